From an optimization exercise on the open Yosys and OpenROAD flow, aimed at small area, a short achievable clock period and few clock cycles per item; shortcuts taken in it are not production practice.
At most, simulation tests tie the RTL to the original design; equivalence was not proved.
Runs are listed by start time; runs that overlapped did not see each other's results, and the first one shown may already differ from the original design.
Some runs may be left out. An edit can pass the tests and still lose a function that they never use.
No functional check of the RTL was part of runs 2 to 6, 8, 10 to 13 and 25.
No activity file was given, so power comes from the tool's default toggle rates.

==> flow/constraint.sdc <==
create_clock -name core_clock -period 9.0 [get_ports {aclk}]
set_input_delay 1.8000 -clock core_clock [delete_from_list [all_inputs] [get_ports {aclk}]]
set_output_delay 1.8000 -clock core_clock [all_outputs]
set_load 0.01 [all_outputs]
==> flow/config.mk <==
export PLATFORM = sky130hd
export DESIGN_NAME = compression_ratio_reset_monitor_unit
export DESIGN_NICKNAME = compression_ratio_reset_monitor_unit
export VERILOG_FILES = /design/flow/design.v
export SDC_FILE = /design/flow/constraint.sdc
export NUM_CORES = 4
export LEC_CHECK = 0
export CAP_MARGIN = 20
export CORE_MARGIN = 2
export CORE_UTILIZATION = 40
export SLEW_MARGIN = 20
==> flow/design.v <==
`timescale 1ns / 1ps
`default_nettype none
package crrm_pkg;
    localparam int COUNT_BITS   = 32;
    localparam int FRAC_BITS    = 16;
    localparam int RATIO_BITS   = FRAC_BITS + 3;
    localparam int GAIN_BITS    = (FRAC_BITS < 16) ? FRAC_BITS : 16;
    localparam int PAGES_BITS   = 7;
    localparam int DIV_CNT_BITS = $clog2(RATIO_BITS + 1);
    localparam int PROD_BITS    = RATIO_BITS + GAIN_BITS;
    localparam int ADDR_BITS    = 5;
    localparam int DATA_BITS    = 32;
    localparam int INDEX_BITS   = 3;
    localparam logic [PAGES_BITS-1:0] PAGES_MAX = {PAGES_BITS{1'b1}};
    localparam int SLOW_GAIN_INIT   = ((1 << FRAC_BITS) + 1000) / 2000;
    localparam int FAST_GAIN_INIT   = ((1 << FRAC_BITS) + 10) / 20;
    localparam int RATIO_LIMIT_INIT = (4 * (1 << FRAC_BITS) + 2) / 5;
    localparam int WARMUP_INIT      = 64;
    localparam logic [INDEX_BITS-1:0] REG_RESET_ENABLE = 3'd0;
    localparam logic [INDEX_BITS-1:0] REG_SLOW_GAIN    = 3'd1;
    localparam logic [INDEX_BITS-1:0] REG_FAST_GAIN    = 3'd2;
    localparam logic [INDEX_BITS-1:0] REG_RATIO_LIMIT  = 3'd3;
    localparam logic [INDEX_BITS-1:0] REG_WARMUP_PAGES = 3'd4;
    typedef struct packed {
        logic [COUNT_BITS-1:0] bytes_in_total;
        logic [COUNT_BITS-1:0] bytes_out_total;
    } in_t;
    typedef struct packed {
        logic [RATIO_BITS-1:0] page_ratio;
        logic [RATIO_BITS-1:0] slow_average;
        logic [RATIO_BITS-1:0] fast_average;
        logic                  clear_request;
    } out_t;
    typedef struct packed {
        logic                  reset_enable;
        logic [GAIN_BITS-1:0]  slow_gain;
        logic [GAIN_BITS-1:0]  fast_gain;
        logic [RATIO_BITS-1:0] ratio_limit;
        logic [PAGES_BITS-1:0] warmup_pages;
    } cfg_t;
    typedef struct packed {
        logic busy;
        logic done;
    } div_stat_t;
endpackage
`default_nettype wire
`timescale 1ns / 1ps
`default_nettype none
module crrm_front (
    input  wire logic          aclk,
    input  wire logic          aresetn,
    input  wire logic          s_valid,
    output logic               s_ready,
    input  wire crrm_pkg::in_t s_data,
    output logic               q_valid,
    output crrm_pkg::in_t      q_data,
    input  wire logic          q_pop
);
    logic [2*crrm_pkg::COUNT_BITS-1:0] mem_reg [0:1];
    logic       wr_ptr_reg;
    logic       rd_ptr_reg;
    logic [1:0] count_reg;
    logic       push;
    assign s_ready = (count_reg != 2'd2);
    assign push    = s_valid && s_ready;
    assign q_valid = (count_reg != 2'd0);
    assign q_data  = mem_reg[rd_ptr_reg];
    always_ff @(posedge aclk) begin
        if (push) begin
            mem_reg[wr_ptr_reg] <= s_data;
        end
    end
    always_ff @(posedge aclk) begin
        if (!aresetn) begin
            wr_ptr_reg <= 1'b0;
            rd_ptr_reg <= 1'b0;
            count_reg  <= 2'd0;
        end else begin
            if (push) begin
                wr_ptr_reg <= ~wr_ptr_reg;
            end
            if (q_pop) begin
                rd_ptr_reg <= ~rd_ptr_reg;
            end
            if (push && !q_pop) begin
                count_reg <= count_reg + 2'd1;
            end else if (!push && q_pop) begin
                count_reg <= count_reg - 2'd1;
            end
        end
    end
endmodule
`default_nettype wire
`timescale 1ns / 1ps
`default_nettype none
module crrm_div (
    input  wire logic                                 aclk,
    input  wire logic                                 aresetn,
    input  wire logic                                 start,
    input  wire logic [crrm_pkg::COUNT_BITS-1:0]      num,
    input  wire logic [crrm_pkg::COUNT_BITS-1:0]      den,
    output crrm_pkg::div_stat_t                       stat,
    output logic [crrm_pkg::RATIO_BITS-1:0]           quo
);
    logic                    busy_reg;
    logic                    done_reg;
    logic [crrm_pkg::DIV_CNT_BITS-1:0] cnt_reg;
    logic [crrm_pkg::COUNT_BITS+2:0]   rem_reg;
    logic [crrm_pkg::COUNT_BITS+2:0]   dvs_reg;
    logic [crrm_pkg::RATIO_BITS-1:0]   quo_reg;
    logic                    sat_reg;
    logic [crrm_pkg::COUNT_BITS+3:0]   shifted;
    logic [crrm_pkg::COUNT_BITS+3:0]   diff;
    logic                    ge;
    assign shifted = {rem_reg, 1'b0};
    assign diff    = shifted - {1'b0, dvs_reg};
    assign ge      = (shifted >= {1'b0, dvs_reg});
    assign stat.busy = busy_reg;
    assign stat.done = done_reg;
    assign quo       = sat_reg ? {crrm_pkg::RATIO_BITS{1'b1}} : quo_reg;
    always_ff @(posedge aclk) begin
        if (start) begin
            rem_reg <= {3'b000, num};
            dvs_reg <= {den, 3'b000};
            sat_reg <= ({3'b000, num} >= {den, 3'b000});
        end else if (busy_reg) begin
            rem_reg <= ge ? diff[crrm_pkg::COUNT_BITS+2:0] : shifted[crrm_pkg::COUNT_BITS+2:0];
            quo_reg <= {quo_reg[crrm_pkg::RATIO_BITS-2:0], ge};
        end
    end
    always_ff @(posedge aclk) begin
        if (!aresetn) begin
            busy_reg <= 1'b0;
            done_reg <= 1'b0;
            cnt_reg  <= '0;
        end else begin
            done_reg <= 1'b0;
            if (start) begin
                busy_reg <= 1'b1;
                cnt_reg  <= crrm_pkg::DIV_CNT_BITS'(crrm_pkg::RATIO_BITS);
            end else if (busy_reg) begin
                cnt_reg <= cnt_reg - 1'b1;
                if (cnt_reg == crrm_pkg::DIV_CNT_BITS'(1)) begin
                    busy_reg <= 1'b0;
                    done_reg <= 1'b1;
                end
            end
        end
    end
endmodule
`default_nettype wire
`timescale 1ns / 1ps
`default_nettype none
module crrm_back (
    input  wire logic                            aclk,
    input  wire logic                            aresetn,
    input  wire crrm_pkg::cfg_t                  cfg,
    input  wire logic                            q_valid,
    input  wire crrm_pkg::in_t                   q_data,
    output logic                                 q_pop,
    output logic                                 div_start,
    output logic [crrm_pkg::COUNT_BITS-1:0]      div_num,
    output logic [crrm_pkg::COUNT_BITS-1:0]      div_den,
    input  wire crrm_pkg::div_stat_t             div_stat,
    input  wire logic [crrm_pkg::RATIO_BITS-1:0] div_quo,
    output logic                                 m_valid,
    input  wire logic                            m_ready,
    output crrm_pkg::out_t                       m_data
);
    typedef enum logic [3:0] {
        ST_IDLE = 4'b0001,
        ST_DIV  = 4'b0010,
        ST_MUL  = 4'b0100,
        ST_UPD  = 4'b1000
    } state_t;
    state_t                state_reg;
    state_t                state_next;
    logic [crrm_pkg::COUNT_BITS-1:0] prev_in_reg;
    logic [crrm_pkg::COUNT_BITS-1:0] prev_out_reg;
    logic [crrm_pkg::RATIO_BITS-1:0] slow_avg_reg;
    logic [crrm_pkg::RATIO_BITS-1:0] fast_avg_reg;
    logic [crrm_pkg::PAGES_BITS-1:0] pages_reg;
    logic [crrm_pkg::RATIO_BITS-1:0] ratio_reg;
    logic [crrm_pkg::RATIO_BITS-1:0] slow_diff_reg;
    logic [crrm_pkg::RATIO_BITS-1:0] fast_diff_reg;
    logic                  slow_up_reg;
    logic                  fast_up_reg;
    logic [crrm_pkg::PROD_BITS-1:0]  slow_prod_reg;
    logic [crrm_pkg::PROD_BITS-1:0]  fast_prod_reg;
    logic                  m_valid_reg;
    crrm_pkg::out_t                  m_data_reg;
    logic                  slot_free;
    logic                  commit;
    logic                  warm;
    logic [crrm_pkg::RATIO_BITS-1:0] slow_delta;
    logic [crrm_pkg::RATIO_BITS-1:0] fast_delta;
    logic [crrm_pkg::RATIO_BITS-1:0] slow_new;
    logic [crrm_pkg::RATIO_BITS-1:0] fast_new;
    logic [crrm_pkg::RATIO_BITS+1:0] slow_x3;
    logic [crrm_pkg::RATIO_BITS+1:0] fast_x2;
    logic                  clear;
    assign q_pop     = (state_reg == ST_IDLE) && q_valid;
    assign div_start = q_pop;
    assign div_den   = q_data.bytes_in_total - prev_in_reg;
    assign div_num   = q_data.bytes_out_total - prev_out_reg;
    assign slot_free = !m_valid_reg || m_ready;
    assign commit    = (state_reg == ST_UPD) && slot_free;
    assign warm       = (pages_reg >= cfg.warmup_pages);
    assign slow_delta = slow_prod_reg[crrm_pkg::FRAC_BITS +: crrm_pkg::RATIO_BITS];
    assign fast_delta = fast_prod_reg[crrm_pkg::FRAC_BITS +: crrm_pkg::RATIO_BITS];
    assign slow_new   = !warm ? ratio_reg
                      : (slow_up_reg ? slow_avg_reg + slow_delta : slow_avg_reg - slow_delta);
    assign fast_new   = !warm ? ratio_reg
                      : (fast_up_reg ? fast_avg_reg + fast_delta : fast_avg_reg - fast_delta);
    assign slow_x3    = {2'b00, slow_new} + {1'b0, slow_new, 1'b0};
    assign fast_x2    = {1'b0, fast_new, 1'b0};
    assign clear      = cfg.reset_enable && warm
                        && ((slow_x3 < fast_x2) || (ratio_reg > cfg.ratio_limit));
    assign m_valid = m_valid_reg;
    assign m_data  = m_data_reg;
    always_comb begin
        state_next = state_reg;
        unique case (state_reg)
            ST_IDLE: begin
                if (q_valid) begin
                    state_next = ST_DIV;
                end
            end
            ST_DIV: begin
                if (div_stat.done) begin
                    state_next = ST_MUL;
                end
            end
            ST_MUL: begin
                state_next = ST_UPD;
            end
            ST_UPD: begin
                if (slot_free) begin
                    state_next = ST_IDLE;
                end
            end
            default: begin
                state_next = ST_IDLE;
            end
        endcase
    end
    always_ff @(posedge aclk) begin
        if (state_reg == ST_DIV && div_stat.done) begin
            ratio_reg     <= div_quo;
            slow_up_reg   <= (div_quo >= slow_avg_reg);
            fast_up_reg   <= (div_quo >= fast_avg_reg);
            slow_diff_reg <= (div_quo >= slow_avg_reg) ? div_quo - slow_avg_reg
                                                        : slow_avg_reg - div_quo;
            fast_diff_reg <= (div_quo >= fast_avg_reg) ? div_quo - fast_avg_reg
                                                        : fast_avg_reg - div_quo;
        end
        if (state_reg == ST_MUL) begin
            slow_prod_reg <= crrm_pkg::PROD_BITS'(slow_diff_reg) * crrm_pkg::PROD_BITS'(cfg.slow_gain);
            fast_prod_reg <= crrm_pkg::PROD_BITS'(fast_diff_reg) * crrm_pkg::PROD_BITS'(cfg.fast_gain);
        end
        if (commit) begin
            m_data_reg.page_ratio    <= ratio_reg;
            m_data_reg.slow_average  <= slow_new;
            m_data_reg.fast_average  <= fast_new;
            m_data_reg.clear_request <= clear;
        end
    end
    always_ff @(posedge aclk) begin
        if (!aresetn) begin
            state_reg    <= ST_IDLE;
            prev_in_reg  <= '0;
            prev_out_reg <= '0;
            slow_avg_reg <= '0;
            fast_avg_reg <= '0;
            pages_reg    <= '0;
            m_valid_reg  <= 1'b0;
        end else begin
            state_reg <= state_next;
            if (q_pop) begin
                prev_in_reg  <= q_data.bytes_in_total;
                prev_out_reg <= q_data.bytes_out_total;
            end
            if (commit) begin
                m_valid_reg <= 1'b1;
                if (clear) begin
                    prev_in_reg  <= '0;
                    prev_out_reg <= '0;
                    slow_avg_reg <= '0;
                    fast_avg_reg <= '0;
                    pages_reg    <= '0;
                end else begin
                    slow_avg_reg <= slow_new;
                    fast_avg_reg <= fast_new;
                    if (pages_reg != crrm_pkg::PAGES_MAX) begin
                        pages_reg <= pages_reg + 1'b1;
                    end
                end
            end else if (m_ready) begin
                m_valid_reg <= 1'b0;
            end
        end
    end
endmodule
`default_nettype wire
`timescale 1ns / 1ps
`default_nettype none
module compression_ratio_reset_monitor_unit (
    input  wire logic                               aclk,
    input  wire logic                               aresetn,
    input  wire logic                               s_valid,
    output logic                                    s_ready,
    input  wire logic [63:0]                        s_data,
    output logic                                    m_valid,
    input  wire logic                               m_ready,
    output logic [57:0]                             m_data,
    input  wire logic                               psel,
    input  wire logic                               penable,
    input  wire logic                               pwrite,
    input  wire logic [crrm_pkg::ADDR_BITS-1:0]     paddr,
    input  wire logic [crrm_pkg::DATA_BITS-1:0]     pwdata,
    output logic [crrm_pkg::DATA_BITS-1:0]          prdata,
    output logic                                    pready
);
    crrm_pkg::cfg_t                  cfg_reg;
    logic [crrm_pkg::INDEX_BITS-1:0] reg_index;
    logic                  cfg_write;
    logic                  q_valid;
    crrm_pkg::in_t                   q_data;
    logic                  q_pop;
    logic                  div_start;
    logic [crrm_pkg::COUNT_BITS-1:0] div_num;
    logic [crrm_pkg::COUNT_BITS-1:0] div_den;
    crrm_pkg::div_stat_t             div_stat;
    logic [crrm_pkg::RATIO_BITS-1:0] div_quo;
    crrm_pkg::in_t                   s_data_in;
    crrm_pkg::out_t                  m_data_out;
    assign s_data_in = crrm_pkg::in_t'(s_data);
    assign m_data    = m_data_out;
    assign pready    = 1'b1;
    assign reg_index = paddr[crrm_pkg::ADDR_BITS-1:2];
    assign cfg_write = psel && penable && pwrite && pready;
    always_ff @(posedge aclk) begin
        if (!aresetn) begin
            cfg_reg.reset_enable <= 1'b0;
            cfg_reg.slow_gain    <= crrm_pkg::GAIN_BITS'(crrm_pkg::SLOW_GAIN_INIT);
            cfg_reg.fast_gain    <= crrm_pkg::GAIN_BITS'(crrm_pkg::FAST_GAIN_INIT);
            cfg_reg.ratio_limit  <= crrm_pkg::RATIO_BITS'(crrm_pkg::RATIO_LIMIT_INIT);
            cfg_reg.warmup_pages <= crrm_pkg::PAGES_BITS'(crrm_pkg::WARMUP_INIT);
        end else if (cfg_write) begin
            unique case (reg_index)
                crrm_pkg::REG_RESET_ENABLE: cfg_reg.reset_enable <= pwdata[0];
                crrm_pkg::REG_SLOW_GAIN:    cfg_reg.slow_gain    <= pwdata[crrm_pkg::GAIN_BITS-1:0];
                crrm_pkg::REG_FAST_GAIN:    cfg_reg.fast_gain    <= pwdata[crrm_pkg::GAIN_BITS-1:0];
                crrm_pkg::REG_RATIO_LIMIT:  cfg_reg.ratio_limit  <= pwdata[crrm_pkg::RATIO_BITS-1:0];
                crrm_pkg::REG_WARMUP_PAGES: cfg_reg.warmup_pages <= pwdata[crrm_pkg::PAGES_BITS-1:0];
                default: begin
                end
            endcase
        end
    end
    always_comb begin
        prdata = '0;
        unique case (reg_index)
            crrm_pkg::REG_RESET_ENABLE: prdata = crrm_pkg::DATA_BITS'(cfg_reg.reset_enable);
            crrm_pkg::REG_SLOW_GAIN:    prdata = crrm_pkg::DATA_BITS'(cfg_reg.slow_gain);
            crrm_pkg::REG_FAST_GAIN:    prdata = crrm_pkg::DATA_BITS'(cfg_reg.fast_gain);
            crrm_pkg::REG_RATIO_LIMIT:  prdata = crrm_pkg::DATA_BITS'(cfg_reg.ratio_limit);
            crrm_pkg::REG_WARMUP_PAGES: prdata = crrm_pkg::DATA_BITS'(cfg_reg.warmup_pages);
            default:          prdata = '0;
        endcase
    end
    crrm_front u_front (
        .aclk    (aclk),
        .aresetn (aresetn),
        .s_valid (s_valid),
        .s_ready (s_ready),
        .s_data  (s_data_in),
        .q_valid (q_valid),
        .q_data  (q_data),
        .q_pop   (q_pop)
    );
    crrm_div u_div (
        .aclk    (aclk),
        .aresetn (aresetn),
        .start   (div_start),
        .num     (div_num),
        .den     (div_den),
        .stat    (div_stat),
        .quo     (div_quo)
    );
    crrm_back u_back (
        .aclk      (aclk),
        .aresetn   (aresetn),
        .cfg       (cfg_reg),
        .q_valid   (q_valid),
        .q_data    (q_data),
        .q_pop     (q_pop),
        .div_start (div_start),
        .div_num   (div_num),
        .div_den   (div_den),
        .div_stat  (div_stat),
        .div_quo   (div_quo),
        .m_valid   (m_valid),
        .m_ready   (m_ready),
        .m_data    (m_data_out)
    );
endmodule
`default_nettype wire
==> flow/run.sh <==
#!/bin/bash
# synth_recipe.tcl (not shown) runs the flow's synth.tcl, then flattens the netlist and writes it again
# the make line also repeats each setting of config.mk as NAME=value (left out here)
make -C /OpenROAD-flow-scripts/flow DESIGN_CONFIG=/design/flow/config.mk WORK_HOME=/design/flow/orfs CLKGATE_MAP_FILE= SYNTH_SCRIPT=/design/flow/synth_recipe.tcl finish
==> results of run 1 <==
[through the flow]
step	hold slack (ns)	worst slack, ns	cells	area [um2]
floorplan	0.4174	2.397	5475	52620
global placement	0.4259	1.047	7212	55970
finish	0.4470	0.8018	7336	58330
detailed placement	0.4239	0.9430	7212	55970
CTS	0.4404	0.9096	7336	58330
global route	0.4461	0.1296	7336	58330
[power breakdown]
part           switching (W)  total, W  internal (W)
sequential          0.000248   0.00372       0.00347
clock                0.00119   0.00290       0.00171
combinational        0.00429   0.00728       0.00299
[cell type report]
cell class	instances	area (um2)
sequential	555	14790
fill	12596	72630
timing repair buffer	231	2182
tap	1755	2196
clock buffer	93	1942
clock inverter	31	419.2
multi-input combinational	3865	33770
inverter	806	3033
[metal layers]
metal | up-vias | track usage | wire [um]
li1 | 18303 | - | -
met1 | 19135 | 0.2819 | 61740
met2 | 1069 | 0.3511 | 67160
met3 | 202 | 0.03731 | 8894
met4 | 2 | 0.06228 | 3893
met5 | - | 0 | 13
[worst max-delay path: cells and delay by family, from the launching register on]
kind,cells,cell delay [ns]
compound gates,18,4.24
simple gates,6,1.39
fa+ha+maj,4,1.07
flops,1,0.46
buf+inv,2,0.43
xor+xnor,3,0.43
[cell usage in the layout (no fill, tap or decap), types with 37 or more instances in the layout]
| master | synthesis | final |
|---|---|---|
| sky130_fd_sc_hd__mux2i_1 | 99 | 99 |
| sky130_fd_sc_hd__nand2_1 | 698 | 698 |
| sky130_fd_sc_hd__and2_1 | 199 | 198 |
| sky130_fd_sc_hd__nand3_1 | 52 | 52 |
| sky130_fd_sc_hd__a21oi_1 | 263 | 263 |
| sky130_fd_sc_hd__buf_4 | 15 | 58 |
| sky130_fd_sc_hd__o21a_1 | 53 | 53 |
| sky130_fd_sc_hd__a211oi_2 | 63 | 63 |
| sky130_fd_sc_hd__a31oi_1 | 43 | 43 |
| sky130_fd_sc_hd__clkbuf_16 | 0 | 70 |
| sky130_fd_sc_hd__nand2b_1 | 37 | 37 |
| sky130_fd_sc_hd__a21o_1 | 126 | 126 |
| sky130_fd_sc_hd__fa_1 | 480 | 480 |
| sky130_fd_sc_hd__nor2_1 | 213 | 208 |
| sky130_fd_sc_hd__clkdlybuf4s50_1 | 0 | 170 |
| sky130_fd_sc_hd__nor2b_1 | 56 | 56 |
| sky130_fd_sc_hd__edfxtp_1 | 367 | 367 |
| sky130_fd_sc_hd__nand4_1 | 39 | 39 |
| sky130_fd_sc_hd__nor3_1 | 38 | 38 |
| sky130_fd_sc_hd__xor2_1 | 100 | 100 |
| sky130_fd_sc_hd__xnor2_1 | 139 | 139 |
| sky130_fd_sc_hd__ha_1 | 513 | 513 |
| sky130_fd_sc_hd__inv_1 | 803 | 803 |
| sky130_fd_sc_hd__o21ai_0 | 160 | 158 |
| sky130_fd_sc_hd__dfxtp_1 | 188 | 186 |
| sky130_fd_sc_hd__mux2_2 | 88 | 88 |
[logic make-up (layout without fill, tap and decap cells)]
logic type | Yosys count | after routing | share of synthesized area
xor+xnor | 239 | 239 | 0.03982
buf+inv | 1055 | 1161 | 0.07780
other cells | 2 | 14 | 0.0001429
simple gates | 1452 | 1452 | 0.1286
flops | 555 | 555 | 0.2812
fa+ha+maj | 993 | 993 | 0.3049
compound gates | 980 | 980 | 0.1298
mux | 187 | 187 | 0.03770
[worst max path at each step]
stage,startpoint,endpoint,slack [ns],cells after the start
2_1_floorplan,cfg_reg[27]$_SDFFE_PN0P_,u_back.fast_prod_reg[34]$_DFFE_PP_,2.40,25
3_3_place_gp,u_back.slow_prod_reg[16]$_DFFE_PP_,u_back.pages_reg[6]$_SDFFE_PN0P_,1.05,33
3_5_place_dp,u_back.slow_prod_reg[16]$_DFFE_PP_,u_back.pages_reg[6]$_SDFFE_PN0P_,0.94,33
4_1_cts,u_back.slow_prod_reg[16]$_DFFE_PP_,u_back.pages_reg[6]$_SDFFE_PN0P_,0.91,33
5_1_grt,u_back.slow_prod_reg[16]$_DFFE_PP_,u_back.pages_reg[5]$_SDFFE_PN0P_,0.13,34
6_report,u_back.slow_prod_reg[16]$_DFFE_PP_,u_back.pages_reg[5]$_SDFFE_PN0P_,0.80,33
==> insert_results.sql, run 1 <==
INSERT INTO impl_metrics (metric_group, metric, value, unit) VALUES
('worst_setup_path', 'critPathMaxFanout', '14', ''),
('route', 'avgRoutedWirePerCell', '19.32', 'um'),
('route', 'dr.pass1.iters', '6', ''),
('floorplanning', 'horiz_die_dim', '366.5', 'um'),
('worst_hold_path', 'tightest_hold_check_type', 'flip-flop to flip-flop', ''),
('worst_setup_path', 'crit_top_cell', 'sky130_fd_sc_hd__a21oi_1', ''),
('global_routing', 'track_usage', '0.2117', ''),
('global_routing', 'grt_max_degree', '68', ''),
('logic_synthesis', 'netlist_top_cells_count', 'sky130_fd_sc_hd__inv_1 (803), sky130_fd_sc_hd__nand2_1 (698), sky130_fd_sc_hd__ha_1 (513)', ''),
('worst_setup_path', 'worst-endpoint-arrival', '8.70', 'ns'),
('power_and_ir_drop', 'finalPower', '0.01390', 'W'),
('clock_network', 'cts-buffers-inserted', '68', ''),
('placement', 'dpl.hpwl', '107800', 'um'),
('cells_and_area', 'layout-area-overhead-vs-synth', '10.96', '%'),
('timing', 'setup_repair_after_global_routing_missed_its_margin', 'false', ''),
('timing', 'max_slew_headroom_at_the_worst_pin', '0.2213', ''),
('cells_and_area', 'final_core_util', '0.4454', ''),
('logic_synthesis', 'yosysTopAreaCell', 'sky130_fd_sc_hd__edfxtp_1', ''),
('cells_and_area', 'largest_register_ff_count', '128', ''),
('timing', 'period_needed', '8.198', 'ns'),
('clock_network', 'cts.sink_count', '555', ''),
('clock_network', 'clock_latency_late_sink', '0.68', 'ns'),
('global_routing', 'grt.overflow.total', '0', ''),
('logic_synthesis', 'yosysSeqAreaShare', '0.2812', ''),
('placement', 'replace_congestion', '0.9008', ''),
('clock_network', 'post_cts_resize_count', '0', ''),
('route', 'drt_iter0_drc', '2560', ''),
('timing', 'final_hold_viol_count', '0', ''),
('floorplanning', 'floorplan.core_area', '0.1310', 'mm2'),
('clock_network', 'post_cts_setup_buffer_count', '0', ''),
('timing', 'final.period_utilization', '0.9109', ''),
('power_and_ir_drop', 'reported_leakage_power', '24.75', 'nW'),
('route', 'drcViolationCount', '0', ''),
('global_routing', 'antenna_found_initial', '6', ''),
('logic_synthesis', 'synth_cell_type_count', '95', ''),
('floorplanning', 'dieArea', '0.1343', 'mm2'),
('clock_network', 'hold_buf_cts', '0', ''),
('floorplanning', 'io_pins', '201', ''),
('route', 'vias', '38711', ''),
('logic_synthesis', 'synth_enable_flop_cells', '367', ''),
('global_routing', 'grt_pass1_vias', '39613', ''),
('placement', 'port_buffers', '171', ''),
('route', 'avgViaCountPerCell', '5.277', ''),
('logic_synthesis', 'netlist_instances', '5463', ''),
('flow_run', 'maxCapViolations', '0', ''),
('clock_network', 'clk_transition_reported_paths', '0.06', 'ns'),
('timing', 'finalClockSkew', '0.03965', 'ns'),
('status', 'status', 'complete, no violations', ''),
('power_and_ir_drop', 'maximum_vdd_ir_drop', '0.2054', 'mV'),
('logic_synthesis', 'post-synth-top-count-cell', 'sky130_fd_sc_hd__inv_1', ''),
('floorplanning', 'num_rows', '133', ''),
('clock_network', 'cts_root_buffer', 'sky130_fd_sc_hd__clkbuf_16', ''),
('cells_and_area', 'n_antenna_cell', '0', ''),
('worst_setup_path', 'max_stage_delay_cell_worst_path', 'sky130_fd_sc_hd__o21ai_4', ''),
('worst_setup_path', 'crit_required', '9.50', 'ns'),
('worst_hold_path', 'worstHoldEndpoint', 'u_div.quo_reg[14]$_DFFE_PP_', ''),
('worst_setup_path', 'regToRegEndpoint', 'u_back.pages_reg[5]$_SDFFE_PN0P_', ''),
('timing', 'max_freq', '122.0', 'MHz'),
('route', 'postRouteAntennaNets', '0', ''),
('clock_network', 'cts_tree', 'done', ''),
('worst_setup_path', 'setup.reg_to_reg.worst_slack', '0.80', 'ns'),
('global_routing', 'grt_pass1_wl', '224600', 'um'),
('timing', 'setup_viol', '0', ''),
('worst_hold_path', 'holdCritStartpoint', 'u_div.quo_reg[13]$_DFFE_PP_', ''),
('power_and_ir_drop', 'powerDensity', '238.3', 'mW/mm2'),
('cells_and_area', 'drive_gt1_frac', '0.07024', ''),
('route', 'detail_route.wirelength', '141700', 'um'),
('logic_synthesis', 'synth.ff_latch_count', '555', ''),
('worst_setup_path', 'critPathMaxStageDelay', '0.68', 'ns'),
('worst_setup_path', 'critPathLaunchType', 'flip-flop', ''),
('logic_synthesis', 'postSynthAreaPerCell', '9.623', 'um2');
Testbench counts, summed over its fixed seeds: cycles 44,176, items 1,920.
==> run 2, diff against run 1 <==
==> flow/design.v (replaced) <==
`timescale 1ns / 1ps
`default_nettype none
package crrm_pkg;
    localparam int COUNT_BITS   = 32;
    localparam int FRAC_BITS    = 16;
    localparam int RATIO_BITS   = FRAC_BITS + 3;
    localparam int GAIN_BITS    = 16;
    localparam int PAGES_BITS   = 7;
    localparam int ADDR_BITS    = 5;
    localparam int DATA_BITS    = 32;
    localparam int INDEX_BITS   = 3;
    localparam int SLOW_GAIN_INIT   = 33;
    localparam int FAST_GAIN_INIT   = 3277;
    localparam int RATIO_LIMIT_INIT = 52429;
    localparam int WARMUP_INIT      = 64;
    localparam logic [INDEX_BITS-1:0] REG_RESET_ENABLE = 3'd0;
    localparam logic [INDEX_BITS-1:0] REG_SLOW_GAIN    = 3'd1;
    localparam logic [INDEX_BITS-1:0] REG_FAST_GAIN    = 3'd2;
    localparam logic [INDEX_BITS-1:0] REG_RATIO_LIMIT  = 3'd3;
    localparam logic [INDEX_BITS-1:0] REG_WARMUP_PAGES = 3'd4;
    localparam int DIV_K      = 2;
    localparam int DIV_CYC    = (RATIO_BITS + 1 + DIV_K - 1) / DIV_K;
    localparam int DIV_STEPS  = DIV_K * DIV_CYC;
    localparam int DIV_SHIFT  = DIV_STEPS - FRAC_BITS;
    localparam int REM_BITS   = COUNT_BITS + DIV_SHIFT + 1;
    localparam int MUL_B      = 2;
    localparam int MUL_CYC    = GAIN_BITS / MUL_B;
endpackage
`default_nettype wire
`timescale 1ns / 1ps
`timescale 1ns / 1ps
`timescale 1ns / 1ps
`timescale 1ns / 1ps
`default_nettype none
module compression_ratio_reset_monitor_unit (
    input  wire logic                               aclk,
    input  wire logic                               aresetn,
    input  wire logic                               s_valid,
    output logic                                    s_ready,
    input  wire logic [63:0]                        s_data,
    output logic                                    m_valid,
    input  wire logic                               m_ready,
    output logic [57:0]                             m_data,
    input  wire logic                               psel,
    input  wire logic                               penable,
    input  wire logic                               pwrite,
    input  wire logic [crrm_pkg::ADDR_BITS-1:0]     paddr,
    input  wire logic [crrm_pkg::DATA_BITS-1:0]     pwdata,
    output logic [crrm_pkg::DATA_BITS-1:0]          prdata,
    output logic                                    pready
);
    localparam int RB  = crrm_pkg::RATIO_BITS;
    localparam int CB  = crrm_pkg::COUNT_BITS;
    localparam int K   = crrm_pkg::DIV_K;
    localparam int NS  = crrm_pkg::DIV_STEPS;
    localparam int NC  = crrm_pkg::DIV_CYC;
    localparam int SH  = crrm_pkg::DIV_SHIFT;
    localparam int W   = crrm_pkg::REM_BITS;
    localparam int MB  = crrm_pkg::MUL_B;
    localparam int MC  = crrm_pkg::MUL_CYC;
    localparam int DCB = $clog2(NC);
    localparam int MCB = $clog2(MC + 1);
    logic                              re_q;
    logic [crrm_pkg::GAIN_BITS-1:0]    sg_q;
    logic [crrm_pkg::GAIN_BITS-1:0]    fg_q;
    logic [RB-1:0]                     lim_q;
    logic [crrm_pkg::PAGES_BITS-1:0]   wu_q;
    logic [crrm_pkg::INDEX_BITS-1:0]   reg_index;
    logic                              cfg_write;
    assign pready    = 1'b1;
    assign reg_index = paddr[crrm_pkg::ADDR_BITS-1:2];
    assign cfg_write = psel && penable && pwrite;
    always_ff @(posedge aclk) begin
        if (!aresetn) begin
            re_q  <= 1'b0;
            sg_q  <= crrm_pkg::GAIN_BITS'(crrm_pkg::SLOW_GAIN_INIT);
            fg_q  <= crrm_pkg::GAIN_BITS'(crrm_pkg::FAST_GAIN_INIT);
            lim_q <= RB'(crrm_pkg::RATIO_LIMIT_INIT);
            wu_q  <= crrm_pkg::PAGES_BITS'(crrm_pkg::WARMUP_INIT);
        end else if (cfg_write) begin
            case (reg_index)
                crrm_pkg::REG_RESET_ENABLE: re_q  <= pwdata[0];
                crrm_pkg::REG_SLOW_GAIN:    sg_q  <= pwdata[crrm_pkg::GAIN_BITS-1:0];
                crrm_pkg::REG_FAST_GAIN:    fg_q  <= pwdata[crrm_pkg::GAIN_BITS-1:0];
                crrm_pkg::REG_RATIO_LIMIT:  lim_q <= pwdata[RB-1:0];
                crrm_pkg::REG_WARMUP_PAGES: wu_q  <= pwdata[crrm_pkg::PAGES_BITS-1:0];
                default: begin
                end
            endcase
        end
    end
    always_comb begin
        case (reg_index)
            crrm_pkg::REG_RESET_ENABLE: prdata = crrm_pkg::DATA_BITS'(re_q);
            crrm_pkg::REG_SLOW_GAIN:    prdata = crrm_pkg::DATA_BITS'(sg_q);
            crrm_pkg::REG_FAST_GAIN:    prdata = crrm_pkg::DATA_BITS'(fg_q);
            crrm_pkg::REG_RATIO_LIMIT:  prdata = crrm_pkg::DATA_BITS'(lim_q);
            crrm_pkg::REG_WARMUP_PAGES: prdata = crrm_pkg::DATA_BITS'(wu_q);
            default:                    prdata = '0;
        endcase
    end
    logic [CB-1:0]   prev_in_q;
    logic [CB-1:0]   prev_out_q;
    logic [W-1:0]    rem_q;         
    logic [CB-1:0]   den_q;
    logic [NS-1:0]   quo_q;
    logic [DCB-1:0]  dcnt_q;
    logic            dbusy_q;       
    logic            dspec_q;       
    logic            qfull_q;       
    logic [RB-1:0]   ratio_q;
    logic [RB-1:0]   sdiff_q;
    logic [RB-1:0]   fdiff_q;
    logic [RB-1:0]   sacc_q;
    logic [RB-1:0]   facc_q;
    logic            sup_q;
    logic            fup_q;
    logic            early_q;       
    logic [MCB-1:0]  mcnt_q;
    logic            mbusy_q;
    logic [RB-1:0]   savg_q;
    logic [RB-1:0]   favg_q;
    logic            clr_q;         
    logic [crrm_pkg::PAGES_BITS-1:0] pages_q;
    logic            mvalid_q;
    logic            ce_q;          
    assign m_valid = mvalid_q;
    assign m_data  = {ratio_q, savg_q, favg_q, clr_q};
    logic [W-1:0]    dvs;
    logic [W-1:0]    rem_step [0:K];
    logic [K-1:0]    qbits;
    assign dvs = W'({den_q, SH'(0)});
    always_comb begin
        rem_step[0] = rem_q;
        for (int i = 0; i < K; i++) begin
            if (rem_step[i][W-1]) begin
                rem_step[i+1] = {rem_step[i][W-2:0], 1'b0} + dvs;
            end else begin
                rem_step[i+1] = {rem_step[i][W-2:0], 1'b0} - dvs;
            end
            qbits[K-1-i] = !rem_step[i+1][W-1];
        end
    end
    logic            m_free;
    logic            q_take;
    logic            last_cyc;
    logic            step_en;
    logic            dload;
    logic            accept;
    logic            succ_acc;
    logic [RB-1:0]   qratio;
    logic [CB-1:0]   ld_num;
    logic [CB-1:0]   ld_den;
    logic [RB-1:0]   eff_savg;
    logic [RB-1:0]   eff_favg;
    logic            warm;
    logic            early_clr;
    logic            commit;
    assign ld_num   = s_data[CB-1:0] - prev_out_q;
    assign ld_den   = s_data[2*CB-1:CB] - prev_in_q;
    assign warm     = (pages_q >= wu_q);
    assign eff_savg = clr_q ? '0 : savg_q;
    assign eff_favg = clr_q ? '0 : favg_q;
    assign qratio   = (|quo_q[NS-1:RB]) ? {RB{1'b1}} : quo_q[RB-1:0];
    assign m_free    = !mbusy_q && (!mvalid_q || m_ready);
    assign q_take    = qfull_q && m_free && !ce_q;
    assign early_clr = re_q && warm && (qratio > lim_q);
    assign last_cyc  = (dcnt_q == DCB'(NC - 1));
    assign step_en   = dbusy_q && !ce_q && (!qfull_q || q_take) && !(dspec_q && last_cyc);
    assign s_ready   = dbusy_q && dspec_q && !qfull_q && !ce_q;
    assign accept    = s_valid && s_ready;
    assign dload     = s_valid && !ce_q && (!dbusy_q || (step_en && last_cyc));
    assign succ_acc  = qfull_q || (dbusy_q && !dspec_q);
    assign commit    = mbusy_q && (mcnt_q == MCB'(MC));
    logic [RB+MB-1:0] ssum;
    logic [RB+MB-1:0] fsum;
    logic [RB-1:0]    snew;
    logic [RB-1:0]    fnew;
    logic             clr;
    always_comb begin
        ssum = (RB+MB)'(sacc_q);
        fsum = (RB+MB)'(facc_q);
        for (int b = 0; b < MB; b++) begin
            if (sg_q[MB*32'(mcnt_q[MCB-2:0]) + b]) ssum = ssum + ((RB+MB)'(sdiff_q) << b);
            if (fg_q[MB*32'(mcnt_q[MCB-2:0]) + b]) fsum = fsum + ((RB+MB)'(fdiff_q) << b);
        end
    end
    assign snew = !warm ? ratio_q : (sup_q ? eff_savg + sacc_q : eff_savg - sacc_q);
    assign fnew = !warm ? ratio_q : (fup_q ? eff_favg + facc_q : eff_favg - facc_q);
    assign clr  = re_q && warm
                  && (({1'b0, fnew, 1'b0} > ({2'b00, snew} + {1'b0, snew, 1'b0}))
                      || (ratio_q > lim_q));
    always_ff @(posedge aclk) begin
        if (ce_q) begin
            if (succ_acc) begin
                rem_q <= W'(prev_out_q);
                den_q <= prev_in_q;
            end
        end else if (dload) begin
            rem_q <= W'(ld_num);
            den_q <= ld_den;
        end else if (step_en) begin
            rem_q <= rem_step[K];
        end
        if (step_en) begin
            quo_q <= {quo_q[NS-K-1:0], qbits};
        end
        if (q_take) begin
            ratio_q <= qratio;
            sup_q   <= (qratio >= eff_savg);
            fup_q   <= (qratio >= eff_favg);
            sdiff_q <= (qratio >= eff_savg) ? qratio - eff_savg : eff_savg - qratio;
            fdiff_q <= (qratio >= eff_favg) ? qratio - eff_favg : eff_favg - qratio;
            sacc_q  <= '0;
            facc_q  <= '0;
        end else if (mbusy_q && !commit) begin
            sacc_q  <= ssum[RB+MB-1:MB];
            facc_q  <= fsum[RB+MB-1:MB];
        end
        if (commit) begin
            savg_q <= snew;
            favg_q <= fnew;
        end
    end
    always_ff @(posedge aclk) begin
        if (!aresetn) begin
            prev_in_q  <= '0;
            prev_out_q <= '0;
            dbusy_q    <= 1'b0;
            dspec_q    <= 1'b0;
            qfull_q    <= 1'b0;
            dcnt_q     <= '0;
            mbusy_q    <= 1'b0;
            mcnt_q     <= '0;
            early_q    <= 1'b0;
            clr_q      <= 1'b1;
            pages_q    <= '0;
            mvalid_q   <= 1'b0;
            ce_q       <= 1'b0;
        end else begin
            ce_q <= 1'b0;
            if (q_take) begin
                qfull_q <= 1'b0;
            end
            if (ce_q) begin
                if (succ_acc) begin
                    dbusy_q <= 1'b1;
                    dspec_q <= 1'b0;
                    qfull_q <= 1'b0;
                    dcnt_q  <= '0;
                end else begin
                    prev_in_q  <= '0;
                    prev_out_q <= '0;
                    dbusy_q    <= 1'b0;
                end
            end else begin
                if (step_en) begin
                    dcnt_q <= dcnt_q + 1'b1;
                    if (last_cyc) begin
                        qfull_q <= 1'b1;
                        dbusy_q <= 1'b0;
                    end
                end
                if (dbusy_q && dspec_q && !s_valid) begin
                    dbusy_q <= 1'b0;
                end
                if (dload) begin
                    dbusy_q <= 1'b1;
                    dspec_q <= 1'b1;
                    dcnt_q  <= '0;
                end
                if (accept) begin
                    dspec_q    <= 1'b0;
                    prev_in_q  <= s_data[2*CB-1:CB];
                    prev_out_q <= s_data[CB-1:0];
                end
            end
            if (q_take) begin
                mbusy_q <= 1'b1;
                mcnt_q  <= '0;
                early_q <= early_clr;
                if (early_clr) begin
                    ce_q <= 1'b1;
                end
            end else if (mbusy_q) begin
                mcnt_q <= mcnt_q + 1'b1;
            end
            if (commit) begin
                mbusy_q  <= 1'b0;
                mvalid_q <= 1'b1;
                clr_q    <= clr;
                if (clr) begin
                    pages_q <= '0;
                    if (!early_q) begin
                        ce_q <= 1'b1;
                    end
                end else if (pages_q != {crrm_pkg::PAGES_BITS{1'b1}}) begin
                    pages_q <= pages_q + 1'b1;
                end
            end else if (m_ready) begin
                mvalid_q <= 1'b0;
            end
        end
    end
endmodule
`default_nettype wire
==> run 2 against run 1 <==
  * Still clean
  * Sequential power decreased by 39%
  * First-iteration DRC count decreased by 21%
  * Utilization increased by 0.85 points
  * Critical path depth decreased by 2
  * Largest cell class unchanged
  * Largest power group unchanged
==> insert_results.sql, run 2 <==
INSERT INTO impl_metrics (metric_group, metric, value, unit) VALUES
('cells_and_area', 'largest_register_ff_count', '37', ''),
('clock_network', 'cts.sink_count', '370', ''),
('logic_synthesis', 'netlist_instances', '3988', ''),
('cells_and_area', 'n_antenna_cell', '0', ''),
('clock_network', 'cts_tree', 'done', ''),
('clock_network', 'post_cts_resize_count', '0', ''),
('logic_synthesis', 'synth_flop_cell', 'sky130_fd_sc_hd__edfxtp_1', ''),
('clock_network', 'cts-buffers-inserted', '47', ''),
('global_routing', 'grt.overflow.total', '0', ''),
('floorplanning', 'floorplan.core_area', '0.08329', 'mm2'),
('cells_and_area', 'regArea', '0.009273', 'mm2'),
('timing', 'max_slew_headroom_at_the_worst_pin', '0.2743', ''),
('cells_and_area', 'fin_area', '0.03781', 'mm2'),
('logic_synthesis', 'yosysWarningCount', '2', ''),
('clock_network', 'cts_root_buffer', 'sky130_fd_sc_hd__clkbuf_16', ''),
('timing', 'worst-slew-pin-transition', '1.089', 'ns'),
('placement', 'dpl.hpwl', '79220', 'um'),
('timing', 'period_needed', '8.367', 'ns'),
('worst_setup_path', 'max_stage_delay_cell_worst_path', 'sky130_fd_sc_hd__or4_4', ''),
('route', 'drcViolationCount', '0', ''),
('worst_setup_path', 'cp_endpoint_kind', 'flip-flop', ''),
('power_and_ir_drop', 'maximum_vdd_ir_drop', '0.3444', 'mV'),
('timing', 'final.period_utilization', '0.9297', ''),
('worst_setup_path', 'critPathMaxFanout', '30', ''),
('logic_synthesis', 'synth.ff_latch_count', '370', ''),
('cells_and_area', 'final_core_util', '0.4539', ''),
('worst_setup_path', 'path_buf_inv', '2', ''),
('worst_setup_path', 'critPathTopFamily', 'compound AO/OA/AOI/OAI gates', ''),
('placement', 'dpl.cell_count', '5124', ''),
('worst_setup_path', 'crit_top_cell', 'sky130_fd_sc_hd__a21oi_1', ''),
('worst_setup_path', 'critPathLaunchType', 'flip-flop', ''),
('clock_network', 'post_cts_setup_buffer_count', '0', ''),
('route', 'detail_route.wirelength', '99910', 'um'),
('timing', 'setup_repair_after_global_routing_missed_its_margin', 'false', ''),
('route', 'postRouteAntennaNets', '0', ''),
('global_routing', 'antenna_found_initial', '0', ''),
('cells_and_area', 'layout.cells.most_common_list', 'sky130_fd_sc_hd__ha_1 (400), sky130_fd_sc_hd__nand2_1 (369), sky130_fd_sc_hd__a21oi_1 (357)', ''),
('timing', 'max_freq', '119.5', 'MHz'),
('flow_run', 'maxCapViolations', '0', ''),
('cells_and_area', 'fillers', '8198', ''),
('placement', 'post-place-ws', '0.7084', 'ns'),
('timing', 'fin_tns_setup', '0', 'ns'),
('cells_and_area', 'layout-area-overhead-vs-synth', '12.92', '%'),
('logic_synthesis', 'yosysTopAreaCell', 'sky130_fd_sc_hd__edfxtp_1', ''),
('logic_synthesis', 'synth_enable_flop_cells', '186', ''),
('logic_synthesis', 'netlist_top_cells_count', 'sky130_fd_sc_hd__ha_1 (400), sky130_fd_sc_hd__nand2_1 (369), sky130_fd_sc_hd__a21oi_1 (358)', ''),
('cells_and_area', 'post_layout_nonfiller_instances', '5210', ''),
('clock_network', 'clock_latency_late_sink', '0.61', 'ns'),
('cells_and_area', 'drive_gt1_frac', '0.04964', ''),
('route', 'dr.pass1.iters', '5', ''),
('logic_synthesis', 'synth_largest_type_area_fraction', '0.1668', ''),
('global_routing', 'track_usage', '0.2290', ''),
('logic_synthesis', 'synth_top_cells_by_area', 'sky130_fd_sc_hd__edfxtp_1 (17%), sky130_fd_sc_hd__ha_1 (15%), sky130_fd_sc_hd__dfxtp_1 (11%)', ''),
('timing', 'final_hold_viol_count', '0', ''),
('status', 'status', 'complete, no violations', ''),
('logic_synthesis', 'syn_area', '0.03348', 'mm2'),
('floorplanning', 'horiz_die_dim', '293.3', 'um'),
('route', 'avgRoutedWirePerCell', '19.18', 'um'),
('logic_synthesis', 'post-synth-top-count-cell', 'sky130_fd_sc_hd__ha_1', ''),
('cells_and_area', 'mostFrequentLayoutCell', 'sky130_fd_sc_hd__ha_1', ''),
('power_and_ir_drop', 'reported_leakage_power', '15.81', 'nW'),
('route', 'drt_iter0_drc', '2011', ''),
('clock_network', 'clk_transition_reported_paths', '0.06', 'ns'),
('logic_synthesis', 'async_flop_share', '0', ''),
('power_and_ir_drop', 'powerDensity', '331.1', 'mW/mm2'),
('logic_synthesis', 'synth_cell_type_count', '90', ''),
('worst_setup_path', 'worst-endpoint-arrival', '8.70', 'ns'),
('worst_setup_path', 'critPathMaxStageDelay', '0.59', 'ns'),
('worst_setup_path', 'crit_required', '9.34', 'ns'),
('placement', 'port_buffers', '171', ''),
('global_routing', 'grt_max_degree', '73', ''),
('floorplanning', 'starting_density_of_the_core', '0.4020', ''),
('route', 'avgViaCountPerCell', '5.577', ''),
('clock_network', 'hold_buf_cts', '0', ''),
('logic_synthesis', 'yosysSeqAreaShare', '0.2768', ''),
('floorplanning', 'die-height', '293.3', 'um'),
('timing', 'slew_viols_final', '0', ''),
('cells_and_area', 'multi_input_combinational_cell_area', '0.02272', 'mm2'),
('placement', 'placed_cell_areas', '0.03620', 'mm2'),
('timing', 'layout_setup_ws', '0.6326', 'ns'),
('placement', 'replace_congestion', '0.9325', ''),
('cells_and_area', 'num-nets-final', '4616', ''),
('route', 'vias', '29054', ''),
('timing', 'setup_viol', '0', ''),
('floorplanning', 'io_pins', '201', ''),
('global_routing', 'grt_pass1_wl', '156200', 'um'),
('floorplanning', 'dieArea', '0.08603', 'mm2'),
('logic_synthesis', 'postSynthAreaPerCell', '8.395', 'um2'),
('clock_network', 'max-clock-path-buffers', '3', ''),
('global_routing', 'grt_pass1_vias', '27635', ''),
('floorplanning', 'num_rows', '106', ''),
('worst_setup_path', 'path_class', 'flip-flop to flip-flop', ''),
('timing', 'finalClockSkew', '0.02715', 'ns'),
('clock_network', 'cts.htree.levels', '2', ''),
('worst_hold_path', 'tightest_hold_check_type', 'flip-flop to flip-flop', '');
## run 2: cell count changes after synthesis, moves of 113 or more
| cell | change |
|---|---|
| sky130_fd_sc_hd__ha_1 | -113 |
| sky130_fd_sc_hd__inv_1 | -559 |
| sky130_fd_sc_hd__nand2_1 | -329 |
| sky130_fd_sc_hd__fa_1 | -465 |
| sky130_fd_sc_hd__edfxtp_1 | -181 |
| sky130_fd_sc_hd__and2_1 | -182 |
## run 2: logic make-up (layout without fill, tap and decap cells)
family / Yosys count / count (layout) / synth area share
buffers and inverters: 400 / 530 / 0.04709
DFF: 370 / 370 / 0.2768
other: 2 / 14 / 0.0002243
and+or+nand+nor: 1163 / 1163 / 0.1669
AOI/OAI and AO/OA: 1215 / 1215 / 0.2321
muxes: 77 / 77 / 0.02765
xor gates and xnor gates: 346 / 346 / 0.09074
adders and majority gates: 415 / 415 / 0.1585
## run 2: worst reg2reg max path, delay by kind of cell (launching register included)
| kind | cells | cell delay (ns) |
|---|---|---|
| xor+xnor | 3 | 0.61 |
| mux | 1 | 0.36 |
| fa+ha+maj | 2 | 0.60 |
| compound gates | 14 | 3.25 |
| buf+inv | 2 | 0.40 |
| simple gates | 9 | 2.41 |
| flops | 1 | 0.47 |
## run 2: stage by stage
step / total power (W) / hold WS [ns]
floorplan: 0.008745 / 0.4174
global placement: 0.01042 / 0.4209
detailed placement: 0.01043 / 0.4249
CTS: 0.01251 / 0.4409
global route: 0.01371 / 0.4531
finish: 0.01252 / 0.4442
## run 2: report_power, final
group          leakage (nW)  total [W]  switching [W]  internal [W]
logic                  11.8    0.00830        0.00456       0.00373
clock network         0.781    0.00196       0.000810       0.00115
registers              3.20    0.00226      0.0000971       0.00216
## run 2: layout make-up
type / count / area share
Timing Repair Buffer: 200 / 0.05136
Sequential cell: 370 / 0.2453
Clock inverter: 18 / 0.004964
Inverter: 244 / 0.02426
Clock buffer: 68 / 0.03733
Tap cell: 1080 / 0.03574
Multi-Input combinational cell: 3230 / 0.6011
## run 2: path summary, 6_finish.rpt
check                                    startpoint             endpoint  slack, ns  cells after the start
worst max-delay path             den_q[5]$_DFFE_PP_  rem_q[31]$_DFFE_PP_       0.63                     31
worst min-delay path            quo_q[17]$_DFFE_PP_  quo_q[19]$_DFFE_PP_       0.44                      0
worst max register to register   den_q[5]$_DFFE_PP_  rem_q[31]$_DFFE_PP_       0.63                     31
worst min register to register  quo_q[17]$_DFFE_PP_  quo_q[19]$_DFFE_PP_       0.44                      0
## run 2: layer usage
layer / part of all wire / vias to the layer above / track usage
met1: 0.45 / 13631 / 0.3036
li1: - / 14630 / -
met5: 0 / - / 0
met4: 0.039 / 0 / 0.08462
met2: 0.46 / 628 / 0.3758
met3: 0.052 / 165 / 0.03593
==> run 3, diff against run 2 <==
--- a/flow/config.mk
+++ b/flow/config.mk
@@ -5,7 +5,9 @@
 export SDC_FILE = /design/flow/constraint.sdc
 export NUM_CORES = 4
 export LEC_CHECK = 0
+export ABC_CLOCK_PERIOD_IN_PS = 4500
 export CAP_MARGIN = 20
 export CORE_MARGIN = 2
 export CORE_UTILIZATION = 40
+export SETUP_SLACK_MARGIN = 4.0
 export SLEW_MARGIN = 20
==> run 3 against run 2 <==
  * Fmax grew 19%
  * Die area is the same
  * Wire length increased by 3.9%
  * Clock skew rose by 0.0031 ns
  * Critical path type unchanged
==> insert_results.sql, run 3 <==
INSERT INTO impl_metrics (metric_group, metric, value, unit) VALUES
('status', 'status', 'complete, no violations', ''),
('clock_network', 'clk_transition_reported_paths', '0.07', 'ns'),
('timing', 'worst-slew-pin-transition', '1.096', 'ns'),
('logic_synthesis', 'synth_largest_type_area_fraction', '0.1668', ''),
('power_and_ir_drop', 'powerDensity', '382.4', 'mW/mm2'),
('timing', 'final.period_utilization', '0.7838', ''),
('timing', 'hold_ws', '0.4293', 'ns'),
('floorplanning', 'floorplan.core_area', '0.08329', 'mm2'),
('floorplanning', 'horiz_die_dim', '293.3', 'um'),
('route', 'vias', '29813', ''),
('worst_setup_path', 'critPathLaunchType', 'flip-flop', ''),
('worst_setup_path', 'critPathMaxStageDelay', '0.62', 'ns'),
('cells_and_area', 'layout-area-overhead-vs-synth', '19.40', '%'),
('power_and_ir_drop', 'maximum_vdd_ir_drop', '0.4088', 'mV'),
('worst_setup_path', 'regToRegEndpoint', 'rem_q[35]$_SDFFCE_PN0P_', ''),
('route', 'drcViolationCount', '0', ''),
('floorplanning', 'dieArea', '0.08603', 'mm2'),
('logic_synthesis', 'post-synth-top-count-cell', 'sky130_fd_sc_hd__ha_1', ''),
('logic_synthesis', 'synth_top_cells_by_area', 'sky130_fd_sc_hd__edfxtp_1 (17%), sky130_fd_sc_hd__ha_1 (15%), sky130_fd_sc_hd__dfxtp_1 (11%)', ''),
('worst_hold_path', 'tightest_hold_check_type', 'flip-flop to flip-flop', ''),
('clock_network', 'cts_root_buffer', 'sky130_fd_sc_hd__clkbuf_16', ''),
('worst_setup_path', 'worst-endpoint-arrival', '7.40', 'ns'),
('worst_setup_path', 'worst_setup_path_startpoint', 'den_q[5]$_DFFE_PP_', ''),
('placement', 'port_buffers', '171', ''),
('worst_setup_path', 'critPathTopFamily', 'simple AND/OR/NAND/NOR gates', ''),
('logic_synthesis', 'synth_cell_type_count', '90', ''),
('placement', 'dpl.hpwl', '79070', 'um'),
('global_routing', 'grt_pass1_wl', '160400', 'um'),
('cells_and_area', 'largest_register_ff_count', '37', ''),
('logic_synthesis', 'yosysTopAreaCell', 'sky130_fd_sc_hd__edfxtp_1', ''),
('clock_network', 'clock_latency_late_sink', '0.61', 'ns'),
('clock_network', 'hold_buf_cts', '0', ''),
('floorplanning', 'die-height', '293.3', 'um'),
('timing', 'max_freq', '141.8', 'MHz'),
('timing', 'slew_viols_final', '0', ''),
('route', 'drt_iter0_drc', '1807', ''),
('route', 'avgViaCountPerCell', '5.599', ''),
('logic_synthesis', 'synth_flop_cell', 'sky130_fd_sc_hd__edfxtp_1', ''),
('worst_setup_path', 'path_class', 'flip-flop to flip-flop', ''),
('cells_and_area', 'mostFrequentLayoutCell', 'sky130_fd_sc_hd__ha_1', ''),
('timing', 'period_needed', '7.054', 'ns'),
('flow_run', 'maxCapViolations', '0', ''),
('floorplanning', 'io_pins', '201', ''),
('placement', 'post-place-ws', '1.043', 'ns'),
('worst_setup_path', 'crit_end', 'rem_q[35]$_SDFFCE_PN0P_', ''),
('worst_setup_path', 'critPathMaxFanout', '6', ''),
('global_routing', 'grt_pass1_vias', '28260', ''),
('placement', 'replace_congestion', '0.9610', ''),
('clock_network', 'cts.htree.levels', '2', ''),
('route', 'avgRoutedWirePerCell', '19.49', 'um'),
('worst_setup_path', 'path_buf_inv', '5', ''),
('logic_synthesis', 'syn_area', '0.03348', 'mm2'),
('global_routing', 'grt.overflow.total', '0', ''),
('cells_and_area', 'num-nets-final', '4727', ''),
('clock_network', 'cts.sink_count', '370', ''),
('logic_synthesis', 'async_flop_share', '0', ''),
('logic_synthesis', 'yosysWarningCount', '2', ''),
('global_routing', 'antenna_found_initial', '3', ''),
('timing', 'setup_viol', '0', ''),
('worst_setup_path', 'max_stage_delay_cell_worst_path', 'sky130_fd_sc_hd__or4_4', ''),
('timing', 'max_slew_headroom_at_the_worst_pin', '0.2693', ''),
('floorplanning', 'starting_density_of_the_core', '0.4020', ''),
('timing', 'fin_tns_setup', '0', 'ns'),
('logic_synthesis', 'yosysSeqAreaShare', '0.2768', ''),
('logic_synthesis', 'netlist_top_cells_count', 'sky130_fd_sc_hd__ha_1 (400), sky130_fd_sc_hd__nand2_1 (369), sky130_fd_sc_hd__a21oi_1 (358)', ''),
('floorplanning', 'num_rows', '106', ''),
('logic_synthesis', 'netlist_instances', '3988', ''),
('clock_network', 'max-clock-path-buffers', '3', ''),
('logic_synthesis', 'synth_enable_flop_cells', '186', ''),
('worst_hold_path', 'holdCritStartpoint', 'quo_q[16]$_DFFE_PP_', ''),
('worst_setup_path', 'r2r.worst_path.cells', '34', ''),
('timing', 'final_hold_viol_count', '0', ''),
('worst_setup_path', 'worstSetupPathDepth', '34', ''),
('global_routing', 'track_usage', '0.2347', ''),
('cells_and_area', 'final_core_util', '0.4800', ''),
('global_routing', 'grt_max_degree', '84', ''),
('cells_and_area', 'layout.cells.most_common_list', 'sky130_fd_sc_hd__ha_1 (383), sky130_fd_sc_hd__nand2_1 (362), sky130_fd_sc_hd__a21oi_1 (319)', ''),
('route', 'postRouteAntennaNets', '0', ''),
('worst_setup_path', 'cp_endpoint_kind', 'flip-flop', ''),
('worst_setup_path', 'crit_top_cell', 'sky130_fd_sc_hd__buf_4', ''),
('timing', 'finalClockSkew', '0.03025', 'ns'),
('clock_network', 'cts_tree', 'done', ''),
('worst_setup_path', 'crit_required', '9.35', 'ns'),
('worst_hold_path', 'hold_path_cells', '0', ''),
('route', 'dr.pass1.iters', '8', ''),
('logic_synthesis', 'postSynthAreaPerCell', '8.395', 'um2'),
('power_and_ir_drop', 'reported_leakage_power', '16.75', 'nW'),
('worst_setup_path', 'setup.reg_to_reg.worst_slack', '1.95', 'ns'),
('logic_synthesis', 'synth.ff_latch_count', '370', ''),
('timing', 'setup_repair_after_global_routing_missed_its_margin', 'true', ''),
('route', 'detail_route.wirelength', '103800', 'um'),
('worst_setup_path', 'regToRegStartpoint', 'den_q[5]$_DFFE_PP_', ''),
('clock_network', 'cts-buffers-inserted', '48', ''),
('cells_and_area', 'drive_gt1_frac', '0.1162', ''),
('timing', 'layout_setup_ws', '1.946', 'ns');
run 3: cell counts after synthesis:
No cell type changed its count.
run 3: through the flow:
stage | cells | area, um2 | total power, W
final | 5325 | 39980 | 0.01529
after global routing | 5324 | 39970 | 0.01646
after CTS | 5290 | 39290 | 0.01414
after detailed placement | 5119 | 36440 | 0.01049
after global placement | 5118 | 36430 | 0.01049
after floorplan | 4000 | 33860 | 0.009003
run 3: worst min path at each step:
stage | to | slack [ns]
3_3_place_gp | quo_q[17]$_DFFE_PP_ | 0.42
5_1_grt | quo_q[5]$_DFFE_PP_ | 0.45
6_report | quo_q[18]$_DFFE_PP_ | 0.43
4_1_cts | quo_q[15]$_DFFE_PP_ | 0.44
3_5_place_dp | quo_q[19]$_DFFE_PP_ | 0.43
2_1_floorplan | quo_q[10]$_DFFE_PP_ | 0.42
run 3: final cells by class:
type                    count  area [um2]
diodes                      1       2.502
clock buffers              64        1313
clock inverters            26       295.3
fillers                  8028       43310
inverters                 244       917.1
multi-input cells        3232       23900
flip-flops and latches    370        9296
well taps                1080        1351
repair buffers            308        2905
run 3: kinds of logic after synthesis:
group	synth area share
and+or+nand+nor	0.1669
muxes	0.02765
DFF	0.2768
buffers and inverters	0.04709
xor gates and xnor gates	0.09074
AOI/OAI and AO/OA	0.2321
other	0.0002243
adders and majority gates	0.1585
run 3: worst reg2reg max path, delay by kind of cell, from the launching register on:
kind / cells / cell delay [ns]
buf+inv: 5 / 0.77
mux: 1 / 0.34
compound gates: 13 / 1.94
simple gates: 10 / 2.23
flops: 1 / 0.41
xor+xnor: 3 / 0.52
fa+ha+maj: 2 / 0.57
run 3: where the power goes:
group          switching [W]  internal, W
combinational        0.00564      0.00538
clock               0.000821      0.00118
sequential         0.0000999      0.00216
run 3: timing repair:
action | in CTS | in global routing
cloned | 5 | 1
resized for setup | 135 | 94
setup buffers | 76 | 33
setup endpoints to repair | 64 | 99
pin swaps | 84 | 58
run 3: metal layers:
| metal | vias up | GRT usage | routed length [um] | share of wire |
|---|---|---|---|---|
| met5 | - | 0 | 13 | 0.00013 |
| met4 | 2 | 0.07230 | 3322 | 0.032 |
| met3 | 165 | 0.03812 | 5486 | 0.053 |
| met2 | 711 | 0.3980 | 48940 | 0.47 |
| met1 | 14074 | 0.3053 | 46040 | 0.44 |
| li1 | 14861 | - | - | - |
==> run 4, diff against run 3 <==
--- a/flow/config.mk
+++ b/flow/config.mk
@@ -9,5 +9,4 @@
 export CAP_MARGIN = 20
 export CORE_MARGIN = 2
 export CORE_UTILIZATION = 40
-export SETUP_SLACK_MARGIN = 4.0
 export SLEW_MARGIN = 20
==> run 4 against run 3 <==
  * Critical endpoint is now rem_q[31]$_DFFE_PP_
  * Synthesized cell count stayed put
  * Combinational power shrank 25%
  * Sequential power hardly changed
  * Register-to-register slack worse by 1.3 ns
==> insert_results.sql, run 4 <==
INSERT INTO impl_metrics (metric_group, metric, value, unit) VALUES
('status', 'status', 'complete, no violations', ''),
('logic_synthesis', 'synth_enable_flop_cells', '186', ''),
('clock_network', 'clock_latency_late_sink', '0.61', 'ns'),
('cells_and_area', 'n_antenna_cell', '0', ''),
('power_and_ir_drop', 'netsw', '0.005469', 'W'),
('worst_setup_path', 'path_buf_inv', '2', ''),
('power_and_ir_drop', 'maximum_vdd_ir_drop', '0.3444', 'mV'),
('timing', 'worst-slew-pin-transition', '1.089', 'ns'),
('clock_network', 'clk_transition_reported_paths', '0.06', 'ns'),
('worst_setup_path', 'max_stage_delay_cell_worst_path', 'sky130_fd_sc_hd__or4_4', ''),
('power_and_ir_drop', 'reported_leakage_power', '15.81', 'nW'),
('logic_synthesis', 'async_flop_share', '0', ''),
('cells_and_area', 'layout-area-overhead-vs-synth', '12.92', '%'),
('clock_network', 'cts_root_buffer', 'sky130_fd_sc_hd__clkbuf_16', ''),
('floorplanning', 'die-height', '293.3', 'um'),
('cells_and_area', 'layout.cells.most_common_list', 'sky130_fd_sc_hd__ha_1 (400), sky130_fd_sc_hd__nand2_1 (369), sky130_fd_sc_hd__a21oi_1 (357)', ''),
('floorplanning', 'horiz_die_dim', '293.3', 'um'),
('global_routing', 'antenna_found_initial', '0', ''),
('power_and_ir_drop', 'powerDensity', '331.1', 'mW/mm2'),
('worst_setup_path', 'crit_required', '9.34', 'ns'),
('timing', 'final_hold_viol_count', '0', ''),
('cells_and_area', 'post_layout_nonfiller_instances', '5210', ''),
('placement', 'replace_congestion', '0.9325', ''),
('worst_hold_path', 'tightest_hold_check_type', 'flip-flop to flip-flop', ''),
('worst_setup_path', 'critPathTopFamily', 'compound AO/OA/AOI/OAI gates', ''),
('logic_synthesis', 'synth.ff_latch_count', '370', ''),
('route', 'wl_met2', '45660', 'um'),
('logic_synthesis', 'synth_top_cells_by_area', 'sky130_fd_sc_hd__edfxtp_1 (17%), sky130_fd_sc_hd__ha_1 (15%), sky130_fd_sc_hd__dfxtp_1 (11%)', ''),
('worst_setup_path', 'path_class', 'flip-flop to flip-flop', ''),
('logic_synthesis', 'yosysWarningCount', '2', ''),
('timing', 'setup_repair_after_global_routing_missed_its_margin', 'false', ''),
('clock_network', 'post_cts_resize_count', '0', ''),
('logic_synthesis', 'yosysTopAreaCell', 'sky130_fd_sc_hd__edfxtp_1', ''),
('cells_and_area', 'drive_gt1_frac', '0.04964', ''),
('route', 'detail_route.wirelength', '99910', 'um'),
('placement', 'dpl.hpwl', '79220', 'um'),
('timing', 'max_freq', '119.5', 'MHz'),
('clock_network', 'post_cts_setup_buffer_count', '0', ''),
('route', 'postRouteAntennaNets', '0', ''),
('power_and_ir_drop', 'clockPowerShare', '0.157', ''),
('global_routing', 'grt_max_degree', '73', ''),
('power_and_ir_drop', 'seqPwrFrac', '0.180', ''),
('power_and_ir_drop', 'sw_frac_of_total', '0.4369', ''),
('route', 'vias', '29054', ''),
('route', 'drcViolationCount', '0', ''),
('global_routing', 'grt.overflow.total', '0', ''),
('logic_synthesis', 'netlist_top_cells_count', 'sky130_fd_sc_hd__ha_1 (400), sky130_fd_sc_hd__nand2_1 (369), sky130_fd_sc_hd__a21oi_1 (358)', ''),
('logic_synthesis', 'synth_largest_type_area_fraction', '0.1668', ''),
('cells_and_area', 'regArea', '0.009273', 'mm2'),
('global_routing', 'grt_pass1_vias', '27635', ''),
('cells_and_area', 'fillers', '8198', ''),
('logic_synthesis', 'netlist_instances', '3988', ''),
('route', 'drt_iter0_drc', '2011', ''),
('timing', 'finalClockSkew', '0.02715', 'ns'),
('timing', 'final.period_utilization', '0.9297', ''),
('clock_network', 'cts_tree', 'done', ''),
('floorplanning', 'dieArea', '0.08603', 'mm2'),
('logic_synthesis', 'postSynthAreaPerCell', '8.395', 'um2'),
('worst_setup_path', 'worst-endpoint-arrival', '8.70', 'ns'),
('cells_and_area', 'num-nets-final', '4616', ''),
('worst_setup_path', 'critPathLaunchType', 'flip-flop', ''),
('worst_setup_path', 'critPathMaxStageDelay', '0.59', 'ns'),
('cells_and_area', 'largest_register_ff_count', '37', ''),
('clock_network', 'hold_buf_cts', '0', ''),
('route', 'met3WireLength', '5187', 'um'),
('flow_run', 'maxCapViolations', '0', ''),
('timing', 'setup_viol', '0', ''),
('cells_and_area', 'mostFrequentLayoutCell', 'sky130_fd_sc_hd__ha_1', ''),
('cells_and_area', 'multi_input_combinational_cell_area', '0.02272', 'mm2'),
('logic_synthesis', 'yosysSeqAreaShare', '0.2768', ''),
('floorplanning', 'starting_density_of_the_core', '0.4020', ''),
('clock_network', 'cts-buffers-inserted', '47', ''),
('route', 'avgViaCountPerCell', '5.577', ''),
('cells_and_area', 'final_core_util', '0.4539', ''),
('floorplanning', 'floorplan.core_area', '0.08329', 'mm2'),
('route', 'detail_route.wirelength.met1', '45160', 'um'),
('logic_synthesis', 'syn_area', '0.03348', 'mm2'),
('logic_synthesis', 'synth_cell_type_count', '90', ''),
('route', 'avgRoutedWirePerCell', '19.18', 'um'),
('timing', 'period_needed', '8.367', 'ns'),
('timing', 'max_slew_headroom_at_the_worst_pin', '0.2743', ''),
('clock_network', 'cts.htree.levels', '2', ''),
('worst_setup_path', 'critPathMaxFanout', '30', ''),
('route', 'dr.pass1.iters', '5', ''),
('floorplanning', 'num_rows', '106', ''),
('placement', 'port_buffers', '171', ''),
('clock_network', 'cts.sink_count', '370', ''),
('power_and_ir_drop', 'cell_internal_pwr', '0.007049', 'W'),
('clock_network', 'max-clock-path-buffers', '3', ''),
('global_routing', 'grt_pass1_wl', '156200', 'um'),
('timing', 'fin_tns_setup', '0', 'ns'),
('floorplanning', 'io_pins', '201', ''),
('power_and_ir_drop', 'p_comb_frac', '0.663', ''),
('global_routing', 'track_usage', '0.2290', ''),
('worst_setup_path', 'crit_top_cell', 'sky130_fd_sc_hd__a21oi_1', ''),
('logic_synthesis', 'synth_flop_cell', 'sky130_fd_sc_hd__edfxtp_1', ''),
('timing', 'slew_viols_final', '0', ''),
('route', 'dr.max_layer_used', 'met4', ''),
('logic_synthesis', 'post-synth-top-count-cell', 'sky130_fd_sc_hd__ha_1', ''),
('worst_setup_path', 'cp_endpoint_kind', 'flip-flop', ''),
('placement', 'dpl.cell_count', '5124', '');
## run 4: cell count changes in the layout (fill, tap and decap cells not counted), moves of 11 or more
| cell | before | now |
|---|---|---|
| sky130_fd_sc_hd__o21ai_2 | 14 | 1 |
| sky130_fd_sc_hd__o21ai_0 | 213 | 250 |
| sky130_fd_sc_hd__clkdlybuf4s50_1 | 152 | 171 |
| sky130_fd_sc_hd__dlygate4sd2_1 | 17 | 0 |
| sky130_fd_sc_hd__ha_4 | 14 | 0 |
| sky130_fd_sc_hd__o21ai_1 | 25 | 5 |
| sky130_fd_sc_hd__ha_1 | 383 | 400 |
| sky130_fd_sc_hd__dfxtp_1 | 172 | 183 |
| sky130_fd_sc_hd__a21oi_2 | 35 | 0 |
| sky130_fd_sc_hd__a21oi_1 | 319 | 357 |
| sky130_fd_sc_hd__buf_4 | 117 | 28 |
## run 4: final cells by class
type / instances / area share
tap: 1080 / 0.03574
multi-input combinational: 3230 / 0.6011
clock inverter: 18 / 0.004964
inverter: 244 / 0.02426
clock buffer: 68 / 0.03733
sequential: 370 / 0.2453
timing repair buffer: 200 / 0.05136
## run 4: power groups by stage
stage / Clock, W / Sequential [W] / Combinational (W)
4_1_cts: 0.00202 / 0.00226 / 0.00823
5_1_grt: 0.00208 / 0.00227 / 0.00937
3_3_place_gp: 0 / 0.00229 / 0.00812
3_5_place_dp: 0 / 0.00229 / 0.00814
2_1_floorplan: 0 / 0.00223 / 0.00651
6_report: 0.00196 / 0.00226 / 0.00830
## run 4: worst reg2reg max path, delay by kind of cell (launching register included)
family | cells | cell delay [ns]
compound gates | 14 | 3.25
xor+xnor | 3 | 0.61
fa+ha+maj | 2 | 0.60
buf+inv | 2 | 0.40
flops | 1 | 0.47
mux | 1 | 0.36
simple gates | 9 | 2.41
## run 4: layer usage
layer / global-route usage / vias to the layer above
met5: 0 / -
met4: 0.08462 / 0
met3: 0.03593 / 165
met2: 0.3758 / 628
met1: 0.3036 / 13631
li1: - / 14630
## run 4: path summary, 6_finish.rpt
check                 startpoint             endpoint  slack, ns  cells past startpoint
max           den_q[5]$_DFFE_PP_  rem_q[31]$_DFFE_PP_       0.63                     31
min          quo_q[17]$_DFFE_PP_  quo_q[19]$_DFFE_PP_       0.44                      0
max reg2reg   den_q[5]$_DFFE_PP_  rem_q[31]$_DFFE_PP_       0.63                     31
min reg2reg  quo_q[17]$_DFFE_PP_  quo_q[19]$_DFFE_PP_       0.44                      0
## run 4: per-stage QoR
stage,power (W),setup slack (ns),hold WS (ns),instance area [um2]
floorplan,0.008745,1.881,0.4174,33530
global placement,0.01042,0.7612,0.4209,36200
detailed placement,0.01043,0.7084,0.4249,36200
CTS,0.01251,0.7080,0.4409,37800
global route,0.01371,0.02800,0.4531,37810
finish,0.01252,0.6326,0.4442,37810
## run 4: cell families after synthesis
| group | Yosys count | synth area share |
|---|---|---|
| AND/OR/NAND/NOR | 1163 | 0.1669 |
| multiplexers | 77 | 0.02765 |
| flip-flops | 370 | 0.2768 |
| adder cells (fa/ha/maj) | 415 | 0.1585 |
| buffers and inverters | 400 | 0.04709 |
| XOR/XNOR | 346 | 0.09074 |
| AO/OA/AOI/OAI | 1215 | 0.2321 |
| other | 2 | 0.0002243 |
==> run 5, diff against run 4 <==
--- a/flow/design.v
+++ b/flow/design.v
@@ -133,11 +133,9 @@
     always_comb begin
         rem_step[0] = rem_q;
         for (int i = 0; i < K; i++) begin
-            if (rem_step[i][W-1]) begin
-                rem_step[i+1] = {rem_step[i][W-2:0], 1'b0} + dvs;
-            end else begin
-                rem_step[i+1] = {rem_step[i][W-2:0], 1'b0} - dvs;
-            end
+            rem_step[i+1] = {rem_step[i][W-2:0], 1'b0}
+                            + (dvs ^ {W{!rem_step[i][W-1]}})
+                            + W'(!rem_step[i][W-1]);
             qbits[K-1-i] = !rem_step[i+1][W-1];
         end
     end
@@ -155,6 +153,8 @@
     logic [RB-1:0]   eff_favg;
     logic            warm;
     logic            early_clr;
+    logic            qratio_gt;
+    logic            rgt_q;         
     logic            commit;
     assign ld_num   = s_data[CB-1:0] - prev_out_q;
     assign ld_den   = s_data[2*CB-1:CB] - prev_in_q;
@@ -164,7 +164,8 @@
     assign qratio   = (|quo_q[NS-1:RB]) ? {RB{1'b1}} : quo_q[RB-1:0];
     assign m_free    = !mbusy_q && (!mvalid_q || m_ready);
     assign q_take    = qfull_q && m_free && !ce_q;
-    assign early_clr = re_q && warm && (qratio > lim_q);
+    assign qratio_gt = (qratio > lim_q);
+    assign early_clr = re_q && warm && qratio_gt;
     assign last_cyc  = (dcnt_q == DCB'(NC - 1));
     assign step_en   = dbusy_q && !ce_q && (!qfull_q || q_take) && !(dspec_q && last_cyc);
     assign s_ready   = dbusy_q && dspec_q && !qfull_q && !ce_q;
@@ -177,19 +178,52 @@
     logic [RB-1:0]    snew;
     logic [RB-1:0]    fnew;
     logic             clr;
-    always_comb begin
-        ssum = (RB+MB)'(sacc_q);
-        fsum = (RB+MB)'(facc_q);
-        for (int b = 0; b < MB; b++) begin
-            if (sg_q[MB*32'(mcnt_q[MCB-2:0]) + b]) ssum = ssum + ((RB+MB)'(sdiff_q) << b);
-            if (fg_q[MB*32'(mcnt_q[MCB-2:0]) + b]) fsum = fsum + ((RB+MB)'(fdiff_q) << b);
-        end
-    end
-    assign snew = !warm ? ratio_q : (sup_q ? eff_savg + sacc_q : eff_savg - sacc_q);
-    assign fnew = !warm ? ratio_q : (fup_q ? eff_favg + facc_q : eff_favg - facc_q);
-    assign clr  = re_q && warm
-                  && (({1'b0, fnew, 1'b0} > ({2'b00, snew} + {1'b0, snew, 1'b0}))
-                      || (ratio_q > lim_q));
+    logic [MB-1:0]    sg_chunk;
+    logic [MB-1:0]    fg_chunk;
+    logic [RB:0]      sd_raw;
+    logic [RB:0]      fd_raw;
+    logic [RB+3:0]    cmp_t;
+    logic [RB+3:0]    cmp_a;
+    logic [RB+3:0]    cmp_b;
+    logic [RB+3:0]    cmp_c;
+    logic [RB+3:0]    cmp_s;
+    logic [RB+3:0]    cmp_v;
+    logic [RB:0]      sadd;
+    logic [RB:0]      fadd;
+    assign sg_chunk = sg_q[MB*32'(mcnt_q[MCB-2:0]) +: MB];
+    assign fg_chunk = fg_q[MB*32'(mcnt_q[MCB-2:0]) +: MB];
+    function automatic logic [RB+MB-1:0] mul_step(input logic [RB-1:0] acc,
+                                                  input logic [RB-1:0] d,
+                                                  input logic [1:0]    g,
+                                                  input logic          neg);
+        logic [RB+1:0] a;
+        logic [RB+1:0] b;
+        logic [RB+1:0] c;
+        logic [RB+1:0] sv;
+        logic [RB+1:0] cv;
+        a  = {2'b00, acc};
+        b  = g[0] ? {2'b00, d} : '0;
+        c  = g[1] ? {1'b0, d, (g[0] && neg)} : {{(RB+1){1'b0}}, (g[0] && neg)};
+        sv = a ^ b ^ c;
+        cv = {((a[RB:0] & b[RB:0]) | (a[RB:0] & c[RB:0]) | (b[RB:0] & c[RB:0])), (g[1] && neg)};
+        mul_step = sv + cv + (RB+2)'(g[1] && neg);
+    endfunction
+    assign ssum = mul_step(sacc_q, sdiff_q, sg_chunk, !sup_q);
+    assign fsum = mul_step(facc_q, fdiff_q, fg_chunk, !fup_q);
+    assign sd_raw = {1'b0, qratio} - {1'b0, eff_savg};
+    assign fd_raw = {1'b0, qratio} - {1'b0, eff_favg};
+    assign sadd = {eff_savg, 1'b1} + {sacc_q ^ {RB{!sup_q}}, !sup_q};
+    assign fadd = {eff_favg, 1'b1} + {facc_q ^ {RB{!fup_q}}, !fup_q};
+    assign snew = !warm ? ratio_q : sadd[RB:1];
+    assign fnew = !warm ? ratio_q : fadd[RB:1];
+    assign cmp_a = {3'b000, fnew, 1'b0};
+    assign cmp_b = ~{3'b000, snew, 1'b0};
+    assign cmp_c = ~{4'b0000, snew};
+    assign cmp_s = cmp_a ^ cmp_b ^ cmp_c;
+    assign cmp_v = {((cmp_a[RB+2:0] & cmp_b[RB+2:0]) | (cmp_a[RB+2:0] & cmp_c[RB+2:0])
+                     | (cmp_b[RB+2:0] & cmp_c[RB+2:0])), 1'b1};
+    assign cmp_t = cmp_s + cmp_v;
+    assign clr   = re_q && warm && (!cmp_t[RB+3] || rgt_q);
     always_ff @(posedge aclk) begin
         if (ce_q) begin
             if (succ_acc) begin
@@ -207,10 +241,11 @@
         end
         if (q_take) begin
             ratio_q <= qratio;
-            sup_q   <= (qratio >= eff_savg);
-            fup_q   <= (qratio >= eff_favg);
-            sdiff_q <= (qratio >= eff_savg) ? qratio - eff_savg : eff_savg - qratio;
-            fdiff_q <= (qratio >= eff_favg) ? qratio - eff_favg : eff_favg - qratio;
+            rgt_q   <= qratio_gt;
+            sup_q   <= !sd_raw[RB];
+            fup_q   <= !fd_raw[RB];
+            sdiff_q <= sd_raw[RB-1:0] ^ {RB{sd_raw[RB]}};
+            fdiff_q <= fd_raw[RB-1:0] ^ {RB{fd_raw[RB]}};
             sacc_q  <= '0;
             facc_q  <= '0;
         end else if (mbusy_q && !commit) begin
--- a/flow/config.mk
+++ b/flow/config.mk
@@ -5,7 +5,6 @@
 export SDC_FILE = /design/flow/constraint.sdc
 export NUM_CORES = 4
 export LEC_CHECK = 0
-export ABC_CLOCK_PERIOD_IN_PS = 4500
 export CAP_MARGIN = 20
 export CORE_MARGIN = 2
 export CORE_UTILIZATION = 40
==> run 5 against run 4 <==
  * Still clean on timing, DRC and antenna
  * Fmax is 19% higher
  * Clock skew is 0.015 ns higher
  * Clock-buffer cell count is 6 lower
  * Synthesized cell count decreased by 10%
  * Critical path type unchanged
  * Highest routed layer unchanged
==> insert_results.sql, run 5 <==
INSERT INTO impl_metrics (metric_group, metric, value, unit) VALUES
('floorplanning', 'num_rows', '101', ''),
('clock_network', 'cts.sink_count', '371', ''),
('cells_and_area', 'mostFrequentLayoutCell', 'sky130_fd_sc_hd__nand2_1', ''),
('worst_setup_path', 'r2r.worst_path.cells', '23', ''),
('worst_setup_path', 'max_stage_delay_cell_worst_path', 'sky130_fd_sc_hd__xnor2_4', ''),
('worst_setup_path', 'worst-endpoint-arrival', '7.33', 'ns'),
('global_routing', 'grt_max_degree', '72', ''),
('worst_hold_path', 'worstHoldEndpoint', 'quo_q[10]$_DFFE_PP_', ''),
('logic_synthesis', 'netlist_top_cells_count', 'sky130_fd_sc_hd__nand2_1 (421), sky130_fd_sc_hd__a21oi_1 (319), sky130_fd_sc_hd__ha_1 (293)', ''),
('route', 'postRouteAntennaNets', '0', ''),
('floorplanning', 'horiz_die_dim', '281.7', 'um'),
('worst_setup_path', 'cp_endpoint_kind', 'flip-flop', ''),
('logic_synthesis', 'yosysWarningCount', '2', ''),
('route', 'vias', '25418', ''),
('timing', 'setup_repair_after_global_routing_missed_its_margin', 'false', ''),
('clock_network', 'post_cts_resize_count', '0', ''),
('logic_synthesis', 'yosysSeqAreaShare', '0.3015', ''),
('clock_network', 'cts-buffers-inserted', '48', ''),
('route', 'drt_iter0_drc', '1415', ''),
('logic_synthesis', 'synth_enable_flop_cells', '187', ''),
('clock_network', 'cts_root_buffer', 'sky130_fd_sc_hd__clkbuf_16', ''),
('logic_synthesis', 'yosysTopAreaCell', 'sky130_fd_sc_hd__edfxtp_1', ''),
('logic_synthesis', 'postSynthAreaPerCell', '8.590', 'um2'),
('cells_and_area', 'num-nets-final', '4139', ''),
('cells_and_area', 'drive_gt1_frac', '0.05315', ''),
('timing', 'worst-slew-pin-transition', '1.045', 'ns'),
('clock_network', 'clock_latency_late_sink', '0.60', 'ns'),
('route', 'detail_route.wirelength', '82420', 'um'),
('cells_and_area', 'post_layout_nonfiller_instances', '4755', ''),
('floorplanning', 'floorplan.core_area', '0.07608', 'mm2'),
('placement', 'dpl.hpwl', '62460', 'um'),
('floorplanning', 'dieArea', '0.07934', 'mm2'),
('floorplanning', 'die-height', '281.7', 'um'),
('cells_and_area', 'largest_register_ff_count', '37', ''),
('worst_setup_path', 'regToRegStartpoint', 'rem_q[36]$_SDFFCE_PN0P_', ''),
('timing', 'period_needed', '7.013', 'ns'),
('clock_network', 'post_cts_setup_buffer_count', '0', ''),
('cells_and_area', 'n_antenna_cell', '0', ''),
('worst_setup_path', 'critPathMaxStageDelay', '0.70', 'ns'),
('clock_network', 'clk_transition_reported_paths', '0.06', 'ns'),
('worst_setup_path', 'regToRegEndpoint', 'rem_q[22]$_DFFE_PP_', ''),
('floorplanning', 'io_pins', '201', ''),
('worst_setup_path', 'critPathMaxFanout', '26', ''),
('timing', 'fin_tns_setup', '0', 'ns'),
('worst_setup_path', 'path_class', 'flip-flop to flip-flop', ''),
('worst_hold_path', 'holdCritStartpoint', 'quo_q[8]$_DFFE_PP_', ''),
('logic_synthesis', 'synth_flop_cell', 'sky130_fd_sc_hd__edfxtp_1', ''),
('cells_and_area', 'layout.cells.most_common_list', 'sky130_fd_sc_hd__nand2_1 (420), sky130_fd_sc_hd__a21oi_1 (318), sky130_fd_sc_hd__ha_1 (293)', ''),
('status', 'status', 'complete, no violations', ''),
('flow_run', 'maxCapViolations', '0', ''),
('global_routing', 'grt_pass1_wl', '130300', 'um'),
('timing', 'max_slew_headroom_at_the_worst_pin', '0.3025', ''),
('logic_synthesis', 'synth_top_cells_by_area', 'sky130_fd_sc_hd__edfxtp_1 (18%), sky130_fd_sc_hd__dfxtp_1 (12%), sky130_fd_sc_hd__ha_1 (12%)', ''),
('logic_synthesis', 'synth.ff_latch_count', '371', ''),
('worst_setup_path', 'crit_top_cell', 'sky130_fd_sc_hd__a21o_1', ''),
('timing', 'max_freq', '142.6', 'MHz'),
('cells_and_area', 'fillers', '7582', ''),
('global_routing', 'track_usage', '0.2055', ''),
('clock_network', 'cts.htree.levels', '2', ''),
('timing', 'setup_viol', '0', ''),
('logic_synthesis', 'post-synth-top-count-cell', 'sky130_fd_sc_hd__nand2_1', ''),
('worst_hold_path', 'tightest_hold_check_type', 'flip-flop to flip-flop', ''),
('timing', 'final_hold_viol_count', '0', ''),
('timing', 'final.period_utilization', '0.7793', ''),
('global_routing', 'grt.overflow.total', '0', ''),
('clock_network', 'cts_tree', 'done', ''),
('global_routing', 'grt_pass1_vias', '24245', ''),
('route', 'avgRoutedWirePerCell', '17.33', 'um'),
('logic_synthesis', 'synth_cell_type_count', '92', ''),
('placement', 'dpl.cell_count', '4664', ''),
('logic_synthesis', 'synth_largest_type_area_fraction', '0.1821', ''),
('logic_synthesis', 'async_flop_share', '0', ''),
('clock_network', 'hold_buf_cts', '0', ''),
('route', 'drcViolationCount', '0', ''),
('floorplanning', 'starting_density_of_the_core', '0.4054', ''),
('worst_hold_path', 'hold_path_cells', '0', ''),
('placement', 'port_buffers', '171', ''),
('clock_network', 'max-clock-path-buffers', '3', ''),
('timing', 'slew_viols_final', '0', ''),
('worst_setup_path', 'critPathLaunchType', 'flip-flop', ''),
('worst_setup_path', 'crit_path_cell_trace', 'buf_4 > xnor2_1 > ha_1 > a21o_1 > a221o_1 > a32o_1 > o21ai_2 > nand3_2 > xnor2_4 > buf_4 > inv_1 > ha_1 > a21o_1 > a21o_1 > a21o_1 > a21o_1 > a21oi_1 > nor3b_1 > a2111oi_4 > o211a_1 > or3_1 > a31oi_1 > o21ai_0', ''),
('timing', 'finalClockSkew', '0.04199', 'ns'),
('logic_synthesis', 'syn_area', '0.03084', 'mm2'),
('worst_setup_path', 'crit_required', '9.32', 'ns'),
('logic_synthesis', 'netlist_instances', '3590', ''),
('placement', 'replace_congestion', '0.9293', ''),
('route', 'avgViaCountPerCell', '5.346', ''),
('worst_setup_path', 'setup.reg_to_reg.worst_slack', '1.99', 'ns'),
('route', 'dr.pass1.iters', '5', ''),
('cells_and_area', 'layout-area-overhead-vs-synth', '13.61', '%'),
('global_routing', 'antenna_found_initial', '0', '');
[run 5: cell count changes in the layout (fill, tap and decap cells not counted), moves of 56 or more]
cell                      delta
sky130_fd_sc_hd__xnor2_1   +122
sky130_fd_sc_hd__ha_1      -107
sky130_fd_sc_hd__xor2_1    -103
sky130_fd_sc_hd__nor2_1     -92
sky130_fd_sc_hd__nor2b_1    +75
sky130_fd_sc_hd__a21o_1     -64
sky130_fd_sc_hd__o21ai_0    -62
sky130_fd_sc_hd__a22o_1     -56
[run 5: layout make-up]
cell class / instances / area (um2) / area share
Multi-Input combinational cell: 2845 / 20090 / 0.5733
Inverter: 222 / 834.6 / 0.02382
Timing Repair Buffer: 198 / 1934 / 0.05521
Tap cell: 1030 / 1289 / 0.03678
Sequential cell: 371 / 9303 / 0.2655
Clock buffer: 62 / 1315 / 0.03753
Clock inverter: 27 / 275.3 / 0.007856
[run 5: how the worst max path moves through the flow]
stage | slack, ns | cells past startpoint | start | endpoint
global route | 1.50 | 23 | rem_q[36]$_SDFFCE_PN0P_ | rem_q[22]$_DFFE_PP_
finish | 1.99 | 23 | rem_q[36]$_SDFFCE_PN0P_ | rem_q[22]$_DFFE_PP_
detailed placement | 1.96 | 23 | rem_q[36]$_SDFFCE_PN0P_ | rem_q[22]$_DFFE_PP_
floorplan | 3.13 | 11 | m_ready | rem_q[0]$_DFFE_PP_
global placement | 2.06 | 23 | rem_q[36]$_SDFFCE_PN0P_ | rem_q[30]$_DFFE_PP_
CTS | 1.96 | 23 | rem_q[36]$_SDFFCE_PN0P_ | rem_q[22]$_DFFE_PP_
[run 5: metal layers]
metal / up-vias / global-route usage / wire length (um)
met5: - / 0 / 0
met4: 0 / 0.05374 / 2005
met3: 105 / 0.02254 / 4043
met2: 549 / 0.3429 / 37830
met1: 11928 / 0.2824 / 38540
li1: 12836 / - / -
[run 5: cells by family (layout without fill, tap and decap cells)]
family / after synthesis / count (layout) / synth area share
mux: 54 / 54 / 0.02203
buf+inv: 386 / 509 / 0.04994
other cells: 2 / 14 / 0.0002435
compound gates: 929 / 929 / 0.1914
flops: 371 / 371 / 0.3015
xor+xnor: 365 / 365 / 0.1048
fa+ha+maj: 348 / 348 / 0.1536
simple gates: 1135 / 1135 / 0.1765
[run 5: worst max-delay path: cells and delay by family, from the launching register on]
| kind | cells | cell delay [ns] |
|---|---|---|
| fa+ha+maj | 2 | 0.80 |
| compound gates | 13 | 2.72 |
| xor+xnor | 2 | 0.84 |
| simple gates | 3 | 0.99 |
| flops | 1 | 0.34 |
| buf+inv | 3 | 1.01 |
[run 5: metrics by stage]
step / cell area, um2 / setup slack (ns) / util / hold WS [ns]
2_1_floorplan: 30880 / 3.126 / - / 0.4174
3_3_place_gp: 33410 / 2.057 / 0.4392 / 0.4195
3_5_place_dp: 33410 / 1.964 / 0.4392 / 0.4244
4_1_cts: 35000 / 1.955 / 0.4601 / 0.4213
5_1_grt: 35040 / 1.495 / 0.4606 / 0.4390
6_report: 35040 / 1.987 / 0.4606 / 0.4197
Power of run 5 is not shown: the default activity estimate is doubtful for this run.
==> run 6, diff against run 5 <==
--- a/flow/config.mk
+++ b/flow/config.mk
@@ -8,4 +8,5 @@
 export CAP_MARGIN = 20
 export CORE_MARGIN = 2
 export CORE_UTILIZATION = 40
+export SETUP_SLACK_MARGIN = 4.0
 export SLEW_MARGIN = 20
==> run 6 against run 5 <==
  * Sequential share of layout area shrank 2.3 points
  * Via count rose by 5.1%
  * Highest routed layer unchanged
  * Wire length is 7.8% higher
  * Synthesized area did not move
  * Final area is 9.7% higher
  * Hold slack improved by 0.0083 ns
  * Register-to-register slack improved by 1.4 ns
  * Clock skew is 0.019 ns lower
  * Non-clock buffer count grew 194
==> insert_results.sql, run 6 <==
INSERT INTO impl_metrics (metric_group, metric, value, unit) VALUES
('status', 'status', 'complete, no violations', ''),
('logic_synthesis', 'synth_largest_type_area_fraction', '0.1821', ''),
('timing', 'final_hold_viol_count', '0', ''),
('floorplanning', 'io_pins', '201', ''),
('clock_network', 'cts.htree.levels', '2', ''),
('logic_synthesis', 'post-synth-top-count-cell', 'sky130_fd_sc_hd__nand2_1', ''),
('clock_network', 'clock_latency_late_sink', '0.61', 'ns'),
('logic_synthesis', 'synth.ff_latch_count', '371', ''),
('global_routing', 'grt_pass1_vias', '25471', ''),
('route', 'drcViolationCount', '0', ''),
('timing', 'setup_repair_after_global_routing_missed_its_margin', 'true', ''),
('global_routing', 'grt_max_degree', '72', ''),
('cells_and_area', 'num-nets-final', '4333', ''),
('logic_synthesis', 'syn_area', '0.03084', 'mm2'),
('cells_and_area', 'n_antenna_cell', '0', ''),
('worst_hold_path', 'worstHoldEndpoint', 'quo_q[12]$_DFFE_PP_', ''),
('route', 'drt_iter0_drc', '1763', ''),
('placement', 'replace_congestion', '0.9153', ''),
('logic_synthesis', 'yosysSeqAreaShare', '0.3015', ''),
('cells_and_area', 'layout.cells.most_common_list', 'sky130_fd_sc_hd__nand2_1 (409), sky130_fd_sc_hd__a21oi_1 (283), sky130_fd_sc_hd__ha_1 (264)', ''),
('route', 'detail_route.wirelength', '88870', 'um'),
('worst_setup_path', 'worst-endpoint-arrival', '5.99', 'ns'),
('worst_setup_path', 'max_stage_delay_cell_worst_path', 'sky130_fd_sc_hd__or4_4', ''),
('worst_hold_path', 'tightest_hold_check_type', 'flip-flop to flip-flop', ''),
('global_routing', 'antenna_found_initial', '0', ''),
('timing', 'hold_ws', '0.4280', 'ns'),
('clock_network', 'cts.sink_count', '371', ''),
('timing', 'slew_viols_final', '0', ''),
('clock_network', 'cts-buffers-inserted', '47', ''),
('worst_setup_path', 'path_class', 'flip-flop to flip-flop', ''),
('floorplanning', 'dieArea', '0.07934', 'mm2'),
('floorplanning', 'horiz_die_dim', '281.7', 'um'),
('worst_setup_path', 'crit_top_cell', 'sky130_fd_sc_hd__a21oi_2', ''),
('worst_hold_path', 'hold_path_cells', '0', ''),
('flow_run', 'maxCapViolations', '0', ''),
('route', 'dr.pass1.iters', '5', ''),
('timing', 'worst-slew-pin-transition', '1.038', 'ns'),
('clock_network', 'clk_transition_reported_paths', '0.06', 'ns'),
('logic_synthesis', 'netlist_top_cells_count', 'sky130_fd_sc_hd__nand2_1 (421), sky130_fd_sc_hd__a21oi_1 (319), sky130_fd_sc_hd__ha_1 (293)', ''),
('logic_synthesis', 'yosysTopAreaCell', 'sky130_fd_sc_hd__edfxtp_1', ''),
('timing', 'final.period_utilization', '0.6279', ''),
('cells_and_area', 'mostFrequentLayoutCell', 'sky130_fd_sc_hd__nand2_1', ''),
('global_routing', 'track_usage', '0.2185', ''),
('placement', 'port_buffers', '171', ''),
('global_routing', 'grt_pass1_wl', '138500', 'um'),
('floorplanning', 'die-height', '281.7', 'um'),
('worst_setup_path', 'regToRegEndpoint', 'quo_q[0]$_DFFE_PP_', ''),
('timing', 'finalClockSkew', '0.02276', 'ns'),
('timing', 'setup_viol', '0', ''),
('logic_synthesis', 'synth_flop_cell', 'sky130_fd_sc_hd__edfxtp_1', ''),
('logic_synthesis', 'synth_top_cells_by_area', 'sky130_fd_sc_hd__edfxtp_1 (18%), sky130_fd_sc_hd__dfxtp_1 (12%), sky130_fd_sc_hd__ha_1 (12%)', ''),
('clock_network', 'cts_tree', 'done', ''),
('clock_network', 'cts_root_buffer', 'sky130_fd_sc_hd__clkbuf_16', ''),
('cells_and_area', 'layout-area-overhead-vs-synth', '24.69', '%'),
('route', 'avgViaCountPerCell', '5.397', ''),
('route', 'postRouteAntennaNets', '0', ''),
('floorplanning', 'floorplan.core_area', '0.07608', 'mm2'),
('worst_setup_path', 'critPathMaxStageDelay', '0.50', 'ns'),
('logic_synthesis', 'yosysWarningCount', '2', ''),
('timing', 'period_needed', '5.651', 'ns'),
('logic_synthesis', 'netlist_instances', '3590', ''),
('worst_setup_path', 'r2r.worst_path.cells', '28', ''),
('timing', 'max_slew_headroom_at_the_worst_pin', '0.3077', ''),
('worst_setup_path', 'critPathMaxFanout', '5', ''),
('placement', 'dpl.hpwl', '61920', 'um'),
('route', 'avgRoutedWirePerCell', '17.96', 'um'),
('floorplanning', 'starting_density_of_the_core', '0.4054', ''),
('cells_and_area', 'fillers', '7166', ''),
('timing', 'max_freq', '176.9', 'MHz'),
('timing', 'fin_tns_setup', '0', 'ns'),
('cells_and_area', 'drive_gt1_frac', '0.1603', ''),
('worst_setup_path', 'setup.reg_to_reg.worst_slack', '3.35', 'ns'),
('clock_network', 'max-clock-path-buffers', '3', ''),
('floorplanning', 'num_rows', '101', ''),
('worst_hold_path', 'holdCritStartpoint', 'quo_q[10]$_DFFE_PP_', ''),
('cells_and_area', 'largest_register_ff_count', '37', ''),
('worst_setup_path', 'cp_endpoint_kind', 'flip-flop', ''),
('worst_setup_path', 'regToRegStartpoint', 'rem_q[36]$_SDFFCE_PN0P_', ''),
('logic_synthesis', 'synth_enable_flop_cells', '187', ''),
('global_routing', 'grt.overflow.total', '0', ''),
('route', 'vias', '26704', ''),
('worst_setup_path', 'critPathLaunchType', 'flip-flop', ''),
('logic_synthesis', 'async_flop_share', '0', ''),
('logic_synthesis', 'synth_cell_type_count', '92', ''),
('logic_synthesis', 'postSynthAreaPerCell', '8.590', 'um2'),
('worst_setup_path', 'crit_required', '9.34', 'ns');
[run 6: cell counts after synthesis]
Identical to the previous run, type by type.
[run 6: logic make-up (layout without fill, tap and decap cells)]
group	after synthesis	in the layout	share of synthesized area
compound gates	929	929	0.1914
xor+xnor	365	365	0.1048
fa+ha+maj	348	348	0.1536
buf+inv	386	701	0.04994
flops	371	371	0.3015
mux	54	54	0.02203
other cells	2	14	0.0002435
simple gates	1135	1136	0.1765
[run 6: area by class of cell]
| type | instances | area (um2) | share of cell area |
|---|---|---|---|
| tap | 1030 | 1289 | 0.03351 |
| clock buffer | 65 | 1338 | 0.03478 |
| timing repair buffer | 392 | 3862 | 0.1004 |
| sequential | 371 | 9316 | 0.2423 |
| inverter | 222 | 849.6 | 0.02209 |
| multi-input combinational | 2846 | 21560 | 0.5608 |
| clock inverter | 22 | 235.2 | 0.006117 |
[run 6: worst max path at each step]
stage | from | slack, ns | to
6_report | rem_q[36]$_SDFFCE_PN0P_ | 3.35 | quo_q[0]$_DFFE_PP_
5_1_grt | rem_q[36]$_SDFFCE_PN0P_ | 3.00 | rem_q[30]$_DFFE_PP_
4_1_cts | rem_q[36]$_SDFFCE_PN0P_ | 3.46 | rem_q[28]$_DFFE_PP_
3_5_place_dp | paddr[3] | 2.61 | prdata[6]
3_3_place_gp | paddr[3] | 2.58 | prdata[4]
2_1_floorplan | rem_q[36]$_SDFFCE_PN0P_ | 3.72 | rem_q[28]$_DFFE_PP_
[run 6: stage by stage]
step                      setup slack, ns  utilization  cells  instance area (um2)
after floorplan                     3.720            -   3602                31070
after global placement              2.578       0.4408   4664                33540
after detailed placement            2.605       0.4408   4664                33540
after CTS                           3.463       0.4939   4900                37570
after global routing                2.999       0.5055   4948                38450
final                               3.349       0.5055   4948                38450
[run 6: routing by layer]
metal	part of all wire	routed length (um)	up-vias	track usage
li1	-	-	13247	-
met1	0.45	40370	12742	0.2938
met2	0.47	41870	584	0.3716
met3	0.049	4337	131	0.02676
met4	0.026	2291	0	0.05442
met5	0	0	-	0
[run 6: timing repair]
| item | 4_1_cts | 5_1_grt |
|---|---|---|
| endpoints found under the setup margin | 123 | 133 |
| resized for setup | 283 | 118 |
| hold buffers | 0 | 0 |
| pin swaps | 117 | 68 |
| cloned | 11 | 1 |
| setup buffers | 138 | 46 |
| endpoints found under the hold margin | 0 | 0 |
[run 6: worst max-delay path, delay by kind of cell (launching register included)]
| kind | cells | cell delay (ns) |
|---|---|---|
| simple gates | 7 | 1.42 |
| xor+xnor | 3 | 0.45 |
| buf+inv | 5 | 0.61 |
| compound gates | 11 | 1.86 |
| flops | 1 | 0.41 |
| fa+ha+maj | 2 | 0.62 |
Power of run 6 is left out: the tool's default activity adds up to more than one toggle a clock period on the data nets, which glitch-free logic cannot reach.
==> run 7, diff against run 6 <==
--- a/flow/design.v
+++ b/flow/design.v
@@ -127,18 +127,38 @@
     assign m_valid = mvalid_q;
     assign m_data  = {ratio_q, savg_q, favg_q, clr_q};
     logic [W-1:0]    dvs;
-    logic [W-1:0]    rem_step [0:K];
+    logic [W-1:0]    rem_step [K:K];
     logic [K-1:0]    qbits;
     assign dvs = W'({den_q, SH'(0)});
-    always_comb begin
-        rem_step[0] = rem_q;
-        for (int i = 0; i < K; i++) begin
-            rem_step[i+1] = {rem_step[i][W-2:0], 1'b0}
-                            + (dvs ^ {W{!rem_step[i][W-1]}})
-                            + W'(!rem_step[i][W-1]);
-            qbits[K-1-i] = !rem_step[i+1][W-1];
-        end
-    end
+    logic [W-1:0]    dvs_m;         
+    logic            dvs_c;         
+    logic [W-1:0]    r1;
+    logic [W-1:0]    cand_x_n;      
+    logic [W-1:0]    cand_x_p;
+    logic [W-1:0]    cand_y;
+    logic [W-1:0]    cand_n;
+    logic [W-1:0]    cand_p;
+    logic [W-1:0]    r2;
+    function automatic logic [W-1:0] add3(input logic [W-1:0] x,
+                                          input logic [W-1:0] y,
+                                          input logic [W-1:0] z);
+        logic [W-1:0] sv;
+        logic [W-1:0] cv;
+        sv = x ^ y ^ z;
+        cv = {((x[W-2:0] & y[W-2:0]) | (x[W-2:0] & z[W-2:0]) | (y[W-2:0] & z[W-2:0])), 1'b0};
+        add3 = sv + cv;
+    endfunction
+    assign dvs_c    = !rem_q[W-1];
+    assign dvs_m    = dvs ^ {W{dvs_c}};
+    assign r1       = {rem_q[W-2:0], 1'b0} + dvs_m + W'(dvs_c);
+    assign cand_y   = {dvs_m[W-2:0], 1'b0};
+    assign cand_x_n = {rem_q[W-3:0], dvs_c, 1'b1};
+    assign cand_x_p = {rem_q[W-3:0], dvs_c, 1'b0};
+    assign cand_n   = add3(cand_x_n, cand_y, ~dvs);
+    assign cand_p   = add3(cand_x_p, cand_y, dvs);
+    assign r2       = r1[W-1] ? cand_p : cand_n;
+    assign qbits    = {!r1[W-1], !r2[W-1]};
+    assign rem_step[K] = r2;
     logic            m_free;
     logic            q_take;
     logic            last_cyc;
--- a/flow/config.mk
+++ b/flow/config.mk
@@ -8,5 +8,5 @@
 export CAP_MARGIN = 20
 export CORE_MARGIN = 2
 export CORE_UTILIZATION = 40
-export SETUP_SLACK_MARGIN = 4.0
+export SETUP_SLACK_MARGIN = 5.0
 export SLEW_MARGIN = 20
==> run 7 against run 6 <==
  * Synthesized area grew 7.7%
  * Register-to-register slack gained 0.49 ns
  * Non-clock buffer count grew 22
  * Final area grew 12%
  * Critical path type unchanged
  * Critical endpoint is now pages_q[4]$_SDFFE_PN0P_
==> insert_results.sql, run 7 <==
INSERT INTO impl_metrics (metric_group, metric, value, unit) VALUES
('status', 'status', 'complete, no violations', ''),
('worst_hold_path', 'tightest_hold_check_type', 'flip-flop to flip-flop', ''),
('power_and_ir_drop', 'reported_leakage_power', '17.69', 'nW'),
('clock_network', 'cts_tree', 'done', ''),
('floorplanning', 'starting_density_of_the_core', '0.4044', ''),
('timing', 'final_hold_viol_count', '0', ''),
('global_routing', 'grt_pass1_wl', '158900', 'um'),
('route', 'postRouteAntennaNets', '0', ''),
('timing', 'hold_ws', '0.4421', 'ns'),
('logic_synthesis', 'synth_largest_type_area_fraction', '0.1691', ''),
('worst_setup_path', 'worst-endpoint-arrival', '5.70', 'ns'),
('logic_synthesis', 'yosysTopAreaCell', 'sky130_fd_sc_hd__edfxtp_1', ''),
('worst_setup_path', 'path_class', 'flip-flop to flip-flop', ''),
('floorplanning', 'dieArea', '0.08534', 'mm2'),
('worst_setup_path', 'crit_path_cell_trace', 'buf_6 > buf_4 > xnor2_1 > ha_2 > a21oi_2 > nor2b_1 > a41oi_2 > a311oi_2 > o21a_1 > o21ai_2 > a21oi_2 > o21a_1 > or3_4 > a31o_4 > fa_1 > inv_1 > ha_4 > a21o_1 > a211oi_2 > nand2_2 > nor3_2 > a2111o_1 > nand2_4 > a311oi_2', ''),
('worst_setup_path', 'crit_end', 'pages_q[4]$_SDFFE_PN0P_', ''),
('global_routing', 'grt.overflow.total', '0', ''),
('logic_synthesis', 'synth.ff_latch_count', '371', ''),
('timing', 'worst-slew-pin-transition', '0.9834', 'ns'),
('worst_setup_path', 'critPathLaunchType', 'flip-flop', ''),
('worst_setup_path', 'critPathMaxFanout', '6', ''),
('power_and_ir_drop', 'maximum_vdd_ir_drop', '0.3158', 'mV'),
('logic_synthesis', 'netlist_instances', '3846', ''),
('clock_network', 'hold_buf_cts', '0', ''),
('worst_setup_path', 'critPathMaxStageDelay', '0.53', 'ns'),
('worst_hold_path', 'hold_path_cells', '0', ''),
('timing', 'fin_tns_setup', '0', 'ns'),
('logic_synthesis', 'yosysWarningCount', '2', ''),
('route', 'dr.pass1.iters', '7', ''),
('global_routing', 'grt_max_degree', '92', ''),
('global_routing', 'grt_pass1_vias', '28074', ''),
('clock_network', 'cts.sink_count', '371', ''),
('logic_synthesis', 'synth_cell_type_count', '81', ''),
('worst_setup_path', 'max_stage_delay_cell_worst_path', 'sky130_fd_sc_hd__fa_1', ''),
('clock_network', 'cts-buffers-inserted', '47', ''),
('route', 'vias', '28923', ''),
('placement', 'port_buffers', '171', ''),
('logic_synthesis', 'postSynthAreaPerCell', '8.634', 'um2'),
('worst_setup_path', 'cp_endpoint_kind', 'flip-flop', ''),
('flow_run', 'maxCapViolations', '0', ''),
('global_routing', 'track_usage', '0.2376', ''),
('worst_setup_path', 'regToRegStartpoint', 'sup_q$_DFFE_PP_', ''),
('placement', 'dpl.cell_count', '4975', ''),
('timing', 'period_needed', '5.161', 'ns'),
('placement', 'replace_congestion', '0.9113', ''),
('floorplanning', 'horiz_die_dim', '292.1', 'um'),
('floorplanning', 'floorplan.core_area', '0.08211', 'mm2'),
('clock_network', 'cts_root_buffer', 'sky130_fd_sc_hd__clkbuf_16', ''),
('timing', 'max_slew_headroom_at_the_worst_pin', '0.3444', ''),
('timing', 'slew_viols_final', '0', ''),
('route', 'avgViaCountPerCell', '5.474', ''),
('logic_synthesis', 'async_flop_share', '0', ''),
('power_and_ir_drop', 'powerDensity', '336.4', 'mW/mm2'),
('power_and_ir_drop', 'finalPower', '0.01446', 'W'),
('logic_synthesis', 'netlist_top_cells_count', 'sky130_fd_sc_hd__inv_1 (405), sky130_fd_sc_hd__nand2_1 (401), sky130_fd_sc_hd__ha_1 (328)', ''),
('timing', 'setup_repair_after_global_routing_missed_its_margin', 'true', ''),
('cells_and_area', 'fin_area', '0.04298', 'mm2'),
('clock_network', 'clock_latency_late_sink', '0.63', 'ns'),
('worst_setup_path', 'r2r.worst_path.cells', '24', ''),
('clock_network', 'max-clock-path-buffers', '3', ''),
('route', 'avgRoutedWirePerCell', '20.00', 'um'),
('timing', 'final.period_utilization', '0.5735', ''),
('logic_synthesis', 'post-synth-top-count-cell', 'sky130_fd_sc_hd__inv_1', ''),
('placement', 'placed_cell_areas', '0.03669', 'mm2'),
('logic_synthesis', 'synth_flop_cell', 'sky130_fd_sc_hd__edfxtp_1', ''),
('cells_and_area', 'layout.cells.most_common_list', 'sky130_fd_sc_hd__nand2_1 (387), sky130_fd_sc_hd__inv_1 (374), sky130_fd_sc_hd__ha_1 (236)', ''),
('floorplanning', 'die-height', '292.1', 'um'),
('logic_synthesis', 'yosysSeqAreaShare', '0.2800', ''),
('cells_and_area', 'mostFrequentLayoutCell', 'sky130_fd_sc_hd__nand2_1', ''),
('floorplanning', 'num_rows', '105', ''),
('timing', 'setup_viol', '0', ''),
('floorplanning', 'io_pins', '201', ''),
('clock_network', 'cts.htree.levels', '2', ''),
('cells_and_area', 'largest_register_ff_count', '37', ''),
('logic_synthesis', 'synth_top_cells_by_area', 'sky130_fd_sc_hd__edfxtp_1 (17%), sky130_fd_sc_hd__ha_1 (12%), sky130_fd_sc_hd__dfxtp_1 (11%)', ''),
('route', 'drcViolationCount', '0', ''),
('worst_setup_path', 'worst_setup_path_startpoint', 'sup_q$_DFFE_PP_', ''),
('cells_and_area', 'layout-area-overhead-vs-synth', '29.43', '%'),
('route', 'drt_iter0_drc', '1984', ''),
('logic_synthesis', 'syn_area', '0.03321', 'mm2'),
('logic_synthesis', 'synth_enable_flop_cells', '187', ''),
('worst_setup_path', 'crit_required', '9.54', 'ns'),
('worst_setup_path', 'regToRegEndpoint', 'pages_q[4]$_SDFFE_PN0P_', ''),
('clock_network', 'clk_transition_reported_paths', '0.07', 'ns'),
('route', 'detail_route.wirelength', '105700', 'um'),
('timing', 'max_freq', '193.7', 'MHz'),
('global_routing', 'antenna_found_initial', '12', ''),
('placement', 'dpl.hpwl', '72580', 'um'),
('cells_and_area', 'num-nets-final', '4724', ''),
('timing', 'finalClockSkew', '0.04977', 'ns'),
('worst_setup_path', 'setup.reg_to_reg.worst_slack', '3.84', 'ns'),
('cells_and_area', 'drive_gt1_frac', '0.2065', ''),
('cells_and_area', 'post_layout_nonfiller_instances', '5284', '');
## run 7: cell count changes after synthesis, sizes merged, moves of 17 or more
cell | previous run | this run
a21oi | 323 | 227
o22ai | 1 | 25
xnor2 | 280 | 223
xor2 | 84 | 114
fa | 52 | 118
o21a | 35 | 52
ha | 293 | 328
o21ai | 199 | 173
a21boi | 13 | 112
nand2 | 421 | 401
nand2b | 65 | 38
inv | 222 | 405
nor2b | 118 | 98
## run 7: worst min path at each step
stage,from,endpoint
2_1_floorplan,quo_q[8]$_DFFE_PP_,quo_q[10]$_DFFE_PP_
3_3_place_gp,quo_q[15]$_DFFE_PP_,quo_q[17]$_DFFE_PP_
3_5_place_dp,quo_q[17]$_DFFE_PP_,quo_q[19]$_DFFE_PP_
4_1_cts,quo_q[13]$_DFFE_PP_,quo_q[15]$_DFFE_PP_
5_1_grt,quo_q[13]$_DFFE_PP_,quo_q[15]$_DFFE_PP_
6_report,quo_q[10]$_DFFE_PP_,quo_q[12]$_DFFE_PP_
## run 7: routing by layer
metal  GRT usage  share of wire  vias up
met4      0.1012          0.045       12
li1            -              -    13989
met3     0.03745          0.057      213
met2      0.3957           0.47      743
met1      0.3054           0.43    13966
met5           0        0.00076        -
## run 7: critical path: cells and delay by family (launching register included)
family / cells / cell delay, ns
AO/OA/AOI/OAI: 12 / 2.45
XOR/XNOR: 1 / 0.12
adder cells (fa/ha/maj): 3 / 0.92
buffers and inverters: 3 / 0.39
flip-flops: 1 / 0.48
AND/OR/NAND/NOR: 5 / 0.75
## run 7: layout make-up
cell class              count  area [um2]
fillers                  7450       39130
multi-input cells        2929       24950
flip-flops and latches    371        9319
repair buffers            414        4113
inverters                 405        1578
well taps                1070        1339
clock buffers              52        1236
clock inverters            36       417.9
repair inverters            2       18.77
diodes                      5       12.51
## run 7: kinds of logic (layout without fill, tap and decap cells)
group | after synthesis | after routing | synth area share
DFF | 371 | 371 | 0.2800
xor gates and xnor gates | 337 | 337 | 0.08888
buffers and inverters | 559 | 909 | 0.06541
adders and majority gates | 449 | 449 | 0.1956
AOI/OAI and AO/OA | 951 | 951 | 0.1887
and+or+nand+nor | 1122 | 1122 | 0.1612
muxes | 55 | 56 | 0.01986
other | 2 | 19 | 0.0002262
## run 7: power by group
part	internal (W)	leakage [nW]	switching, W
clock network	0.00118	0.795	0.000852
registers	0.00207	3.23	0.000131
logic	0.00474	13.7	0.00548
## run 7: what timing repair did
item / in CTS / in global routing
resized for setup: 475 / 254
setup buffers: 128 / 73
pin swaps: 160 / 162
endpoints found under the setup margin: 194 / 152
gates cloned: 12 / 3
## run 7: metrics by stage
step | utilization | worst slack [ns]
CTS | 0.5015 | 3.927
floorplan | - | 3.890
global placement | 0.4468 | 2.688
finish | 0.5234 | 3.839
detailed placement | 0.4468 | 2.686
global route | 0.5234 | 3.630
Testbench counts for the RTL of run 7, summed over its fixed seeds: cycles 19,433, items 1,920.
==> run 8, diff against run 7 <==
--- a/flow/design.v
+++ b/flow/design.v
@@ -193,57 +193,93 @@
     assign dload     = s_valid && !ce_q && (!dbusy_q || (step_en && last_cyc));
     assign succ_acc  = qfull_q || (dbusy_q && !dspec_q);
     assign commit    = mbusy_q && (mcnt_q == MCB'(MC));
-    logic [RB+MB-1:0] ssum;
-    logic [RB+MB-1:0] fsum;
+    logic [RB+1:0]    ssum;
+    logic [RB+1:0]    fsum;
     logic [RB-1:0]    snew;
     logic [RB-1:0]    fnew;
     logic             clr;
     logic [MB-1:0]    sg_chunk;
     logic [MB-1:0]    fg_chunk;
-    logic [RB:0]      sd_raw;
-    logic [RB:0]      fd_raw;
-    logic [RB+3:0]    cmp_t;
-    logic [RB+3:0]    cmp_a;
-    logic [RB+3:0]    cmp_b;
-    logic [RB+3:0]    cmp_c;
-    logic [RB+3:0]    cmp_s;
-    logic [RB+3:0]    cmp_v;
-    logic [RB:0]      sadd;
-    logic [RB:0]      fadd;
+    logic             lt32;
     assign sg_chunk = sg_q[MB*32'(mcnt_q[MCB-2:0]) +: MB];
     assign fg_chunk = fg_q[MB*32'(mcnt_q[MCB-2:0]) +: MB];
-    function automatic logic [RB+MB-1:0] mul_step(input logic [RB-1:0] acc,
-                                                  input logic [RB-1:0] d,
-                                                  input logic [1:0]    g,
-                                                  input logic          neg);
+    function automatic logic [RB+1:0] avg_alu(input logic          entry,
+                                              input logic          last,
+                                              input logic [RB-1:0] q,
+                                              input logic [RB-1:0] avg,
+                                              input logic [RB-1:0] acc,
+                                              input logic [RB-1:0] d,
+                                              input logic [1:0]    g,
+                                              input logic          neg);
         logic [RB+1:0] a;
         logic [RB+1:0] b;
         logic [RB+1:0] c;
         logic [RB+1:0] sv;
         logic [RB+1:0] cv;
-        a  = {2'b00, acc};
-        b  = g[0] ? {2'b00, d} : '0;
-        c  = g[1] ? {1'b0, d, (g[0] && neg)} : {{(RB+1){1'b0}}, (g[0] && neg)};
+        logic          ci;
+        if (entry) begin
+            a  = {2'b00, q};
+            b  = ~{2'b00, avg};
+            c  = '0;
+            cv = '0;
+            ci = 1'b1;
+        end else if (last) begin
+            a  = {2'b00, avg};
+            b  = {2'b00, acc ^ {RB{neg}}};
+            c  = '0;
+            cv = '0;
+            ci = neg;
+        end else begin
+            a  = {2'b00, acc};
+            b  = g[0] ? {2'b00, d} : '0;
+            c  = g[1] ? {1'b0, d, (g[0] && neg)} : {{(RB+1){1'b0}}, (g[0] && neg)};
+            cv = {{(RB+1){1'b0}}, (g[1] && neg)};
+            ci = g[1] && neg;
+        end
         sv = a ^ b ^ c;
-        cv = {((a[RB:0] & b[RB:0]) | (a[RB:0] & c[RB:0]) | (b[RB:0] & c[RB:0])), (g[1] && neg)};
-        mul_step = sv + cv + (RB+2)'(g[1] && neg);
+        cv = cv | {((a[RB:0] & b[RB:0]) | (a[RB:0] & c[RB:0]) | (b[RB:0] & c[RB:0])), 1'b0};
+        avg_alu = sv + cv + (RB+2)'(ci);
+    endfunction
+    assign ssum = avg_alu(!mbusy_q, commit, qratio, eff_savg, sacc_q, sdiff_q, sg_chunk, !sup_q);
+    assign fsum = avg_alu(!mbusy_q, commit, qratio, eff_favg, facc_q, fdiff_q, fg_chunk, !fup_q);
+    assign snew = !warm ? ratio_q : ssum[RB-1:0];
+    assign fnew = !warm ? ratio_q : fsum[RB-1:0];
+    localparam int TB = RB + 4;
+    function automatic logic [2*TB-1:0] csa(input logic [TB-1:0] x,
+                                            input logic [TB-1:0] y,
+                                            input logic [TB-1:0] z,
+                                            input logic          c0);
+        csa = {((x[TB-2:0] & y[TB-2:0]) | (x[TB-2:0] & z[TB-2:0]) | (y[TB-2:0] & z[TB-2:0])), c0,
+               x ^ y ^ z};
     endfunction
-    assign ssum = mul_step(sacc_q, sdiff_q, sg_chunk, !sup_q);
-    assign fsum = mul_step(facc_q, fdiff_q, fg_chunk, !fup_q);
-    assign sd_raw = {1'b0, qratio} - {1'b0, eff_savg};
-    assign fd_raw = {1'b0, qratio} - {1'b0, eff_favg};
-    assign sadd = {eff_savg, 1'b1} + {sacc_q ^ {RB{!sup_q}}, !sup_q};
-    assign fadd = {eff_favg, 1'b1} + {facc_q ^ {RB{!fup_q}}, !fup_q};
-    assign snew = !warm ? ratio_q : sadd[RB:1];
-    assign fnew = !warm ? ratio_q : fadd[RB:1];
-    assign cmp_a = {3'b000, fnew, 1'b0};
-    assign cmp_b = ~{3'b000, snew, 1'b0};
-    assign cmp_c = ~{4'b0000, snew};
-    assign cmp_s = cmp_a ^ cmp_b ^ cmp_c;
-    assign cmp_v = {((cmp_a[RB+2:0] & cmp_b[RB+2:0]) | (cmp_a[RB+2:0] & cmp_c[RB+2:0])
-                     | (cmp_b[RB+2:0] & cmp_c[RB+2:0])), 1'b1};
-    assign cmp_t = cmp_s + cmp_v;
-    assign clr   = re_q && warm && (!cmp_t[RB+3] || rgt_q);
+    logic [TB-1:0] t_fa;
+    logic [TB-1:0] t_fxa;
+    logic [TB-1:0] t_sxa;
+    logic [TB-1:0] t_fx;
+    logic [TB-1:0] t_sa;
+    logic [TB-1:0] t_sa2;
+    logic [TB-1:0] t_sx;
+    logic [TB-1:0] t_sx2;
+    logic [2*TB-1:0] l1a;
+    logic [2*TB-1:0] l1b;
+    logic [2*TB-1:0] l2;
+    logic [2*TB-1:0] l3;
+    logic [TB-1:0] t_sum;
+    assign t_fa  = {3'b000, eff_favg, 1'b0};
+    assign t_fxa = {4'b0000, facc_q} ^ {TB{!fup_q}};
+    assign t_sxa = {4'b0000, sacc_q} ^ {TB{!sup_q}};
+    assign t_fx  = {t_fxa[TB-2:0], 1'b0};
+    assign t_sa  = ~{4'b0000, eff_savg};
+    assign t_sa2 = ~{3'b000, eff_savg, 1'b0};
+    assign t_sx  = ~t_sxa;
+    assign t_sx2 = ~{t_sxa[TB-2:0], 1'b0};
+    assign l1a   = csa(t_fa, t_fx, t_sa, !fup_q);
+    assign l1b   = csa(t_sa2, t_sx, t_sx2, !fup_q);
+    assign l2    = csa(l1a[TB-1:0], l1a[2*TB-1:TB], l1b[TB-1:0], sup_q);
+    assign l3    = csa(l2[TB-1:0], l2[2*TB-1:TB], l1b[2*TB-1:TB], sup_q);
+    assign t_sum = l3[TB-1:0] + l3[2*TB-1:TB] + TB'(sup_q);
+    assign lt32  = !t_sum[TB-1];
+    assign clr   = re_q && warm && (lt32 || rgt_q);
     always_ff @(posedge aclk) begin
         if (ce_q) begin
             if (succ_acc) begin
@@ -262,15 +298,15 @@
         if (q_take) begin
             ratio_q <= qratio;
             rgt_q   <= qratio_gt;
-            sup_q   <= !sd_raw[RB];
-            fup_q   <= !fd_raw[RB];
-            sdiff_q <= sd_raw[RB-1:0] ^ {RB{sd_raw[RB]}};
-            fdiff_q <= fd_raw[RB-1:0] ^ {RB{fd_raw[RB]}};
+            sup_q   <= !ssum[RB+1];
+            fup_q   <= !fsum[RB+1];
+            sdiff_q <= ssum[RB-1:0] ^ {RB{ssum[RB+1]}};
+            fdiff_q <= fsum[RB-1:0] ^ {RB{fsum[RB+1]}};
             sacc_q  <= '0;
             facc_q  <= '0;
         end else if (mbusy_q && !commit) begin
-            sacc_q  <= ssum[RB+MB-1:MB];
-            facc_q  <= fsum[RB+MB-1:MB];
+            sacc_q  <= ssum[RB+1:MB];
+            facc_q  <= fsum[RB+1:MB];
         end
         if (commit) begin
             savg_q <= snew;
--- a/flow/config.mk
+++ b/flow/config.mk
@@ -8,5 +8,5 @@
 export CAP_MARGIN = 20
 export CORE_MARGIN = 2
 export CORE_UTILIZATION = 40
-export SETUP_SLACK_MARGIN = 5.0
+export SETUP_SLACK_MARGIN = 4.5
 export SLEW_MARGIN = 20
==> run 8 against run 7 <==
  * Final cell count down 4.4%
  * Power down 6.6%
  * First-iteration DRC count down 6.2%
  * Fmax down 2.1%
  * Clock skew up 0.016 ns
  * Die area down 2.0%
  * Final area down 3.7%
  * Hold slack about the same
  * Clock-buffer cell count up 12
  * Critical path depth down 3
  * Utilization down 0.98 points
  * Non-clock buffer count down 35
==> insert_results.sql, run 8 <==
INSERT INTO impl_metrics (metric_group, metric, value, unit) VALUES
('timing', 'period_needed', '5.271', 'ns'),
('logic_synthesis', 'synth_top_cells_by_area', 'sky130_fd_sc_hd__edfxtp_1 (17%), sky130_fd_sc_hd__dfxtp_1 (11%), sky130_fd_sc_hd__fa_1 (11%)', ''),
('timing', 'max_slew_headroom_at_the_worst_pin', '0.3147', ''),
('timing', 'fin_tns_setup', '0', 'ns'),
('global_routing', 'grt_pass1_vias', '27583', ''),
('timing', 'final_hold_viol_count', '0', ''),
('cells_and_area', 'n_antenna_cell', '0', ''),
('route', 'vias', '27421', ''),
('power_and_ir_drop', 'p_comb_frac', '0.698', ''),
('floorplanning', 'dieArea', '0.08359', 'mm2'),
('cells_and_area', 'mostFrequentLayoutCell', 'sky130_fd_sc_hd__inv_1', ''),
('logic_synthesis', 'netlist_instances', '3683', ''),
('power_and_ir_drop', 'clockPowerShare', '0.142', ''),
('route', 'drcViolationCount', '0', ''),
('clock_network', 'hold_buf_cts', '0', ''),
('logic_synthesis', 'async_flop_share', '0', ''),
('cells_and_area', 'final_core_util', '0.5136', ''),
('power_and_ir_drop', 'finalPower', '0.01350', 'W'),
('logic_synthesis', 'post-synth-top-count-cell', 'sky130_fd_sc_hd__inv_1', ''),
('floorplanning', 'floorplan.core_area', '0.08055', 'mm2'),
('placement', 'dpl.hpwl', '68440', 'um'),
('placement', 'post-place-ws', '1.843', 'ns'),
('logic_synthesis', 'netlist_top_cells_count', 'sky130_fd_sc_hd__inv_1 (439), sky130_fd_sc_hd__nand2_1 (424), sky130_fd_sc_hd__ha_1 (263)', ''),
('global_routing', 'antenna_found_initial', '1', ''),
('clock_network', 'cts_root_buffer', 'sky130_fd_sc_hd__clkbuf_16', ''),
('cells_and_area', 'num-nets-final', '4507', ''),
('worst_setup_path', 'critPathLaunchType', 'flip-flop', ''),
('power_and_ir_drop', 'sw_frac_of_total', '0.4538', ''),
('global_routing', 'grt_pass1_wl', '153400', 'um'),
('logic_synthesis', 'synth_flop_cell', 'sky130_fd_sc_hd__edfxtp_1', ''),
('floorplanning', 'starting_density_of_the_core', '0.4037', ''),
('worst_setup_path', 'critPathMaxFanout', '11', ''),
('timing', 'max_freq', '189.7', 'MHz'),
('logic_synthesis', 'syn_area', '0.03252', 'mm2'),
('placement', 'replace_congestion', '0.8782', ''),
('clock_network', 'clk_transition_reported_paths', '0.07', 'ns'),
('logic_synthesis', 'synth_cell_type_count', '84', ''),
('logic_synthesis', 'yosysTopAreaCell', 'sky130_fd_sc_hd__edfxtp_1', ''),
('status', 'status', 'complete, no violations', ''),
('floorplanning', 'io_pins', '201', ''),
('power_and_ir_drop', 'cell_internal_pwr', '0.007374', 'W'),
('logic_synthesis', 'yosysSeqAreaShare', '0.2860', ''),
('timing', 'worst-slew-pin-transition', '1.028', 'ns'),
('timing', 'final.period_utilization', '0.5857', ''),
('worst_setup_path', 'path_class', 'flip-flop to flip-flop', ''),
('route', 'dr.pass1.iters', '6', ''),
('power_and_ir_drop', 'netsw', '0.006127', 'W'),
('clock_network', 'cts.htree.levels', '2', ''),
('route', 'drt_iter0_drc', '1861', ''),
('route', 'avgRoutedWirePerCell', '19.62', 'um'),
('cells_and_area', 'largest_register_ff_count', '37', ''),
('cells_and_area', 'layout-area-overhead-vs-synth', '27.23', '%'),
('logic_synthesis', 'synth_largest_type_area_fraction', '0.1727', ''),
('cells_and_area', 'drive_gt1_frac', '0.1926', ''),
('worst_setup_path', 'worst-endpoint-arrival', '5.74', 'ns'),
('logic_synthesis', 'synth_enable_flop_cells', '187', ''),
('timing', 'layout_setup_ws', '3.729', 'ns'),
('cells_and_area', 'layout.cells.most_common_list', 'sky130_fd_sc_hd__inv_1 (421), sky130_fd_sc_hd__nand2_1 (406), sky130_fd_sc_hd__ha_1 (222)', ''),
('logic_synthesis', 'synth.ff_latch_count', '371', ''),
('clock_network', 'cts.sink_count', '371', ''),
('timing', 'setup_viol', '0', ''),
('global_routing', 'grt_max_degree', '77', ''),
('global_routing', 'grt.overflow.total', '0', ''),
('power_and_ir_drop', 'seqPwrFrac', '0.160', ''),
('clock_network', 'cts-buffers-inserted', '46', ''),
('global_routing', 'track_usage', '0.2343', ''),
('timing', 'slew_viols_final', '0', ''),
('timing', 'finalClockSkew', '0.06603', 'ns'),
('floorplanning', 'die-height', '289.1', 'um'),
('flow_run', 'maxCapViolations', '0', ''),
('route', 'postRouteAntennaNets', '0', ''),
('logic_synthesis', 'postSynthAreaPerCell', '8.829', 'um2'),
('worst_setup_path', 'crit_required', '9.47', 'ns'),
('power_and_ir_drop', 'reported_leakage_power', '17.31', 'nW'),
('worst_setup_path', 'cp_endpoint_kind', 'flip-flop', ''),
('route', 'detail_route.wirelength', '99130', 'um'),
('floorplanning', 'num_rows', '104', ''),
('clock_network', 'clock_latency_late_sink', '0.63', 'ns'),
('clock_network', 'cts_tree', 'done', ''),
('placement', 'port_buffers', '171', ''),
('power_and_ir_drop', 'maximum_vdd_ir_drop', '0.4641', 'mV'),
('floorplanning', 'horiz_die_dim', '289.1', 'um'),
('timing', 'setup_repair_after_global_routing_missed_its_margin', 'true', ''),
('power_and_ir_drop', 'powerDensity', '326.3', 'mW/mm2'),
('clock_network', 'max-clock-path-buffers', '3', ''),
('worst_hold_path', 'tightest_hold_check_type', 'flip-flop to flip-flop', ''),
('logic_synthesis', 'yosysWarningCount', '2', ''),
('route', 'avgViaCountPerCell', '5.427', '');
run 8: cell types whose count changed after synthesis, moves of 19 or more:
cell / delta
sky130_fd_sc_hd__a211oi_1: +24
sky130_fd_sc_hd__fa_1: +62
sky130_fd_sc_hd__nand2_1: +23
sky130_fd_sc_hd__nor2b_1: -47
sky130_fd_sc_hd__nand3_1: -74
sky130_fd_sc_hd__inv_1: +34
sky130_fd_sc_hd__ha_1: -65
sky130_fd_sc_hd__o21a_1: -24
sky130_fd_sc_hd__and3_1: -21
sky130_fd_sc_hd__a21boi_0: -65
sky130_fd_sc_hd__a22o_1: +94
sky130_fd_sc_hd__xor2_1: -19
sky130_fd_sc_hd__o22ai_1: -21
sky130_fd_sc_hd__xnor2_1: -55
run 8: timing repair:
action	in CTS	in global routing
gates cloned	15	0
hold endpoints to repair	0	0
setup buffers	114	52
resized for setup	474	196
setup endpoints to repair	253	184
pin swaps	125	134
run 8: through the flow:
step | hold slack [ns] | cells | area [um2]
after global placement | 0.4202 | 4787 | 35390
after detailed placement | 0.4242 | 4787 | 35390
after global routing | 0.4477 | 5053 | 41370
after floorplan | 0.4174 | 3695 | 32940
after CTS | 0.4396 | 5001 | 39940
final | 0.4425 | 5053 | 41370
run 8: area by class of cell:
class,instances,area (um2)
Clock buffer,64,1343
Clock inverter,21,196.4
Fill cell,7307,39180
Inverter,441,1665
Multi-Input combinational cell,2715,23720
Sequential cell,371,9321
Tap cell,1060,1326
Timing Repair Buffer,379,3789
Timing Repair inverter,2,15.01
run 8: logic make-up (layout without fill, tap and decap cells):
logic type | after synthesis | count (layout) | synth area share
simple gates | 970 | 973 | 0.1365
compound gates | 965 | 965 | 0.2002
buf+inv | 613 | 907 | 0.07295
fa+ha+maj | 444 | 444 | 0.2123
flops | 371 | 371 | 0.2860
xor+xnor | 264 | 264 | 0.07134
mux | 54 | 55 | 0.02051
other cells | 2 | 14 | 0.0002309
run 8: final timing paths:
kind                          start              endpoint  slack (ns)  cells past startpoint
min             quo_q[16]$_DFFE_PP_   quo_q[18]$_DFFE_PP_        0.44                      0
max          mcnt_q[0]$_SDFFE_PP0P_  fdiff_q[0]$_DFFE_PP_        3.73                     21
min reg2reg     quo_q[16]$_DFFE_PP_   quo_q[18]$_DFFE_PP_        0.44                      0
max reg2reg  mcnt_q[0]$_SDFFE_PP0P_  fdiff_q[0]$_DFFE_PP_        3.73                     21
run 8: worst max-delay path, cell delays in order (launching register included):
cell and delay, ns:
sky130_fd_sc_hd__dfxtp_4 0.43, sky130_fd_sc_hd__buf_6 0.13, sky130_fd_sc_hd__mux4_2 0.54, sky130_fd_sc_hd__mux2_4 0.36, sky130_fd_sc_hd__nand3_2 0.09, sky130_fd_sc_hd__o211ai_1 0.08, sky130_fd_sc_hd__o21ai_1 0.15, sky130_fd_sc_hd__fa_1 0.47
sky130_fd_sc_hd__fa_2 0.41, sky130_fd_sc_hd__fa_2 0.38, sky130_fd_sc_hd__nor2b_2 0.16, sky130_fd_sc_hd__o21ai_2 0.08, sky130_fd_sc_hd__a21boi_2 0.23, sky130_fd_sc_hd__o21ai_2 0.09, sky130_fd_sc_hd__a21oi_2 0.22, sky130_fd_sc_hd__a21oi_4 0.12
sky130_fd_sc_hd__a31oi_4 0.22, sky130_fd_sc_hd__and4_4 0.25, sky130_fd_sc_hd__a2111oi_4 0.06, sky130_fd_sc_hd__xnor2_4 0.22, sky130_fd_sc_hd__buf_12 0.20, sky130_fd_sc_hd__xor2_1 0.20
run 8: per-layer routing:
layer	global-route usage	vias up	share of wire	wire length, um
met3	0.03843	196	0.060	5915
met5	0	-	0.00014	14
met1	0.2960	13230	0.42	41540
met4	0.09137	2	0.038	3788
met2	0.4000	785	0.48	47870
li1	-	13208	-	-
run 8: power groups by stage:
stage	logic (W)	clock network (W)	registers, W
detailed placement	0.00773	0	0.00221
CTS	0.00852	0.00195	0.00216
finish	0.00943	0.00191	0.00216
global placement	0.00771	0	0.00221
global route	0.0104	0.00200	0.00218
floorplan	0.00600	0	0.00217
==> run 9, diff against run 8 <==
==> flow/design.v: back to that of run 7 <==
--- a/flow/config.mk
+++ b/flow/config.mk
@@ -8,5 +8,5 @@
 export CAP_MARGIN = 20
 export CORE_MARGIN = 2
 export CORE_UTILIZATION = 40
-export SETUP_SLACK_MARGIN = 4.5
+export SETUP_SLACK_MARGIN = 4.0
 export SLEW_MARGIN = 20
==> run 9 against run 8 <==
  * Clock skew decreased by 0.034 ns
  * Setup slack better by 0.065 ns
  * Utilization down 4.0 points
  * Clock-buffer cell count is 1 lower
  * Via count is 0.31% higher
  * Hold slack got worse by 0.0045 ns
  * Final cell count rose by 1.6%
  * First-iteration DRC count is 6.8% lower
  * Synthesized cell count is 4.4% higher
  * Flip-flop and latch count is the same
  * Critical path type unchanged
  * Combinational power down 18%
  * Still clean on timing, DRC and antenna
==> insert_results.sql, run 9 <==
INSERT INTO impl_metrics (metric_group, metric, value, unit) VALUES
('status', 'status', 'complete, no violations', ''),
('flow_run', 'maxCapViolations', '0', ''),
('timing', 'final_hold_viol_count', '0', ''),
('logic_synthesis', 'post-synth-top-count-cell', 'sky130_fd_sc_hd__inv_1', ''),
('route', 'vias', '27507', ''),
('logic_synthesis', 'netlist_instances', '3846', ''),
('timing', 'fin_tns_setup', '0', 'ns'),
('floorplanning', 'dieArea', '0.08534', 'mm2'),
('worst_setup_path', 'path_class', 'flip-flop to flip-flop', ''),
('power_and_ir_drop', 'powerDensity', '307.8', 'mW/mm2'),
('clock_network', 'max-clock-path-buffers', '3', ''),
('global_routing', 'groute.layer.met2.usage', '0.3644', ''),
('timing', 'setup_viol', '0', ''),
('timing', 'finalClockSkew', '0.03248', 'ns'),
('cells_and_area', 'layout-area-overhead-vs-synth', '17.08', '%'),
('worst_setup_path', 'critPathMaxFanout', '8', ''),
('placement', 'port_buffers', '171', ''),
('floorplanning', 'horiz_die_dim', '292.1', 'um'),
('clock_network', 'clk_transition_reported_paths', '0.06', 'ns'),
('cells_and_area', 'fin_area', '0.03888', 'mm2'),
('worst_setup_path', 'critPathMaxStageDelay', '0.50', 'ns'),
('timing', 'slew_viols_final', '0', ''),
('timing', 'final.period_utilization', '0.5784', ''),
('route', 'detail_route.wirelength', '96540', 'um'),
('worst_setup_path', 'path_buf_inv', '5', ''),
('timing', 'worst-slew-pin-transition', '1.017', 'ns'),
('global_routing', 'busiest_layer', 'met2', ''),
('power_and_ir_drop', 'reported_leakage_power', '16.32', 'nW'),
('worst_hold_path', 'tightest_hold_check_type', 'flip-flop to flip-flop', ''),
('global_routing', 'gr-usage-met3', '0.04148', ''),
('worst_setup_path', 'critPathTopFamily', 'compound AO/OA/AOI/OAI gates', ''),
('logic_synthesis', 'synth_largest_type_area_fraction', '0.1691', ''),
('worst_setup_path', 'crit_path_cell_trace', 'buf_12 > xnor2_2 > ha_2 > a221o_1 > o21ai_2 > a31oi_2 > o41ai_2 > buf_4 > o21ai_1 > a211oi_1 > nor2_1 > xor2_1 > mux2_4 > fa_1 > inv_1 > ha_2 > or4_4 > a21oi_4 > nand2_2 > nor3_2 > a2111o_1 > buf_6 > buf_6 > o211ai_1', ''),
('global_routing', 'grt.overflow.total', '0', ''),
('clock_network', 'cts_root_buffer', 'sky130_fd_sc_hd__clkbuf_16', ''),
('cells_and_area', 'drive_gt1_frac', '0.08356', ''),
('logic_synthesis', 'syn_area', '0.03321', 'mm2'),
('logic_synthesis', 'synth_enable_flop_cells', '187', ''),
('worst_setup_path', 'max_stage_delay_cell_worst_path', 'sky130_fd_sc_hd__fa_1', ''),
('global_routing', 'antenna_found_initial', '12', ''),
('worst_setup_path', 'critPathLaunchType', 'flip-flop', ''),
('floorplanning', 'floorplan.core_area', '0.08211', 'mm2'),
('clock_network', 'cts.htree.levels', '2', ''),
('timing', 'max_freq', '192.1', 'MHz'),
('clock_network', 'cts_tree', 'done', ''),
('clock_network', 'hold_buf_cts', '0', ''),
('logic_synthesis', 'yosysSeqAreaShare', '0.2800', ''),
('cells_and_area', 'layout.cells.most_common_list', 'sky130_fd_sc_hd__inv_1 (399), sky130_fd_sc_hd__nand2_1 (398), sky130_fd_sc_hd__ha_1 (322)', ''),
('global_routing', 'track_usage', '0.2224', ''),
('cells_and_area', 'num-nets-final', '4571', ''),
('logic_synthesis', 'synth_top_cells_by_area', 'sky130_fd_sc_hd__edfxtp_1 (17%), sky130_fd_sc_hd__ha_1 (12%), sky130_fd_sc_hd__dfxtp_1 (11%)', ''),
('logic_synthesis', 'synth_flop_cell', 'sky130_fd_sc_hd__edfxtp_1', ''),
('placement', 'placed_cell_areas', '0.03608', 'mm2'),
('logic_synthesis', 'postSynthAreaPerCell', '8.634', 'um2'),
('placement', 'replace_congestion', '0.9067', ''),
('route', 'avgRoutedWirePerCell', '18.81', 'um'),
('timing', 'max_slew_headroom_at_the_worst_pin', '0.3218', ''),
('clock_network', 'clock_latency_late_sink', '0.61', 'ns'),
('route', 'postRouteAntennaNets', '0', ''),
('logic_synthesis', 'yosysWarningCount', '2', ''),
('floorplanning', 'io_pins', '201', ''),
('worst_setup_path', 'worst-endpoint-arrival', '5.64', 'ns'),
('cells_and_area', 'regArea', '0.009315', 'mm2'),
('timing', 'period_needed', '5.206', 'ns'),
('logic_synthesis', 'yosysTopAreaCell', 'sky130_fd_sc_hd__edfxtp_1', ''),
('global_routing', 'grt_pass1_vias', '26715', ''),
('global_routing', 'grt_util_met1', '0.2890', ''),
('cells_and_area', 'largest_register_ff_count', '37', ''),
('floorplanning', 'starting_density_of_the_core', '0.4044', ''),
('worst_setup_path', 'cp_endpoint_kind', 'flip-flop', ''),
('route', 'dr.pass1.iters', '5', ''),
('cells_and_area', 'multi_input_combinational_cell_area', '0.02245', 'mm2'),
('global_routing', 'grt_max_degree', '95', ''),
('logic_synthesis', 'synth_cell_type_count', '81', ''),
('global_routing', 'grt_pass1_wl', '149400', 'um'),
('floorplanning', 'die-height', '292.1', 'um'),
('route', 'drt_iter0_drc', '1735', ''),
('placement', 'dpl.hpwl', '70900', 'um'),
('floorplanning', 'num_rows', '105', ''),
('logic_synthesis', 'netlist_top_cells_count', 'sky130_fd_sc_hd__inv_1 (405), sky130_fd_sc_hd__nand2_1 (401), sky130_fd_sc_hd__ha_1 (328)', ''),
('logic_synthesis', 'synth.ff_latch_count', '371', ''),
('cells_and_area', 'fillers', '7906', ''),
('clock_network', 'cts.sink_count', '371', ''),
('clock_network', 'cts-buffers-inserted', '48', ''),
('power_and_ir_drop', 'maximum_vdd_ir_drop', '0.2457', 'mV'),
('route', 'avgViaCountPerCell', '5.360', ''),
('worst_setup_path', 'crit_required', '9.43', 'ns'),
('logic_synthesis', 'async_flop_share', '0', ''),
('route', 'drcViolationCount', '0', ''),
('cells_and_area', 'mostFrequentLayoutCell', 'sky130_fd_sc_hd__inv_1', ''),
('timing', 'setup_repair_after_global_routing_missed_its_margin', 'true', '');
[run 9: area by class of cell]
cell class	instances	area share
sequential	371	0.2396
antenna	5	0.0003218
tap	1070	0.03443
timing repair inverter	1	0.0001931
timing repair buffer	259	0.06655
inverter	405	0.03946
clock inverter	27	0.008174
multi-input combinational	2931	0.5773
clock buffer	63	0.03395
[run 9: timing repair]
action	in CTS	in global routing
pin swaps	34	13
setup endpoints to repair	104	60
setup buffers	42	11
gates cloned	7	1
gates resized for setup	128	43
[run 9: per-layer routing]
layer | vias to the layer above | part of all wire | wire length (um)
li1 | 13696 | - | -
met1 | 12979 | 0.44 | 42390
met4 | 12 | 0.041 | 3967
met3 | 172 | 0.064 | 6189
met5 | - | 0.00083 | 80
met2 | 648 | 0.45 | 43910
[run 9: logic make-up after synthesis]
kind of cell | after synthesis | share of synthesized area
AO/OA/AOI/OAI | 951 | 0.1887
multiplexers | 55 | 0.01986
flip-flops | 371 | 0.2800
adder cells (fa/ha/maj) | 449 | 0.1956
buffers and inverters | 559 | 0.06541
AND/OR/NAND/NOR | 1122 | 0.1612
other | 2 | 0.0002262
XOR/XNOR | 337 | 0.08888
[run 9: report_power, final]
part | internal (W) | switching, W
sequential | 0.00207 | 0.000127
clock | 0.00119 | 0.000830
combinational | 0.00326 | 0.00449
[run 9: worst paths after layout]
kind / start / to / slack, ns / cells after the start
min reg2reg: quo_q[7]$_DFFE_PP_ / quo_q[9]$_DFFE_PP_ / 0.44 / 0
min: quo_q[7]$_DFFE_PP_ / quo_q[9]$_DFFE_PP_ / 0.44 / 0
max reg2reg: sup_q$_DFFE_PP_ / clr_q$_SDFFE_PN1P_ / 3.79 / 24
max: sup_q$_DFFE_PP_ / clr_q$_SDFFE_PN1P_ / 3.79 / 24
[run 9: worst register-to-register path: stages, from the launching register on]
cell                       delay [ns]
sky130_fd_sc_hd__edfxtp_1        0.44
sky130_fd_sc_hd__buf_12          0.18
sky130_fd_sc_hd__xnor2_2         0.14
sky130_fd_sc_hd__ha_2            0.21
sky130_fd_sc_hd__a221o_1         0.28
sky130_fd_sc_hd__o21ai_2         0.21
sky130_fd_sc_hd__a31oi_2         0.15
sky130_fd_sc_hd__o41ai_2         0.32
sky130_fd_sc_hd__buf_4           0.18
sky130_fd_sc_hd__o21ai_1         0.09
sky130_fd_sc_hd__a211oi_1        0.25
sky130_fd_sc_hd__nor2_1          0.09
sky130_fd_sc_hd__xor2_1          0.16
sky130_fd_sc_hd__mux2_4          0.28
sky130_fd_sc_hd__fa_1            0.50
sky130_fd_sc_hd__inv_1           0.05
sky130_fd_sc_hd__ha_2            0.17
sky130_fd_sc_hd__or4_4           0.43
sky130_fd_sc_hd__a21oi_4         0.16
sky130_fd_sc_hd__nand2_2         0.10
sky130_fd_sc_hd__nor3_2          0.12
sky130_fd_sc_hd__a2111o_1        0.26
sky130_fd_sc_hd__buf_6           0.13
sky130_fd_sc_hd__buf_6           0.09
sky130_fd_sc_hd__o211ai_1        0.08
[run 9: through the flow]
step / total power, W / setup WS (ns) / utilization / hold slack, ns / instances
after floorplan: 0.007963 / 3.889 / - / 0.4174 / 3858
after global placement: 0.009636 / 2.639 / 0.4393 / 0.4198 / 4975
after detailed placement: 0.009662 / 2.627 / 0.4394 / 0.4248 / 4976
after CTS: 0.01178 / 3.928 / 0.4700 / 0.4353 / 5115
after global routing: 0.01299 / 3.516 / 0.4734 / 0.4446 / 5130
final: 0.01197 / 3.794 / 0.4735 / 0.4380 / 5132
Testbench counts for the RTL of run 9, summed over its fixed seeds: cycles 19,433, items 1,920.
==> run 10, diff against run 9 <==
==> flow/design.v: back to that of run 8 <==
==> run 10 against run 9 <==
  * Hold slack got worse by 0.0018 ns
  * Critical endpoint is now sdiff_q[7]$_DFFE_PP_
  * Final area up 0.86%
  * Sequential share of layout area fell by 0.19 points
  * Via count down 2.7%
  * Register-to-register slack got worse by 0.17 ns
  * Largest cell class unchanged
  * Clock skew grew 0.033 ns
  * Utilization grew 1.3 points
  * Die area decreased by 2.0%
  * Clock-buffer cell count rose by 4
  * Still clean on timing, DRC and antenna
  * Power grew 2.5%
==> insert_results.sql, run 10 <==
INSERT INTO impl_metrics (metric_group, metric, value, unit) VALUES
('route', 'vias', '26756', ''),
('placement', 'dpl.hpwl', '67740', 'um'),
('timing', 'period_needed', '5.378', 'ns'),
('power_and_ir_drop', 'reported_leakage_power', '16.58', 'nW'),
('global_routing', 'track_usage', '0.2262', ''),
('route', 'drt_iter0_drc', '1880', ''),
('route', 'dr.max_layer_used', 'met4', ''),
('worst_setup_path', 'path_class', 'flip-flop to flip-flop', ''),
('route', 'avgRoutedWirePerCell', '19.31', 'um'),
('logic_synthesis', 'netlist_top_cells_count', 'sky130_fd_sc_hd__inv_1 (439), sky130_fd_sc_hd__nand2_1 (424), sky130_fd_sc_hd__ha_1 (263)', ''),
('timing', 'max_slew_headroom_at_the_worst_pin', '0.2486', ''),
('global_routing', 'antenna_found_initial', '2', ''),
('floorplanning', 'floorplan.core_area', '0.08055', 'mm2'),
('cells_and_area', 'num-nets-final', '4433', ''),
('worst_setup_path', 'cp_endpoint_kind', 'flip-flop', ''),
('route', 'postRouteAntennaNets', '0', ''),
('global_routing', 'grt.overflow.total', '0', ''),
('clock_network', 'clk_transition_reported_paths', '0.07', 'ns'),
('worst_setup_path', 'regToRegStartpoint', 'mcnt_q[0]$_SDFFE_PP0P_', ''),
('logic_synthesis', 'yosysSeqAreaShare', '0.2860', ''),
('cells_and_area', 'layout-area-overhead-vs-synth', '20.58', '%'),
('logic_synthesis', 'postSynthAreaPerCell', '8.829', 'um2'),
('timing', 'worst-slew-pin-transition', '1.124', 'ns'),
('worst_hold_path', 'tightest_hold_check_type', 'flip-flop to flip-flop', ''),
('logic_synthesis', 'yosysWarningCount', '2', ''),
('logic_synthesis', 'synth.ff_latch_count', '371', ''),
('route', 'detail_route.wirelength', '96210', 'um'),
('global_routing', 'grt_max_degree', '77', ''),
('logic_synthesis', 'synth_enable_flop_cells', '187', ''),
('route', 'dr.pass1.iters', '5', ''),
('clock_network', 'cts-buffers-inserted', '47', ''),
('timing', 'finalClockSkew', '0.06513', 'ns'),
('floorplanning', 'dieArea', '0.08359', 'mm2'),
('timing', 'setup_repair_after_global_routing_missed_its_margin', 'true', ''),
('timing', 'fin_tns_setup', '0', 'ns'),
('timing', 'final_hold_viol_count', '0', ''),
('cells_and_area', 'mostFrequentLayoutCell', 'sky130_fd_sc_hd__inv_1', ''),
('logic_synthesis', 'async_flop_share', '0', ''),
('clock_network', 'cts_tree', 'done', ''),
('route', 'met3WireLength', '6201', 'um'),
('worst_hold_path', 'holdCritStartpoint', 'quo_q[17]$_DFFE_PP_', ''),
('timing', 'max_freq', '185.9', 'MHz'),
('floorplanning', 'io_pins', '201', ''),
('global_routing', 'grt_pass1_vias', '26527', ''),
('worst_setup_path', 'critPathLaunchType', 'flip-flop', ''),
('cells_and_area', 'drive_gt1_frac', '0.1211', ''),
('placement', 'dpl.cell_count', '4789', ''),
('logic_synthesis', 'synth_cell_type_count', '84', ''),
('worst_setup_path', 'crit_required', '9.36', 'ns'),
('cells_and_area', 'final_core_util', '0.4868', ''),
('logic_synthesis', 'synth_largest_type_area_fraction', '0.1727', ''),
('logic_synthesis', 'post-synth-top-count-cell', 'sky130_fd_sc_hd__inv_1', ''),
('timing', 'setup_viol', '0', ''),
('worst_setup_path', 'worst-endpoint-arrival', '5.73', 'ns'),
('worst_setup_path', 'path_buf_inv', '7', ''),
('placement', 'port_buffers', '171', ''),
('worst_setup_path', 'critPathTopFamily', 'compound AO/OA/AOI/OAI gates', ''),
('timing', 'slew_viols_final', '0', ''),
('logic_synthesis', 'syn_area', '0.03252', 'mm2'),
('power_and_ir_drop', 'powerDensity', '312.8', 'mW/mm2'),
('worst_setup_path', 'crit_top_cell', 'sky130_fd_sc_hd__a21o_1', ''),
('placement', 'replace_congestion', '0.8922', ''),
('clock_network', 'cts_root_buffer', 'sky130_fd_sc_hd__clkbuf_16', ''),
('worst_setup_path', 'critPathMaxStageDelay', '0.54', 'ns'),
('logic_synthesis', 'synth_top_cells_by_area', 'sky130_fd_sc_hd__edfxtp_1 (17%), sky130_fd_sc_hd__dfxtp_1 (11%), sky130_fd_sc_hd__fa_1 (11%)', ''),
('logic_synthesis', 'netlist_instances', '3683', ''),
('power_and_ir_drop', 'maximum_vdd_ir_drop', '0.2426', 'mV'),
('logic_synthesis', 'synth_flop_cell', 'sky130_fd_sc_hd__edfxtp_1', ''),
('cells_and_area', 'largest_register_ff_count', '37', ''),
('timing', 'final.period_utilization', '0.5976', ''),
('route', 'avgViaCountPerCell', '5.371', ''),
('power_and_ir_drop', 'finalPower', '0.01226', 'W'),
('status', 'status', 'complete, no violations', ''),
('floorplanning', 'starting_density_of_the_core', '0.4037', ''),
('global_routing', 'grt_pass1_wl', '148000', 'um'),
('floorplanning', 'num_rows', '104', ''),
('floorplanning', 'horiz_die_dim', '289.1', 'um'),
('worst_setup_path', 'worst_setup_path_startpoint', 'mcnt_q[0]$_SDFFE_PP0P_', ''),
('cells_and_area', 'post_layout_nonfiller_instances', '4982', ''),
('route', 'drcViolationCount', '0', ''),
('route', 'wl_met2', '46510', 'um'),
('clock_network', 'cts.sink_count', '371', ''),
('worst_setup_path', 'critPathMaxFanout', '7', ''),
('timing', 'layout_setup_ws', '3.622', 'ns'),
('clock_network', 'cts.htree.levels', '2', ''),
('clock_network', 'hold_buf_cts', '0', ''),
('cells_and_area', 'layout.cells.most_common_list', 'sky130_fd_sc_hd__inv_1 (432), sky130_fd_sc_hd__nand2_1 (420), sky130_fd_sc_hd__ha_1 (258)', ''),
('route', 'detail_route.wirelength.met1', '40940', 'um'),
('placement', 'post-place-ws', '1.844', 'ns'),
('clock_network', 'max-clock-path-buffers', '3', ''),
('floorplanning', 'die-height', '289.1', 'um'),
('clock_network', 'clock_latency_late_sink', '0.62', 'ns'),
('flow_run', 'maxCapViolations', '0', ''),
('worst_setup_path', 'max_stage_delay_cell_worst_path', 'sky130_fd_sc_hd__mux4_2', ''),
('worst_setup_path', 'crit_path_cell_trace', 'buf_12 > mux4_2 > mux2i_4 > buf_6 > buf_8 > buf_4 > nor2_1 > a211oi_2 > a21o_1 > fa_1 > inv_1 > ha_1 > a21o_1 > a21oi_1 > o21ai_2 > o21ai_2 > nand2b_1 > a21o_1 > a41o_1 > o41ai_4 > xnor2_2 > buf_4 > clkbuf_16 > xor2_1', ''),
('logic_synthesis', 'yosysTopAreaCell', 'sky130_fd_sc_hd__edfxtp_1', '');
==> run 10: cell count changes after synthesis, moves of 21 or more <==
cell,previous run,this run
sky130_fd_sc_hd__fa_1,118,180
sky130_fd_sc_hd__a211oi_1,32,56
sky130_fd_sc_hd__nand3_1,123,49
sky130_fd_sc_hd__o21a_1,52,28
sky130_fd_sc_hd__xnor2_1,223,168
sky130_fd_sc_hd__and3_1,40,19
sky130_fd_sc_hd__nand2_1,401,424
sky130_fd_sc_hd__ha_1,328,263
sky130_fd_sc_hd__o22ai_1,25,4
sky130_fd_sc_hd__a22o_1,6,100
sky130_fd_sc_hd__inv_1,405,439
sky130_fd_sc_hd__nor2b_1,98,51
sky130_fd_sc_hd__a21boi_0,111,46
==> run 10: final cells by class <==
| type | instances | area [um2] |
|---|---|---|
| repair buffers | 307 | 3216 |
| repair inverters | 1 | 7.507 |
| clock buffers | 67 | 1366 |
| diodes | 1 | 2.502 |
| fillers | 7653 | 41340 |
| clock inverters | 21 | 236.5 |
| inverters | 441 | 1663 |
| multi-input cells | 2713 | 22070 |
| flip-flops and latches | 371 | 9319 |
| well taps | 1060 | 1326 |
==> run 10: per-layer routing <==
| layer | GRT usage | vias to the layer above |
|---|---|---|
| met1 | 0.2896 | 12795 |
| met4 | 0.06611 | 0 |
| li1 | - | 13051 |
| met5 | 0 | - |
| met3 | 0.03740 | 150 |
| met2 | 0.3915 | 760 |
==> run 10: worst paths after layout <==
| check | slack, ns | to | cells after the start |
|---|---|---|---|
| max | 3.62 | sdiff_q[7]$_DFFE_PP_ | 24 |
| max reg2reg | 3.62 | sdiff_q[7]$_DFFE_PP_ | 24 |
| min reg2reg | 0.44 | quo_q[19]$_DFFE_PP_ | 0 |
| min | 0.44 | quo_q[19]$_DFFE_PP_ | 0 |
==> run 10: stage by stage <==
| stage | area, um2 | hold slack [ns] |
|---|---|---|
| 6_report | 39210 | 0.4362 |
| 5_1_grt | 39210 | 0.4446 |
| 4_1_cts | 38380 | 0.4374 |
| 3_5_place_dp | 35260 | 0.4234 |
| 3_3_place_gp | 35260 | 0.4194 |
| 2_1_floorplan | 32670 | 0.4174 |
==> run 10: repair_timing <==
item                                    CTS  global route
pin swaps                                33            52
endpoints found under the setup margin  192           141
gates resized for setup                 192           107
setup buffers                            63            27
cloned                                   11             3
==> run 10: report_power, final <==
group	leakage (nW)	internal [W]	total (W)	switching, W
combinational	12.6	0.00346	0.00816	0.00470
clock	0.786	0.00113	0.00194	0.000816
sequential	3.23	0.00207	0.00216	0.0000875
==> run 10: logic make-up after synthesis <==
group                    Yosys count  share of synthesized area
adder cells (fa/ha/maj)          444                     0.2123
XOR/XNOR                         264                    0.07134
AND/OR/NAND/NOR                  970                     0.1365
multiplexers                      54                    0.02051
AO/OA/AOI/OAI                    965                     0.2002
flip-flops                       371                     0.2860
buffers and inverters            613                    0.07295
other                              2                  0.0002309
==> run 11, diff against run 10 <==
==> flow/design.v (replaced) <==
`timescale 1ns / 1ps
`default_nettype none
package crrm_pkg;
    localparam int COUNT_BITS   = 32;
    localparam int FRAC_BITS    = 16;
    localparam int RATIO_BITS   = FRAC_BITS + 3;
    localparam int GAIN_BITS    = 16;
    localparam int PAGES_BITS   = 7;
    localparam int ADDR_BITS    = 5;
    localparam int DATA_BITS    = 32;
    localparam int INDEX_BITS   = 3;
    localparam int SLOW_GAIN_INIT   = 33;
    localparam int FAST_GAIN_INIT   = 3277;
    localparam int RATIO_LIMIT_INIT = 52429;
    localparam int WARMUP_INIT      = 64;
    localparam logic [INDEX_BITS-1:0] REG_RESET_ENABLE = 3'd0;
    localparam logic [INDEX_BITS-1:0] REG_SLOW_GAIN    = 3'd1;
    localparam logic [INDEX_BITS-1:0] REG_FAST_GAIN    = 3'd2;
    localparam logic [INDEX_BITS-1:0] REG_RATIO_LIMIT  = 3'd3;
    localparam logic [INDEX_BITS-1:0] REG_WARMUP_PAGES = 3'd4;
    localparam int DIV_K      = 2;
    localparam int DIV_CYC    = (RATIO_BITS + 1 + DIV_K - 1) / DIV_K;
    localparam int DIV_STEPS  = DIV_K * DIV_CYC;
    localparam int DIV_SHIFT  = DIV_STEPS - FRAC_BITS;
    localparam int REM_BITS   = COUNT_BITS + DIV_SHIFT + 1;
    localparam int MUL_B      = 6;
    localparam int MUL_CYC    = (GAIN_BITS + MUL_B - 1) / MUL_B;
endpackage
`default_nettype wire
`timescale 1ns / 1ps
`timescale 1ns / 1ps
`timescale 1ns / 1ps
`timescale 1ns / 1ps
`default_nettype none
module compression_ratio_reset_monitor_unit (
    input  wire logic                               aclk,
    input  wire logic                               aresetn,
    input  wire logic                               s_valid,
    output logic                                    s_ready,
    input  wire logic [63:0]                        s_data,
    output logic                                    m_valid,
    input  wire logic                               m_ready,
    output logic [57:0]                             m_data,
    input  wire logic                               psel,
    input  wire logic                               penable,
    input  wire logic                               pwrite,
    input  wire logic [crrm_pkg::ADDR_BITS-1:0]     paddr,
    input  wire logic [crrm_pkg::DATA_BITS-1:0]     pwdata,
    output logic [crrm_pkg::DATA_BITS-1:0]          prdata,
    output logic                                    pready
);
    localparam int RB  = crrm_pkg::RATIO_BITS;
    localparam int CB  = crrm_pkg::COUNT_BITS;
    localparam int GB  = crrm_pkg::GAIN_BITS;
    localparam int NS  = crrm_pkg::DIV_STEPS;
    localparam int NC  = crrm_pkg::DIV_CYC;
    localparam int SH  = crrm_pkg::DIV_SHIFT;
    localparam int W   = crrm_pkg::REM_BITS;
    localparam int MB  = crrm_pkg::MUL_B;
    localparam int MC  = crrm_pkg::MUL_CYC;
    localparam int DCB = $clog2(NC);
    localparam int MCB = $clog2(MC + 1);
    localparam int AW  = RB + MB;           
    localparam int TB  = RB + 4;            
    logic                              re_q;
    logic [GB-1:0]                     sg_q;
    logic [GB-1:0]                     fg_q;
    logic [RB-1:0]                     lim_q;
    logic [crrm_pkg::PAGES_BITS-1:0]   wu_q;
    logic [crrm_pkg::INDEX_BITS-1:0]   reg_index;
    logic                              cfg_write;
    assign pready    = 1'b1;
    assign reg_index = paddr[crrm_pkg::ADDR_BITS-1:2];
    assign cfg_write = psel && penable && pwrite;
    always_ff @(posedge aclk) begin
        if (!aresetn) begin
            re_q  <= 1'b0;
            sg_q  <= GB'(crrm_pkg::SLOW_GAIN_INIT);
            fg_q  <= GB'(crrm_pkg::FAST_GAIN_INIT);
            lim_q <= RB'(crrm_pkg::RATIO_LIMIT_INIT);
            wu_q  <= crrm_pkg::PAGES_BITS'(crrm_pkg::WARMUP_INIT);
        end else if (cfg_write) begin
            case (reg_index)
                crrm_pkg::REG_RESET_ENABLE: re_q  <= pwdata[0];
                crrm_pkg::REG_SLOW_GAIN:    sg_q  <= pwdata[GB-1:0];
                crrm_pkg::REG_FAST_GAIN:    fg_q  <= pwdata[GB-1:0];
                crrm_pkg::REG_RATIO_LIMIT:  lim_q <= pwdata[RB-1:0];
                crrm_pkg::REG_WARMUP_PAGES: wu_q  <= pwdata[crrm_pkg::PAGES_BITS-1:0];
                default: begin
                end
            endcase
        end
    end
    always_comb begin
        case (reg_index)
            crrm_pkg::REG_RESET_ENABLE: prdata = crrm_pkg::DATA_BITS'(re_q);
            crrm_pkg::REG_SLOW_GAIN:    prdata = crrm_pkg::DATA_BITS'(sg_q);
            crrm_pkg::REG_FAST_GAIN:    prdata = crrm_pkg::DATA_BITS'(fg_q);
            crrm_pkg::REG_RATIO_LIMIT:  prdata = crrm_pkg::DATA_BITS'(lim_q);
            crrm_pkg::REG_WARMUP_PAGES: prdata = crrm_pkg::DATA_BITS'(wu_q);
            default:                    prdata = '0;
        endcase
    end
    logic [1:0][CB-1:0]  raw_in_q;
    logic [1:0][CB-1:0]  raw_out_q;
    logic                la_q;          
    logic                zp_q;          
    logic [1:0][W-1:0]   rem_q;         
    logic [1:0][CB-1:0]  den_q;
    logic [1:0][NS-1:0]  quo_q;
    logic [1:0][DCB-1:0] dcnt_q;
    logic [1:0]          dbusy_q;       
    logic [1:0]          dspec_q;       
    logic [1:0]          qfull_q;       
    logic                qd_q;          
    logic [RB-1:0]   ratio_q;
    logic [RB-1:0]   sdiff_q;
    logic [RB-1:0]   fdiff_q;
    logic [RB-1:0]   sacc_q;
    logic [RB-1:0]   facc_q;
    logic            sup_q;
    logic            fup_q;
    logic            early_q;       
    logic            rgt_q;         
    logic [MCB-1:0]  mcnt_q;
    logic            mbusy_q;
    logic [RB-1:0]   savg_q;
    logic [RB-1:0]   favg_q;
    logic            clr_q;         
    logic [crrm_pkg::PAGES_BITS-1:0] pages_q;
    logic            mvalid_q;
    logic            ce_q;          
    assign m_valid = mvalid_q;
    assign m_data  = {ratio_q, savg_q, favg_q, clr_q};
    function automatic logic [W-1:0] add3(input logic [W-1:0] x,
                                          input logic [W-1:0] y,
                                          input logic [W-1:0] z);
        logic [W-1:0] sv;
        logic [W-1:0] cv;
        sv = x ^ y ^ z;
        cv = {((x[W-2:0] & y[W-2:0]) | (x[W-2:0] & z[W-2:0]) | (y[W-2:0] & z[W-2:0])), 1'b0};
        add3 = sv + cv;
    endfunction
    function automatic logic [W+1:0] div_step(input logic [W-1:0]  rem,
                                              input logic [CB-1:0] den);
        logic [W-1:0] dvs;
        logic [W-1:0] dvs_m;
        logic         dvs_c;
        logic [W-1:0] r1;
        logic [W-1:0] cand_n;
        logic [W-1:0] cand_p;
        logic [W-1:0] r2;
        dvs    = W'({den, SH'(0)});
        dvs_c  = !rem[W-1];
        dvs_m  = dvs ^ {W{dvs_c}};
        r1     = {rem[W-2:0], 1'b0} + dvs_m + W'(dvs_c);
        cand_n = add3({rem[W-3:0], dvs_c, 1'b1}, {dvs_m[W-2:0], 1'b0}, ~dvs);
        cand_p = add3({rem[W-3:0], dvs_c, 1'b0}, {dvs_m[W-2:0], 1'b0}, dvs);
        r2     = r1[W-1] ? cand_p : cand_n;
        div_step = {!r1[W-1], !r2[W-1], r2};
    endfunction
    logic [1:0][W+1:0] dstep;
    assign dstep[0] = div_step(rem_q[0], den_q[0]);
    assign dstep[1] = div_step(rem_q[1], den_q[1]);
    logic            nd;            
    logic            sd;            
    logic            m_free;
    logic            q_take;
    logic [1:0]      last_cyc;
    logic [1:0]      step_en;
    logic [1:0]      dload;
    logic            accept;
    logic            succ_acc;
    logic [NS-1:0]   quo_sel;
    logic [RB-1:0]   qratio;
    logic [CB-1:0]   prev_in;
    logic [CB-1:0]   prev_out;
    logic [CB-1:0]   ld_num;
    logic [CB-1:0]   ld_den;
    logic [RB-1:0]   eff_savg;
    logic [RB-1:0]   eff_favg;
    logic            warm;
    logic            early_clr;
    logic            qratio_gt;
    logic            commit;
    assign nd       = !la_q;
    assign sd       = qd_q;
    assign prev_in  = zp_q ? '0 : raw_in_q[la_q];
    assign prev_out = zp_q ? '0 : raw_out_q[la_q];
    assign ld_num   = s_data[CB-1:0] - prev_out;
    assign ld_den   = s_data[2*CB-1:CB] - prev_in;
    assign warm     = (pages_q >= wu_q);
    assign eff_savg = clr_q ? '0 : savg_q;
    assign eff_favg = clr_q ? '0 : favg_q;
    assign quo_sel  = quo_q[qd_q];
    assign qratio   = (|quo_sel[NS-1:RB]) ? {RB{1'b1}} : quo_sel[RB-1:0];
    assign m_free    = !mbusy_q && (!mvalid_q || m_ready);
    assign q_take    = qfull_q[qd_q] && m_free && !ce_q;
    assign qratio_gt = (qratio > lim_q);
    assign early_clr = re_q && warm && qratio_gt;
    assign s_ready   = dbusy_q[nd] && dspec_q[nd] && !qfull_q[nd] && !ce_q;
    assign accept    = s_valid && s_ready;
    assign succ_acc  = qfull_q[sd] || (dbusy_q[sd] && !dspec_q[sd]);
    assign commit    = mbusy_q && (mcnt_q == MCB'(MC));
    always_comb begin
        for (int i = 0; i < 2; i++) begin
            last_cyc[i] = (dcnt_q[i] == DCB'(NC - 1));
            step_en[i]  = dbusy_q[i] && !ce_q
                          && (!qfull_q[i] || (q_take && (qd_q == 1'(i))))
                          && !(dspec_q[i] && last_cyc[i]);
            dload[i]    = s_valid && !ce_q && (nd == 1'(i))
                          && (!dbusy_q[i] || (step_en[i] && last_cyc[i]));
        end
    end
    logic [AW-1:0]    ssum;
    logic [AW-1:0]    fsum;
    logic [RB-1:0]    snew;
    logic [RB-1:0]    fnew;
    logic             clr;
    logic [MB-1:0]    sg_chunk;
    logic [MB-1:0]    fg_chunk;
    logic [MB*(MC+1)-1:0] sg_ext;
    logic [MB*(MC+1)-1:0] fg_ext;
    logic             lt32;
    assign sg_ext   = (MB*(MC+1))'({sg_q, (MB*MC-GB)'(0)});
    assign fg_ext   = (MB*(MC+1))'({fg_q, (MB*MC-GB)'(0)});
    assign sg_chunk = sg_ext[MB*32'(mcnt_q) +: MB];
    assign fg_chunk = fg_ext[MB*32'(mcnt_q) +: MB];
    function automatic logic [2*AW-1:0] csa_a(input logic [AW-1:0] x,
                                              input logic [AW-1:0] y,
                                              input logic [AW-1:0] z,
                                              input logic          c0);
        csa_a = {((x[AW-2:0] & y[AW-2:0]) | (x[AW-2:0] & z[AW-2:0]) | (y[AW-2:0] & z[AW-2:0])), c0,
                 x ^ y ^ z};
    endfunction
    function automatic logic [AW-1:0] avg_alu(input logic          entry,
                                              input logic          last,
                                              input logic [RB-1:0] q,
                                              input logic [RB-1:0] avg,
                                              input logic [RB-1:0] acc,
                                              input logic [RB-1:0] d,
                                              input logic [MB-1:0] g,
                                              input logic          neg);
        logic [7:0][AW-1:0] o;
        logic               ci;
        logic [2*AW-1:0]    l1a;
        logic [2*AW-1:0]    l1b;
        logic [2*AW-1:0]    l2a;
        logic [2*AW-1:0]    l2b;
        logic [2*AW-1:0]    l3;
        logic [2*AW-1:0]    l4;
        o = '0;
        if (entry) begin
            o[0] = AW'(q);
            o[1] = ~(AW'(avg));
            ci   = 1'b1;
        end else if (last) begin
            o[0] = AW'(avg);
            o[1] = AW'(acc ^ {RB{neg}});
            ci   = neg;
        end else begin
            o[0] = AW'(acc);
            for (int k = 0; k < MB; k++) begin
                o[k+1] = g[k] ? (AW'(d) << k) : '0;
            end
            o[7] = neg ? AW'(g) : '0;
            ci   = 1'b0;
        end
        l1a = csa_a(o[0], o[1], o[2], ci);
        l1b = csa_a(o[3], o[4], o[5], 1'b0);
        l2a = csa_a(l1a[AW-1:0], l1a[2*AW-1:AW], l1b[AW-1:0], 1'b0);
        l2b = csa_a(l1b[2*AW-1:AW], o[6], o[7], 1'b0);
        l3  = csa_a(l2a[AW-1:0], l2a[2*AW-1:AW], l2b[AW-1:0], 1'b0);
        l4  = csa_a(l3[AW-1:0], l3[2*AW-1:AW], l2b[2*AW-1:AW], 1'b0);
        avg_alu = l4[AW-1:0] + l4[2*AW-1:AW];
    endfunction
    assign ssum = avg_alu(!mbusy_q, commit, qratio, eff_savg, sacc_q, sdiff_q, sg_chunk, !sup_q);
    assign fsum = avg_alu(!mbusy_q, commit, qratio, eff_favg, facc_q, fdiff_q, fg_chunk, !fup_q);
    assign snew = !warm ? ratio_q : ssum[RB-1:0];
    assign fnew = !warm ? ratio_q : fsum[RB-1:0];
    function automatic logic [2*TB-1:0] csa_t(input logic [TB-1:0] x,
                                              input logic [TB-1:0] y,
                                              input logic [TB-1:0] z,
                                              input logic          c0);
        csa_t = {((x[TB-2:0] & y[TB-2:0]) | (x[TB-2:0] & z[TB-2:0]) | (y[TB-2:0] & z[TB-2:0])), c0,
                 x ^ y ^ z};
    endfunction
    logic [TB-1:0]   t_fa;
    logic [TB-1:0]   t_fxa;
    logic [TB-1:0]   t_sxa;
    logic [TB-1:0]   t_fx;
    logic [TB-1:0]   t_sa;
    logic [TB-1:0]   t_sa2;
    logic [TB-1:0]   t_sx;
    logic [TB-1:0]   t_sx2;
    logic [2*TB-1:0] t1a;
    logic [2*TB-1:0] t1b;
    logic [2*TB-1:0] t2;
    logic [2*TB-1:0] t3;
    logic [TB-1:0]   t_sum;
    assign t_fa  = {3'b000, eff_favg, 1'b0};
    assign t_fxa = {4'b0000, facc_q} ^ {TB{!fup_q}};
    assign t_sxa = {4'b0000, sacc_q} ^ {TB{!sup_q}};
    assign t_fx  = {t_fxa[TB-2:0], 1'b0};
    assign t_sa  = ~{4'b0000, eff_savg};
    assign t_sa2 = ~{3'b000, eff_savg, 1'b0};
    assign t_sx  = ~t_sxa;
    assign t_sx2 = ~{t_sxa[TB-2:0], 1'b0};
    assign t1a   = csa_t(t_fa, t_fx, t_sa, !fup_q);
    assign t1b   = csa_t(t_sa2, t_sx, t_sx2, !fup_q);
    assign t2    = csa_t(t1a[TB-1:0], t1a[2*TB-1:TB], t1b[TB-1:0], sup_q);
    assign t3    = csa_t(t2[TB-1:0], t2[2*TB-1:TB], t1b[2*TB-1:TB], sup_q);
    assign t_sum = t3[TB-1:0] + t3[2*TB-1:TB] + TB'(sup_q);
    assign lt32  = !t_sum[TB-1];
    assign clr   = re_q && warm && (lt32 || rgt_q);
    always_ff @(posedge aclk) begin
        for (int i = 0; i < 2; i++) begin
            if (ce_q) begin
                if (succ_acc && (sd == 1'(i))) begin
                    rem_q[i] <= W'(raw_out_q[i]);
                    den_q[i] <= raw_in_q[i];
                end
            end else if (dload[i]) begin
                rem_q[i] <= W'(ld_num);
                den_q[i] <= ld_den;
            end else if (step_en[i]) begin
                rem_q[i] <= dstep[i][W-1:0];
            end
            if (step_en[i]) begin
                quo_q[i] <= {quo_q[i][NS-3:0], dstep[i][W+1:W]};
            end
            if (accept && (nd == 1'(i))) begin
                raw_in_q[i]  <= s_data[2*CB-1:CB];
                raw_out_q[i] <= s_data[CB-1:0];
            end
        end
        if (q_take) begin
            ratio_q <= qratio;
            rgt_q   <= qratio_gt;
            sup_q   <= !ssum[AW-1];
            fup_q   <= !fsum[AW-1];
            sdiff_q <= ssum[RB-1:0] ^ {RB{ssum[AW-1]}};
            fdiff_q <= fsum[RB-1:0] ^ {RB{fsum[AW-1]}};
            sacc_q  <= '0;
            facc_q  <= '0;
        end else if (mbusy_q && !commit) begin
            sacc_q  <= ssum[AW-1:MB];
            facc_q  <= fsum[AW-1:MB];
        end
        if (commit) begin
            savg_q <= snew;
            favg_q <= fnew;
        end
    end
    always_ff @(posedge aclk) begin
        if (!aresetn) begin
            la_q     <= 1'b1;
            zp_q     <= 1'b1;
            dbusy_q  <= '0;
            dspec_q  <= '0;
            qfull_q  <= '0;
            dcnt_q   <= '0;
            qd_q     <= 1'b0;
            mbusy_q  <= 1'b0;
            mcnt_q   <= '0;
            early_q  <= 1'b0;
            clr_q    <= 1'b1;
            pages_q  <= '0;
            mvalid_q <= 1'b0;
            ce_q     <= 1'b0;
        end else begin
            ce_q <= 1'b0;
            if (q_take) begin
                qfull_q[qd_q] <= 1'b0;
                qd_q          <= !qd_q;
            end
            if (ce_q) begin
                if (succ_acc) begin
                    dbusy_q[sd] <= 1'b1;
                    dspec_q[sd] <= 1'b0;
                    qfull_q[sd] <= 1'b0;
                    dcnt_q[sd]  <= '0;
                end else begin
                    zp_q        <= 1'b1;
                    dbusy_q[sd] <= 1'b0;
                end
            end else begin
                for (int i = 0; i < 2; i++) begin
                    if (step_en[i]) begin
                        dcnt_q[i] <= dcnt_q[i] + 1'b1;
                        if (last_cyc[i]) begin
                            qfull_q[i] <= 1'b1;
                            dbusy_q[i] <= 1'b0;
                        end
                    end
                    if (dbusy_q[i] && dspec_q[i] && !s_valid) begin
                        dbusy_q[i] <= 1'b0;
                    end
                    if (dload[i]) begin
                        dbusy_q[i] <= 1'b1;
                        dspec_q[i] <= 1'b1;
                        dcnt_q[i]  <= '0;
                    end
                end
                if (accept) begin
                    dspec_q[nd] <= 1'b0;
                    la_q        <= nd;
                    zp_q        <= 1'b0;
                end
            end
            if (q_take) begin
                mbusy_q <= 1'b1;
                mcnt_q  <= '0;
                early_q <= early_clr;
                if (early_clr) begin
                    ce_q <= 1'b1;
                end
            end else if (mbusy_q) begin
                mcnt_q <= mcnt_q + 1'b1;
            end
            if (commit) begin
                mbusy_q  <= 1'b0;
                mvalid_q <= 1'b1;
                clr_q    <= clr;
                if (clr) begin
                    pages_q <= '0;
                    if (!early_q) begin
                        ce_q <= 1'b1;
                    end
                end else if (pages_q != {crrm_pkg::PAGES_BITS{1'b1}}) begin
                    pages_q <= pages_q + 1'b1;
                end
            end else if (m_ready) begin
                mvalid_q <= 1'b0;
            end
        end
    end
endmodule
`default_nettype wire
==> run 11 against run 10 <==
  * Combinational power is 29% higher
  * Synthesized area is 58% higher
  * Still clean
  * Clock power is 57% higher
  * Sequential share of layout area is 0.14 points lower
  * Power is 37% higher
  * Non-clock buffer count is 98 higher
  * Die area is 57% higher
  * Register-to-register slack worse by 1.0 ns
  * First-iteration DRC count is 56% higher
  * Synthesized cell count is 52% higher
  * Fmax is 16% lower
==> insert_results.sql, run 11 <==
INSERT INTO impl_metrics (metric_group, metric, value, unit) VALUES
('status', 'status', 'complete, no violations', ''),
('floorplanning', 'die-height', '362.7', 'um'),
('global_routing', 'grt_util_met1', '0.3009', ''),
('cells_and_area', 'post_layout_nonfiller_instances', '7596', ''),
('logic_synthesis', 'post-synth-top-count-cell', 'sky130_fd_sc_hd__inv_1', ''),
('worst_setup_path', 'r2r.worst_path.cells', '26', ''),
('worst_setup_path', 'crit_end', 'fdiff_q[6]$_DFFE_PP_', ''),
('floorplanning', 'horiz_die_dim', '362.7', 'um'),
('placement', 'port_buffers', '171', ''),
('placement', 'replace_congestion', '0.9389', ''),
('timing', 'slew_viols_final', '0', ''),
('floorplanning', 'floorplan.core_area', '0.1277', 'mm2'),
('logic_synthesis', 'synth_largest_type_area_fraction', '0.2357', ''),
('logic_synthesis', 'postSynthAreaPerCell', '9.170', 'um2'),
('route', 'vias', '41738', ''),
('power_and_ir_drop', 'reported_leakage_power', '26.48', 'nW'),
('clock_network', 'cts.sink_count', '532', ''),
('global_routing', 'antenna_found_initial', '8', ''),
('logic_synthesis', 'synth_enable_flop_cells', '404', ''),
('worst_setup_path', 'worst_setup_path_startpoint', 'mcnt_q[0]$_SDFFE_PP0P_', ''),
('timing', 'setup_repair_after_global_routing_missed_its_margin', 'true', ''),
('cells_and_area', 'largest_register_ff_count', '74', ''),
('worst_setup_path', 'setup.reg_to_reg.worst_slack', '2.61', 'ns'),
('logic_synthesis', 'netlist_instances', '5612', ''),
('clock_network', 'clk_transition_reported_paths', '0.05', 'ns'),
('global_routing', 'gr-usage-met3', '0.03499', ''),
('timing', 'setup_viol', '0', ''),
('floorplanning', 'dieArea', '0.1315', 'mm2'),
('route', 'dr.pass1.iters', '5', ''),
('worst_hold_path', 'hold_path_cells', '0', ''),
('logic_synthesis', 'yosysTopAreaCell', 'sky130_fd_sc_hd__edfxtp_1', ''),
('cells_and_area', 'mostFrequentLayoutCell', 'sky130_fd_sc_hd__inv_1', ''),
('timing', 'layout_setup_ws', '2.611', 'ns'),
('global_routing', 'track_usage', '0.2479', ''),
('clock_network', 'hold_buf_cts', '0', ''),
('power_and_ir_drop', 'powerDensity', '269.1', 'mW/mm2'),
('flow_run', 'maxCapViolations', '0', ''),
('worst_setup_path', 'critPathMaxStageDelay', '0.71', 'ns'),
('clock_network', 'cts.htree.levels', '3', ''),
('placement', 'post-place-ws', '1.418', 'ns'),
('logic_synthesis', 'yosysWarningCount', '1', ''),
('floorplanning', 'starting_density_of_the_core', '0.4030', ''),
('clock_network', 'clock_latency_late_sink', '0.67', 'ns'),
('cells_and_area', 'layout.cells.most_common_list', 'sky130_fd_sc_hd__inv_1 (753), sky130_fd_sc_hd__nand2_1 (626), sky130_fd_sc_hd__edfxtp_1 (404)', ''),
('timing', 'max_slew_headroom_at_the_worst_pin', '0.2817', ''),
('timing', 'final_hold_viol_count', '0', ''),
('timing', 'worst-slew-pin-transition', '1.075', 'ns'),
('global_routing', 'grt_max_degree', '155', ''),
('timing', 'fin_tns_setup', '0', 'ns'),
('worst_setup_path', 'regToRegEndpoint', 'fdiff_q[6]$_DFFE_PP_', ''),
('logic_synthesis', 'syn_area', '0.05146', 'mm2'),
('worst_setup_path', 'critPathLaunchType', 'flip-flop', ''),
('worst_setup_path', 'crit_top_cell', 'sky130_fd_sc_hd__buf_4', ''),
('logic_synthesis', 'yosysSeqAreaShare', '0.2855', ''),
('timing', 'final.period_utilization', '0.7099', ''),
('worst_hold_path', 'tightest_hold_check_type', 'flip-flop to flip-flop', ''),
('floorplanning', 'num_rows', '131', ''),
('global_routing', 'busiest_layer', 'met2', ''),
('worst_setup_path', 'path_class', 'flip-flop to flip-flop', ''),
('worst_setup_path', 'critPathMaxFanout', '11', ''),
('clock_network', 'max-clock-path-buffers', '3', ''),
('logic_synthesis', 'async_flop_share', '0', ''),
('cells_and_area', 'num-nets-final', '6810', ''),
('logic_synthesis', 'synth_cell_type_count', '85', ''),
('route', 'detail_route.wirelength', '166800', 'um'),
('placement', 'dpl.cell_count', '7289', ''),
('clock_network', 'cts-buffers-inserted', '71', ''),
('clock_network', 'cts_tree', 'done', ''),
('global_routing', 'grt_pass1_vias', '41905', ''),
('worst_setup_path', 'regToRegStartpoint', 'mcnt_q[0]$_SDFFE_PP0P_', ''),
('global_routing', 'groute.layer.met2.usage', '0.4306', ''),
('placement', 'placed_cell_areas', '0.05524', 'mm2'),
('logic_synthesis', 'synth_top_cells_by_area', 'sky130_fd_sc_hd__edfxtp_1 (24%), sky130_fd_sc_hd__fa_1 (15%), sky130_fd_sc_hd__ha_1 (10%)', ''),
('timing', 'period_needed', '6.389', 'ns'),
('logic_synthesis', 'synth.ff_latch_count', '532', ''),
('route', 'postRouteAntennaNets', '0', ''),
('cells_and_area', 'fin_area', '0.06229', 'mm2'),
('cells_and_area', 'drive_gt1_frac', '0.1411', ''),
('worst_setup_path', 'max_stage_delay_cell_worst_path', 'sky130_fd_sc_hd__a22oi_1', ''),
('timing', 'max_freq', '156.5', 'MHz'),
('route', 'drcViolationCount', '0', ''),
('route', 'drt_iter0_drc', '2934', ''),
('logic_synthesis', 'synth_flop_cell', 'sky130_fd_sc_hd__edfxtp_1', ''),
('power_and_ir_drop', 'finalPower', '0.01676', 'W'),
('worst_setup_path', 'cp_endpoint_kind', 'flip-flop', ''),
('global_routing', 'grt.overflow.total', '0', ''),
('global_routing', 'grt_pass1_wl', '249600', 'um'),
('timing', 'finalClockSkew', '0.02982', 'ns'),
('route', 'avgViaCountPerCell', '5.495', ''),
('placement', 'dpl.hpwl', '121700', 'um'),
('route', 'avgRoutedWirePerCell', '21.96', 'um'),
('worst_setup_path', 'worst-endpoint-arrival', '6.79', 'ns'),
('power_and_ir_drop', 'maximum_vdd_ir_drop', '0.2792', 'mV'),
('floorplanning', 'io_pins', '201', ''),
('worst_setup_path', 'crit_required', '9.40', 'ns'),
('logic_synthesis', 'netlist_top_cells_count', 'sky130_fd_sc_hd__inv_1 (764), sky130_fd_sc_hd__nand2_1 (651), sky130_fd_sc_hd__ha_1 (431)', ''),
('cells_and_area', 'layout-area-overhead-vs-synth', '21.05', '%'),
('clock_network', 'cts_root_buffer', 'sky130_fd_sc_hd__clkbuf_16', '');
-- run 11: worst min-delay path by stage --
stage,startpoint,slack (ns),to
floorplan,quo_q[8]$_DFFE_PP_,0.43,quo_q[10]$_DFFE_PP_
global placement,quo_q[17]$_DFFE_PP_,0.43,quo_q[19]$_DFFE_PP_
detailed placement,quo_q[32]$_DFFE_PP_,0.43,quo_q[34]$_DFFE_PP_
CTS,quo_q[31]$_DFFE_PP_,0.45,quo_q[33]$_DFFE_PP_
global route,quo_q[31]$_DFFE_PP_,0.45,quo_q[33]$_DFFE_PP_
finish,quo_q[32]$_DFFE_PP_,0.45,quo_q[34]$_DFFE_PP_
-- run 11: layer usage --
layer,part of all wire,up-vias
li1,-,19637
met4,0.056,10
met1,0.40,20512
met3,0.053,336
met2,0.49,1243
met5,0.00037,-
-- run 11: repair_timing --
item,in CTS,in global routing
gates resized for setup,363,249
setup buffers,97,52
cloned,16,8
setup endpoints to repair,204,155
pin swaps,87,97
-- run 11: cell families after synthesis --
kind of cell,after synthesis,synth area share
adder cells (fa/ha/maj),830,0.2598
multiplexers,129,0.02728
buffers and inverters,1004,0.07442
other,2,0.0001459
flip-flops,532,0.2855
AO/OA/AOI/OAI,1227,0.1563
XOR/XNOR,366,0.06229
AND/OR/NAND/NOR,1522,0.1342
-- run 11: report_power, final --
group          internal (W)  switching (W)  leakage (nW)  total (W)
clock               0.00185        0.00118          1.21    0.00304
combinational       0.00445        0.00609          20.5     0.0105
sequential          0.00303       0.000162          4.74    0.00319
total               0.00933        0.00744          26.5     0.0168
-- run 11: final cells by class --
cell class | count | area [um2]
fill | 11748 | 65390
multi-input combinational | 4090 | 35560
sequential | 532 | 14720
timing repair buffer | 405 | 4472
inverter | 768 | 2909
tap | 1662 | 2079
clock buffer | 94 | 2034
clock inverter | 36 | 435.4
timing repair inverter | 5 | 75.07
antenna | 4 | 10.01
-- run 11: worst max-delay path: cells and delay by family (launching register included) --
family                     cells  cell delay, ns
AOI/OAI and AO/OA              9            2.03
and+or+nand+nor                3            0.38
DFF                            1            0.36
adders and majority gates      6            2.18
xor gates and xnor gates       2            0.33
buffers and inverters          6            0.81
-- run 11: stage by stage --
stage          utilization  hold slack, ns
2_1_floorplan            -          0.4257
3_3_place_gp        0.4326          0.4274
3_5_place_dp        0.4326          0.4340
4_1_cts             0.4744          0.4472
5_1_grt             0.4878          0.4526
6_report            0.4879          0.4464
==> run 12, diff against run 11 <==
--- a/flow/design.v
+++ b/flow/design.v
@@ -233,51 +233,42 @@
         csa_a = {((x[AW-2:0] & y[AW-2:0]) | (x[AW-2:0] & z[AW-2:0]) | (y[AW-2:0] & z[AW-2:0])), c0,
                  x ^ y ^ z};
     endfunction
-    function automatic logic [AW-1:0] avg_alu(input logic          entry,
-                                              input logic          last,
-                                              input logic [RB-1:0] q,
-                                              input logic [RB-1:0] avg,
-                                              input logic [RB-1:0] acc,
-                                              input logic [RB-1:0] d,
-                                              input logic [MB-1:0] g,
-                                              input logic          neg);
+    function automatic logic [AW-1:0] mul_step(input logic [RB-1:0] acc,
+                                               input logic [RB-1:0] d,
+                                               input logic [MB-1:0] g,
+                                               input logic          neg);
         logic [7:0][AW-1:0] o;
-        logic               ci;
         logic [2*AW-1:0]    l1a;
         logic [2*AW-1:0]    l1b;
         logic [2*AW-1:0]    l2a;
         logic [2*AW-1:0]    l2b;
         logic [2*AW-1:0]    l3;
         logic [2*AW-1:0]    l4;
-        o = '0;
-        if (entry) begin
-            o[0] = AW'(q);
-            o[1] = ~(AW'(avg));
-            ci   = 1'b1;
-        end else if (last) begin
-            o[0] = AW'(avg);
-            o[1] = AW'(acc ^ {RB{neg}});
-            ci   = neg;
-        end else begin
-            o[0] = AW'(acc);
-            for (int k = 0; k < MB; k++) begin
-                o[k+1] = g[k] ? (AW'(d) << k) : '0;
-            end
-            o[7] = neg ? AW'(g) : '0;
-            ci   = 1'b0;
+        o[0] = AW'(acc);
+        for (int k = 0; k < MB; k++) begin
+            o[k+1] = g[k] ? (AW'(d) << k) : '0;
         end
-        l1a = csa_a(o[0], o[1], o[2], ci);
+        o[7] = neg ? AW'(g) : '0;
+        l1a = csa_a(o[0], o[1], o[2], 1'b0);
         l1b = csa_a(o[3], o[4], o[5], 1'b0);
         l2a = csa_a(l1a[AW-1:0], l1a[2*AW-1:AW], l1b[AW-1:0], 1'b0);
         l2b = csa_a(l1b[2*AW-1:AW], o[6], o[7], 1'b0);
         l3  = csa_a(l2a[AW-1:0], l2a[2*AW-1:AW], l2b[AW-1:0], 1'b0);
         l4  = csa_a(l3[AW-1:0], l3[2*AW-1:AW], l2b[2*AW-1:AW], 1'b0);
-        avg_alu = l4[AW-1:0] + l4[2*AW-1:AW];
+        mul_step = l4[AW-1:0] + l4[2*AW-1:AW];
     endfunction
-    assign ssum = avg_alu(!mbusy_q, commit, qratio, eff_savg, sacc_q, sdiff_q, sg_chunk, !sup_q);
-    assign fsum = avg_alu(!mbusy_q, commit, qratio, eff_favg, facc_q, fdiff_q, fg_chunk, !fup_q);
-    assign snew = !warm ? ratio_q : ssum[RB-1:0];
-    assign fnew = !warm ? ratio_q : fsum[RB-1:0];
+    logic [RB:0] sd_raw;
+    logic [RB:0] fd_raw;
+    logic [RB:0] sadd;
+    logic [RB:0] fadd;
+    assign ssum = mul_step(sacc_q, sdiff_q, sg_chunk, !sup_q);
+    assign fsum = mul_step(facc_q, fdiff_q, fg_chunk, !fup_q);
+    assign sd_raw = {1'b0, qratio} - {1'b0, eff_savg};
+    assign fd_raw = {1'b0, qratio} - {1'b0, eff_favg};
+    assign sadd = {eff_savg, 1'b1} + {sacc_q ^ {RB{!sup_q}}, !sup_q};
+    assign fadd = {eff_favg, 1'b1} + {facc_q ^ {RB{!fup_q}}, !fup_q};
+    assign snew = !warm ? ratio_q : sadd[RB:1];
+    assign fnew = !warm ? ratio_q : fadd[RB:1];
     function automatic logic [2*TB-1:0] csa_t(input logic [TB-1:0] x,
                                               input logic [TB-1:0] y,
                                               input logic [TB-1:0] z,
@@ -337,10 +328,10 @@
         if (q_take) begin
             ratio_q <= qratio;
             rgt_q   <= qratio_gt;
-            sup_q   <= !ssum[AW-1];
-            fup_q   <= !fsum[AW-1];
-            sdiff_q <= ssum[RB-1:0] ^ {RB{ssum[AW-1]}};
-            fdiff_q <= fsum[RB-1:0] ^ {RB{fsum[AW-1]}};
+            sup_q   <= !sd_raw[RB];
+            fup_q   <= !fd_raw[RB];
+            sdiff_q <= sd_raw[RB-1:0] ^ {RB{sd_raw[RB]}};
+            fdiff_q <= fd_raw[RB-1:0] ^ {RB{fd_raw[RB]}};
             sacc_q  <= '0;
             facc_q  <= '0;
         end else if (mbusy_q && !commit) begin
==> run 12 against run 11 <==
  * Synthesized cell count increased by 2.2%
  * Flip-flop and latch count unchanged
  * Final cell count increased by 3.0%
  * Fmax increased by 12%
  * Clock-buffer cell count decreased by 12
  * Wire length decreased by 3.0%
  * Non-clock buffer count decreased by 49
  * Combinational power decreased by about 20%
  * Clock power decreased by 2%
  * Power decreased by 14%
  * Setup slack improved by 0.71 ns
==> insert_results.sql, run 12 <==
INSERT INTO impl_metrics (metric_group, metric, value, unit) VALUES
('placement', 'port_buffers', '171', ''),
('cells_and_area', 'post_layout_nonfiller_instances', '7824', ''),
('clock_network', 'max-clock-path-buffers', '3', ''),
('timing', 'worst-slew-pin-transition', '0.9641', 'ns'),
('logic_synthesis', 'synth_largest_type_area_fraction', '0.2293', ''),
('logic_synthesis', 'synth_flop_cell', 'sky130_fd_sc_hd__edfxtp_1', ''),
('logic_synthesis', 'synth_cell_type_count', '99', ''),
('timing', 'setup_repair_after_global_routing_missed_its_margin', 'true', ''),
('power_and_ir_drop', 'reported_leakage_power', '27.44', 'nW'),
('floorplanning', 'die-height', '367.7', 'um'),
('floorplanning', 'floorplan.core_area', '0.1313', 'mm2'),
('logic_synthesis', 'post-synth-top-count-cell', 'sky130_fd_sc_hd__inv_1', ''),
('worst_setup_path', 'path_class', 'flip-flop to flip-flop', ''),
('power_and_ir_drop', 'seqPwrFrac', '0.211', ''),
('status', 'status', 'complete, no violations', ''),
('route', 'drcViolationCount', '0', ''),
('global_routing', 'track_usage', '0.2364', ''),
('timing', 'slew_viols_final', '0', ''),
('global_routing', 'grt.overflow.total', '0', ''),
('clock_network', 'cts.htree.levels', '3', ''),
('route', 'postRouteAntennaNets', '0', ''),
('placement', 'placed_cell_areas', '0.05668', 'mm2'),
('logic_synthesis', 'yosysSeqAreaShare', '0.2777', ''),
('logic_synthesis', 'async_flop_share', '0', ''),
('logic_synthesis', 'netlist_top_cells_count', 'sky130_fd_sc_hd__inv_1 (889), sky130_fd_sc_hd__nand2_1 (589), sky130_fd_sc_hd__ha_1 (501)', ''),
('route', 'vias', '41969', ''),
('timing', 'max_freq', '176.0', 'MHz'),
('logic_synthesis', 'synth_top_cells_by_area', 'sky130_fd_sc_hd__edfxtp_1 (23%), sky130_fd_sc_hd__fa_1 (15%), sky130_fd_sc_hd__ha_1 (12%)', ''),
('global_routing', 'groute.layer.met2.usage', '0.3977', ''),
('placement', 'dpl.cell_count', '7549', ''),
('floorplanning', 'num_rows', '133', ''),
('worst_setup_path', 'crit_required', '9.60', 'ns'),
('placement', 'dpl.hpwl', '123000', 'um'),
('cells_and_area', 'num-nets-final', '7001', ''),
('timing', 'final.period_utilization', '0.6311', ''),
('floorplanning', 'starting_density_of_the_core', '0.4029', ''),
('logic_synthesis', 'synth_enable_flop_cells', '404', ''),
('flow_run', 'maxCapViolations', '0', ''),
('global_routing', 'grt_pass1_vias', '41806', ''),
('clock_network', 'cts_root_buffer', 'sky130_fd_sc_hd__clkbuf_16', ''),
('floorplanning', 'dieArea', '0.1352', 'mm2'),
('route', 'dr.pass1.iters', '5', ''),
('clock_network', 'cts.sink_count', '532', ''),
('timing', 'period_needed', '5.680', 'ns'),
('global_routing', 'grt_util_met1', '0.3159', ''),
('timing', 'finalClockSkew', '0.04369', 'ns'),
('power_and_ir_drop', 'sw_frac_of_total', '0.4368', ''),
('global_routing', 'grt_max_degree', '83', ''),
('worst_setup_path', 'worst-endpoint-arrival', '6.28', 'ns'),
('worst_setup_path', 'r2r.worst_path.cells', '23', ''),
('cells_and_area', 'mostFrequentLayoutCell', 'sky130_fd_sc_hd__inv_1', ''),
('worst_setup_path', 'critPathMaxFanout', '8', ''),
('route', 'avgViaCountPerCell', '5.364', ''),
('power_and_ir_drop', 'cell_internal_pwr', '0.008097', 'W'),
('worst_setup_path', 'cp_endpoint_kind', 'flip-flop', ''),
('logic_synthesis', 'yosysWarningCount', '1', ''),
('timing', 'max_slew_headroom_at_the_worst_pin', '0.3573', ''),
('cells_and_area', 'layout-area-overhead-vs-synth', '16.74', '%'),
('cells_and_area', 'largest_register_ff_count', '74', ''),
('power_and_ir_drop', 'clockPowerShare', '0.208', ''),
('route', 'avgRoutedWirePerCell', '20.69', 'um'),
('power_and_ir_drop', 'p_comb_frac', '0.581', ''),
('logic_synthesis', 'postSynthAreaPerCell', '9.223', 'um2'),
('cells_and_area', 'fillers', '12367', ''),
('floorplanning', 'io_pins', '201', ''),
('logic_synthesis', 'syn_area', '0.05290', 'mm2'),
('timing', 'final_hold_viol_count', '0', ''),
('logic_synthesis', 'synth.ff_latch_count', '532', ''),
('worst_setup_path', 'critPathLaunchType', 'flip-flop', ''),
('placement', 'replace_congestion', '0.9575', ''),
('cells_and_area', 'layout.cells.most_common_list', 'sky130_fd_sc_hd__inv_1 (878), sky130_fd_sc_hd__nand2_1 (570), sky130_fd_sc_hd__ha_1 (484)', ''),
('cells_and_area', 'final_core_util', '0.4704', ''),
('floorplanning', 'horiz_die_dim', '367.7', 'um'),
('clock_network', 'cts_tree', 'done', ''),
('clock_network', 'clk_transition_reported_paths', '0.06', 'ns'),
('logic_synthesis', 'yosysTopAreaCell', 'sky130_fd_sc_hd__edfxtp_1', ''),
('power_and_ir_drop', 'powerDensity', '232.8', 'mW/mm2'),
('global_routing', 'gr-usage-met3', '0.03316', ''),
('clock_network', 'hold_buf_cts', '0', ''),
('timing', 'fin_tns_setup', '0', 'ns'),
('clock_network', 'cts-buffers-inserted', '68', ''),
('logic_synthesis', 'netlist_instances', '5736', ''),
('clock_network', 'clock_latency_late_sink', '0.68', 'ns'),
('cells_and_area', 'drive_gt1_frac', '0.1062', ''),
('timing', 'setup_viol', '0', ''),
('power_and_ir_drop', 'maximum_vdd_ir_drop', '0.2753', 'mV'),
('route', 'detail_route.wirelength', '161800', 'um'),
('worst_hold_path', 'tightest_hold_check_type', 'flip-flop to flip-flop', ''),
('global_routing', 'antenna_found_initial', '25', ''),
('global_routing', 'busiest_layer', 'met2', ''),
('power_and_ir_drop', 'netsw', '0.006280', 'W'),
('cells_and_area', 'fin_area', '0.06176', 'mm2'),
('route', 'drt_iter0_drc', '3306', ''),
('global_routing', 'grt_pass1_wl', '246300', 'um'),
('worst_hold_path', 'hold_path_cells', '1', '');
## run 12: timing repair
item	4_1_cts	5_1_grt
setup buffers	84	41
gates resized for setup	252	125
endpoints found under the setup margin	166	118
cloned	10	1
pin swaps	92	72
## run 12: area by class of cell
class / count / area, um2 / area share
inverter: 891 / 3353 / 0.05429
sequential: 532 / 14720 / 0.2383
tap: 1755 / 2196 / 0.03555
clock buffer: 82 / 1841 / 0.02980
antenna: 14 / 35.03 / 0.0005672
timing repair buffer: 356 / 3408 / 0.05518
multi-input combinational: 4151 / 35650 / 0.5772
clock inverter: 43 / 565.5 / 0.009157
## run 12: through the flow
step / hold WS (ns) / total power, W / setup slack, ns
2_1_floorplan: 0.4193 / 0.008771 / 3.572
3_3_place_gp: 0.4214 / 0.01079 / 2.298
3_5_place_dp: 0.4303 / 0.01088 / 2.233
4_1_cts: 0.4451 / 0.01415 / 3.291
5_1_grt: 0.4524 / 0.01538 / 3.174
6_report: 0.4447 / 0.01438 / 3.320
## run 12: logic make-up (layout without fill, tap and decap cells)
group | after synthesis | after routing | synth area share
AND/OR/NAND/NOR | 1519 | 1519 | 0.1395
AO/OA/AOI/OAI | 1187 | 1188 | 0.1461
buffers and inverters | 1066 | 1372 | 0.07727
adder cells (fa/ha/maj) | 894 | 894 | 0.2670
flip-flops | 532 | 532 | 0.2777
XOR/XNOR | 406 | 406 | 0.06721
multiplexers | 130 | 130 | 0.02505
other | 2 | 28 | 0.0001420
## run 12: path summary, 6_finish.rpt
check	from	endpoint	slack, ns
min reg2reg	early_q$_SDFFE_PN0P_	ce_q$_SDFF_PN0_	0.44
max reg2reg	mcnt_q[1]$_SDFFE_PP0P_	sacc_q[18]$_SDFFE_PP0P_	3.32
max	mcnt_q[1]$_SDFFE_PP0P_	sacc_q[18]$_SDFFE_PP0P_	3.32
min	early_q$_SDFFE_PN0P_	ce_q$_SDFF_PN0_	0.44
## run 12: power groups by stage
stage	Sequential [W]	Combinational, W	Clock (W)
global placement	0.00309	0.00771	0
floorplan	0.00305	0.00573	0
global route	0.00305	0.00920	0.00313
CTS	0.00303	0.00807	0.00304
detailed placement	0.00309	0.00779	0
finish	0.00303	0.00835	0.00299
## run 12: metal layers
metal  vias to the layer above  share of wire
met5                         -              0
met4                         0          0.026
met1                     20676           0.44
met2                      1155           0.48
li1                      19937              -
met3                       201          0.062
## run 12: critical path: stages, from the launching register on
cell,delay (ns)
sky130_fd_sc_hd__dfxtp_4,0.42
sky130_fd_sc_hd__buf_6,0.14
sky130_fd_sc_hd__mux2i_4,0.24
sky130_fd_sc_hd__o21ai_4,0.09
sky130_fd_sc_hd__buf_12,0.15
sky130_fd_sc_hd__and2_4,0.16
sky130_fd_sc_hd__fa_1,0.49
sky130_fd_sc_hd__inv_1,0.05
sky130_fd_sc_hd__fa_1,0.48
sky130_fd_sc_hd__fa_2,0.56
sky130_fd_sc_hd__inv_2,0.05
sky130_fd_sc_hd__ha_4,0.27
sky130_fd_sc_hd__ha_4,0.20
sky130_fd_sc_hd__a21o_1,0.17
sky130_fd_sc_hd__a2111o_1,0.44
sky130_fd_sc_hd__o21a_4,0.25
sky130_fd_sc_hd__a21oi_4,0.18
sky130_fd_sc_hd__o22a_1,0.17
sky130_fd_sc_hd__o21a_2,0.17
sky130_fd_sc_hd__a31oi_4,0.11
sky130_fd_sc_hd__a21o_1,0.21
sky130_fd_sc_hd__a21o_1,0.17
sky130_fd_sc_hd__a2111o_1,0.36
sky130_fd_sc_hd__nand3_1,0.07
==> run 13, diff against run 12 <==
--- a/flow/config.mk
+++ b/flow/config.mk
@@ -7,6 +7,6 @@
 export LEC_CHECK = 0
 export CAP_MARGIN = 20
 export CORE_MARGIN = 2
-export CORE_UTILIZATION = 40
+export CORE_UTILIZATION = 60
 export SETUP_SLACK_MARGIN = 4.0
 export SLEW_MARGIN = 20
==> run 13 against run 12 <==
  * Flip-flop and latch count did not move
  * Still clean on timing, DRC and antenna
  * Die area shrank 33%
  * Sequential power is essentially flat
  * Largest power group unchanged
==> insert_results.sql, run 13 <==
INSERT INTO impl_metrics (metric_group, metric, value, unit) VALUES
('timing', 'period_needed', '5.727', 'ns'),
('status', 'status', 'complete, no violations', ''),
('floorplanning', 'num_rows', '108', ''),
('floorplanning', 'starting_density_of_the_core', '0.6079', ''),
('logic_synthesis', 'yosysTopAreaCell', 'sky130_fd_sc_hd__edfxtp_1', ''),
('worst_setup_path', 'cp_endpoint_kind', 'flip-flop', ''),
('worst_setup_path', 'worst-endpoint-arrival', '6.21', 'ns'),
('route', 'drcViolationCount', '0', ''),
('floorplanning', 'horiz_die_dim', '300.9', 'um'),
('worst_setup_path', 'worst_setup_path_startpoint', 'mcnt_q[1]$_SDFFE_PP0P_', ''),
('timing', 'worst-slew-pin-transition', '1.125', 'ns'),
('logic_synthesis', 'syn_area', '0.05290', 'mm2'),
('logic_synthesis', 'synth_flop_cell', 'sky130_fd_sc_hd__edfxtp_1', ''),
('clock_network', 'max-clock-path-buffers', '3', ''),
('global_routing', 'grt_pass1_vias', '41896', ''),
('timing', 'final_hold_viol_count', '0', ''),
('timing', 'setup_repair_after_global_routing_missed_its_margin', 'true', ''),
('timing', 'max_slew_headroom_at_the_worst_pin', '0.2503', ''),
('placement', 'replace_congestion', '0.9296', ''),
('floorplanning', 'floorplan.core_area', '0.08702', 'mm2'),
('logic_synthesis', 'async_flop_share', '0', ''),
('cells_and_area', 'layout.cells.most_common_list', 'sky130_fd_sc_hd__inv_1 (875), sky130_fd_sc_hd__nand2_1 (574), sky130_fd_sc_hd__ha_1 (478)', ''),
('logic_synthesis', 'netlist_top_cells_count', 'sky130_fd_sc_hd__inv_1 (889), sky130_fd_sc_hd__nand2_1 (589), sky130_fd_sc_hd__ha_1 (501)', ''),
('clock_network', 'cts_root_buffer', 'sky130_fd_sc_hd__clkbuf_16', ''),
('logic_synthesis', 'yosysSeqAreaShare', '0.2777', ''),
('route', 'avgRoutedWirePerCell', '21.81', 'um'),
('worst_setup_path', 'regToRegEndpoint', 'sacc_q[8]$_SDFFE_PP0P_', ''),
('global_routing', 'grt_pass1_wl', '238100', 'um'),
('clock_network', 'cts_tree', 'done', ''),
('floorplanning', 'dieArea', '0.09056', 'mm2'),
('worst_setup_path', 'critPathMaxFanout', '7', ''),
('global_routing', 'grt.overflow.total', '0', ''),
('timing', 'setup_viol', '0', ''),
('route', 'detail_route.wirelength', '157000', 'um'),
('cells_and_area', 'multi_input_combinational_cell_area', '0.03578', 'mm2'),
('worst_setup_path', 'crit_end', 'sacc_q[8]$_SDFFE_PP0P_', ''),
('cells_and_area', 'num-nets-final', '6989', ''),
('logic_synthesis', 'yosysWarningCount', '1', ''),
('worst_hold_path', 'tightest_hold_check_type', 'flip-flop to flip-flop', ''),
('logic_synthesis', 'synth_top_cells_by_area', 'sky130_fd_sc_hd__edfxtp_1 (23%), sky130_fd_sc_hd__fa_1 (15%), sky130_fd_sc_hd__ha_1 (12%)', ''),
('worst_setup_path', 'setup.reg_to_reg.worst_slack', '3.27', 'ns'),
('clock_network', 'cts-buffers-inserted', '60', ''),
('cells_and_area', 'regArea', '0.01471', 'mm2'),
('route', 'vias', '42205', ''),
('cells_and_area', 'mostFrequentLayoutCell', 'sky130_fd_sc_hd__inv_1', ''),
('logic_synthesis', 'netlist_instances', '5736', ''),
('timing', 'finalClockSkew', '0.05638', 'ns'),
('cells_and_area', 'drive_gt1_frac', '0.1063', ''),
('logic_synthesis', 'synth_largest_type_area_fraction', '0.2293', ''),
('route', 'postRouteAntennaNets', '0', ''),
('global_routing', 'antenna_found_initial', '7', ''),
('clock_network', 'cts.sink_count', '532', ''),
('cells_and_area', 'fillers', '6935', ''),
('route', 'avgViaCountPerCell', '5.863', ''),
('floorplanning', 'die-height', '300.9', 'um'),
('worst_setup_path', 'path_class', 'flip-flop to flip-flop', ''),
('cells_and_area', 'final_core_util', '0.6994', ''),
('clock_network', 'clock_latency_late_sink', '0.69', 'ns'),
('cells_and_area', 'largest_register_ff_count', '74', ''),
('timing', 'fin_tns_setup', '0', 'ns'),
('global_routing', 'track_usage', '0.3425', ''),
('worst_setup_path', 'regToRegStartpoint', 'mcnt_q[1]$_SDFFE_PP0P_', ''),
('logic_synthesis', 'postSynthAreaPerCell', '9.223', 'um2'),
('power_and_ir_drop', 'reported_leakage_power', '27.37', 'nW'),
('timing', 'max_freq', '174.6', 'MHz'),
('logic_synthesis', 'synth.ff_latch_count', '532', ''),
('worst_setup_path', 'critPathLaunchType', 'flip-flop', ''),
('worst_setup_path', 'r2r.worst_path.cells', '23', ''),
('global_routing', 'grt_max_degree', '164', ''),
('timing', 'layout_setup_ws', '3.273', 'ns'),
('floorplanning', 'io_pins', '201', ''),
('worst_setup_path', 'crit_required', '9.48', 'ns'),
('route', 'dr.pass1.iters', '6', ''),
('flow_run', 'maxCapViolations', '0', ''),
('clock_network', 'clk_transition_reported_paths', '0.06', 'ns'),
('timing', 'slew_viols_final', '0', ''),
('placement', 'port_buffers', '171', ''),
('route', 'drt_iter0_drc', '3073', ''),
('power_and_ir_drop', 'powerDensity', '223.9', 'mW/mm2'),
('logic_synthesis', 'post-synth-top-count-cell', 'sky130_fd_sc_hd__inv_1', ''),
('clock_network', 'cts.htree.levels', '2', ''),
('cells_and_area', 'layout-area-overhead-vs-synth', '15.05', '%'),
('placement', 'post-place-ws', '2.327', 'ns'),
('logic_synthesis', 'synth_enable_flop_cells', '404', ''),
('placement', 'dpl.hpwl', '118300', 'um'),
('logic_synthesis', 'synth_cell_type_count', '99', ''),
('power_and_ir_drop', 'maximum_vdd_ir_drop', '0.3461', 'mV'),
('timing', 'final.period_utilization', '0.6364', '');
==> run 13: changes by cell type in the layout (fill, tap and decap cells not counted), moves of 11 or more <==
| cell | previous run | this run |
|---|---|---|
| sky130_fd_sc_hd__o21ai_0 | 211 | 223 |
| sky130_fd_sc_hd__xnor2_1 | 257 | 243 |
| sky130_fd_sc_hd__bufinv_16 | 12 | 1 |
| sky130_fd_sc_hd__buf_4 | 137 | 123 |
==> run 13: cells by family after synthesis <==
group           synth area share
compound gates            0.1461
buf+inv                  0.07727
other cells            0.0001420
simple gates              0.1395
flops                     0.2777
fa+ha+maj                 0.2670
xor+xnor                 0.06721
mux                      0.02505
==> run 13: routing by layer <==
layer / global-route usage / routed length [um]
met1: 0.4154 / 61150
met2: 0.6047 / 78860
met3: 0.03211 / 7772
met4: 0.1795 / 9195
met5: 0 / 0
==> run 13: critical path, cell delays in order, from the launching register on <==
cell	delay, ns
sky130_fd_sc_hd__dfxtp_4	0.38
sky130_fd_sc_hd__buf_6	0.14
sky130_fd_sc_hd__nor2b_4	0.13
sky130_fd_sc_hd__a22o_4	0.22
sky130_fd_sc_hd__buf_12	0.15
sky130_fd_sc_hd__and2_4	0.16
sky130_fd_sc_hd__fa_1	0.52
sky130_fd_sc_hd__inv_2	0.04
sky130_fd_sc_hd__fa_1	0.48
sky130_fd_sc_hd__fa_1	0.53
sky130_fd_sc_hd__fa_1	0.51
sky130_fd_sc_hd__inv_2	0.05
sky130_fd_sc_hd__ha_4	0.22
sky130_fd_sc_hd__a2111o_1	0.38
sky130_fd_sc_hd__o21a_4	0.23
sky130_fd_sc_hd__buf_6	0.12
sky130_fd_sc_hd__a211o_1	0.33
sky130_fd_sc_hd__a21oi_2	0.18
sky130_fd_sc_hd__nor2b_1	0.07
sky130_fd_sc_hd__nor2_1	0.15
sky130_fd_sc_hd__nor2b_1	0.07
sky130_fd_sc_hd__or3_1	0.30
sky130_fd_sc_hd__nand3_1	0.09
sky130_fd_sc_hd__a21oi_1	0.07
==> run 13: worst min-delay path by stage <==
| stage | start | slack, ns | cells after the start | to |
|---|---|---|---|---|
| floorplan | quo_q[22]$_DFFE_PP_ | 0.42 | 0 | quo_q[24]$_DFFE_PP_ |
| global placement | quo_q[9]$_DFFE_PP_ | 0.43 | 0 | quo_q[11]$_DFFE_PP_ |
| detailed placement | early_q$_SDFFE_PN0P_ | 0.43 | 1 | ce_q$_SDFF_PN0_ |
| CTS | early_q$_SDFFE_PN0P_ | 0.44 | 1 | ce_q$_SDFF_PN0_ |
| global route | quo_q[1]$_DFFE_PP_ | 0.46 | 0 | quo_q[3]$_DFFE_PP_ |
| finish | early_q$_SDFFE_PN0P_ | 0.44 | 1 | ce_q$_SDFF_PN0_ |
==> run 13: layout make-up <==
class	instances	share of cell area
Antenna cell	5	0.0002056
Tap cell	1155	0.02374
Clock buffer	87	0.02839
Inverter	891	0.05503
Multi-Input combinational cell	4150	0.5878
Sequential cell	532	0.2418
Timing Repair Buffer	353	0.05906
Clock inverter	26	0.004009
==> run 13: report_power, final <==
part / internal (W) / switching [W] / total, W
registers: 0.00293 / 0.0000971 / 0.00303
logic: 0.00330 / 0.00482 / 0.00812
clock network: 0.00138 / 0.00111 / 0.00248
total: 0.00761 / 0.00602 / 0.0136
==> run 13: timing repair <==
item                       4_1_cts  5_1_grt
setup buffers                   86       37
pin swaps                       84      101
cloned                          10        2
resized for setup              220      159
setup endpoints to repair      139      115
hold buffers                     0        0
==> run 13: per-stage QoR <==
stage	area [um2]	power (W)	hold slack [ns]	cells
after global routing	60860	0.01458	0.4557	7196
final	60860	0.01363	0.4414	7199
after detailed placement	55910	0.01072	0.4337	6946
after CTS	59700	0.01334	0.4425	7155
after global placement	55910	0.01065	0.4303	6946
after floorplan	53080	0.008771	0.4193	5748
==> run 14, diff against run 13 <==
--- a/flow/design.v
+++ b/flow/design.v
@@ -219,13 +219,19 @@
     logic             clr;
     logic [MB-1:0]    sg_chunk;
     logic [MB-1:0]    fg_chunk;
-    logic [MB*(MC+1)-1:0] sg_ext;
-    logic [MB*(MC+1)-1:0] fg_ext;
+    logic [MB-1:0]    sg_next;
+    logic [MB-1:0]    fg_next;
+    logic [MB-1:0]    sgc_q;
+    logic [MB-1:0]    fgc_q;
+    logic [MB*(MC+2)-1:0] sg_ext;
+    logic [MB*(MC+2)-1:0] fg_ext;
     logic             lt32;
-    assign sg_ext   = (MB*(MC+1))'({sg_q, (MB*MC-GB)'(0)});
-    assign fg_ext   = (MB*(MC+1))'({fg_q, (MB*MC-GB)'(0)});
-    assign sg_chunk = sg_ext[MB*32'(mcnt_q) +: MB];
-    assign fg_chunk = fg_ext[MB*32'(mcnt_q) +: MB];
+    assign sg_ext   = (MB*(MC+2))'({sg_q, (MB*MC-GB)'(0)});
+    assign fg_ext   = (MB*(MC+2))'({fg_q, (MB*MC-GB)'(0)});
+    assign sg_chunk = sgc_q;
+    assign fg_chunk = fgc_q;
+    assign sg_next  = q_take ? sg_ext[MB-1:0] : sg_ext[MB*(32'(mcnt_q) + 1) +: MB];
+    assign fg_next  = q_take ? fg_ext[MB-1:0] : fg_ext[MB*(32'(mcnt_q) + 1) +: MB];
     function automatic logic [2*AW-1:0] csa_a(input logic [AW-1:0] x,
                                               input logic [AW-1:0] y,
                                               input logic [AW-1:0] z,
@@ -342,6 +348,8 @@
             savg_q <= snew;
             favg_q <= fnew;
         end
+        sgc_q <= sg_next;
+        fgc_q <= fg_next;
     end
     always_ff @(posedge aclk) begin
         if (!aresetn) begin
--- a/flow/config.mk
+++ b/flow/config.mk
@@ -7,6 +7,6 @@
 export LEC_CHECK = 0
 export CAP_MARGIN = 20
 export CORE_MARGIN = 2
-export CORE_UTILIZATION = 60
+export CORE_UTILIZATION = 40
 export SETUP_SLACK_MARGIN = 4.0
 export SLEW_MARGIN = 20
==> run 14 against run 13 <==
  * Critical path type unchanged
  * Sequential share of layout area grew 0.14 points
  * Via count fell by 0.37%
  * Largest power group unchanged
  * Final cell count grew 8.9%
  * Critical endpoint is now facc_q[17]$_SDFFE_PP0P_
  * Global-route usage fell by 11 points
  * Die area increased by 51%
  * Hold slack gained 0.0052 ns
==> insert_results.sql, run 14 <==
INSERT INTO impl_metrics (metric_group, metric, value, unit) VALUES
('logic_synthesis', 'synth_comb_area_leader', 'adder cells', ''),
('logic_synthesis', 'yosysWarningCount', '1', ''),
('worst_setup_path', 'critPathLaunchType', 'flip-flop', ''),
('floorplanning', 'num_rows', '134', ''),
('floorplanning', 'io_pins', '201', ''),
('global_routing', 'track_usage', '0.2280', ''),
('clock_network', 'max-clock-path-buffers', '3', ''),
('floorplanning', 'die-height', '369.2', 'um'),
('flow_run', 'maxCapViolations', '0', ''),
('timing', 'slew_viols_final', '0', ''),
('power_and_ir_drop', 'seqPwrFrac', '0.197', ''),
('placement', 'placed_cell_areas', '0.05702', 'mm2'),
('power_and_ir_drop', 'clockPowerShare', '0.172', ''),
('route', 'dr.pass1.iters', '7', ''),
('logic_synthesis', 'netlist_instances', '5800', ''),
('timing', 'worst-slew-pin-transition', '1.184', 'ns'),
('floorplanning', 'horiz_die_dim', '369.2', 'um'),
('power_and_ir_drop', 'reported_leakage_power', '27.26', 'nW'),
('global_routing', 'grt_pass1_vias', '41164', ''),
('worst_hold_path', 'tightest_hold_check_type', 'flip-flop to flip-flop', ''),
('clock_network', 'cts.sink_count', '544', ''),
('cells_and_area', 'fillers', '12648', ''),
('clock_network', 'cts_tree', 'done', ''),
('global_routing', 'grt_max_degree', '92', ''),
('global_routing', 'antenna_found_initial', '6', ''),
('clock_network', 'cts-buffers-inserted', '70', ''),
('cells_and_area', 'mostFrequentLayoutCell', 'sky130_fd_sc_hd__inv_1', ''),
('cells_and_area', 'post_layout_nonfiller_instances', '7838', ''),
('worst_setup_path', 'max_stage_delay_cell_worst_path', 'sky130_fd_sc_hd__fa_1', ''),
('clock_network', 'cts_root_buffer', 'sky130_fd_sc_hd__clkbuf_16', ''),
('route', 'drt_iter0_drc', '3114', ''),
('logic_synthesis', 'post-synth-top-count-cell', 'sky130_fd_sc_hd__inv_1', ''),
('logic_synthesis', 'synth_enable_flop_cells', '404', ''),
('power_and_ir_drop', 'maximum_vdd_ir_drop', '0.3389', 'mV'),
('floorplanning', 'dieArea', '0.1363', 'mm2'),
('timing', 'final.period_utilization', '0.5678', ''),
('logic_synthesis', 'synthAdderAreaFrac', '0.2661', ''),
('timing', 'final_hold_viol_count', '0', ''),
('timing', 'period_needed', '5.110', 'ns'),
('floorplanning', 'starting_density_of_the_core', '0.4013', ''),
('global_routing', 'grt_pass1_wl', '239000', 'um'),
('worst_setup_path', 'crit_top_cell', 'sky130_fd_sc_hd__fa_1', ''),
('logic_synthesis', 'synth_top_cells_by_area', 'sky130_fd_sc_hd__edfxtp_1 (23%), sky130_fd_sc_hd__fa_1 (15%), sky130_fd_sc_hd__ha_1 (12%)', ''),
('placement', 'post-place-ws', '2.349', 'ns'),
('global_routing', 'grt.overflow.total', '0', ''),
('worst_setup_path', 'path_class', 'flip-flop to flip-flop', ''),
('logic_synthesis', 'synth_compound_gate_area_share', '0.1498', ''),
('timing', 'layout_setup_ws', '3.890', 'ns'),
('power_and_ir_drop', 'powerDensity', '269.2', 'mW/mm2'),
('logic_synthesis', 'yosysSeqAreaShare', '0.2799', ''),
('worst_setup_path', 'crit_required', '9.51', 'ns'),
('clock_network', 'cts.htree.levels', '3', ''),
('worst_setup_path', 'worst-endpoint-arrival', '5.62', 'ns'),
('clock_network', 'clk_transition_reported_paths', '0.06', 'ns'),
('logic_synthesis', 'yosysTopAreaCell', 'sky130_fd_sc_hd__edfxtp_1', ''),
('route', 'drcViolationCount', '0', ''),
('power_and_ir_drop', 'p_comb_frac', '0.630', ''),
('placement', 'replace_congestion', '0.9290', ''),
('logic_synthesis', 'synth_xor_xnor_area_share', '0.06927', ''),
('logic_synthesis', 'synth.ff_latch_count', '544', ''),
('cells_and_area', 'layout.cells.most_common_list', 'sky130_fd_sc_hd__inv_1 (883), sky130_fd_sc_hd__nand2_1 (567), sky130_fd_sc_hd__ha_1 (503)', ''),
('power_and_ir_drop', 'sw_frac_of_total', '0.4520', ''),
('placement', 'dpl.cell_count', '7609', ''),
('route', 'vias', '42050', ''),
('placement', 'port_buffers', '171', ''),
('logic_synthesis', 'synth_cell_type_count', '95', ''),
('timing', 'setup_viol', '0', ''),
('route', 'avgViaCountPerCell', '5.365', ''),
('worst_setup_path', 'critPathMaxFanout', '4', ''),
('timing', 'max_freq', '195.7', 'MHz'),
('logic_synthesis', 'synth_flop_cell', 'sky130_fd_sc_hd__edfxtp_1', ''),
('route', 'avgRoutedWirePerCell', '20.51', 'um'),
('status', 'status', 'complete, no violations', ''),
('route', 'detail_route.wirelength', '160700', 'um'),
('worst_setup_path', 'cp_endpoint_kind', 'flip-flop', ''),
('power_and_ir_drop', 'netsw', '0.007499', 'W'),
('cells_and_area', 'largest_register_ff_count', '74', ''),
('logic_synthesis', 'async_flop_share', '0', ''),
('cells_and_area', 'num-nets-final', '7020', ''),
('worst_setup_path', 'critPathTopFamily', 'adder cells', ''),
('logic_synthesis', 'syn_area', '0.05336', 'mm2'),
('cells_and_area', 'fin_area', '0.06163', 'mm2'),
('cells_and_area', 'drive_gt1_frac', '0.09459', ''),
('worst_setup_path', 'path_buf_inv', '2', ''),
('logic_synthesis', 'yosys-mux-area-fraction', '0.02387', ''),
('power_and_ir_drop', 'cell_internal_pwr', '0.009092', 'W'),
('logic_synthesis', 'netlist_top_cells_count', 'sky130_fd_sc_hd__inv_1 (894), sky130_fd_sc_hd__nand2_1 (570), sky130_fd_sc_hd__ha_1 (513)', ''),
('timing', 'max_slew_headroom_at_the_worst_pin', '0.2038', ''),
('route', 'postRouteAntennaNets', '0', ''),
('logic_synthesis', 'synth_simple_gate_area_frac', '0.1333', ''),
('clock_network', 'clock_latency_late_sink', '0.69', 'ns'),
('cells_and_area', 'layout-area-overhead-vs-synth', '15.51', '%'),
('timing', 'fin_tns_setup', '0', 'ns'),
('worst_setup_path', 'critPathMaxStageDelay', '0.51', 'ns'),
('logic_synthesis', 'synth_largest_type_area_fraction', '0.2274', ''),
('worst_setup_path', 'crit_path_cell_trace', 'and2_4 > fa_1 > inv_2 > fa_1 > fa_1 > inv_1 > fa_1 > ha_2 > or3_1 > a311o_1 > o211ai_1 > a211oi_2 > o21ai_2 > a31oi_4 > a21oi_2 > nor2b_1 > o311ai_1 > o22ai_1', ''),
('placement', 'dpl.hpwl', '123200', 'um'),
('logic_synthesis', 'postSynthAreaPerCell', '9.199', 'um2'),
('floorplanning', 'floorplan.core_area', '0.1330', 'mm2'),
('timing', 'finalClockSkew', '0.04654', 'ns'),
('timing', 'setup_repair_after_global_routing_missed_its_margin', 'true', '');
-- run 14: changes by cell type after synthesis, sizes merged, moves of 16 or more --
cell	delta
a21o	+35
a22oi	+21
nand2	-19
o221ai	-18
a21oi	+16
xnor2	+16
-- run 14: path summary, 6_finish.rpt --
| kind | from | to | slack [ns] | cells after the start |
|---|---|---|---|---|
| worst max register to register | fdiff_q[5]$_DFFE_PP_ | facc_q[17]$_SDFFE_PP0P_ | 3.89 | 18 |
| worst min register to register | quo_q[15]$_DFFE_PP_ | quo_q[17]$_DFFE_PP_ | 0.45 | 0 |
| worst max-delay path | fdiff_q[5]$_DFFE_PP_ | facc_q[17]$_SDFFE_PP0P_ | 3.89 | 18 |
| worst min-delay path | quo_q[15]$_DFFE_PP_ | quo_q[17]$_DFFE_PP_ | 0.45 | 0 |
-- run 14: area by class of cell --
class / instances / area, um2 / share of cell area
antenna: 2 / 5.005 / 0.00008120
clock buffer: 97 / 1987 / 0.03224
clock inverter: 31 / 306.5 / 0.004974
inverter: 896 / 3367 / 0.05463
multi-input combinational: 4186 / 35670 / 0.5787
sequential: 544 / 14990 / 0.2432
tap: 1768 / 2212 / 0.03589
timing repair buffer: 313 / 3093 / 0.05018
timing repair inverter: 1 / 7.507 / 0.0001218
-- run 14: worst register-to-register path, delay by kind of cell (launching register included) --
family                   cells  cell delay (ns)
AND/OR/NAND/NOR              3             0.60
buffers and inverters        2             0.09
flip-flops                   1             0.45
AO/OA/AOI/OAI                8             1.71
adder cells (fa/ha/maj)      5             2.12
-- run 14: through the flow --
stage	power [W]	utilization	hold slack [ns]
2_1_floorplan	0.01073	-	0.4198
4_1_cts	0.01624	0.4544	0.4464
6_report	0.01659	0.4636	0.4466
3_3_place_gp	0.01300	0.4283	0.4300
3_5_place_dp	0.01313	0.4288	0.4329
5_1_grt	0.01797	0.4635	0.4555
-- run 14: cells by family after synthesis --
kind of cell,count (synthesis)
xor gates and xnor gates,422
AOI/OAI and AO/OA,1247
other,2
buffers and inverters,1084
DFF,544
adders and majority gates,903
and+or+nand+nor,1472
muxes,126
-- run 14: power groups by stage --
stage	combinational (W)	clock [W]	sequential [W]
CTS	0.0101	0.00291	0.00326
floorplan	0.00751	0	0.00322
global route	0.0117	0.00300	0.00330
global placement	0.00970	0	0.00330
detailed placement	0.00982	0	0.00331
finish	0.0105	0.00286	0.00327
-- run 14: repair_timing --
action                     4_1_cts  5_1_grt
setup endpoints to repair      220      182
setup buffers                   39       49
hold buffers                     0        0
pin swaps                       35       88
cloned                           4        7
gates resized for setup        187      145
-- run 14: layer usage --
| layer | vias to the layer above | routed length, um | global-route usage |
|---|---|---|---|
| met5 | - | 63 | 0 |
| met4 | 8 | 7833 | 0.09435 |
| met3 | 294 | 7701 | 0.02793 |
| met2 | 1152 | 79330 | 0.4004 |
| met1 | 20628 | 65810 | 0.2818 |
| li1 | 19968 | - | - |
Testbench counts for the RTL of run 14, summed over its fixed seeds: cycles 10,001, items 1,920.
==> run 15, diff against run 14 <==
--- a/flow/config.mk
+++ b/flow/config.mk
@@ -8,5 +8,5 @@
 export CAP_MARGIN = 20
 export CORE_MARGIN = 2
 export CORE_UTILIZATION = 40
-export SETUP_SLACK_MARGIN = 4.0
+export SETUP_SLACK_MARGIN = 3.5
 export SLEW_MARGIN = 20
==> run 15 against run 14 <==
  * Utilization shrank 1.4 points
  * Final cell count fell by 1.1%
  * Wire length decreased by 3.7%
  * First-iteration DRC count is 7.9% lower
  * Non-clock buffer count down 73
  * Hold slack better by 0.0044 ns
  * Sequential share of layout area up 0.74 points
  * Largest cell class unchanged
==> insert_results.sql, run 15 <==
INSERT INTO impl_metrics (metric_group, metric, value, unit) VALUES
('status', 'status', 'complete, no violations', ''),
('logic_synthesis', 'post-synth-top-count-cell', 'sky130_fd_sc_hd__inv_1', ''),
('timing', 'final_hold_viol_count', '0', ''),
('timing', 'layout_setup_ws', '3.551', 'ns'),
('global_routing', 'grt_max_degree', '82', ''),
('logic_synthesis', 'yosysSeqAreaShare', '0.2799', ''),
('worst_setup_path', 'critPathLaunchType', 'input pin', ''),
('logic_synthesis', 'yosysTopAreaCell', 'sky130_fd_sc_hd__edfxtp_1', ''),
('logic_synthesis', 'async_flop_share', '0', ''),
('floorplanning', 'num_rows', '134', ''),
('route', 'dr.pass1.iters', '6', ''),
('logic_synthesis', 'yosysWarningCount', '1', ''),
('clock_network', 'clock_latency_late_sink', '0.67', 'ns'),
('timing', 'worst-slew-pin-transition', '1.084', 'ns'),
('power_and_ir_drop', 'powerDensity', '272.3', 'mW/mm2'),
('worst_setup_path', 'cp_endpoint_kind', 'output pin', ''),
('logic_synthesis', 'synth.ff_latch_count', '544', ''),
('cells_and_area', 'layout-area-overhead-vs-synth', '11.99', '%'),
('worst_setup_path', 'crit_required', '7.20', 'ns'),
('worst_setup_path', 'critPathMaxFanout', '27', ''),
('timing', 'fin_tns_setup', '0', 'ns'),
('cells_and_area', 'largest_register_ff_count', '74', ''),
('floorplanning', 'horiz_die_dim', '369.2', 'um'),
('route', 'detail_route.wirelength', '154800', 'um'),
('worst_setup_path', 'path_class', 'input pin to output pin', ''),
('cells_and_area', 'mostFrequentLayoutCell', 'sky130_fd_sc_hd__inv_1', ''),
('timing', 'hold_ws', '0.4510', 'ns'),
('power_and_ir_drop', 'reported_leakage_power', '26.40', 'nW'),
('power_and_ir_drop', 'finalPower', '0.01627', 'W'),
('floorplanning', 'floorplan.core_area', '0.1330', 'mm2'),
('timing', 'setup_viol', '0', ''),
('timing', 'period_needed', '5.449', 'ns'),
('timing', 'setup_repair_after_global_routing_missed_its_margin', 'true', ''),
('clock_network', 'cts-buffers-inserted', '68', ''),
('floorplanning', 'dieArea', '0.1363', 'mm2'),
('timing', 'max_freq', '183.5', 'MHz'),
('cells_and_area', 'fillers', '12813', ''),
('logic_synthesis', 'syn_area', '0.05336', 'mm2'),
('clock_network', 'cts_tree', 'done', ''),
('route', 'avgRoutedWirePerCell', '19.96', 'um'),
('clock_network', 'clk_transition_reported_paths', '0.06', 'ns'),
('logic_synthesis', 'synth_top_cells_by_area', 'sky130_fd_sc_hd__edfxtp_1 (23%), sky130_fd_sc_hd__fa_1 (15%), sky130_fd_sc_hd__ha_1 (12%)', ''),
('logic_synthesis', 'synth_largest_type_area_fraction', '0.2274', ''),
('logic_synthesis', 'synth_flop_cell', 'sky130_fd_sc_hd__edfxtp_1', ''),
('logic_synthesis', 'synth_cell_type_count', '95', ''),
('placement', 'post-place-ws', '2.730', 'ns'),
('clock_network', 'max-clock-path-buffers', '3', ''),
('global_routing', 'track_usage', '0.2265', ''),
('clock_network', 'cts.htree.levels', '3', ''),
('worst_setup_path', 'worst-endpoint-arrival', '3.65', 'ns'),
('global_routing', 'grt.overflow.total', '0', ''),
('worst_hold_path', 'tightest_hold_check_type', 'flip-flop to flip-flop', ''),
('cells_and_area', 'fin_area', '0.05975', 'mm2'),
('global_routing', 'grt_pass1_wl', '239300', 'um'),
('timing', 'final.period_utilization', '0.6055', ''),
('route', 'drt_iter0_drc', '2869', ''),
('floorplanning', 'starting_density_of_the_core', '0.4013', ''),
('route', 'vias', '41135', ''),
('floorplanning', 'die-height', '369.2', 'um'),
('logic_synthesis', 'postSynthAreaPerCell', '9.199', 'um2'),
('placement', 'replace_congestion', '0.9060', ''),
('placement', 'port_buffers', '171', ''),
('placement', 'placed_cell_areas', '0.05701', 'mm2'),
('cells_and_area', 'num-nets-final', '6942', ''),
('timing', 'finalClockSkew', '0.02660', 'ns'),
('placement', 'dpl.hpwl', '122300', 'um'),
('global_routing', 'grt_pass1_vias', '41278', ''),
('clock_network', 'cts.sink_count', '544', ''),
('cells_and_area', 'drive_gt1_frac', '0.05647', ''),
('flow_run', 'maxCapViolations', '0', ''),
('floorplanning', 'io_pins', '201', ''),
('logic_synthesis', 'synth_enable_flop_cells', '404', ''),
('logic_synthesis', 'netlist_instances', '5800', ''),
('power_and_ir_drop', 'maximum_vdd_ir_drop', '0.3377', 'mV'),
('timing', 'slew_viols_final', '0', ''),
('route', 'drcViolationCount', '0', ''),
('cells_and_area', 'n_antenna_cell', '0', ''),
('route', 'avgViaCountPerCell', '5.305', ''),
('clock_network', 'cts_root_buffer', 'sky130_fd_sc_hd__clkbuf_16', ''),
('timing', 'max_slew_headroom_at_the_worst_pin', '0.2710', ''),
('logic_synthesis', 'netlist_top_cells_count', 'sky130_fd_sc_hd__inv_1 (894), sky130_fd_sc_hd__nand2_1 (570), sky130_fd_sc_hd__ha_1 (513)', ''),
('cells_and_area', 'layout.cells.most_common_list', 'sky130_fd_sc_hd__inv_1 (892), sky130_fd_sc_hd__nand2_1 (570), sky130_fd_sc_hd__ha_1 (513)', ''),
('global_routing', 'antenna_found_initial', '5', ''),
('route', 'postRouteAntennaNets', '0', '');
## run 15: repair_timing
action                     CTS  global route
cloned                       1             0
setup buffers                7            10
setup endpoints to repair   44            48
resized for setup           37            35
hold buffers                 0             0
pin swaps                    2             6
## run 15: report_power, final
group / internal (W) / switching (W) / leakage (nW)
combinational: 0.00414 / 0.00600 / 20.4
sequential: 0.00305 / 0.000195 / 4.84
clock: 0.00169 / 0.00119 / 1.12
## run 15: critical path: stages
cell and delay [ns]:
sky130_fd_sc_hd__clkdlybuf4s50_1 0.47, sky130_fd_sc_hd__buf_6 0.28, sky130_fd_sc_hd__nand2b_2 0.19, sky130_fd_sc_hd__o22ai_1 0.29, sky130_fd_sc_hd__clkdlybuf4s50_1 0.60
## run 15: worst paths after layout
| path | slack [ns] | cells past startpoint | from | endpoint |
|---|---|---|---|---|
| max | 3.55 | 5 | paddr[3] | prdata[2] |
| min | 0.45 | 0 | quo_q[22]$_DFFE_PP_ | quo_q[24]$_DFFE_PP_ |
| max reg2reg | 3.65 | 17 | sup_q$_DFFE_PP_ | pages_q[0]$_SDFFE_PN0P_ |
| min reg2reg | 0.45 | 0 | quo_q[22]$_DFFE_PP_ | quo_q[24]$_DFFE_PP_ |
## run 15: final cells by class
class,count,area [um2],area share
Tap cell,1768,2212,0.03702
Timing Repair Buffer,240,2310,0.03866
Sequential cell,544,14970,0.2506
Clock inverter,42,436.7,0.007308
Inverter,896,3363,0.05629
Clock buffer,80,1862,0.03116
Multi-Input combinational cell,4184,34600,0.5790
## run 15: logic make-up after synthesis
kind of cell | share of synthesized area
simple gates | 0.1333
compound gates | 0.1498
buf+inv | 0.07771
fa+ha+maj | 0.2661
flops | 0.2799
xor+xnor | 0.06927
mux | 0.02387
other cells | 0.0001408
## run 15: layer usage
layer / part of all wire / GRT usage / vias to the layer above
li1: - / - / 19808
met1: 0.41 / 0.2789 / 20083
met2: 0.50 / 0.4042 / 996
met3: 0.039 / 0.02300 / 242
met4: 0.043 / 0.09027 / 6
met5: 0.00027 / 0 / -
## run 15: through the flow
stage               utilization  std cells
CTS                      0.4477       7744
global route             0.4494       7754
finish                   0.4494       7754
detailed placement       0.4288       7614
floorplan                     -       5812
global placement         0.4288       7614
==> run 16, diff against run 15 <==
--- a/flow/config.mk
+++ b/flow/config.mk
@@ -5,8 +5,9 @@
 export SDC_FILE = /design/flow/constraint.sdc
 export NUM_CORES = 4
 export LEC_CHECK = 0
+export ABC_AREA = 1
 export CAP_MARGIN = 20
 export CORE_MARGIN = 2
 export CORE_UTILIZATION = 40
-export SETUP_SLACK_MARGIN = 3.5
+export SETUP_SLACK_MARGIN = 4.0
 export SLEW_MARGIN = 20
==> run 16 against run 15 <==
  * Critical path type unchanged
  * Clock skew shrank 0.0085 ns
  * Power up 30%
  * First-iteration DRC count increased by 69%
  * Flip-flop and latch count is the same
  * Highest routed layer unchanged
  * Via count rose by 32%
  * Clock-buffer cell count grew 11
  * Sequential power up 4%
  * Fmax is 9.2% higher
==> insert_results.sql, run 16 <==
INSERT INTO impl_metrics (metric_group, metric, value, unit) VALUES
('worst_setup_path', 'worstSetupPathDepth', '7', ''),
('logic_synthesis', 'synth_comb_area_leader', 'simple AND/OR/NAND/NOR gates', ''),
('floorplanning', 'starting_density_of_the_core', '0.4017', ''),
('clock_network', 'max-clock-path-buffers', '3', ''),
('power_and_ir_drop', 'powerDensity', '318.2', 'mW/mm2'),
('clock_network', 'clk_transition_reported_paths', '0.06', 'ns'),
('global_routing', 'grt_pass1_vias', '52762', ''),
('logic_synthesis', 'post-synth-top-count-cell', 'sky130_fd_sc_hd__nand2_1', ''),
('cells_and_area', 'num-nets-final', '9446', ''),
('worst_setup_path', 'path_class', 'input pin to output pin', ''),
('power_and_ir_drop', 'cell_internal_pwr', '0.009828', 'W'),
('timing', 'period_needed', '4.992', 'ns'),
('logic_synthesis', 'synth_enable_flop_cells', '404', ''),
('logic_synthesis', 'synth_top_cells_by_area', 'sky130_fd_sc_hd__edfxtp_1 (20%), sky130_fd_sc_hd__fa_1 (13%), sky130_fd_sc_hd__nand2_1 (13%)', ''),
('worst_setup_path', 'max_stage_delay_cell_worst_path', 'sky130_fd_sc_hd__clkdlybuf4s50_1', ''),
('timing', 'finalClockSkew', '0.01814', 'ns'),
('timing', 'fin_tns_setup', '0', 'ns'),
('clock_network', 'cts.sink_count', '544', ''),
('logic_synthesis', 'yosysSeqAreaShare', '0.2491', ''),
('logic_synthesis', 'synth_cell_type_count', '59', ''),
('route', 'drcViolationCount', '0', ''),
('floorplanning', 'floorplan.core_area', '0.1492', 'mm2'),
('logic_synthesis', 'async_flop_share', '0', ''),
('floorplanning', 'io_pins', '201', ''),
('logic_synthesis', 'synth_xor_xnor_area_share', '0.04450', ''),
('worst_setup_path', 'crit_path_cell_trace', 'clkdlybuf4s15_2 > inv_4 > nor3_4 > buf_6 > inv_8 > nor2_1 > clkdlybuf4s50_1', ''),
('global_routing', 'grt_max_degree', '76', ''),
('worst_setup_path', 'r2r.worst_path.cells', '23', ''),
('power_and_ir_drop', 'sw_frac_of_total', '0.5335', ''),
('floorplanning', 'dieArea', '0.1530', 'mm2'),
('status', 'status', 'complete, no violations', ''),
('route', 'avgRoutedWirePerCell', '20.51', 'um'),
('logic_synthesis', 'synth_compound_gate_area_share', '0.1073', ''),
('worst_setup_path', 'setup.reg_to_reg.worst_slack', '4.30', 'ns'),
('global_routing', 'antenna_found_initial', '17', ''),
('worst_setup_path', 'regToRegEndpoint', 'pages_q[2]$_SDFFE_PN0P_', ''),
('cells_and_area', 'mostFrequentLayoutCell', 'sky130_fd_sc_hd__nand2_1', ''),
('logic_synthesis', 'netlist_instances', '8310', ''),
('clock_network', 'cts.htree.levels', '3', ''),
('power_and_ir_drop', 'maximum_vdd_ir_drop', '0.2668', 'mV'),
('power_and_ir_drop', 'netsw', '0.01124', 'W'),
('logic_synthesis', 'synth_largest_type_area_fraction', '0.2024', ''),
('global_routing', 'track_usage', '0.2776', ''),
('route', 'vias', '54260', ''),
('worst_setup_path', 'crit_required', '7.20', 'ns'),
('route', 'dr.pass1.iters', '6', ''),
('clock_network', 'hold_buf_cts', '0', ''),
('floorplanning', 'horiz_die_dim', '391.1', 'um'),
('logic_synthesis', 'yosysTopAreaCell', 'sky130_fd_sc_hd__edfxtp_1', ''),
('worst_setup_path', 'worst_setup_path_startpoint', 'paddr[3]', ''),
('route', 'drt_iter0_drc', '4856', ''),
('clock_network', 'cts-buffers-inserted', '68', ''),
('logic_synthesis', 'yosys-mux-area-fraction', '0', ''),
('timing', 'final.period_utilization', '0.5547', ''),
('timing', 'setup_viol', '0', ''),
('worst_hold_path', 'tightest_hold_check_type', 'flip-flop to flip-flop', ''),
('worst_setup_path', 'critPathLaunchType', 'input pin', ''),
('logic_synthesis', 'postSynthAreaPerCell', '7.214', 'um2'),
('clock_network', 'clock_latency_late_sink', '0.66', 'ns'),
('logic_synthesis', 'yosysWarningCount', '1', ''),
('power_and_ir_drop', 'clockPowerShare', '0.136', ''),
('power_and_ir_drop', 'p_comb_frac', '0.704', ''),
('cells_and_area', 'layout.cells.most_common_list', 'sky130_fd_sc_hd__nand2_1 (2,043), sky130_fd_sc_hd__inv_1 (1,702), sky130_fd_sc_hd__nor2_1 (681)', ''),
('timing', 'worst-slew-pin-transition', '1.055', 'ns'),
('power_and_ir_drop', 'seqPwrFrac', '0.160', ''),
('global_routing', 'grt_pass1_wl', '321400', 'um'),
('logic_synthesis', 'synth_flop_cell', 'sky130_fd_sc_hd__edfxtp_1', ''),
('timing', 'max_slew_headroom_at_the_worst_pin', '0.2893', ''),
('clock_network', 'cts_tree', 'done', ''),
('worst_setup_path', 'worst-endpoint-arrival', '3.19', 'ns'),
('logic_synthesis', 'synth_simple_gate_area_frac', '0.2409', ''),
('worst_setup_path', 'critPathMaxStageDelay', '0.54', 'ns'),
('route', 'detail_route.wirelength', '214200', 'um'),
('logic_synthesis', 'netlist_top_cells_count', 'sky130_fd_sc_hd__nand2_1 (2,053), sky130_fd_sc_hd__inv_1 (1,707), sky130_fd_sc_hd__nor2_1 (685)', ''),
('power_and_ir_drop', 'finalPower', '0.02107', 'W'),
('logic_synthesis', 'synth.ff_latch_count', '544', ''),
('timing', 'max_freq', '200.3', 'MHz'),
('route', 'postRouteAntennaNets', '0', ''),
('placement', 'replace_congestion', '0.9726', ''),
('floorplanning', 'num_rows', '142', ''),
('timing', 'final_hold_viol_count', '0', ''),
('clock_network', 'cts_root_buffer', 'sky130_fd_sc_hd__clkbuf_16', ''),
('flow_run', 'maxCapViolations', '0', ''),
('logic_synthesis', 'synthAdderAreaFrac', '0.2363', ''),
('logic_synthesis', 'syn_area', '0.05995', 'mm2'),
('worst_setup_path', 'critPathMaxFanout', '10', ''),
('worst_setup_path', 'cp_endpoint_kind', 'output pin', ''),
('global_routing', 'grt.overflow.total', '0', ''),
('worst_setup_path', 'crit_end', 'prdata[18]', ''),
('power_and_ir_drop', 'reported_leakage_power', '32.85', 'nW'),
('timing', 'hold_ws', '0.4447', 'ns'),
('cells_and_area', 'drive_gt1_frac', '0.03380', ''),
('placement', 'port_buffers', '171', ''),
('placement', 'dpl.hpwl', '175000', 'um'),
('floorplanning', 'die-height', '391.1', 'um'),
('route', 'avgViaCountPerCell', '5.196', ''),
('cells_and_area', 'layout-area-overhead-vs-synth', '10.46', '%'),
('worst_setup_path', 'path_buf_inv', '5', ''),
('worst_setup_path', 'regToRegStartpoint', 'fup_q$_DFFE_PP_', ''),
('cells_and_area', 'largest_register_ff_count', '74', ''),
('worst_setup_path', 'critPathTopFamily', 'buffers and inverters', ''),
('timing', 'slew_viols_final', '0', ''),
('timing', 'setup_repair_after_global_routing_missed_its_margin', 'true', '');
-- run 16: cell count changes after synthesis, sizes merged, moves of 74 or more --
cell / before / now
xor2: 123 / 210
xnor2: 299 / 86
a21oi: 367 / 511
nand2: 570 / 2067
and2: 151 / 7
nand2b: 97 / 0
inv: 896 / 1720
nor2b: 74 / 0
o21ai: 249 / 421
a21o: 179 / 36
mux2i: 116 / 0
nor2: 244 / 688
nand3: 73 / 518
-- run 16: final cells by class --
cell class / count / area, um2
fillers: 15389 / 83020
multi-input cells: 5878 / 37950
well taps: 1944 / 2432
diodes: 7 / 17.52
flip-flops and latches: 544 / 14960
repair buffers: 220 / 2097
inverters: 1726 / 6509
clock buffers: 91 / 1892
clock inverters: 32 / 355.3
-- run 16: routing by layer --
metal	global-route usage	wire length (um)
met4	0.08719	7489
met2	0.4630	99880
met5	0	40
met1	0.3747	93350
met3	0.03290	13420
-- run 16: power by group through the flow --
stage               clock (W)  combinational (W)  sequential, W
CTS                   0.00293             0.0148        0.00338
floorplan                   0             0.0105        0.00331
finish                0.00287             0.0148        0.00337
detailed placement          0             0.0147        0.00343
global route          0.00300             0.0168        0.00340
global placement            0             0.0146        0.00342
-- run 16: through the flow --
| step | cells | cell area, um2 | setup WS, ns | util |
|---|---|---|---|---|
| floorplan | 8322 | 60000 | 4.212 | - |
| global placement | 10302 | 63660 | 2.373 | 0.4266 |
| detailed placement | 10302 | 63670 | 2.655 | 0.4266 |
| CTS | 10433 | 66090 | 4.001 | 0.4428 |
| global route | 10436 | 66200 | 3.944 | 0.4436 |
| finish | 10442 | 66220 | 4.008 | 0.4437 |
-- run 16: what timing repair did --
action,4_1_cts,5_1_grt
endpoints found under the setup margin,32,92
pin swaps,2,1
hold endpoints to repair,0,0
gates cloned,0,1
setup buffers,8,1
resized for setup,67,37
-- run 16: kinds of logic after synthesis --
group,after synthesis
other,2
buffers and inverters,1900
flip-flops,544
adder cells (fa/ha/maj),900
AO/OA/AOI/OAI,1166
XOR/XNOR,296
AND/OR/NAND/NOR,3502
-- run 16: worst register-to-register path, stage by stage, from the launching register on --
cell	delay, ns
sky130_fd_sc_hd__edfxtp_1	0.47
sky130_fd_sc_hd__buf_12	0.22
sky130_fd_sc_hd__xor2_1	0.25
sky130_fd_sc_hd__inv_1	0.08
sky130_fd_sc_hd__ha_2	0.39
sky130_fd_sc_hd__inv_1	0.12
sky130_fd_sc_hd__xor2_1	0.20
sky130_fd_sc_hd__fa_1	0.55
sky130_fd_sc_hd__inv_1	0.06
sky130_fd_sc_hd__fa_1	0.53
sky130_fd_sc_hd__inv_1	0.04
sky130_fd_sc_hd__ha_1	0.28
sky130_fd_sc_hd__nand2_1	0.06
sky130_fd_sc_hd__nand2_1	0.05
sky130_fd_sc_hd__nand2_1	0.05
sky130_fd_sc_hd__nand3_1	0.23
sky130_fd_sc_hd__nand2_1	0.18
sky130_fd_sc_hd__nand4_1	0.13
sky130_fd_sc_hd__nand3_2	0.16
sky130_fd_sc_hd__nand2_1	0.13
sky130_fd_sc_hd__nand2_1	0.08
sky130_fd_sc_hd__nand2_1	0.11
sky130_fd_sc_hd__nor2_1	0.14
sky130_fd_sc_hd__nor2_1	0.06
-- run 16: how the worst min path moves through the flow --
stage | slack (ns) | cells past startpoint | to | start
6_report | 0.44 | 0 | quo_q[35]$_DFFE_PP_ | quo_q[33]$_DFFE_PP_
5_1_grt | 0.45 | 0 | quo_q[15]$_DFFE_PP_ | quo_q[13]$_DFFE_PP_
4_1_cts | 0.45 | 0 | quo_q[10]$_DFFE_PP_ | quo_q[8]$_DFFE_PP_
3_5_place_dp | 0.44 | 0 | quo_q[24]$_DFFE_PP_ | quo_q[22]$_DFFE_PP_
3_3_place_gp | 0.43 | 0 | quo_q[7]$_DFFE_PP_ | quo_q[5]$_DFFE_PP_
2_1_floorplan | 0.43 | 0 | quo_q[13]$_DFFE_PP_ | quo_q[11]$_DFFE_PP_
==> run 17, diff against run 16 <==
--- a/flow/config.mk
+++ b/flow/config.mk
@@ -5,9 +5,8 @@
 export SDC_FILE = /design/flow/constraint.sdc
 export NUM_CORES = 4
 export LEC_CHECK = 0
-export ABC_AREA = 1
 export CAP_MARGIN = 20
 export CORE_MARGIN = 2
 export CORE_UTILIZATION = 40
-export SETUP_SLACK_MARGIN = 4.0
+export SETUP_SLACK_MARGIN = 4.25
 export SLEW_MARGIN = 20
==> run 17 against run 16 <==
  * Still clean
  * Via count fell by 22%
  * Global-route usage shrank 4.7 points
  * Setup slack worse by 0.072 ns
  * Utilization grew 3.1 points
  * Flip-flop and latch count is the same
  * Fmax down 1.4%
  * Largest power group unchanged
==> insert_results.sql, run 17 <==
INSERT INTO impl_metrics (metric_group, metric, value, unit) VALUES
('logic_synthesis', 'synth_cell_type_count', '95', ''),
('worst_setup_path', 'worst_setup_path_startpoint', 'fdiff_q[4]$_DFFE_PP_', ''),
('worst_hold_path', 'holdCritStartpoint', 'quo_q[31]$_DFFE_PP_', ''),
('floorplanning', 'starting_density_of_the_core', '0.4013', ''),
('timing', 'setup_repair_after_global_routing_missed_its_margin', 'true', ''),
('logic_synthesis', 'synth.ff_latch_count', '544', ''),
('route', 'postRouteAntennaNets', '0', ''),
('worst_setup_path', 'critPathLaunchType', 'flip-flop', ''),
('power_and_ir_drop', 'clockPowerShare', '0.165', ''),
('clock_network', 'cts.sink_count', '544', ''),
('route', 'drt_iter0_drc', '2706', ''),
('floorplanning', 'dieArea', '0.1363', 'mm2'),
('timing', 'worst-slew-pin-transition', '1.117', 'ns'),
('timing', 'setup_viol', '0', ''),
('placement', 'port_buffers', '171', ''),
('power_and_ir_drop', 'reported_leakage_power', '27.85', 'nW'),
('logic_synthesis', 'postSynthAreaPerCell', '9.199', 'um2'),
('floorplanning', 'floorplan.core_area', '0.1330', 'mm2'),
('logic_synthesis', 'netlist_instances', '5800', ''),
('worst_hold_path', 'hold_path_cells', '0', ''),
('clock_network', 'cts-buffers-inserted', '68', ''),
('worst_setup_path', 'regToRegStartpoint', 'fdiff_q[4]$_DFFE_PP_', ''),
('clock_network', 'hold_buf_cts', '0', ''),
('clock_network', 'cts_root_buffer', 'sky130_fd_sc_hd__clkbuf_16', ''),
('global_routing', 'grt_pass1_vias', '42225', ''),
('clock_network', 'cts_tree', 'done', ''),
('cells_and_area', 'layout.cells.most_common_list', 'sky130_fd_sc_hd__inv_1 (879), sky130_fd_sc_hd__nand2_1 (564), sky130_fd_sc_hd__ha_1 (482)', ''),
('logic_synthesis', 'synth_top_cells_by_area', 'sky130_fd_sc_hd__edfxtp_1 (23%), sky130_fd_sc_hd__fa_1 (15%), sky130_fd_sc_hd__ha_1 (12%)', ''),
('power_and_ir_drop', 'cell_internal_pwr', '0.009383', 'W'),
('worst_setup_path', 'cp_endpoint_kind', 'flip-flop', ''),
('route', 'avgRoutedWirePerCell', '20.49', 'um'),
('global_routing', 'grt.overflow.total', '0', ''),
('placement', 'dpl.hpwl', '121900', 'um'),
('flow_run', 'maxCapViolations', '0', ''),
('floorplanning', 'die-height', '369.2', 'um'),
('logic_synthesis', 'async_flop_share', '0', ''),
('route', 'detail_route.wirelength', '162000', 'um'),
('cells_and_area', 'mostFrequentLayoutCell', 'sky130_fd_sc_hd__inv_1', ''),
('clock_network', 'cts.htree.levels', '3', ''),
('global_routing', 'antenna_found_initial', '7', ''),
('timing', 'finalClockSkew', '0.04135', 'ns'),
('worst_setup_path', 'r2r.worst_path.cells', '18', ''),
('route', 'avgViaCountPerCell', '5.334', ''),
('logic_synthesis', 'yosysWarningCount', '1', ''),
('placement', 'replace_congestion', '0.9279', ''),
('route', 'dr.pass1.iters', '7', ''),
('cells_and_area', 'largest_register_ff_count', '74', ''),
('logic_synthesis', 'synth_largest_type_area_fraction', '0.2274', ''),
('timing', 'period_needed', '5.065', 'ns'),
('power_and_ir_drop', 'powerDensity', '270.6', 'mW/mm2'),
('logic_synthesis', 'yosysSeqAreaShare', '0.2799', ''),
('worst_hold_path', 'tightest_hold_check_type', 'flip-flop to flip-flop', ''),
('cells_and_area', 'layout-area-overhead-vs-synth', '18.25', '%'),
('floorplanning', 'num_rows', '134', ''),
('timing', 'max_freq', '197.4', 'MHz'),
('timing', 'max_slew_headroom_at_the_worst_pin', '0.2555', ''),
('global_routing', 'grt_max_degree', '91', ''),
('worst_setup_path', 'regToRegEndpoint', 'facc_q[17]$_SDFFE_PP0P_', ''),
('worst_setup_path', 'worst-endpoint-arrival', '5.59', 'ns'),
('power_and_ir_drop', 'seqPwrFrac', '0.193', ''),
('worst_setup_path', 'critPathMaxFanout', '3', ''),
('logic_synthesis', 'syn_area', '0.05336', 'mm2'),
('logic_synthesis', 'yosysTopAreaCell', 'sky130_fd_sc_hd__edfxtp_1', ''),
('logic_synthesis', 'synth_flop_cell', 'sky130_fd_sc_hd__edfxtp_1', ''),
('worst_setup_path', 'crit_required', '9.53', 'ns'),
('route', 'vias', '42178', ''),
('timing', 'final_hold_viol_count', '0', ''),
('status', 'status', 'complete, no violations', ''),
('clock_network', 'clock_latency_late_sink', '0.68', 'ns'),
('timing', 'slew_viols_final', '0', ''),
('worst_hold_path', 'worstHoldEndpoint', 'quo_q[33]$_DFFE_PP_', ''),
('global_routing', 'grt_pass1_wl', '242900', 'um'),
('clock_network', 'clk_transition_reported_paths', '0.06', 'ns'),
('worst_setup_path', 'path_class', 'flip-flop to flip-flop', ''),
('cells_and_area', 'num-nets-final', '7091', ''),
('logic_synthesis', 'post-synth-top-count-cell', 'sky130_fd_sc_hd__inv_1', ''),
('power_and_ir_drop', 'netsw', '0.007691', 'W'),
('power_and_ir_drop', 'p_comb_frac', '0.643', ''),
('cells_and_area', 'drive_gt1_frac', '0.1216', ''),
('global_routing', 'track_usage', '0.2311', ''),
('logic_synthesis', 'netlist_top_cells_count', 'sky130_fd_sc_hd__inv_1 (894), sky130_fd_sc_hd__nand2_1 (570), sky130_fd_sc_hd__ha_1 (513)', ''),
('cells_and_area', 'final_core_util', '0.4746', ''),
('logic_synthesis', 'synth_enable_flop_cells', '404', ''),
('timing', 'final.period_utilization', '0.5628', ''),
('cells_and_area', 'fillers', '12404', ''),
('clock_network', 'max-clock-path-buffers', '3', ''),
('route', 'drcViolationCount', '0', ''),
('floorplanning', 'io_pins', '201', ''),
('timing', 'fin_tns_setup', '0', 'ns'),
('power_and_ir_drop', 'maximum_vdd_ir_drop', '0.2855', 'mV'),
('floorplanning', 'horiz_die_dim', '369.2', 'um'),
('worst_setup_path', 'setup.reg_to_reg.worst_slack', '3.94', 'ns'),
('power_and_ir_drop', 'sw_frac_of_total', '0.4504', '');
run 17: cell count changes after synthesis, sizes merged, moves of 116 or more:
cell and delta:
a21oi -144, inv -824, nor2 -444, o21ai -172, a21o +143, nand3 -445, and2 +144, mux2i +116
nand2 -1497, xnor2 +213
run 17: logic make-up after synthesis:
group	Yosys count	synth area share
buffers and inverters	1084	0.07771
xor gates and xnor gates	422	0.06927
adders and majority gates	903	0.2661
other	2	0.0001408
muxes	126	0.02387
DFF	544	0.2799
and+or+nand+nor	1472	0.1333
AOI/OAI and AO/OA	1247	0.1498
run 17: how the worst max path moves through the flow:
| stage | to | slack (ns) | cells past startpoint |
|---|---|---|---|
| 2_1_floorplan | rem_q[0]$_DFFE_PP_ | 4.25 | 9 |
| 3_3_place_gp | prdata[5] | 2.44 | 5 |
| 3_5_place_dp | prdata[5] | 2.44 | 5 |
| 4_1_cts | facc_q[17]$_SDFFE_PP0P_ | 3.86 | 18 |
| 5_1_grt | facc_q[17]$_SDFFE_PP0P_ | 3.72 | 18 |
| 6_report | facc_q[17]$_SDFFE_PP0P_ | 3.94 | 18 |
run 17: final cells by class:
type                       count  area [um2]  area share
clock inverter                37       394.1    0.006247
multi-input combinational   4184       36360      0.5763
antenna                        3       7.507   0.0001190
sequential                   544       14990      0.2375
timing repair inverter         2       15.01   0.0002380
clock buffer                  86        1851     0.02933
inverter                     896        3381     0.05358
timing repair buffer         387        3889     0.06163
tap                         1768        2212     0.03506
run 17: timing repair:
| action | in CTS | in global routing |
|---|---|---|
| setup buffers | 91 | 66 |
| endpoints found under the setup margin | 223 | 148 |
| resized for setup | 332 | 187 |
| pin swaps | 93 | 118 |
| cloned | 9 | 7 |
run 17: power groups by stage:
stage / logic, W / clock network [W] / registers, W
final: 0.0110 / 0.00281 / 0.00329
after global routing: 0.0121 / 0.00296 / 0.00331
after CTS: 0.0103 / 0.00286 / 0.00328
after detailed placement: 0.00977 / 0 / 0.00331
after global placement: 0.00967 / 0 / 0.00331
after floorplan: 0.00751 / 0 / 0.00322
run 17: layer usage:
layer | vias to the layer above | global-route usage | routed length (um)
li1 | 20086 | - | -
met5 | - | 0 | 79
met2 | 1057 | 0.4006 | 79390
met3 | 295 | 0.03234 | 7587
met4 | 12 | 0.1069 | 8116
met1 | 20728 | 0.2829 | 66810
run 17: critical path, cell delays in order, from the launching register on:
cell and delay (ns):
sky130_fd_sc_hd__edfxtp_1 0.43, sky130_fd_sc_hd__and2_4 0.19, sky130_fd_sc_hd__fa_1 0.52, sky130_fd_sc_hd__inv_2 0.04
sky130_fd_sc_hd__fa_1 0.50, sky130_fd_sc_hd__fa_1 0.44, sky130_fd_sc_hd__fa_1 0.50, sky130_fd_sc_hd__inv_1 0.04
sky130_fd_sc_hd__ha_2 0.18, sky130_fd_sc_hd__or3_1 0.34, sky130_fd_sc_hd__a311o_1 0.30, sky130_fd_sc_hd__o211ai_1 0.24
sky130_fd_sc_hd__a211oi_2 0.18, sky130_fd_sc_hd__o21ai_2 0.25, sky130_fd_sc_hd__a31oi_4 0.15, sky130_fd_sc_hd__a21oi_2 0.18
sky130_fd_sc_hd__nor2b_1 0.07, sky130_fd_sc_hd__o311ai_1 0.26, sky130_fd_sc_hd__o22ai_1 0.11
run 17: stage by stage:
step / power [W] / setup WS, ns / cell area, um2 / hold slack [ns] / instances
after global routing: 0.01837 / 3.717 / 63090 / 0.4616 / 7904
after global placement: 0.01298 / 2.437 / 56990 / 0.4297 / 7608
after CTS: 0.01647 / 3.864 / 61470 / 0.4505 / 7831
after floorplan: 0.01073 / 4.251 / 53470 / 0.4198 / 5812
final: 0.01707 / 3.935 / 63090 / 0.4464 / 7907
after detailed placement: 0.01309 / 2.444 / 56990 / 0.4363 / 7608
==> run 18, diff against run 17 <==
--- a/flow/design.v
+++ b/flow/design.v
@@ -407,6 +407,13 @@
                     zp_q        <= 1'b0;
                 end
             end
+            if (ce_q) begin
+                for (int i = 0; i < 2; i++) begin
+                    if (dbusy_q[i] && dspec_q[i] && !s_valid && !(succ_acc && (sd == 1'(i)))) begin
+                        dbusy_q[i] <= 1'b0;
+                    end
+                end
+            end
             if (q_take) begin
                 mbusy_q <= 1'b1;
                 mcnt_q  <= '0;
--- a/flow/config.mk
+++ b/flow/config.mk
@@ -8,5 +8,5 @@
 export CAP_MARGIN = 20
 export CORE_MARGIN = 2
 export CORE_UTILIZATION = 40
-export SETUP_SLACK_MARGIN = 4.25
+export SETUP_SLACK_MARGIN = 4.0
 export SLEW_MARGIN = 20
==> run 18 against run 17 <==
  * Largest cell class unchanged
  * Synthesized cell count shrank 0.69%
  * Combinational power shrank 19%
  * Final area shrank 2.1%
  * Setup slack gained 0.058 ns
  * Fmax grew 1.2%
  * Die area shrank 0.14%
  * Clock power grew 4%
==> insert_results.sql, run 18 <==
INSERT INTO impl_metrics (metric_group, metric, value, unit) VALUES
('floorplanning', 'dieArea', '0.1361', 'mm2'),
('logic_synthesis', 'yosysWarningCount', '1', ''),
('global_routing', 'grt_pass1_vias', '41683', ''),
('placement', 'replace_congestion', '0.9260', ''),
('cells_and_area', 'layout-area-overhead-vs-synth', '15.95', '%'),
('placement', 'port_buffers', '171', ''),
('logic_synthesis', 'synth_top_cells_by_area', 'sky130_fd_sc_hd__edfxtp_1 (23%), sky130_fd_sc_hd__fa_1 (15%), sky130_fd_sc_hd__ha_1 (12%)', ''),
('logic_synthesis', 'async_flop_share', '0', ''),
('placement', 'dpl.cell_count', '7554', ''),
('logic_synthesis', 'synth_enable_flop_cells', '404', ''),
('global_routing', 'track_usage', '0.2304', ''),
('timing', 'period_needed', '5.006', 'ns'),
('global_routing', 'antenna_found_initial', '18', ''),
('cells_and_area', 'multi_input_combinational_cell_area', '0.03552', 'mm2'),
('worst_setup_path', 'path_buf_inv', '4', ''),
('route', 'postRouteAntennaNets', '0', ''),
('logic_synthesis', 'synth.ff_latch_count', '544', ''),
('clock_network', 'cts.sink_count', '544', ''),
('logic_synthesis', 'synth_cell_type_count', '88', ''),
('route', 'drcViolationCount', '0', ''),
('clock_network', 'cts-buffers-inserted', '67', ''),
('cells_and_area', 'drive_gt1_frac', '0.09834', ''),
('worst_setup_path', 'crit_required', '9.54', 'ns'),
('route', 'detail_route.wirelength', '159300', 'um'),
('timing', 'hold_ws', '0.4385', 'ns'),
('cells_and_area', 'layout.cells.most_common_list', 'sky130_fd_sc_hd__inv_1 (898), sky130_fd_sc_hd__nand2_1 (563), sky130_fd_sc_hd__ha_1 (492)', ''),
('floorplanning', 'floorplan.core_area', '0.1318', 'mm2'),
('route', 'dr.pass1.iters', '7', ''),
('timing', 'final_hold_viol_count', '0', ''),
('route', 'vias', '41797', ''),
('timing', 'slew_viols_final', '0', ''),
('power_and_ir_drop', 'reported_leakage_power', '27.08', 'nW'),
('timing', 'worst-slew-pin-transition', '1.011', 'ns'),
('cells_and_area', 'largest_register_ff_count', '74', ''),
('logic_synthesis', 'post-synth-top-count-cell', 'sky130_fd_sc_hd__inv_1', ''),
('cells_and_area', 'regArea', '0.01499', 'mm2'),
('worst_setup_path', 'critPathTopFamily', 'adder cells', ''),
('timing', 'fin_tns_setup', '0', 'ns'),
('worst_hold_path', 'tightest_hold_check_type', 'flip-flop to flip-flop', ''),
('global_routing', 'grt_pass1_wl', '241500', 'um'),
('timing', 'final.period_utilization', '0.5563', ''),
('floorplanning', 'horiz_die_dim', '369.0', 'um'),
('floorplanning', 'die-height', '369.0', 'um'),
('flow_run', 'maxCapViolations', '0', ''),
('worst_setup_path', 'critPathMaxStageDelay', '0.52', 'ns'),
('floorplanning', 'num_rows', '133', ''),
('timing', 'finalClockSkew', '0.03341', 'ns'),
('logic_synthesis', 'postSynthAreaPerCell', '9.250', 'um2'),
('global_routing', 'grt_max_degree', '89', ''),
('worst_setup_path', 'critPathLaunchType', 'flip-flop', ''),
('worst_setup_path', 'critPathMaxFanout', '3', ''),
('worst_setup_path', 'max_stage_delay_cell_worst_path', 'sky130_fd_sc_hd__fa_1', ''),
('cells_and_area', 'post_layout_nonfiller_instances', '7793', ''),
('clock_network', 'clock_latency_late_sink', '0.68', 'ns'),
('worst_setup_path', 'worst-endpoint-arrival', '5.55', 'ns'),
('logic_synthesis', 'synth_largest_type_area_fraction', '0.2277', ''),
('worst_setup_path', 'path_class', 'flip-flop to flip-flop', ''),
('logic_synthesis', 'yosysTopAreaCell', 'sky130_fd_sc_hd__edfxtp_1', ''),
('power_and_ir_drop', 'maximum_vdd_ir_drop', '0.2430', 'mV'),
('timing', 'setup_repair_after_global_routing_missed_its_margin', 'true', ''),
('floorplanning', 'starting_density_of_the_core', '0.4043', ''),
('floorplanning', 'io_pins', '201', ''),
('clock_network', 'cts_tree', 'done', ''),
('route', 'drt_iter0_drc', '2896', ''),
('worst_setup_path', 'crit_top_cell', 'sky130_fd_sc_hd__fa_1', ''),
('logic_synthesis', 'yosysSeqAreaShare', '0.2803', ''),
('clock_network', 'max-clock-path-buffers', '3', ''),
('placement', 'dpl.hpwl', '120800', 'um'),
('global_routing', 'grt.overflow.total', '0', ''),
('timing', 'setup_viol', '0', ''),
('power_and_ir_drop', 'powerDensity', '242.1', 'mW/mm2'),
('route', 'avgViaCountPerCell', '5.363', ''),
('logic_synthesis', 'netlist_instances', '5760', ''),
('cells_and_area', 'final_core_util', '0.4688', ''),
('logic_synthesis', 'netlist_top_cells_count', 'sky130_fd_sc_hd__inv_1 (908), sky130_fd_sc_hd__nand2_1 (566), sky130_fd_sc_hd__ha_1 (503)', ''),
('clock_network', 'clk_transition_reported_paths', '0.06', 'ns'),
('timing', 'max_slew_headroom_at_the_worst_pin', '0.3215', ''),
('cells_and_area', 'num-nets-final', '6981', ''),
('route', 'avgRoutedWirePerCell', '20.44', 'um'),
('status', 'status', 'complete, no violations', ''),
('cells_and_area', 'mostFrequentLayoutCell', 'sky130_fd_sc_hd__inv_1', ''),
('logic_synthesis', 'syn_area', '0.05328', 'mm2'),
('worst_setup_path', 'cp_endpoint_kind', 'flip-flop', ''),
('cells_and_area', 'fillers', '12569', ''),
('logic_synthesis', 'synth_flop_cell', 'sky130_fd_sc_hd__edfxtp_1', ''),
('power_and_ir_drop', 'finalPower', '0.01496', 'W'),
('timing', 'max_freq', '199.7', 'MHz'),
('clock_network', 'cts.htree.levels', '3', ''),
('worst_setup_path', 'crit_path_cell_trace', 'and2_4 > fa_1 > inv_2 > fa_1 > fa_1 > inv_2 > fa_1 > ha_2 > a2111o_1 > a41oi_4 > nor4_4 > o211ai_1 > buf_4 > a21oi_4 > o21ai_4 > a21oi_4 > nor3_4 > buf_4 > xor2_1 > o21ai_1', ''),
('clock_network', 'cts_root_buffer', 'sky130_fd_sc_hd__clkbuf_16', '');
## run 18: cell types whose count changed in the layout (fill, tap and decap cells not counted), moves of 17 or more
cell,delta
sky130_fd_sc_hd__buf_4,-41
sky130_fd_sc_hd__inv_1,+19
sky130_fd_sc_hd__o21ai_0,+18
sky130_fd_sc_hd__a21boi_0,+37
sky130_fd_sc_hd__o21ai_1,-17
sky130_fd_sc_hd__buf_6,-18
sky130_fd_sc_hd__a21oi_1,-19
## run 18: cell type report
cell class	count	share of cell area
inverter	910	0.05539
timing repair buffer	326	0.05355
tap	1755	0.03554
multi-input combinational	4127	0.5749
clock inverter	40	0.007473
sequential	544	0.2426
antenna	8	0.0003240
clock buffer	83	0.03028
## run 18: kinds of logic (layout without fill, tap and decap cells)
logic type,count (synthesis),count (layout),synth area share
AOI/OAI and AO/OA,1239,1239,0.1519
xor gates and xnor gates,403,403,0.06625
adders and majority gates,898,898,0.2663
buffers and inverters,1101,1359,0.07904
DFF,544,544,0.2803
muxes,139,139,0.02651
other,2,22,0.0001410
and+or+nand+nor,1434,1434,0.1296
## run 18: metal layers
metal,GRT usage,part of all wire,up-vias
met5,0,0.00064,-
met4,0.1104,0.051,14
met3,0.03014,0.051,286
met2,0.3982,0.49,1055
met1,0.2829,0.41,20578
li1,-,-,19864
## run 18: what timing repair did
action,in CTS,in global routing
setup buffers,53,46
setup endpoints to repair,150,117
cloned,6,3
hold buffers,0,0
pin swaps,60,71
gates resized for setup,204,133
## run 18: through the flow
step	setup slack [ns]	instance area, um2
2_1_floorplan	4.020	53400
3_3_place_gp	2.599	56900
3_5_place_dp	2.540	56910
4_1_cts	3.917	60650
5_1_grt	3.801	61770
6_report	3.994	61780
## run 18: worst register-to-register path: stages, from the launching register on
cell and delay [ns]:
sky130_fd_sc_hd__edfxtp_1 0.43, sky130_fd_sc_hd__and2_4 0.19, sky130_fd_sc_hd__fa_1 0.51, sky130_fd_sc_hd__inv_2 0.04, sky130_fd_sc_hd__fa_1 0.48, sky130_fd_sc_hd__fa_1 0.52, sky130_fd_sc_hd__inv_2 0.04, sky130_fd_sc_hd__fa_1 0.44
sky130_fd_sc_hd__ha_2 0.20, sky130_fd_sc_hd__a2111o_1 0.39, sky130_fd_sc_hd__a41oi_4 0.27, sky130_fd_sc_hd__nor4_4 0.09, sky130_fd_sc_hd__o211ai_1 0.18, sky130_fd_sc_hd__buf_4 0.17, sky130_fd_sc_hd__a21oi_4 0.07, sky130_fd_sc_hd__o21ai_4 0.21
sky130_fd_sc_hd__a21oi_4 0.11, sky130_fd_sc_hd__nor3_4 0.20, sky130_fd_sc_hd__buf_4 0.14, sky130_fd_sc_hd__xor2_1 0.15, sky130_fd_sc_hd__o21ai_1 0.07
## run 18: report_power, final
part           internal [W]  switching (W)
registers           0.00302       0.000149
clock network       0.00172        0.00119
logic               0.00371        0.00516
total               0.00846        0.00650
## run 18: path summary, 6_finish.rpt
check,startpoint,slack [ns],cells after the start,endpoint
max,fdiff_q[5]$_DFFE_PP_,3.99,20,facc_q[16]$_SDFFE_PP0P_
min,quo_q[29]$_DFFE_PP_,0.44,0,quo_q[31]$_DFFE_PP_
max reg2reg,fdiff_q[5]$_DFFE_PP_,3.99,20,facc_q[16]$_SDFFE_PP0P_
min reg2reg,quo_q[29]$_DFFE_PP_,0.44,0,quo_q[31]$_DFFE_PP_
Testbench counts for the RTL of run 18, summed over its fixed seeds: cycles 10,001, items 1,920.
==> run 19, diff against run 18 <==
--- a/flow/config.mk
+++ b/flow/config.mk
@@ -10,3 +10,4 @@
 export CORE_UTILIZATION = 40
 export SETUP_SLACK_MARGIN = 4.0
 export SLEW_MARGIN = 20
+export TNS_END_PERCENT = 10
==> run 19 against run 18 <==
  * Largest cell class unchanged
  * Flip-flop and latch count unchanged
  * Via count down 1.7%
  * Clock-buffer cell count down 13
  * Combinational power down 2.6%
  * Critical path type is now input pin to output pin
  * Wire length down 5.9%
  * Still clean on timing, DRC and antenna
  * Final cell count down 1.2%
  * Final area down 2.6%
==> insert_results.sql, run 19 <==
INSERT INTO impl_metrics (metric_group, metric, value, unit) VALUES
('worst_setup_path', 'cp_endpoint_kind', 'output pin', ''),
('worst_setup_path', 'crit_required', '7.20', 'ns'),
('floorplanning', 'horiz_die_dim', '369.0', 'um'),
('route', 'dr.pass1.iters', '9', ''),
('logic_synthesis', 'yosysWarningCount', '1', ''),
('worst_hold_path', 'tightest_hold_check_type', 'flip-flop to flip-flop', ''),
('power_and_ir_drop', 'maximum_vdd_ir_drop', '0.3228', 'mV'),
('clock_network', 'cts_tree', 'done', ''),
('floorplanning', 'starting_density_of_the_core', '0.4043', ''),
('cells_and_area', 'layout.cells.most_common_list', 'sky130_fd_sc_hd__inv_1 (904), sky130_fd_sc_hd__nand2_1 (564), sky130_fd_sc_hd__ha_1 (498)', ''),
('logic_synthesis', 'syn_area', '0.05328', 'mm2'),
('worst_setup_path', 'path_class', 'input pin to output pin', ''),
('flow_run', 'maxCapViolations', '0', ''),
('power_and_ir_drop', 'finalPower', '0.01444', 'W'),
('timing', 'max_slew_headroom_at_the_worst_pin', '0.2240', ''),
('clock_network', 'clock_latency_late_sink', '0.66', 'ns'),
('cells_and_area', 'post_layout_nonfiller_instances', '7703', ''),
('global_routing', 'grt.overflow.total', '0', ''),
('global_routing', 'grt_pass1_wl', '232000', 'um'),
('power_and_ir_drop', 'sw_frac_of_total', '0.4378', ''),
('logic_synthesis', 'post-synth-top-count-cell', 'sky130_fd_sc_hd__inv_1', ''),
('global_routing', 'antenna_found_initial', '16', ''),
('cells_and_area', 'regArea', '0.01497', 'mm2'),
('floorplanning', 'num_rows', '133', ''),
('cells_and_area', 'drive_gt1_frac', '0.07163', ''),
('logic_synthesis', 'synth_flop_cell', 'sky130_fd_sc_hd__edfxtp_1', ''),
('logic_synthesis', 'netlist_top_cells_count', 'sky130_fd_sc_hd__inv_1 (908), sky130_fd_sc_hd__nand2_1 (566), sky130_fd_sc_hd__ha_1 (503)', ''),
('timing', 'setup_repair_after_global_routing_missed_its_margin', 'true', ''),
('status', 'status', 'complete, no violations', ''),
('worst_setup_path', 'r2r.worst_path.cells', '20', ''),
('timing', 'final.period_utilization', '0.5731', ''),
('worst_setup_path', 'setup.reg_to_reg.worst_slack', '3.92', 'ns'),
('cells_and_area', 'multi_input_combinational_cell_area', '0.03488', 'mm2'),
('power_and_ir_drop', 'powerDensity', '240.1', 'mW/mm2'),
('timing', 'fin_tns_setup', '0', 'ns'),
('logic_synthesis', 'synth_largest_type_area_fraction', '0.2277', ''),
('cells_and_area', 'fillers', '12694', ''),
('global_routing', 'grt_max_degree', '87', ''),
('power_and_ir_drop', 'netsw', '0.006323', 'W'),
('worst_setup_path', 'regToRegStartpoint', 'fdiff_q[2]$_DFFE_PP_', ''),
('route', 'avgViaCountPerCell', '5.331', ''),
('logic_synthesis', 'synth.ff_latch_count', '544', ''),
('power_and_ir_drop', 'cell_internal_pwr', '0.008119', 'W'),
('worst_hold_path', 'holdCritStartpoint', 'quo_q[37]$_DFFE_PP_', ''),
('global_routing', 'grt_pass1_vias', '41544', ''),
('worst_setup_path', 'worst-endpoint-arrival', '3.36', 'ns'),
('logic_synthesis', 'yosysSeqAreaShare', '0.2803', ''),
('placement', 'port_buffers', '171', ''),
('power_and_ir_drop', 'seqPwrFrac', '0.219', ''),
('timing', 'period_needed', '5.158', 'ns'),
('clock_network', 'clk_transition_reported_paths', '0.07', 'ns'),
('timing', 'slew_viols_final', '0', ''),
('worst_setup_path', 'critPathMaxFanout', '13', ''),
('global_routing', 'track_usage', '0.2179', ''),
('route', 'postRouteAntennaNets', '0', ''),
('clock_network', 'cts.htree.levels', '2', ''),
('logic_synthesis', 'synth_enable_flop_cells', '404', ''),
('route', 'vias', '41068', ''),
('route', 'drt_iter0_drc', '2530', ''),
('clock_network', 'cts-buffers-inserted', '58', ''),
('logic_synthesis', 'yosysTopAreaCell', 'sky130_fd_sc_hd__edfxtp_1', ''),
('logic_synthesis', 'synth_cell_type_count', '88', ''),
('route', 'detail_route.wirelength', '149900', 'um'),
('worst_hold_path', 'hold_path_cells', '0', ''),
('clock_network', 'cts.sink_count', '544', ''),
('power_and_ir_drop', 'clockPowerShare', '0.183', ''),
('timing', 'setup_viol', '0', ''),
('power_and_ir_drop', 'p_comb_frac', '0.599', ''),
('clock_network', 'cts_root_buffer', 'sky130_fd_sc_hd__clkbuf_16', ''),
('logic_synthesis', 'postSynthAreaPerCell', '9.250', 'um2'),
('floorplanning', 'io_pins', '201', ''),
('timing', 'max_freq', '193.9', 'MHz'),
('logic_synthesis', 'netlist_instances', '5760', ''),
('placement', 'replace_congestion', '0.9338', ''),
('logic_synthesis', 'synth_top_cells_by_area', 'sky130_fd_sc_hd__edfxtp_1 (23%), sky130_fd_sc_hd__fa_1 (15%), sky130_fd_sc_hd__ha_1 (12%)', ''),
('cells_and_area', 'num-nets-final', '6903', ''),
('logic_synthesis', 'async_flop_share', '0', ''),
('cells_and_area', 'largest_register_ff_count', '74', ''),
('worst_setup_path', 'critPathLaunchType', 'input pin', ''),
('floorplanning', 'floorplan.core_area', '0.1318', 'mm2'),
('cells_and_area', 'layout-area-overhead-vs-synth', '12.90', '%'),
('timing', 'worst-slew-pin-transition', '1.154', 'ns'),
('floorplanning', 'dieArea', '0.1361', 'mm2'),
('timing', 'finalClockSkew', '0.04340', 'ns'),
('power_and_ir_drop', 'reported_leakage_power', '26.42', 'nW'),
('cells_and_area', 'final_core_util', '0.4564', ''),
('timing', 'hold_ws', '0.4415', 'ns'),
('route', 'avgRoutedWirePerCell', '19.46', 'um'),
('placement', 'dpl.cell_count', '7546', ''),
('cells_and_area', 'mostFrequentLayoutCell', 'sky130_fd_sc_hd__inv_1', ''),
('clock_network', 'max-clock-path-buffers', '3', ''),
('worst_hold_path', 'worstHoldEndpoint', 'quo_q[39]$_DFFE_PP_', ''),
('floorplanning', 'die-height', '369.0', 'um'),
('timing', 'final_hold_viol_count', '0', ''),
('route', 'drcViolationCount', '0', ''),
('worst_setup_path', 'regToRegEndpoint', 'facc_q[15]$_SDFFE_PP0P_', ''),
('placement', 'dpl.hpwl', '117500', 'um');
[run 19: cell counts after synthesis]
Identical to the previous run, type by type.
[run 19: area by class of cell]
type                            count  area share
Multi-Input combinational cell   4127      0.5799
Sequential cell                   544      0.2489
Inverter                          910     0.05689
Tap cell                         1755     0.03650
Clock inverter                     39    0.008549
Antenna cell                        1  0.00004160
Clock buffer                       70     0.02590
Timing Repair Buffer              257     0.04331
[run 19: power by group through the flow]
stage | clock network (W) | registers, W | logic [W]
final | 0.00264 | 0.00316 | 0.00864
after detailed placement | 0 | 0.00322 | 0.00845
after CTS | 0.00267 | 0.00316 | 0.00859
after global routing | 0.00278 | 0.00318 | 0.00968
after global placement | 0 | 0.00321 | 0.00838
after floorplan | 0 | 0.00316 | 0.00635
[run 19: cells by family after synthesis]
group           after synthesis  share of synthesized area
mux                         139                    0.02651
compound gates             1239                     0.1519
buf+inv                    1101                    0.07904
xor+xnor                    403                    0.06625
flops                       544                     0.2803
simple gates               1434                     0.1296
fa+ha+maj                   898                     0.2663
other cells                   2                  0.0001410
[run 19: how the worst max path moves through the flow]
stage                          from  slack, ns                      end  cells past startpoint
3_3_place_gp               paddr[2]       2.44                prdata[2]                      6
2_1_floorplan               m_ready       3.68   dcnt_q[1]$_SDFFE_PN0P_                     10
4_1_cts        fdiff_q[1]$_DFFE_PP_       3.81  facc_q[17]$_SDFFE_PP0P_                     18
3_5_place_dp               paddr[2]       2.43                prdata[2]                      6
5_1_grt        fdiff_q[4]$_DFFE_PP_       3.69  facc_q[17]$_SDFFE_PP0P_                     18
6_report                   paddr[2]       3.84               prdata[10]                      6
[run 19: through the flow]
| stage | worst slack, ns | instance area [um2] |
|---|---|---|
| 2_1_floorplan | 3.676 | 53330 |
| 3_3_place_gp | 2.440 | 56790 |
| 3_5_place_dp | 2.434 | 56790 |
| 4_1_cts | 3.813 | 59660 |
| 5_1_grt | 3.691 | 60150 |
| 6_report | 3.842 | 60150 |
[run 19: metal layers]
metal / wire length (um) / track usage / vias up
met4: 5088 / 0.07025 / 30
met1: 59850 / 0.2594 / 20116
li1: - / - / 19717
met2: 76910 / 0.4019 / 956
met5: 198 / 0 / -
met3: 7865 / 0.02867 / 249
[run 19: critical path, stage by stage]
cell                              delay [ns]
sky130_fd_sc_hd__clkdlybuf4s15_2        0.24
sky130_fd_sc_hd__buf_12                 0.16
sky130_fd_sc_hd__mux2_2                 0.34
sky130_fd_sc_hd__a22oi_1                0.24
sky130_fd_sc_hd__nor2_1                 0.07
sky130_fd_sc_hd__clkdlybuf4s50_1        0.49
[run 19: timing repair]
action / 4_1_cts / 5_1_grt
cloned: 3 / 1
pin swaps: 14 / 22
endpoints found under the hold margin: 0 / 0
resized for setup: 136 / 50
endpoints found under the setup margin: 143 / 126
hold buffers: 0 / 0
setup buffers: 22 / 19
==> run 20, diff against run 19 <==
--- a/flow/config.mk
+++ b/flow/config.mk
@@ -8,6 +8,7 @@
 export CAP_MARGIN = 20
 export CORE_MARGIN = 2
 export CORE_UTILIZATION = 40
+export CTS_CLUSTER_DIAMETER = 80
+export CTS_CLUSTER_SIZE = 40
 export SETUP_SLACK_MARGIN = 4.0
 export SLEW_MARGIN = 20
-export TNS_END_PERCENT = 10
==> run 20 against run 19 <==
  * Clock power decreased by 25%
  * Non-clock buffer count up 60
  * Clock-buffer cell count down 33
  * Still clean
  * Sequential power barely moved
==> insert_results.sql, run 20 <==
INSERT INTO impl_metrics (metric_group, metric, value, unit) VALUES
('cells_and_area', 'mostFrequentLayoutCell', 'sky130_fd_sc_hd__inv_1', ''),
('timing', 'period_needed', '4.967', 'ns'),
('worst_setup_path', 'max_stage_delay_cell_worst_path', 'sky130_fd_sc_hd__fa_1', ''),
('cells_and_area', 'drive_gt1_frac', '0.09124', ''),
('worst_setup_path', 'critPathMaxFanout', '3', ''),
('cells_and_area', 'layout.cells.most_common_list', 'sky130_fd_sc_hd__inv_1 (898), sky130_fd_sc_hd__nand2_1 (560), sky130_fd_sc_hd__ha_1 (490)', ''),
('route', 'vias', '41463', ''),
('route', 'drcViolationCount', '0', ''),
('logic_synthesis', 'synth_largest_type_area_fraction', '0.2277', ''),
('route', 'postRouteAntennaNets', '0', ''),
('power_and_ir_drop', 'powerDensity', '230.9', 'mW/mm2'),
('power_and_ir_drop', 'finalPower', '0.01400', 'W'),
('logic_synthesis', 'yosysWarningCount', '1', ''),
('timing', 'max_freq', '201.3', 'MHz'),
('worst_setup_path', 'critPathMaxStageDelay', '0.52', 'ns'),
('worst_setup_path', 'critPathTopFamily', 'adder cells', ''),
('logic_synthesis', 'post-synth-top-count-cell', 'sky130_fd_sc_hd__inv_1', ''),
('global_routing', 'track_usage', '0.2261', ''),
('worst_setup_path', 'cp_endpoint_kind', 'flip-flop', ''),
('logic_synthesis', 'netlist_instances', '5760', ''),
('floorplanning', 'dieArea', '0.1361', 'mm2'),
('timing', 'worst-slew-pin-transition', '1.076', 'ns'),
('placement', 'replace_congestion', '0.9260', ''),
('placement', 'port_buffers', '171', ''),
('global_routing', 'grt_max_degree', '89', ''),
('floorplanning', 'die-height', '369.0', 'um'),
('logic_synthesis', 'synth_flop_cell', 'sky130_fd_sc_hd__edfxtp_1', ''),
('floorplanning', 'num_rows', '133', ''),
('timing', 'setup_repair_after_global_routing_missed_its_margin', 'true', ''),
('worst_hold_path', 'tightest_hold_check_type', 'flip-flop to flip-flop', ''),
('worst_setup_path', 'crit_path_cell_trace', 'and2_4 > fa_1 > inv_2 > fa_1 > fa_1 > inv_2 > fa_1 > ha_2 > a2111o_1 > a41oi_2 > nor4_4 > o211ai_1 > buf_4 > a21oi_4 > o21ai_4 > a21oi_4 > nor3_4 > buf_4 > xor2_1 > o21ai_1', ''),
('timing', 'fin_tns_setup', '0', 'ns'),
('worst_setup_path', 'crit_top_cell', 'sky130_fd_sc_hd__fa_1', ''),
('cells_and_area', 'layout-area-overhead-vs-synth', '13.74', '%'),
('route', 'drt_iter0_drc', '3098', ''),
('floorplanning', 'io_pins', '201', ''),
('logic_synthesis', 'synth.ff_latch_count', '544', ''),
('floorplanning', 'floorplan.core_area', '0.1318', 'mm2'),
('logic_synthesis', 'async_flop_share', '0', ''),
('floorplanning', 'horiz_die_dim', '369.0', 'um'),
('global_routing', 'antenna_found_initial', '18', ''),
('placement', 'dpl.hpwl', '120800', 'um'),
('worst_setup_path', 'path_buf_inv', '4', ''),
('worst_setup_path', 'path_class', 'flip-flop to flip-flop', ''),
('clock_network', 'cts.htree.levels', '2', ''),
('floorplanning', 'starting_density_of_the_core', '0.4043', ''),
('worst_setup_path', 'crit_required', '9.47', 'ns'),
('worst_setup_path', 'critPathLaunchType', 'flip-flop', ''),
('cells_and_area', 'num-nets-final', '6941', ''),
('placement', 'dpl.cell_count', '7554', ''),
('power_and_ir_drop', 'reported_leakage_power', '26.49', 'nW'),
('clock_network', 'clk_transition_reported_paths', '0.10', 'ns'),
('timing', 'slew_viols_final', '0', ''),
('cells_and_area', 'largest_register_ff_count', '74', ''),
('logic_synthesis', 'netlist_top_cells_count', 'sky130_fd_sc_hd__inv_1 (908), sky130_fd_sc_hd__nand2_1 (566), sky130_fd_sc_hd__ha_1 (503)', ''),
('cells_and_area', 'post_layout_nonfiller_instances', '7724', ''),
('timing', 'hold_ws', '0.4587', 'ns'),
('route', 'detail_route.wirelength', '157100', 'um'),
('global_routing', 'grt.overflow.total', '0', ''),
('clock_network', 'cts-buffers-inserted', '36', ''),
('route', 'avgViaCountPerCell', '5.368', ''),
('timing', 'final_hold_viol_count', '0', ''),
('clock_network', 'max-clock-path-buffers', '3', ''),
('route', 'dr.pass1.iters', '6', ''),
('timing', 'finalClockSkew', '0.03822', 'ns'),
('worst_setup_path', 'worst-endpoint-arrival', '5.44', 'ns'),
('clock_network', 'cts.sink_count', '544', ''),
('status', 'status', 'complete, no violations', ''),
('cells_and_area', 'final_core_util', '0.4598', ''),
('flow_run', 'maxCapViolations', '0', ''),
('timing', 'final.period_utilization', '0.5518', ''),
('route', 'avgRoutedWirePerCell', '20.34', 'um'),
('logic_synthesis', 'synth_top_cells_by_area', 'sky130_fd_sc_hd__edfxtp_1 (23%), sky130_fd_sc_hd__fa_1 (15%), sky130_fd_sc_hd__ha_1 (12%)', ''),
('global_routing', 'grt_pass1_wl', '238600', 'um'),
('power_and_ir_drop', 'maximum_vdd_ir_drop', '0.2352', 'mV'),
('logic_synthesis', 'yosysSeqAreaShare', '0.2803', ''),
('timing', 'max_slew_headroom_at_the_worst_pin', '0.2776', ''),
('logic_synthesis', 'postSynthAreaPerCell', '9.250', 'um2'),
('timing', 'setup_viol', '0', ''),
('clock_network', 'cts_root_buffer', 'sky130_fd_sc_hd__clkbuf_16', ''),
('logic_synthesis', 'synth_cell_type_count', '88', ''),
('clock_network', 'cts_tree', 'done', ''),
('clock_network', 'clock_latency_late_sink', '0.63', 'ns'),
('logic_synthesis', 'yosysTopAreaCell', 'sky130_fd_sc_hd__edfxtp_1', ''),
('global_routing', 'grt_pass1_vias', '41229', ''),
('logic_synthesis', 'synth_enable_flop_cells', '404', ''),
('logic_synthesis', 'syn_area', '0.05328', 'mm2');
[run 20: cell counts after synthesis]
Identical to the previous run, type by type.
[run 20: cells by family (layout without fill, tap and decap cells)]
logic type	count (synthesis)	after routing	synth area share
other	2	21	0.0001410
adder cells (fa/ha/maj)	898	898	0.2663
multiplexers	139	139	0.02651
XOR/XNOR	403	403	0.06625
AO/OA/AOI/OAI	1239	1239	0.1519
buffers and inverters	1101	1291	0.07904
AND/OR/NAND/NOR	1434	1434	0.1296
flip-flops	544	544	0.2803
[run 20: report_power, final]
group / leakage [nW] / total, W / switching (W) / internal [W]
registers: 4.84 / 0.00317 / 0.000147 / 0.00302
logic: 21.0 / 0.00884 / 0.00517 / 0.00367
clock network: 0.643 / 0.00199 / 0.00110 / 0.000894
total: 26.5 / 0.0140 / 0.00641 / 0.00758
[run 20: routing by layer]
metal | track usage | share of wire
met5 | 0 | 0.00072
met4 | 0.09372 | 0.048
met3 | 0.02572 | 0.051
met2 | 0.3966 | 0.49
met1 | 0.2810 | 0.41
[run 20: path summary, 6_finish.rpt]
| path | cells past startpoint | endpoint | start | slack, ns |
|---|---|---|---|---|
| setup / recovery | 20 | facc_q[16]$_SDFFE_PP0P_ | fdiff_q[5]$_DFFE_PP_ | 4.03 |
| hold / removal | 0 | quo_q[14]$_DFFE_PP_ | quo_q[12]$_DFFE_PP_ | 0.46 |
| setup reg to reg | 20 | facc_q[16]$_SDFFE_PP0P_ | fdiff_q[5]$_DFFE_PP_ | 4.03 |
| hold reg to reg | 0 | quo_q[14]$_DFFE_PP_ | quo_q[12]$_DFFE_PP_ | 0.46 |
[run 20: per-stage QoR]
step,area [um2],setup WS [ns]
finish,60600,4.033
global route,60600,3.857
CTS,59570,3.920
detailed placement,56910,2.540
global placement,56900,2.599
floorplan,53400,4.020
[run 20: what timing repair did]
item	4_1_cts	5_1_grt
cloned	5	2
hold buffers	0	0
endpoints found under the setup margin	150	123
resized for setup	195	143
endpoints found under the hold margin	0	0
setup buffers	55	37
pin swaps	58	80
[run 20: area by class of cell]
cell class	instances	area (um2)
Fill cell	12700	71190
Multi-Input combinational cell	4127	35460
Sequential cell	544	14980
Inverter	910	3422
Timing Repair Buffer	317	3168
Tap cell	1755	2196
Clock buffer	37	925.9
Clock inverter	27	429.2
Antenna cell	7	17.52
==> run 21, diff against run 20 <==
--- a/flow/config.mk
+++ b/flow/config.mk
@@ -8,7 +8,6 @@
 export CAP_MARGIN = 20
 export CORE_MARGIN = 2
 export CORE_UTILIZATION = 40
-export CTS_CLUSTER_DIAMETER = 80
-export CTS_CLUSTER_SIZE = 40
+export CTS_BUF_LIST = sky130_fd_sc_hd__clkbuf_4 sky130_fd_sc_hd__clkbuf_8
 export SETUP_SLACK_MARGIN = 4.0
 export SLEW_MARGIN = 20
==> run 21 against run 20 <==
  * Flip-flop and latch count is the same
  * Final cell count grew 1.8%
  * Still clean on timing, DRC and antenna
  * Non-clock buffer count grew 16
  * Wire length grew 1.8%
  * Synthesized cell count is the same
  * Global-route usage grew 0.49 points
  * Via count grew 1.5%
  * Critical path depth grew 1
  * Largest cell class unchanged
  * Clock-buffer cell count grew 101
==> insert_results.sql, run 21 <==
INSERT INTO impl_metrics (metric_group, metric, value, unit) VALUES
('placement', 'post-place-ws', '2.540', 'ns'),
('logic_synthesis', 'syn_area', '0.05328', 'mm2'),
('power_and_ir_drop', 'powerDensity', '238.0', 'mW/mm2'),
('route', 'detail_route.wirelength', '160000', 'um'),
('logic_synthesis', 'synthAdderAreaFrac', '0.2663', ''),
('logic_synthesis', 'yosysSeqAreaShare', '0.2803', ''),
('global_routing', 'grt_max_degree', '89', ''),
('route', 'drcViolationCount', '0', ''),
('route', 'avgViaCountPerCell', '5.350', ''),
('cells_and_area', 'fillers', '12633', ''),
('route', 'postRouteAntennaNets', '0', ''),
('logic_synthesis', 'synth_xor_xnor_area_share', '0.06625', ''),
('placement', 'replace_congestion', '0.9260', ''),
('power_and_ir_drop', 'cell_internal_pwr', '0.008184', 'W'),
('global_routing', 'grt.overflow.total', '0', ''),
('timing', 'setup_viol', '0', ''),
('timing', 'setup_repair_after_global_routing_missed_its_margin', 'true', ''),
('cells_and_area', 'largest_register_ff_count', '74', ''),
('flow_run', 'maxCapViolations', '0', ''),
('logic_synthesis', 'synth_largest_type_area_fraction', '0.2277', ''),
('logic_synthesis', 'yosysTopAreaCell', 'sky130_fd_sc_hd__edfxtp_1', ''),
('clock_network', 'clk_transition_reported_paths', '0.07', 'ns'),
('route', 'drt_iter0_drc', '2891', ''),
('worst_hold_path', 'worstHoldEndpoint', 'quo_q[18]$_DFFE_PP_', ''),
('logic_synthesis', 'synth_top_cells_by_area', 'sky130_fd_sc_hd__edfxtp_1 (23%), sky130_fd_sc_hd__fa_1 (15%), sky130_fd_sc_hd__ha_1 (12%)', ''),
('global_routing', 'antenna_found_initial', '20', ''),
('cells_and_area', 'drive_gt1_frac', '0.1080', ''),
('route', 'dr.pass1.iters', '7', ''),
('worst_hold_path', 'hold_path_cells', '0', ''),
('worst_setup_path', 'setup.reg_to_reg.worst_slack', '3.90', 'ns'),
('worst_setup_path', 'crit_path_cell_trace', 'buf_6 > and2_4 > fa_1 > inv_1 > fa_1 > fa_1 > fa_1 > inv_1 > ha_2 > a2111o_1 > a41oi_4 > nor4_4 > o211ai_1 > buf_4 > a21oi_4 > o21ai_4 > a21oi_4 > nor3_2 > buf_4 > xor2_1 > o21ai_1', ''),
('clock_network', 'cts.sink_count', '544', ''),
('worst_setup_path', 'cp_endpoint_kind', 'flip-flop', ''),
('placement', 'dpl.hpwl', '120800', 'um'),
('route', 'vias', '42066', ''),
('logic_synthesis', 'synth.ff_latch_count', '544', ''),
('timing', 'period_needed', '5.101', 'ns'),
('power_and_ir_drop', 'p_comb_frac', '0.604', ''),
('clock_network', 'cts-buffers-inserted', '101', ''),
('timing', 'final_hold_viol_count', '0', ''),
('worst_setup_path', 'max_stage_delay_cell_worst_path', 'sky130_fd_sc_hd__fa_1', ''),
('floorplanning', 'floorplan.core_area', '0.1318', 'mm2'),
('timing', 'max_slew_headroom_at_the_worst_pin', '0.2701', ''),
('worst_setup_path', 'worst-endpoint-arrival', '5.79', 'ns'),
('power_and_ir_drop', 'sw_frac_of_total', '0.4429', ''),
('logic_synthesis', 'synth_flop_cell', 'sky130_fd_sc_hd__edfxtp_1', ''),
('worst_setup_path', 'critPathMaxStageDelay', '0.54', 'ns'),
('floorplanning', 'num_rows', '133', ''),
('worst_setup_path', 'r2r.worst_path.cells', '21', ''),
('worst_setup_path', 'path_buf_inv', '5', ''),
('power_and_ir_drop', 'finalPower', '0.01469', 'W'),
('power_and_ir_drop', 'maximum_vdd_ir_drop', '0.2741', 'mV'),
('logic_synthesis', 'synth_compound_gate_area_share', '0.1519', ''),
('worst_hold_path', 'holdCritStartpoint', 'quo_q[16]$_DFFE_PP_', ''),
('worst_setup_path', 'critPathLaunchType', 'flip-flop', ''),
('clock_network', 'clock_latency_late_sink', '0.83', 'ns'),
('power_and_ir_drop', 'netsw', '0.006505', 'W'),
('clock_network', 'cts_root_buffer', 'sky130_fd_sc_hd__clkbuf_8', ''),
('floorplanning', 'die-height', '369.0', 'um'),
('cells_and_area', 'final_core_util', '0.4683', ''),
('logic_synthesis', 'post-synth-top-count-cell', 'sky130_fd_sc_hd__inv_1', ''),
('timing', 'final.period_utilization', '0.5668', ''),
('floorplanning', 'starting_density_of_the_core', '0.4043', ''),
('worst_setup_path', 'regToRegEndpoint', 'facc_q[16]$_SDFFE_PP0P_', ''),
('logic_synthesis', 'synth_enable_flop_cells', '404', ''),
('global_routing', 'track_usage', '0.2311', ''),
('route', 'avgRoutedWirePerCell', '20.35', 'um'),
('timing', 'max_freq', '196.0', 'MHz'),
('logic_synthesis', 'postSynthAreaPerCell', '9.250', 'um2'),
('worst_hold_path', 'tightest_hold_check_type', 'flip-flop to flip-flop', ''),
('clock_network', 'cts_tree', 'done', ''),
('power_and_ir_drop', 'seqPwrFrac', '0.216', ''),
('worst_setup_path', 'crit_required', '9.69', 'ns'),
('floorplanning', 'io_pins', '201', ''),
('worst_setup_path', 'crit_top_cell', 'sky130_fd_sc_hd__fa_1', ''),
('timing', 'finalClockSkew', '0.05621', 'ns'),
('worst_setup_path', 'regToRegStartpoint', 'fdiff_q[5]$_DFFE_PP_', ''),
('cells_and_area', 'mostFrequentLayoutCell', 'sky130_fd_sc_hd__inv_1', ''),
('cells_and_area', 'layout.cells.most_common_list', 'sky130_fd_sc_hd__inv_1 (898), sky130_fd_sc_hd__nand2_1 (560), sky130_fd_sc_hd__ha_1 (490)', ''),
('timing', 'fin_tns_setup', '0', 'ns'),
('logic_synthesis', 'yosys-mux-area-fraction', '0.02651', ''),
('timing', 'worst-slew-pin-transition', '1.086', 'ns'),
('logic_synthesis', 'synth_cell_type_count', '88', ''),
('floorplanning', 'horiz_die_dim', '369.0', 'um'),
('global_routing', 'grt_pass1_wl', '242300', 'um'),
('global_routing', 'grt_pass1_vias', '42112', ''),
('worst_setup_path', 'critPathMaxFanout', '3', ''),
('power_and_ir_drop', 'reported_leakage_power', '27.10', 'nW'),
('timing', 'slew_viols_final', '0', ''),
('clock_network', 'max-clock-path-buffers', '3', ''),
('timing', 'layout_setup_ws', '3.899', 'ns'),
('status', 'status', 'complete, no violations', ''),
('power_and_ir_drop', 'clockPowerShare', '0.180', ''),
('cells_and_area', 'layout-area-overhead-vs-synth', '15.83', '%'),
('clock_network', 'cts.htree.levels', '3', ''),
('worst_setup_path', 'path_class', 'flip-flop to flip-flop', ''),
('logic_synthesis', 'synth_comb_area_leader', 'adder cells', ''),
('floorplanning', 'dieArea', '0.1361', 'mm2'),
('cells_and_area', 'num-nets-final', '7022', ''),
('logic_synthesis', 'async_flop_share', '0', ''),
('logic_synthesis', 'netlist_instances', '5760', ''),
('logic_synthesis', 'synth_simple_gate_area_frac', '0.1296', ''),
('worst_setup_path', 'critPathTopFamily', 'adder cells', ''),
('logic_synthesis', 'yosysWarningCount', '1', ''),
('placement', 'port_buffers', '171', ''),
('logic_synthesis', 'netlist_top_cells_count', 'sky130_fd_sc_hd__inv_1 (908), sky130_fd_sc_hd__nand2_1 (566), sky130_fd_sc_hd__ha_1 (503)', '');
## run 21: cell counts after synthesis
Identical to the previous run, type by type.
## run 21: layout make-up
class | count | area [um2] | area share
multi-input combinational | 4127 | 35570 | 0.5764
sequential | 544 | 14990 | 0.2428
inverter | 910 | 3422 | 0.05545
timing repair buffer | 333 | 3358 | 0.05441
tap | 1755 | 2196 | 0.03558
clock buffer | 138 | 1730 | 0.02804
clock inverter | 48 | 432.9 | 0.007015
antenna | 8 | 20.02 | 0.0003244
## run 21: layer usage
layer	part of all wire	GRT usage	up-vias	wire length [um]
met3	0.053	0.03433	323	8440
met2	0.49	0.4001	1089	77960
met4	0.051	0.1075	16	8134
met1	0.41	0.2818	20670	65340
li1	-	-	19968	-
met5	0.00072	0	-	115
## run 21: how the worst max path moves through the flow
stage | cells after the start | to | startpoint | slack [ns]
after floorplan | 20 | sacc_q[17]$_SDFFE_PP0P_ | sgc_q[3]$_DFF_P_ | 4.02
after global placement | 6 | prdata[3] | paddr[2] | 2.60
after detailed placement | 6 | prdata[4] | paddr[2] | 2.54
after CTS | 20 | facc_q[17]$_SDFFE_PP0P_ | fgc_q[0]$_SDFF_PP0_ | 3.89
after global routing | 21 | facc_q[16]$_SDFFE_PP0P_ | fdiff_q[5]$_DFFE_PP_ | 3.69
final | 21 | facc_q[16]$_SDFFE_PP0P_ | fdiff_q[5]$_DFFE_PP_ | 3.90
## run 21: power groups by stage
stage	Sequential (W)	Clock, W	Combinational, W
global placement	0.00322	0	0.00824
floorplan	0.00316	0	0.00635
finish	0.00318	0.00264	0.00887
detailed placement	0.00322	0	0.00833
global route	0.00319	0.00280	0.00982
CTS	0.00317	0.00270	0.00860
## run 21: kinds of logic after synthesis
logic type,after synthesis
simple gates,1434
other cells,2
compound gates,1239
flops,544
buf+inv,1101
fa+ha+maj,898
xor+xnor,403
mux,139
## run 21: what timing repair did
item	4_1_cts	5_1_grt
resized for setup	203	141
cloned	6	3
setup buffers	58	48
hold buffers	0	0
setup endpoints to repair	148	109
pin swaps	56	79
## run 21: per-stage QoR
stage,hold WS [ns],cells,instance area (um2)
2_1_floorplan,0.4257,5772,53400
5_1_grt,0.4391,7861,61710
4_1_cts,0.4324,7804,60530
6_report,0.4418,7863,61720
3_3_place_gp,0.4300,7554,56900
3_5_place_dp,0.4340,7554,56910
==> run 22, diff against run 21 <==
--- a/flow/config.mk
+++ b/flow/config.mk
@@ -8,6 +8,7 @@
 export CAP_MARGIN = 20
 export CORE_MARGIN = 2
 export CORE_UTILIZATION = 40
-export CTS_BUF_LIST = sky130_fd_sc_hd__clkbuf_4 sky130_fd_sc_hd__clkbuf_8
+export CTS_CLUSTER_DIAMETER = 60
+export CTS_CLUSTER_SIZE = 30
 export SETUP_SLACK_MARGIN = 4.0
 export SLEW_MARGIN = 20
==> run 22 against run 21 <==
  * First-iteration DRC count is 1.5% lower
  * Die area stayed put
  * Flip-flop and latch count is the same
  * Critical path type unchanged
  * Non-clock buffer count shrank 17
  * Wire length down 1.1%
  * Sequential power barely moved
  * Clock power rose by 5%
  * Critical path depth decreased by 1
==> insert_results.sql, run 22 <==
INSERT INTO impl_metrics (metric_group, metric, value, unit) VALUES
('status', 'status', 'complete, no violations', ''),
('power_and_ir_drop', 'finalPower', '0.01484', 'W'),
('cells_and_area', 'post_layout_nonfiller_instances', '7771', ''),
('timing', 'worst-slew-pin-transition', '1.007', 'ns'),
('timing', 'final.period_utilization', '0.5604', ''),
('worst_setup_path', 'worst-endpoint-arrival', '5.58', 'ns'),
('worst_hold_path', 'hold_path_cells', '0', ''),
('logic_synthesis', 'synth_flop_cell', 'sky130_fd_sc_hd__edfxtp_1', ''),
('timing', 'finalClockSkew', '0.03786', 'ns'),
('global_routing', 'groute.layer.met2.usage', '0.3990', ''),
('logic_synthesis', 'synth_enable_flop_cells', '404', ''),
('clock_network', 'max-clock-path-buffers', '3', ''),
('timing', 'max_freq', '198.3', 'MHz'),
('timing', 'slew_viols_final', '0', ''),
('route', 'vias', '41778', ''),
('cells_and_area', 'layout.cells.most_common_list', 'sky130_fd_sc_hd__inv_1 (899), sky130_fd_sc_hd__nand2_1 (559), sky130_fd_sc_hd__ha_1 (491)', ''),
('cells_and_area', 'largest_register_ff_count', '74', ''),
('placement', 'dpl.hpwl', '120800', 'um'),
('global_routing', 'grt_util_met1', '0.2774', ''),
('worst_hold_path', 'tightest_hold_check_type', 'flip-flop to flip-flop', ''),
('clock_network', 'cts.htree.levels', '2', ''),
('power_and_ir_drop', 'cell_internal_pwr', '0.008206', 'W'),
('logic_synthesis', 'synth.ff_latch_count', '544', ''),
('logic_synthesis', 'synth_cell_type_count', '88', ''),
('placement', 'replace_congestion', '0.9260', ''),
('cells_and_area', 'drive_gt1_frac', '0.09772', ''),
('timing', 'period_needed', '5.043', 'ns'),
('floorplanning', 'floorplan.core_area', '0.1318', 'mm2'),
('clock_network', 'cts_root_buffer', 'sky130_fd_sc_hd__clkbuf_16', ''),
('clock_network', 'clk_transition_reported_paths', '0.09', 'ns'),
('timing', 'fin_tns_setup', '0', 'ns'),
('placement', 'placed_cell_areas', '0.05691', 'mm2'),
('power_and_ir_drop', 'seqPwrFrac', '0.214', ''),
('floorplanning', 'horiz_die_dim', '369.0', 'um'),
('floorplanning', 'io_pins', '201', ''),
('cells_and_area', 'fin_area', '0.06153', 'mm2'),
('cells_and_area', 'layout-area-overhead-vs-synth', '15.48', '%'),
('power_and_ir_drop', 'powerDensity', '241.1', 'mW/mm2'),
('placement', 'port_buffers', '171', ''),
('worst_setup_path', 'path_class', 'flip-flop to flip-flop', ''),
('floorplanning', 'dieArea', '0.1361', 'mm2'),
('worst_setup_path', 'critPathMaxFanout', '3', ''),
('timing', 'setup_viol', '0', ''),
('global_routing', 'grt_max_degree', '89', ''),
('timing', 'setup_repair_after_global_routing_missed_its_margin', 'true', ''),
('logic_synthesis', 'syn_area', '0.05328', 'mm2'),
('floorplanning', 'die-height', '369.0', 'um'),
('cells_and_area', 'num-nets-final', '6962', ''),
('global_routing', 'gr-usage-met3', '0.02952', ''),
('power_and_ir_drop', 'reported_leakage_power', '26.94', 'nW'),
('power_and_ir_drop', 'netsw', '0.006629', 'W'),
('worst_setup_path', 'critPathLaunchType', 'flip-flop', ''),
('cells_and_area', 'final_core_util', '0.4669', ''),
('power_and_ir_drop', 'clockPowerShare', '0.187', ''),
('route', 'postRouteAntennaNets', '0', ''),
('route', 'dr.pass1.iters', '7', ''),
('clock_network', 'cts-buffers-inserted', '58', ''),
('logic_synthesis', 'async_flop_share', '0', ''),
('clock_network', 'cts.sink_count', '544', ''),
('flow_run', 'maxCapViolations', '0', ''),
('cells_and_area', 'fillers', '12595', ''),
('global_routing', 'track_usage', '0.2281', ''),
('logic_synthesis', 'netlist_top_cells_count', 'sky130_fd_sc_hd__inv_1 (908), sky130_fd_sc_hd__nand2_1 (566), sky130_fd_sc_hd__ha_1 (503)', ''),
('logic_synthesis', 'yosysSeqAreaShare', '0.2803', ''),
('cells_and_area', 'mostFrequentLayoutCell', 'sky130_fd_sc_hd__inv_1', ''),
('power_and_ir_drop', 'sw_frac_of_total', '0.4469', ''),
('logic_synthesis', 'netlist_instances', '5760', ''),
('power_and_ir_drop', 'maximum_vdd_ir_drop', '0.2254', 'mV'),
('clock_network', 'clock_latency_late_sink', '0.70', 'ns'),
('logic_synthesis', 'postSynthAreaPerCell', '9.250', 'um2'),
('floorplanning', 'starting_density_of_the_core', '0.4043', ''),
('logic_synthesis', 'synth_top_cells_by_area', 'sky130_fd_sc_hd__edfxtp_1 (23%), sky130_fd_sc_hd__fa_1 (15%), sky130_fd_sc_hd__ha_1 (12%)', ''),
('global_routing', 'grt.overflow.total', '0', ''),
('global_routing', 'antenna_found_initial', '22', ''),
('global_routing', 'grt_pass1_vias', '41732', ''),
('logic_synthesis', 'synth_largest_type_area_fraction', '0.2277', ''),
('global_routing', 'grt_pass1_wl', '240300', 'um'),
('logic_synthesis', 'yosysWarningCount', '1', ''),
('global_routing', 'busiest_layer', 'met2', ''),
('route', 'drt_iter0_drc', '2848', ''),
('timing', 'final_hold_viol_count', '0', ''),
('floorplanning', 'num_rows', '133', ''),
('route', 'detail_route.wirelength', '158200', 'um'),
('route', 'avgViaCountPerCell', '5.376', ''),
('worst_setup_path', 'cp_endpoint_kind', 'flip-flop', ''),
('logic_synthesis', 'yosysTopAreaCell', 'sky130_fd_sc_hd__edfxtp_1', ''),
('placement', 'dpl.cell_count', '7554', ''),
('power_and_ir_drop', 'p_comb_frac', '0.599', ''),
('clock_network', 'hold_buf_cts', '0', ''),
('route', 'drcViolationCount', '0', ''),
('logic_synthesis', 'post-synth-top-count-cell', 'sky130_fd_sc_hd__inv_1', ''),
('worst_setup_path', 'crit_required', '9.54', 'ns'),
('clock_network', 'cts_tree', 'done', ''),
('timing', 'max_slew_headroom_at_the_worst_pin', '0.3240', ''),
('worst_setup_path', 'r2r.worst_path.cells', '20', ''),
('route', 'avgRoutedWirePerCell', '20.35', 'um');
[run 22: what timing repair did]
action	CTS	global route
gates resized for setup	210	129
setup buffers	59	32
gates cloned	6	1
endpoints found under the setup margin	147	118
pin swaps	57	65
hold endpoints to repair	0	0
[run 22: per-stage QoR]
| stage | hold WS (ns) | setup WS, ns |
|---|---|---|
| floorplan | 0.4257 | 4.020 |
| global placement | 0.4300 | 2.599 |
| detailed placement | 0.4340 | 2.540 |
| CTS | 0.4473 | 3.904 |
| global route | 0.4643 | 3.759 |
| finish | 0.4352 | 3.957 |
[run 22: area by class of cell]
cell class                 count  area (um2)  area share
clock buffer                  65        1563     0.02540
timing repair buffer         316        3169     0.05151
sequential                   544       14990      0.2435
clock inverter                45       678.2     0.01102
antenna                        9       22.52   0.0003660
tap                         1755        2196     0.03569
inverter                     910        3422     0.05562
multi-input combinational   4127       35490      0.5769
[run 22: final timing paths]
kind	from	to	slack (ns)
worst max register to register	fdiff_q[5]$_DFFE_PP_	facc_q[17]$_SDFFE_PP0P_	3.96
worst min-delay path	quo_q[8]$_DFFE_PP_	quo_q[10]$_DFFE_PP_	0.44
worst max-delay path	fdiff_q[5]$_DFFE_PP_	facc_q[17]$_SDFFE_PP0P_	3.96
worst min register to register	quo_q[8]$_DFFE_PP_	quo_q[10]$_DFFE_PP_	0.44
[run 22: critical path, stage by stage, from the launching register on]
cell and delay (ns):
sky130_fd_sc_hd__edfxtp_1 0.43, sky130_fd_sc_hd__buf_6 0.14, sky130_fd_sc_hd__and2_4 0.14, sky130_fd_sc_hd__fa_1 0.48, sky130_fd_sc_hd__inv_2 0.04, sky130_fd_sc_hd__fa_2 0.52
sky130_fd_sc_hd__fa_1 0.43, sky130_fd_sc_hd__fa_1 0.52, sky130_fd_sc_hd__inv_1 0.06, sky130_fd_sc_hd__ha_2 0.19, sky130_fd_sc_hd__a2111o_1 0.33, sky130_fd_sc_hd__a41oi_4 0.26
sky130_fd_sc_hd__nor4_4 0.09, sky130_fd_sc_hd__o211ai_1 0.18, sky130_fd_sc_hd__buf_4 0.16, sky130_fd_sc_hd__a21oi_4 0.06, sky130_fd_sc_hd__o21ai_4 0.21, sky130_fd_sc_hd__a21oi_4 0.11
sky130_fd_sc_hd__o41a_1 0.33, sky130_fd_sc_hd__xnor2_1 0.14, sky130_fd_sc_hd__a21oi_1 0.07
[run 22: cells by family after synthesis]
group,Yosys count,synth area share
AOI/OAI and AO/OA,1239,0.1519
xor gates and xnor gates,403,0.06625
adders and majority gates,898,0.2663
buffers and inverters,1101,0.07904
DFF,544,0.2803
muxes,139,0.02651
other,2,0.0001410
and+or+nand+nor,1434,0.1296
[run 22: power groups by stage]
stage | clock (W) | combinational, W | sequential [W]
6_report | 0.00278 | 0.00889 | 0.00317
5_1_grt | 0.00291 | 0.00985 | 0.00318
4_1_cts | 0.00283 | 0.00863 | 0.00317
3_5_place_dp | 0 | 0.00833 | 0.00322
3_3_place_gp | 0 | 0.00824 | 0.00322
2_1_floorplan | 0 | 0.00635 | 0.00316
[run 22: metal layers]
metal  vias to the layer above  part of all wire
met2                      1066              0.49
met1                     20573              0.41
met5                         -           0.00090
met3                       299             0.051
li1                      19820                 -
met4                        20             0.053
==> run 23, diff against run 22 <==
--- a/flow/config.mk
+++ b/flow/config.mk
@@ -8,7 +8,8 @@
 export CAP_MARGIN = 20
 export CORE_MARGIN = 2
 export CORE_UTILIZATION = 40
-export CTS_CLUSTER_DIAMETER = 60
-export CTS_CLUSTER_SIZE = 30
+export CTS_CLUSTER_DIAMETER = 80
+export CTS_CLUSTER_SIZE = 40
+export PLACE_DENSITY = 0.7
 export SETUP_SLACK_MARGIN = 4.0
 export SLEW_MARGIN = 20
==> run 23 against run 22 <==
  * Combinational power about the same
  * Die area unchanged
  * Synthesized cell count stayed put
  * Final cell count decreased by 0.75%
  * Via count about the same
  * Wire length fell by 6.1%
  * Critical path depth is the same
  * Hold slack improved by 0.0079 ns
  * Largest power group unchanged
  * Highest routed layer unchanged
==> insert_results.sql, run 23 <==
INSERT INTO impl_metrics (metric_group, metric, value, unit) VALUES
('status', 'status', 'complete, no violations', ''),
('timing', 'worst-slew-pin-transition', '1.092', 'ns'),
('cells_and_area', 'layout-area-overhead-vs-synth', '13.13', '%'),
('logic_synthesis', 'netlist_top_cells_count', 'sky130_fd_sc_hd__inv_1 (908), sky130_fd_sc_hd__nand2_1 (566), sky130_fd_sc_hd__ha_1 (503)', ''),
('placement', 'replace_congestion', '0.9926', ''),
('clock_network', 'cts_tree', 'done', ''),
('logic_synthesis', 'synth_enable_flop_cells', '404', ''),
('route', 'dr.pass1.iters', '6', ''),
('worst_setup_path', 'crit_top_cell', 'sky130_fd_sc_hd__fa_1', ''),
('cells_and_area', 'num-nets-final', '6919', ''),
('logic_synthesis', 'async_flop_share', '0', ''),
('timing', 'setup_repair_after_global_routing_missed_its_margin', 'true', ''),
('global_routing', 'grt_pass1_vias', '41027', ''),
('global_routing', 'track_usage', '0.2123', ''),
('route', 'postRouteAntennaNets', '0', ''),
('cells_and_area', 'mostFrequentLayoutCell', 'sky130_fd_sc_hd__inv_1', ''),
('timing', 'hold_ws', '0.4432', 'ns'),
('cells_and_area', 'drive_gt1_frac', '0.08349', ''),
('logic_synthesis', 'synth_cell_type_count', '88', ''),
('global_routing', 'antenna_found_initial', '17', ''),
('global_routing', 'grt_max_degree', '106', ''),
('logic_synthesis', 'synthAdderAreaFrac', '0.2663', ''),
('worst_setup_path', 'path_class', 'flip-flop to flip-flop', ''),
('cells_and_area', 'layout.cells.most_common_list', 'sky130_fd_sc_hd__inv_1 (898), sky130_fd_sc_hd__nand2_1 (560), sky130_fd_sc_hd__ha_1 (495)', ''),
('logic_synthesis', 'syn_area', '0.05328', 'mm2'),
('timing', 'fin_tns_setup', '0', 'ns'),
('cells_and_area', 'fillers', '12322', ''),
('timing', 'layout_setup_ws', '3.965', 'ns'),
('cells_and_area', 'regArea', '0.01498', 'mm2'),
('logic_synthesis', 'yosysWarningCount', '1', ''),
('timing', 'max_slew_headroom_at_the_worst_pin', '0.2718', ''),
('floorplanning', 'dieArea', '0.1361', 'mm2'),
('floorplanning', 'horiz_die_dim', '369.0', 'um'),
('timing', 'max_freq', '198.6', 'MHz'),
('cells_and_area', 'multi_input_combinational_cell_area', '0.03538', 'mm2'),
('logic_synthesis', 'synth.ff_latch_count', '544', ''),
('power_and_ir_drop', 'p_comb_frac', '0.633', ''),
('placement', 'dpl.hpwl', '116200', 'um'),
('floorplanning', 'starting_density_of_the_core', '0.4043', ''),
('floorplanning', 'num_rows', '133', ''),
('worst_setup_path', 'path_buf_inv', '4', ''),
('logic_synthesis', 'yosysSeqAreaShare', '0.2803', ''),
('worst_setup_path', 'critPathMaxStageDelay', '0.54', 'ns'),
('clock_network', 'cts.htree.levels', '2', ''),
('logic_synthesis', 'synth_largest_type_area_fraction', '0.2277', ''),
('power_and_ir_drop', 'cell_internal_pwr', '0.007584', 'W'),
('power_and_ir_drop', 'powerDensity', '232.5', 'mW/mm2'),
('logic_synthesis', 'synth_comb_area_leader', 'adder cells', ''),
('flow_run', 'maxCapViolations', '0', ''),
('worst_setup_path', 'crit_required', '9.50', 'ns'),
('logic_synthesis', 'synth_simple_gate_area_frac', '0.1296', ''),
('cells_and_area', 'largest_register_ff_count', '74', ''),
('power_and_ir_drop', 'clockPowerShare', '0.141', ''),
('floorplanning', 'die-height', '369.0', 'um'),
('clock_network', 'clock_latency_late_sink', '0.63', 'ns'),
('clock_network', 'cts-buffers-inserted', '37', ''),
('logic_synthesis', 'synth_top_cells_by_area', 'sky130_fd_sc_hd__edfxtp_1 (23%), sky130_fd_sc_hd__fa_1 (15%), sky130_fd_sc_hd__ha_1 (12%)', ''),
('route', 'avgRoutedWirePerCell', '19.25', 'um'),
('clock_network', 'cts_root_buffer', 'sky130_fd_sc_hd__clkbuf_16', ''),
('clock_network', 'max-clock-path-buffers', '3', ''),
('clock_network', 'hold_buf_cts', '0', ''),
('logic_synthesis', 'netlist_instances', '5760', ''),
('logic_synthesis', 'synth_xor_xnor_area_share', '0.06625', ''),
('power_and_ir_drop', 'netsw', '0.006431', 'W'),
('power_and_ir_drop', 'maximum_vdd_ir_drop', '0.2614', 'mV'),
('logic_synthesis', 'yosys-mux-area-fraction', '0.02651', ''),
('timing', 'final.period_utilization', '0.5594', ''),
('worst_setup_path', 'crit_path_cell_trace', 'buf_4 > and2_1 > fa_1 > inv_2 > fa_1 > fa_1 > inv_1 > ha_1 > ha_1 > a2111o_1 > a41oi_4 > nor4_4 > o211ai_1 > buf_4 > a21oi_4 > o21ai_4 > a21oi_4 > o41a_1 > xnor2_1 > a21oi_1', ''),
('timing', 'setup_viol', '0', ''),
('power_and_ir_drop', 'sw_frac_of_total', '0.4589', ''),
('route', 'detail_route.wirelength', '148500', 'um'),
('placement', 'post-place-ws', '2.472', 'ns'),
('worst_setup_path', 'worst-endpoint-arrival', '5.54', 'ns'),
('placement', 'port_buffers', '171', ''),
('timing', 'slew_viols_final', '0', ''),
('logic_synthesis', 'synth_compound_gate_area_share', '0.1519', ''),
('power_and_ir_drop', 'seqPwrFrac', '0.226', ''),
('logic_synthesis', 'postSynthAreaPerCell', '9.250', 'um2'),
('timing', 'finalClockSkew', '0.03099', 'ns'),
('clock_network', 'cts.sink_count', '544', ''),
('timing', 'final_hold_viol_count', '0', ''),
('floorplanning', 'io_pins', '201', ''),
('global_routing', 'grt.overflow.total', '0', ''),
('worst_setup_path', 'critPathTopFamily', 'adder cells', ''),
('logic_synthesis', 'post-synth-top-count-cell', 'sky130_fd_sc_hd__inv_1', ''),
('worst_setup_path', 'critPathMaxFanout', '6', ''),
('route', 'vias', '41746', ''),
('route', 'avgViaCountPerCell', '5.412', ''),
('logic_synthesis', 'synth_flop_cell', 'sky130_fd_sc_hd__edfxtp_1', ''),
('timing', 'period_needed', '5.035', 'ns'),
('worst_hold_path', 'tightest_hold_check_type', 'flip-flop to flip-flop', ''),
('route', 'drcViolationCount', '0', ''),
('worst_setup_path', 'max_stage_delay_cell_worst_path', 'sky130_fd_sc_hd__edfxtp_1', ''),
('route', 'drt_iter0_drc', '3126', ''),
('floorplanning', 'floorplan.core_area', '0.1318', 'mm2'),
('global_routing', 'grt_pass1_wl', '228300', 'um'),
('logic_synthesis', 'yosysTopAreaCell', 'sky130_fd_sc_hd__edfxtp_1', ''),
('power_and_ir_drop', 'reported_leakage_power', '26.32', 'nW'),
('clock_network', 'clk_transition_reported_paths', '0.12', 'ns'),
('worst_setup_path', 'cp_endpoint_kind', 'flip-flop', ''),
('worst_setup_path', 'critPathLaunchType', 'flip-flop', '');
## run 23: stage by stage
step / std cells / total power [W] / utilization / area [um2]
final: 7713 / 0.01402 / 0.4573 / 60280
after global routing: 7710 / 0.01508 / 0.4573 / 60270
after CTS: 7667 / 0.01370 / 0.4511 / 59460
after detailed placement: 7551 / 0.01148 / 0.4315 / 56880
after global placement: 7551 / 0.01135 / 0.4315 / 56880
after floorplan: 5772 / 0.009513 / - / 53400
## run 23: cells by family after synthesis
| family | Yosys count |
|---|---|
| buffers and inverters | 1101 |
| AOI/OAI and AO/OA | 1239 |
| and+or+nand+nor | 1434 |
| xor gates and xnor gates | 403 |
| muxes | 139 |
| DFF | 544 |
| adders and majority gates | 898 |
| other | 2 |
## run 23: worst paths after layout
path	startpoint	to	slack, ns	cells past startpoint
max	fdiff_q[2]$_DFFE_PP_	facc_q[17]$_SDFFE_PP0P_	3.97	20
min reg2reg	quo_q[9]$_DFFE_PP_	quo_q[11]$_DFFE_PP_	0.44	0
min	quo_q[9]$_DFFE_PP_	quo_q[11]$_DFFE_PP_	0.44	0
max reg2reg	fdiff_q[2]$_DFFE_PP_	facc_q[17]$_SDFFE_PP0P_	3.97	20
## run 23: layer usage
layer  up-vias  GRT usage  wire length, um
li1      19735          -                -
met1     20393     0.2788            63120
met2      1364     0.3548            69760
met3       252    0.02962             9802
met4         2    0.07810             5770
met5         -          0               13
## run 23: power groups by stage
stage / clock (W) / combinational [W] / sequential (W)
floorplan: 0 / 0.00635 / 0.00316
global placement: 0 / 0.00813 / 0.00322
detailed placement: 0 / 0.00827 / 0.00322
CTS: 0.00201 / 0.00853 / 0.00316
global route: 0.00209 / 0.00980 / 0.00318
finish: 0.00198 / 0.00887 / 0.00317
## run 23: repair_timing
| action | 4_1_cts | 5_1_grt |
|---|---|---|
| gates cloned | 3 | 1 |
| endpoints found under the setup margin | 125 | 102 |
| setup buffers | 47 | 28 |
| gates resized for setup | 194 | 116 |
| pin swaps | 45 | 59 |
## run 23: cell type report
| type | instances | share of cell area |
|---|---|---|
| Clock inverter | 27 | 0.007037 |
| Timing Repair Buffer | 294 | 0.04743 |
| Inverter | 910 | 0.05671 |
| Sequential cell | 544 | 0.2486 |
| Multi-Input combinational cell | 4127 | 0.5869 |
| Antenna cell | 17 | 0.0007058 |
| Clock buffer | 39 | 0.01619 |
| Tap cell | 1755 | 0.03643 |
==> run 24, diff against run 23 <==
--- a/flow/config.mk
+++ b/flow/config.mk
@@ -8,8 +8,7 @@
 export CAP_MARGIN = 20
 export CORE_MARGIN = 2
 export CORE_UTILIZATION = 40
-export CTS_CLUSTER_DIAMETER = 80
-export CTS_CLUSTER_SIZE = 40
-export PLACE_DENSITY = 0.7
+export CTS_CLUSTER_DIAMETER = 70
+export CTS_CLUSTER_SIZE = 35
 export SETUP_SLACK_MARGIN = 4.0
 export SLEW_MARGIN = 20
==> run 24 against run 23 <==
  * Still clean on timing, DRC and antenna
  * Hold slack gained 0.011 ns
  * Global-route usage grew 1.5 points
  * Non-clock buffer count grew 25
  * Critical endpoint unchanged
  * Largest cell class unchanged
  * Largest power group unchanged
  * Highest routed layer unchanged
==> insert_results.sql, run 24 <==
INSERT INTO impl_metrics (metric_group, metric, value, unit) VALUES
('status', 'status', 'complete, no violations', ''),
('worst_setup_path', 'critPathMaxFanout', '10', ''),
('route', 'detail_route.wirelength.met1', '64210', 'um'),
('worst_setup_path', 'setup.reg_to_reg.worst_slack', '4.01', 'ns'),
('logic_synthesis', 'async_flop_share', '0', ''),
('cells_and_area', 'mostFrequentLayoutCell', 'sky130_fd_sc_hd__inv_1', ''),
('route', 'postRouteAntennaNets', '0', ''),
('timing', 'finalClockSkew', '0.03901', 'ns'),
('route', 'avgRoutedWirePerCell', '20.34', 'um'),
('worst_setup_path', 'worst-endpoint-arrival', '5.49', 'ns'),
('clock_network', 'clock_latency_late_sink', '0.67', 'ns'),
('logic_synthesis', 'yosysSeqAreaShare', '0.2803', ''),
('logic_synthesis', 'post-synth-top-count-cell', 'sky130_fd_sc_hd__inv_1', ''),
('logic_synthesis', 'netlist_top_cells_count', 'sky130_fd_sc_hd__inv_1 (908), sky130_fd_sc_hd__nand2_1 (566), sky130_fd_sc_hd__ha_1 (503)', ''),
('route', 'drcViolationCount', '0', ''),
('floorplanning', 'num_rows', '133', ''),
('placement', 'port_buffers', '171', ''),
('floorplanning', 'io_pins', '201', ''),
('route', 'dr.pass1.iters', '8', ''),
('logic_synthesis', 'netlist_instances', '5760', ''),
('clock_network', 'cts-buffers-inserted', '48', ''),
('power_and_ir_drop', 'powerDensity', '235.3', 'mW/mm2'),
('logic_synthesis', 'synth_top_cells_by_area', 'sky130_fd_sc_hd__edfxtp_1 (23%), sky130_fd_sc_hd__fa_1 (15%), sky130_fd_sc_hd__ha_1 (12%)', ''),
('clock_network', 'cts_root_buffer', 'sky130_fd_sc_hd__clkbuf_16', ''),
('cells_and_area', 'fin_area', '0.06123', 'mm2'),
('global_routing', 'antenna_found_initial', '17', ''),
('worst_setup_path', 'r2r.worst_path.cells', '20', ''),
('worst_hold_path', 'holdCritStartpoint', 'quo_q[23]$_DFFE_PP_', ''),
('worst_hold_path', 'tightest_hold_check_type', 'flip-flop to flip-flop', ''),
('logic_synthesis', 'syn_area', '0.05328', 'mm2'),
('clock_network', 'max-clock-path-buffers', '3', ''),
('floorplanning', 'die-height', '369.0', 'um'),
('flow_run', 'maxCapViolations', '0', ''),
('power_and_ir_drop', 'reported_leakage_power', '26.77', 'nW'),
('logic_synthesis', 'yosysWarningCount', '1', ''),
('global_routing', 'grt.overflow.total', '0', ''),
('worst_setup_path', 'path_class', 'flip-flop to flip-flop', ''),
('logic_synthesis', 'synth_largest_type_area_fraction', '0.2277', ''),
('cells_and_area', 'final_core_util', '0.4646', ''),
('cells_and_area', 'layout.cells.most_common_list', 'sky130_fd_sc_hd__inv_1 (899), sky130_fd_sc_hd__nand2_1 (559), sky130_fd_sc_hd__ha_1 (489)', ''),
('cells_and_area', 'drive_gt1_frac', '0.09482', ''),
('global_routing', 'grt_max_degree', '89', ''),
('placement', 'placed_cell_areas', '0.05691', 'mm2'),
('logic_synthesis', 'synth_cell_type_count', '88', ''),
('route', 'avgViaCountPerCell', '5.374', ''),
('worst_setup_path', 'regToRegStartpoint', 'fgc_q[0]$_SDFF_PP0_', ''),
('placement', 'replace_congestion', '0.9260', ''),
('clock_network', 'cts.sink_count', '544', ''),
('worst_hold_path', 'worstHoldEndpoint', 'quo_q[25]$_DFFE_PP_', ''),
('logic_synthesis', 'postSynthAreaPerCell', '9.250', 'um2'),
('logic_synthesis', 'synth_flop_cell', 'sky130_fd_sc_hd__edfxtp_1', ''),
('timing', 'worst-slew-pin-transition', '1.101', 'ns'),
('timing', 'slew_viols_final', '0', ''),
('placement', 'dpl.hpwl', '120800', 'um'),
('clock_network', 'hold_buf_cts', '0', ''),
('timing', 'setup_viol', '0', ''),
('cells_and_area', 'largest_register_ff_count', '74', ''),
('logic_synthesis', 'synth.ff_latch_count', '544', ''),
('timing', 'final.period_utilization', '0.5541', ''),
('global_routing', 'grt_pass1_vias', '41453', ''),
('cells_and_area', 'layout-area-overhead-vs-synth', '14.93', '%'),
('route', 'drt_iter0_drc', '2786', ''),
('logic_synthesis', 'synth_enable_flop_cells', '404', ''),
('timing', 'setup_repair_after_global_routing_missed_its_margin', 'true', ''),
('floorplanning', 'dieArea', '0.1361', 'mm2'),
('timing', 'period_needed', '4.987', 'ns'),
('timing', 'final_hold_viol_count', '0', ''),
('clock_network', 'clk_transition_reported_paths', '0.08', 'ns'),
('timing', 'fin_tns_setup', '0', 'ns'),
('clock_network', 'cts_tree', 'done', ''),
('route', 'vias', '41677', ''),
('floorplanning', 'starting_density_of_the_core', '0.4043', ''),
('clock_network', 'cts.htree.levels', '2', ''),
('worst_hold_path', 'hold_path_cells', '0', ''),
('floorplanning', 'floorplan.core_area', '0.1318', 'mm2'),
('worst_setup_path', 'cp_endpoint_kind', 'flip-flop', ''),
('worst_setup_path', 'critPathLaunchType', 'flip-flop', ''),
('global_routing', 'track_usage', '0.2271', ''),
('power_and_ir_drop', 'maximum_vdd_ir_drop', '0.2344', 'mV'),
('global_routing', 'grt_pass1_wl', '239400', 'um'),
('timing', 'max_slew_headroom_at_the_worst_pin', '0.2602', ''),
('logic_synthesis', 'yosysTopAreaCell', 'sky130_fd_sc_hd__edfxtp_1', ''),
('route', 'detail_route.wirelength', '157700', 'um'),
('route', 'dr.max_layer_used', 'met5', ''),
('route', 'met3WireLength', '8220', 'um'),
('route', 'wl_met2', '77400', 'um'),
('timing', 'max_freq', '200.5', 'MHz'),
('worst_setup_path', 'regToRegEndpoint', 'facc_q[17]$_SDFFE_PP0P_', ''),
('worst_setup_path', 'crit_required', '9.51', 'ns'),
('floorplanning', 'horiz_die_dim', '369.0', 'um'),
('cells_and_area', 'num-nets-final', '6955', '');
==> run 24: how the worst max path moves through the flow <==
stage	startpoint	end	slack [ns]
global placement	paddr[2]	prdata[3]	2.60
CTS	paddr[2]	prdata[4]	3.92
floorplan	sgc_q[3]$_DFF_P_	sacc_q[17]$_SDFFE_PP0P_	4.02
detailed placement	paddr[2]	prdata[4]	2.54
finish	fgc_q[0]$_SDFF_PP0_	facc_q[17]$_SDFFE_PP0P_	4.01
global route	fgc_q[0]$_SDFF_PP0_	facc_q[17]$_SDFFE_PP0P_	3.82
==> run 24: timing repair <==
action,4_1_cts,5_1_grt
resized for setup,199,145
gates cloned,5,4
setup endpoints to repair,146,115
setup buffers,49,43
pin swaps,52,61
==> run 24: report_power, final <==
part           leakage [nW]  switching [W]  internal (W)
Combinational          21.1        0.00516       0.00370
Clock                 0.875        0.00123       0.00115
Sequential             4.84       0.000148       0.00302
==> run 24: metal layers <==
layer,up-vias,GRT usage
met5,-,0
met4,12,0.09765
met3,275,0.02520
met2,1108,0.3997
met1,20463,0.2800
li1,19819,-
==> run 24: worst max-delay path, stage by stage (launching register included) <==
cell	delay [ns]
sky130_fd_sc_hd__dfxtp_4	0.36
sky130_fd_sc_hd__buf_12	0.13
sky130_fd_sc_hd__and2_4	0.13
sky130_fd_sc_hd__fa_1	0.49
sky130_fd_sc_hd__inv_2	0.04
sky130_fd_sc_hd__fa_1	0.48
sky130_fd_sc_hd__fa_1	0.52
sky130_fd_sc_hd__inv_2	0.04
sky130_fd_sc_hd__fa_1	0.44
sky130_fd_sc_hd__ha_2	0.19
sky130_fd_sc_hd__a2111o_1	0.39
sky130_fd_sc_hd__a41oi_4	0.26
sky130_fd_sc_hd__nor4_4	0.09
sky130_fd_sc_hd__o211ai_1	0.18
sky130_fd_sc_hd__buf_4	0.16
sky130_fd_sc_hd__a21oi_4	0.06
sky130_fd_sc_hd__o21ai_4	0.20
sky130_fd_sc_hd__a21oi_4	0.11
sky130_fd_sc_hd__o41a_1	0.34
sky130_fd_sc_hd__xnor2_1	0.14
sky130_fd_sc_hd__a21oi_1	0.08
==> run 24: per-stage QoR <==
stage | setup WS (ns) | hold slack (ns) | power (W) | std cells
2_1_floorplan | 4.020 | 0.4257 | 0.009513 | 5772
6_report | 4.013 | 0.4541 | 0.01441 | 7755
4_1_cts | 3.920 | 0.4535 | 0.01420 | 7698
3_3_place_gp | 2.599 | 0.4300 | 0.01146 | 7554
3_5_place_dp | 2.540 | 0.4340 | 0.01156 | 7554
5_1_grt | 3.819 | 0.4678 | 0.01552 | 7749
==> run 24: cell families after synthesis <==
kind of cell    count (synthesis)  synth area share
other cells                     2         0.0001410
flops                         544            0.2803
compound gates               1239            0.1519
simple gates                 1434            0.1296
xor+xnor                      403           0.06625
mux                           139           0.02651
buf+inv                      1101           0.07904
fa+ha+maj                     898            0.2663
==> run 24: final cells by class <==
| cell class | count | area (um2) |
|---|---|---|
| fillers | 12614 | 70560 |
| multi-input cells | 4127 | 35550 |
| flip-flops and latches | 544 | 14990 |
| inverters | 910 | 3422 |
| repair buffers | 319 | 3219 |
| well taps | 1755 | 2196 |
| clock buffers | 54 | 1297 |
| clock inverters | 36 | 535.5 |
| diodes | 10 | 25.02 |
==> run 25, diff against run 24 <==
--- a/flow/design.v
+++ b/flow/design.v
@@ -91,16 +91,18 @@
             endcase
         end
     end
-    always_comb begin
+    logic [RB-1:0] prdata_q;
+    always_ff @(posedge aclk) begin
         case (reg_index)
-            crrm_pkg::REG_RESET_ENABLE: prdata = crrm_pkg::DATA_BITS'(re_q);
-            crrm_pkg::REG_SLOW_GAIN:    prdata = crrm_pkg::DATA_BITS'(sg_q);
-            crrm_pkg::REG_FAST_GAIN:    prdata = crrm_pkg::DATA_BITS'(fg_q);
-            crrm_pkg::REG_RATIO_LIMIT:  prdata = crrm_pkg::DATA_BITS'(lim_q);
-            crrm_pkg::REG_WARMUP_PAGES: prdata = crrm_pkg::DATA_BITS'(wu_q);
-            default:                    prdata = '0;
+            crrm_pkg::REG_RESET_ENABLE: prdata_q <= RB'(re_q);
+            crrm_pkg::REG_SLOW_GAIN:    prdata_q <= RB'(sg_q);
+            crrm_pkg::REG_FAST_GAIN:    prdata_q <= RB'(fg_q);
+            crrm_pkg::REG_RATIO_LIMIT:  prdata_q <= lim_q;
+            crrm_pkg::REG_WARMUP_PAGES: prdata_q <= RB'(wu_q);
+            default:                    prdata_q <= '0;
         endcase
     end
+    assign prdata = crrm_pkg::DATA_BITS'(prdata_q);
     logic [1:0][CB-1:0]  raw_in_q;
     logic [1:0][CB-1:0]  raw_out_q;
     logic                la_q;          
--- a/flow/config.mk
+++ b/flow/config.mk
@@ -8,7 +8,5 @@
 export CAP_MARGIN = 20
 export CORE_MARGIN = 2
 export CORE_UTILIZATION = 40
-export CTS_CLUSTER_DIAMETER = 70
-export CTS_CLUSTER_SIZE = 35
-export SETUP_SLACK_MARGIN = 4.0
+export SETUP_SLACK_MARGIN = 4.2
 export SLEW_MARGIN = 20
==> run 25 against run 24 <==
  * Still clean
  * Final cell count rose by 1.4%
  * Via count barely moved
  * Fmax fell by 0.55%
  * Global-route usage down 0.86 points
  * Critical path type unchanged
  * Highest routed layer is now met4
==> insert_results.sql, run 25 <==
INSERT INTO impl_metrics (metric_group, metric, value, unit) VALUES
('placement', 'placed_cell_areas', '0.05750', 'mm2'),
('clock_network', 'cts-buffers-inserted', '73', ''),
('global_routing', 'grt.overflow.total', '0', ''),
('route', 'vias', '41665', ''),
('timing', 'max_freq', '199.4', 'MHz'),
('placement', 'port_buffers', '171', ''),
('global_routing', 'grt_max_degree', '163', ''),
('cells_and_area', 'largest_register_ff_count', '74', ''),
('floorplanning', 'horiz_die_dim', '370.6', 'um'),
('floorplanning', 'die-height', '370.6', 'um'),
('status', 'status', 'complete, no violations', ''),
('timing', 'slew_viols_final', '0', ''),
('clock_network', 'cts.htree.levels', '3', ''),
('worst_setup_path', 'setup.reg_to_reg.worst_slack', '3.99', 'ns'),
('worst_setup_path', 'critPathMaxFanout', '3', ''),
('timing', 'max_slew_headroom_at_the_worst_pin', '0.2809', ''),
('timing', 'final.period_utilization', '0.5572', ''),
('global_routing', 'grt_pass1_vias', '41050', ''),
('timing', 'worst-slew-pin-transition', '1.079', 'ns'),
('worst_setup_path', 'worst-endpoint-arrival', '5.62', 'ns'),
('logic_synthesis', 'synth_top_cells_by_area', 'sky130_fd_sc_hd__edfxtp_1 (23%), sky130_fd_sc_hd__fa_1 (15%), sky130_fd_sc_hd__ha_1 (12%)', ''),
('clock_network', 'clk_transition_reported_paths', '0.06', 'ns'),
('placement', 'replace_congestion', '0.9354', ''),
('logic_synthesis', 'netlist_top_cells_count', 'sky130_fd_sc_hd__inv_1 (899), sky130_fd_sc_hd__nand2_1 (535), sky130_fd_sc_hd__ha_1 (503)', ''),
('logic_synthesis', 'post-synth-top-count-cell', 'sky130_fd_sc_hd__inv_1', ''),
('global_routing', 'track_usage', '0.2185', ''),
('clock_network', 'cts.sink_count', '563', ''),
('route', 'dr.pass1.iters', '8', ''),
('cells_and_area', 'multi_input_combinational_cell_area', '0.03634', 'mm2'),
('worst_hold_path', 'hold_path_cells', '0', ''),
('clock_network', 'hold_buf_cts', '0', ''),
('worst_setup_path', 'critPathLaunchType', 'flip-flop', ''),
('logic_synthesis', 'async_flop_share', '0', ''),
('logic_synthesis', 'yosysWarningCount', '1', ''),
('clock_network', 'max-clock-path-buffers', '3', ''),
('cells_and_area', 'num-nets-final', '7029', ''),
('global_routing', 'grt_pass1_wl', '233200', 'um'),
('cells_and_area', 'mostFrequentLayoutCell', 'sky130_fd_sc_hd__inv_1', ''),
('cells_and_area', 'drive_gt1_frac', '0.1108', ''),
('worst_setup_path', 'cp_endpoint_kind', 'flip-flop', ''),
('cells_and_area', 'regArea', '0.01537', 'mm2'),
('route', 'avgRoutedWirePerCell', '19.37', 'um'),
('global_routing', 'antenna_found_initial', '16', ''),
('logic_synthesis', 'yosysTopAreaCell', 'sky130_fd_sc_hd__edfxtp_1', ''),
('flow_run', 'maxCapViolations', '0', ''),
('timing', 'period_needed', '5.015', 'ns'),
('route', 'drcViolationCount', '0', ''),
('logic_synthesis', 'synth_enable_flop_cells', '404', ''),
('worst_hold_path', 'holdCritStartpoint', 'quo_q[25]$_DFFE_PP_', ''),
('worst_hold_path', 'tightest_hold_check_type', 'flip-flop to flip-flop', ''),
('cells_and_area', 'fin_area', '0.06300', 'mm2'),
('worst_setup_path', 'crit_required', '9.61', 'ns'),
('cells_and_area', 'layout-area-overhead-vs-synth', '17.19', '%'),
('timing', 'setup_repair_after_global_routing_missed_its_margin', 'true', ''),
('clock_network', 'cts_tree', 'done', ''),
('worst_hold_path', 'worstHoldEndpoint', 'quo_q[27]$_DFFE_PP_', ''),
('timing', 'final_hold_viol_count', '0', ''),
('floorplanning', 'io_pins', '201', ''),
('cells_and_area', 'final_core_util', '0.4721', ''),
('floorplanning', 'dieArea', '0.1373', 'mm2'),
('floorplanning', 'num_rows', '134', ''),
('worst_setup_path', 'regToRegEndpoint', 'facc_q[16]$_SDFFE_PP0P_', ''),
('logic_synthesis', 'syn_area', '0.05376', 'mm2'),
('timing', 'finalClockSkew', '0.03858', 'ns'),
('logic_synthesis', 'synth_largest_type_area_fraction', '0.2257', ''),
('clock_network', 'cts_root_buffer', 'sky130_fd_sc_hd__clkbuf_16', ''),
('floorplanning', 'starting_density_of_the_core', '0.4028', ''),
('worst_setup_path', 'regToRegStartpoint', 'fdiff_q[6]$_DFFE_PP_', ''),
('timing', 'fin_tns_setup', '0', 'ns'),
('placement', 'dpl.hpwl', '114900', 'um'),
('timing', 'setup_viol', '0', ''),
('route', 'detail_route.wirelength', '152300', 'um'),
('clock_network', 'clock_latency_late_sink', '0.69', 'ns'),
('worst_setup_path', 'r2r.worst_path.cells', '20', ''),
('worst_setup_path', 'path_class', 'flip-flop to flip-flop', ''),
('route', 'drt_iter0_drc', '2960', ''),
('logic_synthesis', 'postSynthAreaPerCell', '9.264', 'um2'),
('cells_and_area', 'fillers', '12667', ''),
('cells_and_area', 'layout.cells.most_common_list', 'sky130_fd_sc_hd__inv_1 (878), sky130_fd_sc_hd__nand2_1 (521), sky130_fd_sc_hd__ha_1 (483)', ''),
('logic_synthesis', 'yosysSeqAreaShare', '0.2849', ''),
('route', 'avgViaCountPerCell', '5.299', ''),
('route', 'postRouteAntennaNets', '0', ''),
('floorplanning', 'floorplan.core_area', '0.1335', 'mm2'),
('power_and_ir_drop', 'maximum_vdd_ir_drop', '0.3642', 'mV'),
('power_and_ir_drop', 'powerDensity', '232.6', 'mW/mm2'),
('logic_synthesis', 'netlist_instances', '5803', ''),
('power_and_ir_drop', 'reported_leakage_power', '27.58', 'nW'),
('logic_synthesis', 'synth_cell_type_count', '90', ''),
('logic_synthesis', 'synth.ff_latch_count', '563', ''),
('logic_synthesis', 'synth_flop_cell', 'sky130_fd_sc_hd__edfxtp_1', '');
==> run 25: cell count changes after synthesis, sizes merged, moves of 10 or more <==
cell	previous run	this run
nand2	566	535
nor2	221	252
o21ai	242	269
nand2b	82	106
nand3	78	98
dfxtp	140	159
a21o	165	150
a21oi	347	333
o221ai	26	12
nor3	51	63
xnor2	297	286
inv	910	900
==> run 25: layout make-up <==
class / count / share of cell area
Antenna cell: 14 / 0.0005561
Clock buffer: 91 / 0.03154
Clock inverter: 41 / 0.008122
Inverter: 901 / 0.05384
Multi-Input combinational cell: 4168 / 0.5769
Sequential cell: 563 / 0.2439
Tap cell: 1768 / 0.03511
Timing Repair Buffer: 316 / 0.04997
Timing Repair inverter: 1 / 0.0001192
==> run 25: worst max path at each step <==
stage / cells past startpoint / to / slack [ns] / start
2_1_floorplan: 20 / pages_q[5]$_SDFFE_PN0P_ / 4.20 / fup_q$_DFFE_PP_
3_3_place_gp: 11 / dcnt_q[1]$_SDFFE_PN0P_ / 2.11 / m_ready
3_5_place_dp: 11 / dcnt_q[1]$_SDFFE_PN0P_ / 2.06 / m_ready
4_1_cts: 19 / ce_q$_SDFF_PN0_ / 3.97 / fup_q$_DFFE_PP_
5_1_grt: 20 / facc_q[16]$_SDFFE_PP0P_ / 3.81 / fdiff_q[6]$_DFFE_PP_
6_report: 20 / facc_q[16]$_SDFFE_PP0P_ / 3.99 / fdiff_q[6]$_DFFE_PP_
==> run 25: what timing repair did <==
item                                    CTS  global route
gates resized for setup                 240           191
cloned                                    6             2
endpoints found under the setup margin  196           148
pin swaps                                98           126
hold endpoints to repair                  0             0
setup buffers                            65            37
==> run 25: per-stage QoR <==
stage | total power (W) | instances | setup slack, ns | hold WS (ns)
2_1_floorplan | 0.009032 | 5815 | 4.200 | 0.4153
3_3_place_gp | 0.01095 | 7607 | 2.106 | 0.4306
3_5_place_dp | 0.01101 | 7607 | 2.061 | 0.4339
4_1_cts | 0.01447 | 7810 | 3.971 | 0.4434
5_1_grt | 0.01567 | 7859 | 3.811 | 0.4528
6_report | 0.01465 | 7863 | 3.985 | 0.4423
==> run 25: cell families after synthesis <==
logic type | after synthesis | share of synthesized area
buffers and inverters | 1085 | 0.07720
flip-flops | 563 | 0.2849
AO/OA/AOI/OAI | 1209 | 0.1447
adder cells (fa/ha/maj) | 898 | 0.2640
other | 2 | 0.0001397
AND/OR/NAND/NOR | 1505 | 0.1372
XOR/XNOR | 398 | 0.06484
multiplexers | 143 | 0.02709
==> run 25: worst max-delay path: stages, from the launching register on <==
cell	delay [ns]
sky130_fd_sc_hd__edfxtp_1	0.45
sky130_fd_sc_hd__and2_4	0.20
sky130_fd_sc_hd__fa_1	0.50
sky130_fd_sc_hd__inv_1	0.05
sky130_fd_sc_hd__fa_1	0.47
sky130_fd_sc_hd__fa_2	0.55
sky130_fd_sc_hd__inv_2	0.04
sky130_fd_sc_hd__fa_1	0.51
sky130_fd_sc_hd__ha_4	0.29
sky130_fd_sc_hd__o21a_1	0.11
sky130_fd_sc_hd__o21a_1	0.15
sky130_fd_sc_hd__o21ai_2	0.08
sky130_fd_sc_hd__or3_4	0.42
sky130_fd_sc_hd__a211oi_4	0.33
sky130_fd_sc_hd__nor2_1	0.08
sky130_fd_sc_hd__nand2_2	0.10
sky130_fd_sc_hd__a31oi_4	0.12
sky130_fd_sc_hd__buf_6	0.14
sky130_fd_sc_hd__xnor2_2	0.11
sky130_fd_sc_hd__nand2_1	0.09
sky130_fd_sc_hd__a21oi_2	0.16
==> run 25: routing by layer <==
metal,global-route usage,routed length (um),up-vias
li1,-,-,20009
met1,0.2974,68170,20486
met2,0.3652,72190,1000
met3,0.02706,8011,170
met4,0.05987,3907,0
met5,0,0,-
==> run 25: power by group <==
part / leakage (nW) / total [W] / internal [W] / switching (W)
Sequential: 4.98 / 0.00320 / 0.00310 / 0.000101
Combinational: 21.4 / 0.00838 / 0.00336 / 0.00501
Clock: 1.22 / 0.00308 / 0.00184 / 0.00124

## afterwards: timing with drivers on the ports
The results above use ideal ports. As a check the final layouts listed here were re-extracted and re-timed, cells and wires unchanged. Step 1, drivers: a clkbuf_16 drives aclk and a buf_2 each remaining input, both assumed. Step 2 adds t to the input delays and takes it off the output delays; t is the mean of the earliest and latest rising clock arrival at the registers after step 1. Input paths then give back, and output paths get back, about the clock's delay inside the block. Three values: ideal ports, drivers, drivers and shift; two values: the first two.
run	t, ns	slack for setup (ns)	cell pins on the clock port's net
run 1	0.732	0.802 / 0.802 / 0.802	1
run 2	0.666	0.633 / 0.633 / 0.633	1
run 3	0.665	1.946 / 1.946 / 1.946	1
run 4	0.666	0.633 / 0.633 / 0.633	1
run 5	0.645	1.987 / 1.987 / 1.987	1
run 6	0.665	3.349 / 3.349 / 2.960	1
run 7	0.660	3.839 / 3.839 / 3.839	1
run 8	0.656	3.729 / 3.729 / 3.729	1
run 9	0.661	3.794 / 3.794 / 3.534	1
run 10	0.656	3.622 / 3.622 / 3.453	1
run 11	0.726	2.611 / 2.611 / 2.611	1
run 12	0.728	3.320 / 3.320 / 3.320	1
run 13	0.726	3.273 / 3.273 / 3.273	1
run 14	0.726	3.890 / 3.890 / 3.407	1
run 15	0.721	3.551 / 3.518 / 2.992	1
run 16	0.730	4.008 / 3.871 / 3.574	1
run 17	0.734	3.935 / 3.935 / 3.625	1
run 18	0.737	3.994 / 3.994 / 3.417	1
run 19	0.720	3.842 / 3.807 / 3.265	1
run 20	0.681	4.033 / 4.006 / 3.450	1
run 21	0.882	3.899 / 3.899 / 3.280	1
run 22	0.763	3.957 / 3.957 / 3.423	1
run 23	0.682	3.965 / 3.965 / 3.329	1
run 24	0.720	4.013 / 4.013 / 3.433	1
run 25	0.745	3.985 / 3.985 / 3.477	1
After both steps every run listed still meets setup and hold. The setup slack of run 23, which loses most, moves by 0.000 ns with the drivers and by -0.636 ns with both steps.
